This design comes from an exercise in tuning for small area and a short achievable clock period on the open sky130 flow, not from production work.
Where RTL was checked, it was by simulation tests only, not by an equivalence proof against the original.
Order is by start time. A run may have started before the one above it ended, and the first run may already hold edits.
The series may have gaps, and a smaller design here may also do less where the tests do not look.
The RTL of runs 5 to 8 and 14 was laid out without a check of its function.

==> design/flow/design.v <==
module fm_receiver #(
  parameter int FRAME_LEN = 16
) (
  input  logic        ap_clk,
  input  logic        ap_rst_n,
  input  logic        ap_start,
  output logic        ap_done,
  output logic        ap_idle,
  output logic        ap_ready,
  input  logic [31:0] iq_in_V_TDATA,
  input  logic        iq_in_V_TVALID,
  output logic        iq_in_V_TREADY,
  output logic [31:0] audio_out_V_TDATA,
  output logic        audio_out_V_TVALID,
  input  logic        audio_out_V_TREADY,
  output logic [3:0]  led_out_V,
  input  logic [5:0]  s_axi_API_AWADDR,
  input  logic        s_axi_API_AWVALID,
  output logic        s_axi_API_AWREADY,
  input  logic [31:0] s_axi_API_WDATA,
  input  logic        s_axi_API_WVALID,
  output logic        s_axi_API_WREADY,
  output logic [1:0]  s_axi_API_BRESP,
  output logic        s_axi_API_BVALID,
  input  logic        s_axi_API_BREADY,
  input  logic [5:0]  s_axi_API_ARADDR,
  input  logic        s_axi_API_ARVALID,
  output logic        s_axi_API_ARREADY,
  output logic [31:0] s_axi_API_RDATA,
  output logic [1:0]  s_axi_API_RRESP,
  output logic        s_axi_API_RVALID,
  input  logic        s_axi_API_RREADY
);
  localparam int CW = $clog2(FRAME_LEN + 1);
  localparam logic [CW-1:0] LEN_C  = CW'(FRAME_LEN);
  localparam logic [CW-1:0] LAST_C = CW'(FRAME_LEN - 1);
  typedef enum logic [1:0] {S_IDLE, S_RUN, S_DONE} state_t;
  state_t state, state_nxt;
  logic   start, frame_end, running;
  logic [CW-1:0]      in_cnt, out_cnt;
  logic signed [15:0] prev_i, prev_q, cur_i, cur_q;
  logic signed [32:0] prod_a, prod_b, diff, shifted;
  logic               sat_hi, sat_lo, sat_hit;
  logic [15:0]        sample;
  logic               in_acc, out_hs;
  logic               out_vld;
  logic [31:0]        out_dat;
  logic               sat_sticky, done_sticky;
  logic [31:0]        sample_count;
  logic [4:0]  shift;
  logic        mute;
  logic [3:0]  led_val;
  logic        led_ovr;
  logic        wr_acc, rd_acc;
  logic        bvalid, rvalid, axi_live;
  logic [31:0] rdata, rd_mux;
  logic        unused_wdata;
  always_ff @(posedge ap_clk or negedge ap_rst_n) begin
    if (!ap_rst_n) state <= S_IDLE;
    else           state <= state_nxt;
  end
  always_comb begin
    state_nxt = state;
    start     = 1'b0;
    frame_end = 1'b0;
    unique case (state)
      S_IDLE: begin
        if (ap_start) begin
          state_nxt = S_RUN;
          start     = 1'b1;
        end
      end
      S_RUN: begin
        if (out_hs && (out_cnt == LAST_C)) begin
          state_nxt = S_DONE;
          frame_end = 1'b1;
        end
      end
      S_DONE:  state_nxt = S_IDLE;
      default: state_nxt = S_IDLE;
    endcase
  end
  assign running  = (state == S_RUN);
  assign ap_idle  = (state == S_IDLE);
  assign ap_done  = (state == S_DONE);
  assign ap_ready = (state == S_DONE);
  assign iq_in_V_TREADY = running && (in_cnt < LEN_C) && (!out_vld || audio_out_V_TREADY);
  assign in_acc         = iq_in_V_TVALID && iq_in_V_TREADY;
  assign out_hs         = out_vld && audio_out_V_TREADY;
  assign cur_i = iq_in_V_TDATA[15:0];
  assign cur_q = iq_in_V_TDATA[31:16];
  assign prod_a  = 33'(cur_q) * 33'(prev_i);
  assign prod_b  = 33'(cur_i) * 33'(prev_q);
  assign diff    = prod_a - prod_b;
  assign shifted = diff >>> shift;
  assign sat_hi  = (shifted > 33'sd32767);
  assign sat_lo  = (shifted < -33'sd32768);
  assign sat_hit = sat_hi || sat_lo;
  always_comb begin
    sample = shifted[15:0];
    if (sat_hi) sample = 16'h7FFF;
    if (sat_lo) sample = 16'h8000;
    if (mute)   sample = 16'h0000;
  end
  always_ff @(posedge ap_clk or negedge ap_rst_n) begin
    if (!ap_rst_n) begin
      prev_i       <= '0;
      prev_q       <= '0;
      in_cnt       <= '0;
      out_cnt      <= '0;
      out_vld      <= 1'b0;
      out_dat      <= '0;
      sat_sticky   <= 1'b0;
      done_sticky  <= 1'b0;
      sample_count <= '0;
    end else begin
      if (start) begin
        prev_i      <= '0;
        prev_q      <= '0;
        in_cnt      <= '0;
        out_cnt     <= '0;
        sat_sticky  <= 1'b0;
        done_sticky <= 1'b0;
      end else begin
        if (in_acc) begin
          prev_i <= cur_i;
          prev_q <= cur_q;
          in_cnt <= in_cnt + CW'(1);
          if (sat_hit) sat_sticky <= 1'b1;
        end
        if (out_hs)    out_cnt     <= out_cnt + CW'(1);
        if (frame_end) done_sticky <= 1'b1;
      end
      if (in_acc) sample_count <= sample_count + 32'd1;
      if (in_acc) begin
        out_vld <= 1'b1;
        out_dat <= {sample, sample};
      end else if (out_hs) begin
        out_vld <= 1'b0;
      end
    end
  end
  assign audio_out_V_TDATA  = out_dat;
  assign audio_out_V_TVALID = out_vld;
  assign led_out_V = led_ovr ? led_val : {out_vld, done_sticky, sat_sticky, running};
  assign wr_acc            = s_axi_API_AWVALID && s_axi_API_WVALID && !bvalid;
  assign s_axi_API_AWREADY = wr_acc;
  assign s_axi_API_WREADY  = wr_acc;
  assign s_axi_API_BVALID  = bvalid;
  assign s_axi_API_BRESP   = 2'b00;
  assign s_axi_API_ARREADY = axi_live && !rvalid;
  assign rd_acc            = s_axi_API_ARVALID && s_axi_API_ARREADY;
  assign s_axi_API_RVALID  = rvalid;
  assign s_axi_API_RDATA   = rdata;
  assign s_axi_API_RRESP   = 2'b00;
  assign unused_wdata = ^{s_axi_API_WDATA[31:9], s_axi_API_WDATA[7:5]};
  always_ff @(posedge ap_clk or negedge ap_rst_n) begin
    if (!ap_rst_n) begin
      shift   <= 5'd15;
      mute    <= 1'b0;
      led_val <= 4'h0;
      led_ovr <= 1'b0;
      bvalid  <= 1'b0;
    end else begin
      if (wr_acc) begin
        bvalid <= 1'b1;
        case (s_axi_API_AWADDR)
          6'h10: begin
            shift <= s_axi_API_WDATA[4:0];
            mute  <= s_axi_API_WDATA[8];
          end
          6'h14: begin
            led_val <= s_axi_API_WDATA[3:0];
            led_ovr <= s_axi_API_WDATA[4];
          end
          default: ;
        endcase
      end else if (bvalid && s_axi_API_BREADY) begin
        bvalid <= 1'b0;
      end
    end
  end
  always_comb begin
    rd_mux = '0;
    case (s_axi_API_ARADDR)
      6'h00:   rd_mux = 32'h464D5258;
      6'h10:   rd_mux = {23'b0, mute, 3'b0, shift};
      6'h14:   rd_mux = {27'b0, led_ovr, led_val};
      6'h18:   rd_mux = sample_count;
      6'h20:   rd_mux = {13'b0, done_sticky, sat_sticky, running, out_dat[15:0]};
      default: rd_mux = '0;
    endcase
  end
  always_ff @(posedge ap_clk or negedge ap_rst_n) begin
    if (!ap_rst_n) begin
      axi_live <= 1'b0;
      rvalid   <= 1'b0;
      rdata    <= '0;
    end else begin
      axi_live <= 1'b1;
      if (rd_acc) begin
        rvalid <= 1'b1;
        rdata  <= rd_mux;
      end else if (rvalid && s_axi_API_RREADY) begin
        rvalid <= 1'b0;
      end
    end
  end
endmodule
==> design/flow/run.sh <==
#!/bin/bash
# synth_recipe.tcl (not shown) runs the flow's synth.tcl, then flattens the netlist and writes it again
# the make line also repeats each setting of config.mk as NAME=value (left out here)
make -C /OpenROAD-flow-scripts/flow DESIGN_CONFIG=/design/flow/config.mk WORK_HOME=/design/flow/orfs CLKGATE_MAP_FILE= SYNTH_SCRIPT=/design/flow/synth_recipe.tcl finish
==> design/flow/config.mk <==
export PLATFORM = sky130hd
export DESIGN_NAME = fm_receiver
export DESIGN_NICKNAME = fm_receiver
export VERILOG_FILES = /design/flow/design.v
export SDC_FILE = /design/flow/constraint.sdc
export NUM_CORES = 4
export LEC_CHECK = 0
export CAP_MARGIN = 20
export CORE_MARGIN = 2
export CORE_UTILIZATION = 40
export SLEW_MARGIN = 20
==> design/flow/constraint.sdc <==
create_clock -name core_clock -period 11.0 [get_ports {ap_clk}]
set_input_delay 2.2000 -clock core_clock [delete_from_list [all_inputs] [get_ports {ap_clk}]]
set_output_delay 2.2000 -clock core_clock [all_outputs]
set_load 0.01 [all_outputs]
==> reports/metrics.yaml, run 1 <==
yosys:
  syn_area_sq_um: 29100
  synth_ff_type: "dfrtp_1"
  ys_warn_count: 1
  synth_comb_area_leader: "adder cells"
  ys_async_sr_fraction: 1.00
  synth_cell_types: 99
  ys_seq_elements: 141
  muxShareOfSynthArea: 0.0208
  synth.largest_area_cell: "fa_1"
  synth_top_area_frac: 0.405
  syn_avg_cell_area_sq_um: 9.34
  synth_xor_area_frac: 0.0246
  yosys.area_share.adder: 0.475
  seq_area_frac_synth: 0.121
  synthCells: 3120
  synth_area_leaders: "fa_1 40%, dfrtp_1 12%, and2_1 7.7%, inv_1 7.5%, ha_1 7.1%"
  synth_compound_area_frac: 0.0828
  synthSimpleGateAreaFrac: 0.175
  synth_enable_flop_cells: 0
die:
  row_count: 98
  coreArea_sq_um: 71900
  die_area_sq_um: 75000
  die_height_um: 274
  start_util: 0.406
  ios: 168
  die_w_um: 274
worst_setup_path:
  cpMostUsedCell: "fa_1"
  arrival_ns: 11.11
  critPathMaxStageDelay_ns: 0.60
  cp.required_ns: 11.36
  cp_slowest_cell: "fa_1"
  cp-end-kind: "flip-flop"
  crit_type: "input pin to flip-flop"
  startpoint_type: "input pin"
  worst-path-max-fanout: 10
job:
  cap_violations: 0
sta:
  hold_violations: 0
  slew_viol_final: 0
  fin_crit_ns: 10.75
  tns_ns: 0
  whs_ns: 0.464
  finalCritPeriodShare: 0.977
  setup_violations: 0
  fmax_mhz: 93.0
  relSlewSlack: 0.286
  skew_ns: 0.00922
  worst_pin_slew_ns: 1.07
place:
  io_buffers: 137
  dpl.cell_count: 4348
  dp_hpwl_um: 63800
  gp_congestion: 0.885
clock_network:
  clk_pin_slew_ns: 0.06
  root_buffer: "clkbuf_16"
  clkSinkCount: 141
  cts_tree: "built"
  insertion_delay_ns: 0.44
  cts_max_level: 4
  ctsLongestPathBuffers: 2
  cts-buffers-inserted: 17
global_routing:
  grt_use_total: 0.218
  grt_max_degree: 87
  overflow: 0
  grt_pass1_vias: 24187
  grt_pass1_wl_um: 129000
  antenna_found_initial: 1
drt:
  drc: 0
  wire_per_inst_um: 17.5
  drt-total-wl_um: 77100
  ant_nets: 0
  dr_total_vias: 22121
  via_per_inst: 5.03
  drtPass1Iterations: 5
  drtIter0Drc: 1223
cells_and_area:
  final_cell_mix: "575 x inv_1, 568 x fa_1, 359 x and2_1, 359 x nand2_1, 267 x buf_4"
  final_common_cell: "inv_1"
  drive_gt1_frac: 0.152
  nets: 4271
  fin_cells: 4395
  syn2layout_area_growth_pct: 20.8
min_path:
  hp-class: "flip-flop to flip-flop"
run_status:
  outcome: "no timing/DRC/antenna violations"
## kinds of logic (layout without fill, tap and decap cells)
group,Yosys count,in the layout
AND/OR/NAND/NOR,1003,1004
adder cells (fa/ha/maj),754,754
buffers and inverters,743,1063
AO/OA/AOI/OAI,339,339
flip-flops,141,141
XOR/XNOR,81,81
multiplexers,57,57
other,2,6
## registers in the layout, summed over array words and instances, names as in the netlist
register      cells
led_ovr           1
out_dat          16
rvalid            1
mute              1
axi_live          1
in_cnt            5
shift             5
prev_i           16
out_cnt           5
prev_q           16
sample_count     32
state             2
bvalid            1
done_sticky       1
rdata            32
led_val           4
out_vld           1
sat_sticky        1
## layer usage
layer  vias to the layer above  track usage  share of wire  wire, um
met1                     11287        0.275           0.41     31900
met2                       453        0.390           0.52     39800
met5                         -            0              0         0
li1                      10256            -              -         -
met3                       125       0.0151          0.032      2440
met4                         0       0.0837          0.039      2990
## timing repair
item / CTS / global route
setup endpoints to repair: 16 / 16
gates cloned: 1 / 0
resized for setup: 7 / 142
setup buffers: 0 / 13
hold buffers: 0 / 0
pin swaps: 3 / 110
## worst max-delay path: cells and delay by family
| family | cells | cell delay (ns) |
|---|---|---|
| fa+ha+maj | 9 | 4.31 |
| simple gates | 4 | 1.11 |
| buf+inv | 4 | 0.82 |
| xor+xnor | 1 | 0.12 |
| compound gates | 10 | 2.51 |
## cells in the mapped netlist, types with 30 or more instances
cell,n
dfrtp_1,137
nand2_1,361
a211oi_1,30
nor2_1,92
nor2b_1,38
xnor2_1,61
nand3_1,57
a21oi_1,65
fa_1,589
ha_1,165
inv_1,581
o21ai_0,69
and2_1,361
clkbuf_1,118
## cell type report
class / instances / area, sq um
Sequential cell: 141 / 3530
Multi-Input combinational cell: 2240 / 23400
Tap cell: 950 / 1190
Clock inverter: 14 / 179
Inverter: 582 / 2190
Clock buffer: 18 / 439
Timing Repair Buffer: 449 / 4240
Fill cell: 6830 / 36700
Antenna cell: 1 / 2.50
## per-stage QoR
step | setup WS (ns) | instance area (sq um) | util
finish | 0.251 | 35200 | 0.490
global route | -0.0397 | 35200 | 0.490
CTS | 0.00155 | 34400 | 0.478
detailed placement | -0.557 | 33700 | 0.469
global placement | -0.497 | 33700 | 0.469
floorplan | 0.0994 | 29200 | -
## worst paths after layout
kind	from	to	slack, ns	cells after the start
worst max-delay path	iq_in_V_TDATA[10]	out_dat[21]	0.25	28
worst min-delay path	state[1]	state[0]	0.46	1
worst max register to register	prev_i[3]	out_dat[21]	1.75	29
worst min register to register	state[1]	state[0]	0.46	1
max in group asynchronous	ap_rst_n	sample_count[2]	7.94	2
min in group asynchronous	ap_rst_n	prev_i[6]	1.83	1
Power of run 1 is not shown: default switching activity piles up to over one toggle a cycle in this logic, so the estimate is an artifact.
==> run 2: changes to the inputs <==
--- a/design/flow/design.v
+++ b/design/flow/design.v
@@ -1 +1,11 @@
+module fm_fa (
+  input  logic a,
+  input  logic b,
+  input  logic c,
+  output logic s,
+  output logic co
+);
+  assign s  = a ^ b ^ c;
+  assign co = (a & b) | (a & c) | (b & c);
+endmodule
 module fm_receiver #(
@@ -40,4 +50,7 @@
   logic [CW-1:0]      in_cnt, out_cnt;
-  logic signed [15:0] prev_i, prev_q, cur_i, cur_q;
-  logic signed [32:0] prod_a, prod_b, diff, shifted;
+  logic [15:0]        prev_i, prev_q, cur_i, cur_q;
+  logic [32:0]        cs_a_nxt, cs_b_nxt, cs_a, cs_b;
+  logic [4:0]         out_shift;
+  logic               out_mute, out_new;
+  logic signed [32:0] diff, shifted;
   logic               sat_hi, sat_lo, sat_hit;
@@ -46,4 +59,3 @@
   logic               out_vld;
-  logic [31:0]        out_dat;
-  logic               sat_sticky, done_sticky;
+  logic               sat_held, sat_sticky, done_sticky;
   logic [31:0]        sample_count;
@@ -91,6 +103,638 @@
   assign cur_q = iq_in_V_TDATA[31:16];
-  assign prod_a  = 33'(cur_q) * 33'(prev_i);
-  assign prod_b  = 33'(cur_i) * 33'(prev_q);
-  assign diff    = prod_a - prod_b;
-  assign shifted = diff >>> shift;
+  wire bo0_0 = prev_i[0] ^ 1'b0;
+  wire bt0_0 = (prev_i[1] & ~prev_i[0] & ~1'b0) | (~prev_i[1] & prev_i[0] & 1'b0);
+  wire bn0_0 = prev_i[1];
+  wire pp0_0_0 = ((bo0_0 & cur_q[0]) | (bt0_0 & 1'b0)) ^ bn0_0;
+  wire pp0_0_1 = ((bo0_0 & cur_q[1]) | (bt0_0 & cur_q[0])) ^ bn0_0;
+  wire pp0_0_2 = ((bo0_0 & cur_q[2]) | (bt0_0 & cur_q[1])) ^ bn0_0;
+  wire pp0_0_3 = ((bo0_0 & cur_q[3]) | (bt0_0 & cur_q[2])) ^ bn0_0;
+  wire pp0_0_4 = ((bo0_0 & cur_q[4]) | (bt0_0 & cur_q[3])) ^ bn0_0;
+  wire pp0_0_5 = ((bo0_0 & cur_q[5]) | (bt0_0 & cur_q[4])) ^ bn0_0;
+  wire pp0_0_6 = ((bo0_0 & cur_q[6]) | (bt0_0 & cur_q[5])) ^ bn0_0;
+  wire pp0_0_7 = ((bo0_0 & cur_q[7]) | (bt0_0 & cur_q[6])) ^ bn0_0;
+  wire pp0_0_8 = ((bo0_0 & cur_q[8]) | (bt0_0 & cur_q[7])) ^ bn0_0;
+  wire pp0_0_9 = ((bo0_0 & cur_q[9]) | (bt0_0 & cur_q[8])) ^ bn0_0;
+  wire pp0_0_10 = ((bo0_0 & cur_q[10]) | (bt0_0 & cur_q[9])) ^ bn0_0;
+  wire pp0_0_11 = ((bo0_0 & cur_q[11]) | (bt0_0 & cur_q[10])) ^ bn0_0;
+  wire pp0_0_12 = ((bo0_0 & cur_q[12]) | (bt0_0 & cur_q[11])) ^ bn0_0;
+  wire pp0_0_13 = ((bo0_0 & cur_q[13]) | (bt0_0 & cur_q[12])) ^ bn0_0;
+  wire pp0_0_14 = ((bo0_0 & cur_q[14]) | (bt0_0 & cur_q[13])) ^ bn0_0;
+  wire pp0_0_15 = ((bo0_0 & cur_q[15]) | (bt0_0 & cur_q[14])) ^ bn0_0;
+  wire pp0_0_16 = ((bo0_0 & cur_q[15]) | (bt0_0 & cur_q[15])) ^ bn0_0;
+  wire pp0_0_17 = ~(((bo0_0 & cur_q[15]) | (bt0_0 & cur_q[15])) ^ bn0_0);
+  wire bo0_1 = prev_i[2] ^ prev_i[1];
+  wire bt0_1 = (prev_i[3] & ~prev_i[2] & ~prev_i[1]) | (~prev_i[3] & prev_i[2] & prev_i[1]);
+  wire bn0_1 = prev_i[3];
+  wire pp0_1_0 = ((bo0_1 & cur_q[0]) | (bt0_1 & 1'b0)) ^ bn0_1;
+  wire pp0_1_1 = ((bo0_1 & cur_q[1]) | (bt0_1 & cur_q[0])) ^ bn0_1;
+  wire pp0_1_2 = ((bo0_1 & cur_q[2]) | (bt0_1 & cur_q[1])) ^ bn0_1;
+  wire pp0_1_3 = ((bo0_1 & cur_q[3]) | (bt0_1 & cur_q[2])) ^ bn0_1;
+  wire pp0_1_4 = ((bo0_1 & cur_q[4]) | (bt0_1 & cur_q[3])) ^ bn0_1;
+  wire pp0_1_5 = ((bo0_1 & cur_q[5]) | (bt0_1 & cur_q[4])) ^ bn0_1;
+  wire pp0_1_6 = ((bo0_1 & cur_q[6]) | (bt0_1 & cur_q[5])) ^ bn0_1;
+  wire pp0_1_7 = ((bo0_1 & cur_q[7]) | (bt0_1 & cur_q[6])) ^ bn0_1;
+  wire pp0_1_8 = ((bo0_1 & cur_q[8]) | (bt0_1 & cur_q[7])) ^ bn0_1;
+  wire pp0_1_9 = ((bo0_1 & cur_q[9]) | (bt0_1 & cur_q[8])) ^ bn0_1;
+  wire pp0_1_10 = ((bo0_1 & cur_q[10]) | (bt0_1 & cur_q[9])) ^ bn0_1;
+  wire pp0_1_11 = ((bo0_1 & cur_q[11]) | (bt0_1 & cur_q[10])) ^ bn0_1;
+  wire pp0_1_12 = ((bo0_1 & cur_q[12]) | (bt0_1 & cur_q[11])) ^ bn0_1;
+  wire pp0_1_13 = ((bo0_1 & cur_q[13]) | (bt0_1 & cur_q[12])) ^ bn0_1;
+  wire pp0_1_14 = ((bo0_1 & cur_q[14]) | (bt0_1 & cur_q[13])) ^ bn0_1;
+  wire pp0_1_15 = ((bo0_1 & cur_q[15]) | (bt0_1 & cur_q[14])) ^ bn0_1;
+  wire pp0_1_16 = ((bo0_1 & cur_q[15]) | (bt0_1 & cur_q[15])) ^ bn0_1;
+  wire pp0_1_17 = ~(((bo0_1 & cur_q[15]) | (bt0_1 & cur_q[15])) ^ bn0_1);
+  wire bo0_2 = prev_i[4] ^ prev_i[3];
+  wire bt0_2 = (prev_i[5] & ~prev_i[4] & ~prev_i[3]) | (~prev_i[5] & prev_i[4] & prev_i[3]);
+  wire bn0_2 = prev_i[5];
+  wire pp0_2_0 = ((bo0_2 & cur_q[0]) | (bt0_2 & 1'b0)) ^ bn0_2;
+  wire pp0_2_1 = ((bo0_2 & cur_q[1]) | (bt0_2 & cur_q[0])) ^ bn0_2;
+  wire pp0_2_2 = ((bo0_2 & cur_q[2]) | (bt0_2 & cur_q[1])) ^ bn0_2;
+  wire pp0_2_3 = ((bo0_2 & cur_q[3]) | (bt0_2 & cur_q[2])) ^ bn0_2;
+  wire pp0_2_4 = ((bo0_2 & cur_q[4]) | (bt0_2 & cur_q[3])) ^ bn0_2;
+  wire pp0_2_5 = ((bo0_2 & cur_q[5]) | (bt0_2 & cur_q[4])) ^ bn0_2;
+  wire pp0_2_6 = ((bo0_2 & cur_q[6]) | (bt0_2 & cur_q[5])) ^ bn0_2;
+  wire pp0_2_7 = ((bo0_2 & cur_q[7]) | (bt0_2 & cur_q[6])) ^ bn0_2;
+  wire pp0_2_8 = ((bo0_2 & cur_q[8]) | (bt0_2 & cur_q[7])) ^ bn0_2;
+  wire pp0_2_9 = ((bo0_2 & cur_q[9]) | (bt0_2 & cur_q[8])) ^ bn0_2;
+  wire pp0_2_10 = ((bo0_2 & cur_q[10]) | (bt0_2 & cur_q[9])) ^ bn0_2;
+  wire pp0_2_11 = ((bo0_2 & cur_q[11]) | (bt0_2 & cur_q[10])) ^ bn0_2;
+  wire pp0_2_12 = ((bo0_2 & cur_q[12]) | (bt0_2 & cur_q[11])) ^ bn0_2;
+  wire pp0_2_13 = ((bo0_2 & cur_q[13]) | (bt0_2 & cur_q[12])) ^ bn0_2;
+  wire pp0_2_14 = ((bo0_2 & cur_q[14]) | (bt0_2 & cur_q[13])) ^ bn0_2;
+  wire pp0_2_15 = ((bo0_2 & cur_q[15]) | (bt0_2 & cur_q[14])) ^ bn0_2;
+  wire pp0_2_16 = ((bo0_2 & cur_q[15]) | (bt0_2 & cur_q[15])) ^ bn0_2;
+  wire pp0_2_17 = ~(((bo0_2 & cur_q[15]) | (bt0_2 & cur_q[15])) ^ bn0_2);
+  wire bo0_3 = prev_i[6] ^ prev_i[5];
+  wire bt0_3 = (prev_i[7] & ~prev_i[6] & ~prev_i[5]) | (~prev_i[7] & prev_i[6] & prev_i[5]);
+  wire bn0_3 = prev_i[7];
+  wire pp0_3_0 = ((bo0_3 & cur_q[0]) | (bt0_3 & 1'b0)) ^ bn0_3;
+  wire pp0_3_1 = ((bo0_3 & cur_q[1]) | (bt0_3 & cur_q[0])) ^ bn0_3;
+  wire pp0_3_2 = ((bo0_3 & cur_q[2]) | (bt0_3 & cur_q[1])) ^ bn0_3;
+  wire pp0_3_3 = ((bo0_3 & cur_q[3]) | (bt0_3 & cur_q[2])) ^ bn0_3;
+  wire pp0_3_4 = ((bo0_3 & cur_q[4]) | (bt0_3 & cur_q[3])) ^ bn0_3;
+  wire pp0_3_5 = ((bo0_3 & cur_q[5]) | (bt0_3 & cur_q[4])) ^ bn0_3;
+  wire pp0_3_6 = ((bo0_3 & cur_q[6]) | (bt0_3 & cur_q[5])) ^ bn0_3;
+  wire pp0_3_7 = ((bo0_3 & cur_q[7]) | (bt0_3 & cur_q[6])) ^ bn0_3;
+  wire pp0_3_8 = ((bo0_3 & cur_q[8]) | (bt0_3 & cur_q[7])) ^ bn0_3;
+  wire pp0_3_9 = ((bo0_3 & cur_q[9]) | (bt0_3 & cur_q[8])) ^ bn0_3;
+  wire pp0_3_10 = ((bo0_3 & cur_q[10]) | (bt0_3 & cur_q[9])) ^ bn0_3;
+  wire pp0_3_11 = ((bo0_3 & cur_q[11]) | (bt0_3 & cur_q[10])) ^ bn0_3;
+  wire pp0_3_12 = ((bo0_3 & cur_q[12]) | (bt0_3 & cur_q[11])) ^ bn0_3;
+  wire pp0_3_13 = ((bo0_3 & cur_q[13]) | (bt0_3 & cur_q[12])) ^ bn0_3;
+  wire pp0_3_14 = ((bo0_3 & cur_q[14]) | (bt0_3 & cur_q[13])) ^ bn0_3;
+  wire pp0_3_15 = ((bo0_3 & cur_q[15]) | (bt0_3 & cur_q[14])) ^ bn0_3;
+  wire pp0_3_16 = ((bo0_3 & cur_q[15]) | (bt0_3 & cur_q[15])) ^ bn0_3;
+  wire pp0_3_17 = ~(((bo0_3 & cur_q[15]) | (bt0_3 & cur_q[15])) ^ bn0_3);
+  wire bo0_4 = prev_i[8] ^ prev_i[7];
+  wire bt0_4 = (prev_i[9] & ~prev_i[8] & ~prev_i[7]) | (~prev_i[9] & prev_i[8] & prev_i[7]);
+  wire bn0_4 = prev_i[9];
+  wire pp0_4_0 = ((bo0_4 & cur_q[0]) | (bt0_4 & 1'b0)) ^ bn0_4;
+  wire pp0_4_1 = ((bo0_4 & cur_q[1]) | (bt0_4 & cur_q[0])) ^ bn0_4;
+  wire pp0_4_2 = ((bo0_4 & cur_q[2]) | (bt0_4 & cur_q[1])) ^ bn0_4;
+  wire pp0_4_3 = ((bo0_4 & cur_q[3]) | (bt0_4 & cur_q[2])) ^ bn0_4;
+  wire pp0_4_4 = ((bo0_4 & cur_q[4]) | (bt0_4 & cur_q[3])) ^ bn0_4;
+  wire pp0_4_5 = ((bo0_4 & cur_q[5]) | (bt0_4 & cur_q[4])) ^ bn0_4;
+  wire pp0_4_6 = ((bo0_4 & cur_q[6]) | (bt0_4 & cur_q[5])) ^ bn0_4;
+  wire pp0_4_7 = ((bo0_4 & cur_q[7]) | (bt0_4 & cur_q[6])) ^ bn0_4;
+  wire pp0_4_8 = ((bo0_4 & cur_q[8]) | (bt0_4 & cur_q[7])) ^ bn0_4;
+  wire pp0_4_9 = ((bo0_4 & cur_q[9]) | (bt0_4 & cur_q[8])) ^ bn0_4;
+  wire pp0_4_10 = ((bo0_4 & cur_q[10]) | (bt0_4 & cur_q[9])) ^ bn0_4;
+  wire pp0_4_11 = ((bo0_4 & cur_q[11]) | (bt0_4 & cur_q[10])) ^ bn0_4;
+  wire pp0_4_12 = ((bo0_4 & cur_q[12]) | (bt0_4 & cur_q[11])) ^ bn0_4;
+  wire pp0_4_13 = ((bo0_4 & cur_q[13]) | (bt0_4 & cur_q[12])) ^ bn0_4;
+  wire pp0_4_14 = ((bo0_4 & cur_q[14]) | (bt0_4 & cur_q[13])) ^ bn0_4;
+  wire pp0_4_15 = ((bo0_4 & cur_q[15]) | (bt0_4 & cur_q[14])) ^ bn0_4;
+  wire pp0_4_16 = ((bo0_4 & cur_q[15]) | (bt0_4 & cur_q[15])) ^ bn0_4;
+  wire pp0_4_17 = ~(((bo0_4 & cur_q[15]) | (bt0_4 & cur_q[15])) ^ bn0_4);
+  wire bo0_5 = prev_i[10] ^ prev_i[9];
+  wire bt0_5 = (prev_i[11] & ~prev_i[10] & ~prev_i[9]) | (~prev_i[11] & prev_i[10] & prev_i[9]);
+  wire bn0_5 = prev_i[11];
+  wire pp0_5_0 = ((bo0_5 & cur_q[0]) | (bt0_5 & 1'b0)) ^ bn0_5;
+  wire pp0_5_1 = ((bo0_5 & cur_q[1]) | (bt0_5 & cur_q[0])) ^ bn0_5;
+  wire pp0_5_2 = ((bo0_5 & cur_q[2]) | (bt0_5 & cur_q[1])) ^ bn0_5;
+  wire pp0_5_3 = ((bo0_5 & cur_q[3]) | (bt0_5 & cur_q[2])) ^ bn0_5;
+  wire pp0_5_4 = ((bo0_5 & cur_q[4]) | (bt0_5 & cur_q[3])) ^ bn0_5;
+  wire pp0_5_5 = ((bo0_5 & cur_q[5]) | (bt0_5 & cur_q[4])) ^ bn0_5;
+  wire pp0_5_6 = ((bo0_5 & cur_q[6]) | (bt0_5 & cur_q[5])) ^ bn0_5;
+  wire pp0_5_7 = ((bo0_5 & cur_q[7]) | (bt0_5 & cur_q[6])) ^ bn0_5;
+  wire pp0_5_8 = ((bo0_5 & cur_q[8]) | (bt0_5 & cur_q[7])) ^ bn0_5;
+  wire pp0_5_9 = ((bo0_5 & cur_q[9]) | (bt0_5 & cur_q[8])) ^ bn0_5;
+  wire pp0_5_10 = ((bo0_5 & cur_q[10]) | (bt0_5 & cur_q[9])) ^ bn0_5;
+  wire pp0_5_11 = ((bo0_5 & cur_q[11]) | (bt0_5 & cur_q[10])) ^ bn0_5;
+  wire pp0_5_12 = ((bo0_5 & cur_q[12]) | (bt0_5 & cur_q[11])) ^ bn0_5;
+  wire pp0_5_13 = ((bo0_5 & cur_q[13]) | (bt0_5 & cur_q[12])) ^ bn0_5;
+  wire pp0_5_14 = ((bo0_5 & cur_q[14]) | (bt0_5 & cur_q[13])) ^ bn0_5;
+  wire pp0_5_15 = ((bo0_5 & cur_q[15]) | (bt0_5 & cur_q[14])) ^ bn0_5;
+  wire pp0_5_16 = ((bo0_5 & cur_q[15]) | (bt0_5 & cur_q[15])) ^ bn0_5;
+  wire pp0_5_17 = ~(((bo0_5 & cur_q[15]) | (bt0_5 & cur_q[15])) ^ bn0_5);
+  wire bo0_6 = prev_i[12] ^ prev_i[11];
+  wire bt0_6 = (prev_i[13] & ~prev_i[12] & ~prev_i[11]) | (~prev_i[13] & prev_i[12] & prev_i[11]);
+  wire bn0_6 = prev_i[13];
+  wire pp0_6_0 = ((bo0_6 & cur_q[0]) | (bt0_6 & 1'b0)) ^ bn0_6;
+  wire pp0_6_1 = ((bo0_6 & cur_q[1]) | (bt0_6 & cur_q[0])) ^ bn0_6;
+  wire pp0_6_2 = ((bo0_6 & cur_q[2]) | (bt0_6 & cur_q[1])) ^ bn0_6;
+  wire pp0_6_3 = ((bo0_6 & cur_q[3]) | (bt0_6 & cur_q[2])) ^ bn0_6;
+  wire pp0_6_4 = ((bo0_6 & cur_q[4]) | (bt0_6 & cur_q[3])) ^ bn0_6;
+  wire pp0_6_5 = ((bo0_6 & cur_q[5]) | (bt0_6 & cur_q[4])) ^ bn0_6;
+  wire pp0_6_6 = ((bo0_6 & cur_q[6]) | (bt0_6 & cur_q[5])) ^ bn0_6;
+  wire pp0_6_7 = ((bo0_6 & cur_q[7]) | (bt0_6 & cur_q[6])) ^ bn0_6;
+  wire pp0_6_8 = ((bo0_6 & cur_q[8]) | (bt0_6 & cur_q[7])) ^ bn0_6;
+  wire pp0_6_9 = ((bo0_6 & cur_q[9]) | (bt0_6 & cur_q[8])) ^ bn0_6;
+  wire pp0_6_10 = ((bo0_6 & cur_q[10]) | (bt0_6 & cur_q[9])) ^ bn0_6;
+  wire pp0_6_11 = ((bo0_6 & cur_q[11]) | (bt0_6 & cur_q[10])) ^ bn0_6;
+  wire pp0_6_12 = ((bo0_6 & cur_q[12]) | (bt0_6 & cur_q[11])) ^ bn0_6;
+  wire pp0_6_13 = ((bo0_6 & cur_q[13]) | (bt0_6 & cur_q[12])) ^ bn0_6;
+  wire pp0_6_14 = ((bo0_6 & cur_q[14]) | (bt0_6 & cur_q[13])) ^ bn0_6;
+  wire pp0_6_15 = ((bo0_6 & cur_q[15]) | (bt0_6 & cur_q[14])) ^ bn0_6;
+  wire pp0_6_16 = ((bo0_6 & cur_q[15]) | (bt0_6 & cur_q[15])) ^ bn0_6;
+  wire pp0_6_17 = ~(((bo0_6 & cur_q[15]) | (bt0_6 & cur_q[15])) ^ bn0_6);
+  wire bo0_7 = prev_i[14] ^ prev_i[13];
+  wire bt0_7 = (prev_i[15] & ~prev_i[14] & ~prev_i[13]) | (~prev_i[15] & prev_i[14] & prev_i[13]);
+  wire bn0_7 = prev_i[15];
+  wire pp0_7_0 = ((bo0_7 & cur_q[0]) | (bt0_7 & 1'b0)) ^ bn0_7;
+  wire pp0_7_1 = ((bo0_7 & cur_q[1]) | (bt0_7 & cur_q[0])) ^ bn0_7;
+  wire pp0_7_2 = ((bo0_7 & cur_q[2]) | (bt0_7 & cur_q[1])) ^ bn0_7;
+  wire pp0_7_3 = ((bo0_7 & cur_q[3]) | (bt0_7 & cur_q[2])) ^ bn0_7;
+  wire pp0_7_4 = ((bo0_7 & cur_q[4]) | (bt0_7 & cur_q[3])) ^ bn0_7;
+  wire pp0_7_5 = ((bo0_7 & cur_q[5]) | (bt0_7 & cur_q[4])) ^ bn0_7;
+  wire pp0_7_6 = ((bo0_7 & cur_q[6]) | (bt0_7 & cur_q[5])) ^ bn0_7;
+  wire pp0_7_7 = ((bo0_7 & cur_q[7]) | (bt0_7 & cur_q[6])) ^ bn0_7;
+  wire pp0_7_8 = ((bo0_7 & cur_q[8]) | (bt0_7 & cur_q[7])) ^ bn0_7;
+  wire pp0_7_9 = ((bo0_7 & cur_q[9]) | (bt0_7 & cur_q[8])) ^ bn0_7;
+  wire pp0_7_10 = ((bo0_7 & cur_q[10]) | (bt0_7 & cur_q[9])) ^ bn0_7;
+  wire pp0_7_11 = ((bo0_7 & cur_q[11]) | (bt0_7 & cur_q[10])) ^ bn0_7;
+  wire pp0_7_12 = ((bo0_7 & cur_q[12]) | (bt0_7 & cur_q[11])) ^ bn0_7;
+  wire pp0_7_13 = ((bo0_7 & cur_q[13]) | (bt0_7 & cur_q[12])) ^ bn0_7;
+  wire pp0_7_14 = ((bo0_7 & cur_q[14]) | (bt0_7 & cur_q[13])) ^ bn0_7;
+  wire pp0_7_15 = ((bo0_7 & cur_q[15]) | (bt0_7 & cur_q[14])) ^ bn0_7;
+  wire pp0_7_16 = ((bo0_7 & cur_q[15]) | (bt0_7 & cur_q[15])) ^ bn0_7;
+  wire pp0_7_17 = ~(((bo0_7 & cur_q[15]) | (bt0_7 & cur_q[15])) ^ bn0_7);
+  wire bo1_0 = prev_q[0] ^ 1'b0;
+  wire bt1_0 = (prev_q[1] & ~prev_q[0] & ~1'b0) | (~prev_q[1] & prev_q[0] & 1'b0);
+  wire bn1_0 = ~prev_q[1];
+  wire pp1_0_0 = ((bo1_0 & cur_i[0]) | (bt1_0 & 1'b0)) ^ bn1_0;
+  wire pp1_0_1 = ((bo1_0 & cur_i[1]) | (bt1_0 & cur_i[0])) ^ bn1_0;
+  wire pp1_0_2 = ((bo1_0 & cur_i[2]) | (bt1_0 & cur_i[1])) ^ bn1_0;
+  wire pp1_0_3 = ((bo1_0 & cur_i[3]) | (bt1_0 & cur_i[2])) ^ bn1_0;
+  wire pp1_0_4 = ((bo1_0 & cur_i[4]) | (bt1_0 & cur_i[3])) ^ bn1_0;
+  wire pp1_0_5 = ((bo1_0 & cur_i[5]) | (bt1_0 & cur_i[4])) ^ bn1_0;
+  wire pp1_0_6 = ((bo1_0 & cur_i[6]) | (bt1_0 & cur_i[5])) ^ bn1_0;
+  wire pp1_0_7 = ((bo1_0 & cur_i[7]) | (bt1_0 & cur_i[6])) ^ bn1_0;
+  wire pp1_0_8 = ((bo1_0 & cur_i[8]) | (bt1_0 & cur_i[7])) ^ bn1_0;
+  wire pp1_0_9 = ((bo1_0 & cur_i[9]) | (bt1_0 & cur_i[8])) ^ bn1_0;
+  wire pp1_0_10 = ((bo1_0 & cur_i[10]) | (bt1_0 & cur_i[9])) ^ bn1_0;
+  wire pp1_0_11 = ((bo1_0 & cur_i[11]) | (bt1_0 & cur_i[10])) ^ bn1_0;
+  wire pp1_0_12 = ((bo1_0 & cur_i[12]) | (bt1_0 & cur_i[11])) ^ bn1_0;
+  wire pp1_0_13 = ((bo1_0 & cur_i[13]) | (bt1_0 & cur_i[12])) ^ bn1_0;
+  wire pp1_0_14 = ((bo1_0 & cur_i[14]) | (bt1_0 & cur_i[13])) ^ bn1_0;
+  wire pp1_0_15 = ((bo1_0 & cur_i[15]) | (bt1_0 & cur_i[14])) ^ bn1_0;
+  wire pp1_0_16 = ((bo1_0 & cur_i[15]) | (bt1_0 & cur_i[15])) ^ bn1_0;
+  wire pp1_0_17 = ~(((bo1_0 & cur_i[15]) | (bt1_0 & cur_i[15])) ^ bn1_0);
+  wire bo1_1 = prev_q[2] ^ prev_q[1];
+  wire bt1_1 = (prev_q[3] & ~prev_q[2] & ~prev_q[1]) | (~prev_q[3] & prev_q[2] & prev_q[1]);
+  wire bn1_1 = ~prev_q[3];
+  wire pp1_1_0 = ((bo1_1 & cur_i[0]) | (bt1_1 & 1'b0)) ^ bn1_1;
+  wire pp1_1_1 = ((bo1_1 & cur_i[1]) | (bt1_1 & cur_i[0])) ^ bn1_1;
+  wire pp1_1_2 = ((bo1_1 & cur_i[2]) | (bt1_1 & cur_i[1])) ^ bn1_1;
+  wire pp1_1_3 = ((bo1_1 & cur_i[3]) | (bt1_1 & cur_i[2])) ^ bn1_1;
+  wire pp1_1_4 = ((bo1_1 & cur_i[4]) | (bt1_1 & cur_i[3])) ^ bn1_1;
+  wire pp1_1_5 = ((bo1_1 & cur_i[5]) | (bt1_1 & cur_i[4])) ^ bn1_1;
+  wire pp1_1_6 = ((bo1_1 & cur_i[6]) | (bt1_1 & cur_i[5])) ^ bn1_1;
+  wire pp1_1_7 = ((bo1_1 & cur_i[7]) | (bt1_1 & cur_i[6])) ^ bn1_1;
+  wire pp1_1_8 = ((bo1_1 & cur_i[8]) | (bt1_1 & cur_i[7])) ^ bn1_1;
+  wire pp1_1_9 = ((bo1_1 & cur_i[9]) | (bt1_1 & cur_i[8])) ^ bn1_1;
+  wire pp1_1_10 = ((bo1_1 & cur_i[10]) | (bt1_1 & cur_i[9])) ^ bn1_1;
+  wire pp1_1_11 = ((bo1_1 & cur_i[11]) | (bt1_1 & cur_i[10])) ^ bn1_1;
+  wire pp1_1_12 = ((bo1_1 & cur_i[12]) | (bt1_1 & cur_i[11])) ^ bn1_1;
+  wire pp1_1_13 = ((bo1_1 & cur_i[13]) | (bt1_1 & cur_i[12])) ^ bn1_1;
+  wire pp1_1_14 = ((bo1_1 & cur_i[14]) | (bt1_1 & cur_i[13])) ^ bn1_1;
+  wire pp1_1_15 = ((bo1_1 & cur_i[15]) | (bt1_1 & cur_i[14])) ^ bn1_1;
+  wire pp1_1_16 = ((bo1_1 & cur_i[15]) | (bt1_1 & cur_i[15])) ^ bn1_1;
+  wire pp1_1_17 = ~(((bo1_1 & cur_i[15]) | (bt1_1 & cur_i[15])) ^ bn1_1);
+  wire bo1_2 = prev_q[4] ^ prev_q[3];
+  wire bt1_2 = (prev_q[5] & ~prev_q[4] & ~prev_q[3]) | (~prev_q[5] & prev_q[4] & prev_q[3]);
+  wire bn1_2 = ~prev_q[5];
+  wire pp1_2_0 = ((bo1_2 & cur_i[0]) | (bt1_2 & 1'b0)) ^ bn1_2;
+  wire pp1_2_1 = ((bo1_2 & cur_i[1]) | (bt1_2 & cur_i[0])) ^ bn1_2;
+  wire pp1_2_2 = ((bo1_2 & cur_i[2]) | (bt1_2 & cur_i[1])) ^ bn1_2;
+  wire pp1_2_3 = ((bo1_2 & cur_i[3]) | (bt1_2 & cur_i[2])) ^ bn1_2;
+  wire pp1_2_4 = ((bo1_2 & cur_i[4]) | (bt1_2 & cur_i[3])) ^ bn1_2;
+  wire pp1_2_5 = ((bo1_2 & cur_i[5]) | (bt1_2 & cur_i[4])) ^ bn1_2;
+  wire pp1_2_6 = ((bo1_2 & cur_i[6]) | (bt1_2 & cur_i[5])) ^ bn1_2;
+  wire pp1_2_7 = ((bo1_2 & cur_i[7]) | (bt1_2 & cur_i[6])) ^ bn1_2;
+  wire pp1_2_8 = ((bo1_2 & cur_i[8]) | (bt1_2 & cur_i[7])) ^ bn1_2;
+  wire pp1_2_9 = ((bo1_2 & cur_i[9]) | (bt1_2 & cur_i[8])) ^ bn1_2;
+  wire pp1_2_10 = ((bo1_2 & cur_i[10]) | (bt1_2 & cur_i[9])) ^ bn1_2;
+  wire pp1_2_11 = ((bo1_2 & cur_i[11]) | (bt1_2 & cur_i[10])) ^ bn1_2;
+  wire pp1_2_12 = ((bo1_2 & cur_i[12]) | (bt1_2 & cur_i[11])) ^ bn1_2;
+  wire pp1_2_13 = ((bo1_2 & cur_i[13]) | (bt1_2 & cur_i[12])) ^ bn1_2;
+  wire pp1_2_14 = ((bo1_2 & cur_i[14]) | (bt1_2 & cur_i[13])) ^ bn1_2;
+  wire pp1_2_15 = ((bo1_2 & cur_i[15]) | (bt1_2 & cur_i[14])) ^ bn1_2;
+  wire pp1_2_16 = ((bo1_2 & cur_i[15]) | (bt1_2 & cur_i[15])) ^ bn1_2;
+  wire pp1_2_17 = ~(((bo1_2 & cur_i[15]) | (bt1_2 & cur_i[15])) ^ bn1_2);
+  wire bo1_3 = prev_q[6] ^ prev_q[5];
+  wire bt1_3 = (prev_q[7] & ~prev_q[6] & ~prev_q[5]) | (~prev_q[7] & prev_q[6] & prev_q[5]);
+  wire bn1_3 = ~prev_q[7];
+  wire pp1_3_0 = ((bo1_3 & cur_i[0]) | (bt1_3 & 1'b0)) ^ bn1_3;
+  wire pp1_3_1 = ((bo1_3 & cur_i[1]) | (bt1_3 & cur_i[0])) ^ bn1_3;
+  wire pp1_3_2 = ((bo1_3 & cur_i[2]) | (bt1_3 & cur_i[1])) ^ bn1_3;
+  wire pp1_3_3 = ((bo1_3 & cur_i[3]) | (bt1_3 & cur_i[2])) ^ bn1_3;
+  wire pp1_3_4 = ((bo1_3 & cur_i[4]) | (bt1_3 & cur_i[3])) ^ bn1_3;
+  wire pp1_3_5 = ((bo1_3 & cur_i[5]) | (bt1_3 & cur_i[4])) ^ bn1_3;
+  wire pp1_3_6 = ((bo1_3 & cur_i[6]) | (bt1_3 & cur_i[5])) ^ bn1_3;
+  wire pp1_3_7 = ((bo1_3 & cur_i[7]) | (bt1_3 & cur_i[6])) ^ bn1_3;
+  wire pp1_3_8 = ((bo1_3 & cur_i[8]) | (bt1_3 & cur_i[7])) ^ bn1_3;
+  wire pp1_3_9 = ((bo1_3 & cur_i[9]) | (bt1_3 & cur_i[8])) ^ bn1_3;
+  wire pp1_3_10 = ((bo1_3 & cur_i[10]) | (bt1_3 & cur_i[9])) ^ bn1_3;
+  wire pp1_3_11 = ((bo1_3 & cur_i[11]) | (bt1_3 & cur_i[10])) ^ bn1_3;
+  wire pp1_3_12 = ((bo1_3 & cur_i[12]) | (bt1_3 & cur_i[11])) ^ bn1_3;
+  wire pp1_3_13 = ((bo1_3 & cur_i[13]) | (bt1_3 & cur_i[12])) ^ bn1_3;
+  wire pp1_3_14 = ((bo1_3 & cur_i[14]) | (bt1_3 & cur_i[13])) ^ bn1_3;
+  wire pp1_3_15 = ((bo1_3 & cur_i[15]) | (bt1_3 & cur_i[14])) ^ bn1_3;
+  wire pp1_3_16 = ((bo1_3 & cur_i[15]) | (bt1_3 & cur_i[15])) ^ bn1_3;
+  wire pp1_3_17 = ~(((bo1_3 & cur_i[15]) | (bt1_3 & cur_i[15])) ^ bn1_3);
+  wire bo1_4 = prev_q[8] ^ prev_q[7];
+  wire bt1_4 = (prev_q[9] & ~prev_q[8] & ~prev_q[7]) | (~prev_q[9] & prev_q[8] & prev_q[7]);
+  wire bn1_4 = ~prev_q[9];
+  wire pp1_4_0 = ((bo1_4 & cur_i[0]) | (bt1_4 & 1'b0)) ^ bn1_4;
+  wire pp1_4_1 = ((bo1_4 & cur_i[1]) | (bt1_4 & cur_i[0])) ^ bn1_4;
+  wire pp1_4_2 = ((bo1_4 & cur_i[2]) | (bt1_4 & cur_i[1])) ^ bn1_4;
+  wire pp1_4_3 = ((bo1_4 & cur_i[3]) | (bt1_4 & cur_i[2])) ^ bn1_4;
+  wire pp1_4_4 = ((bo1_4 & cur_i[4]) | (bt1_4 & cur_i[3])) ^ bn1_4;
+  wire pp1_4_5 = ((bo1_4 & cur_i[5]) | (bt1_4 & cur_i[4])) ^ bn1_4;
+  wire pp1_4_6 = ((bo1_4 & cur_i[6]) | (bt1_4 & cur_i[5])) ^ bn1_4;
+  wire pp1_4_7 = ((bo1_4 & cur_i[7]) | (bt1_4 & cur_i[6])) ^ bn1_4;
+  wire pp1_4_8 = ((bo1_4 & cur_i[8]) | (bt1_4 & cur_i[7])) ^ bn1_4;
+  wire pp1_4_9 = ((bo1_4 & cur_i[9]) | (bt1_4 & cur_i[8])) ^ bn1_4;
+  wire pp1_4_10 = ((bo1_4 & cur_i[10]) | (bt1_4 & cur_i[9])) ^ bn1_4;
+  wire pp1_4_11 = ((bo1_4 & cur_i[11]) | (bt1_4 & cur_i[10])) ^ bn1_4;
+  wire pp1_4_12 = ((bo1_4 & cur_i[12]) | (bt1_4 & cur_i[11])) ^ bn1_4;
+  wire pp1_4_13 = ((bo1_4 & cur_i[13]) | (bt1_4 & cur_i[12])) ^ bn1_4;
+  wire pp1_4_14 = ((bo1_4 & cur_i[14]) | (bt1_4 & cur_i[13])) ^ bn1_4;
+  wire pp1_4_15 = ((bo1_4 & cur_i[15]) | (bt1_4 & cur_i[14])) ^ bn1_4;
+  wire pp1_4_16 = ((bo1_4 & cur_i[15]) | (bt1_4 & cur_i[15])) ^ bn1_4;
+  wire pp1_4_17 = ~(((bo1_4 & cur_i[15]) | (bt1_4 & cur_i[15])) ^ bn1_4);
+  wire bo1_5 = prev_q[10] ^ prev_q[9];
+  wire bt1_5 = (prev_q[11] & ~prev_q[10] & ~prev_q[9]) | (~prev_q[11] & prev_q[10] & prev_q[9]);
+  wire bn1_5 = ~prev_q[11];
+  wire pp1_5_0 = ((bo1_5 & cur_i[0]) | (bt1_5 & 1'b0)) ^ bn1_5;
+  wire pp1_5_1 = ((bo1_5 & cur_i[1]) | (bt1_5 & cur_i[0])) ^ bn1_5;
+  wire pp1_5_2 = ((bo1_5 & cur_i[2]) | (bt1_5 & cur_i[1])) ^ bn1_5;
+  wire pp1_5_3 = ((bo1_5 & cur_i[3]) | (bt1_5 & cur_i[2])) ^ bn1_5;
+  wire pp1_5_4 = ((bo1_5 & cur_i[4]) | (bt1_5 & cur_i[3])) ^ bn1_5;
+  wire pp1_5_5 = ((bo1_5 & cur_i[5]) | (bt1_5 & cur_i[4])) ^ bn1_5;
+  wire pp1_5_6 = ((bo1_5 & cur_i[6]) | (bt1_5 & cur_i[5])) ^ bn1_5;
+  wire pp1_5_7 = ((bo1_5 & cur_i[7]) | (bt1_5 & cur_i[6])) ^ bn1_5;
+  wire pp1_5_8 = ((bo1_5 & cur_i[8]) | (bt1_5 & cur_i[7])) ^ bn1_5;
+  wire pp1_5_9 = ((bo1_5 & cur_i[9]) | (bt1_5 & cur_i[8])) ^ bn1_5;
+  wire pp1_5_10 = ((bo1_5 & cur_i[10]) | (bt1_5 & cur_i[9])) ^ bn1_5;
+  wire pp1_5_11 = ((bo1_5 & cur_i[11]) | (bt1_5 & cur_i[10])) ^ bn1_5;
+  wire pp1_5_12 = ((bo1_5 & cur_i[12]) | (bt1_5 & cur_i[11])) ^ bn1_5;
+  wire pp1_5_13 = ((bo1_5 & cur_i[13]) | (bt1_5 & cur_i[12])) ^ bn1_5;
+  wire pp1_5_14 = ((bo1_5 & cur_i[14]) | (bt1_5 & cur_i[13])) ^ bn1_5;
+  wire pp1_5_15 = ((bo1_5 & cur_i[15]) | (bt1_5 & cur_i[14])) ^ bn1_5;
+  wire pp1_5_16 = ((bo1_5 & cur_i[15]) | (bt1_5 & cur_i[15])) ^ bn1_5;
+  wire pp1_5_17 = ~(((bo1_5 & cur_i[15]) | (bt1_5 & cur_i[15])) ^ bn1_5);
+  wire bo1_6 = prev_q[12] ^ prev_q[11];
+  wire bt1_6 = (prev_q[13] & ~prev_q[12] & ~prev_q[11]) | (~prev_q[13] & prev_q[12] & prev_q[11]);
+  wire bn1_6 = ~prev_q[13];
+  wire pp1_6_0 = ((bo1_6 & cur_i[0]) | (bt1_6 & 1'b0)) ^ bn1_6;
+  wire pp1_6_1 = ((bo1_6 & cur_i[1]) | (bt1_6 & cur_i[0])) ^ bn1_6;
+  wire pp1_6_2 = ((bo1_6 & cur_i[2]) | (bt1_6 & cur_i[1])) ^ bn1_6;
+  wire pp1_6_3 = ((bo1_6 & cur_i[3]) | (bt1_6 & cur_i[2])) ^ bn1_6;
+  wire pp1_6_4 = ((bo1_6 & cur_i[4]) | (bt1_6 & cur_i[3])) ^ bn1_6;
+  wire pp1_6_5 = ((bo1_6 & cur_i[5]) | (bt1_6 & cur_i[4])) ^ bn1_6;
+  wire pp1_6_6 = ((bo1_6 & cur_i[6]) | (bt1_6 & cur_i[5])) ^ bn1_6;
+  wire pp1_6_7 = ((bo1_6 & cur_i[7]) | (bt1_6 & cur_i[6])) ^ bn1_6;
+  wire pp1_6_8 = ((bo1_6 & cur_i[8]) | (bt1_6 & cur_i[7])) ^ bn1_6;
+  wire pp1_6_9 = ((bo1_6 & cur_i[9]) | (bt1_6 & cur_i[8])) ^ bn1_6;
+  wire pp1_6_10 = ((bo1_6 & cur_i[10]) | (bt1_6 & cur_i[9])) ^ bn1_6;
+  wire pp1_6_11 = ((bo1_6 & cur_i[11]) | (bt1_6 & cur_i[10])) ^ bn1_6;
+  wire pp1_6_12 = ((bo1_6 & cur_i[12]) | (bt1_6 & cur_i[11])) ^ bn1_6;
+  wire pp1_6_13 = ((bo1_6 & cur_i[13]) | (bt1_6 & cur_i[12])) ^ bn1_6;
+  wire pp1_6_14 = ((bo1_6 & cur_i[14]) | (bt1_6 & cur_i[13])) ^ bn1_6;
+  wire pp1_6_15 = ((bo1_6 & cur_i[15]) | (bt1_6 & cur_i[14])) ^ bn1_6;
+  wire pp1_6_16 = ((bo1_6 & cur_i[15]) | (bt1_6 & cur_i[15])) ^ bn1_6;
+  wire pp1_6_17 = ~(((bo1_6 & cur_i[15]) | (bt1_6 & cur_i[15])) ^ bn1_6);
+  wire bo1_7 = prev_q[14] ^ prev_q[13];
+  wire bt1_7 = (prev_q[15] & ~prev_q[14] & ~prev_q[13]) | (~prev_q[15] & prev_q[14] & prev_q[13]);
+  wire bn1_7 = ~prev_q[15];
+  wire pp1_7_0 = ((bo1_7 & cur_i[0]) | (bt1_7 & 1'b0)) ^ bn1_7;
+  wire pp1_7_1 = ((bo1_7 & cur_i[1]) | (bt1_7 & cur_i[0])) ^ bn1_7;
+  wire pp1_7_2 = ((bo1_7 & cur_i[2]) | (bt1_7 & cur_i[1])) ^ bn1_7;
+  wire pp1_7_3 = ((bo1_7 & cur_i[3]) | (bt1_7 & cur_i[2])) ^ bn1_7;
+  wire pp1_7_4 = ((bo1_7 & cur_i[4]) | (bt1_7 & cur_i[3])) ^ bn1_7;
+  wire pp1_7_5 = ((bo1_7 & cur_i[5]) | (bt1_7 & cur_i[4])) ^ bn1_7;
+  wire pp1_7_6 = ((bo1_7 & cur_i[6]) | (bt1_7 & cur_i[5])) ^ bn1_7;
+  wire pp1_7_7 = ((bo1_7 & cur_i[7]) | (bt1_7 & cur_i[6])) ^ bn1_7;
+  wire pp1_7_8 = ((bo1_7 & cur_i[8]) | (bt1_7 & cur_i[7])) ^ bn1_7;
+  wire pp1_7_9 = ((bo1_7 & cur_i[9]) | (bt1_7 & cur_i[8])) ^ bn1_7;
+  wire pp1_7_10 = ((bo1_7 & cur_i[10]) | (bt1_7 & cur_i[9])) ^ bn1_7;
+  wire pp1_7_11 = ((bo1_7 & cur_i[11]) | (bt1_7 & cur_i[10])) ^ bn1_7;
+  wire pp1_7_12 = ((bo1_7 & cur_i[12]) | (bt1_7 & cur_i[11])) ^ bn1_7;
+  wire pp1_7_13 = ((bo1_7 & cur_i[13]) | (bt1_7 & cur_i[12])) ^ bn1_7;
+  wire pp1_7_14 = ((bo1_7 & cur_i[14]) | (bt1_7 & cur_i[13])) ^ bn1_7;
+  wire pp1_7_15 = ((bo1_7 & cur_i[15]) | (bt1_7 & cur_i[14])) ^ bn1_7;
+  wire pp1_7_16 = ((bo1_7 & cur_i[15]) | (bt1_7 & cur_i[15])) ^ bn1_7;
+  wire pp1_7_17 = ~(((bo1_7 & cur_i[15]) | (bt1_7 & cur_i[15])) ^ bn1_7);
+  wire hs0 = bn0_5 ^ bn1_5;
+  wire hc0 = bn0_5 & bn1_5;
+  fm_fa u_fa0 (.a(bn0_6), .b(bn1_6), .c(pp0_0_12), .s(fs0), .co(fc0));
+  wire hs1 = pp0_1_10 ^ pp0_2_8;
+  wire hc1 = pp0_1_10 & pp0_2_8;
+  fm_fa u_fa1 (.a(pp0_0_13), .b(pp0_1_11), .c(pp0_2_9), .s(fs1), .co(fc1));
+  wire hs2 = pp0_3_7 ^ pp0_4_5;
+  wire hc2 = pp0_3_7 & pp0_4_5;
+  fm_fa u_fa2 (.a(bn0_7), .b(bn1_7), .c(pp0_0_14), .s(fs2), .co(fc2));
+  fm_fa u_fa3 (.a(pp0_1_12), .b(pp0_2_10), .c(pp0_3_8), .s(fs3), .co(fc3));
+  fm_fa u_fa4 (.a(pp0_4_6), .b(pp0_5_4), .c(pp0_6_2), .s(fs4), .co(fc4));
+  wire hs3 = pp0_7_0 ^ pp1_0_14;
+  wire hc3 = pp0_7_0 & pp1_0_14;
+  fm_fa u_fa5 (.a(pp0_0_15), .b(pp0_1_13), .c(pp0_2_11), .s(fs5), .co(fc5));
+  fm_fa u_fa6 (.a(pp0_3_9), .b(pp0_4_7), .c(pp0_5_5), .s(fs6), .co(fc6));
+  fm_fa u_fa7 (.a(pp0_6_3), .b(pp0_7_1), .c(pp1_0_15), .s(fs7), .co(fc7));
+  wire hs4 = pp1_1_13 ^ pp1_2_11;
+  wire hc4 = pp1_1_13 & pp1_2_11;
+  fm_fa u_fa8 (.a(pp0_0_16), .b(pp0_1_14), .c(pp0_2_12), .s(fs8), .co(fc8));
+  fm_fa u_fa9 (.a(pp0_3_10), .b(pp0_4_8), .c(pp0_5_6), .s(fs9), .co(fc9));
+  fm_fa u_fa10 (.a(pp0_6_4), .b(pp0_7_2), .c(pp1_0_16), .s(fs10), .co(fc10));
+  wire hs5 = pp1_1_14 ^ pp1_2_12;
+  wire hc5 = pp1_1_14 & pp1_2_12;
+  fm_fa u_fa11 (.a(pp0_0_17), .b(pp0_1_15), .c(pp0_2_13), .s(fs11), .co(fc11));
+  fm_fa u_fa12 (.a(pp0_3_11), .b(pp0_4_9), .c(pp0_5_7), .s(fs12), .co(fc12));
+  fm_fa u_fa13 (.a(pp0_6_5), .b(pp0_7_3), .c(pp1_0_17), .s(fs13), .co(fc13));
+  wire hs6 = pp1_1_15 ^ pp1_2_13;
+  wire hc6 = pp1_1_15 & pp1_2_13;
+  fm_fa u_fa14 (.a(1'b1), .b(pp0_1_16), .c(pp0_2_14), .s(fs14), .co(fc14));
+  fm_fa u_fa15 (.a(pp0_3_12), .b(pp0_4_10), .c(pp0_5_8), .s(fs15), .co(fc15));
+  fm_fa u_fa16 (.a(pp0_6_6), .b(pp0_7_4), .c(pp1_1_16), .s(fs16), .co(fc16));
+  fm_fa u_fa17 (.a(1'b1), .b(pp0_1_17), .c(pp0_2_15), .s(fs17), .co(fc17));
+  fm_fa u_fa18 (.a(pp0_3_13), .b(pp0_4_11), .c(pp0_5_9), .s(fs18), .co(fc18));
+  wire hs7 = pp0_6_7 ^ pp0_7_5;
+  wire hc7 = pp0_6_7 & pp0_7_5;
+  fm_fa u_fa19 (.a(pp0_2_16), .b(pp0_3_14), .c(pp0_4_12), .s(fs19), .co(fc19));
+  wire hs8 = 1'b1 ^ pp0_2_17;
+  wire hc8 = 1'b1 & pp0_2_17;
+  wire hs9 = bn0_3 ^ bn1_3;
+  wire hc9 = bn0_3 & bn1_3;
+  fm_fa u_fa20 (.a(bn0_4), .b(bn1_4), .c(pp0_0_8), .s(fs20), .co(fc20));
+  wire hs10 = pp0_1_6 ^ pp0_2_4;
+  wire hc10 = pp0_1_6 & pp0_2_4;
+  fm_fa u_fa21 (.a(pp0_0_9), .b(pp0_1_7), .c(pp0_2_5), .s(fs21), .co(fc21));
+  wire hs11 = pp0_3_3 ^ pp0_4_1;
+  wire hc11 = pp0_3_3 & pp0_4_1;
+  fm_fa u_fa22 (.a(hs0), .b(pp0_0_10), .c(pp0_1_8), .s(fs22), .co(fc22));
+  fm_fa u_fa23 (.a(pp0_2_6), .b(pp0_3_4), .c(pp0_4_2), .s(fs23), .co(fc23));
+  fm_fa u_fa24 (.a(pp0_5_0), .b(pp1_0_10), .c(pp1_1_8), .s(fs24), .co(fc24));
+  fm_fa u_fa25 (.a(hc0), .b(pp0_0_11), .c(pp0_1_9), .s(fs25), .co(fc25));
+  fm_fa u_fa26 (.a(pp0_2_7), .b(pp0_3_5), .c(pp0_4_3), .s(fs26), .co(fc26));
+  fm_fa u_fa27 (.a(pp0_5_1), .b(pp1_0_11), .c(pp1_1_9), .s(fs27), .co(fc27));
+  wire hs12 = pp1_2_7 ^ pp1_3_5;
+  wire hc12 = pp1_2_7 & pp1_3_5;
+  fm_fa u_fa28 (.a(pp0_3_6), .b(pp0_4_4), .c(pp0_5_2), .s(fs28), .co(fc28));
+  fm_fa u_fa29 (.a(pp0_6_0), .b(pp1_0_12), .c(pp1_1_10), .s(fs29), .co(fc29));
+  fm_fa u_fa30 (.a(pp1_2_8), .b(pp1_3_6), .c(pp1_4_4), .s(fs30), .co(fc30));
+  fm_fa u_fa31 (.a(pp1_5_2), .b(pp1_6_0), .c(hs1), .s(fs31), .co(fc31));
+  fm_fa u_fa32 (.a(pp0_5_3), .b(pp0_6_1), .c(pp1_0_13), .s(fs32), .co(fc32));
+  fm_fa u_fa33 (.a(pp1_1_11), .b(pp1_2_9), .c(pp1_3_7), .s(fs33), .co(fc33));
+  fm_fa u_fa34 (.a(pp1_4_5), .b(pp1_5_3), .c(pp1_6_1), .s(fs34), .co(fc34));
+  fm_fa u_fa35 (.a(hc1), .b(hs2), .c(fc0), .s(fs35), .co(fc35));
+  fm_fa u_fa36 (.a(pp1_1_12), .b(pp1_2_10), .c(pp1_3_8), .s(fs36), .co(fc36));
+  fm_fa u_fa37 (.a(pp1_4_6), .b(pp1_5_4), .c(pp1_6_2), .s(fs37), .co(fc37));
+  fm_fa u_fa38 (.a(pp1_7_0), .b(hc2), .c(hs3), .s(fs38), .co(fc38));
+  fm_fa u_fa39 (.a(fc1), .b(fs2), .c(fs3), .s(fs39), .co(fc39));
+  fm_fa u_fa40 (.a(pp1_3_9), .b(pp1_4_7), .c(pp1_5_5), .s(fs40), .co(fc40));
+  fm_fa u_fa41 (.a(pp1_6_3), .b(pp1_7_1), .c(hc3), .s(fs41), .co(fc41));
+  fm_fa u_fa42 (.a(hs4), .b(fc2), .c(fc3), .s(fs42), .co(fc42));
+  fm_fa u_fa43 (.a(fc4), .b(fs5), .c(fs6), .s(fs43), .co(fc43));
+  fm_fa u_fa44 (.a(pp1_3_10), .b(pp1_4_8), .c(pp1_5_6), .s(fs44), .co(fc44));
+  fm_fa u_fa45 (.a(pp1_6_4), .b(pp1_7_2), .c(hc4), .s(fs45), .co(fc45));
+  fm_fa u_fa46 (.a(hs5), .b(fc5), .c(fc6), .s(fs46), .co(fc46));
+  fm_fa u_fa47 (.a(fc7), .b(fs8), .c(fs9), .s(fs47), .co(fc47));
+  fm_fa u_fa48 (.a(pp1_3_11), .b(pp1_4_9), .c(pp1_5_7), .s(fs48), .co(fc48));
+  fm_fa u_fa49 (.a(pp1_6_5), .b(pp1_7_3), .c(hc5), .s(fs49), .co(fc49));
+  fm_fa u_fa50 (.a(hs6), .b(fc8), .c(fc9), .s(fs50), .co(fc50));
+  fm_fa u_fa51 (.a(fc10), .b(fs11), .c(fs12), .s(fs51), .co(fc51));
+  fm_fa u_fa52 (.a(pp1_2_14), .b(pp1_3_12), .c(pp1_4_10), .s(fs52), .co(fc52));
+  fm_fa u_fa53 (.a(pp1_5_8), .b(pp1_6_6), .c(pp1_7_4), .s(fs53), .co(fc53));
+  fm_fa u_fa54 (.a(hc6), .b(fc11), .c(fc12), .s(fs54), .co(fc54));
+  fm_fa u_fa55 (.a(fc13), .b(fs14), .c(fs15), .s(fs55), .co(fc55));
+  fm_fa u_fa56 (.a(pp1_1_17), .b(pp1_2_15), .c(pp1_3_13), .s(fs56), .co(fc56));
+  fm_fa u_fa57 (.a(pp1_4_11), .b(pp1_5_9), .c(pp1_6_7), .s(fs57), .co(fc57));
+  fm_fa u_fa58 (.a(pp1_7_5), .b(hs7), .c(fc14), .s(fs58), .co(fc58));
+  fm_fa u_fa59 (.a(fc15), .b(fc16), .c(fs17), .s(fs59), .co(fc59));
+  fm_fa u_fa60 (.a(pp0_5_10), .b(pp0_6_8), .c(pp0_7_6), .s(fs60), .co(fc60));
+  fm_fa u_fa61 (.a(pp1_2_16), .b(pp1_3_14), .c(pp1_4_12), .s(fs61), .co(fc61));
+  fm_fa u_fa62 (.a(pp1_5_10), .b(pp1_6_8), .c(pp1_7_6), .s(fs62), .co(fc62));
+  fm_fa u_fa63 (.a(hc7), .b(fc17), .c(fc18), .s(fs63), .co(fc63));
+  fm_fa u_fa64 (.a(pp0_3_15), .b(pp0_4_13), .c(pp0_5_11), .s(fs64), .co(fc64));
+  fm_fa u_fa65 (.a(pp0_6_9), .b(pp0_7_7), .c(pp1_2_17), .s(fs65), .co(fc65));
+  fm_fa u_fa66 (.a(pp1_3_15), .b(pp1_4_13), .c(pp1_5_11), .s(fs66), .co(fc66));
+  fm_fa u_fa67 (.a(pp1_6_9), .b(pp1_7_7), .c(hs8), .s(fs67), .co(fc67));
+  fm_fa u_fa68 (.a(pp0_3_16), .b(pp0_4_14), .c(pp0_5_12), .s(fs68), .co(fc68));
+  fm_fa u_fa69 (.a(pp0_6_10), .b(pp0_7_8), .c(pp1_3_16), .s(fs69), .co(fc69));
+  fm_fa u_fa70 (.a(pp1_4_14), .b(pp1_5_12), .c(pp1_6_10), .s(fs70), .co(fc70));
+  fm_fa u_fa71 (.a(1'b1), .b(pp0_3_17), .c(pp0_4_15), .s(fs71), .co(fc71));
+  fm_fa u_fa72 (.a(pp0_5_13), .b(pp0_6_11), .c(pp0_7_9), .s(fs72), .co(fc72));
+  wire hs13 = pp1_3_17 ^ pp1_4_15;
+  wire hc13 = pp1_3_17 & pp1_4_15;
+  fm_fa u_fa73 (.a(pp0_4_16), .b(pp0_5_14), .c(pp0_6_12), .s(fs73), .co(fc73));
+  wire hs14 = 1'b1 ^ pp0_4_17;
+  wire hc14 = 1'b1 & pp0_4_17;
+  fm_fa u_fa74 (.a(bn0_2), .b(bn1_2), .c(pp0_0_4), .s(fs74), .co(fc74));
+  wire hs15 = pp0_0_5 ^ pp0_1_3;
+  wire hc15 = pp0_0_5 & pp0_1_3;
+  fm_fa u_fa75 (.a(hs9), .b(pp0_0_6), .c(pp0_1_4), .s(fs75), .co(fc75));
+  fm_fa u_fa76 (.a(pp0_2_2), .b(pp0_3_0), .c(pp1_0_6), .s(fs76), .co(fc76));
+  fm_fa u_fa77 (.a(hc9), .b(pp0_0_7), .c(pp0_1_5), .s(fs77), .co(fc77));
+  fm_fa u_fa78 (.a(pp0_2_3), .b(pp0_3_1), .c(pp1_0_7), .s(fs78), .co(fc78));
+  wire hs16 = pp1_1_5 ^ pp1_2_3;
+  wire hc16 = pp1_1_5 & pp1_2_3;
+  fm_fa u_fa79 (.a(pp0_3_2), .b(pp0_4_0), .c(pp1_0_8), .s(fs79), .co(fc79));
+  fm_fa u_fa80 (.a(pp1_1_6), .b(pp1_2_4), .c(pp1_3_2), .s(fs80), .co(fc80));
+  fm_fa u_fa81 (.a(pp1_4_0), .b(hs10), .c(fs20), .s(fs81), .co(fc81));
+  fm_fa u_fa82 (.a(pp1_0_9), .b(pp1_1_7), .c(pp1_2_5), .s(fs82), .co(fc82));
+  fm_fa u_fa83 (.a(pp1_3_3), .b(pp1_4_1), .c(hc10), .s(fs83), .co(fc83));
+  fm_fa u_fa84 (.a(hs11), .b(fc20), .c(fs21), .s(fs84), .co(fc84));
+  fm_fa u_fa85 (.a(pp1_2_6), .b(pp1_3_4), .c(pp1_4_2), .s(fs85), .co(fc85));
+  fm_fa u_fa86 (.a(pp1_5_0), .b(hc11), .c(fc21), .s(fs86), .co(fc86));
+  fm_fa u_fa87 (.a(fs22), .b(fs23), .c(fs24), .s(fs87), .co(fc87));
+  fm_fa u_fa88 (.a(pp1_4_3), .b(pp1_5_1), .c(hs12), .s(fs88), .co(fc88));
+  fm_fa u_fa89 (.a(fc22), .b(fc23), .c(fc24), .s(fs89), .co(fc89));
+  fm_fa u_fa90 (.a(fs25), .b(fs26), .c(fs27), .s(fs90), .co(fc90));
+  fm_fa u_fa91 (.a(hc12), .b(fc25), .c(fc26), .s(fs91), .co(fc91));
+  fm_fa u_fa92 (.a(fc27), .b(fs28), .c(fs29), .s(fs92), .co(fc92));
+  fm_fa u_fa93 (.a(fs30), .b(fs0), .c(fs31), .s(fs93), .co(fc93));
+  fm_fa u_fa94 (.a(fc28), .b(fc29), .c(fc30), .s(fs94), .co(fc94));
+  fm_fa u_fa95 (.a(fs32), .b(fs33), .c(fs34), .s(fs95), .co(fc95));
+  fm_fa u_fa96 (.a(fs1), .b(fc31), .c(fs35), .s(fs96), .co(fc96));
+  fm_fa u_fa97 (.a(fc32), .b(fc33), .c(fc34), .s(fs97), .co(fc97));
+  fm_fa u_fa98 (.a(fs36), .b(fs37), .c(fs4), .s(fs98), .co(fc98));
+  fm_fa u_fa99 (.a(fc35), .b(fs38), .c(fs39), .s(fs99), .co(fc99));
+  fm_fa u_fa100 (.a(fc36), .b(fc37), .c(fs40), .s(fs100), .co(fc100));
+  fm_fa u_fa101 (.a(fs7), .b(fc38), .c(fs41), .s(fs101), .co(fc101));
+  fm_fa u_fa102 (.a(fc39), .b(fs42), .c(fs43), .s(fs102), .co(fc102));
+  fm_fa u_fa103 (.a(fc40), .b(fs44), .c(fs10), .s(fs103), .co(fc103));
+  fm_fa u_fa104 (.a(fc41), .b(fs45), .c(fc42), .s(fs104), .co(fc104));
+  fm_fa u_fa105 (.a(fc43), .b(fs46), .c(fs47), .s(fs105), .co(fc105));
+  fm_fa u_fa106 (.a(fc44), .b(fs48), .c(fs13), .s(fs106), .co(fc106));
+  fm_fa u_fa107 (.a(fc45), .b(fs49), .c(fc46), .s(fs107), .co(fc107));
+  fm_fa u_fa108 (.a(fc47), .b(fs50), .c(fs51), .s(fs108), .co(fc108));
+  fm_fa u_fa109 (.a(fc48), .b(fs52), .c(fs53), .s(fs109), .co(fc109));
+  fm_fa u_fa110 (.a(fs16), .b(fc49), .c(fc50), .s(fs110), .co(fc110));
+  fm_fa u_fa111 (.a(fc51), .b(fs54), .c(fs55), .s(fs111), .co(fc111));
+  fm_fa u_fa112 (.a(fc52), .b(fc53), .c(fs56), .s(fs112), .co(fc112));
+  fm_fa u_fa113 (.a(fs57), .b(fs18), .c(fc54), .s(fs113), .co(fc113));
+  fm_fa u_fa114 (.a(fc55), .b(fs58), .c(fs59), .s(fs114), .co(fc114));
+  fm_fa u_fa115 (.a(fc56), .b(fc57), .c(fs60), .s(fs115), .co(fc115));
+  fm_fa u_fa116 (.a(fs61), .b(fs62), .c(fs19), .s(fs116), .co(fc116));
+  fm_fa u_fa117 (.a(fc58), .b(fc59), .c(fs63), .s(fs117), .co(fc117));
+  fm_fa u_fa118 (.a(fc60), .b(fc61), .c(fc62), .s(fs118), .co(fc118));
+  fm_fa u_fa119 (.a(fc19), .b(fs64), .c(fs65), .s(fs119), .co(fc119));
+  fm_fa u_fa120 (.a(fs66), .b(fc63), .c(fs67), .s(fs120), .co(fc120));
+  fm_fa u_fa121 (.a(pp1_7_8), .b(hc8), .c(fc64), .s(fs121), .co(fc121));
+  fm_fa u_fa122 (.a(fc65), .b(fc66), .c(fs68), .s(fs122), .co(fc122));
+  fm_fa u_fa123 (.a(fs69), .b(fs70), .c(fc67), .s(fs123), .co(fc123));
+  fm_fa u_fa124 (.a(pp1_5_13), .b(pp1_6_11), .c(pp1_7_9), .s(fs124), .co(fc124));
+  fm_fa u_fa125 (.a(hs13), .b(fc68), .c(fc69), .s(fs125), .co(fc125));
+  fm_fa u_fa126 (.a(fc70), .b(fs71), .c(fs72), .s(fs126), .co(fc126));
+  fm_fa u_fa127 (.a(pp0_7_10), .b(pp1_4_16), .c(pp1_5_14), .s(fs127), .co(fc127));
+  fm_fa u_fa128 (.a(pp1_6_12), .b(pp1_7_10), .c(hc13), .s(fs128), .co(fc128));
+  fm_fa u_fa129 (.a(fc71), .b(fc72), .c(fs73), .s(fs129), .co(fc129));
+  fm_fa u_fa130 (.a(pp0_5_15), .b(pp0_6_13), .c(pp0_7_11), .s(fs130), .co(fc130));
+  fm_fa u_fa131 (.a(pp1_4_17), .b(pp1_5_15), .c(pp1_6_13), .s(fs131), .co(fc131));
+  fm_fa u_fa132 (.a(pp1_7_11), .b(hs14), .c(fc73), .s(fs132), .co(fc132));
+  fm_fa u_fa133 (.a(pp0_5_16), .b(pp0_6_14), .c(pp0_7_12), .s(fs133), .co(fc133));
+  fm_fa u_fa134 (.a(pp1_5_16), .b(pp1_6_14), .c(pp1_7_12), .s(fs134), .co(fc134));
+  fm_fa u_fa135 (.a(1'b1), .b(pp0_5_17), .c(pp0_6_15), .s(fs135), .co(fc135));
+  wire hs17 = pp0_7_13 ^ pp1_5_17;
+  wire hc17 = pp0_7_13 & pp1_5_17;
+  fm_fa u_fa136 (.a(bn0_1), .b(bn1_1), .c(pp0_0_2), .s(fs136), .co(fc136));
+  wire hs18 = pp0_0_3 ^ pp0_1_1;
+  wire hc18 = pp0_0_3 & pp0_1_1;
+  fm_fa u_fa137 (.a(pp0_1_2), .b(pp0_2_0), .c(pp1_0_4), .s(fs137), .co(fc137));
+  wire hs19 = pp1_1_2 ^ pp1_2_0;
+  wire hc19 = pp1_1_2 & pp1_2_0;
+  fm_fa u_fa138 (.a(pp0_2_1), .b(pp1_0_5), .c(pp1_1_3), .s(fs138), .co(fc138));
+  fm_fa u_fa139 (.a(pp1_2_1), .b(hs15), .c(fc74), .s(fs139), .co(fc139));
+  fm_fa u_fa140 (.a(pp1_1_4), .b(pp1_2_2), .c(pp1_3_0), .s(fs140), .co(fc140));
+  fm_fa u_fa141 (.a(hc15), .b(fs75), .c(fs76), .s(fs141), .co(fc141));
+  fm_fa u_fa142 (.a(pp1_3_1), .b(hs16), .c(fc75), .s(fs142), .co(fc142));
+  fm_fa u_fa143 (.a(fc76), .b(fs77), .c(fs78), .s(fs143), .co(fc143));
+  fm_fa u_fa144 (.a(hc16), .b(fc77), .c(fc78), .s(fs144), .co(fc144));
+  fm_fa u_fa145 (.a(fs79), .b(fs80), .c(fs81), .s(fs145), .co(fc145));
+  fm_fa u_fa146 (.a(fc79), .b(fc80), .c(fs82), .s(fs146), .co(fc146));
+  fm_fa u_fa147 (.a(fs83), .b(fc81), .c(fs84), .s(fs147), .co(fc147));
+  fm_fa u_fa148 (.a(fc82), .b(fs85), .c(fc83), .s(fs148), .co(fc148));
+  fm_fa u_fa149 (.a(fc84), .b(fs86), .c(fs87), .s(fs149), .co(fc149));
+  fm_fa u_fa150 (.a(fc85), .b(fc86), .c(fs88), .s(fs150), .co(fc150));
+  fm_fa u_fa151 (.a(fc87), .b(fs89), .c(fs90), .s(fs151), .co(fc151));
+  fm_fa u_fa152 (.a(fc88), .b(fc89), .c(fc90), .s(fs152), .co(fc152));
+  fm_fa u_fa153 (.a(fs91), .b(fs92), .c(fs93), .s(fs153), .co(fc153));
+  fm_fa u_fa154 (.a(fc91), .b(fc92), .c(fs94), .s(fs154), .co(fc154));
+  fm_fa u_fa155 (.a(fs95), .b(fc93), .c(fs96), .s(fs155), .co(fc155));
+  fm_fa u_fa156 (.a(fc94), .b(fc95), .c(fs97), .s(fs156), .co(fc156));
+  fm_fa u_fa157 (.a(fs98), .b(fc96), .c(fs99), .s(fs157), .co(fc157));
+  fm_fa u_fa158 (.a(fc97), .b(fc98), .c(fs100), .s(fs158), .co(fc158));
+  fm_fa u_fa159 (.a(fs101), .b(fc99), .c(fs102), .s(fs159), .co(fc159));
+  fm_fa u_fa160 (.a(fc100), .b(fs103), .c(fc101), .s(fs160), .co(fc160));
+  fm_fa u_fa161 (.a(fs104), .b(fc102), .c(fs105), .s(fs161), .co(fc161));
+  fm_fa u_fa162 (.a(fc103), .b(fs106), .c(fc104), .s(fs162), .co(fc162));
+  fm_fa u_fa163 (.a(fs107), .b(fc105), .c(fs108), .s(fs163), .co(fc163));
+  fm_fa u_fa164 (.a(fc106), .b(fs109), .c(fc107), .s(fs164), .co(fc164));
+  fm_fa u_fa165 (.a(fs110), .b(fc108), .c(fs111), .s(fs165), .co(fc165));
+  fm_fa u_fa166 (.a(fc109), .b(fs112), .c(fc110), .s(fs166), .co(fc166));
+  fm_fa u_fa167 (.a(fs113), .b(fc111), .c(fs114), .s(fs167), .co(fc167));
+  fm_fa u_fa168 (.a(fc112), .b(fs115), .c(fs116), .s(fs168), .co(fc168));
+  fm_fa u_fa169 (.a(fc113), .b(fc114), .c(fs117), .s(fs169), .co(fc169));
+  fm_fa u_fa170 (.a(fc115), .b(fc116), .c(fs118), .s(fs170), .co(fc170));
+  fm_fa u_fa171 (.a(fs119), .b(fc117), .c(fs120), .s(fs171), .co(fc171));
+  fm_fa u_fa172 (.a(fc118), .b(fc119), .c(fs121), .s(fs172), .co(fc172));
+  fm_fa u_fa173 (.a(fs122), .b(fc120), .c(fs123), .s(fs173), .co(fc173));
+  fm_fa u_fa174 (.a(fs124), .b(fc121), .c(fc122), .s(fs174), .co(fc174));
+  fm_fa u_fa175 (.a(fs125), .b(fs126), .c(fc123), .s(fs175), .co(fc175));
+  fm_fa u_fa176 (.a(fc124), .b(fs127), .c(fs128), .s(fs176), .co(fc176));
+  fm_fa u_fa177 (.a(fc125), .b(fc126), .c(fs129), .s(fs177), .co(fc177));
+  fm_fa u_fa178 (.a(fc127), .b(fs130), .c(fs131), .s(fs178), .co(fc178));
+  fm_fa u_fa179 (.a(fc128), .b(fc129), .c(fs132), .s(fs179), .co(fc179));
+  fm_fa u_fa180 (.a(hc14), .b(fc130), .c(fc131), .s(fs180), .co(fc180));
+  fm_fa u_fa181 (.a(fs133), .b(fs134), .c(fc132), .s(fs181), .co(fc181));
+  fm_fa u_fa182 (.a(pp1_6_15), .b(pp1_7_13), .c(hs17), .s(fs182), .co(fc182));
+  fm_fa u_fa183 (.a(fc133), .b(fc134), .c(fs135), .s(fs183), .co(fc183));
+  fm_fa u_fa184 (.a(pp0_6_16), .b(pp0_7_14), .c(pp1_6_16), .s(fs184), .co(fc184));
+  fm_fa u_fa185 (.a(pp1_7_14), .b(hc17), .c(fc135), .s(fs185), .co(fc185));
+  fm_fa u_fa186 (.a(1'b1), .b(pp0_6_17), .c(pp0_7_15), .s(fs186), .co(fc186));
+  wire hs20 = pp1_6_17 ^ pp1_7_15;
+  wire hc20 = pp1_6_17 & pp1_7_15;
+  wire hs21 = bn0_0 ^ bn1_0;
+  wire hc21 = bn0_0 & bn1_0;
+  wire hs22 = pp0_1_0 ^ pp1_0_2;
+  wire hc22 = pp0_1_0 & pp1_0_2;
+  fm_fa u_fa187 (.a(pp1_0_3), .b(pp1_1_1), .c(hs18), .s(fs187), .co(fc187));
+  fm_fa u_fa188 (.a(hc18), .b(hs19), .c(fs137), .s(fs188), .co(fc188));
+  fm_fa u_fa189 (.a(hc19), .b(fc137), .c(fs138), .s(fs189), .co(fc189));
+  fm_fa u_fa190 (.a(fc138), .b(fs140), .c(fc139), .s(fs190), .co(fc190));
+  fm_fa u_fa191 (.a(fc140), .b(fc141), .c(fs142), .s(fs191), .co(fc191));
+  fm_fa u_fa192 (.a(fc142), .b(fc143), .c(fs144), .s(fs192), .co(fc192));
+  fm_fa u_fa193 (.a(fc144), .b(fs146), .c(fc145), .s(fs193), .co(fc193));
+  fm_fa u_fa194 (.a(fc146), .b(fs148), .c(fc147), .s(fs194), .co(fc194));
+  fm_fa u_fa195 (.a(fc148), .b(fs150), .c(fc149), .s(fs195), .co(fc195));
+  fm_fa u_fa196 (.a(fc150), .b(fc151), .c(fs152), .s(fs196), .co(fc196));
+  fm_fa u_fa197 (.a(fc152), .b(fs154), .c(fc153), .s(fs197), .co(fc197));
+  fm_fa u_fa198 (.a(fc154), .b(fs156), .c(fc155), .s(fs198), .co(fc198));
+  fm_fa u_fa199 (.a(fc156), .b(fs158), .c(fc157), .s(fs199), .co(fc199));
+  fm_fa u_fa200 (.a(fc158), .b(fs160), .c(fc159), .s(fs200), .co(fc200));
+  fm_fa u_fa201 (.a(fc160), .b(fs162), .c(fc161), .s(fs201), .co(fc201));
+  fm_fa u_fa202 (.a(fc162), .b(fs164), .c(fc163), .s(fs202), .co(fc202));
+  fm_fa u_fa203 (.a(fc164), .b(fs166), .c(fc165), .s(fs203), .co(fc203));
+  fm_fa u_fa204 (.a(fs168), .b(fc166), .c(fc167), .s(fs204), .co(fc204));
+  fm_fa u_fa205 (.a(fc168), .b(fs170), .c(fc169), .s(fs205), .co(fc205));
+  fm_fa u_fa206 (.a(fc170), .b(fs172), .c(fc171), .s(fs206), .co(fc206));
+  fm_fa u_fa207 (.a(fc172), .b(fs174), .c(fc173), .s(fs207), .co(fc207));
+  fm_fa u_fa208 (.a(fs176), .b(fc174), .c(fc175), .s(fs208), .co(fc208));
+  fm_fa u_fa209 (.a(fs178), .b(fc176), .c(fc177), .s(fs209), .co(fc209));
+  fm_fa u_fa210 (.a(fc178), .b(fs180), .c(fc179), .s(fs210), .co(fc210));
+  fm_fa u_fa211 (.a(fc180), .b(fs182), .c(fs183), .s(fs211), .co(fc211));
+  fm_fa u_fa212 (.a(fs184), .b(fc182), .c(fc183), .s(fs212), .co(fc212));
+  fm_fa u_fa213 (.a(hs20), .b(fc184), .c(fs186), .s(fs213), .co(fc213));
+  fm_fa u_fa214 (.a(pp0_7_16), .b(pp1_7_16), .c(hc20), .s(fs214), .co(fc214));
+  wire hs23 = 1'b1 ^ pp0_7_17;
+  wire hc23 = 1'b1 & pp0_7_17;
+  wire hs24 = hs21 ^ pp0_0_0;
+  wire hc24 = hs21 & pp0_0_0;
+  fm_fa u_fa215 (.a(hc21), .b(pp0_0_1), .c(pp1_0_1), .s(fs215), .co(fc215));
+  fm_fa u_fa216 (.a(pp1_1_0), .b(hs22), .c(fs136), .s(fs216), .co(fc216));
+  fm_fa u_fa217 (.a(hc22), .b(fc136), .c(fs187), .s(fs217), .co(fc217));
+  fm_fa u_fa218 (.a(fs74), .b(fc187), .c(fs188), .s(fs218), .co(fc218));
+  fm_fa u_fa219 (.a(fc188), .b(fs139), .c(fs189), .s(fs219), .co(fc219));
+  fm_fa u_fa220 (.a(fc189), .b(fs141), .c(fs190), .s(fs220), .co(fc220));
+  fm_fa u_fa221 (.a(fs143), .b(fc190), .c(fs191), .s(fs221), .co(fc221));
+  fm_fa u_fa222 (.a(fc191), .b(fs192), .c(fs145), .s(fs222), .co(fc222));
+  fm_fa u_fa223 (.a(fc192), .b(fs147), .c(fs193), .s(fs223), .co(fc223));
+  fm_fa u_fa224 (.a(fs149), .b(fc193), .c(fs194), .s(fs224), .co(fc224));
+  fm_fa u_fa225 (.a(fs151), .b(fc194), .c(fs195), .s(fs225), .co(fc225));
+  fm_fa u_fa226 (.a(fc195), .b(fs153), .c(fs196), .s(fs226), .co(fc226));
+  fm_fa u_fa227 (.a(fc196), .b(fs155), .c(fs197), .s(fs227), .co(fc227));
+  fm_fa u_fa228 (.a(fs157), .b(fc197), .c(fs198), .s(fs228), .co(fc228));
+  fm_fa u_fa229 (.a(fs159), .b(fc198), .c(fs199), .s(fs229), .co(fc229));
+  fm_fa u_fa230 (.a(fs161), .b(fc199), .c(fs200), .s(fs230), .co(fc230));
+  fm_fa u_fa231 (.a(fs163), .b(fc200), .c(fs201), .s(fs231), .co(fc231));
+  fm_fa u_fa232 (.a(fs165), .b(fc201), .c(fs202), .s(fs232), .co(fc232));
+  fm_fa u_fa233 (.a(fs167), .b(fc202), .c(fs203), .s(fs233), .co(fc233));
+  fm_fa u_fa234 (.a(fs169), .b(fc203), .c(fs204), .s(fs234), .co(fc234));
+  fm_fa u_fa235 (.a(fs171), .b(fc204), .c(fs205), .s(fs235), .co(fc235));
+  fm_fa u_fa236 (.a(fs173), .b(fc205), .c(fs206), .s(fs236), .co(fc236));
+  fm_fa u_fa237 (.a(fs175), .b(fc206), .c(fs207), .s(fs237), .co(fc237));
+  fm_fa u_fa238 (.a(fs177), .b(fc207), .c(fs208), .s(fs238), .co(fc238));
+  fm_fa u_fa239 (.a(fs179), .b(fc208), .c(fs209), .s(fs239), .co(fc239));
+  fm_fa u_fa240 (.a(fs181), .b(fc209), .c(fs210), .s(fs240), .co(fc240));
+  fm_fa u_fa241 (.a(fc181), .b(fs211), .c(fc210), .s(fs241), .co(fc241));
+  fm_fa u_fa242 (.a(fs185), .b(fc211), .c(fs212), .s(fs242), .co(fc242));
+  fm_fa u_fa243 (.a(fc185), .b(fs213), .c(fc212), .s(fs243), .co(fc243));
+  fm_fa u_fa244 (.a(fc186), .b(fs214), .c(fc213), .s(fs244), .co(fc244));
+  fm_fa u_fa245 (.a(pp1_7_17), .b(hs23), .c(fc214), .s(fs245), .co(fc245));
+  assign cs_a_nxt = {fc245, fc244, fc243, fc242, fc241, fc240, fc239, fc238, fc237, fc236, fc235, fc234, fc233, fc232, fc231, fc230, fc229, fc228, fc227, fc226, fc225, fc224, fc223, fc222, fc221, fc220, fc219, fc218, fc217, fc216, fc215, hc24, hs24};
+  assign cs_b_nxt = {hc23, fs245, fs244, fs243, fs242, fs241, fs240, fs239, fs238, fs237, fs236, fs235, fs234, fs233, fs232, fs231, fs230, fs229, fs228, fs227, fs226, fs225, fs224, fs223, fs222, fs221, fs220, fs219, fs218, fs217, fs216, fs215, pp1_0_0};
+  assign diff    = cs_a + cs_b;
+  assign shifted = diff >>> out_shift;
   assign sat_hi  = (shifted > 33'sd32767);
@@ -100,6 +744,7 @@
     sample = shifted[15:0];
-    if (sat_hi) sample = 16'h7FFF;
-    if (sat_lo) sample = 16'h8000;
-    if (mute)   sample = 16'h0000;
+    if (sat_hi)   sample = 16'h7FFF;
+    if (sat_lo)   sample = 16'h8000;
+    if (out_mute) sample = 16'h0000;
   end
+  assign sat_sticky = sat_held || (out_new && sat_hit);
   always_ff @(posedge ap_clk or negedge ap_rst_n) begin
@@ -111,4 +756,8 @@
       out_vld      <= 1'b0;
-      out_dat      <= '0;
-      sat_sticky   <= 1'b0;
+      cs_a         <= '0;
+      cs_b         <= '0;
+      out_shift    <= '0;
+      out_mute     <= 1'b0;
+      out_new      <= 1'b0;
+      sat_held     <= 1'b0;
       done_sticky  <= 1'b0;
@@ -116,2 +765,3 @@
     end else begin
+      out_new <= in_acc;
       if (start) begin
@@ -121,3 +771,3 @@
         out_cnt     <= '0;
-        sat_sticky  <= 1'b0;
+        sat_held    <= 1'b0;
         done_sticky <= 1'b0;
@@ -128,4 +778,4 @@
           in_cnt <= in_cnt + CW'(1);
-          if (sat_hit) sat_sticky <= 1'b1;
         end
+        sat_held <= sat_sticky;
         if (out_hs)    out_cnt     <= out_cnt + CW'(1);
@@ -135,4 +785,7 @@
       if (in_acc) begin
-        out_vld <= 1'b1;
-        out_dat <= {sample, sample};
+        out_vld   <= 1'b1;
+        cs_a      <= cs_a_nxt;
+        cs_b      <= cs_b_nxt;
+        out_shift <= shift;
+        out_mute  <= mute;
       end else if (out_hs) begin
@@ -142,3 +795,3 @@
   end
-  assign audio_out_V_TDATA  = out_dat;
+  assign audio_out_V_TDATA  = {sample, sample};
   assign audio_out_V_TVALID = out_vld;
@@ -189,3 +842,3 @@
       6'h18:   rd_mux = sample_count;
-      6'h20:   rd_mux = {13'b0, done_sticky, sat_sticky, running, out_dat[15:0]};
+      6'h20:   rd_mux = {13'b0, done_sticky, sat_sticky, running, sample};
       default: rd_mux = '0;
==> reports/metrics.yaml, run 2 <==
sta:
  slew_viol_final: 0  # unchanged
  hold_violations: 0  # unchanged
  fmax_mhz: 120  # was 93.0 MHz
  finalCritPeriodShare: 0.757  # was 0.977
  tns_ns: 0  # unchanged
  skew_ns: 0.0232  # was 0.00922 ns
  fin_crit_ns: 8.33  # was 10.75 ns
  worst_pin_slew_ns: 1.05  # was 1.07 ns
  rsz0062_at_grt: "no"
  setup_violations: 0  # unchanged
  relSlewSlack: 0.296  # was 0.286
  post-route-worst-setup-slack_ns: 2.67  # was 0.251 ns
cells_and_area:
  fin_util: 0.435  # was 0.490
  drive_gt1_frac: 0.0604  # was 0.152
  final_cell_mix: "572 x nand2_1, 329 x nor2_1, 324 x a21oi_1"  # was 575 x inv_1, 568 x fa_1, 359 x and2_1, 359 x nand2_1, 267 x buf_4
  seq_area_sq_um: 4970  # was 3530 sq um
  multi_input_area_sq_um: 21200  # was 23,400 sq um
  nets: 4087  # was 4,271
  insertedDiodeCount: 0  # was 1
  n_fill_cell: 7309  # was 6,830
  final_common_cell: "nand2_1"  # was inv_1
  largest_registers: "cs_a x33, cs_b x33"  # was rdata x32, sample_count x32
  syn2layout_area_growth_pct: 7.65  # was 20.8%
yosys:
  synth_top_area_frac: 0.168  # was 0.405
  seq_area_frac_synth: 0.172  # was 0.121
  synth_ff_type: "dfrtp_1"  # unchanged
  synth.largest_area_cell: "dfrtp_1"  # was fa_1
  synth_cell_types: 101  # was 99
  ys_warn_count: 493  # was 1
  ys_async_sr_fraction: 1.00  # unchanged
  synth_enable_flop_cells: 0  # unchanged
  syn_area_sq_um: 28900  # was 29,100 sq um
  synthTopCellsByCount: "573 x nand2_1, 331 x nor2_1, 324 x a21oi_1"  # was 589 x fa_1, 581 x inv_1, 361 x and2_1, 361 x nand2_1, 165 x ha_1
  synth_most_common_cell: "nand2_1"  # was fa_1
  ys_seq_elements: 198  # was 141
  synthCells: 3855  # was 3,120
  synth_area_leaders: "dfrtp_1 17%, fa_1 17%, nand2_1 7.4%, a21oi_1 5.6%, o21ai_0 4.4%"  # was fa_1 40%, dfrtp_1 12%, and2_1 7.7%, inv_1 7.5%, ha_1 7.1%
  syn_avg_cell_area_sq_um: 7.50  # was 9.34 sq um
clock_network:
  ctsLongestPathBuffers: 2  # unchanged
  postCtsSetupRepairBufs: 0  # unchanged
  root_buffer: "clkbuf_16"  # unchanged
  cts_resized: 0  # was 7
  clk_pin_slew_ns: 0.09  # was 0.06 ns
  cts_max_level: 4  # unchanged
  holdBufCountCts: 0  # unchanged
  clkSinkCount: 198  # was 141
  insertion_delay_ns: 0.50  # was 0.44 ns
  cts-buffers-inserted: 17  # unchanged
  cts_tree: "built"  # unchanged
global_routing:
  antenna_found_initial: 1  # unchanged
  grt_pass1_vias: 25374  # was 24,187
  overflow: 0  # unchanged
  grt_max_degree: 140  # was 87
  grt_pass1_wl_um: 154000  # was 129,000 um
  grt_use_total: 0.264  # was 0.218
die:
  ios: 168  # unchanged
  die_w_um: 273  # was 274 um
  coreArea_sq_um: 71500  # was 71,900 sq um
  die_area_sq_um: 74400  # was 75,000 sq um
  row_count: 98  # unchanged
  start_util: 0.404  # was 0.406
  die_height_um: 273  # was 274 um
worst_setup_path:
  cp-end-kind: "output pin"  # was flip-flop
  cp_slowest_cell: "clkdlybuf4s50_1"  # was fa_1
  worst-path-max-fanout: 17  # was 10
  startpoint_type: "flip-flop"  # was input pin
  arrival_ns: 6.13  # was 11.11 ns
  crit_chain: "ha_1, a21oi_1, o21a_1, a2bb2oi_1, a21oi_1, o21ai_0, a21oi_1, a2111oi_4, a21oi_2, nor4_1, nand4_1, o21ai_2, nand2b_1, a21oi_1, clkdlybuf4s50_1"
  critical-path-top-delay-family: "compound AO/OA/AOI/OAI gates"  # was adder cells
  cpMostUsedCell: "a21oi_1"  # was fa_1
  cp.required_ns: 8.80  # was 11.36 ns
  crit_type: "flip-flop to output pin"  # was input pin to flip-flop
  critPathBufInv: 1  # was 4
  critPathMaxStageDelay_ns: 0.62  # was 0.60 ns
drt:
  drc: 0  # unchanged
  drtPass1Iterations: 6  # was 5
  drt-total-wl_um: 99400  # was 77,100 um
  via_per_inst: 5.91  # was 5.03
  dr_total_vias: 27545  # was 22,121
  ant_nets: 0  # unchanged
  wire_per_inst_um: 21.3  # was 17.5 um
  drtIter0Drc: 2936  # was 1,223
place:
  dp_hpwl_um: 73000  # was 63,800 um
  dp_slack_ns: 3.23  # was -0.557 ns
  io_buffers: 137  # unchanged
  gp_congestion: 0.920  # was 0.885
run_status:
  outcome: "no timing/DRC/antenna violations"  # unchanged
min_path:
  hp-class: "flip-flop to flip-flop"  # unchanged
job:
  cap_violations: 0  # unchanged
-- run 2: cell type report --
class                   count  area share
multi-input cells        2956       0.681
flip-flops and latches    198       0.160
repair buffers            210      0.0622
well taps                 950      0.0382
inverters                 313      0.0378
clock buffers              17      0.0137
clock inverters            15     0.00776
-- run 2: path summary, 6_finish.rpt --
kind,from,endpoint,slack [ns],cells past startpoint
worst max-delay path,cs_a[14],audio_out_V_TDATA[22],2.67,15
worst min-delay path,state[1],state[0],0.46,1
worst max register to register,prev_q[5],cs_b[18],5.37,16
worst min register to register,state[1],state[0],0.46,1
max in group asynchronous,ap_rst_n,prev_i[5],8.05,2
min in group asynchronous,ap_rst_n,rdata[23],1.66,1
-- run 2: layer usage --
metal  wire length [um]  part of all wire  vias to the layer above  track usage
met3               5570             0.056                      169       0.0261
met4               4470             0.045                        2        0.112
met1              42600              0.43                    13329        0.360
met2              46700              0.47                     1017        0.429
met5                 20           0.00020                        -            0
li1                   -                 -                    13028            -
-- run 2: through the flow --
step	cells	instance area (sq um)	hold WS [ns]
after floorplan	3858	28900	0.431
after detailed placement	4627	30400	0.460
after global routing	4659	31100	0.491
after global placement	4627	30400	0.452
final	4659	31100	0.461
after CTS	4659	31100	0.465
-- run 2: cell families (layout without fill, tap and decap cells) --
family	after synthesis	count (layout)	synth area share
AO/OA/AOI/OAI	1180	1180	0.269
flip-flops	198	198	0.172
other	2	5	0.000260
XOR/XNOR	118	118	0.0358
buffers and inverters	704	555	0.0967
multiplexers	67	67	0.0276
adder cells (fa/ha/maj)	363	363	0.215
AND/OR/NAND/NOR	1223	1223	0.184
Power of run 2 is left out for the same reason.
==> run 3: changes to the inputs <==
--- a/design/flow/config.mk
+++ b/design/flow/config.mk
@@ -7,2 +7,3 @@
 export LEC_CHECK = 0
+export ABC_AREA = 1
 export CAP_MARGIN = 20
==> reports/metrics.yaml, run 3 <==
sta:
  tns_ns: 0  # unchanged
  hold_violations: 0  # unchanged
  setup_violations: 0  # unchanged
  fin_crit_ns: 8.02  # was 8.33 ns
  worst_pin_slew_ns: 1.12  # was 1.05 ns
  rsz0062_at_grt: "no"  # unchanged
  slew_viol_final: 0  # unchanged
  relSlewSlack: 0.253  # was 0.296
  fmax_mhz: 125  # was 120 MHz
  finalCritPeriodShare: 0.729  # was 0.757
  skew_ns: 0.0206  # was 0.0232 ns
drt:
  top_layer: "met4"  # was met5
  drt-total-wl_um: 79500  # was 99,400 um
  ant_nets: 0  # unchanged
  drtPass1Iterations: 5  # was 6
  drtIter0Drc: 2170  # was 2,936
  wl_met3_um: 5520  # was 5570 um
  via_per_inst: 5.30  # was 5.91
  dr_total_vias: 22645  # was 27,545
  wl_met1_um: 35300  # was 42,600 um
  wire_per_inst_um: 18.6  # was 21.3 um
  drc: 0  # unchanged
  wl_met2_um: 35700  # was 46,700 um
place:
  dp_hpwl_um: 60000  # was 73,000 um
  io_buffers: 137  # unchanged
  gp_congestion: 0.967  # was 0.920
yosys:
  ys_async_sr_fraction: 1.00  # unchanged
  syn_area_sq_um: 25100  # was 28,900 sq um
  synthTopCellsByCount: "855 x nand2_1, 519 x inv_1, 323 x nand3_1"  # was 573 x nand2_1, 331 x nor2_1, 324 x a21oi_1
  ys_seq_elements: 198  # unchanged
  synth_comb_area_leader: "simple AND/OR/NAND/NOR gates"  # was compound AO/OA/AOI/OAI gates
  synth_top_area_frac: 0.193  # was 0.168
  synth.largest_area_cell: "dfrtp_1"  # unchanged
  synth_area_leaders: "dfrtp_1 19%, fa_1 19%, nand2_1 13%, xor2_1 10%, inv_1 7.8%"  # was dfrtp_1 17%, fa_1 17%, nand2_1 7.4%, a21oi_1 5.6%, o21ai_0 4.4%
  seq_area_frac_synth: 0.198  # was 0.172
  muxShareOfSynthArea: 0  # was 0.0276
  synth_most_common_cell: "nand2_1"  # unchanged
  synth_ff_type: "dfrtp_1"  # unchanged
  synth_enable_flop_cells: 0  # unchanged
  synthCells: 3434  # was 3,855
  yosys.area_share.adder: 0.224  # was 0.215
  synth_xor_area_frac: 0.103  # was 0.0358
  synth_compound_area_frac: 0.108  # was 0.269
  synth_cell_types: 54  # was 101
  synthSimpleGateAreaFrac: 0.245  # was 0.184
  syn_avg_cell_area_sq_um: 7.31  # was 7.50 sq um
  ys_warn_count: 493  # unchanged
clock_network:
  cts-buffers-inserted: 17  # unchanged
  ctsLongestPathBuffers: 2  # unchanged
  holdBufCountCts: 0  # unchanged
  clkSinkCount: 198  # unchanged
  insertion_delay_ns: 0.48  # was 0.50 ns
  root_buffer: "clkbuf_16"  # unchanged
  cts_tree: "built"  # unchanged
  cts_resized: 0  # unchanged
  cts_max_level: 4  # unchanged
  clk_pin_slew_ns: 0.08  # was 0.09 ns
  postCtsSetupRepairBufs: 0  # unchanged
worst_setup_path:
  crit_type: "flip-flop to output pin"  # unchanged
  cp.required_ns: 8.80  # about the same
  cpMostUsedCell: "nand2_1"  # was a21oi_1
  worst-path-max-fanout: 31  # was 17
  arrival_ns: 5.82  # was 6.13 ns
  cp-end-kind: "output pin"  # unchanged
  critPathMaxStageDelay_ns: 0.58  # was 0.62 ns
  cp_slowest_cell: "clkdlybuf4s50_1"  # unchanged
  startpoint_type: "flip-flop"  # unchanged
cells_and_area:
  insertedDiodeCount: 0  # unchanged
  final_cell_mix: "855 x nand2_1, 519 x inv_1, 323 x nand3_1"  # was 572 x nand2_1, 329 x nor2_1, 324 x a21oi_1
  syn2layout_area_growth_pct: 9.60  # was 7.65%
  final_common_cell: "nand2_1"  # unchanged
  nets: 3817  # was 4,087
  drive_gt1_frac: 0.0506  # was 0.0604
  largest_registers: "cs_a x33, cs_b x33"  # unchanged
global_routing:
  antenna_found_initial: 0  # was 1
  grt_use_total: 0.250  # was 0.264
  grt_pass1_wl_um: 126000  # was 154,000 um
  grt_max_degree: 83  # was 140
  overflow: 0  # unchanged
  grt_pass1_vias: 21909  # was 25,374
die:
  coreArea_sq_um: 61800  # was 71,500 sq um
  die_area_sq_um: 64800  # was 74,400 sq um
  start_util: 0.406  # was 0.404
  die_w_um: 254  # was 273 um
  row_count: 91  # was 98
  die_height_um: 254  # was 273 um
  ios: 168  # unchanged
run_status:
  outcome: "no timing/DRC/antenna violations"  # unchanged
min_path:
  hp-class: "flip-flop to flip-flop"  # unchanged
job:
  cap_violations: 0  # unchanged
## run 3: cell count changes after synthesis, moves of 131 or more
cell	previous run	this run
o22ai_1	51	259
nor2_1	331	115
clkbuf_1	282	122
nand2_1	573	855
o21ai_0	256	74
inv_1	306	519
a21oi_1	324	59
nand3_1	88	323
xor2_1	49	287
a211oi_1	134	3
## run 3: area by class of cell
| class | count | area (sq um) |
|---|---|---|
| inverters | 577 | 2180 |
| well taps | 837 | 1050 |
| clock inverters | 11 | 153 |
| repair buffers | 168 | 1610 |
| clock buffers | 21 | 460 |
| flip-flops and latches | 198 | 4960 |
| fillers | 6375 | 34300 |
| multi-input cells | 2464 | 17100 |
## run 3: per-layer routing
layer  track usage  vias up
met3        0.0343      172
met2         0.389      861
met5             0        -
met4         0.103        0
met1         0.349    10774
li1              -    10838
## run 3: kinds of logic (layout without fill, tap and decap cells)
kind of cell,count (synthesis),count (layout)
simple gates,1407,1407
fa+ha+maj,305,305
flops,198,198
compound gates,451,451
xor+xnor,296,296
other cells,2,5
buf+inv,775,777
## run 3: path summary, 6_finish.rpt
path	startpoint	end	slack, ns	depth (start not counted)
hold reg to reg	rdata[15]	rdata[15]	0.48	2
min in group asynchronous	ap_rst_n	rdata[4]	1.73	1
setup / recovery	cs_a[0]	led_out_V[1]	2.98	32
hold / removal	rdata[15]	rdata[15]	0.48	2
setup reg to reg	prev_i[7]	cs_b[17]	4.76	15
max in group asynchronous	ap_rst_n	prev_q[6]	7.88	2
## run 3: metrics by stage
stage	hold WS, ns	util	std cells	instance area (sq um)	setup WS, ns
3_5_place_dp	0.464	0.435	4244	26900	3.58
2_1_floorplan	0.453	-	3437	25100	5.07
6_report	0.478	0.445	4276	27500	2.98
4_1_cts	0.485	0.445	4276	27500	3.03
5_1_grt	0.501	0.445	4276	27500	2.53
3_3_place_gp	0.464	0.435	4244	26900	3.63
## run 3: critical path, delay by kind of cell (launching register included)
kind / cells / cell delay (ns)
AND/OR/NAND/NOR: 26 / 3.51
buffers and inverters: 3 / 0.76
adder cells (fa/ha/maj): 2 / 0.62
flip-flops: 1 / 0.36
AO/OA/AOI/OAI: 1 / 0.07
Power of run 3 is left out for the same reason.
==> run 4: changes to the inputs <==
--- a/design/flow/config.mk
+++ b/design/flow/config.mk
@@ -11,2 +11,3 @@
 export CORE_UTILIZATION = 40
+export SETUP_SLACK_MARGIN = 5
 export SLEW_MARGIN = 20
==> reports/metrics.yaml, run 4 <==
run_status:
  outcome: "no timing/DRC/antenna violations"  # unchanged
sta:
  slew_viol_final: 0  # unchanged
  post-route-worst-setup-slack_ns: 4.67  # was 2.98 ns
  fmax_mhz: 158  # was 125 MHz
  hold_violations: 0  # unchanged
  fin_crit_ns: 6.33  # was 8.02 ns
  rsz0062_at_grt: "yes"  # was no
  finalCritPeriodShare: 0.575  # was 0.729
  setup_violations: 0  # unchanged
  relSlewSlack: 0.294  # was 0.253
  skew_ns: 0.0217  # was 0.0206 ns
  worst_pin_slew_ns: 1.06  # was 1.12 ns
  tns_ns: 0  # unchanged
die:
  die_w_um: 254  # unchanged
  die_height_um: 254  # unchanged
  start_util: 0.406  # unchanged
  ios: 168  # unchanged
  row_count: 91  # unchanged
  die_area_sq_um: 64800  # unchanged
  coreArea_sq_um: 61800  # unchanged
worst_setup_path:
  startpoint: "cs_a[0]"  # unchanged
  cpMostUsedCell: "nand2_2"  # was nand2_1
  timing.rr.start: "cs_a[0]"  # was prev_i[7]
  worst-path-max-fanout: 4  # was 31
  rr_endpoint: "rdata[11]"  # was cs_b[17]
  arrival_ns: 4.13  # was 5.82 ns
  cp.required_ns: 8.80  # about the same
  critPathMaxStageDelay_ns: 0.40  # was 0.58 ns
  startpoint_type: "flip-flop"  # unchanged
  reg2reg_slack_ns: 4.90  # was 4.76 ns
  r2r_cells: 53  # was 15
  cp-endpoint: "led_out_V[1]"  # unchanged
  cp_slowest_cell: "dfrtp_1"  # was clkdlybuf4s50_1
  crit_type: "flip-flop to output pin"  # unchanged
  cp-end-kind: "output pin"  # unchanged
global_routing:
  antenna_found_initial: 1  # was 0
  grt_max_degree: 83  # unchanged
  grt_pass1_vias: 22567  # was 21,909
  grtUsageMet2: 0.404  # was 0.389
  grt_use_total: 0.256  # was 0.250
  grt_util_met3: 0.0365  # was 0.0343
  busiest_layer: "met2"  # unchanged
  met1_usage: 0.354  # was 0.349
  overflow: 0  # unchanged
  grt_pass1_wl_um: 129000  # was 126,000 um
yosys:
  synth_area_leaders: "dfrtp_1 19%, fa_1 19%, nand2_1 13%, xor2_1 10%, inv_1 7.8%"  # unchanged
  synthTopCellsByCount: "855 x nand2_1, 519 x inv_1, 323 x nand3_1"  # unchanged
  syn_area_sq_um: 25100  # unchanged
  synthCells: 3434  # unchanged
  synth_enable_flop_cells: 0  # unchanged
  seq_area_frac_synth: 0.198  # unchanged
  syn_avg_cell_area_sq_um: 7.31  # unchanged
  synth_ff_type: "dfrtp_1"  # unchanged
  synth_top_area_frac: 0.193  # unchanged
  synth.largest_area_cell: "dfrtp_1"  # unchanged
  synth_most_common_cell: "nand2_1"  # unchanged
  synth_cell_types: 54  # unchanged
  ys_warn_count: 493  # unchanged
  ys_seq_elements: 198  # unchanged
  ys_async_sr_fraction: 1.00  # unchanged
min_path:
  worstHoldPathCells: 2  # unchanged
  hp-class: "flip-flop to flip-flop"  # unchanged
drt:
  drtIter0Drc: 2318  # was 2,170
  ant_nets: 0  # unchanged
  drc: 0  # unchanged
  drtPass1Iterations: 6  # was 5
  dr_total_vias: 23635  # was 22,645
  via_per_inst: 5.34  # was 5.30
  drt-total-wl_um: 83400  # was 79,500 um
  wire_per_inst_um: 18.8  # was 18.6 um
clock_network:
  root_buffer: "clkbuf_16"  # unchanged
  clk_pin_slew_ns: 0.08  # about the same
  cts_max_level: 4  # unchanged
  clkSinkCount: 198  # unchanged
  cts_tree: "built"  # unchanged
  insertion_delay_ns: 0.48  # about the same
  cts-buffers-inserted: 17  # unchanged
  ctsLongestPathBuffers: 2  # unchanged
place:
  io_buffers: 137  # unchanged
  dp_hpwl_um: 60000  # unchanged
  placed_area_sq_um: 26900  # unchanged
  dpl.cell_count: 4244  # unchanged
  dp_slack_ns: 3.58  # unchanged
  gp_congestion: 0.967  # unchanged
cells_and_area:
  largest_registers: "cs_a x33, cs_b x33"  # unchanged
  nets: 3966  # was 3,817
  n_fill_cell: 6024  # was 6,375
  final_cell_mix: "744 x nand2_1, 511 x inv_1, 282 x xor2_1"  # was 855 x nand2_1, 519 x inv_1, 323 x nand3_1
  syn2layout_area_growth_pct: 22.4  # was 9.60%
  final_area_sq_um: 30700  # was 27,500 sq um
  final_common_cell: "nand2_1"  # unchanged
  fin_cells: 4425  # was 4,276
  insertedDiodeCount: 0  # unchanged
  drive_gt1_frac: 0.193  # was 0.0506
job:
  cap_violations: 0  # unchanged
-- run 4: cell counts after synthesis --
Identical to the previous run, type by type.
-- run 4: worst min-delay path by stage --
| stage | end | start | slack (ns) |
|---|---|---|---|
| global placement | rdata[14] | rdata[14] | 0.46 |
| detailed placement | rdata[15] | rdata[15] | 0.46 |
| CTS | rdata[15] | rdata[15] | 0.49 |
| finish | rdata[15] | rdata[15] | 0.48 |
| floorplan | cs_b[10] | cs_b[10] | 0.45 |
| global route | rdata[15] | rdata[15] | 0.50 |
-- run 4: critical path, delay by kind of cell (launching register included) --
family / cells / cell delay [ns]
flops: 1 / 0.40
simple gates: 26 / 2.37
buf+inv: 3 / 0.28
compound gates: 1 / 0.06
fa+ha+maj: 2 / 0.51
-- run 4: cell families after synthesis --
group	Yosys count	share of synthesized area
other	2	0.000299
flip-flops	198	0.198
XOR/XNOR	296	0.103
AND/OR/NAND/NOR	1407	0.245
buffers and inverters	775	0.122
AO/OA/AOI/OAI	451	0.108
adder cells (fa/ha/maj)	305	0.224
-- run 4: what timing repair did --
action	CTS	global route
gates resized for setup	359	308
setup buffers	72	68
setup endpoints to repair	57	65
gates cloned	3	6
pin swaps	42	123
hold buffers	0	0
-- run 4: area by class of cell --
cell class / count / area [sq um] / area share
Clock buffer: 21 / 460 / 0.0150
Clock inverter: 11 / 153 / 0.00497
Inverter: 577 / 2320 / 0.0755
Multi-Input combinational cell: 2466 / 18900 / 0.615
Sequential cell: 198 / 4960 / 0.161
Tap cell: 837 / 1050 / 0.0341
Timing Repair Buffer: 309 / 2850 / 0.0928
Timing Repair inverter: 6 / 33.8 / 0.00110
-- run 4: layer usage --
metal  up-vias  routed length [um]  share of wire
met4         2                3200          0.038
met1     11290               36200           0.43
li1      11128                   -              -
met3       211                6030          0.072
met2      1004               37900           0.45
met5         -                  13        0.00016
-- run 4: through the flow --
stage	util	hold WS, ns
6_report	0.497	0.478
3_3_place_gp	0.435	0.464
4_1_cts	0.467	0.485
5_1_grt	0.497	0.501
2_1_floorplan	-	0.453
3_5_place_dp	0.435	0.464
Power of run 4 is left out for the same reason.
==> run 5: too many edits to list; what changed since run 4 <==
design/flow/design.v: 862 -> 1110 lines; modules unchanged: 1
  fm_ha: new, 9 lines
  fm_bsel: new, 10 lines
  fm_receiver: edited, 852 -> 1081 lines, shown in part
==> module fm_ha as of run 5 <==
module fm_ha (
  input  logic a,
  input  logic b,
  output logic s,
  output logic co
);
  assign s  = a ^ b;
  assign co = a & b;
endmodule
==> module fm_bsel as of run 5 <==
module fm_bsel (
  input  logic one,
  input  logic two,
  input  logic neg,
  input  logic x,
  input  logic xm,
  output logic pp
);
  assign pp = ((one & x) | (two & xm)) ^ neg;
endmodule
==> module fm_receiver, changes in run 5, first 34 of 1459 lines <==
@@ -44,4 +44,10 @@
   logic               out_mute, out_new;
-  logic signed [32:0] diff, shifted;
-  logic               sat_hi, sat_lo, sat_hit;
+  logic [32:0]        diff;
+  logic               sgn, sat_hit;
+  logic [30:0]        win4;
+  logic [22:0]        win3;
+  logic [18:0]        win2;
+  logic [16:0]        win1;
+  logic [15:0]        win0;
+  logic [16:0]        ov_mask;
   logic [15:0]        sample;
@@ -96,20 +102,36 @@
   wire bn0_0 = prev_i[1];
-  wire pp0_0_0 = ((bo0_0 & cur_q[0]) | (bt0_0 & 1'b0)) ^ bn0_0;
-  wire pp0_0_1 = ((bo0_0 & cur_q[1]) | (bt0_0 & cur_q[0])) ^ bn0_0;
-  wire pp0_0_2 = ((bo0_0 & cur_q[2]) | (bt0_0 & cur_q[1])) ^ bn0_0;
-  wire pp0_0_3 = ((bo0_0 & cur_q[3]) | (bt0_0 & cur_q[2])) ^ bn0_0;
-  wire pp0_0_4 = ((bo0_0 & cur_q[4]) | (bt0_0 & cur_q[3])) ^ bn0_0;
-  wire pp0_0_5 = ((bo0_0 & cur_q[5]) | (bt0_0 & cur_q[4])) ^ bn0_0;
-  wire pp0_0_6 = ((bo0_0 & cur_q[6]) | (bt0_0 & cur_q[5])) ^ bn0_0;
-  wire pp0_0_7 = ((bo0_0 & cur_q[7]) | (bt0_0 & cur_q[6])) ^ bn0_0;
-  wire pp0_0_8 = ((bo0_0 & cur_q[8]) | (bt0_0 & cur_q[7])) ^ bn0_0;
-  wire pp0_0_9 = ((bo0_0 & cur_q[9]) | (bt0_0 & cur_q[8])) ^ bn0_0;
-  wire pp0_0_10 = ((bo0_0 & cur_q[10]) | (bt0_0 & cur_q[9])) ^ bn0_0;
-  wire pp0_0_11 = ((bo0_0 & cur_q[11]) | (bt0_0 & cur_q[10])) ^ bn0_0;
-  wire pp0_0_12 = ((bo0_0 & cur_q[12]) | (bt0_0 & cur_q[11])) ^ bn0_0;
-  wire pp0_0_13 = ((bo0_0 & cur_q[13]) | (bt0_0 & cur_q[12])) ^ bn0_0;
-  wire pp0_0_14 = ((bo0_0 & cur_q[14]) | (bt0_0 & cur_q[13])) ^ bn0_0;
-  wire pp0_0_15 = ((bo0_0 & cur_q[15]) | (bt0_0 & cur_q[14])) ^ bn0_0;
-  wire pp0_0_16 = ((bo0_0 & cur_q[15]) | (bt0_0 & cur_q[15])) ^ bn0_0;
-  wire pp0_0_17 = ~(((bo0_0 & cur_q[15]) | (bt0_0 & cur_q[15])) ^ bn0_0);
+  wire pp0_0_0;
--- a/design/flow/config.mk
+++ b/design/flow/config.mk
@@ -7,3 +7,2 @@
 export LEC_CHECK = 0
-export ABC_AREA = 1
 export CAP_MARGIN = 20
@@ -13 +12,2 @@
 export SLEW_MARGIN = 20
+export SYNTH_HIERARCHICAL = 1
==> reports/metrics.yaml, run 5 <==
drt:
  drt-total-wl_um: 75600  # was 83,400 um
  ant_nets: 0  # unchanged
  drtPass1Iterations: 5  # was 6
  drtIter0Drc: 1675  # was 2,318
  wire_per_inst_um: 23.2  # was 18.8 um
  via_per_inst: 5.92  # was 5.34
  drc: 0  # unchanged
  dr_total_vias: 19322  # was 23,635
job:
  cap_violations: 0  # unchanged
worst_setup_path:
  startpoint_type: "flip-flop"  # unchanged
  reg2reg_slack_ns: 5.47  # was 4.90 ns
  cp.required_ns: 8.80  # about the same
  cp-end-kind: "output pin"  # unchanged
  crit_type: "flip-flop to output pin"  # unchanged
  arrival_ns: 4.45  # was 4.13 ns
  r2r_cells: 13  # was 53
  timing.rr.start: "prev_i[5]"  # was cs_a[0]
  rr_endpoint: "cs_b[15]"  # was rdata[11]
  worst-path-max-fanout: 6  # was 4
die:
  die_area_sq_um: 59900  # was 64,800 sq um
  die_w_um: 245  # was 254 um
  row_count: 88  # was 91
  die_height_um: 245  # was 254 um
  coreArea_sq_um: 57500  # was 61,800 sq um
  start_util: 0.404  # was 0.406
  ios: 168  # unchanged
clock_network:
  ctsLongestPathBuffers: 2  # unchanged
  insertion_delay_ns: 0.50  # was 0.48 ns
  clk_pin_slew_ns: 0.09  # was 0.08 ns
  cts_max_level: 4  # unchanged
  cts-buffers-inserted: 17  # unchanged
  clkSinkCount: 197  # was 198
  cts_tree: "built"  # unchanged
  root_buffer: "clkbuf_16"  # unchanged
yosys:
  synth_ff_type: "dfrtp_1"  # unchanged
  syn_area_sq_um: 23200  # was 25,100 sq um
  ys_async_sr_fraction: 1.00  # unchanged
  synth.largest_area_cell: "dfrtp_1"  # unchanged
  synth_most_common_cell: "xnor2_1"  # was nand2_1
  ys_seq_elements: 197  # was 198
  synth_enable_flop_cells: 0  # unchanged
  synth_cell_types: 78  # was 54
  synth_top_area_frac: 0.208  # was 0.193
  synthCells: 2191  # was 3,434
  synthTopCellsByCount: "308 x xnor2_1, 272 x a22oi_2, 233 x fa_1"  # was 855 x nand2_1, 519 x inv_1, 323 x nand3_1
  ys_warn_count: 519  # was 493
  synth_area_leaders: "dfrtp_1 21%, fa_1 20%, a22oi_2 15%, xnor2_1 12%, mux2_2 4.1%"  # was dfrtp_1 19%, fa_1 19%, nand2_1 13%, xor2_1 10%, inv_1 7.8%
  syn_avg_cell_area_sq_um: 10.6  # was 7.31 sq um
  seq_area_frac_synth: 0.213  # was 0.198
cells_and_area:
  final_cell_mix: "295 x xnor2_1, 273 x a22oi_2, 225 x fa_1"  # was 744 x nand2_1, 511 x inv_1, 282 x xor2_1
  final_common_cell: "xnor2_1"  # was nand2_1
  syn2layout_area_growth_pct: 25.0  # was 22.4%
  nets: 2867  # was 3,966
  regMostFlops: "cs_a"
  drive_gt1_frac: 0.339  # was 0.193
  largest_register_ffs: 33
  insertedDiodeCount: 0  # unchanged
sta:
  worst_pin_slew_ns: 1.13  # was 1.06 ns
  fin_crit_ns: 6.65  # was 6.33 ns
  hold_violations: 0  # unchanged
  tns_ns: 0  # unchanged
  rsz0062_at_grt: "yes"  # unchanged
  setup_violations: 0  # unchanged
  finalCritPeriodShare: 0.605  # was 0.575
  skew_ns: 0.0193  # was 0.0217 ns
  fmax_mhz: 150  # was 158 MHz
  relSlewSlack: 0.247  # was 0.294
  slew_viol_final: 0  # unchanged
place:
  dp_hpwl_um: 54300  # was 60,000 um
  gp_congestion: 0.910  # was 0.967
  io_buffers: 137  # unchanged
run_status:
  outcome: "no timing/DRC/antenna violations"  # unchanged
global_routing:
  overflow: 0  # unchanged
  grt_pass1_vias: 19513  # was 22,567
  grt_pass1_wl_um: 116000  # was 129,000 um
  grt_max_degree: 83  # unchanged
  antenna_found_initial: 0  # was 1
  grt_use_total: 0.251  # was 0.256
min_path:
  hold-path-endpoint: "rdata[23]"  # was rdata[15]
  hp-class: "flip-flop to flip-flop"  # unchanged
  min-delay-start: "rdata[23]"  # was rdata[15]
  worstHoldPathCells: 2  # unchanged
run 5: changes by cell type in the layout (fill, tap and decap cells not counted), moves of 85 or more:
cell,before,now
a22oi_2,0,273
xor2_1,282,22
xnor2_1,9,295
nand3_2,105,1
nand2_2,113,8
nand3_1,226,42
mux2_2,0,85
o22ai_1,251,15
inv_1,511,32
nand2_1,744,190
run 5: layout make-up:
class / count / area [sq um]
clock buffers: 17 / 425
flip-flops and latches: 197 / 4930
inverters: 36 / 139
repair buffers: 347 / 3180
multi-input cells: 1889 / 19100
fillers: 5246 / 28500
clock inverters: 15 / 241
well taps: 765 / 957
run 5: cell families (layout without fill, tap and decap cells):
family / Yosys count / in the layout / synth area share
AO/OA/AOI/OAI: 637 / 638 / 0.251
XOR/XNOR: 348 / 348 / 0.131
adder cells (fa/ha/maj): 293 / 293 / 0.233
buffers and inverters: 135 / 415 / 0.0273
flip-flops: 197 / 197 / 0.213
multiplexers: 99 / 99 / 0.0478
other: 2 / 29 / 0.000324
AND/OR/NAND/NOR: 480 / 482 / 0.0962
run 5: timing repair:
item,4_1_cts,5_1_grt
setup endpoints to repair,60,47
setup buffers,44,74
gates cloned,4,0
hold buffers,0,0
gates resized for setup,294,121
pin swaps,34,43
run 5: per-stage QoR:
step	cell area, sq um	instances	utilization	setup WS [ns]	hold slack [ns]
after floorplan	23500	2218	-	5.00	0.431
after detailed placement	26100	3112	0.455	3.38	0.456
final	29000	3266	0.505	4.35	0.472
after global placement	26100	3112	0.455	3.42	0.451
after CTS	27900	3192	0.486	4.29	0.478
after global routing	29000	3266	0.505	4.22	0.501
run 5: per-layer routing:
metal  global-route usage  up-vias  share of wire
met5                    0        -              0
met4               0.0968        0          0.038
met3               0.0363      173          0.060
met2                0.410      785           0.47
met1                0.336     9814           0.43
li1                     -     8550              -
run 5: how the worst max path moves through the flow:
stage	start	endpoint	slack, ns	depth (start not counted)
after floorplan	cs_a[12]	audio_out_V_TDATA[17]	5.00	17
after global placement	cs_a[14]	audio_out_V_TDATA[12]	3.42	14
after detailed placement	cs_b[14]	audio_out_V_TDATA[8]	3.38	14
after CTS	cs_b[0]	audio_out_V_TDATA[7]	4.29	18
after global routing	cs_a[4]	audio_out_V_TDATA[21]	4.22	17
final	cs_a[7]	audio_out_V_TDATA[2]	4.35	17
run 5: modules after synthesis, one instance, submodules excluded:
module       cell area [sq um]  cells inside  times used
fm_receiver              12500          1391           1
fm_bsel                   21.3             2         272
fm_fa                     20.0             1         232
fm_ha                     12.5             1          24
run 5: critical path, cell delays in order (launching register included):
cell       delay [ns]
dfrtp_1          0.42
ha_4             0.29
buf_4            0.10
nand2_1          0.14
a2111oi_4        0.47
nand2_2          0.16
and2_4           0.22
o21ai_2          0.18
xor2_1           0.13
a221o_1          0.36
a2bb2oi_2        0.15
a211o_1          0.29
or2_4            0.29
buf_6            0.13
a21o_4           0.21
buf_6            0.13
nor2b_4          0.16
buf_6            0.12
Power of run 5 is left out for the same reason.
==> run 6: changes to the inputs <==
==> design/flow/design.v (replaced) <==
module fm_fa (
  input  logic a,
  input  logic b,
  input  logic c,
  output logic s,
  output logic co
);
  assign s  = a ^ b ^ c;
  assign co = (a & b) | (a & c) | (b & c);
endmodule
module fm_ha (
  input  logic a,
  input  logic b,
  output logic s,
  output logic co
);
  assign s  = a ^ b;
  assign co = a & b;
endmodule
module fm_bsel (
  input  logic one,
  input  logic two,
  input  logic neg,
  input  logic x,
  input  logic xm,
  output logic pp
);
  assign pp = ((one & x) | (two & xm)) ^ neg;
endmodule
module fm_receiver #(
  parameter int FRAME_LEN = 16
) (
  input  logic        ap_clk,
  input  logic        ap_rst_n,
  input  logic        ap_start,
  output logic        ap_done,
  output logic        ap_idle,
  output logic        ap_ready,
  input  logic [31:0] iq_in_V_TDATA,
  input  logic        iq_in_V_TVALID,
  output logic        iq_in_V_TREADY,
  output logic [31:0] audio_out_V_TDATA,
  output logic        audio_out_V_TVALID,
  input  logic        audio_out_V_TREADY,
  output logic [3:0]  led_out_V,
  input  logic [5:0]  s_axi_API_AWADDR,
  input  logic        s_axi_API_AWVALID,
  output logic        s_axi_API_AWREADY,
  input  logic [31:0] s_axi_API_WDATA,
  input  logic        s_axi_API_WVALID,
  output logic        s_axi_API_WREADY,
  output logic [1:0]  s_axi_API_BRESP,
  output logic        s_axi_API_BVALID,
  input  logic        s_axi_API_BREADY,
  input  logic [5:0]  s_axi_API_ARADDR,
  input  logic        s_axi_API_ARVALID,
  output logic        s_axi_API_ARREADY,
  output logic [31:0] s_axi_API_RDATA,
  output logic [1:0]  s_axi_API_RRESP,
  output logic        s_axi_API_RVALID,
  input  logic        s_axi_API_RREADY
);
  localparam int CW = $clog2(FRAME_LEN + 1);
  localparam logic [CW-1:0] LEN_C  = CW'(FRAME_LEN);
  localparam logic [CW-1:0] LAST_C = CW'(FRAME_LEN - 1);
  typedef enum logic [1:0] {S_IDLE, S_RUN, S_DONE} state_t;
  state_t state, state_nxt;
  logic   start, frame_end, running;
  logic [CW-1:0]      in_cnt, out_cnt;
  logic [15:0]        prev_i, prev_q, cur_i, cur_q;
  logic [32:0]        cs_a_nxt, cs_b_nxt, cs_a, cs_b;
  logic [4:0]         out_shift;
  logic               out_mute, out_new;
  logic [32:0]        diff;
  logic               sgn, sat_hit;
  logic [30:0]        win4;
  logic [22:0]        win3;
  logic [18:0]        win2;
  logic [16:0]        win1;
  logic [15:0]        win0;
  logic [16:0]        ov_mask;
  logic [15:0]        sample;
  logic               in_acc, out_hs;
  logic               out_vld;
  logic               sat_held, sat_sticky, done_sticky;
  logic [31:0]        sample_count;
  logic [4:0]  shift;
  logic        mute;
  logic [3:0]  led_val;
  logic        led_ovr;
  logic        wr_acc, rd_acc;
  logic        bvalid, rvalid, axi_live;
  logic [31:0] rdata, rd_mux;
  logic        unused_wdata;
  always_ff @(posedge ap_clk or negedge ap_rst_n) begin
    if (!ap_rst_n) state <= S_IDLE;
    else           state <= state_nxt;
  end
  always_comb begin
    state_nxt = state;
    start     = 1'b0;
    frame_end = 1'b0;
    unique case (state)
      S_IDLE: begin
        if (ap_start) begin
          state_nxt = S_RUN;
          start     = 1'b1;
        end
      end
      S_RUN: begin
        if (out_hs && (out_cnt == LAST_C)) begin
          state_nxt = S_DONE;
          frame_end = 1'b1;
        end
      end
      S_DONE:  state_nxt = S_IDLE;
      default: state_nxt = S_IDLE;
    endcase
  end
  assign running  = (state == S_RUN);
  assign ap_idle  = (state == S_IDLE);
  assign ap_done  = (state == S_DONE);
  assign ap_ready = (state == S_DONE);
  assign iq_in_V_TREADY = running && (in_cnt < LEN_C) && (!out_vld || audio_out_V_TREADY);
  assign in_acc         = iq_in_V_TVALID && iq_in_V_TREADY;
  assign out_hs         = out_vld && audio_out_V_TREADY;
  assign cur_i = iq_in_V_TDATA[15:0];
  assign cur_q = iq_in_V_TDATA[31:16];
  wire bo0_0 = prev_i[0] ^ 1'b0;
  wire bt0_0 = (prev_i[1] & ~prev_i[0] & ~1'b0) | (~prev_i[1] & prev_i[0] & 1'b0);
  wire bn0_0 = prev_i[1];
  wire pp0_0_0 = ((bo0_0 & cur_q[0]) | (bt0_0 & 1'b0)) ^ bn0_0;
  wire pp0_0_1 = ((bo0_0 & cur_q[1]) | (bt0_0 & cur_q[0])) ^ bn0_0;
  wire pp0_0_2 = ((bo0_0 & cur_q[2]) | (bt0_0 & cur_q[1])) ^ bn0_0;
  wire pp0_0_3 = ((bo0_0 & cur_q[3]) | (bt0_0 & cur_q[2])) ^ bn0_0;
  wire pp0_0_4 = ((bo0_0 & cur_q[4]) | (bt0_0 & cur_q[3])) ^ bn0_0;
  wire pp0_0_5 = ((bo0_0 & cur_q[5]) | (bt0_0 & cur_q[4])) ^ bn0_0;
  wire pp0_0_6 = ((bo0_0 & cur_q[6]) | (bt0_0 & cur_q[5])) ^ bn0_0;
  wire pp0_0_7 = ((bo0_0 & cur_q[7]) | (bt0_0 & cur_q[6])) ^ bn0_0;
  wire pp0_0_8 = ((bo0_0 & cur_q[8]) | (bt0_0 & cur_q[7])) ^ bn0_0;
  wire pp0_0_9 = ((bo0_0 & cur_q[9]) | (bt0_0 & cur_q[8])) ^ bn0_0;
  wire pp0_0_10 = ((bo0_0 & cur_q[10]) | (bt0_0 & cur_q[9])) ^ bn0_0;
  wire pp0_0_11 = ((bo0_0 & cur_q[11]) | (bt0_0 & cur_q[10])) ^ bn0_0;
  wire pp0_0_12 = ((bo0_0 & cur_q[12]) | (bt0_0 & cur_q[11])) ^ bn0_0;
  wire pp0_0_13 = ((bo0_0 & cur_q[13]) | (bt0_0 & cur_q[12])) ^ bn0_0;
  wire pp0_0_14 = ((bo0_0 & cur_q[14]) | (bt0_0 & cur_q[13])) ^ bn0_0;
  wire pp0_0_15 = ((bo0_0 & cur_q[15]) | (bt0_0 & cur_q[14])) ^ bn0_0;
  wire pp0_0_16 = ((bo0_0 & cur_q[15]) | (bt0_0 & cur_q[15])) ^ ~bn0_0;
  wire bo0_1 = prev_i[2] ^ prev_i[1];
  wire bt0_1 = (prev_i[3] & ~prev_i[2] & ~prev_i[1]) | (~prev_i[3] & prev_i[2] & prev_i[1]);
  wire bn0_1 = prev_i[3];
  wire pp0_1_0 = ((bo0_1 & cur_q[0]) | (bt0_1 & 1'b0)) ^ bn0_1;
  wire pp0_1_1 = ((bo0_1 & cur_q[1]) | (bt0_1 & cur_q[0])) ^ bn0_1;
  wire pp0_1_2 = ((bo0_1 & cur_q[2]) | (bt0_1 & cur_q[1])) ^ bn0_1;
  wire pp0_1_3 = ((bo0_1 & cur_q[3]) | (bt0_1 & cur_q[2])) ^ bn0_1;
  wire pp0_1_4 = ((bo0_1 & cur_q[4]) | (bt0_1 & cur_q[3])) ^ bn0_1;
  wire pp0_1_5 = ((bo0_1 & cur_q[5]) | (bt0_1 & cur_q[4])) ^ bn0_1;
  wire pp0_1_6 = ((bo0_1 & cur_q[6]) | (bt0_1 & cur_q[5])) ^ bn0_1;
  wire pp0_1_7 = ((bo0_1 & cur_q[7]) | (bt0_1 & cur_q[6])) ^ bn0_1;
  wire pp0_1_8 = ((bo0_1 & cur_q[8]) | (bt0_1 & cur_q[7])) ^ bn0_1;
  wire pp0_1_9 = ((bo0_1 & cur_q[9]) | (bt0_1 & cur_q[8])) ^ bn0_1;
  wire pp0_1_10 = ((bo0_1 & cur_q[10]) | (bt0_1 & cur_q[9])) ^ bn0_1;
  wire pp0_1_11 = ((bo0_1 & cur_q[11]) | (bt0_1 & cur_q[10])) ^ bn0_1;
  wire pp0_1_12 = ((bo0_1 & cur_q[12]) | (bt0_1 & cur_q[11])) ^ bn0_1;
  wire pp0_1_13 = ((bo0_1 & cur_q[13]) | (bt0_1 & cur_q[12])) ^ bn0_1;
  wire pp0_1_14 = ((bo0_1 & cur_q[14]) | (bt0_1 & cur_q[13])) ^ bn0_1;
  wire pp0_1_15 = ((bo0_1 & cur_q[15]) | (bt0_1 & cur_q[14])) ^ bn0_1;
  wire pp0_1_16 = ((bo0_1 & cur_q[15]) | (bt0_1 & cur_q[15])) ^ ~bn0_1;
  wire bo0_2 = prev_i[4] ^ prev_i[3];
  wire bt0_2 = (prev_i[5] & ~prev_i[4] & ~prev_i[3]) | (~prev_i[5] & prev_i[4] & prev_i[3]);
  wire bn0_2 = prev_i[5];
  wire pp0_2_0 = ((bo0_2 & cur_q[0]) | (bt0_2 & 1'b0)) ^ bn0_2;
  wire pp0_2_1 = ((bo0_2 & cur_q[1]) | (bt0_2 & cur_q[0])) ^ bn0_2;
  wire pp0_2_2 = ((bo0_2 & cur_q[2]) | (bt0_2 & cur_q[1])) ^ bn0_2;
  wire pp0_2_3 = ((bo0_2 & cur_q[3]) | (bt0_2 & cur_q[2])) ^ bn0_2;
  wire pp0_2_4 = ((bo0_2 & cur_q[4]) | (bt0_2 & cur_q[3])) ^ bn0_2;
  wire pp0_2_5 = ((bo0_2 & cur_q[5]) | (bt0_2 & cur_q[4])) ^ bn0_2;
  wire pp0_2_6 = ((bo0_2 & cur_q[6]) | (bt0_2 & cur_q[5])) ^ bn0_2;
  wire pp0_2_7 = ((bo0_2 & cur_q[7]) | (bt0_2 & cur_q[6])) ^ bn0_2;
  wire pp0_2_8 = ((bo0_2 & cur_q[8]) | (bt0_2 & cur_q[7])) ^ bn0_2;
  wire pp0_2_9 = ((bo0_2 & cur_q[9]) | (bt0_2 & cur_q[8])) ^ bn0_2;
  wire pp0_2_10 = ((bo0_2 & cur_q[10]) | (bt0_2 & cur_q[9])) ^ bn0_2;
  wire pp0_2_11 = ((bo0_2 & cur_q[11]) | (bt0_2 & cur_q[10])) ^ bn0_2;
  wire pp0_2_12 = ((bo0_2 & cur_q[12]) | (bt0_2 & cur_q[11])) ^ bn0_2;
  wire pp0_2_13 = ((bo0_2 & cur_q[13]) | (bt0_2 & cur_q[12])) ^ bn0_2;
  wire pp0_2_14 = ((bo0_2 & cur_q[14]) | (bt0_2 & cur_q[13])) ^ bn0_2;
  wire pp0_2_15 = ((bo0_2 & cur_q[15]) | (bt0_2 & cur_q[14])) ^ bn0_2;
  wire pp0_2_16 = ((bo0_2 & cur_q[15]) | (bt0_2 & cur_q[15])) ^ ~bn0_2;
  wire bo0_3 = prev_i[6] ^ prev_i[5];
  wire bt0_3 = (prev_i[7] & ~prev_i[6] & ~prev_i[5]) | (~prev_i[7] & prev_i[6] & prev_i[5]);
  wire bn0_3 = prev_i[7];
  wire pp0_3_0 = ((bo0_3 & cur_q[0]) | (bt0_3 & 1'b0)) ^ bn0_3;
  wire pp0_3_1 = ((bo0_3 & cur_q[1]) | (bt0_3 & cur_q[0])) ^ bn0_3;
  wire pp0_3_2 = ((bo0_3 & cur_q[2]) | (bt0_3 & cur_q[1])) ^ bn0_3;
  wire pp0_3_3 = ((bo0_3 & cur_q[3]) | (bt0_3 & cur_q[2])) ^ bn0_3;
  wire pp0_3_4 = ((bo0_3 & cur_q[4]) | (bt0_3 & cur_q[3])) ^ bn0_3;
  wire pp0_3_5 = ((bo0_3 & cur_q[5]) | (bt0_3 & cur_q[4])) ^ bn0_3;
  wire pp0_3_6 = ((bo0_3 & cur_q[6]) | (bt0_3 & cur_q[5])) ^ bn0_3;
  wire pp0_3_7 = ((bo0_3 & cur_q[7]) | (bt0_3 & cur_q[6])) ^ bn0_3;
  wire pp0_3_8 = ((bo0_3 & cur_q[8]) | (bt0_3 & cur_q[7])) ^ bn0_3;
  wire pp0_3_9 = ((bo0_3 & cur_q[9]) | (bt0_3 & cur_q[8])) ^ bn0_3;
  wire pp0_3_10 = ((bo0_3 & cur_q[10]) | (bt0_3 & cur_q[9])) ^ bn0_3;
  wire pp0_3_11 = ((bo0_3 & cur_q[11]) | (bt0_3 & cur_q[10])) ^ bn0_3;
  wire pp0_3_12 = ((bo0_3 & cur_q[12]) | (bt0_3 & cur_q[11])) ^ bn0_3;
  wire pp0_3_13 = ((bo0_3 & cur_q[13]) | (bt0_3 & cur_q[12])) ^ bn0_3;
  wire pp0_3_14 = ((bo0_3 & cur_q[14]) | (bt0_3 & cur_q[13])) ^ bn0_3;
  wire pp0_3_15 = ((bo0_3 & cur_q[15]) | (bt0_3 & cur_q[14])) ^ bn0_3;
  wire pp0_3_16 = ((bo0_3 & cur_q[15]) | (bt0_3 & cur_q[15])) ^ ~bn0_3;
  wire bo0_4 = prev_i[8] ^ prev_i[7];
  wire bt0_4 = (prev_i[9] & ~prev_i[8] & ~prev_i[7]) | (~prev_i[9] & prev_i[8] & prev_i[7]);
  wire bn0_4 = prev_i[9];
  wire pp0_4_0 = ((bo0_4 & cur_q[0]) | (bt0_4 & 1'b0)) ^ bn0_4;
  wire pp0_4_1 = ((bo0_4 & cur_q[1]) | (bt0_4 & cur_q[0])) ^ bn0_4;
  wire pp0_4_2 = ((bo0_4 & cur_q[2]) | (bt0_4 & cur_q[1])) ^ bn0_4;
  wire pp0_4_3 = ((bo0_4 & cur_q[3]) | (bt0_4 & cur_q[2])) ^ bn0_4;
  wire pp0_4_4 = ((bo0_4 & cur_q[4]) | (bt0_4 & cur_q[3])) ^ bn0_4;
  wire pp0_4_5 = ((bo0_4 & cur_q[5]) | (bt0_4 & cur_q[4])) ^ bn0_4;
  wire pp0_4_6 = ((bo0_4 & cur_q[6]) | (bt0_4 & cur_q[5])) ^ bn0_4;
  wire pp0_4_7 = ((bo0_4 & cur_q[7]) | (bt0_4 & cur_q[6])) ^ bn0_4;
  wire pp0_4_8 = ((bo0_4 & cur_q[8]) | (bt0_4 & cur_q[7])) ^ bn0_4;
  wire pp0_4_9 = ((bo0_4 & cur_q[9]) | (bt0_4 & cur_q[8])) ^ bn0_4;
  wire pp0_4_10 = ((bo0_4 & cur_q[10]) | (bt0_4 & cur_q[9])) ^ bn0_4;
  wire pp0_4_11 = ((bo0_4 & cur_q[11]) | (bt0_4 & cur_q[10])) ^ bn0_4;
  wire pp0_4_12 = ((bo0_4 & cur_q[12]) | (bt0_4 & cur_q[11])) ^ bn0_4;
  wire pp0_4_13 = ((bo0_4 & cur_q[13]) | (bt0_4 & cur_q[12])) ^ bn0_4;
  wire pp0_4_14 = ((bo0_4 & cur_q[14]) | (bt0_4 & cur_q[13])) ^ bn0_4;
  wire pp0_4_15 = ((bo0_4 & cur_q[15]) | (bt0_4 & cur_q[14])) ^ bn0_4;
  wire pp0_4_16 = ((bo0_4 & cur_q[15]) | (bt0_4 & cur_q[15])) ^ ~bn0_4;
  wire bo0_5 = prev_i[10] ^ prev_i[9];
  wire bt0_5 = (prev_i[11] & ~prev_i[10] & ~prev_i[9]) | (~prev_i[11] & prev_i[10] & prev_i[9]);
  wire bn0_5 = prev_i[11];
  wire pp0_5_0 = ((bo0_5 & cur_q[0]) | (bt0_5 & 1'b0)) ^ bn0_5;
  wire pp0_5_1 = ((bo0_5 & cur_q[1]) | (bt0_5 & cur_q[0])) ^ bn0_5;
  wire pp0_5_2 = ((bo0_5 & cur_q[2]) | (bt0_5 & cur_q[1])) ^ bn0_5;
  wire pp0_5_3 = ((bo0_5 & cur_q[3]) | (bt0_5 & cur_q[2])) ^ bn0_5;
  wire pp0_5_4 = ((bo0_5 & cur_q[4]) | (bt0_5 & cur_q[3])) ^ bn0_5;
  wire pp0_5_5 = ((bo0_5 & cur_q[5]) | (bt0_5 & cur_q[4])) ^ bn0_5;
  wire pp0_5_6 = ((bo0_5 & cur_q[6]) | (bt0_5 & cur_q[5])) ^ bn0_5;
  wire pp0_5_7 = ((bo0_5 & cur_q[7]) | (bt0_5 & cur_q[6])) ^ bn0_5;
  wire pp0_5_8 = ((bo0_5 & cur_q[8]) | (bt0_5 & cur_q[7])) ^ bn0_5;
  wire pp0_5_9 = ((bo0_5 & cur_q[9]) | (bt0_5 & cur_q[8])) ^ bn0_5;
  wire pp0_5_10 = ((bo0_5 & cur_q[10]) | (bt0_5 & cur_q[9])) ^ bn0_5;
  wire pp0_5_11 = ((bo0_5 & cur_q[11]) | (bt0_5 & cur_q[10])) ^ bn0_5;
  wire pp0_5_12 = ((bo0_5 & cur_q[12]) | (bt0_5 & cur_q[11])) ^ bn0_5;
  wire pp0_5_13 = ((bo0_5 & cur_q[13]) | (bt0_5 & cur_q[12])) ^ bn0_5;
  wire pp0_5_14 = ((bo0_5 & cur_q[14]) | (bt0_5 & cur_q[13])) ^ bn0_5;
  wire pp0_5_15 = ((bo0_5 & cur_q[15]) | (bt0_5 & cur_q[14])) ^ bn0_5;
  wire pp0_5_16 = ((bo0_5 & cur_q[15]) | (bt0_5 & cur_q[15])) ^ ~bn0_5;
  wire bo0_6 = prev_i[12] ^ prev_i[11];
  wire bt0_6 = (prev_i[13] & ~prev_i[12] & ~prev_i[11]) | (~prev_i[13] & prev_i[12] & prev_i[11]);
  wire bn0_6 = prev_i[13];
  wire pp0_6_0 = ((bo0_6 & cur_q[0]) | (bt0_6 & 1'b0)) ^ bn0_6;
  wire pp0_6_1 = ((bo0_6 & cur_q[1]) | (bt0_6 & cur_q[0])) ^ bn0_6;
  wire pp0_6_2 = ((bo0_6 & cur_q[2]) | (bt0_6 & cur_q[1])) ^ bn0_6;
  wire pp0_6_3 = ((bo0_6 & cur_q[3]) | (bt0_6 & cur_q[2])) ^ bn0_6;
  wire pp0_6_4 = ((bo0_6 & cur_q[4]) | (bt0_6 & cur_q[3])) ^ bn0_6;
  wire pp0_6_5 = ((bo0_6 & cur_q[5]) | (bt0_6 & cur_q[4])) ^ bn0_6;
  wire pp0_6_6 = ((bo0_6 & cur_q[6]) | (bt0_6 & cur_q[5])) ^ bn0_6;
  wire pp0_6_7 = ((bo0_6 & cur_q[7]) | (bt0_6 & cur_q[6])) ^ bn0_6;
  wire pp0_6_8 = ((bo0_6 & cur_q[8]) | (bt0_6 & cur_q[7])) ^ bn0_6;
  wire pp0_6_9 = ((bo0_6 & cur_q[9]) | (bt0_6 & cur_q[8])) ^ bn0_6;
  wire pp0_6_10 = ((bo0_6 & cur_q[10]) | (bt0_6 & cur_q[9])) ^ bn0_6;
  wire pp0_6_11 = ((bo0_6 & cur_q[11]) | (bt0_6 & cur_q[10])) ^ bn0_6;
  wire pp0_6_12 = ((bo0_6 & cur_q[12]) | (bt0_6 & cur_q[11])) ^ bn0_6;
  wire pp0_6_13 = ((bo0_6 & cur_q[13]) | (bt0_6 & cur_q[12])) ^ bn0_6;
  wire pp0_6_14 = ((bo0_6 & cur_q[14]) | (bt0_6 & cur_q[13])) ^ bn0_6;
  wire pp0_6_15 = ((bo0_6 & cur_q[15]) | (bt0_6 & cur_q[14])) ^ bn0_6;
  wire pp0_6_16 = ((bo0_6 & cur_q[15]) | (bt0_6 & cur_q[15])) ^ ~bn0_6;
  wire bo0_7 = prev_i[14] ^ prev_i[13];
  wire bt0_7 = (prev_i[15] & ~prev_i[14] & ~prev_i[13]) | (~prev_i[15] & prev_i[14] & prev_i[13]);
  wire bn0_7 = prev_i[15];
  wire pp0_7_0 = ((bo0_7 & cur_q[0]) | (bt0_7 & 1'b0)) ^ bn0_7;
  wire pp0_7_1 = ((bo0_7 & cur_q[1]) | (bt0_7 & cur_q[0])) ^ bn0_7;
  wire pp0_7_2 = ((bo0_7 & cur_q[2]) | (bt0_7 & cur_q[1])) ^ bn0_7;
  wire pp0_7_3 = ((bo0_7 & cur_q[3]) | (bt0_7 & cur_q[2])) ^ bn0_7;
  wire pp0_7_4 = ((bo0_7 & cur_q[4]) | (bt0_7 & cur_q[3])) ^ bn0_7;
  wire pp0_7_5 = ((bo0_7 & cur_q[5]) | (bt0_7 & cur_q[4])) ^ bn0_7;
  wire pp0_7_6 = ((bo0_7 & cur_q[6]) | (bt0_7 & cur_q[5])) ^ bn0_7;
  wire pp0_7_7 = ((bo0_7 & cur_q[7]) | (bt0_7 & cur_q[6])) ^ bn0_7;
  wire pp0_7_8 = ((bo0_7 & cur_q[8]) | (bt0_7 & cur_q[7])) ^ bn0_7;
  wire pp0_7_9 = ((bo0_7 & cur_q[9]) | (bt0_7 & cur_q[8])) ^ bn0_7;
  wire pp0_7_10 = ((bo0_7 & cur_q[10]) | (bt0_7 & cur_q[9])) ^ bn0_7;
  wire pp0_7_11 = ((bo0_7 & cur_q[11]) | (bt0_7 & cur_q[10])) ^ bn0_7;
  wire pp0_7_12 = ((bo0_7 & cur_q[12]) | (bt0_7 & cur_q[11])) ^ bn0_7;
  wire pp0_7_13 = ((bo0_7 & cur_q[13]) | (bt0_7 & cur_q[12])) ^ bn0_7;
  wire pp0_7_14 = ((bo0_7 & cur_q[14]) | (bt0_7 & cur_q[13])) ^ bn0_7;
  wire pp0_7_15 = ((bo0_7 & cur_q[15]) | (bt0_7 & cur_q[14])) ^ bn0_7;
  wire pp0_7_16 = ((bo0_7 & cur_q[15]) | (bt0_7 & cur_q[15])) ^ ~bn0_7;
  wire bo1_0 = prev_q[0] ^ 1'b0;
  wire bt1_0 = (prev_q[1] & ~prev_q[0] & ~1'b0) | (~prev_q[1] & prev_q[0] & 1'b0);
  wire bn1_0 = ~prev_q[1];
  wire pp1_0_0 = ((bo1_0 & cur_i[0]) | (bt1_0 & 1'b0)) ^ bn1_0;
  wire pp1_0_1 = ((bo1_0 & cur_i[1]) | (bt1_0 & cur_i[0])) ^ bn1_0;
  wire pp1_0_2 = ((bo1_0 & cur_i[2]) | (bt1_0 & cur_i[1])) ^ bn1_0;
  wire pp1_0_3 = ((bo1_0 & cur_i[3]) | (bt1_0 & cur_i[2])) ^ bn1_0;
  wire pp1_0_4 = ((bo1_0 & cur_i[4]) | (bt1_0 & cur_i[3])) ^ bn1_0;
  wire pp1_0_5 = ((bo1_0 & cur_i[5]) | (bt1_0 & cur_i[4])) ^ bn1_0;
  wire pp1_0_6 = ((bo1_0 & cur_i[6]) | (bt1_0 & cur_i[5])) ^ bn1_0;
  wire pp1_0_7 = ((bo1_0 & cur_i[7]) | (bt1_0 & cur_i[6])) ^ bn1_0;
  wire pp1_0_8 = ((bo1_0 & cur_i[8]) | (bt1_0 & cur_i[7])) ^ bn1_0;
  wire pp1_0_9 = ((bo1_0 & cur_i[9]) | (bt1_0 & cur_i[8])) ^ bn1_0;
  wire pp1_0_10 = ((bo1_0 & cur_i[10]) | (bt1_0 & cur_i[9])) ^ bn1_0;
  wire pp1_0_11 = ((bo1_0 & cur_i[11]) | (bt1_0 & cur_i[10])) ^ bn1_0;
  wire pp1_0_12 = ((bo1_0 & cur_i[12]) | (bt1_0 & cur_i[11])) ^ bn1_0;
  wire pp1_0_13 = ((bo1_0 & cur_i[13]) | (bt1_0 & cur_i[12])) ^ bn1_0;
  wire pp1_0_14 = ((bo1_0 & cur_i[14]) | (bt1_0 & cur_i[13])) ^ bn1_0;
  wire pp1_0_15 = ((bo1_0 & cur_i[15]) | (bt1_0 & cur_i[14])) ^ bn1_0;
  wire pp1_0_16 = ((bo1_0 & cur_i[15]) | (bt1_0 & cur_i[15])) ^ ~bn1_0;
  wire bo1_1 = prev_q[2] ^ prev_q[1];
  wire bt1_1 = (prev_q[3] & ~prev_q[2] & ~prev_q[1]) | (~prev_q[3] & prev_q[2] & prev_q[1]);
  wire bn1_1 = ~prev_q[3];
  wire pp1_1_0 = ((bo1_1 & cur_i[0]) | (bt1_1 & 1'b0)) ^ bn1_1;
  wire pp1_1_1 = ((bo1_1 & cur_i[1]) | (bt1_1 & cur_i[0])) ^ bn1_1;
  wire pp1_1_2 = ((bo1_1 & cur_i[2]) | (bt1_1 & cur_i[1])) ^ bn1_1;
  wire pp1_1_3 = ((bo1_1 & cur_i[3]) | (bt1_1 & cur_i[2])) ^ bn1_1;
  wire pp1_1_4 = ((bo1_1 & cur_i[4]) | (bt1_1 & cur_i[3])) ^ bn1_1;
  wire pp1_1_5 = ((bo1_1 & cur_i[5]) | (bt1_1 & cur_i[4])) ^ bn1_1;
  wire pp1_1_6 = ((bo1_1 & cur_i[6]) | (bt1_1 & cur_i[5])) ^ bn1_1;
  wire pp1_1_7 = ((bo1_1 & cur_i[7]) | (bt1_1 & cur_i[6])) ^ bn1_1;
  wire pp1_1_8 = ((bo1_1 & cur_i[8]) | (bt1_1 & cur_i[7])) ^ bn1_1;
  wire pp1_1_9 = ((bo1_1 & cur_i[9]) | (bt1_1 & cur_i[8])) ^ bn1_1;
  wire pp1_1_10 = ((bo1_1 & cur_i[10]) | (bt1_1 & cur_i[9])) ^ bn1_1;
  wire pp1_1_11 = ((bo1_1 & cur_i[11]) | (bt1_1 & cur_i[10])) ^ bn1_1;
  wire pp1_1_12 = ((bo1_1 & cur_i[12]) | (bt1_1 & cur_i[11])) ^ bn1_1;
  wire pp1_1_13 = ((bo1_1 & cur_i[13]) | (bt1_1 & cur_i[12])) ^ bn1_1;
  wire pp1_1_14 = ((bo1_1 & cur_i[14]) | (bt1_1 & cur_i[13])) ^ bn1_1;
  wire pp1_1_15 = ((bo1_1 & cur_i[15]) | (bt1_1 & cur_i[14])) ^ bn1_1;
  wire pp1_1_16 = ((bo1_1 & cur_i[15]) | (bt1_1 & cur_i[15])) ^ ~bn1_1;
  wire bo1_2 = prev_q[4] ^ prev_q[3];
  wire bt1_2 = (prev_q[5] & ~prev_q[4] & ~prev_q[3]) | (~prev_q[5] & prev_q[4] & prev_q[3]);
  wire bn1_2 = ~prev_q[5];
  wire pp1_2_0 = ((bo1_2 & cur_i[0]) | (bt1_2 & 1'b0)) ^ bn1_2;
  wire pp1_2_1 = ((bo1_2 & cur_i[1]) | (bt1_2 & cur_i[0])) ^ bn1_2;
  wire pp1_2_2 = ((bo1_2 & cur_i[2]) | (bt1_2 & cur_i[1])) ^ bn1_2;
  wire pp1_2_3 = ((bo1_2 & cur_i[3]) | (bt1_2 & cur_i[2])) ^ bn1_2;
  wire pp1_2_4 = ((bo1_2 & cur_i[4]) | (bt1_2 & cur_i[3])) ^ bn1_2;
  wire pp1_2_5 = ((bo1_2 & cur_i[5]) | (bt1_2 & cur_i[4])) ^ bn1_2;
  wire pp1_2_6 = ((bo1_2 & cur_i[6]) | (bt1_2 & cur_i[5])) ^ bn1_2;
  wire pp1_2_7 = ((bo1_2 & cur_i[7]) | (bt1_2 & cur_i[6])) ^ bn1_2;
  wire pp1_2_8 = ((bo1_2 & cur_i[8]) | (bt1_2 & cur_i[7])) ^ bn1_2;
  wire pp1_2_9 = ((bo1_2 & cur_i[9]) | (bt1_2 & cur_i[8])) ^ bn1_2;
  wire pp1_2_10 = ((bo1_2 & cur_i[10]) | (bt1_2 & cur_i[9])) ^ bn1_2;
  wire pp1_2_11 = ((bo1_2 & cur_i[11]) | (bt1_2 & cur_i[10])) ^ bn1_2;
  wire pp1_2_12 = ((bo1_2 & cur_i[12]) | (bt1_2 & cur_i[11])) ^ bn1_2;
  wire pp1_2_13 = ((bo1_2 & cur_i[13]) | (bt1_2 & cur_i[12])) ^ bn1_2;
  wire pp1_2_14 = ((bo1_2 & cur_i[14]) | (bt1_2 & cur_i[13])) ^ bn1_2;
  wire pp1_2_15 = ((bo1_2 & cur_i[15]) | (bt1_2 & cur_i[14])) ^ bn1_2;
  wire pp1_2_16 = ((bo1_2 & cur_i[15]) | (bt1_2 & cur_i[15])) ^ ~bn1_2;
  wire bo1_3 = prev_q[6] ^ prev_q[5];
  wire bt1_3 = (prev_q[7] & ~prev_q[6] & ~prev_q[5]) | (~prev_q[7] & prev_q[6] & prev_q[5]);
  wire bn1_3 = ~prev_q[7];
  wire pp1_3_0 = ((bo1_3 & cur_i[0]) | (bt1_3 & 1'b0)) ^ bn1_3;
  wire pp1_3_1 = ((bo1_3 & cur_i[1]) | (bt1_3 & cur_i[0])) ^ bn1_3;
  wire pp1_3_2 = ((bo1_3 & cur_i[2]) | (bt1_3 & cur_i[1])) ^ bn1_3;
  wire pp1_3_3 = ((bo1_3 & cur_i[3]) | (bt1_3 & cur_i[2])) ^ bn1_3;
  wire pp1_3_4 = ((bo1_3 & cur_i[4]) | (bt1_3 & cur_i[3])) ^ bn1_3;
  wire pp1_3_5 = ((bo1_3 & cur_i[5]) | (bt1_3 & cur_i[4])) ^ bn1_3;
  wire pp1_3_6 = ((bo1_3 & cur_i[6]) | (bt1_3 & cur_i[5])) ^ bn1_3;
  wire pp1_3_7 = ((bo1_3 & cur_i[7]) | (bt1_3 & cur_i[6])) ^ bn1_3;
  wire pp1_3_8 = ((bo1_3 & cur_i[8]) | (bt1_3 & cur_i[7])) ^ bn1_3;
  wire pp1_3_9 = ((bo1_3 & cur_i[9]) | (bt1_3 & cur_i[8])) ^ bn1_3;
  wire pp1_3_10 = ((bo1_3 & cur_i[10]) | (bt1_3 & cur_i[9])) ^ bn1_3;
  wire pp1_3_11 = ((bo1_3 & cur_i[11]) | (bt1_3 & cur_i[10])) ^ bn1_3;
  wire pp1_3_12 = ((bo1_3 & cur_i[12]) | (bt1_3 & cur_i[11])) ^ bn1_3;
  wire pp1_3_13 = ((bo1_3 & cur_i[13]) | (bt1_3 & cur_i[12])) ^ bn1_3;
  wire pp1_3_14 = ((bo1_3 & cur_i[14]) | (bt1_3 & cur_i[13])) ^ bn1_3;
  wire pp1_3_15 = ((bo1_3 & cur_i[15]) | (bt1_3 & cur_i[14])) ^ bn1_3;
  wire pp1_3_16 = ((bo1_3 & cur_i[15]) | (bt1_3 & cur_i[15])) ^ ~bn1_3;
  wire bo1_4 = prev_q[8] ^ prev_q[7];
  wire bt1_4 = (prev_q[9] & ~prev_q[8] & ~prev_q[7]) | (~prev_q[9] & prev_q[8] & prev_q[7]);
  wire bn1_4 = ~prev_q[9];
  wire pp1_4_0 = ((bo1_4 & cur_i[0]) | (bt1_4 & 1'b0)) ^ bn1_4;
  wire pp1_4_1 = ((bo1_4 & cur_i[1]) | (bt1_4 & cur_i[0])) ^ bn1_4;
  wire pp1_4_2 = ((bo1_4 & cur_i[2]) | (bt1_4 & cur_i[1])) ^ bn1_4;
  wire pp1_4_3 = ((bo1_4 & cur_i[3]) | (bt1_4 & cur_i[2])) ^ bn1_4;
  wire pp1_4_4 = ((bo1_4 & cur_i[4]) | (bt1_4 & cur_i[3])) ^ bn1_4;
  wire pp1_4_5 = ((bo1_4 & cur_i[5]) | (bt1_4 & cur_i[4])) ^ bn1_4;
  wire pp1_4_6 = ((bo1_4 & cur_i[6]) | (bt1_4 & cur_i[5])) ^ bn1_4;
  wire pp1_4_7 = ((bo1_4 & cur_i[7]) | (bt1_4 & cur_i[6])) ^ bn1_4;
  wire pp1_4_8 = ((bo1_4 & cur_i[8]) | (bt1_4 & cur_i[7])) ^ bn1_4;
  wire pp1_4_9 = ((bo1_4 & cur_i[9]) | (bt1_4 & cur_i[8])) ^ bn1_4;
  wire pp1_4_10 = ((bo1_4 & cur_i[10]) | (bt1_4 & cur_i[9])) ^ bn1_4;
  wire pp1_4_11 = ((bo1_4 & cur_i[11]) | (bt1_4 & cur_i[10])) ^ bn1_4;
  wire pp1_4_12 = ((bo1_4 & cur_i[12]) | (bt1_4 & cur_i[11])) ^ bn1_4;
  wire pp1_4_13 = ((bo1_4 & cur_i[13]) | (bt1_4 & cur_i[12])) ^ bn1_4;
  wire pp1_4_14 = ((bo1_4 & cur_i[14]) | (bt1_4 & cur_i[13])) ^ bn1_4;
  wire pp1_4_15 = ((bo1_4 & cur_i[15]) | (bt1_4 & cur_i[14])) ^ bn1_4;
  wire pp1_4_16 = ((bo1_4 & cur_i[15]) | (bt1_4 & cur_i[15])) ^ ~bn1_4;
  wire bo1_5 = prev_q[10] ^ prev_q[9];
  wire bt1_5 = (prev_q[11] & ~prev_q[10] & ~prev_q[9]) | (~prev_q[11] & prev_q[10] & prev_q[9]);
  wire bn1_5 = ~prev_q[11];
  wire pp1_5_0 = ((bo1_5 & cur_i[0]) | (bt1_5 & 1'b0)) ^ bn1_5;
  wire pp1_5_1 = ((bo1_5 & cur_i[1]) | (bt1_5 & cur_i[0])) ^ bn1_5;
  wire pp1_5_2 = ((bo1_5 & cur_i[2]) | (bt1_5 & cur_i[1])) ^ bn1_5;
  wire pp1_5_3 = ((bo1_5 & cur_i[3]) | (bt1_5 & cur_i[2])) ^ bn1_5;
  wire pp1_5_4 = ((bo1_5 & cur_i[4]) | (bt1_5 & cur_i[3])) ^ bn1_5;
  wire pp1_5_5 = ((bo1_5 & cur_i[5]) | (bt1_5 & cur_i[4])) ^ bn1_5;
  wire pp1_5_6 = ((bo1_5 & cur_i[6]) | (bt1_5 & cur_i[5])) ^ bn1_5;
  wire pp1_5_7 = ((bo1_5 & cur_i[7]) | (bt1_5 & cur_i[6])) ^ bn1_5;
  wire pp1_5_8 = ((bo1_5 & cur_i[8]) | (bt1_5 & cur_i[7])) ^ bn1_5;
  wire pp1_5_9 = ((bo1_5 & cur_i[9]) | (bt1_5 & cur_i[8])) ^ bn1_5;
  wire pp1_5_10 = ((bo1_5 & cur_i[10]) | (bt1_5 & cur_i[9])) ^ bn1_5;
  wire pp1_5_11 = ((bo1_5 & cur_i[11]) | (bt1_5 & cur_i[10])) ^ bn1_5;
  wire pp1_5_12 = ((bo1_5 & cur_i[12]) | (bt1_5 & cur_i[11])) ^ bn1_5;
  wire pp1_5_13 = ((bo1_5 & cur_i[13]) | (bt1_5 & cur_i[12])) ^ bn1_5;
  wire pp1_5_14 = ((bo1_5 & cur_i[14]) | (bt1_5 & cur_i[13])) ^ bn1_5;
  wire pp1_5_15 = ((bo1_5 & cur_i[15]) | (bt1_5 & cur_i[14])) ^ bn1_5;
  wire pp1_5_16 = ((bo1_5 & cur_i[15]) | (bt1_5 & cur_i[15])) ^ ~bn1_5;
  wire bo1_6 = prev_q[12] ^ prev_q[11];
  wire bt1_6 = (prev_q[13] & ~prev_q[12] & ~prev_q[11]) | (~prev_q[13] & prev_q[12] & prev_q[11]);
  wire bn1_6 = ~prev_q[13];
  wire pp1_6_0 = ((bo1_6 & cur_i[0]) | (bt1_6 & 1'b0)) ^ bn1_6;
  wire pp1_6_1 = ((bo1_6 & cur_i[1]) | (bt1_6 & cur_i[0])) ^ bn1_6;
  wire pp1_6_2 = ((bo1_6 & cur_i[2]) | (bt1_6 & cur_i[1])) ^ bn1_6;
  wire pp1_6_3 = ((bo1_6 & cur_i[3]) | (bt1_6 & cur_i[2])) ^ bn1_6;
  wire pp1_6_4 = ((bo1_6 & cur_i[4]) | (bt1_6 & cur_i[3])) ^ bn1_6;
  wire pp1_6_5 = ((bo1_6 & cur_i[5]) | (bt1_6 & cur_i[4])) ^ bn1_6;
  wire pp1_6_6 = ((bo1_6 & cur_i[6]) | (bt1_6 & cur_i[5])) ^ bn1_6;
  wire pp1_6_7 = ((bo1_6 & cur_i[7]) | (bt1_6 & cur_i[6])) ^ bn1_6;
  wire pp1_6_8 = ((bo1_6 & cur_i[8]) | (bt1_6 & cur_i[7])) ^ bn1_6;
  wire pp1_6_9 = ((bo1_6 & cur_i[9]) | (bt1_6 & cur_i[8])) ^ bn1_6;
  wire pp1_6_10 = ((bo1_6 & cur_i[10]) | (bt1_6 & cur_i[9])) ^ bn1_6;
  wire pp1_6_11 = ((bo1_6 & cur_i[11]) | (bt1_6 & cur_i[10])) ^ bn1_6;
  wire pp1_6_12 = ((bo1_6 & cur_i[12]) | (bt1_6 & cur_i[11])) ^ bn1_6;
  wire pp1_6_13 = ((bo1_6 & cur_i[13]) | (bt1_6 & cur_i[12])) ^ bn1_6;
  wire pp1_6_14 = ((bo1_6 & cur_i[14]) | (bt1_6 & cur_i[13])) ^ bn1_6;
  wire pp1_6_15 = ((bo1_6 & cur_i[15]) | (bt1_6 & cur_i[14])) ^ bn1_6;
  wire pp1_6_16 = ((bo1_6 & cur_i[15]) | (bt1_6 & cur_i[15])) ^ ~bn1_6;
  wire bo1_7 = prev_q[14] ^ prev_q[13];
  wire bt1_7 = (prev_q[15] & ~prev_q[14] & ~prev_q[13]) | (~prev_q[15] & prev_q[14] & prev_q[13]);
  wire bn1_7 = ~prev_q[15];
  wire pp1_7_0 = ((bo1_7 & cur_i[0]) | (bt1_7 & 1'b0)) ^ bn1_7;
  wire pp1_7_1 = ((bo1_7 & cur_i[1]) | (bt1_7 & cur_i[0])) ^ bn1_7;
  wire pp1_7_2 = ((bo1_7 & cur_i[2]) | (bt1_7 & cur_i[1])) ^ bn1_7;
  wire pp1_7_3 = ((bo1_7 & cur_i[3]) | (bt1_7 & cur_i[2])) ^ bn1_7;
  wire pp1_7_4 = ((bo1_7 & cur_i[4]) | (bt1_7 & cur_i[3])) ^ bn1_7;
  wire pp1_7_5 = ((bo1_7 & cur_i[5]) | (bt1_7 & cur_i[4])) ^ bn1_7;
  wire pp1_7_6 = ((bo1_7 & cur_i[6]) | (bt1_7 & cur_i[5])) ^ bn1_7;
  wire pp1_7_7 = ((bo1_7 & cur_i[7]) | (bt1_7 & cur_i[6])) ^ bn1_7;
  wire pp1_7_8 = ((bo1_7 & cur_i[8]) | (bt1_7 & cur_i[7])) ^ bn1_7;
  wire pp1_7_9 = ((bo1_7 & cur_i[9]) | (bt1_7 & cur_i[8])) ^ bn1_7;
  wire pp1_7_10 = ((bo1_7 & cur_i[10]) | (bt1_7 & cur_i[9])) ^ bn1_7;
  wire pp1_7_11 = ((bo1_7 & cur_i[11]) | (bt1_7 & cur_i[10])) ^ bn1_7;
  wire pp1_7_12 = ((bo1_7 & cur_i[12]) | (bt1_7 & cur_i[11])) ^ bn1_7;
  wire pp1_7_13 = ((bo1_7 & cur_i[13]) | (bt1_7 & cur_i[12])) ^ bn1_7;
  wire pp1_7_14 = ((bo1_7 & cur_i[14]) | (bt1_7 & cur_i[13])) ^ bn1_7;
  wire pp1_7_15 = ((bo1_7 & cur_i[15]) | (bt1_7 & cur_i[14])) ^ bn1_7;
  wire pp1_7_16 = ((bo1_7 & cur_i[15]) | (bt1_7 & cur_i[15])) ^ ~bn1_7;
  fm_ha u_ha0 (.a(bn0_5), .b(bn1_5), .s(hs0), .co(hc0));
  fm_fa u_fa0 (.a(bn0_6), .b(bn1_6), .c(pp0_0_12), .s(fs0), .co(fc0));
  fm_ha u_ha1 (.a(pp0_1_10), .b(pp0_2_8), .s(hs1), .co(hc1));
  fm_fa u_fa1 (.a(pp0_0_13), .b(pp0_1_11), .c(pp0_2_9), .s(fs1), .co(fc1));
  fm_ha u_ha2 (.a(pp0_3_7), .b(pp0_4_5), .s(hs2), .co(hc2));
  fm_fa u_fa2 (.a(bn0_7), .b(bn1_7), .c(pp0_0_14), .s(fs2), .co(fc2));
  fm_fa u_fa3 (.a(pp0_1_12), .b(pp0_2_10), .c(pp0_3_8), .s(fs3), .co(fc3));
  fm_fa u_fa4 (.a(pp0_4_6), .b(pp0_5_4), .c(pp0_6_2), .s(fs4), .co(fc4));
  fm_ha u_ha3 (.a(pp0_7_0), .b(pp1_0_14), .s(hs3), .co(hc3));
  fm_fa u_fa5 (.a(pp0_0_15), .b(pp0_1_13), .c(pp0_2_11), .s(fs5), .co(fc5));
  fm_fa u_fa6 (.a(pp0_3_9), .b(pp0_4_7), .c(pp0_5_5), .s(fs6), .co(fc6));
  fm_fa u_fa7 (.a(pp0_6_3), .b(pp0_7_1), .c(pp1_0_15), .s(fs7), .co(fc7));
  fm_ha u_ha4 (.a(pp1_1_13), .b(pp1_2_11), .s(hs4), .co(hc4));
  fm_fa u_fa8 (.a(pp0_0_16), .b(pp0_1_14), .c(pp0_2_12), .s(fs8), .co(fc8));
  fm_fa u_fa9 (.a(pp0_3_10), .b(pp0_4_8), .c(pp0_5_6), .s(fs9), .co(fc9));
  fm_fa u_fa10 (.a(pp0_6_4), .b(pp0_7_2), .c(pp1_0_16), .s(fs10), .co(fc10));
  fm_ha u_ha5 (.a(pp1_1_14), .b(pp1_2_12), .s(hs5), .co(hc5));
  fm_fa u_fa11 (.a(1'b1), .b(pp0_1_15), .c(pp0_2_13), .s(fs11), .co(fc11));
  fm_fa u_fa12 (.a(pp0_3_11), .b(pp0_4_9), .c(pp0_5_7), .s(fs12), .co(fc12));
  fm_fa u_fa13 (.a(pp0_6_5), .b(pp0_7_3), .c(pp1_1_15), .s(fs13), .co(fc13));
  fm_fa u_fa14 (.a(1'b1), .b(pp0_1_16), .c(pp0_2_14), .s(fs14), .co(fc14));
  fm_fa u_fa15 (.a(pp0_3_12), .b(pp0_4_10), .c(pp0_5_8), .s(fs15), .co(fc15));
  fm_ha u_ha6 (.a(pp0_6_6), .b(pp0_7_4), .s(hs6), .co(hc6));
  fm_fa u_fa16 (.a(pp0_2_15), .b(pp0_3_13), .c(pp0_4_11), .s(fs16), .co(fc16));
  fm_ha u_ha7 (.a(1'b1), .b(pp0_2_16), .s(hs7), .co(hc7));
  fm_ha u_ha8 (.a(bn0_3), .b(bn1_3), .s(hs8), .co(hc8));
  fm_fa u_fa17 (.a(bn0_4), .b(bn1_4), .c(pp0_0_8), .s(fs17), .co(fc17));
  fm_ha u_ha9 (.a(pp0_1_6), .b(pp0_2_4), .s(hs9), .co(hc9));
  fm_fa u_fa18 (.a(pp0_0_9), .b(pp0_1_7), .c(pp0_2_5), .s(fs18), .co(fc18));
  fm_ha u_ha10 (.a(pp0_3_3), .b(pp0_4_1), .s(hs10), .co(hc10));
  fm_fa u_fa19 (.a(hs0), .b(pp0_0_10), .c(pp0_1_8), .s(fs19), .co(fc19));
  fm_fa u_fa20 (.a(pp0_2_6), .b(pp0_3_4), .c(pp0_4_2), .s(fs20), .co(fc20));
  fm_fa u_fa21 (.a(pp0_5_0), .b(pp1_0_10), .c(pp1_1_8), .s(fs21), .co(fc21));
  fm_fa u_fa22 (.a(hc0), .b(pp0_0_11), .c(pp0_1_9), .s(fs22), .co(fc22));
  fm_fa u_fa23 (.a(pp0_2_7), .b(pp0_3_5), .c(pp0_4_3), .s(fs23), .co(fc23));
  fm_fa u_fa24 (.a(pp0_5_1), .b(pp1_0_11), .c(pp1_1_9), .s(fs24), .co(fc24));
  fm_ha u_ha11 (.a(pp1_2_7), .b(pp1_3_5), .s(hs11), .co(hc11));
  fm_fa u_fa25 (.a(pp0_3_6), .b(pp0_4_4), .c(pp0_5_2), .s(fs25), .co(fc25));
  fm_fa u_fa26 (.a(pp0_6_0), .b(pp1_0_12), .c(pp1_1_10), .s(fs26), .co(fc26));
  fm_fa u_fa27 (.a(pp1_2_8), .b(pp1_3_6), .c(pp1_4_4), .s(fs27), .co(fc27));
  fm_fa u_fa28 (.a(pp1_5_2), .b(pp1_6_0), .c(hs1), .s(fs28), .co(fc28));
  fm_fa u_fa29 (.a(pp0_5_3), .b(pp0_6_1), .c(pp1_0_13), .s(fs29), .co(fc29));
  fm_fa u_fa30 (.a(pp1_1_11), .b(pp1_2_9), .c(pp1_3_7), .s(fs30), .co(fc30));
  fm_fa u_fa31 (.a(pp1_4_5), .b(pp1_5_3), .c(pp1_6_1), .s(fs31), .co(fc31));
  fm_fa u_fa32 (.a(hc1), .b(hs2), .c(fc0), .s(fs32), .co(fc32));
  fm_fa u_fa33 (.a(pp1_1_12), .b(pp1_2_10), .c(pp1_3_8), .s(fs33), .co(fc33));
  fm_fa u_fa34 (.a(pp1_4_6), .b(pp1_5_4), .c(pp1_6_2), .s(fs34), .co(fc34));
  fm_fa u_fa35 (.a(pp1_7_0), .b(hc2), .c(hs3), .s(fs35), .co(fc35));
  fm_fa u_fa36 (.a(fc1), .b(fs2), .c(fs3), .s(fs36), .co(fc36));
  fm_fa u_fa37 (.a(pp1_3_9), .b(pp1_4_7), .c(pp1_5_5), .s(fs37), .co(fc37));
  fm_fa u_fa38 (.a(pp1_6_3), .b(pp1_7_1), .c(hc3), .s(fs38), .co(fc38));
  fm_fa u_fa39 (.a(hs4), .b(fc2), .c(fc3), .s(fs39), .co(fc39));
  fm_fa u_fa40 (.a(fc4), .b(fs5), .c(fs6), .s(fs40), .co(fc40));
  fm_fa u_fa41 (.a(pp1_3_10), .b(pp1_4_8), .c(pp1_5_6), .s(fs41), .co(fc41));
  fm_fa u_fa42 (.a(pp1_6_4), .b(pp1_7_2), .c(hc4), .s(fs42), .co(fc42));
  fm_fa u_fa43 (.a(hs5), .b(fc5), .c(fc6), .s(fs43), .co(fc43));
  fm_fa u_fa44 (.a(fc7), .b(fs8), .c(fs9), .s(fs44), .co(fc44));
  fm_fa u_fa45 (.a(pp1_2_13), .b(pp1_3_11), .c(pp1_4_9), .s(fs45), .co(fc45));
  fm_fa u_fa46 (.a(pp1_5_7), .b(pp1_6_5), .c(pp1_7_3), .s(fs46), .co(fc46));
  fm_fa u_fa47 (.a(hc5), .b(fc8), .c(fc9), .s(fs47), .co(fc47));
  fm_fa u_fa48 (.a(fc10), .b(fs11), .c(fs12), .s(fs48), .co(fc48));
  fm_fa u_fa49 (.a(pp1_1_16), .b(pp1_2_14), .c(pp1_3_12), .s(fs49), .co(fc49));
  fm_fa u_fa50 (.a(pp1_4_10), .b(pp1_5_8), .c(pp1_6_6), .s(fs50), .co(fc50));
  fm_fa u_fa51 (.a(pp1_7_4), .b(hs6), .c(fc11), .s(fs51), .co(fc51));
  fm_fa u_fa52 (.a(fc12), .b(fc13), .c(fs14), .s(fs52), .co(fc52));
  fm_fa u_fa53 (.a(pp0_5_9), .b(pp0_6_7), .c(pp0_7_5), .s(fs53), .co(fc53));
  fm_fa u_fa54 (.a(pp1_2_15), .b(pp1_3_13), .c(pp1_4_11), .s(fs54), .co(fc54));
  fm_fa u_fa55 (.a(pp1_5_9), .b(pp1_6_7), .c(pp1_7_5), .s(fs55), .co(fc55));
  fm_fa u_fa56 (.a(hc6), .b(fc14), .c(fc15), .s(fs56), .co(fc56));
  fm_fa u_fa57 (.a(pp0_3_14), .b(pp0_4_12), .c(pp0_5_10), .s(fs57), .co(fc57));
  fm_fa u_fa58 (.a(pp0_6_8), .b(pp0_7_6), .c(pp1_2_16), .s(fs58), .co(fc58));
  fm_fa u_fa59 (.a(pp1_3_14), .b(pp1_4_12), .c(pp1_5_10), .s(fs59), .co(fc59));
  fm_fa u_fa60 (.a(pp1_6_8), .b(pp1_7_6), .c(hs7), .s(fs60), .co(fc60));
  fm_fa u_fa61 (.a(pp0_3_15), .b(pp0_4_13), .c(pp0_5_11), .s(fs61), .co(fc61));
  fm_fa u_fa62 (.a(pp0_6_9), .b(pp0_7_7), .c(pp1_3_15), .s(fs62), .co(fc62));
  fm_fa u_fa63 (.a(pp1_4_13), .b(pp1_5_11), .c(pp1_6_9), .s(fs63), .co(fc63));
  fm_fa u_fa64 (.a(1'b1), .b(pp0_3_16), .c(pp0_4_14), .s(fs64), .co(fc64));
  fm_fa u_fa65 (.a(pp0_5_12), .b(pp0_6_10), .c(pp0_7_8), .s(fs65), .co(fc65));
  fm_ha u_ha12 (.a(pp1_3_16), .b(pp1_4_14), .s(hs12), .co(hc12));
  fm_fa u_fa66 (.a(pp0_4_15), .b(pp0_5_13), .c(pp0_6_11), .s(fs66), .co(fc66));
  fm_ha u_ha13 (.a(1'b1), .b(pp0_4_16), .s(hs13), .co(hc13));
  fm_fa u_fa67 (.a(bn0_2), .b(bn1_2), .c(pp0_0_4), .s(fs67), .co(fc67));
  fm_ha u_ha14 (.a(pp0_0_5), .b(pp0_1_3), .s(hs14), .co(hc14));
  fm_fa u_fa68 (.a(hs8), .b(pp0_0_6), .c(pp0_1_4), .s(fs68), .co(fc68));
  fm_fa u_fa69 (.a(pp0_2_2), .b(pp0_3_0), .c(pp1_0_6), .s(fs69), .co(fc69));
  fm_fa u_fa70 (.a(hc8), .b(pp0_0_7), .c(pp0_1_5), .s(fs70), .co(fc70));
  fm_fa u_fa71 (.a(pp0_2_3), .b(pp0_3_1), .c(pp1_0_7), .s(fs71), .co(fc71));
  fm_ha u_ha15 (.a(pp1_1_5), .b(pp1_2_3), .s(hs15), .co(hc15));
  fm_fa u_fa72 (.a(pp0_3_2), .b(pp0_4_0), .c(pp1_0_8), .s(fs72), .co(fc72));
  fm_fa u_fa73 (.a(pp1_1_6), .b(pp1_2_4), .c(pp1_3_2), .s(fs73), .co(fc73));
  fm_fa u_fa74 (.a(pp1_4_0), .b(hs9), .c(fs17), .s(fs74), .co(fc74));
  fm_fa u_fa75 (.a(pp1_0_9), .b(pp1_1_7), .c(pp1_2_5), .s(fs75), .co(fc75));
  fm_fa u_fa76 (.a(pp1_3_3), .b(pp1_4_1), .c(hc9), .s(fs76), .co(fc76));
  fm_fa u_fa77 (.a(hs10), .b(fc17), .c(fs18), .s(fs77), .co(fc77));
  fm_fa u_fa78 (.a(pp1_2_6), .b(pp1_3_4), .c(pp1_4_2), .s(fs78), .co(fc78));
  fm_fa u_fa79 (.a(pp1_5_0), .b(hc10), .c(fc18), .s(fs79), .co(fc79));
  fm_fa u_fa80 (.a(fs19), .b(fs20), .c(fs21), .s(fs80), .co(fc80));
  fm_fa u_fa81 (.a(pp1_4_3), .b(pp1_5_1), .c(hs11), .s(fs81), .co(fc81));
  fm_fa u_fa82 (.a(fc19), .b(fc20), .c(fc21), .s(fs82), .co(fc82));
  fm_fa u_fa83 (.a(fs22), .b(fs23), .c(fs24), .s(fs83), .co(fc83));
  fm_fa u_fa84 (.a(hc11), .b(fc22), .c(fc23), .s(fs84), .co(fc84));
  fm_fa u_fa85 (.a(fc24), .b(fs25), .c(fs26), .s(fs85), .co(fc85));
  fm_fa u_fa86 (.a(fs27), .b(fs0), .c(fs28), .s(fs86), .co(fc86));
  fm_fa u_fa87 (.a(fc25), .b(fc26), .c(fc27), .s(fs87), .co(fc87));
  fm_fa u_fa88 (.a(fs29), .b(fs30), .c(fs31), .s(fs88), .co(fc88));
  fm_fa u_fa89 (.a(fs1), .b(fc28), .c(fs32), .s(fs89), .co(fc89));
  fm_fa u_fa90 (.a(fc29), .b(fc30), .c(fc31), .s(fs90), .co(fc90));
  fm_fa u_fa91 (.a(fs33), .b(fs34), .c(fs4), .s(fs91), .co(fc91));
  fm_fa u_fa92 (.a(fc32), .b(fs35), .c(fs36), .s(fs92), .co(fc92));
  fm_fa u_fa93 (.a(fc33), .b(fc34), .c(fs37), .s(fs93), .co(fc93));
  fm_fa u_fa94 (.a(fs7), .b(fc35), .c(fs38), .s(fs94), .co(fc94));
  fm_fa u_fa95 (.a(fc36), .b(fs39), .c(fs40), .s(fs95), .co(fc95));
  fm_fa u_fa96 (.a(fc37), .b(fs41), .c(fs10), .s(fs96), .co(fc96));
  fm_fa u_fa97 (.a(fc38), .b(fs42), .c(fc39), .s(fs97), .co(fc97));
  fm_fa u_fa98 (.a(fc40), .b(fs43), .c(fs44), .s(fs98), .co(fc98));
  fm_fa u_fa99 (.a(fc41), .b(fs45), .c(fs46), .s(fs99), .co(fc99));
  fm_fa u_fa100 (.a(fs13), .b(fc42), .c(fc43), .s(fs100), .co(fc100));
  fm_fa u_fa101 (.a(fc44), .b(fs47), .c(fs48), .s(fs101), .co(fc101));
  fm_fa u_fa102 (.a(fc45), .b(fc46), .c(fs49), .s(fs102), .co(fc102));
  fm_fa u_fa103 (.a(fs50), .b(fs15), .c(fc47), .s(fs103), .co(fc103));
  fm_fa u_fa104 (.a(fc48), .b(fs51), .c(fs52), .s(fs104), .co(fc104));
  fm_fa u_fa105 (.a(fc49), .b(fc50), .c(fs53), .s(fs105), .co(fc105));
  fm_fa u_fa106 (.a(fs54), .b(fs55), .c(fs16), .s(fs106), .co(fc106));
  fm_fa u_fa107 (.a(fc51), .b(fc52), .c(fs56), .s(fs107), .co(fc107));
  fm_fa u_fa108 (.a(fc53), .b(fc54), .c(fc55), .s(fs108), .co(fc108));
  fm_fa u_fa109 (.a(fc16), .b(fs57), .c(fs58), .s(fs109), .co(fc109));
  fm_fa u_fa110 (.a(fs59), .b(fc56), .c(fs60), .s(fs110), .co(fc110));
  fm_fa u_fa111 (.a(pp1_7_7), .b(hc7), .c(fc57), .s(fs111), .co(fc111));
  fm_fa u_fa112 (.a(fc58), .b(fc59), .c(fs61), .s(fs112), .co(fc112));
  fm_fa u_fa113 (.a(fs62), .b(fs63), .c(fc60), .s(fs113), .co(fc113));
  fm_fa u_fa114 (.a(pp1_5_12), .b(pp1_6_10), .c(pp1_7_8), .s(fs114), .co(fc114));
  fm_fa u_fa115 (.a(hs12), .b(fc61), .c(fc62), .s(fs115), .co(fc115));
  fm_fa u_fa116 (.a(fc63), .b(fs64), .c(fs65), .s(fs116), .co(fc116));
  fm_fa u_fa117 (.a(pp0_7_9), .b(pp1_4_15), .c(pp1_5_13), .s(fs117), .co(fc117));
  fm_fa u_fa118 (.a(pp1_6_11), .b(pp1_7_9), .c(hc12), .s(fs118), .co(fc118));
  fm_fa u_fa119 (.a(fc64), .b(fc65), .c(fs66), .s(fs119), .co(fc119));
  fm_fa u_fa120 (.a(pp0_5_14), .b(pp0_6_12), .c(pp0_7_10), .s(fs120), .co(fc120));
  fm_fa u_fa121 (.a(pp1_4_16), .b(pp1_5_14), .c(pp1_6_12), .s(fs121), .co(fc121));
  fm_fa u_fa122 (.a(pp1_7_10), .b(hs13), .c(fc66), .s(fs122), .co(fc122));
  fm_fa u_fa123 (.a(pp0_5_15), .b(pp0_6_13), .c(pp0_7_11), .s(fs123), .co(fc123));
  fm_fa u_fa124 (.a(pp1_5_15), .b(pp1_6_13), .c(pp1_7_11), .s(fs124), .co(fc124));
  fm_fa u_fa125 (.a(1'b1), .b(pp0_5_16), .c(pp0_6_14), .s(fs125), .co(fc125));
  fm_ha u_ha16 (.a(pp0_7_12), .b(pp1_5_16), .s(hs16), .co(hc16));
  fm_fa u_fa126 (.a(bn0_1), .b(bn1_1), .c(pp0_0_2), .s(fs126), .co(fc126));
  fm_ha u_ha17 (.a(pp0_0_3), .b(pp0_1_1), .s(hs17), .co(hc17));
  fm_fa u_fa127 (.a(pp0_1_2), .b(pp0_2_0), .c(pp1_0_4), .s(fs127), .co(fc127));
  fm_ha u_ha18 (.a(pp1_1_2), .b(pp1_2_0), .s(hs18), .co(hc18));
  fm_fa u_fa128 (.a(pp0_2_1), .b(pp1_0_5), .c(pp1_1_3), .s(fs128), .co(fc128));
  fm_fa u_fa129 (.a(pp1_2_1), .b(hs14), .c(fc67), .s(fs129), .co(fc129));
  fm_fa u_fa130 (.a(pp1_1_4), .b(pp1_2_2), .c(pp1_3_0), .s(fs130), .co(fc130));
  fm_fa u_fa131 (.a(hc14), .b(fs68), .c(fs69), .s(fs131), .co(fc131));
  fm_fa u_fa132 (.a(pp1_3_1), .b(hs15), .c(fc68), .s(fs132), .co(fc132));
  fm_fa u_fa133 (.a(fc69), .b(fs70), .c(fs71), .s(fs133), .co(fc133));
  fm_fa u_fa134 (.a(hc15), .b(fc70), .c(fc71), .s(fs134), .co(fc134));
  fm_fa u_fa135 (.a(fs72), .b(fs73), .c(fs74), .s(fs135), .co(fc135));
  fm_fa u_fa136 (.a(fc72), .b(fc73), .c(fs75), .s(fs136), .co(fc136));
  fm_fa u_fa137 (.a(fs76), .b(fc74), .c(fs77), .s(fs137), .co(fc137));
  fm_fa u_fa138 (.a(fc75), .b(fs78), .c(fc76), .s(fs138), .co(fc138));
  fm_fa u_fa139 (.a(fc77), .b(fs79), .c(fs80), .s(fs139), .co(fc139));
  fm_fa u_fa140 (.a(fc78), .b(fc79), .c(fs81), .s(fs140), .co(fc140));
  fm_fa u_fa141 (.a(fc80), .b(fs82), .c(fs83), .s(fs141), .co(fc141));
  fm_fa u_fa142 (.a(fc81), .b(fc82), .c(fc83), .s(fs142), .co(fc142));
  fm_fa u_fa143 (.a(fs84), .b(fs85), .c(fs86), .s(fs143), .co(fc143));
  fm_fa u_fa144 (.a(fc84), .b(fc85), .c(fs87), .s(fs144), .co(fc144));
  fm_fa u_fa145 (.a(fs88), .b(fc86), .c(fs89), .s(fs145), .co(fc145));
  fm_fa u_fa146 (.a(fc87), .b(fc88), .c(fs90), .s(fs146), .co(fc146));
  fm_fa u_fa147 (.a(fs91), .b(fc89), .c(fs92), .s(fs147), .co(fc147));
  fm_fa u_fa148 (.a(fc90), .b(fc91), .c(fs93), .s(fs148), .co(fc148));
  fm_fa u_fa149 (.a(fs94), .b(fc92), .c(fs95), .s(fs149), .co(fc149));
  fm_fa u_fa150 (.a(fc93), .b(fs96), .c(fc94), .s(fs150), .co(fc150));
  fm_fa u_fa151 (.a(fs97), .b(fc95), .c(fs98), .s(fs151), .co(fc151));
  fm_fa u_fa152 (.a(fc96), .b(fs99), .c(fc97), .s(fs152), .co(fc152));
  fm_fa u_fa153 (.a(fs100), .b(fc98), .c(fs101), .s(fs153), .co(fc153));
  fm_fa u_fa154 (.a(fc99), .b(fs102), .c(fc100), .s(fs154), .co(fc154));
  fm_fa u_fa155 (.a(fs103), .b(fc101), .c(fs104), .s(fs155), .co(fc155));
  fm_fa u_fa156 (.a(fc102), .b(fs105), .c(fs106), .s(fs156), .co(fc156));
  fm_fa u_fa157 (.a(fc103), .b(fc104), .c(fs107), .s(fs157), .co(fc157));
  fm_fa u_fa158 (.a(fc105), .b(fc106), .c(fs108), .s(fs158), .co(fc158));
  fm_fa u_fa159 (.a(fs109), .b(fc107), .c(fs110), .s(fs159), .co(fc159));
  fm_fa u_fa160 (.a(fc108), .b(fc109), .c(fs111), .s(fs160), .co(fc160));
  fm_fa u_fa161 (.a(fs112), .b(fc110), .c(fs113), .s(fs161), .co(fc161));
  fm_fa u_fa162 (.a(fs114), .b(fc111), .c(fc112), .s(fs162), .co(fc162));
  fm_fa u_fa163 (.a(fs115), .b(fs116), .c(fc113), .s(fs163), .co(fc163));
  fm_fa u_fa164 (.a(fc114), .b(fs117), .c(fs118), .s(fs164), .co(fc164));
  fm_fa u_fa165 (.a(fc115), .b(fc116), .c(fs119), .s(fs165), .co(fc165));
  fm_fa u_fa166 (.a(fc117), .b(fs120), .c(fs121), .s(fs166), .co(fc166));
  fm_fa u_fa167 (.a(fc118), .b(fc119), .c(fs122), .s(fs167), .co(fc167));
  fm_fa u_fa168 (.a(hc13), .b(fc120), .c(fc121), .s(fs168), .co(fc168));
  fm_fa u_fa169 (.a(fs123), .b(fs124), .c(fc122), .s(fs169), .co(fc169));
  fm_fa u_fa170 (.a(pp1_6_14), .b(pp1_7_12), .c(hs16), .s(fs170), .co(fc170));
  fm_fa u_fa171 (.a(fc123), .b(fc124), .c(fs125), .s(fs171), .co(fc171));
  fm_fa u_fa172 (.a(pp0_6_15), .b(pp0_7_13), .c(pp1_6_15), .s(fs172), .co(fc172));
  fm_fa u_fa173 (.a(pp1_7_13), .b(hc16), .c(fc125), .s(fs173), .co(fc173));
  fm_fa u_fa174 (.a(1'b1), .b(pp0_6_16), .c(pp0_7_14), .s(fs174), .co(fc174));
  fm_ha u_ha19 (.a(pp1_6_16), .b(pp1_7_14), .s(hs19), .co(hc19));
  fm_ha u_ha20 (.a(bn0_0), .b(bn1_0), .s(hs20), .co(hc20));
  fm_ha u_ha21 (.a(pp0_1_0), .b(pp1_0_2), .s(hs21), .co(hc21));
  fm_fa u_fa175 (.a(pp1_0_3), .b(pp1_1_1), .c(hs17), .s(fs175), .co(fc175));
  fm_fa u_fa176 (.a(hc17), .b(hs18), .c(fs127), .s(fs176), .co(fc176));
  fm_fa u_fa177 (.a(hc18), .b(fc127), .c(fs128), .s(fs177), .co(fc177));
  fm_fa u_fa178 (.a(fc128), .b(fs130), .c(fc129), .s(fs178), .co(fc178));
  fm_fa u_fa179 (.a(fc130), .b(fc131), .c(fs132), .s(fs179), .co(fc179));
  fm_fa u_fa180 (.a(fc132), .b(fc133), .c(fs134), .s(fs180), .co(fc180));
  fm_fa u_fa181 (.a(fc134), .b(fs136), .c(fc135), .s(fs181), .co(fc181));
  fm_fa u_fa182 (.a(fc136), .b(fs138), .c(fc137), .s(fs182), .co(fc182));
  fm_fa u_fa183 (.a(fc138), .b(fs140), .c(fc139), .s(fs183), .co(fc183));
  fm_fa u_fa184 (.a(fc140), .b(fc141), .c(fs142), .s(fs184), .co(fc184));
  fm_fa u_fa185 (.a(fc142), .b(fs144), .c(fc143), .s(fs185), .co(fc185));
  fm_fa u_fa186 (.a(fc144), .b(fs146), .c(fc145), .s(fs186), .co(fc186));
  fm_fa u_fa187 (.a(fc146), .b(fs148), .c(fc147), .s(fs187), .co(fc187));
  fm_fa u_fa188 (.a(fc148), .b(fs150), .c(fc149), .s(fs188), .co(fc188));
  fm_fa u_fa189 (.a(fc150), .b(fs152), .c(fc151), .s(fs189), .co(fc189));
  fm_fa u_fa190 (.a(fc152), .b(fs154), .c(fc153), .s(fs190), .co(fc190));
  fm_fa u_fa191 (.a(fs156), .b(fc154), .c(fc155), .s(fs191), .co(fc191));
  fm_fa u_fa192 (.a(fc156), .b(fs158), .c(fc157), .s(fs192), .co(fc192));
  fm_fa u_fa193 (.a(fc158), .b(fs160), .c(fc159), .s(fs193), .co(fc193));
  fm_fa u_fa194 (.a(fc160), .b(fs162), .c(fc161), .s(fs194), .co(fc194));
  fm_fa u_fa195 (.a(fs164), .b(fc162), .c(fc163), .s(fs195), .co(fc195));
  fm_fa u_fa196 (.a(fs166), .b(fc164), .c(fc165), .s(fs196), .co(fc196));
  fm_fa u_fa197 (.a(fc166), .b(fs168), .c(fc167), .s(fs197), .co(fc197));
  fm_fa u_fa198 (.a(fc168), .b(fs170), .c(fs171), .s(fs198), .co(fc198));
  fm_fa u_fa199 (.a(fs172), .b(fc170), .c(fc171), .s(fs199), .co(fc199));
  fm_fa u_fa200 (.a(hs19), .b(fc172), .c(fs174), .s(fs200), .co(fc200));
  fm_fa u_fa201 (.a(pp0_7_15), .b(pp1_7_15), .c(hc19), .s(fs201), .co(fc201));
  fm_ha u_ha22 (.a(1'b1), .b(pp0_7_16), .s(hs22), .co(hc22));
  fm_ha u_ha23 (.a(hs20), .b(pp0_0_0), .s(hs23), .co(hc23));
  fm_fa u_fa202 (.a(hc20), .b(pp0_0_1), .c(pp1_0_1), .s(fs202), .co(fc202));
  fm_fa u_fa203 (.a(pp1_1_0), .b(hs21), .c(fs126), .s(fs203), .co(fc203));
  fm_fa u_fa204 (.a(hc21), .b(fc126), .c(fs175), .s(fs204), .co(fc204));
  fm_fa u_fa205 (.a(fs67), .b(fc175), .c(fs176), .s(fs205), .co(fc205));
  fm_fa u_fa206 (.a(fc176), .b(fs129), .c(fs177), .s(fs206), .co(fc206));
  fm_fa u_fa207 (.a(fc177), .b(fs131), .c(fs178), .s(fs207), .co(fc207));
  fm_fa u_fa208 (.a(fs133), .b(fc178), .c(fs179), .s(fs208), .co(fc208));
  fm_fa u_fa209 (.a(fc179), .b(fs180), .c(fs135), .s(fs209), .co(fc209));
  fm_fa u_fa210 (.a(fc180), .b(fs137), .c(fs181), .s(fs210), .co(fc210));
  fm_fa u_fa211 (.a(fs139), .b(fc181), .c(fs182), .s(fs211), .co(fc211));
  fm_fa u_fa212 (.a(fs141), .b(fc182), .c(fs183), .s(fs212), .co(fc212));
  fm_fa u_fa213 (.a(fc183), .b(fs143), .c(fs184), .s(fs213), .co(fc213));
  fm_fa u_fa214 (.a(fc184), .b(fs145), .c(fs185), .s(fs214), .co(fc214));
  fm_fa u_fa215 (.a(fs147), .b(fc185), .c(fs186), .s(fs215), .co(fc215));
  fm_fa u_fa216 (.a(fs149), .b(fc186), .c(fs187), .s(fs216), .co(fc216));
  fm_fa u_fa217 (.a(fs151), .b(fc187), .c(fs188), .s(fs217), .co(fc217));
  fm_fa u_fa218 (.a(fs153), .b(fc188), .c(fs189), .s(fs218), .co(fc218));
  fm_fa u_fa219 (.a(fs155), .b(fc189), .c(fs190), .s(fs219), .co(fc219));
  fm_fa u_fa220 (.a(fs157), .b(fc190), .c(fs191), .s(fs220), .co(fc220));
  fm_fa u_fa221 (.a(fs159), .b(fc191), .c(fs192), .s(fs221), .co(fc221));
  fm_fa u_fa222 (.a(fs161), .b(fc192), .c(fs193), .s(fs222), .co(fc222));
  fm_fa u_fa223 (.a(fs163), .b(fc193), .c(fs194), .s(fs223), .co(fc223));
  fm_fa u_fa224 (.a(fs165), .b(fc194), .c(fs195), .s(fs224), .co(fc224));
  fm_fa u_fa225 (.a(fs167), .b(fc195), .c(fs196), .s(fs225), .co(fc225));
  fm_fa u_fa226 (.a(fs169), .b(fc196), .c(fs197), .s(fs226), .co(fc226));
  fm_fa u_fa227 (.a(fc169), .b(fs198), .c(fc197), .s(fs227), .co(fc227));
  fm_fa u_fa228 (.a(fs173), .b(fc198), .c(fs199), .s(fs228), .co(fc228));
  fm_fa u_fa229 (.a(fc173), .b(fs200), .c(fc199), .s(fs229), .co(fc229));
  fm_fa u_fa230 (.a(fc174), .b(fs201), .c(fc200), .s(fs230), .co(fc230));
  fm_fa u_fa231 (.a(pp1_7_16), .b(hs22), .c(fc201), .s(fs231), .co(fc231));
  assign cs_a_nxt = {1'b1, fc231, fc230, fc229, fc228, fc227, fc226, fc225, fc224, fc223, fc222, fc221, fc220, fc219, fc218, fc217, fc216, fc215, fc214, fc213, fc212, fc211, fc210, fc209, fc208, fc207, fc206, fc205, fc204, fc203, fc202, hc23, hs23};
  assign cs_b_nxt = {1'b0, hc22, fs231, fs230, fs229, fs228, fs227, fs226, fs225, fs224, fs223, fs222, fs221, fs220, fs219, fs218, fs217, fs216, fs215, fs214, fs213, fs212, fs211, fs210, fs209, fs208, fs207, fs206, fs205, fs204, fs203, fs202, pp1_0_0};
  assign diff = cs_a + cs_b;
  assign sgn  = diff[32];
  always_comb begin
    for (int i = 0; i < 31; i++) win4[i] = out_shift[4] ? ((i + 16 <= 32) ? diff[(i + 16 <= 32) ? i + 16 : 32] : sgn) : diff[i];
    for (int i = 0; i < 23; i++) win3[i] = out_shift[3] ? win4[i + 8] : win4[i];
    for (int i = 0; i < 19; i++) win2[i] = out_shift[2] ? win3[i + 4] : win3[i];
    for (int i = 0; i < 17; i++) win1[i] = out_shift[1] ? win2[i + 2] : win2[i];
    for (int i = 0; i < 16; i++) win0[i] = out_shift[0] ? win1[i + 1] : win1[i];
  end
  always_comb begin
    for (int j = 0; j < 17; j++) ov_mask[j] = (5'(j) >= out_shift);
  end
  assign sat_hit = |((diff[31:15] ^ {17{sgn}}) & ov_mask);
  always_comb begin
    sample = win0;
    if (sat_hit)  sample = sgn ? 16'h8000 : 16'h7FFF;
    if (out_mute) sample = 16'h0000;
  end
  assign sat_sticky = sat_held || (out_new && sat_hit);
  always_ff @(posedge ap_clk or negedge ap_rst_n) begin
    if (!ap_rst_n) begin
      prev_i       <= '0;
      prev_q       <= '0;
      in_cnt       <= '0;
      out_cnt      <= '0;
      out_vld      <= 1'b0;
      cs_a         <= '0;
      cs_b         <= '0;
      out_shift    <= '0;
      out_mute     <= 1'b0;
      out_new      <= 1'b0;
      sat_held     <= 1'b0;
      done_sticky  <= 1'b0;
      sample_count <= '0;
    end else begin
      out_new <= in_acc;
      if (start) begin
        prev_i      <= '0;
        prev_q      <= '0;
        in_cnt      <= '0;
        out_cnt     <= '0;
        sat_held    <= 1'b0;
        done_sticky <= 1'b0;
      end else begin
        if (in_acc) begin
          prev_i <= cur_i;
          prev_q <= cur_q;
          in_cnt <= in_cnt + CW'(1);
        end
        sat_held <= sat_sticky;
        if (out_hs)    out_cnt     <= out_cnt + CW'(1);
        if (frame_end) done_sticky <= 1'b1;
      end
      if (in_acc) sample_count <= sample_count + 32'd1;
      if (in_acc) begin
        out_vld   <= 1'b1;
        cs_a      <= cs_a_nxt;
        cs_b      <= cs_b_nxt;
        out_shift <= shift;
        out_mute  <= mute;
      end else if (out_hs) begin
        out_vld <= 1'b0;
      end
    end
  end
  assign audio_out_V_TDATA  = {sample, sample};
  assign audio_out_V_TVALID = out_vld;
  assign led_out_V = led_ovr ? led_val : {out_vld, done_sticky, sat_sticky, running};
  assign wr_acc            = s_axi_API_AWVALID && s_axi_API_WVALID && !bvalid;
  assign s_axi_API_AWREADY = wr_acc;
  assign s_axi_API_WREADY  = wr_acc;
  assign s_axi_API_BVALID  = bvalid;
  assign s_axi_API_BRESP   = 2'b00;
  assign s_axi_API_ARREADY = axi_live && !rvalid;
  assign rd_acc            = s_axi_API_ARVALID && s_axi_API_ARREADY;
  assign s_axi_API_RVALID  = rvalid;
  assign s_axi_API_RDATA   = rdata;
  assign s_axi_API_RRESP   = 2'b00;
  assign unused_wdata = ^{s_axi_API_WDATA[31:9], s_axi_API_WDATA[7:5]};
  always_ff @(posedge ap_clk or negedge ap_rst_n) begin
    if (!ap_rst_n) begin
      shift   <= 5'd15;
      mute    <= 1'b0;
      led_val <= 4'h0;
      led_ovr <= 1'b0;
      bvalid  <= 1'b0;
    end else begin
      if (wr_acc) begin
        bvalid <= 1'b1;
        case (s_axi_API_AWADDR)
          6'h10: begin
            shift <= s_axi_API_WDATA[4:0];
            mute  <= s_axi_API_WDATA[8];
          end
          6'h14: begin
            led_val <= s_axi_API_WDATA[3:0];
            led_ovr <= s_axi_API_WDATA[4];
          end
          default: ;
        endcase
      end else if (bvalid && s_axi_API_BREADY) begin
        bvalid <= 1'b0;
      end
    end
  end
  always_comb begin
    rd_mux = '0;
    case (s_axi_API_ARADDR)
      6'h00:   rd_mux = 32'h464D5258;
      6'h10:   rd_mux = {23'b0, mute, 3'b0, shift};
      6'h14:   rd_mux = {27'b0, led_ovr, led_val};
      6'h18:   rd_mux = sample_count;
      6'h20:   rd_mux = {13'b0, done_sticky, sat_sticky, running, sample};
      default: rd_mux = '0;
    endcase
  end
  always_ff @(posedge ap_clk or negedge ap_rst_n) begin
    if (!ap_rst_n) begin
      axi_live <= 1'b0;
      rvalid   <= 1'b0;
      rdata    <= '0;
    end else begin
      axi_live <= 1'b1;
      if (rd_acc) begin
        rvalid <= 1'b1;
        rdata  <= rd_mux;
      end else if (rvalid && s_axi_API_RREADY) begin
        rvalid <= 1'b0;
      end
    end
  end
endmodule
==> reports/metrics.yaml, run 6 <==
run_status:
  outcome: "no timing/DRC/antenna violations"  # unchanged
worst_setup_path:
  crit_type: "flip-flop to output pin"  # unchanged
  arrival_ns: 4.50  # was 4.45 ns
  rr_endpoint: "cs_b[18]"  # was cs_b[15]
  worst-path-max-fanout: 7  # was 6
  reg2reg_slack_ns: 5.60  # was 5.47 ns
  r2r_cells: 13  # unchanged
  cp-end-kind: "output pin"  # unchanged
  startpoint_type: "flip-flop"  # unchanged
  timing.rr.start: "prev_i[3]"  # was prev_i[5]
  cp.required_ns: 8.80  # about the same
sta:
  setup_violations: 0  # unchanged
  skew_ns: 0.0310  # was 0.0193 ns
  slew_viol_final: 0  # unchanged
  rsz0062_at_grt: "yes"  # unchanged
  fin_crit_ns: 6.70  # was 6.65 ns
  finalCritPeriodShare: 0.609  # was 0.605
  relSlewSlack: 0.331  # was 0.247
  hold_violations: 0  # unchanged
  worst_pin_slew_ns: 1.00  # was 1.13 ns
  fmax_mhz: 149  # was 150 MHz
  tns_ns: 0  # unchanged
yosys:
  ys_seq_elements: 197  # unchanged
  synth_enable_flop_cells: 0  # unchanged
  synth.largest_area_cell: "dfrtp_1"  # unchanged
  synthCells: 3294  # was 2,191
  ys_warn_count: 519  # unchanged
  syn_avg_cell_area_sq_um: 7.73  # was 10.6 sq um
  synth_area_leaders: "dfrtp_1 19%, fa_1 18%, nand2_1 12%, a21oi_1 5.6%, clkbuf_1 3.9%"  # was dfrtp_1 21%, fa_1 20%, a22oi_2 15%, xnor2_1 12%, mux2_2 4.1%
  synth_top_area_frac: 0.190  # was 0.208
  seq_area_frac_synth: 0.194  # was 0.213
  synth_cell_types: 101  # was 78
  ys_async_sr_fraction: 1.00  # unchanged
  synth_most_common_cell: "nand2_1"  # was xnor2_1
  syn_area_sq_um: 25400  # was 23,200 sq um
  synth_ff_type: "dfrtp_1"  # unchanged
  synthTopCellsByCount: "836 x nand2_1, 287 x a21oi_1, 267 x clkbuf_1"  # was 308 x xnor2_1, 272 x a22oi_2, 233 x fa_1
drt:
  dr_total_vias: 25815  # was 19,322
  drt-total-wl_um: 97600  # was 75,600 um
  drtPass1Iterations: 6  # was 5
  via_per_inst: 6.18  # was 5.92
  ant_nets: 0  # unchanged
  drc: 0  # unchanged
  drtIter0Drc: 2811  # was 1,675
  wire_per_inst_um: 23.4  # was 23.2 um
cells_and_area:
  regMostFlops: "cs_a"  # unchanged
  final_common_cell: "nand2_1"  # was xnor2_1
  drive_gt1_frac: 0.169  # was 0.339
  n_fill_cell: 6009  # was 5,246
  final_cell_mix: "830 x nand2_1, 269 x a21oi_1, 228 x fa_1"  # was 295 x xnor2_1, 273 x a22oi_2, 225 x fa_1
  largest_register_ffs: 33  # unchanged
  syn2layout_area_growth_pct: 20.4  # was 25.0%
  nets: 3696  # was 2,867
die:
  row_count: 92  # was 88
  die_area_sq_um: 65700  # was 59,900 sq um
  die_height_um: 256  # was 245 um
  ios: 168  # unchanged
  start_util: 0.404  # about the same
  coreArea_sq_um: 63000  # was 57,500 sq um
  die_w_um: 256  # was 245 um
global_routing:
  antenna_found_initial: 1  # was 0
  grt_use_total: 0.289  # was 0.251
  grt_pass1_wl_um: 148000  # was 116,000 um
  overflow: 0  # unchanged
  grt_max_degree: 77  # was 83
  grt_pass1_vias: 24426  # was 19,513
min_path:
  worstHoldPathCells: 1  # was 2
  hp-class: "flip-flop to flip-flop"  # unchanged
  hold-path-endpoint: "state[0]"  # was rdata[23]
  min-delay-start: "state[1]"  # was rdata[23]
clock_network:
  clkSinkCount: 197  # unchanged
  cts_max_level: 4  # unchanged
  insertion_delay_ns: 0.52  # was 0.50 ns
  cts_tree: "built"  # unchanged
  clk_pin_slew_ns: 0.08  # was 0.09 ns
  ctsLongestPathBuffers: 2  # unchanged
  root_buffer: "clkbuf_16"  # unchanged
  cts-buffers-inserted: 17  # unchanged
place:
  gp_congestion: 0.943  # was 0.910
  io_buffers: 137  # unchanged
  dp_hpwl_um: 67900  # was 54,300 um
job:
  cap_violations: 0  # unchanged
-- run 6: area by class of cell --
class | count | area [sq um] | share of cell area
multi-input combinational | 2725 | 20400 | 0.667
sequential | 197 | 4940 | 0.161
timing repair buffer | 343 | 3440 | 0.112
tap | 846 | 1060 | 0.0345
clock buffer | 17 | 425 | 0.0139
clock inverter | 15 | 223 | 0.00727
inverter | 32 | 130 | 0.00425
timing repair inverter | 1 | 5.00 | 0.000163
antenna | 1 | 2.50 | 0.0000816
-- run 6: timing repair --
item | 4_1_cts | 5_1_grt
gates resized for setup | 352 | 145
setup buffers | 99 | 29
hold buffers | 0 | 0
gates cloned | 12 | 5
pin swaps | 65 | 58
endpoints found under the setup margin | 51 | 56
-- run 6: per-stage QoR --
| step | hold WS (ns) | util | setup WS, ns | instances | area [sq um] |
|---|---|---|---|---|---|
| after global routing | 0.485 | 0.487 | 4.19 | 4177 | 30600 |
| final | 0.466 | 0.487 | 4.30 | 4177 | 30600 |
| after floorplan | 0.431 | - | 5.04 | 3305 | 25600 |
| after global placement | 0.454 | 0.429 | 3.51 | 3998 | 27000 |
| after detailed placement | 0.457 | 0.429 | 3.43 | 3998 | 27000 |
| after CTS | 0.468 | 0.472 | 4.27 | 4141 | 29700 |
-- run 6: how the worst max path moves through the flow --
| stage | to | cells past startpoint | from | slack (ns) |
|---|---|---|---|---|
| after floorplan | audio_out_V_TDATA[25] | 16 | cs_a[0] | 5.04 |
| after global placement | audio_out_V_TDATA[29] | 13 | cs_a[12] | 3.51 |
| after detailed placement | audio_out_V_TDATA[13] | 13 | cs_a[12] | 3.43 |
| after CTS | audio_out_V_TDATA[19] | 16 | cs_a[0] | 4.27 |
| after global routing | audio_out_V_TDATA[22] | 15 | cs_b[2] | 4.19 |
| final | audio_out_V_TDATA[22] | 15 | cs_a[8] | 4.30 |
-- run 6: routing by layer --
layer	GRT usage	routed length, um	vias to the layer above
li1	-	-	11554
met1	0.385	39900	12687
met2	0.477	46100	1326
met3	0.0336	6970	248
met4	0.118	4720	0
met5	0	0	-
-- run 6: critical path: stages (launching register included) --
cell       delay [ns]
dfrtp_1          0.45
ha_4             0.30
a21o_1           0.20
a31oi_4          0.22
a21boi_4         0.39
a211oi_4         0.11
o311a_4          0.41
buf_4            0.16
a211o_1          0.30
o41ai_2          0.05
buf_4            0.20
mux2i_4          0.10
mux2_4           0.34
a2111oi_4        0.48
nor3_2           0.10
buf_2            0.19
-- run 6: logic make-up (layout without fill, tap and decap cells) --
group                    Yosys count  after routing  synth area share
XOR/XNOR                         104            104            0.0358
buffers and inverters            384            408            0.0619
multiplexers                      67             67            0.0335
other                              2             14          0.000295
adder cells (fa/ha/maj)          307            307             0.218
AO/OA/AOI/OAI                    917            917             0.238
AND/OR/NAND/NOR                 1316           1317             0.218
flip-flops                       197            197             0.194
-- run 6: Yosys stat by module, one instance, submodules excluded --
| module | cells | area [sq um] | flops+latches |
|---|---|---|---|
| fm_fa | 1 | 20.0 | 0 |
| fm_ha | 1 | 12.5 | 0 |
| fm_receiver | 3038 | 20500 | 197 |
Power of run 6 is left out for the same reason.
==> run 7: too many edits to list; what changed since run 6 <==
design/flow/design.v: 838 -> 1318 lines; modules unchanged: 2
  fm_ao22: new, 9 lines
  fm_bsel: edited, 10 -> 12 lines
  fm_receiver: edited, 809 -> 1278 lines, shown in part
==> module fm_ao22 as of run 7 <==
module fm_ao22 (
  input  logic a,
  input  logic b,
  input  logic c,
  input  logic d,
  output logic y
);
  assign y = (a & b) | (c & d);
endmodule
==> module fm_bsel as of run 7 <==
module fm_bsel (
  input  logic one,
  input  logic two,
  input  logic neg,
  input  logic x,
  input  logic xm,
  output logic pp
);
  logic sel;
  fm_ao22 u_ao (.a(one), .b(x), .c(two), .d(xm), .y(sel));
  assign pp = sel ^ neg;
endmodule
==> module fm_receiver, changes in run 7, first 30 of 1138 lines <==
@@ -41,5 +41,5 @@
   logic [15:0]        prev_i, prev_q, cur_i, cur_q;
-  logic [32:0]        cs_a_nxt, cs_b_nxt, cs_a, cs_b;
+  logic [32:0]        cs_p_nxt, cs_g_nxt, cs_p, cs_g, cy;
   logic [4:0]         out_shift;
-  logic               out_mute, out_new;
+  logic               out_mute, out_new, out_any, out_zero;
   logic [32:0]        diff;
@@ -102,19 +102,36 @@
   wire bn0_0 = prev_i[1];
-  wire pp0_0_0 = ((bo0_0 & cur_q[0]) | (bt0_0 & 1'b0)) ^ bn0_0;
-  wire pp0_0_1 = ((bo0_0 & cur_q[1]) | (bt0_0 & cur_q[0])) ^ bn0_0;
-  wire pp0_0_2 = ((bo0_0 & cur_q[2]) | (bt0_0 & cur_q[1])) ^ bn0_0;
-  wire pp0_0_3 = ((bo0_0 & cur_q[3]) | (bt0_0 & cur_q[2])) ^ bn0_0;
-  wire pp0_0_4 = ((bo0_0 & cur_q[4]) | (bt0_0 & cur_q[3])) ^ bn0_0;
-  wire pp0_0_5 = ((bo0_0 & cur_q[5]) | (bt0_0 & cur_q[4])) ^ bn0_0;
-  wire pp0_0_6 = ((bo0_0 & cur_q[6]) | (bt0_0 & cur_q[5])) ^ bn0_0;
-  wire pp0_0_7 = ((bo0_0 & cur_q[7]) | (bt0_0 & cur_q[6])) ^ bn0_0;
-  wire pp0_0_8 = ((bo0_0 & cur_q[8]) | (bt0_0 & cur_q[7])) ^ bn0_0;
-  wire pp0_0_9 = ((bo0_0 & cur_q[9]) | (bt0_0 & cur_q[8])) ^ bn0_0;
-  wire pp0_0_10 = ((bo0_0 & cur_q[10]) | (bt0_0 & cur_q[9])) ^ bn0_0;
-  wire pp0_0_11 = ((bo0_0 & cur_q[11]) | (bt0_0 & cur_q[10])) ^ bn0_0;
-  wire pp0_0_12 = ((bo0_0 & cur_q[12]) | (bt0_0 & cur_q[11])) ^ bn0_0;
-  wire pp0_0_13 = ((bo0_0 & cur_q[13]) | (bt0_0 & cur_q[12])) ^ bn0_0;
-  wire pp0_0_14 = ((bo0_0 & cur_q[14]) | (bt0_0 & cur_q[13])) ^ bn0_0;
-  wire pp0_0_15 = ((bo0_0 & cur_q[15]) | (bt0_0 & cur_q[14])) ^ bn0_0;
-  wire pp0_0_16 = ((bo0_0 & cur_q[15]) | (bt0_0 & cur_q[15])) ^ ~bn0_0;
+  wire pp0_0_0;
+  fm_bsel u_pp0_0_0 (.one(bo0_0), .two(bt0_0), .neg(bn0_0), .x(cur_q[0]), .xm(1'b0), .pp(pp0_0_0));
+  wire pp0_0_1;
==> reports/metrics.yaml, run 7 <==
drt:
  wire_per_inst_um: 23.7  # was 23.4 um
  ant_nets: 0  # unchanged
  drc: 0  # unchanged
  dr_total_vias: 18061  # was 25,815
  drtPass1Iterations: 5  # was 6
  via_per_inst: 6.02  # was 6.18
  drtIter0Drc: 1281  # was 2,811
  drt-total-wl_um: 71100  # was 97,600 um
min_path:
  hp-class: "flip-flop to flip-flop"  # unchanged
  worstHoldPathCells: 2  # was 1
sta:
  slew_viol_final: 0  # unchanged
  skew_ns: 0.0198  # was 0.0310 ns
  relSlewSlack: 0.284  # was 0.331
  hold_violations: 0  # unchanged
  post-route-worst-setup-slack_ns: 4.52  # was 4.30 ns
  tns_ns: 0  # unchanged
  finalCritPeriodShare: 0.589  # was 0.609
  fmax_mhz: 154  # was 149 MHz
  rsz0062_at_grt: "yes"  # unchanged
  fin_crit_ns: 6.48  # was 6.70 ns
  worst_pin_slew_ns: 1.07  # was 1.00 ns
  setup_violations: 0  # unchanged
die:
  ios: 168  # unchanged
  die_w_um: 236  # was 256 um
  die_area_sq_um: 55600  # was 65,700 sq um
  coreArea_sq_um: 52900  # was 63,000 sq um
  start_util: 0.407  # was 0.404
  row_count: 84  # was 92
  die_height_um: 236  # was 256 um
yosys:
  synthTopCellsByCount: "304 x xor2_1, 283 x a22o_1, 232 x fa_1"  # was 836 x nand2_1, 287 x a21oi_1, 267 x clkbuf_1
  synth_cell_types: 95  # was 101
  synth_ff_type: "dfrtp_1"  # unchanged
  ys_async_sr_fraction: 0.482  # was 1.00
  seq_area_frac_synth: 0.238  # was 0.194
  synth_enable_flop_cells: 70  # was 0
  synth_most_common_cell: "xor2_1"  # was nand2_1
  syn_avg_cell_area_sq_um: 10.5  # was 7.73 sq um
  ys_seq_elements: 197  # unchanged
  ys_warn_count: 583  # was 519
  synthCells: 2051  # was 3,294
  syn_area_sq_um: 21500  # was 25,400 sq um
  synth.largest_area_cell: "fa_1"  # was dfrtp_1
  synth_top_area_frac: 0.216  # was 0.190
  synth_area_leaders: "fa_1 22%, xor2_1 12%, a22o_1 12%, dfrtp_1 11%, edfxtp_1 9.8%"  # was dfrtp_1 19%, fa_1 18%, nand2_1 12%, a21oi_1 5.6%, clkbuf_1 3.9%
cells_and_area:
  final_area_sq_um: 25900  # was 30,600 sq um
  seq_area_sq_um: 5120  # was 4940 sq um
  n_fill_cell: 4869  # was 6,009
  syn2layout_area_growth_pct: 20.6  # was 20.4%
  insertedDiodeCount: 0  # was 1
  multi_input_area_sq_um: 16800  # was 20,400 sq um
  fin_util: 0.491  # was 0.487
  final_cell_mix: "294 x xor2_1, 283 x a22o_1, 225 x fa_1"  # was 830 x nand2_1, 269 x a21oi_1, 228 x fa_1
  drive_gt1_frac: 0.171  # was 0.169
  final_common_cell: "xor2_1"  # was nand2_1
  nets: 2680  # was 3,696
run_status:
  outcome: "no timing/DRC/antenna violations"  # unchanged
worst_setup_path:
  crit_type: "flip-flop to output pin"  # unchanged
  r2r_cells: 14  # was 13
  worst-path-max-fanout: 5  # was 7
  cp.required_ns: 8.80  # about the same
  startpoint_type: "flip-flop"  # unchanged
  cp-end-kind: "output pin"  # unchanged
  arrival_ns: 4.28  # was 4.50 ns
place:
  placed_area_sq_um: 23900  # was 27,000 sq um
  dp_slack_ns: 3.57  # was 3.43 ns
  io_buffers: 137  # unchanged
  gp_congestion: 0.914  # was 0.943
  dp_hpwl_um: 51000  # was 67,900 um
clock_network:
  cts_tree: "built"  # unchanged
  root_buffer: "clkbuf_16"  # unchanged
  clk_pin_slew_ns: 0.08  # about the same
  cts_max_level: 4  # unchanged
  holdBufCountCts: 0  # unchanged
  ctsLongestPathBuffers: 2  # unchanged
  cts-buffers-inserted: 17  # unchanged
  clkSinkCount: 197  # unchanged
  insertion_delay_ns: 0.50  # was 0.52 ns
global_routing:
  grt_max_degree: 63  # was 77
  overflow: 0  # unchanged
  grt_pass1_vias: 18417  # was 24,426
  antenna_found_initial: 0  # was 1
  grt_use_total: 0.255  # was 0.289
  grt_pass1_wl_um: 110000  # was 148,000 um
job:
  cap_violations: 0  # unchanged
## run 7: changes by cell type in the layout (fill, tap and decap cells not counted), moves of 73 or more
cell      before  now
nor2_1       209   72
dfrtp_1      191   91
a22oi_1      122   12
xor2_1        42  294
a21oi_1      269   76
nand2_1      830  171
a22o_1         3  283
a221oi_1      82    9
o21ai_0      157   37
## run 7: modules after synthesis, one instance, submodules excluded
module       copies in the design  area [sq um]  cells inside  flops+latches
fm_fa                         232          20.0             1              0
fm_receiver                     1         11400          1219            197
fm_bsel                       272          8.76             1              0
fm_ao22                       272          8.76             1              0
fm_ha                          56          12.5             1              0
## run 7: stage by stage
stage                     hold slack, ns  std cells
after floorplan                    0.425       2078
after global placement             0.444       2877
after detailed placement           0.456       2877
after CTS                          0.467       2983
after global routing               0.481       2998
final                              0.460       2998
## run 7: cell families after synthesis
logic type / count (synthesis) / share of synthesized area
adder cells (fa/ha/maj): 297 / 0.254
AND/OR/NAND/NOR: 415 / 0.0917
XOR/XNOR: 336 / 0.137
flip-flops: 197 / 0.238
other: 2 / 0.000349
AO/OA/AOI/OAI: 649 / 0.235
multiplexers: 38 / 0.0194
buffers and inverters: 117 / 0.0252
## run 7: metal layers
layer,track usage,part of all wire
met5,0,0
met2,0.412,0.46
met3,0.0531,0.074
met1,0.341,0.43
met4,0.0907,0.032
## run 7: final timing paths
kind                                  from                    end  slack (ns)
worst max-delay path               cs_p[8]  audio_out_V_TDATA[24]        4.52
worst max register to register   prev_i[9]               cs_p[16]        5.36
max in group asynchronous         ap_rst_n             out_cnt[0]        8.26
worst min register to register  prev_i[11]             prev_i[11]        0.46
worst min-delay path            prev_i[11]             prev_i[11]        0.46
min in group asynchronous         ap_rst_n       sample_count[31]        1.70
## run 7: timing repair
action                                  CTS  global route
endpoints found under the setup margin   62            47
pin swaps                                47            22
setup buffers                            73            13
gates cloned                              1             2
gates resized for setup                 322            76
endpoints found under the hold margin     0             0
## run 7: layout make-up
class                           count  area share
Tap cell                          688      0.0332
Inverter                           35     0.00530
Timing Repair Buffer              281      0.0936
Timing Repair inverter              1    0.000193
Clock inverter                     15     0.00743
Multi-Input combinational cell   1764       0.646
Clock buffer                       17      0.0164
Sequential cell                   197       0.198
## run 7: critical path, stage by stage (launching register included)
cell       delay (ns)
edfxtp_1         0.44
nand2_1          0.19
nor3_4           0.33
buf_4            0.17
o311a_4          0.25
nor2_4           0.07
o21ai_0          0.59
a21oi_1          0.16
o2111ai_1        0.21
o211ai_1         0.17
or4_4            0.60
buf_6            0.16
a221oi_4         0.22
nor2_2           0.08
buf_2            0.14
Power of run 7 is left out for the same reason.
==> run 8: changes to the inputs <==
--- a/design/flow/config.mk
+++ b/design/flow/config.mk
@@ -7,2 +7,3 @@
 export LEC_CHECK = 0
+export ABC_CLOCK_PERIOD_IN_PS = 3000
 export CAP_MARGIN = 20
==> reports/metrics.yaml, run 8 <==
cells_and_area:
  drive_gt1_frac: 0.171  # unchanged
  final_common_cell: "xor2_1"  # unchanged
  nets: 2680  # unchanged
  final_cell_mix: "294 x xor2_1, 283 x a22o_1, 225 x fa_1"  # unchanged
  syn2layout_area_growth_pct: 20.6  # unchanged
  insertedDiodeCount: 0  # unchanged
global_routing:
  antenna_found_initial: 0  # unchanged
  grt_pass1_vias: 18417  # unchanged
  grt_pass1_wl_um: 110000  # unchanged
  grt_use_total: 0.255  # unchanged
  overflow: 0  # unchanged
  grt_max_degree: 63  # unchanged
clock_network:
  clk_pin_slew_ns: 0.08  # about the same
  insertion_delay_ns: 0.50  # about the same
  ctsLongestPathBuffers: 2  # unchanged
  root_buffer: "clkbuf_16"  # unchanged
  holdBufCountCts: 0  # unchanged
  cts-buffers-inserted: 17  # unchanged
  cts_tree: "built"  # unchanged
  clkSinkCount: 197  # unchanged
  cts_max_level: 4  # unchanged
run_status:
  outcome: "no timing/DRC/antenna violations"  # unchanged
yosys:
  synth_area_leaders: "fa_1 22%, xor2_1 12%, a22o_1 12%, dfrtp_1 11%, edfxtp_1 9.8%"  # unchanged
  synthCells: 2051  # unchanged
  syn_avg_cell_area_sq_um: 10.5  # unchanged
  ys_async_sr_fraction: 0.482  # unchanged
  synth_ff_type: "dfrtp_1"  # unchanged
  synth_enable_flop_cells: 70  # unchanged
  synth_cell_types: 95  # unchanged
  ys_warn_count: 583  # unchanged
  synth_top_area_frac: 0.216  # unchanged
  syn_area_sq_um: 21500  # unchanged
  seq_area_frac_synth: 0.238  # unchanged
  ys_seq_elements: 197  # unchanged
  synth.largest_area_cell: "fa_1"  # unchanged
  synth_most_common_cell: "xor2_1"  # unchanged
  synthTopCellsByCount: "304 x xor2_1, 283 x a22o_1, 232 x fa_1"  # unchanged
sta:
  setup_violations: 0  # unchanged
  fmax_mhz: 154  # unchanged
  slew_viol_final: 0  # unchanged
  hold_violations: 0  # unchanged
  fin_crit_ns: 6.48  # unchanged
  tns_ns: 0  # unchanged
  skew_ns: 0.0198  # unchanged
  rsz0062_at_grt: "yes"  # unchanged
  relSlewSlack: 0.284  # unchanged
  worst_pin_slew_ns: 1.07  # unchanged
  finalCritPeriodShare: 0.589  # unchanged
  whs_ns: 0.460  # unchanged
worst_setup_path:
  reg2reg_slack_ns: 5.36  # about the same
  worst-path-max-fanout: 5  # unchanged
  startpoint: "cs_p[8]"  # unchanged
  rr_endpoint: "cs_p[16]"  # unchanged
  crit_type: "flip-flop to output pin"  # unchanged
  cp.required_ns: 8.80  # about the same
  timing.rr.start: "prev_i[9]"  # unchanged
  critPathBufInv: 3  # unchanged
  crit_chain: "nand2_1, nor3_4, buf_4, o311a_4, nor2_4, o21ai_0, a21oi_1, o2111ai_1, o211ai_1, or4_4, buf_6, a221oi_4, nor2_2, buf_2"  # unchanged
  cp-end-kind: "output pin"  # unchanged
  critPathMaxStageDelay_ns: 0.60  # about the same
  startpoint_type: "flip-flop"  # unchanged
  r2r_cells: 14  # unchanged
  critical-path-top-delay-family: "compound AO/OA/AOI/OAI gates"  # unchanged
  arrival_ns: 4.28  # about the same
  cp_slowest_cell: "or4_4"  # unchanged
drt:
  dr_total_vias: 18061  # unchanged
  wl_met1_um: 30500  # unchanged
  drc: 0  # unchanged
  wl_met2_um: 33000  # unchanged
  via_per_inst: 6.02  # unchanged
  ant_nets: 0  # unchanged
  drt-total-wl_um: 71100  # unchanged
  drtPass1Iterations: 5  # unchanged
  wl_met3_um: 5290  # unchanged
  drtIter0Drc: 1281  # unchanged
  top_layer: "met4"  # unchanged
  wire_per_inst_um: 23.7  # unchanged
min_path:
  hp-class: "flip-flop to flip-flop"  # unchanged
  worstHoldPathCells: 2  # unchanged
  hold-path-endpoint: "prev_i[11]"  # unchanged
  min-delay-start: "prev_i[11]"  # unchanged
die:
  die_area_sq_um: 55600  # unchanged
  start_util: 0.407  # unchanged
  die_height_um: 236  # unchanged
  row_count: 84  # unchanged
  die_w_um: 236  # unchanged
  coreArea_sq_um: 52900  # unchanged
  ios: 168  # unchanged
job:
  cap_violations: 0  # unchanged
place:
  dp_hpwl_um: 51000  # unchanged
  io_buffers: 137  # unchanged
  gp_congestion: 0.914  # unchanged
==> run 8: kinds of logic (layout without fill, tap and decap cells) <==
family | count (synthesis) | count (layout) | synth area share
buffers and inverters | 117 | 349 | 0.0252
other | 2 | 29 | 0.000349
AO/OA/AOI/OAI | 649 | 649 | 0.235
multiplexers | 38 | 38 | 0.0194
adder cells (fa/ha/maj) | 297 | 297 | 0.254
flip-flops | 197 | 197 | 0.238
AND/OR/NAND/NOR | 415 | 415 | 0.0917
XOR/XNOR | 336 | 336 | 0.137
==> run 8: final cells by class <==
class	instances	area, sq um
fill	4869	26900
multi-input combinational	1764	16800
sequential	197	5120
timing repair buffer	281	2430
tap	688	861
clock buffer	17	425
clock inverter	15	193
inverter	35	138
timing repair inverter	1	5.00
==> run 8: per-layer routing <==
layer	global-route usage	up-vias
met5	0	-
li1	-	8061
met2	0.412	784
met3	0.0531	160
met4	0.0907	0
met1	0.341	9056
==> run 8: worst max-delay path by stage <==
stage	endpoint	depth (start not counted)	slack, ns
floorplan	audio_out_V_TDATA[29]	14	5.06
global placement	audio_out_V_TDATA[0]	14	3.61
detailed placement	audio_out_V_TDATA[16]	14	3.57
CTS	audio_out_V_TDATA[24]	16	4.61
global route	audio_out_V_TDATA[0]	18	4.39
finish	audio_out_V_TDATA[24]	14	4.52
==> run 8: metrics by stage <==
step	std cells	setup WS, ns	instance area (sq um)	utilization
after floorplan	2078	5.06	21600	-
after global placement	2877	3.61	23900	0.452
after detailed placement	2877	3.57	23900	0.452
after CTS	2983	4.61	25700	0.486
after global routing	2998	4.39	25900	0.491
final	2998	4.52	25900	0.491
==> run 8: what timing repair did <==
action / 4_1_cts / 5_1_grt
resized for setup: 322 / 76
cloned: 1 / 2
hold endpoints to repair: 0 / 0
setup endpoints to repair: 62 / 47
pin swaps: 47 / 22
setup buffers: 73 / 13
==> run 8: modules after synthesis (local to each module, per instance) <==
module,times used,flops+latches,cell area [sq um],cells
fm_ao22,272,0,8.76,1
fm_fa,232,0,20.0,1
fm_receiver,1,197,11400,1219
fm_ha,56,0,12.5,1
fm_bsel,272,0,8.76,1
==> run 8: worst min-delay path: cells and delay by family, from the launching register on <==
family	cells	cell delay, ns
compound gates	1	0.05
flops	1	0.31
simple gates	1	0.05
Power of run 8 is left out for the same reason.
--- run 9: outline of the changes from run 8 ---
design/flow/design.v: 1318 -> 2320 lines; modules unchanged: 4
  fm_bsel1: new, 8 lines
  fm_fa1: new, 9 lines
  fm_inv: new, 1 line
  fm_nand2: new, 1 line
  fm_nor2: new, 1 line
  fm_or2: new, 1 line
  fm_nand3: new, 1 line
  fm_nor3: new, 1 line
  fm_xor2: new, 1 line
  fm_xnor2: new, 1 line
  fm_a21oi: new, 1 line
  fm_o21ai: new, 1 line
  fm_mux2i: new, 1 line
  fm_receiver: edited, 1278 -> 2252 lines, shown in part
==> module fm_bsel1 as of run 9 <==
module fm_bsel1 (
  input  logic sel,
  input  logic x,
  input  logic neg,
  output logic pp
);
  assign pp = (sel & x) ^ neg;
endmodule
==> module fm_fa1 as of run 9 <==
module fm_fa1 (
  input  logic a,
  input  logic b,
  output logic s,
  output logic co
);
  assign s  = ~(a ^ b);
  assign co = a | b;
endmodule
==> module fm_inv as of run 9 <==
module fm_inv   (input logic a, output logic y);                 assign y = ~a;                      endmodule
==> module fm_nand2 as of run 9 <==
module fm_nand2 (input logic a, b, output logic y);              assign y = ~(a & b);                endmodule
==> module fm_nor2 as of run 9 <==
module fm_nor2  (input logic a, b, output logic y);              assign y = ~(a | b);                endmodule
==> module fm_or2 as of run 9 <==
module fm_or2   (input logic a, b, output logic y);              assign y = a | b;                   endmodule
==> module fm_nand3 as of run 9 <==
module fm_nand3 (input logic a, b, c, output logic y);           assign y = ~(a & b & c);            endmodule
==> module fm_nor3 as of run 9 <==
module fm_nor3  (input logic a, b, c, output logic y);           assign y = ~(a | b | c);            endmodule
==> module fm_xor2 as of run 9 <==
module fm_xor2  (input logic a, b, output logic y);              assign y = a ^ b;                   endmodule
==> module fm_xnor2 as of run 9 <==
module fm_xnor2 (input logic a, b, output logic y);              assign y = ~(a ^ b);                endmodule
==> module fm_a21oi as of run 9 <==
module fm_a21oi (input logic a1, a2, b1, output logic y);        assign y = ~((a1 & a2) | b1);       endmodule
==> module fm_o21ai as of run 9 <==
module fm_o21ai (input logic a1, a2, b1, output logic y);        assign y = ~((a1 | a2) & b1);       endmodule
==> module fm_mux2i as of run 9 <==
module fm_mux2i (input logic s, a0, a1, output logic y);         assign y = ~(s ? a1 : a0);          endmodule
==> module fm_receiver, changes in run 9, first 41 of 3106 lines <==
@@ -35,3 +35,2 @@
   localparam logic [CW-1:0] LEN_C  = CW'(FRAME_LEN);
-  localparam logic [CW-1:0] LAST_C = CW'(FRAME_LEN - 1);
   typedef enum logic [1:0] {S_IDLE, S_RUN, S_DONE} state_t;
@@ -39,14 +38,9 @@
   logic   start, frame_end, running;
-  logic [CW-1:0]      in_cnt, out_cnt;
+  logic [CW-1:0]      in_cnt;
   logic [15:0]        prev_i, prev_q, cur_i, cur_q;
-  logic [32:0]        cs_p_nxt, cs_g_nxt, cs_p, cs_g, cy;
+  logic [32:0]        cs_p;
+  logic [31:0]        cs_g;
   logic [4:0]         out_shift;
   logic               out_mute, out_new, out_any, out_zero;
-  logic [32:0]        diff;
-  logic               sgn, sat_hit;
-  logic [30:0]        win4;
-  logic [22:0]        win3;
-  logic [18:0]        win2;
-  logic [16:0]        win1;
-  logic [15:0]        win0;
+  logic               sat_hit, out_keep;
   logic [16:0]        ov_mask;
@@ -81,3 +75,3 @@
       S_RUN: begin
-        if (out_hs && (out_cnt == LAST_C)) begin
+        if (out_hs && (in_cnt == LEN_C)) begin
           state_nxt = S_DONE;
@@ -102,36 +96,38 @@
   wire bn0_0 = prev_i[1];
-  wire pp0_0_0;
-  fm_bsel u_pp0_0_0 (.one(bo0_0), .two(bt0_0), .neg(bn0_0), .x(cur_q[0]), .xm(1'b0), .pp(pp0_0_0));
-  wire pp0_0_1;
-  fm_bsel u_pp0_0_1 (.one(bo0_0), .two(bt0_0), .neg(bn0_0), .x(cur_q[1]), .xm(cur_q[0]), .pp(pp0_0_1));
-  wire pp0_0_2;
-  fm_bsel u_pp0_0_2 (.one(bo0_0), .two(bt0_0), .neg(bn0_0), .x(cur_q[2]), .xm(cur_q[1]), .pp(pp0_0_2));
-  wire pp0_0_3;
-  fm_bsel u_pp0_0_3 (.one(bo0_0), .two(bt0_0), .neg(bn0_0), .x(cur_q[3]), .xm(cur_q[2]), .pp(pp0_0_3));
-  wire pp0_0_4;
-  fm_bsel u_pp0_0_4 (.one(bo0_0), .two(bt0_0), .neg(bn0_0), .x(cur_q[4]), .xm(cur_q[3]), .pp(pp0_0_4));
-  wire pp0_0_5;
removed: design/flow/run.sh
==> design/flow/flow/run.sh (new file) <==
#!/bin/bash
# The standard layout, with the ports buffered by plain buffers instead of the delay cells
# buffer_ports picks by default.
set -euo pipefail
bash standard.sh BUFFER_PORTS_ARGS="-buffer_cell sky130_fd_sc_hd__buf_2" finish > flow_standard.log 2>&1
==> design/flow/standard.sh (new file) <==
#!/bin/bash
# synth_recipe.tcl (not shown) runs the flow's synth.tcl, then flattens the netlist and writes it again
# the make line also repeats each setting of config.mk as NAME=value (left out here)
make -C /OpenROAD-flow-scripts/flow DESIGN_CONFIG=/design/flow/config.mk WORK_HOME=/design/flow/orfs CLKGATE_MAP_FILE= SYNTH_SCRIPT=/design/flow/synth_recipe.tcl "${@:-finish}"
--- a/design/flow/config.mk
+++ b/design/flow/config.mk
@@ -7,3 +7,2 @@
 export LEC_CHECK = 0
-export ABC_CLOCK_PERIOD_IN_PS = 3000
 export CAP_MARGIN = 20
@@ -11,3 +10,3 @@
 export CORE_UTILIZATION = 40
-export SETUP_SLACK_MARGIN = 5
+export SETUP_SLACK_MARGIN = 4.5
 export SLEW_MARGIN = 20
==> reports/metrics.yaml, run 9 <==
worst_setup_path:
  crit_type: "flip-flop to output pin"  # unchanged
  timing.rr.start: "prev_i[9]"  # unchanged
  reg2reg_slack_ns: 5.64  # was 5.36 ns
  worst-path-max-fanout: 18  # was 5
  startpoint_type: "flip-flop"  # unchanged
  cp.required_ns: 8.80  # about the same
  arrival_ns: 4.12  # was 4.28 ns
  cp-end-kind: "output pin"  # unchanged
  r2r_cells: 11  # was 14
  cp-endpoint: "audio_out_V_TDATA[14]"  # was audio_out_V_TDATA[24]
  rr_endpoint: "cs_p[16]"  # unchanged
  startpoint: "cs_p[25]"  # was cs_p[8]
cells_and_area:
  largest_registers: "cs_p x32, rdata x32, sample_count x32"
  nets: 2554  # was 2,680
  drive_gt1_frac: 0.144  # was 0.171
  final_common_cell: "xor2_1"  # unchanged
  n_fill_cell: 4963  # was 4,869
  syn2layout_area_growth_pct: 10.5  # was 20.6%
  fin_cells: 2873  # was 2,998
  insertedDiodeCount: 0  # unchanged
  final_cell_mix: "280 x xor2_1, 275 x nand2_1, 240 x a22o_1"  # was 294 x xor2_1, 283 x a22o_1, 225 x fa_1
sta:
  finalCritPeriodShare: 0.575  # was 0.589
  worst_pin_slew_ns: 1.12  # was 1.07 ns
  setup_violations: 0  # unchanged
  slew_viol_final: 0  # unchanged
  fmax_mhz: 158  # was 154 MHz
  fin_crit_ns: 6.32  # was 6.48 ns
  tns_ns: 0  # unchanged
  relSlewSlack: 0.254  # was 0.284
  rsz0062_at_grt: "yes"  # unchanged
  skew_ns: 0.0202  # was 0.0198 ns
  hold_violations: 0  # unchanged
drt:
  via_per_inst: 5.83  # was 6.02
  drtPass1Iterations: 5  # unchanged
  dr_total_vias: 16741  # was 18,061
  drt-total-wl_um: 64600  # was 71,100 um
  wire_per_inst_um: 22.5  # was 23.7 um
  drtIter0Drc: 1506  # was 1,281
  ant_nets: 0  # unchanged
  drc: 0  # unchanged
job:
  cap_violations: 0  # unchanged
yosys:
  synth_xor_area_frac: 0.151  # was 0.137
  seq_area_frac_synth: 0.230  # was 0.238
  synth_comb_area_leader: "adder cells"  # unchanged
  synth_most_common_cell: "xor2_1"  # unchanged
  ys_seq_elements: 186  # was 197
  synth.largest_area_cell: "fa_1"  # unchanged
  synthTopCellsByCount: "284 x xor2_1, 276 x nand2_1, 240 x a22o_1"  # was 304 x xor2_1, 283 x a22o_1, 232 x fa_1
  synthSimpleGateAreaFrac: 0.0940  # was 0.0917
  synth_area_leaders: "fa_1 22%, xor2_1 12%, dfrtp_1 10%, a22o_1 10%, edfxtp_1 9.2%"  # was fa_1 22%, xor2_1 12%, a22o_1 12%, dfrtp_1 11%, edfxtp_1 9.8%
  synth_ff_type: "dfrtp_1"  # unchanged
  yosys.area_share.adder: 0.255  # was 0.254
  synth_top_area_frac: 0.222  # was 0.216
  muxShareOfSynthArea: 0.0691  # was 0.0194
  ys_warn_count: 7  # was 583
  synthCells: 2040  # was 2,051
  synth_cell_types: 58  # was 95
  syn_area_sq_um: 21000  # was 21,500 sq um
  synth_compound_area_frac: 0.172  # was 0.235
  synth_enable_flop_cells: 64  # was 70
  ys_async_sr_fraction: 0.484  # was 0.482
  syn_avg_cell_area_sq_um: 10.3  # was 10.5 sq um
global_routing:
  grt_pass1_wl_um: 100000  # was 110,000 um
  grt_max_degree: 87  # was 63
  overflow: 0  # unchanged
  antenna_found_initial: 0  # unchanged
  grt_use_total: 0.241  # was 0.255
  grt_pass1_vias: 17103  # was 18,417
die:
  row_count: 83  # was 84
  start_util: 0.407  # about the same
  die_height_um: 233  # was 236 um
  ios: 168  # unchanged
  coreArea_sq_um: 51600  # was 52,900 sq um
  die_area_sq_um: 54300  # was 55,600 sq um
  die_w_um: 233  # was 236 um
clock_network:
  clkSinkCount: 186  # was 197
  clk_pin_slew_ns: 0.08  # about the same
  cts_max_level: 4  # unchanged
  holdBufCountCts: 0  # unchanged
  cts-buffers-inserted: 17  # unchanged
  cts_tree: "built"  # unchanged
  ctsLongestPathBuffers: 2  # unchanged
  root_buffer: "clkbuf_16"  # unchanged
  insertion_delay_ns: 0.48  # was 0.50 ns
  postCtsSetupRepairBufs: 0  # was 73
place:
  gp_congestion: 0.928  # was 0.914
  dp_hpwl_um: 47000  # was 51,000 um
  dpl.cell_count: 2841  # was 2,877
  io_buffers: 137  # unchanged
min_path:
  hp-class: "flip-flop to flip-flop"  # unchanged
run_status:
  outcome: "no timing/DRC/antenna violations"  # unchanged
[run 9: cell count changes after synthesis, moves of 15 or more]
cell and delta:
nand2_1 +104, o21ai_1 +56, a21oi_2 +54, a21oi_1 -36, or3_1 -19, xnor2_1 +46
mux2i_1 +110, o211ai_1 -18, clkbuf_1 -15, inv_1 +26, o21ai_0 -28, xor2_1 -20
a22o_1 -43
[run 9: how the worst min path moves through the flow]
| stage | start | endpoint | depth (start not counted) |
|---|---|---|---|
| 3_3_place_gp | prev_i[5] | prev_i[5] | 2 |
| 5_1_grt | prev_i[5] | prev_i[5] | 2 |
| 6_report | prev_i[5] | prev_i[5] | 2 |
| 3_5_place_dp | prev_i[5] | prev_i[5] | 2 |
| 2_1_floorplan | mute | out_mute | 0 |
| 4_1_cts | prev_i[5] | prev_i[5] | 2 |
[run 9: worst max-delay path: stages, from the launching register on]
cell      delay (ns)
edfxtp_1        0.50
a21oi_2         0.23
o21ai_1         0.17
a21oi_2         0.24
o21ai_1         0.11
a21oi_2         0.63
mux2i_1         0.22
mux2i_1         0.29
mux2i_1         0.15
mux2i_1         0.27
mux2i_1         0.11
mux2i_1         0.46
buf_2           0.23
[run 9: through the flow]
| stage | instance area [sq um] | hold WS [ns] | setup WS [ns] | util |
|---|---|---|---|---|
| after floorplan | 21000 | 0.439 | 5.16 | - |
| after global placement | 22500 | 0.442 | 4.60 | 0.437 |
| after detailed placement | 22600 | 0.449 | 4.59 | 0.437 |
| after CTS | 23200 | 0.462 | 4.72 | 0.449 |
| after global routing | 23200 | 0.480 | 4.47 | 0.450 |
| final | 23200 | 0.460 | 4.68 | 0.450 |
[run 9: area by class of cell]
cell class,instances,area (sq um),share of cell area
inverter,60,228,0.00981
tap,680,851,0.0367
timing repair buffer,185,1060,0.0457
clock buffer,18,450,0.0194
sequential,186,4820,0.208
multi-input combinational,1730,15600,0.673
clock inverter,14,186,0.00803
[run 9: modules after synthesis (local to each module, per instance), excerpt]
module / times used / flops+latches / cells inside
fm_nor2: 32 / 0 / 1
fm_nand3: 10 / 0 / 1
fm_xor2: 20 / 0 / 1
fm_ao22: 240 / 0 / 1
fm_nand2: 81 / 0 / 1
fm_mux2i: 123 / 0 / 1
fm_bsel: 240 / 0 / 1
fm_bsel1: 32 / 0 / 2
fm_receiver: 1 / 186 / 789
fm_a21oi: 57 / 0 / 1
fm_ha: 47 / 0 / 1
fm_or2: 2 / 0 / 1
fm_o21ai: 42 / 0 / 1
fm_xnor2: 22 / 0 / 1
fm_nor3: 4 / 0 / 1
fm_inv: 9 / 0 / 1
[run 9: logic make-up (layout without fill, tap and decap cells)]
kind of cell / Yosys count / count (layout)
multiplexers: 143 / 143
flip-flops: 186 / 186
XOR/XNOR: 362 / 362
buffers and inverters: 127 / 277
AO/OA/AOI/OAI: 481 / 481
other: 2 / 5
adder cells (fa/ha/maj): 288 / 288
AND/OR/NAND/NOR: 451 / 451
[run 9: metal layers]
layer	track usage	part of all wire	vias up
met5	0	0	-
met4	0.0870	0.028	0
met3	0.0432	0.079	151
met2	0.385	0.46	736
met1	0.328	0.44	8418
li1	-	-	7436
[run 9: what timing repair did]
item                                    in CTS  in global routing
resized for setup                            2                  1
endpoints found under the setup margin       8                 11
gates cloned                                 0                  0
Power of run 9 is left out for the same reason.
==> run 10: changes to the inputs <==
--- a/design/flow/config.mk
+++ b/design/flow/config.mk
@@ -10,3 +10,3 @@
 export CORE_UTILIZATION = 40
-export SETUP_SLACK_MARGIN = 4.5
+export SETUP_SLACK_MARGIN = 5
 export SLEW_MARGIN = 20
==> reports/metrics.yaml, run 10 <==
global_routing:
  grt_use_total: 0.242  # was 0.241
  grt_pass1_wl_um: 101000  # was 100,000 um
  grt_pass1_vias: 17168  # was 17,103
  overflow: 0  # unchanged
  antenna_found_initial: 0  # unchanged
  grt_max_degree: 87  # unchanged
cells_and_area:
  largest_registers: "cs_p x32, rdata x32, sample_count x32"  # unchanged
  final_common_cell: "xor2_1"  # unchanged
  final_cell_mix: "277 x xor2_1, 275 x nand2_1, 240 x a22o_1"  # was 280 x xor2_1, 275 x nand2_1, 240 x a22o_1
  fin_cells: 2898  # was 2,873
  insertedDiodeCount: 0  # unchanged
  drive_gt1_frac: 0.170  # was 0.144
  syn2layout_area_growth_pct: 12.8  # was 10.5%
  nets: 2579  # was 2,554
  fin_util: 0.459  # was 0.450
place:
  gp_congestion: 0.928  # unchanged
  dp_hpwl_um: 47000  # unchanged
  dpl.cell_count: 2841  # unchanged
  io_buffers: 137  # unchanged
sta:
  worst_pin_slew_ns: 1.11  # was 1.12 ns
  setup_violations: 0  # unchanged
  tns_ns: 0  # unchanged
  hold_violations: 0  # unchanged
  rsz0062_at_grt: "no"  # was yes
  whs_ns: 0.460  # about the same
  relSlewSlack: 0.260  # was 0.254
  fin_crit_ns: 5.96  # was 6.32 ns
  finalCritPeriodShare: 0.542  # was 0.575
  skew_ns: 0.0215  # was 0.0202 ns
  fmax_mhz: 168  # was 158 MHz
  slew_viol_final: 0  # unchanged
worst_setup_path:
  cp_slowest_cell: "fa_1"  # was a21oi_2
  cp-endpoint: "cs_p[16]"  # was audio_out_V_TDATA[14]
  crit_chain: "buf_2, a22o_1, xor2_1, fa_1, fa_1, fa_1, fa_1, fa_1, fa_1, ha_1"  # was a21oi_2, o21ai_1, a21oi_2, o21ai_1, a21oi_2, mux2i_1, mux2i_1, mux2i_1, mux2i_1, mux2i_1, mux2i_1, buf_2
  critPathBufInv: 1  # unchanged
  critical-path-top-delay-family: "adder cells"  # was multiplexers
  cpMostUsedCell: "fa_1"  # was mux2i_1
  critPathMaxStageDelay_ns: 0.58  # was 0.63 ns
  startpoint_type: "input pin"  # was flip-flop
  startpoint: "iq_in_V_TDATA[28]"  # was cs_p[25]
  crit_type: "input pin to flip-flop"  # was flip-flop to output pin
  r2r_cells: 11  # unchanged
  cp-end-kind: "flip-flop"  # was output pin
  path_depth: 10  # was 12
  rr_endpoint: "cs_p[18]"  # was cs_p[16]
  reg2reg_slack_ns: 5.63  # was 5.64 ns
  arrival_ns: 6.18  # was 4.12 ns
  worst-path-max-fanout: 17  # was 18
  cp.required_ns: 11.22  # was 8.80 ns
  timing.rr.start: "prev_i[9]"  # unchanged
yosys:
  synth_cell_types: 58  # unchanged
  seq_area_frac_synth: 0.230  # unchanged
  synth_ff_type: "dfrtp_1"  # unchanged
  ys_async_sr_fraction: 0.484  # unchanged
  synthTopCellsByCount: "284 x xor2_1, 276 x nand2_1, 240 x a22o_1"  # unchanged
  ys_warn_count: 7  # unchanged
  ys_seq_elements: 186  # unchanged
  syn_area_sq_um: 21000  # unchanged
  synth_top_area_frac: 0.222  # unchanged
  synth.largest_area_cell: "fa_1"  # unchanged
  synthCells: 2040  # unchanged
  synth_area_leaders: "fa_1 22%, xor2_1 12%, dfrtp_1 10%, a22o_1 10%, edfxtp_1 9.2%"  # unchanged
  synth_enable_flop_cells: 64  # unchanged
  synth_most_common_cell: "xor2_1"  # unchanged
  syn_avg_cell_area_sq_um: 10.3  # unchanged
clock_network:
  cts_max_level: 4  # unchanged
  clkSinkCount: 186  # unchanged
  cts_tree: "built"  # unchanged
  cts-buffers-inserted: 17  # unchanged
  root_buffer: "clkbuf_16"  # unchanged
  holdBufCountCts: 0  # unchanged
  clk_pin_slew_ns: 0.08  # about the same
  insertion_delay_ns: 0.48  # about the same
  ctsLongestPathBuffers: 2  # unchanged
die:
  die_area_sq_um: 54300  # unchanged
  start_util: 0.407  # unchanged
  die_w_um: 233  # unchanged
  die_height_um: 233  # unchanged
  row_count: 83  # unchanged
  coreArea_sq_um: 51600  # unchanged
  ios: 168  # unchanged
drt:
  via_per_inst: 5.82  # was 5.83
  drt-total-wl_um: 65200  # was 64,600 um
  dr_total_vias: 16877  # was 16,741
  drc: 0  # unchanged
  drtPass1Iterations: 5  # unchanged
  ant_nets: 0  # unchanged
  wire_per_inst_um: 22.5  # about the same
  drtIter0Drc: 1445  # was 1,506
min_path:
  hp-class: "flip-flop to flip-flop"  # unchanged
  min-delay-start: "prev_i[5]"  # unchanged
run_status:
  outcome: "no timing/DRC/antenna violations"  # unchanged
job:
  cap_violations: 0  # unchanged
-- run 10: cell counts after synthesis --
Identical to the previous run, type by type.
-- run 10: metrics by stage --
stage | setup WS (ns) | cell area, sq um
6_report | 5.04 | 23700
5_1_grt | 4.99 | 23700
4_1_cts | 5.01 | 23300
3_5_place_dp | 4.59 | 22600
3_3_place_gp | 4.60 | 22500
2_1_floorplan | 5.16 | 21000
-- run 10: how the worst min path moves through the flow --
stage / end / slack (ns) / cells past startpoint
after floorplan: out_mute / 0.44 / 0
after global routing: prev_i[5] / 0.48 / 2
after detailed placement: prev_i[5] / 0.45 / 2
after CTS: prev_i[5] / 0.46 / 2
after global placement: prev_i[5] / 0.44 / 2
final: prev_i[5] / 0.46 / 2
-- run 10: tightest hold or removal path: stages (launching register included) --
cell and delay (ns):
dfxtp_1 0.32, nand2_1 0.05, a21oi_1 0.05
-- run 10: cell type report --
type	instances	area [sq um]
Clock inverter	14	186
Sequential cell	186	4820
Timing Repair Buffer	210	1290
Multi-Input combinational cell	1730	15900
Tap cell	680	851
Inverter	60	228
Fill cell	4926	27900
Clock buffer	18	450
-- run 10: cell families (layout without fill, tap and decap cells) --
kind of cell	count (synthesis)	in the layout	synth area share
xor+xnor	362	362	0.151
flops	186	186	0.230
compound gates	481	481	0.172
mux	143	143	0.0691
fa+ha+maj	288	288	0.255
buf+inv	127	302	0.0295
simple gates	451	451	0.0940
other cells	2	5	0.000358
-- run 10: per-module statistics from Yosys (local to each module, per instance), a selection --
module	cell area (sq um)	copies in the design	cells	flip-flops and latches
fm_fa	20.0	233	1	0
fm_xnor2	8.76	22	1	0
fm_receiver	8130	1	789	186
fm_fa1	27.5	5	5	0
fm_bsel1	12.5	32	2	0
fm_mux2i	10.0	123	1	0
fm_ha	12.5	47	1	0
fm_inv	3.75	9	1	0
fm_or2	6.26	2	1	0
fm_nand2	3.75	81	1	0
-- run 10: metal layers --
layer | wire [um] | up-vias | track usage
li1 | - | 7495 | -
met4 | 1890 | 0 | 0.0878
met1 | 27900 | 8461 | 0.328
met5 | 0 | - | 0
met3 | 5470 | 147 | 0.0437
met2 | 30000 | 774 | 0.387
-- run 10: timing repair --
action                                  in CTS  in global routing
endpoints found under the setup margin      32                 38
cloned                                       0                  0
setup buffers                                2                 23
gates resized for setup                     25                 32
pin swaps                                    1                  5
Power of run 10 is left out for the same reason.
==> run 11: changes to the inputs <==
--- a/design/flow/config.mk
+++ b/design/flow/config.mk
@@ -9,3 +9,4 @@
 export CORE_MARGIN = 2
-export CORE_UTILIZATION = 40
+export CORE_UTILIZATION = 70
+export PLACE_DENSITY = 0.82
 export SETUP_SLACK_MARGIN = 5
==> reports/metrics.yaml, run 11 <==
drt:
  dr_total_vias: 17371  # was 16,877
  drtPass1Iterations: 7  # was 5
  via_per_inst: 6.68  # was 5.82
  drtIter0Drc: 1867  # was 1,445
  drc: 0  # unchanged
  ant_nets: 0  # unchanged
  drt-total-wl_um: 62800  # was 65,200 um
  wire_per_inst_um: 24.2  # was 22.5 um
worst_setup_path:
  critPathBufInv: 1  # unchanged
  crit_type: "input pin to flip-flop"  # unchanged
  worst-path-max-fanout: 17  # unchanged
  cpMostUsedCell: "fa_1"  # unchanged
  cp-end-kind: "flip-flop"  # unchanged
  startpoint_type: "input pin"  # unchanged
  crit_chain: "buf_2, a22o_1, xor2_1, fa_1, fa_1, fa_1, fa_1, fa_1, fa_1, ha_1"  # unchanged
  critical-path-top-delay-family: "adder cells"  # unchanged
  reg2reg_slack_ns: 5.42  # was 5.63 ns
  cp.required_ns: 11.18  # was 11.22 ns
  critPathMaxStageDelay_ns: 0.57  # was 0.58 ns
  cp_slowest_cell: "fa_1"  # unchanged
  arrival_ns: 6.13  # was 6.18 ns
cells_and_area:
  insertedDiodeCount: 0  # unchanged
  syn2layout_area_growth_pct: 10.7  # was 12.8%
  final_cell_mix: "275 x nand2_1, 275 x xor2_1, 240 x a22o_1"  # was 277 x xor2_1, 275 x nand2_1, 240 x a22o_1
  seq_area_sq_um: 4820  # about the same
  drive_gt1_frac: 0.164  # was 0.170
  largest_registers: "cs_p x32, rdata x32, sample_count x32"  # unchanged
  nets: 2572  # was 2,579
  fin_util: 0.786  # was 0.459
  n_fill_cell: 2011  # was 4,926
  multi_input_area_sq_um: 15800  # was 15,900 sq um
yosys:
  synth_most_common_cell: "xor2_1"  # unchanged
  synth_area_leaders: "fa_1 22%, xor2_1 12%, dfrtp_1 10%, a22o_1 10%, edfxtp_1 9.2%"  # unchanged
  ys_seq_elements: 186  # unchanged
  synthCells: 2040  # unchanged
  ys_async_sr_fraction: 0.484  # unchanged
  synth_ff_type: "dfrtp_1"  # unchanged
  syn_area_sq_um: 21000  # unchanged
  ys_warn_count: 7  # unchanged
  synth_top_area_frac: 0.222  # unchanged
  synth.largest_area_cell: "fa_1"  # unchanged
  synth_cell_types: 58  # unchanged
  synthTopCellsByCount: "284 x xor2_1, 276 x nand2_1, 240 x a22o_1"  # unchanged
  synth_enable_flop_cells: 64  # unchanged
  syn_avg_cell_area_sq_um: 10.3  # unchanged
  seq_area_frac_synth: 0.230  # unchanged
sta:
  fmax_mhz: 168  # about the same
  worst_pin_slew_ns: 1.18  # was 1.11 ns
  finalCritPeriodShare: 0.541  # was 0.542
  slew_viol_final: 0  # unchanged
  fin_crit_ns: 5.95  # was 5.96 ns
  skew_ns: 0.0288  # was 0.0215 ns
  hold_violations: 0  # unchanged
  rsz0062_at_grt: "no"  # unchanged
  relSlewSlack: 0.211  # was 0.260
  setup_violations: 0  # unchanged
  tns_ns: 0  # unchanged
clock_network:
  cts_tree: "built"  # unchanged
  ctsLongestPathBuffers: 2  # unchanged
  clkSinkCount: 186  # unchanged
  holdBufCountCts: 0  # unchanged
  root_buffer: "clkbuf_16"  # unchanged
  cts_max_level: 4  # unchanged
  cts-buffers-inserted: 17  # unchanged
  clk_pin_slew_ns: 0.08  # about the same
  insertion_delay_ns: 0.45  # was 0.48 ns
global_routing:
  grt_pass1_vias: 17548  # was 17,168
  grt_use_total: 0.405  # was 0.242
  grt_max_degree: 91  # was 87
  antenna_found_initial: 0  # unchanged
  overflow: 0  # unchanged
  grt_pass1_wl_um: 96600  # was 101,000 um
job:
  cap_violations: 0  # unchanged
die:
  ios: 168  # unchanged
  coreArea_sq_um: 29600  # was 51,600 sq um
  start_util: 0.710  # was 0.407
  die_w_um: 177  # was 233 um
  die_height_um: 177  # was 233 um
  die_area_sq_um: 31400  # was 54,300 sq um
  row_count: 63  # was 83
place:
  gp_congestion: 0.956  # was 0.928
  dp_hpwl_um: 45200  # was 47,000 um
  io_buffers: 137  # unchanged
run_status:
  outcome: "no timing/DRC/antenna violations"  # unchanged
min_path:
  hp-class: "flip-flop to flip-flop"  # unchanged
==> run 11: kinds of logic after synthesis <==
family | Yosys count | share of synthesized area
DFF | 186 | 0.230
muxes | 143 | 0.0691
xor gates and xnor gates | 362 | 0.151
adders and majority gates | 288 | 0.255
AOI/OAI and AO/OA | 481 | 0.172
other | 2 | 0.000358
and+or+nand+nor | 451 | 0.0940
buffers and inverters | 127 | 0.0295
==> run 11: through the flow <==
step	worst slack, ns	instance area [sq um]	hold WS, ns	cells
floorplan	5.16	21000	0.439	2043
global placement	4.68	22200	0.457	2547
detailed placement	4.62	22200	0.464	2547
CTS	5.00	22900	0.485	2579
global route	4.97	23200	0.500	2601
finish	5.05	23200	0.481	2601
==> run 11: area by class of cell <==
class / count / share of cell area
tap: 390 / 0.0210
inverter: 60 / 0.00980
clock inverter: 15 / 0.00942
clock buffer: 17 / 0.0183
timing repair buffer: 203 / 0.0534
sequential: 186 / 0.207
multi-input combinational: 1730 / 0.681
==> run 11: timing repair <==
| action | in CTS | in global routing |
|---|---|---|
| endpoints found under the hold margin | 0 | 0 |
| resized for setup | 20 | 23 |
| endpoints found under the setup margin | 32 | 38 |
| pin swaps | 0 | 3 |
| setup buffers | 0 | 21 |
| gates cloned | 0 | 0 |
==> run 11: per-layer routing <==
metal / global-route usage / vias to the layer above / routed length (um)
li1: - / 7468 / -
met2: 0.664 / 1207 / 29500
met4: 0.210 / 0 / 3440
met1: 0.493 / 8415 / 22900
met3: 0.107 / 281 / 6950
met5: 0 / - / 0
==> run 11: worst paths after layout <==
path,cells past startpoint,end,from
worst min register to register,1,out_any,out_any
min in group asynchronous,1,rdata[22],ap_rst_n
worst max-delay path,10,cs_p[15],iq_in_V_TDATA[25]
worst max register to register,11,cs_p[15],prev_i[1]
max in group asynchronous,1,led_ovr,ap_rst_n
worst min-delay path,1,out_any,out_any
==> run 11: modules after synthesis (local to each module, per instance), a selection <==
module       cell area, sq um  flip-flops and latches
fm_nand3                 5.00                       0
fm_receiver              8130                     186
fm_mux2i                 10.0                       0
fm_fa                    20.0                       0
fm_nor2                  3.75                       0
fm_inv                   3.75                       0
fm_nand2                 3.75                       0
fm_or2                   6.26                       0
fm_bsel1                 12.5                       0
fm_ha                    12.5                       0
fm_xnor2                 8.76                       0
fm_a21oi                 8.76                       0
fm_o21ai                 5.00                       0
fm_bsel                  8.76                       0
fm_xor2                  8.76                       0
Power of run 11 is left out for the same reason.
==> run 12: changes to the inputs <==
==> design/flow/flow/run.sh (replaced) <==
#!/bin/bash
# The standard layout, with the ports buffered by plain buffers instead of the delay cells
# buffer_ports picks by default.
set -euo pipefail
bash standard.sh BUFFER_PORTS_ARGS="-buffer_cell sky130_fd_sc_hd__buf_1" finish > flow_standard.log 2>&1
--- a/design/flow/config.mk
+++ b/design/flow/config.mk
@@ -9,4 +9,4 @@
 export CORE_MARGIN = 2
-export CORE_UTILIZATION = 70
-export PLACE_DENSITY = 0.82
+export CORE_UTILIZATION = 60
+export PLACE_DENSITY = 0.72
 export SETUP_SLACK_MARGIN = 5
==> reports/metrics.yaml, run 12 <==
sta:
  fmax_mhz: 168  # about the same
  fin_crit_ns: 5.94  # was 5.95 ns
  hold_violations: 0  # unchanged
  skew_ns: 0.0169  # was 0.0288 ns
  finalCritPeriodShare: 0.540  # was 0.541
  slew_viol_final: 0  # unchanged
  tns_ns: 0  # unchanged
  rsz0062_at_grt: "no"  # unchanged
  setup_violations: 0  # unchanged
  relSlewSlack: 0.244  # was 0.211
  worst_pin_slew_ns: 1.13  # was 1.18 ns
yosys:
  synth_cell_types: 58  # unchanged
  ys_warn_count: 7  # unchanged
  synth_enable_flop_cells: 64  # unchanged
  synth_top_area_frac: 0.222  # unchanged
  synth_most_common_cell: "xor2_1"  # unchanged
  syn_avg_cell_area_sq_um: 10.3  # unchanged
  ys_seq_elements: 186  # unchanged
  ys_async_sr_fraction: 0.484  # unchanged
  seq_area_frac_synth: 0.230  # unchanged
  synth_area_leaders: "fa_1 22%, xor2_1 12%, dfrtp_1 10%, a22o_1 10%, edfxtp_1 9.2%"  # unchanged
  synthTopCellsByCount: "284 x xor2_1, 276 x nand2_1, 240 x a22o_1"  # unchanged
  synth_ff_type: "dfrtp_1"  # unchanged
  synthCells: 2040  # unchanged
  synth.largest_area_cell: "fa_1"  # unchanged
  syn_area_sq_um: 21000  # unchanged
die:
  coreArea_sq_um: 34500  # was 29,600 sq um
  row_count: 68  # was 63
  start_util: 0.608  # was 0.710
  die_w_um: 191  # was 177 um
  die_area_sq_um: 36500  # was 31,400 sq um
  die_height_um: 191  # was 177 um
  ios: 168  # unchanged
global_routing:
  grt_pass1_vias: 17307  # was 17,548
  grt_pass1_wl_um: 95900  # was 96,600 um
  grt_max_degree: 82  # was 91
  overflow: 0  # unchanged
  antenna_found_initial: 0  # unchanged
  grt_use_total: 0.345  # was 0.405
cells_and_area:
  multi_input_area_sq_um: 15800  # about the same
  n_fill_cell: 2782  # was 2,011
  final_cell_mix: "275 x nand2_1, 275 x xor2_1, 240 x a22o_1"  # unchanged
  seq_area_sq_um: 4820  # about the same
  fin_util: 0.675  # was 0.786
  nets: 2596  # was 2,572
  insertedDiodeCount: 0  # unchanged
  largest_registers: "cs_p x32, rdata x32, sample_count x32"  # unchanged
  final_area_sq_um: 23300  # was 23,200 sq um
  syn2layout_area_growth_pct: 11.1  # was 10.7%
  drive_gt1_frac: 0.115  # was 0.164
place:
  dp_hpwl_um: 45800  # was 45,200 um
  gp_congestion: 0.976  # was 0.956
  io_buffers: 137  # unchanged
  placed_area_sq_um: 22300  # was 22,200 sq um
worst_setup_path:
  startpoint: "iq_in_V_TDATA[30]"  # was iq_in_V_TDATA[25]
  arrival_ns: 6.14  # was 6.13 ns
  rr_endpoint: "cs_p[18]"  # was cs_p[15]
  crit_type: "input pin to flip-flop"  # unchanged
  startpoint_type: "input pin"  # unchanged
  cp.required_ns: 11.20  # was 11.18 ns
  r2r_cells: 11  # unchanged
  cp-endpoint: "cs_p[15]"  # unchanged
  worst-path-max-fanout: 17  # unchanged
  cp-end-kind: "flip-flop"  # unchanged
  reg2reg_slack_ns: 5.15  # was 5.42 ns
  timing.rr.start: "prev_i[7]"  # was prev_i[1]
clock_network:
  cts-buffers-inserted: 17  # unchanged
  insertion_delay_ns: 0.46  # was 0.45 ns
  cts_max_level: 4  # unchanged
  holdBufCountCts: 0  # unchanged
  cts_tree: "built"  # unchanged
  clkSinkCount: 186  # unchanged
  root_buffer: "clkbuf_16"  # unchanged
  clk_pin_slew_ns: 0.09  # was 0.08 ns
  ctsLongestPathBuffers: 2  # unchanged
run_status:
  outcome: "no timing/DRC/antenna violations"  # unchanged
min_path:
  min-delay-start: "prev_i[9]"  # was out_any
  hp-class: "flip-flop to flip-flop"  # unchanged
drt:
  ant_nets: 0  # unchanged
  drtIter0Drc: 1417  # was 1,867
  wire_per_inst_um: 23.1  # was 24.2 um
  drtPass1Iterations: 6  # was 7
  via_per_inst: 6.37  # was 6.68
  drt-total-wl_um: 62300  # was 62,800 um
  dr_total_vias: 17126  # was 17,371
  drc: 0  # unchanged
job:
  cap_violations: 0  # unchanged
## run 12: cell counts after synthesis
Identical to the previous run, type by type.
## run 12: worst min path at each step
stage,end,slack [ns],cells after the start
global placement,prev_i[9],0.44,2
floorplan,out_mute,0.44,0
global route,sample_count[31],0.49,1
finish,prev_i[9],0.46,2
detailed placement,prev_i[9],0.45,2
CTS,prev_i[9],0.46,2
## run 12: through the flow
stage	hold slack, ns	cells	worst slack [ns]
final	0.459	2690	5.06
after global routing	0.492	2690	4.99
after CTS	0.461	2672	5.01
after detailed placement	0.448	2638	4.19
after global placement	0.444	2638	4.26
after floorplan	0.439	2043	5.16
## run 12: area by class of cell
class,count,area share
tap,455,0.0244
multi-input combinational,1730,0.678
timing repair buffer,227,0.0545
clock inverter,15,0.00880
sequential,186,0.207
inverter,60,0.00976
clock buffer,17,0.0182
## run 12: logic make-up (layout without fill, tap and decap cells)
logic type,count (synthesis),in the layout,synth area share
AO/OA/AOI/OAI,481,481,0.172
XOR/XNOR,362,362,0.151
adder cells (fa/ha/maj),288,288,0.255
buffers and inverters,127,319,0.0295
flip-flops,186,186,0.230
multiplexers,143,143,0.0691
other,2,5,0.000358
AND/OR/NAND/NOR,451,451,0.0940
## run 12: timing repair
action,CTS,global route
endpoints found under the setup margin,54,49
pin swaps,1,3
gates resized for setup,38,26
setup buffers,2,17
## run 12: Yosys stat by module, one instance, submodules excluded, excerpt
module       times used  cell area (sq um)
fm_fa               233               20.0
fm_nor3               4               10.0
fm_xnor2             22               8.76
fm_bsel             240               8.76
fm_receiver           1               8130
fm_mux2i            123               10.0
fm_nand3             10               5.00
fm_ha                47               12.5
fm_nand2             81               3.75
## run 12: critical path, cell delays in order
cell,delay (ns)
buf_1,0.08
buf_6,0.20
a22o_1,0.19
xor2_1,0.25
fa_1,0.49
fa_1,0.55
fa_1,0.45
fa_1,0.39
fa_1,0.58
fa_1,0.44
ha_1,0.28
## run 12: metal layers
metal / part of all wire / vias to the layer above / track usage
met5: 0 / - / 0
met4: 0.036 / 0 / 0.137
met3: 0.094 / 172 / 0.0587
met2: 0.48 / 946 / 0.579
met1: 0.39 / 8499 / 0.446
li1: - / 7509 / -
Power of run 12 is left out for the same reason.
==> run 13: changes to the inputs <==
==> design/flow/flow/run.sh (replaced) <==
#!/bin/bash
# The standard layout, with the ports buffered by plain buffers instead of the delay cells
# buffer_ports picks by default.
set -euo pipefail
bash standard.sh BUFFER_PORTS_ARGS="-buffer_cell sky130_fd_sc_hd__buf_2" SETUP_SLACK_MARGIN=5.5 finish > flow_standard.log 2>&1
--- a/design/flow/config.mk
+++ b/design/flow/config.mk
@@ -11,3 +11,2 @@
 export PLACE_DENSITY = 0.72
-export SETUP_SLACK_MARGIN = 5
 export SLEW_MARGIN = 20
==> reports/metrics.yaml, run 13 <==
yosys:
  ys_seq_elements: 186  # unchanged
  synth_top_area_frac: 0.222  # unchanged
  synth_cell_types: 58  # unchanged
  syn_avg_cell_area_sq_um: 10.3  # unchanged
  synth_area_leaders: "fa_1 22%, xor2_1 12%, dfrtp_1 10%, a22o_1 10%, edfxtp_1 9.2%"  # unchanged
  synth_most_common_cell: "xor2_1"  # unchanged
  syn_area_sq_um: 21000  # unchanged
  synth_enable_flop_cells: 64  # unchanged
  ys_async_sr_fraction: 0.484  # unchanged
  seq_area_frac_synth: 0.230  # unchanged
  ys_warn_count: 7  # unchanged
  synth.largest_area_cell: "fa_1"  # unchanged
  synthCells: 2040  # unchanged
  synth_ff_type: "dfrtp_1"  # unchanged
  synthTopCellsByCount: "284 x xor2_1, 276 x nand2_1, 240 x a22o_1"  # unchanged
die:
  die_area_sq_um: 36500  # unchanged
  coreArea_sq_um: 34500  # unchanged
  die_height_um: 191  # unchanged
  row_count: 68  # unchanged
  start_util: 0.608  # unchanged
  ios: 168  # unchanged
  die_w_um: 191  # unchanged
place:
  gp_congestion: 0.958  # was 0.976
  dp_hpwl_um: 45500  # was 45,800 um
  io_buffers: 137  # unchanged
sta:
  hold_violations: 0  # unchanged
  setup_violations: 0  # unchanged
  rsz0062_at_grt: "yes"  # was no
  fmax_mhz: 174  # was 168 MHz
  finalCritPeriodShare: 0.523  # was 0.540
  slew_viol_final: 0  # unchanged
  skew_ns: 0.0152  # was 0.0169 ns
  tns_ns: 0  # unchanged
  relSlewSlack: 0.267  # was 0.244
  worst_pin_slew_ns: 1.10  # was 1.13 ns
  fin_crit_ns: 5.75  # was 5.94 ns
worst_setup_path:
  reg2reg_slack_ns: 5.52  # was 5.15 ns
  startpoint: "cs_p[13]"  # was iq_in_V_TDATA[30]
  cp.required_ns: 8.80  # was 11.20 ns
  r2r_cells: 12  # was 11
  timing.rr.start: "prev_i[1]"  # was prev_i[7]
  crit_type: "flip-flop to output pin"  # was input pin to flip-flop
  cp-end-kind: "output pin"  # was flip-flop
  cp-endpoint: "audio_out_V_TDATA[25]"  # was cs_p[15]
  startpoint_type: "flip-flop"  # was input pin
  worst-path-max-fanout: 5  # was 17
  arrival_ns: 3.55  # was 6.14 ns
  rr_endpoint: "cs_p[15]"  # was cs_p[18]
min_path:
  hp-class: "flip-flop to flip-flop"  # unchanged
  min-delay-start: "prev_i[11]"  # was prev_i[9]
clock_network:
  clk_pin_slew_ns: 0.08  # was 0.09 ns
  clkSinkCount: 186  # unchanged
  holdBufCountCts: 0  # unchanged
  cts_max_level: 4  # unchanged
  cts-buffers-inserted: 17  # unchanged
  root_buffer: "clkbuf_16"  # unchanged
  insertion_delay_ns: 0.46  # about the same
  cts_tree: "built"  # unchanged
  ctsLongestPathBuffers: 2  # unchanged
global_routing:
  grt_use_total: 0.360  # was 0.345
  antenna_found_initial: 0  # unchanged
  overflow: 0  # unchanged
  grt_pass1_vias: 18036  # was 17,307
  grt_max_degree: 91  # was 82
  grt_pass1_wl_um: 100000  # was 95,900 um
job:
  cap_violations: 0  # unchanged
cells_and_area:
  final_cell_mix: "263 x nand2_1, 258 x xor2_1, 236 x a22o_1"  # was 275 x nand2_1, 275 x xor2_1, 240 x a22o_1
  n_fill_cell: 2441  # was 2,782
  largest_registers: "cs_p x32, rdata x32, sample_count x32"  # unchanged
  syn2layout_area_growth_pct: 21.5  # was 11.1%
  nets: 2663  # was 2,596
  drive_gt1_frac: 0.265  # was 0.115
  final_common_cell: "nand2_1"
  seq_area_sq_um: 4820  # about the same
  multi_input_area_sq_um: 16800  # was 15,800 sq um
  insertedDiodeCount: 0  # unchanged
drt:
  wire_per_inst_um: 24.1  # was 23.1 um
  drc: 0  # unchanged
  drtIter0Drc: 1802  # was 1,417
  via_per_inst: 6.38  # was 6.37
  dr_total_vias: 17576  # was 17,126
  drtPass1Iterations: 6  # unchanged
  ant_nets: 0  # unchanged
  drt-total-wl_um: 66500  # was 62,300 um
run_status:
  outcome: "no timing/DRC/antenna violations"  # unchanged
-- run 13: layer usage --
metal / routed length [um] / GRT usage
met4: 2970 / 0.172
met1: 25200 / 0.448
met3: 6240 / 0.0701
met5: 0 / 0
met2: 32100 / 0.606
-- run 13: Yosys stat by module, one instance, submodules excluded, excerpt --
module,cells inside,flip-flops and latches,cell area (sq um)
fm_nor2,1,0,3.75
fm_bsel,1,0,8.76
fm_nand3,1,0,5.00
fm_fa,1,0,20.0
fm_o21ai,1,0,5.00
fm_ha,1,0,12.5
fm_a21oi,1,0,8.76
fm_receiver,789,186,8130
fm_nand2,1,0,3.75
fm_nor3,1,0,10.0
fm_or2,1,0,6.26
fm_fa1,5,0,27.5
fm_bsel1,2,0,12.5
fm_xnor2,1,0,8.76
fm_mux2i,1,0,10.0
fm_inv,1,0,3.75
-- run 13: kinds of logic (layout without fill, tap and decap cells) --
kind of cell,count (synthesis),after routing,synth area share
DFF,186,186,0.230
and+or+nand+nor,451,451,0.0940
muxes,143,143,0.0691
adders and majority gates,288,288,0.255
AOI/OAI and AO/OA,481,481,0.172
buffers and inverters,127,386,0.0295
other,2,5,0.000358
xor gates and xnor gates,362,362,0.151
-- run 13: worst min path at each step --
stage,endpoint,depth (start not counted)
after floorplan,out_mute,0
after global placement,prev_i[11],2
after detailed placement,prev_i[11],2
after CTS,prev_i[11],2
after global routing,out_any,1
final,prev_i[11],2
-- run 13: final cells by class --
class | instances | share of cell area
clock buffer | 17 | 0.0167
timing repair buffer | 294 | 0.0957
tap | 455 | 0.0223
clock inverter | 15 | 0.00672
multi-input combinational | 1730 | 0.661
inverter | 60 | 0.00903
sequential | 186 | 0.189
-- run 13: per-stage QoR --
step                area (sq um)  cells  setup WS [ns]  utilization  hold slack, ns
CTS                        24500   2722           5.34        0.710           0.461
detailed placement         22500   2614           4.64        0.651           0.449
floorplan                  21300   2043           5.21            -           0.439
finish                     25500   2757           5.25        0.738           0.458
global placement           22500   2614           4.67        0.651           0.443
global route               25500   2757           5.06        0.738           0.488
-- run 13: worst max-delay path, cell delays in order, from the launching register on --
cell	delay (ns)
edfxtp_1	0.43
buf_6	0.15
a21oi_4	0.24
o21ai_4	0.13
a21oi_2	0.19
buf_4	0.15
o21ai_4	0.08
xor2_4	0.17
nand2_1	0.10
nand3_2	0.08
nor3_4	0.21
nand2_2	0.09
mux2i_4	0.29
nand2_8	0.11
buf_12	0.16
mux2i_4	0.30
buf_2	0.20
-- run 13: what timing repair did --
action / CTS / global route
cloned: 1 / 2
setup buffers: 75 / 32
resized for setup: 172 / 135
setup endpoints to repair: 56 / 55
pin swaps: 57 / 48
Power of run 13 is left out for the same reason.
==> run 14: changes to the inputs <==
--- a/design/flow/design.v
+++ b/design/flow/design.v
@@ -1308,52 +1308,2 @@
   fm_fa u_fa233 (.a(fc207), .b(fs208), .c(fc237), .s(fs238), .co(fc238));
-  wire hs26, hc23;
-  fm_ha u_ha23 (.a(fc208), .b(fs209), .s(hs26), .co(hc23));
-  wire hs27, hc24;
-  fm_ha u_ha24 (.a(fc209), .b(fs210), .s(hs27), .co(hc24));
-  wire hs28, hc25;
-  fm_ha u_ha25 (.a(fc210), .b(fs211), .s(hs28), .co(hc25));
-  wire hs29, hc26;
-  fm_ha u_ha26 (.a(fc211), .b(fs212), .s(hs29), .co(hc26));
-  wire hs30, hc27;
-  fm_ha u_ha27 (.a(fc212), .b(fs213), .s(hs30), .co(hc27));
-  wire hs31, hc28;
-  fm_ha u_ha28 (.a(fc213), .b(fs214), .s(hs31), .co(hc28));
-  wire hs32, hc29;
-  fm_ha u_ha29 (.a(fc214), .b(fs215), .s(hs32), .co(hc29));
-  wire hs33, hc30;
-  fm_ha u_ha30 (.a(fc215), .b(fs216), .s(hs33), .co(hc30));
-  wire hs34, hc31;
-  fm_ha u_ha31 (.a(fc216), .b(fs217), .s(hs34), .co(hc31));
-  wire hs35, hc32;
-  fm_ha u_ha32 (.a(fc217), .b(fs218), .s(hs35), .co(hc32));
-  wire hs36, hc33;
-  fm_ha u_ha33 (.a(fc218), .b(fs219), .s(hs36), .co(hc33));
-  wire hs37, hc34;
-  fm_ha u_ha34 (.a(fc219), .b(fs220), .s(hs37), .co(hc34));
-  wire hs38, hc35;
-  fm_ha u_ha35 (.a(fc220), .b(fs221), .s(hs38), .co(hc35));
-  wire hs39, hc36;
-  fm_ha u_ha36 (.a(fc221), .b(fs222), .s(hs39), .co(hc36));
-  wire hs40, hc37;
-  fm_ha u_ha37 (.a(fc222), .b(fs223), .s(hs40), .co(hc37));
-  wire hs41, hc38;
-  fm_ha u_ha38 (.a(fc223), .b(fs224), .s(hs41), .co(hc38));
-  wire hs42, hc39;
-  fm_ha u_ha39 (.a(fc224), .b(fs225), .s(hs42), .co(hc39));
-  wire hs43, hc40;
-  fm_ha u_ha40 (.a(fc225), .b(fs226), .s(hs43), .co(hc40));
-  wire hs44, hc41;
-  fm_ha u_ha41 (.a(fc226), .b(fs227), .s(hs44), .co(hc41));
-  wire hs45, hc42;
-  fm_ha u_ha42 (.a(fc227), .b(fs228), .s(hs45), .co(hc42));
-  wire hs46, hc43;
-  fm_ha u_ha43 (.a(fc228), .b(fs229), .s(hs46), .co(hc43));
-  wire hs47, hc44;
-  fm_ha u_ha44 (.a(fc229), .b(fs230), .s(hs47), .co(hc44));
-  wire hs48, hc45;
-  fm_ha u_ha45 (.a(fc230), .b(fs231), .s(hs48), .co(hc45));
-  wire hs49, hc46;
-  fm_ha u_ha46 (.a(fc231), .b(fs232), .s(hs49), .co(hc46));
-  wire hs50, hc47;
-  fm_ha u_ha47 (.a(fc232), .b(ppb0_7_16), .s(hs50), .co(hc47));
   always_comb begin
@@ -1361,196 +1311,346 @@
   end
+  wire hg1;
+  fm_nand2 u_nand2_1 (cs_p[7], cs_g[7], hg1);
+  wire ht1;
+  fm_nor2 u_nor2_1 (cs_p[7], cs_g[7], ht1);
+  wire hp1;
+  fm_xor2 u_xor2_1 (cs_p[7], cs_g[7], hp1);
+  wire hg2;
+  fm_nand2 u_nand2_2 (cs_p[8], cs_g[8], hg2);
+  wire ht2;
+  fm_nor2 u_nor2_2 (cs_p[8], cs_g[8], ht2);
+  wire hp2;
+  fm_xor2 u_xor2_2 (cs_p[8], cs_g[8], hp2);
+  wire hg3;
+  fm_nand2 u_nand2_3 (cs_p[9], cs_g[9], hg3);
+  wire ht3;
+  fm_nor2 u_nor2_3 (cs_p[9], cs_g[9], ht3);
+  wire hp3;
+  fm_xor2 u_xor2_3 (cs_p[9], cs_g[9], hp3);
+  wire hg4;
+  fm_nand2 u_nand2_4 (cs_p[10], cs_g[10], hg4);
+  wire ht4;
+  fm_nor2 u_nor2_4 (cs_p[10], cs_g[10], ht4);
+  wire hp4;
+  fm_xor2 u_xor2_4 (cs_p[10], cs_g[10], hp4);
+  wire hg5;
+  fm_nand2 u_nand2_5 (cs_p[11], cs_g[11], hg5);
+  wire ht5;
+  fm_nor2 u_nor2_5 (cs_p[11], cs_g[11], ht5);
+  wire hp5;
+  fm_xor2 u_xor2_5 (cs_p[11], cs_g[11], hp5);
+  wire hg6;
+  fm_nand2 u_nand2_6 (cs_p[12], cs_g[12], hg6);
+  wire ht6;
+  fm_nor2 u_nor2_6 (cs_p[12], cs_g[12], ht6);
+  wire hp6;
+  fm_xor2 u_xor2_6 (cs_p[12], cs_g[12], hp6);
+  wire hg7;
+  fm_nand2 u_nand2_7 (cs_p[13], cs_g[13], hg7);
+  wire ht7;
+  fm_nor2 u_nor2_7 (cs_p[13], cs_g[13], ht7);
+  wire hp7;
+  fm_xor2 u_xor2_7 (cs_p[13], cs_g[13], hp7);
+  wire hg8;
+  fm_nand2 u_nand2_8 (cs_p[14], cs_g[14], hg8);
+  wire ht8;
+  fm_nor2 u_nor2_8 (cs_p[14], cs_g[14], ht8);
+  wire hp8;
+  fm_xor2 u_xor2_8 (cs_p[14], cs_g[14], hp8);
+  wire hg9;
+  fm_nand2 u_nand2_9 (cs_p[15], cs_g[15], hg9);
+  wire ht9;
+  fm_nor2 u_nor2_9 (cs_p[15], cs_g[15], ht9);
+  wire hp9;
+  fm_xor2 u_xor2_9 (cs_p[15], cs_g[15], hp9);
+  wire hg10;
+  fm_nand2 u_nand2_10 (cs_p[16], cs_g[16], hg10);
+  wire ht10;
+  fm_nor2 u_nor2_10 (cs_p[16], cs_g[16], ht10);
+  wire hp10;
+  fm_xor2 u_xor2_10 (cs_p[16], cs_g[16], hp10);
+  wire hg11;
+  fm_nand2 u_nand2_11 (cs_p[17], cs_g[17], hg11);
+  wire ht11;
+  fm_nor2 u_nor2_11 (cs_p[17], cs_g[17], ht11);
+  wire hp11;
+  fm_xor2 u_xor2_11 (cs_p[17], cs_g[17], hp11);
+  wire hg12;
+  fm_nand2 u_nand2_12 (cs_p[18], cs_g[18], hg12);
+  wire ht12;
+  fm_nor2 u_nor2_12 (cs_p[18], cs_g[18], ht12);
+  wire hp12;
+  fm_xor2 u_xor2_12 (cs_p[18], cs_g[18], hp12);
+  wire hg13;
+  fm_nand2 u_nand2_13 (cs_p[19], cs_g[19], hg13);
+  wire ht13;
+  fm_nor2 u_nor2_13 (cs_p[19], cs_g[19], ht13);
+  wire hp13;
+  fm_xor2 u_xor2_13 (cs_p[19], cs_g[19], hp13);
+  wire hg14;
+  fm_nand2 u_nand2_14 (cs_p[20], cs_g[20], hg14);
+  wire ht14;
+  fm_nor2 u_nor2_14 (cs_p[20], cs_g[20], ht14);
+  wire hp14;
+  fm_xor2 u_xor2_14 (cs_p[20], cs_g[20], hp14);
+  wire hg15;
+  fm_nand2 u_nand2_15 (cs_p[21], cs_g[21], hg15);
+  wire ht15;
+  fm_nor2 u_nor2_15 (cs_p[21], cs_g[21], ht15);
+  wire hp15;
+  fm_xor2 u_xor2_15 (cs_p[21], cs_g[21], hp15);
+  wire hg16;
+  fm_nand2 u_nand2_16 (cs_p[22], cs_g[22], hg16);
+  wire ht16;
+  fm_nor2 u_nor2_16 (cs_p[22], cs_g[22], ht16);
+  wire hp16;
+  fm_xor2 u_xor2_16 (cs_p[22], cs_g[22], hp16);
+  wire hg17;
+  fm_nand2 u_nand2_17 (cs_p[23], cs_g[23], hg17);
+  wire ht17;
+  fm_nor2 u_nor2_17 (cs_p[23], cs_g[23], ht17);
+  wire hp17;
+  fm_xor2 u_xor2_17 (cs_p[23], cs_g[23], hp17);
+  wire hg18;
+  fm_nand2 u_nand2_18 (cs_p[24], cs_g[24], hg18);
+  wire ht18;
+  fm_nor2 u_nor2_18 (cs_p[24], cs_g[24], ht18);
+  wire hp18;
+  fm_xor2 u_xor2_18 (cs_p[24], cs_g[24], hp18);
+  wire hg19;
+  fm_nand2 u_nand2_19 (cs_p[25], cs_g[25], hg19);
+  wire ht19;
+  fm_nor2 u_nor2_19 (cs_p[25], cs_g[25], ht19);
+  wire hp19;
+  fm_xor2 u_xor2_19 (cs_p[25], cs_g[25], hp19);
+  wire hg20;
+  fm_nand2 u_nand2_20 (cs_p[26], cs_g[26], hg20);
+  wire ht20;
+  fm_nor2 u_nor2_20 (cs_p[26], cs_g[26], ht20);
+  wire hp20;
+  fm_xor2 u_xor2_20 (cs_p[26], cs_g[26], hp20);
+  wire hg21;
+  fm_nand2 u_nand2_21 (cs_p[27], cs_g[27], hg21);
+  wire ht21;
+  fm_nor2 u_nor2_21 (cs_p[27], cs_g[27], ht21);
+  wire hp21;
+  fm_xor2 u_xor2_21 (cs_p[27], cs_g[27], hp21);
+  wire hg22;
+  fm_nand2 u_nand2_22 (cs_p[28], cs_g[28], hg22);
+  wire ht22;
+  fm_nor2 u_nor2_22 (cs_p[28], cs_g[28], ht22);
+  wire hp22;
+  fm_xor2 u_xor2_22 (cs_p[28], cs_g[28], hp22);
+  wire hg23;
+  fm_nand2 u_nand2_23 (cs_p[29], cs_g[29], hg23);
+  wire ht23;
+  fm_nor2 u_nor2_23 (cs_p[29], cs_g[29], ht23);
+  wire hp23;
+  fm_xor2 u_xor2_23 (cs_p[29], cs_g[29], hp23);
+  wire hg24;
+  fm_nand2 u_nand2_24 (cs_p[30], cs_g[30], hg24);
+  wire ht24;
+  fm_nor2 u_nor2_24 (cs_p[30], cs_g[30], ht24);
+  wire hp24;
+  fm_xor2 u_xor2_24 (cs_p[30], cs_g[30], hp24);
+  wire hg25;
+  fm_nand2 u_nand2_25 (cs_p[31], cs_g[31], hg25);
+  wire ht25;
+  fm_nor2 u_nor2_25 (cs_p[31], cs_g[31], ht25);
+  wire hp25;
+  fm_xor2 u_xor2_25 (cs_p[31], cs_g[31], hp25);
+  wire iv1;
+  fm_inv u_inv_1 (cs_g[6], iv1);
   wire kg1;
-  fm_a21oi u_a21oi_1 (cs_p[7], cs_g[6], cs_g[7], kg1);
+  fm_o21ai u_o21ai_1 (ht1, iv1, hg1, kg1);
   wire kg2;
-  fm_a21oi u_a21oi_2 (cs_p[8], cs_g[7], cs_g[8], kg2);
+  fm_o21ai u_o21ai_2 (ht2, hg1, hg2, kg2);
   wire kp1;
-  fm_nand2 u_nand2_1 (cs_p[8], cs_p[7], kp1);
+  fm_nor2 u_nor2_26 (ht2, ht1, kp1);
   wire kg3;
-  fm_a21oi u_a21oi_3 (cs_p[9], cs_g[8], cs_g[9], kg3);
+  fm_o21ai u_o21ai_3 (ht3, hg2, hg3, kg3);
   wire kp2;
-  fm_nand2 u_nand2_2 (cs_p[9], cs_p[8], kp2);
+  fm_nor2 u_nor2_27 (ht3, ht2, kp2);
   wire kg4;
-  fm_a21oi u_a21oi_4 (cs_p[10], cs_g[9], cs_g[10], kg4);
+  fm_o21ai u_o21ai_4 (ht4, hg3, hg4, kg4);
   wire kp3;
-  fm_nand2 u_nand2_3 (cs_p[10], cs_p[9], kp3);
+  fm_nor2 u_nor2_28 (ht4, ht3, kp3);
   wire kg5;
-  fm_a21oi u_a21oi_5 (cs_p[11], cs_g[10], cs_g[11], kg5);
+  fm_o21ai u_o21ai_5 (ht5, hg4, hg5, kg5);
   wire kp4;
-  fm_nand2 u_nand2_4 (cs_p[11], cs_p[10], kp4);
+  fm_nor2 u_nor2_29 (ht5, ht4, kp4);
   wire kg6;
-  fm_a21oi u_a21oi_6 (cs_p[12], cs_g[11], cs_g[12], kg6);
+  fm_o21ai u_o21ai_6 (ht6, hg5, hg6, kg6);
   wire kp5;
-  fm_nand2 u_nand2_5 (cs_p[12], cs_p[11], kp5);
+  fm_nor2 u_nor2_30 (ht6, ht5, kp5);
   wire kg7;
-  fm_a21oi u_a21oi_7 (cs_p[13], cs_g[12], cs_g[13], kg7);
+  fm_o21ai u_o21ai_7 (ht7, hg6, hg7, kg7);
   wire kp6;
-  fm_nand2 u_nand2_6 (cs_p[13], cs_p[12], kp6);
+  fm_nor2 u_nor2_31 (ht7, ht6, kp6);
   wire kg8;
-  fm_a21oi u_a21oi_8 (cs_p[14], cs_g[13], cs_g[14], kg8);
+  fm_o21ai u_o21ai_8 (ht8, hg7, hg8, kg8);
   wire kp7;
-  fm_nand2 u_nand2_7 (cs_p[14], cs_p[13], kp7);
+  fm_nor2 u_nor2_32 (ht8, ht7, kp7);
   wire kg9;
-  fm_a21oi u_a21oi_9 (cs_p[15], cs_g[14], cs_g[15], kg9);
+  fm_o21ai u_o21ai_9 (ht9, hg8, hg9, kg9);
   wire kp8;
-  fm_nand2 u_nand2_8 (cs_p[15], cs_p[14], kp8);
+  fm_nor2 u_nor2_33 (ht9, ht8, kp8);
   wire kg10;
-  fm_a21oi u_a21oi_10 (cs_p[16], cs_g[15], cs_g[16], kg10);
+  fm_o21ai u_o21ai_10 (ht10, hg9, hg10, kg10);
   wire kp9;
-  fm_nand2 u_nand2_9 (cs_p[16], cs_p[15], kp9);
+  fm_nor2 u_nor2_34 (ht10, ht9, kp9);
   wire kg11;
-  fm_a21oi u_a21oi_11 (cs_p[17], cs_g[16], cs_g[17], kg11);
+  fm_o21ai u_o21ai_11 (ht11, hg10, hg11, kg11);
   wire kp10;
-  fm_nand2 u_nand2_10 (cs_p[17], cs_p[16], kp10);
+  fm_nor2 u_nor2_35 (ht11, ht10, kp10);
   wire kg12;
-  fm_a21oi u_a21oi_12 (cs_p[18], cs_g[17], cs_g[18], kg12);
+  fm_o21ai u_o21ai_12 (ht12, hg11, hg12, kg12);
   wire kp11;
-  fm_nand2 u_nand2_11 (cs_p[18], cs_p[17], kp11);
+  fm_nor2 u_nor2_36 (ht12, ht11, kp11);
   wire kg13;
-  fm_a21oi u_a21oi_13 (cs_p[19], cs_g[18], cs_g[19], kg13);
+  fm_o21ai u_o21ai_13 (ht13, hg12, hg13, kg13);
   wire kp12;
-  fm_nand2 u_nand2_12 (cs_p[19], cs_p[18], kp12);
+  fm_nor2 u_nor2_37 (ht13, ht12, kp12);
   wire kg14;
-  fm_a21oi u_a21oi_14 (cs_p[20], cs_g[19], cs_g[20], kg14);
+  fm_o21ai u_o21ai_14 (ht14, hg13, hg14, kg14);
   wire kp13;
-  fm_nand2 u_nand2_13 (cs_p[20], cs_p[19], kp13);
+  fm_nor2 u_nor2_38 (ht14, ht13, kp13);
   wire kg15;
-  fm_a21oi u_a21oi_15 (cs_p[21], cs_g[20], cs_g[21], kg15);
+  fm_o21ai u_o21ai_15 (ht15, hg14, hg15, kg15);
   wire kp14;
-  fm_nand2 u_nand2_14 (cs_p[21], cs_p[20], kp14);
+  fm_nor2 u_nor2_39 (ht15, ht14, kp14);
   wire kg16;
-  fm_a21oi u_a21oi_16 (cs_p[22], cs_g[21], cs_g[22], kg16);
+  fm_o21ai u_o21ai_16 (ht16, hg15, hg16, kg16);
   wire kp15;
-  fm_nand2 u_nand2_15 (cs_p[22], cs_p[21], kp15);
+  fm_nor2 u_nor2_40 (ht16, ht15, kp15);
   wire kg17;
-  fm_a21oi u_a21oi_17 (cs_p[23], cs_g[22], cs_g[23], kg17);
+  fm_o21ai u_o21ai_17 (ht17, hg16, hg17, kg17);
   wire kp16;
-  fm_nand2 u_nand2_16 (cs_p[23], cs_p[22], kp16);
+  fm_nor2 u_nor2_41 (ht17, ht16, kp16);
   wire kg18;
-  fm_a21oi u_a21oi_18 (cs_p[24], cs_g[23], cs_g[24], kg18);
+  fm_o21ai u_o21ai_18 (ht18, hg17, hg18, kg18);
   wire kp17;
-  fm_nand2 u_nand2_17 (cs_p[24], cs_p[23], kp17);
+  fm_nor2 u_nor2_42 (ht18, ht17, kp17);
   wire kg19;
-  fm_a21oi u_a21oi_19 (cs_p[25], cs_g[24], cs_g[25], kg19);
+  fm_o21ai u_o21ai_19 (ht19, hg18, hg19, kg19);
   wire kp18;
-  fm_nand2 u_nand2_18 (cs_p[25], cs_p[24], kp18);
+  fm_nor2 u_nor2_43 (ht19, ht18, kp18);
   wire kg20;
-  fm_a21oi u_a21oi_20 (cs_p[26], cs_g[25], cs_g[26], kg20);
+  fm_o21ai u_o21ai_20 (ht20, hg19, hg20, kg20);
   wire kp19;
-  fm_nand2 u_nand2_19 (cs_p[26], cs_p[25], kp19);
+  fm_nor2 u_nor2_44 (ht20, ht19, kp19);
   wire kg21;
-  fm_a21oi u_a21oi_21 (cs_p[27], cs_g[26], cs_g[27], kg21);
+  fm_o21ai u_o21ai_21 (ht21, hg20, hg21, kg21);
   wire kp20;
-  fm_nand2 u_nand2_20 (cs_p[27], cs_p[26], kp20);
+  fm_nor2 u_nor2_45 (ht21, ht20, kp20);
   wire kg22;
-  fm_a21oi u_a21oi_22 (cs_p[28], cs_g[27], cs_g[28], kg22);
+  fm_o21ai u_o21ai_22 (ht22, hg21, hg22, kg22);
   wire kp21;
-  fm_nand2 u_nand2_21 (cs_p[28], cs_p[27], kp21);
+  fm_nor2 u_nor2_46 (ht22, ht21, kp21);
   wire kg23;
-  fm_a21oi u_a21oi_23 (cs_p[29], cs_g[28], cs_g[29], kg23);
+  fm_o21ai u_o21ai_23 (ht23, hg22, hg23, kg23);
   wire kp22;
-  fm_nand2 u_nand2_22 (cs_p[29], cs_p[28], kp22);
+  fm_nor2 u_nor2_47 (ht23, ht22, kp22);
   wire kg24;
-  fm_a21oi u_a21oi_24 (cs_p[30], cs_g[29], cs_g[30], kg24);
+  fm_o21ai u_o21ai_24 (ht24, hg23, hg24, kg24);
   wire kp23;
-  fm_nand2 u_nand2_23 (cs_p[30], cs_p[29], kp23);
+  fm_nor2 u_nor2_48 (ht24, ht23, kp23);
   wire kg25;
-  fm_a21oi u_a21oi_25 (cs_p[31], cs_g[30], cs_g[31], kg25);
+  fm_o21ai u_o21ai_25 (ht25, hg24, hg25, kg25);
   wire kp24;
-  fm_nand2 u_nand2_24 (cs_p[31], cs_p[30], kp24);
-  wire iv1;
-  fm_inv u_inv_1 (cs_g[6], iv1);
+  fm_nor2 u_nor2_49 (ht25, ht24, kp24);
   wire kg26;
-  fm_o21ai u_o21ai_1 (kp1, iv1, kg2, kg26);
+  fm_a21oi u_a21oi_1 (kp1, cs_g[6], kg2, kg26);
   wire kg27;
-  fm_o21ai u_o21ai_2 (kp2, kg1, kg3, kg27);
+  fm_a21oi u_a21oi_2 (kp2, kg1, kg3, kg27);
   wire kg28;
-  fm_o21ai u_o21ai_3 (kp3, kg2, kg4, kg28);
+  fm_a21oi u_a21oi_3 (kp3, kg2, kg4, kg28);
   wire kp25;
-  fm_nor2 u_nor2_1 (kp3, kp1, kp25);
+  fm_nand2 u_nand2_26 (kp3, kp1, kp25);
   wire kg29;
-  fm_o21ai u_o21ai_4 (kp4, kg3, kg5, kg29);
+  fm_a21oi u_a21oi_4 (kp4, kg3, kg5, kg29);
   wire kp26;
-  fm_nor2 u_nor2_2 (kp4, kp2, kp26);
+  fm_nand2 u_nand2_27 (kp4, kp2, kp26);
   wire kg30;
-  fm_o21ai u_o21ai_5 (kp5, kg4, kg6, kg30);
+  fm_a21oi u_a21oi_5 (kp5, kg4, kg6, kg30);
   wire kp27;
-  fm_nor2 u_nor2_3 (kp5, kp3, kp27);
+  fm_nand2 u_nand2_28 (kp5, kp3, kp27);
   wire kg31;
-  fm_o21ai u_o21ai_6 (kp6, kg5, kg7, kg31);
+  fm_a21oi u_a21oi_6 (kp6, kg5, kg7, kg31);
   wire kp28;
-  fm_nor2 u_nor2_4 (kp6, kp4, kp28);
+  fm_nand2 u_nand2_29 (kp6, kp4, kp28);
   wire kg32;
-  fm_o21ai u_o21ai_7 (kp7, kg6, kg8, kg32);
+  fm_a21oi u_a21oi_7 (kp7, kg6, kg8, kg32);
   wire kp29;
-  fm_nor2 u_nor2_5 (kp7, kp5, kp29);
+  fm_nand2 u_nand2_30 (kp7, kp5, kp29);
   wire kg33;
-  fm_o21ai u_o21ai_8 (kp8, kg7, kg9, kg33);
+  fm_a21oi u_a21oi_8 (kp8, kg7, kg9, kg33);
   wire kp30;
-  fm_nor2 u_nor2_6 (kp8, kp6, kp30);
+  fm_nand2 u_nand2_31 (kp8, kp6, kp30);
   wire kg34;
-  fm_o21ai u_o21ai_9 (kp9, kg8, kg10, kg34);
+  fm_a21oi u_a21oi_9 (kp9, kg8, kg10, kg34);
   wire kp31;
-  fm_nor2 u_nor2_7 (kp9, kp7, kp31);
+  fm_nand2 u_nand2_32 (kp9, kp7, kp31);
   wire kg35;
-  fm_o21ai u_o21ai_10 (kp10, kg9, kg11, kg35);
+  fm_a21oi u_a21oi_10 (kp10, kg9, kg11, kg35);
   wire kp32;
-  fm_nor2 u_nor2_8 (kp10, kp8, kp32);
+  fm_nand2 u_nand2_33 (kp10, kp8, kp32);
   wire kg36;
-  fm_o21ai u_o21ai_11 (kp11, kg10, kg12, kg36);
+  fm_a21oi u_a21oi_11 (kp11, kg10, kg12, kg36);
   wire kp33;
-  fm_nor2 u_nor2_9 (kp11, kp9, kp33);
+  fm_nand2 u_nand2_34 (kp11, kp9, kp33);
   wire kg37;
-  fm_o21ai u_o21ai_12 (kp12, kg11, kg13, kg37);
+  fm_a21oi u_a21oi_12 (kp12, kg11, kg13, kg37);
   wire kp34;
-  fm_nor2 u_nor2_10 (kp12, kp10, kp34);
+  fm_nand2 u_nand2_35 (kp12, kp10, kp34);
   wire kg38;
-  fm_o21ai u_o21ai_13 (kp13, kg12, kg14, kg38);
+  fm_a21oi u_a21oi_13 (kp13, kg12, kg14, kg38);
   wire kp35;
-  fm_nor2 u_nor2_11 (kp13, kp11, kp35);
+  fm_nand2 u_nand2_36 (kp13, kp11, kp35);
   wire kg39;
-  fm_o21ai u_o21ai_14 (kp14, kg13, kg15, kg39);
+  fm_a21oi u_a21oi_14 (kp14, kg13, kg15, kg39);
   wire kp36;
-  fm_nor2 u_nor2_12 (kp14, kp12, kp36);
+  fm_nand2 u_nand2_37 (kp14, kp12, kp36);
   wire kg40;
-  fm_o21ai u_o21ai_15 (kp15, kg14, kg16, kg40);
+  fm_a21oi u_a21oi_15 (kp15, kg14, kg16, kg40);
   wire kp37;
-  fm_nor2 u_nor2_13 (kp15, kp13, kp37);
+  fm_nand2 u_nand2_38 (kp15, kp13, kp37);
   wire kg41;
-  fm_o21ai u_o21ai_16 (kp16, kg15, kg17, kg41);
+  fm_a21oi u_a21oi_16 (kp16, kg15, kg17, kg41);
   wire kp38;
-  fm_nor2 u_nor2_14 (kp16, kp14, kp38);
+  fm_nand2 u_nand2_39 (kp16, kp14, kp38);
   wire kg42;
-  fm_o21ai u_o21ai_17 (kp17, kg16, kg18, kg42);
+  fm_a21oi u_a21oi_17 (kp17, kg16, kg18, kg42);
   wire kp39;
-  fm_nor2 u_nor2_15 (kp17, kp15, kp39);
+  fm_nand2 u_nand2_40 (kp17, kp15, kp39);
   wire kg43;
-  fm_o21ai u_o21ai_18 (kp18, kg17, kg19, kg43);
+  fm_a21oi u_a21oi_18 (kp18, kg17, kg19, kg43);
   wire kp40;
-  fm_nor2 u_nor2_16 (kp18, kp16, kp40);
+  fm_nand2 u_nand2_41 (kp18, kp16, kp40);
   wire kg44;
-  fm_o21ai u_o21ai_19 (kp19, kg18, kg20, kg44);
+  fm_a21oi u_a21oi_19 (kp19, kg18, kg20, kg44);
   wire kp41;
-  fm_nor2 u_nor2_17 (kp19, kp17, kp41);
+  fm_nand2 u_nand2_42 (kp19, kp17, kp41);
   wire kg45;
-  fm_o21ai u_o21ai_20 (kp20, kg19, kg21, kg45);
+  fm_a21oi u_a21oi_20 (kp20, kg19, kg21, kg45);
   wire kp42;
-  fm_nor2 u_nor2_18 (kp20, kp18, kp42);
+  fm_nand2 u_nand2_43 (kp20, kp18, kp42);
   wire kg46;
-  fm_o21ai u_o21ai_21 (kp21, kg20, kg22, kg46);
+  fm_a21oi u_a21oi_21 (kp21, kg20, kg22, kg46);
   wire kp43;
-  fm_nor2 u_nor2_19 (kp21, kp19, kp43);
+  fm_nand2 u_nand2_44 (kp21, kp19, kp43);
   wire kg47;
-  fm_o21ai u_o21ai_22 (kp22, kg21, kg23, kg47);
+  fm_a21oi u_a21oi_22 (kp22, kg21, kg23, kg47);
   wire kp44;
-  fm_nor2 u_nor2_20 (kp22, kp20, kp44);
+  fm_nand2 u_nand2_45 (kp22, kp20, kp44);
   wire kg48;
-  fm_o21ai u_o21ai_23 (kp23, kg22, kg24, kg48);
+  fm_a21oi u_a21oi_23 (kp23, kg22, kg24, kg48);
   wire kp45;
-  fm_nor2 u_nor2_21 (kp23, kp21, kp45);
+  fm_nand2 u_nand2_46 (kp23, kp21, kp45);
   wire kg49;
-  fm_o21ai u_o21ai_24 (kp24, kg23, kg25, kg49);
+  fm_a21oi u_a21oi_24 (kp24, kg23, kg25, kg49);
   wire kp46;
-  fm_nor2 u_nor2_22 (kp24, kp22, kp46);
+  fm_nand2 u_nand2_47 (kp24, kp22, kp46);
   wire kg50;
-  fm_a21oi u_a21oi_26 (kp25, cs_g[6], kg28, kg50);
+  fm_o21ai u_o21ai_26 (kp25, iv1, kg28, kg50);
   wire iv2;
@@ -1558,83 +1658,83 @@
   wire kg51;
-  fm_a21oi u_a21oi_27 (kp26, iv2, kg29, kg51);
+  fm_o21ai u_o21ai_27 (kp26, iv2, kg29, kg51);
   wire kg52;
-  fm_a21oi u_a21oi_28 (kp27, kg26, kg30, kg52);
+  fm_o21ai u_o21ai_28 (kp27, kg26, kg30, kg52);
   wire kg53;
-  fm_a21oi u_a21oi_29 (kp28, kg27, kg31, kg53);
+  fm_o21ai u_o21ai_29 (kp28, kg27, kg31, kg53);
   wire kg54;
-  fm_a21oi u_a21oi_30 (kp29, kg28, kg32, kg54);
+  fm_o21ai u_o21ai_30 (kp29, kg28, kg32, kg54);
   wire kp47;
-  fm_nand2 u_nand2_25 (kp29, kp25, kp47);
+  fm_nor2 u_nor2_50 (kp29, kp25, kp47);
   wire kg55;
-  fm_a21oi u_a21oi_31 (kp30, kg29, kg33, kg55);
+  fm_o21ai u_o21ai_31 (kp30, kg29, kg33, kg55);
   wire kp48;
-  fm_nand2 u_nand2_26 (kp30, kp26, kp48);
+  fm_nor2 u_nor2_51 (kp30, kp26, kp48);
   wire kg56;
-  fm_a21oi u_a21oi_32 (kp31, kg30, kg34, kg56);
+  fm_o21ai u_o21ai_32 (kp31, kg30, kg34, kg56);
   wire kp49;
-  fm_nand2 u_nand2_27 (kp31, kp27, kp49);
+  fm_nor2 u_nor2_52 (kp31, kp27, kp49);
   wire kg57;
-  fm_a21oi u_a21oi_33 (kp32, kg31, kg35, kg57);
+  fm_o21ai u_o21ai_33 (kp32, kg31, kg35, kg57);
   wire kp50;
-  fm_nand2 u_nand2_28 (kp32, kp28, kp50);
+  fm_nor2 u_nor2_53 (kp32, kp28, kp50);
   wire kg58;
-  fm_a21oi u_a21oi_34 (kp33, kg32, kg36, kg58);
+  fm_o21ai u_o21ai_34 (kp33, kg32, kg36, kg58);
   wire kp51;
-  fm_nand2 u_nand2_29 (kp33, kp29, kp51);
+  fm_nor2 u_nor2_54 (kp33, kp29, kp51);
   wire kg59;
-  fm_a21oi u_a21oi_35 (kp34, kg33, kg37, kg59);
+  fm_o21ai u_o21ai_35 (kp34, kg33, kg37, kg59);
   wire kp52;
-  fm_nand2 u_nand2_30 (kp34, kp30, kp52);
+  fm_nor2 u_nor2_55 (kp34, kp30, kp52);
   wire kg60;
-  fm_a21oi u_a21oi_36 (kp35, kg34, kg38, kg60);
+  fm_o21ai u_o21ai_36 (kp35, kg34, kg38, kg60);
   wire kp53;
-  fm_nand2 u_nand2_31 (kp35, kp31, kp53);
+  fm_nor2 u_nor2_56 (kp35, kp31, kp53);
   wire kg61;
-  fm_a21oi u_a21oi_37 (kp36, kg35, kg39, kg61);
+  fm_o21ai u_o21ai_37 (kp36, kg35, kg39, kg61);
   wire kp54;
-  fm_nand2 u_nand2_32 (kp36, kp32, kp54);
+  fm_nor2 u_nor2_57 (kp36, kp32, kp54);
   wire kg62;
-  fm_a21oi u_a21oi_38 (kp37, kg36, kg40, kg62);
+  fm_o21ai u_o21ai_38 (kp37, kg36, kg40, kg62);
   wire kp55;
-  fm_nand2 u_nand2_33 (kp37, kp33, kp55);
+  fm_nor2 u_nor2_58 (kp37, kp33, kp55);
   wire kg63;
-  fm_a21oi u_a21oi_39 (kp38, kg37, kg41, kg63);
+  fm_o21ai u_o21ai_39 (kp38, kg37, kg41, kg63);
   wire kp56;
-  fm_nand2 u_nand2_34 (kp38, kp34, kp56);
+  fm_nor2 u_nor2_59 (kp38, kp34, kp56);
   wire kg64;
-  fm_a21oi u_a21oi_40 (kp39, kg38, kg42, kg64);
+  fm_o21ai u_o21ai_40 (kp39, kg38, kg42, kg64);
   wire kp57;
-  fm_nand2 u_nand2_35 (kp39, kp35, kp57);
+  fm_nor2 u_nor2_60 (kp39, kp35, kp57);
   wire kg65;
-  fm_a21oi u_a21oi_41 (kp40, kg39, kg43, kg65);
+  fm_o21ai u_o21ai_41 (kp40, kg39, kg43, kg65);
   wire kp58;
-  fm_nand2 u_nand2_36 (kp40, kp36, kp58);
+  fm_nor2 u_nor2_61 (kp40, kp36, kp58);
   wire kg66;
-  fm_a21oi u_a21oi_42 (kp41, kg40, kg44, kg66);
+  fm_o21ai u_o21ai_42 (kp41, kg40, kg44, kg66);
   wire kp59;
-  fm_nand2 u_nand2_37 (kp41, kp37, kp59);
+  fm_nor2 u_nor2_62 (kp41, kp37, kp59);
   wire kg67;
-  fm_a21oi u_a21oi_43 (kp42, kg41, kg45, kg67);
+  fm_o21ai u_o21ai_43 (kp42, kg41, kg45, kg67);
   wire kp60;
-  fm_nand2 u_nand2_38 (kp42, kp38, kp60);
+  fm_nor2 u_nor2_63 (kp42, kp38, kp60);
   wire kg68;
-  fm_a21oi u_a21oi_44 (kp43, kg42, kg46, kg68);
+  fm_o21ai u_o21ai_44 (kp43, kg42, kg46, kg68);
   wire kp61;
-  fm_nand2 u_nand2_39 (kp43, kp39, kp61);
+  fm_nor2 u_nor2_64 (kp43, kp39, kp61);
   wire kg69;
-  fm_a21oi u_a21oi_45 (kp44, kg43, kg47, kg69);
+  fm_o21ai u_o21ai_45 (kp44, kg43, kg47, kg69);
   wire kp62;
-  fm_nand2 u_nand2_40 (kp44, kp40, kp62);
+  fm_nor2 u_nor2_65 (kp44, kp40, kp62);
   wire kg70;
-  fm_a21oi u_a21oi_46 (kp45, kg44, kg48, kg70);
+  fm_o21ai u_o21ai_46 (kp45, kg44, kg48, kg70);
   wire kp63;
-  fm_nand2 u_nand2_41 (kp45, kp41, kp63);
+  fm_nor2 u_nor2_66 (kp45, kp41, kp63);
   wire kg71;
-  fm_a21oi u_a21oi_47 (kp46, kg45, kg49, kg71);
+  fm_o21ai u_o21ai_47 (kp46, kg45, kg49, kg71);
   wire kp64;
-  fm_nand2 u_nand2_42 (kp46, kp42, kp64);
+  fm_nor2 u_nor2_67 (kp46, kp42, kp64);
   wire kg72;
-  fm_o21ai u_o21ai_25 (kp47, iv1, kg54, kg72);
+  fm_a21oi u_a21oi_25 (kp47, cs_g[6], kg54, kg72);
   wire kg73;
-  fm_o21ai u_o21ai_26 (kp48, kg1, kg55, kg73);
+  fm_a21oi u_a21oi_26 (kp48, kg1, kg55, kg73);
   wire iv3;
@@ -1642,3 +1742,3 @@
   wire kg74;
-  fm_o21ai u_o21ai_27 (kp49, iv3, kg56, kg74);
+  fm_a21oi u_a21oi_27 (kp49, iv3, kg56, kg74);
   wire iv4;
@@ -1646,59 +1746,59 @@
   wire kg75;
-  fm_o21ai u_o21ai_28 (kp50, iv4, kg57, kg75);
+  fm_a21oi u_a21oi_28 (kp50, iv4, kg57, kg75);
   wire kg76;
-  fm_o21ai u_o21ai_29 (kp51, kg50, kg58, kg76);
+  fm_a21oi u_a21oi_29 (kp51, kg50, kg58, kg76);
   wire kg77;
-  fm_o21ai u_o21ai_30 (kp52, kg51, kg59, kg77);
+  fm_a21oi u_a21oi_30 (kp52, kg51, kg59, kg77);
   wire kg78;
-  fm_o21ai u_o21ai_31 (kp53, kg52, kg60, kg78);
+  fm_a21oi u_a21oi_31 (kp53, kg52, kg60, kg78);
   wire kg79;
-  fm_o21ai u_o21ai_32 (kp54, kg53, kg61, kg79);
+  fm_a21oi u_a21oi_32 (kp54, kg53, kg61, kg79);
   wire kg80;
-  fm_o21ai u_o21ai_33 (kp55, kg54, kg62, kg80);
+  fm_a21oi u_a21oi_33 (kp55, kg54, kg62, kg80);
   wire kp65;
-  fm_nor2 u_nor2_23 (kp55, kp47, kp65);
+  fm_nand2 u_nand2_48 (kp55, kp47, kp65);
   wire kg81;
-  fm_o21ai u_o21ai_34 (kp56, kg55, kg63, kg81);
+  fm_a21oi u_a21oi_34 (kp56, kg55, kg63, kg81);
   wire kp66;
-  fm_nor2 u_nor2_24 (kp56, kp48, kp66);
+  fm_nand2 u_nand2_49 (kp56, kp48, kp66);
   wire kg82;
-  fm_o21ai u_o21ai_35 (kp57, kg56, kg64, kg82);
+  fm_a21oi u_a21oi_35 (kp57, kg56, kg64, kg82);
   wire kp67;
-  fm_nor2 u_nor2_25 (kp57, kp49, kp67);
+  fm_nand2 u_nand2_50 (kp57, kp49, kp67);
   wire kg83;
-  fm_o21ai u_o21ai_36 (kp58, kg57, kg65, kg83);
+  fm_a21oi u_a21oi_36 (kp58, kg57, kg65, kg83);
   wire kp68;
-  fm_nor2 u_nor2_26 (kp58, kp50, kp68);
+  fm_nand2 u_nand2_51 (kp58, kp50, kp68);
   wire kg84;
-  fm_o21ai u_o21ai_37 (kp59, kg58, kg66, kg84);
+  fm_a21oi u_a21oi_37 (kp59, kg58, kg66, kg84);
   wire kp69;
-  fm_nor2 u_nor2_27 (kp59, kp51, kp69);
+  fm_nand2 u_nand2_52 (kp59, kp51, kp69);
   wire kg85;
-  fm_o21ai u_o21ai_38 (kp60, kg59, kg67, kg85);
+  fm_a21oi u_a21oi_38 (kp60, kg59, kg67, kg85);
   wire kp70;
-  fm_nor2 u_nor2_28 (kp60, kp52, kp70);
+  fm_nand2 u_nand2_53 (kp60, kp52, kp70);
   wire kg86;
-  fm_o21ai u_o21ai_39 (kp61, kg60, kg68, kg86);
+  fm_a21oi u_a21oi_39 (kp61, kg60, kg68, kg86);
   wire kp71;
-  fm_nor2 u_nor2_29 (kp61, kp53, kp71);
+  fm_nand2 u_nand2_54 (kp61, kp53, kp71);
   wire kg87;
-  fm_o21ai u_o21ai_40 (kp62, kg61, kg69, kg87);
+  fm_a21oi u_a21oi_40 (kp62, kg61, kg69, kg87);
   wire kp72;
-  fm_nor2 u_nor2_30 (kp62, kp54, kp72);
+  fm_nand2 u_nand2_55 (kp62, kp54, kp72);
   wire kg88;
-  fm_o21ai u_o21ai_41 (kp63, kg62, kg70, kg88);
+  fm_a21oi u_a21oi_41 (kp63, kg62, kg70, kg88);
   wire kp73;
-  fm_nor2 u_nor2_31 (kp63, kp55, kp73);
+  fm_nand2 u_nand2_56 (kp63, kp55, kp73);
   wire kg89;
-  fm_o21ai u_o21ai_42 (kp64, kg63, kg71, kg89);
+  fm_a21oi u_a21oi_42 (kp64, kg63, kg71, kg89);
   wire kp74;
-  fm_nor2 u_nor2_32 (kp64, kp56, kp74);
+  fm_nand2 u_nand2_57 (kp64, kp56, kp74);
   wire kg90;
-  fm_a21oi u_a21oi_48 (kp65, cs_g[6], kg80, kg90);
+  fm_o21ai u_o21ai_48 (kp65, iv1, kg80, kg90);
   wire kg91;
-  fm_a21oi u_a21oi_49 (kp66, iv2, kg81, kg91);
+  fm_o21ai u_o21ai_49 (kp66, iv2, kg81, kg91);
   wire kg92;
-  fm_a21oi u_a21oi_50 (kp67, kg26, kg82, kg92);
+  fm_o21ai u_o21ai_50 (kp67, kg26, kg82, kg92);
   wire kg93;
-  fm_a21oi u_a21oi_51 (kp68, kg27, kg83, kg93);
+  fm_o21ai u_o21ai_51 (kp68, kg27, kg83, kg93);
   wire iv5;
@@ -1706,3 +1806,3 @@
   wire kg94;
-  fm_a21oi u_a21oi_52 (kp69, iv5, kg84, kg94);
+  fm_o21ai u_o21ai_52 (kp69, iv5, kg84, kg94);
   wire iv6;
@@ -1710,3 +1810,3 @@
   wire kg95;
-  fm_a21oi u_a21oi_53 (kp70, iv6, kg85, kg95);
+  fm_o21ai u_o21ai_53 (kp70, iv6, kg85, kg95);
   wire iv7;
@@ -1714,3 +1814,3 @@
   wire kg96;
-  fm_a21oi u_a21oi_54 (kp71, iv7, kg86, kg96);
+  fm_o21ai u_o21ai_54 (kp71, iv7, kg86, kg96);
   wire iv8;
@@ -1718,93 +1818,93 @@
   wire kg97;
-  fm_a21oi u_a21oi_55 (kp72, iv8, kg87, kg97);
+  fm_o21ai u_o21ai_55 (kp72, iv8, kg87, kg97);
   wire kg98;
-  fm_a21oi u_a21oi_56 (kp73, kg72, kg88, kg98);
+  fm_o21ai u_o21ai_56 (kp73, kg72, kg88, kg98);
   wire kg99;
-  fm_a21oi u_a21oi_57 (kp74, kg73, kg89, kg99);
+  fm_o21ai u_o21ai_57 (kp74, kg73, kg89, kg99);
   wire df1;
-  fm_xor2 u_xor2_1 (cs_p[7], cs_g[6], df1);
+  fm_xor2 u_xor2_26 (hp1, cs_g[6], df1);
   wire df2;
-  fm_xnor2 u_xnor2_1 (cs_p[8], kg1, df2);
+  fm_xor2 u_xor2_27 (hp2, kg1, df2);
   wire df3;
-  fm_xor2 u_xor2_2 (cs_p[9], kg26, df3);
+  fm_xnor2 u_xnor2_1 (hp3, kg26, df3);
   wire df4;
-  fm_xor2 u_xor2_3 (cs_p[10], kg27, df4);
+  fm_xnor2 u_xnor2_2 (hp4, kg27, df4);
   wire df5;
-  fm_xnor2 u_xnor2_2 (cs_p[11], kg50, df5);
+  fm_xor2 u_xor2_28 (hp5, kg50, df5);
   wire df6;
-  fm_xnor2 u_xnor2_3 (cs_p[12], kg51, df6);
+  fm_xor2 u_xor2_29 (hp6, kg51, df6);
   wire df7;
-  fm_xnor2 u_xnor2_4 (cs_p[13], kg52, df7);
+  fm_xor2 u_xor2_30 (hp7, kg52, df7);
   wire df8;
-  fm_xnor2 u_xnor2_5 (cs_p[14], kg53, df8);
+  fm_xor2 u_xor2_31 (hp8, kg53, df8);
   wire df9;
-  fm_xor2 u_xor2_4 (cs_p[15], kg72, df9);
+  fm_xnor2 u_xnor2_3 (hp9, kg72, df9);
   wire df10;
-  fm_xor2 u_xor2_5 (cs_p[16], kg73, df10);
+  fm_xnor2 u_xnor2_4 (hp10, kg73, df10);
   wire df11;
-  fm_xor2 u_xor2_6 (cs_p[17], kg74, df11);
+  fm_xnor2 u_xnor2_5 (hp11, kg74, df11);
   wire df12;
-  fm_xor2 u_xor2_7 (cs_p[18], kg75, df12);
+  fm_xnor2 u_xnor2_6 (hp12, kg75, df12);
   wire df13;
-  fm_xor2 u_xor2_8 (cs_p[19], kg76, df13);
+  fm_xnor2 u_xnor2_7 (hp13, kg76, df13);
   wire df14;
-  fm_xor2 u_xor2_9 (cs_p[20], kg77, df14);
+  fm_xnor2 u_xnor2_8 (hp14, kg77, df14);
   wire df15;
-  fm_xor2 u_xor2_10 (cs_p[21], kg78, df15);
+  fm_xnor2 u_xnor2_9 (hp15, kg78, df15);
   wire df16;
-  fm_xor2 u_xor2_11 (cs_p[22], kg79, df16);
+  fm_xnor2 u_xnor2_10 (hp16, kg79, df16);
   wire df17;
-  fm_xnor2 u_xnor2_6 (cs_p[23], kg90, df17);
+  fm_xor2 u_xor2_32 (hp17, kg90, df17);
   wire df18;
-  fm_xnor2 u_xnor2_7 (cs_p[24], kg91, df18);
+  fm_xor2 u_xor2_33 (hp18, kg91, df18);
   wire df19;
-  fm_xnor2 u_xnor2_8 (cs_p[25], kg92, df19);
+  fm_xor2 u_xor2_34 (hp19, kg92, df19);
   wire df20;
-  fm_xnor2 u_xnor2_9 (cs_p[26], kg93, df20);
+  fm_xor2 u_xor2_35 (hp20, kg93, df20);
   wire df21;
-  fm_xnor2 u_xnor2_10 (cs_p[27], kg94, df21);
+  fm_xor2 u_xor2_36 (hp21, kg94, df21);
   wire df22;
-  fm_xnor2 u_xnor2_11 (cs_p[28], kg95, df22);
+  fm_xor2 u_xor2_37 (hp22, kg95, df22);
   wire df23;
-  fm_xnor2 u_xnor2_12 (cs_p[29], kg96, df23);
+  fm_xor2 u_xor2_38 (hp23, kg96, df23);
   wire df24;
-  fm_xnor2 u_xnor2_13 (cs_p[30], kg97, df24);
+  fm_xor2 u_xor2_39 (hp24, kg97, df24);
   wire df25;
-  fm_xnor2 u_xnor2_14 (cs_p[31], kg98, df25);
+  fm_xor2 u_xor2_40 (hp25, kg98, df25);
+  wire iv9;
+  fm_inv u_inv_9 (kg99, iv9);
   wire dn1;
-  fm_xnor2 u_xnor2_15 (cs_p[15], kg72, dn1);
+  fm_xor2 u_xor2_41 (hp9, kg72, dn1);
   wire dn2;
-  fm_xnor2 u_xnor2_16 (cs_p[16], kg73, dn2);
+  fm_xor2 u_xor2_42 (hp10, kg73, dn2);
   wire dn3;
-  fm_xnor2 u_xnor2_17 (cs_p[17], kg74, dn3);
+  fm_xor2 u_xor2_43 (hp11, kg74, dn3);
   wire dn4;
-  fm_xnor2 u_xnor2_18 (cs_p[18], kg75, dn4);
+  fm_xor2 u_xor2_44 (hp12, kg75, dn4);
   wire dn5;
-  fm_xnor2 u_xnor2_19 (cs_p[19], kg76, dn5);
+  fm_xor2 u_xor2_45 (hp13, kg76, dn5);
   wire dn6;
-  fm_xnor2 u_xnor2_20 (cs_p[20], kg77, dn6);
+  fm_xor2 u_xor2_46 (hp14, kg77, dn6);
   wire dn7;
-  fm_xnor2 u_xnor2_21 (cs_p[21], kg78, dn7);
+  fm_xor2 u_xor2_47 (hp15, kg78, dn7);
   wire dn8;
-  fm_xnor2 u_xnor2_22 (cs_p[22], kg79, dn8);
+  fm_xor2 u_xor2_48 (hp16, kg79, dn8);
   wire dn9;
-  fm_xor2 u_xor2_12 (cs_p[23], kg90, dn9);
+  fm_xnor2 u_xnor2_11 (hp17, kg90, dn9);
   wire dn10;
-  fm_xor2 u_xor2_13 (cs_p[24], kg91, dn10);
+  fm_xnor2 u_xnor2_12 (hp18, kg91, dn10);
   wire dn11;
-  fm_xor2 u_xor2_14 (cs_p[25], kg92, dn11);
+  fm_xnor2 u_xnor2_13 (hp19, kg92, dn11);
   wire dn12;
-  fm_xor2 u_xor2_15 (cs_p[26], kg93, dn12);
+  fm_xnor2 u_xnor2_14 (hp20, kg93, dn12);
   wire dn13;
-  fm_xor2 u_xor2_16 (cs_p[27], kg94, dn13);
+  fm_xnor2 u_xnor2_15 (hp21, kg94, dn13);
   wire dn14;
-  fm_xor2 u_xor2_17 (cs_p[28], kg95, dn14);
+  fm_xnor2 u_xnor2_16 (hp22, kg95, dn14);
   wire dn15;
-  fm_xor2 u_xor2_18 (cs_p[29], kg96, dn15);
+  fm_xnor2 u_xnor2_17 (hp23, kg96, dn15);
   wire dn16;
-  fm_xor2 u_xor2_19 (cs_p[30], kg97, dn16);
+  fm_xnor2 u_xnor2_18 (hp24, kg97, dn16);
   wire dn17;
-  fm_xor2 u_xor2_20 (cs_p[31], kg98, dn17);
-  wire iv9;
-  fm_inv u_inv_9 (kg99, iv9);
+  fm_xnor2 u_xnor2_19 (hp25, kg98, dn17);
   wire w4_1;
@@ -1842,31 +1942,31 @@
   wire w4_17;
-  fm_mux2i u_mux2i_17 (out_shift[4], df10, kg99, w4_17);
+  fm_mux2i u_mux2i_17 (out_shift[4], df10, iv9, w4_17);
   wire w4_18;
-  fm_mux2i u_mux2i_18 (out_shift[4], df11, kg99, w4_18);
+  fm_mux2i u_mux2i_18 (out_shift[4], df11, iv9, w4_18);
   wire w4_19;
-  fm_mux2i u_mux2i_19 (out_shift[4], df12, kg99, w4_19);
+  fm_mux2i u_mux2i_19 (out_shift[4], df12, iv9, w4_19);
   wire w4_20;
-  fm_mux2i u_mux2i_20 (out_shift[4], df13, kg99, w4_20);
+  fm_mux2i u_mux2i_20 (out_shift[4], df13, iv9, w4_20);
   wire w4_21;
-  fm_mux2i u_mux2i_21 (out_shift[4], df14, kg99, w4_21);
+  fm_mux2i u_mux2i_21 (out_shift[4], df14, iv9, w4_21);
   wire w4_22;
-  fm_mux2i u_mux2i_22 (out_shift[4], df15, kg99, w4_22);
+  fm_mux2i u_mux2i_22 (out_shift[4], df15, iv9, w4_22);
   wire w4_23;
-  fm_mux2i u_mux2i_23 (out_shift[4], df16, kg99, w4_23);
+  fm_mux2i u_mux2i_23 (out_shift[4], df16, iv9, w4_23);
   wire w4_24;
-  fm_mux2i u_mux2i_24 (out_shift[4], df17, kg99, w4_24);
+  fm_mux2i u_mux2i_24 (out_shift[4], df17, iv9, w4_24);
   wire w4_25;
-  fm_mux2i u_mux2i_25 (out_shift[4], df18, kg99, w4_25);
+  fm_mux2i u_mux2i_25 (out_shift[4], df18, iv9, w4_25);
   wire w4_26;
-  fm_mux2i u_mux2i_26 (out_shift[4], df19, kg99, w4_26);
+  fm_mux2i u_mux2i_26 (out_shift[4], df19, iv9, w4_26);
   wire w4_27;
-  fm_mux2i u_mux2i_27 (out_shift[4], df20, kg99, w4_27);
+  fm_mux2i u_mux2i_27 (out_shift[4], df20, iv9, w4_27);
   wire w4_28;
-  fm_mux2i u_mux2i_28 (out_shift[4], df21, kg99, w4_28);
+  fm_mux2i u_mux2i_28 (out_shift[4], df21, iv9, w4_28);
   wire w4_29;
-  fm_mux2i u_mux2i_29 (out_shift[4], df22, kg99, w4_29);
+  fm_mux2i u_mux2i_29 (out_shift[4], df22, iv9, w4_29);
   wire w4_30;
-  fm_mux2i u_mux2i_30 (out_shift[4], df23, kg99, w4_30);
+  fm_mux2i u_mux2i_30 (out_shift[4], df23, iv9, w4_30);
   wire w4_31;
-  fm_mux2i u_mux2i_31 (out_shift[4], df24, kg99, w4_31);
+  fm_mux2i u_mux2i_31 (out_shift[4], df24, iv9, w4_31);
   wire w3_1;
@@ -2022,69 +2122,69 @@
   wire op1;
-  fm_nand2 u_nand2_43 (df9, ov_mask[0], op1);
+  fm_nand2 u_nand2_58 (df9, ov_mask[0], op1);
   wire op2;
-  fm_nand2 u_nand2_44 (df10, ov_mask[1], op2);
+  fm_nand2 u_nand2_59 (df10, ov_mask[1], op2);
   wire op3;
-  fm_nand2 u_nand2_45 (df11, ov_mask[2], op3);
+  fm_nand2 u_nand2_60 (df11, ov_mask[2], op3);
   wire op4;
-  fm_nand2 u_nand2_46 (df12, ov_mask[3], op4);
+  fm_nand2 u_nand2_61 (df12, ov_mask[3], op4);
   wire op5;
-  fm_nand2 u_nand2_47 (df13, ov_mask[4], op5);
+  fm_nand2 u_nand2_62 (df13, ov_mask[4], op5);
   wire op6;
-  fm_nand2 u_nand2_48 (df14, ov_mask[5], op6);
+  fm_nand2 u_nand2_63 (df14, ov_mask[5], op6);
   wire op7;
-  fm_nand2 u_nand2_49 (df15, ov_mask[6], op7);
+  fm_nand2 u_nand2_64 (df15, ov_mask[6], op7);
   wire op8;
-  fm_nand2 u_nand2_50 (df16, ov_mask[7], op8);
+  fm_nand2 u_nand2_65 (df16, ov_mask[7], op8);
   wire op9;
-  fm_nand2 u_nand2_51 (df17, ov_mask[8], op9);
+  fm_nand2 u_nand2_66 (df17, ov_mask[8], op9);
   wire op10;
-  fm_nand2 u_nand2_52 (df18, ov_mask[9], op10);
+  fm_nand2 u_nand2_67 (df18, ov_mask[9], op10);
   wire op11;
-  fm_nand2 u_nand2_53 (df19, ov_mask[10], op11);
+  fm_nand2 u_nand2_68 (df19, ov_mask[10], op11);
   wire op12;
-  fm_nand2 u_nand2_54 (df20, ov_mask[11], op12);
+  fm_nand2 u_nand2_69 (df20, ov_mask[11], op12);
   wire op13;
-  fm_nand2 u_nand2_55 (df21, ov_mask[12], op13);
+  fm_nand2 u_nand2_70 (df21, ov_mask[12], op13);
   wire op14;
-  fm_nand2 u_nand2_56 (df22, ov_mask[13], op14);
+  fm_nand2 u_nand2_71 (df22, ov_mask[13], op14);
   wire op15;
-  fm_nand2 u_nand2_57 (df23, ov_mask[14], op15);
+  fm_nand2 u_nand2_72 (df23, ov_mask[14], op15);
   wire op16;
-  fm_nand2 u_nand2_58 (df24, ov_mask[15], op16);
+  fm_nand2 u_nand2_73 (df24, ov_mask[15], op16);
   wire op17;
-  fm_nand2 u_nand2_59 (df25, ov_mask[16], op17);
+  fm_nand2 u_nand2_74 (df25, ov_mask[16], op17);
   wire on1;
-  fm_nand2 u_nand2_60 (dn1, ov_mask[0], on1);
+  fm_nand2 u_nand2_75 (dn1, ov_mask[0], on1);
   wire on2;
-  fm_nand2 u_nand2_61 (dn2, ov_mask[1], on2);
+  fm_nand2 u_nand2_76 (dn2, ov_mask[1], on2);
   wire on3;
-  fm_nand2 u_nand2_62 (dn3, ov_mask[2], on3);
+  fm_nand2 u_nand2_77 (dn3, ov_mask[2], on3);
   wire on4;
-  fm_nand2 u_nand2_63 (dn4, ov_mask[3], on4);
+  fm_nand2 u_nand2_78 (dn4, ov_mask[3], on4);
   wire on5;
-  fm_nand2 u_nand2_64 (dn5, ov_mask[4], on5);
+  fm_nand2 u_nand2_79 (dn5, ov_mask[4], on5);
   wire on6;
-  fm_nand2 u_nand2_65 (dn6, ov_mask[5], on6);
+  fm_nand2 u_nand2_80 (dn6, ov_mask[5], on6);
   wire on7;
-  fm_nand2 u_nand2_66 (dn7, ov_mask[6], on7);
+  fm_nand2 u_nand2_81 (dn7, ov_mask[6], on7);
   wire on8;
-  fm_nand2 u_nand2_67 (dn8, ov_mask[7], on8);
+  fm_nand2 u_nand2_82 (dn8, ov_mask[7], on8);
   wire on9;
-  fm_nand2 u_nand2_68 (dn9, ov_mask[8], on9);
+  fm_nand2 u_nand2_83 (dn9, ov_mask[8], on9);
   wire on10;
-  fm_nand2 u_nand2_69 (dn10, ov_mask[9], on10);
+  fm_nand2 u_nand2_84 (dn10, ov_mask[9], on10);
   wire on11;
-  fm_nand2 u_nand2_70 (dn11, ov_mask[10], on11);
+  fm_nand2 u_nand2_85 (dn11, ov_mask[10], on11);
   wire on12;
-  fm_nand2 u_nand2_71 (dn12, ov_mask[11], on12);
+  fm_nand2 u_nand2_86 (dn12, ov_mask[11], on12);
   wire on13;
-  fm_nand2 u_nand2_72 (dn13, ov_mask[12], on13);
+  fm_nand2 u_nand2_87 (dn13, ov_mask[12], on13);
   wire on14;
-  fm_nand2 u_nand2_73 (dn14, ov_mask[13], on14);
+  fm_nand2 u_nand2_88 (dn14, ov_mask[13], on14);
   wire on15;
-  fm_nand2 u_nand2_74 (dn15, ov_mask[14], on15);
+  fm_nand2 u_nand2_89 (dn15, ov_mask[14], on15);
   wire on16;
-  fm_nand2 u_nand2_75 (dn16, ov_mask[15], on16);
+  fm_nand2 u_nand2_90 (dn16, ov_mask[15], on16);
   wire on17;
-  fm_nand2 u_nand2_76 (dn17, ov_mask[16], on17);
+  fm_nand2 u_nand2_91 (dn17, ov_mask[16], on17);
   wire o2_1;
@@ -2100,3 +2200,3 @@
   wire o2_6;
-  fm_nand2 u_nand2_77 (op16, op17, o2_6);
+  fm_nand2 u_nand2_92 (op16, op17, o2_6);
   wire o3_1;
@@ -2106,3 +2206,3 @@
   wire o4_1;
-  fm_nand2 u_nand2_78 (o3_1, o3_2, o4_1);
+  fm_nand2 u_nand2_93 (o3_1, o3_2, o4_1);
   wire o2_7;
@@ -2118,3 +2218,3 @@
   wire o2_12;
-  fm_nand2 u_nand2_79 (on16, on17, o2_12);
+  fm_nand2 u_nand2_94 (on16, on17, o2_12);
   wire o3_3;
@@ -2124,11 +2224,11 @@
   wire o4_2;
-  fm_nand2 u_nand2_80 (o3_3, o3_4, o4_2);
+  fm_nand2 u_nand2_95 (o3_3, o3_4, o4_2);
   wire ovm1;
-  fm_mux2i u_mux2i_107 (kg99, o4_1, o4_2, ovm1);
+  fm_mux2i u_mux2i_107 (iv9, o4_1, o4_2, ovm1);
   wire sel1;
-  fm_nand2 u_nand2_81 (out_keep, ovm1, sel1);
+  fm_nand2 u_nand2_96 (out_keep, ovm1, sel1);
   wire sv1;
-  fm_or2 u_or2_1 (out_zero, kg99, sv1);
+  fm_or2 u_or2_1 (out_zero, iv9, sv1);
   wire sv2;
-  fm_or2 u_or2_2 (out_zero, iv9, sv2);
+  fm_or2 u_or2_2 (out_zero, kg99, sv2);
   fm_mux2i u_out1 (sel1, w0_1, sv1, sample[0]);
@@ -2199,52 +2299,52 @@
       cs_g[6] <= fc238;
-      cs_p[7] <= hs26;
-      cs_g[7] <= hc23;
-      cs_p[8] <= hs27;
-      cs_g[8] <= hc24;
-      cs_p[9] <= hs28;
-      cs_g[9] <= hc25;
-      cs_p[10] <= hs29;
-      cs_g[10] <= hc26;
-      cs_p[11] <= hs30;
-      cs_g[11] <= hc27;
-      cs_p[12] <= hs31;
-      cs_g[12] <= hc28;
-      cs_p[13] <= hs32;
-      cs_g[13] <= hc29;
-      cs_p[14] <= hs33;
-      cs_g[14] <= hc30;
-      cs_p[15] <= hs34;
-      cs_g[15] <= hc31;
-      cs_p[16] <= hs35;
-      cs_g[16] <= hc32;
-      cs_p[17] <= hs36;
-      cs_g[17] <= hc33;
-      cs_p[18] <= hs37;
-      cs_g[18] <= hc34;
-      cs_p[19] <= hs38;
-      cs_g[19] <= hc35;
-      cs_p[20] <= hs39;
-      cs_g[20] <= hc36;
-      cs_p[21] <= hs40;
-      cs_g[21] <= hc37;
-      cs_p[22] <= hs41;
-      cs_g[22] <= hc38;
-      cs_p[23] <= hs42;
-      cs_g[23] <= hc39;
-      cs_p[24] <= hs43;
-      cs_g[24] <= hc40;
-      cs_p[25] <= hs44;
-      cs_g[25] <= hc41;
-      cs_p[26] <= hs45;
-      cs_g[26] <= hc42;
-      cs_p[27] <= hs46;
-      cs_g[27] <= hc43;
-      cs_p[28] <= hs47;
-      cs_g[28] <= hc44;
-      cs_p[29] <= hs48;
-      cs_g[29] <= hc45;
-      cs_p[30] <= hs49;
-      cs_g[30] <= hc46;
-      cs_p[31] <= hs50;
-      cs_g[31] <= hc47;
+      cs_p[7] <= fc208;
+      cs_g[7] <= fs209;
+      cs_p[8] <= fc209;
+      cs_g[8] <= fs210;
+      cs_p[9] <= fc210;
+      cs_g[9] <= fs211;
+      cs_p[10] <= fc211;
+      cs_g[10] <= fs212;
+      cs_p[11] <= fc212;
+      cs_g[11] <= fs213;
+      cs_p[12] <= fc213;
+      cs_g[12] <= fs214;
+      cs_p[13] <= fc214;
+      cs_g[13] <= fs215;
+      cs_p[14] <= fc215;
+      cs_g[14] <= fs216;
+      cs_p[15] <= fc216;
+      cs_g[15] <= fs217;
+      cs_p[16] <= fc217;
+      cs_g[16] <= fs218;
+      cs_p[17] <= fc218;
+      cs_g[17] <= fs219;
+      cs_p[18] <= fc219;
+      cs_g[18] <= fs220;
+      cs_p[19] <= fc220;
+      cs_g[19] <= fs221;
+      cs_p[20] <= fc221;
+      cs_g[20] <= fs222;
+      cs_p[21] <= fc222;
+      cs_g[21] <= fs223;
+      cs_p[22] <= fc223;
+      cs_g[22] <= fs224;
+      cs_p[23] <= fc224;
+      cs_g[23] <= fs225;
+      cs_p[24] <= fc225;
+      cs_g[24] <= fs226;
+      cs_p[25] <= fc226;
+      cs_g[25] <= fs227;
+      cs_p[26] <= fc227;
+      cs_g[26] <= fs228;
+      cs_p[27] <= fc228;
+      cs_g[27] <= fs229;
+      cs_p[28] <= fc229;
+      cs_g[28] <= fs230;
+      cs_p[29] <= fc230;
+      cs_g[29] <= fs231;
+      cs_p[30] <= fc231;
+      cs_g[30] <= fs232;
+      cs_p[31] <= fc232;
+      cs_g[31] <= ppb0_7_16;
       out_shift <= shift;
==> design/flow/flow/run.sh (replaced) <==
#!/bin/bash
# The standard layout, with the ports buffered by plain buffers instead of the delay cells
# buffer_ports picks by default.
set -euo pipefail
bash standard.sh BUFFER_PORTS_ARGS="-buffer_cell sky130_fd_sc_hd__buf_2" finish > flow_standard.log 2>&1
--- a/design/flow/config.mk
+++ b/design/flow/config.mk
@@ -11,2 +11,3 @@
 export PLACE_DENSITY = 0.72
+export SETUP_SLACK_MARGIN = 5
 export SLEW_MARGIN = 20
==> reports/metrics.yaml, run 14 <==
clock_network:
  ctsLongestPathBuffers: 2  # unchanged
  cts_tree: "built"  # unchanged
  cts_max_level: 4  # unchanged
  clk_pin_slew_ns: 0.08  # about the same
  root_buffer: "clkbuf_16"  # unchanged
  holdBufCountCts: 0  # unchanged
  cts-buffers-inserted: 17  # unchanged
  insertion_delay_ns: 0.46  # about the same
  clkSinkCount: 186  # unchanged
yosys:
  seq_area_frac_synth: 0.229  # was 0.230
  synth_top_area_frac: 0.222  # about the same
  ys_warn_count: 7  # unchanged
  synthTopCellsByCount: "312 x xor2_1, 291 x nand2_1, 240 x a22o_1"  # was 284 x xor2_1, 276 x nand2_1, 240 x a22o_1
  ys_seq_elements: 186  # unchanged
  syn_avg_cell_area_sq_um: 10.1  # was 10.3 sq um
  synth_enable_flop_cells: 64  # unchanged
  synthCells: 2090  # was 2,040
  ys_async_sr_fraction: 0.484  # unchanged
  synth_area_leaders: "fa_1 22%, xor2_1 13%, dfrtp_1 10%, a22o_1 10%, edfxtp_1 9.1%"  # was fa_1 22%, xor2_1 12%, dfrtp_1 10%, a22o_1 10%, edfxtp_1 9.2%
  syn_area_sq_um: 21000  # about the same
  synth.largest_area_cell: "fa_1"  # unchanged
  synth_most_common_cell: "xor2_1"  # unchanged
  synth_cell_types: 58  # unchanged
  synth_ff_type: "dfrtp_1"  # unchanged
worst_setup_path:
  cp-end-kind: "output pin"  # unchanged
  cp_slowest_cell: "edfxtp_1"  # unchanged
  worst-path-max-fanout: 3  # was 5
  cpMostUsedCell: "mux2i_1"
  crit_chain: "nand2_1, o21ai_1, a21oi_2, o21ai_1, a21oi_2, xnor2_1, mux2i_1, mux2i_1, mux2i_1, mux2i_1, mux2i_1, mux2i_2, buf_2"  # was buf_6, a21oi_4, o21ai_4, a21oi_2, buf_4, o21ai_4, xor2_4, nand2_1, nand3_2, nor3_4, nand2_2, mux2i_4, nand2_8, buf_12, mux2i_4, buf_2
  startpoint_type: "flip-flop"  # unchanged
  crit_type: "flip-flop to output pin"  # unchanged
  critPathBufInv: 1  # was 4
  critPathMaxStageDelay_ns: 0.44  # was 0.43 ns
  critical-path-top-delay-family: "multiplexers"  # was buffers and inverters
  cp.required_ns: 8.80  # about the same
  arrival_ns: 3.76  # was 3.55 ns
die:
  coreArea_sq_um: 34500  # unchanged
  start_util: 0.609  # was 0.608
  die_w_um: 191  # about the same
  row_count: 68  # unchanged
  die_area_sq_um: 36600  # was 36,500 sq um
  die_height_um: 191  # about the same
  ios: 168  # unchanged
global_routing:
  grt_use_total: 0.356  # was 0.360
  grt_pass1_vias: 17220  # was 18,036
  antenna_found_initial: 1  # was 0
  grt_max_degree: 91  # unchanged
  grt_pass1_wl_um: 98000  # was 100,000 um
  overflow: 0  # unchanged
drt:
  drc: 0  # unchanged
  drt-total-wl_um: 64300  # was 66,500 um
  wire_per_inst_um: 23.6  # was 24.1 um
  via_per_inst: 6.34  # was 6.38
  ant_nets: 0  # unchanged
  drtIter0Drc: 1544  # was 1,802
  drtPass1Iterations: 6  # unchanged
  dr_total_vias: 17241  # was 17,576
cells_and_area:
  final_cell_mix: "298 x xor2_1, 290 x nand2_1, 240 x a22o_1"  # was 263 x nand2_1, 258 x xor2_1, 236 x a22o_1
  nets: 2601  # was 2,663
  syn2layout_area_growth_pct: 12.6  # was 21.5%
  final_common_cell: "xor2_1"  # was nand2_1
  largest_registers: "cs_p x32, rdata x32, sample_count x32"  # unchanged
  insertedDiodeCount: 0  # unchanged
  drive_gt1_frac: 0.185  # was 0.265
sta:
  worst_pin_slew_ns: 1.16  # was 1.10 ns
  slew_viol_final: 0  # unchanged
  skew_ns: 0.0174  # was 0.0152 ns
  relSlewSlack: 0.229  # was 0.267
  finalCritPeriodShare: 0.542  # was 0.523
  rsz0062_at_grt: "no"  # was yes
  fin_crit_ns: 5.96  # was 5.75 ns
  fmax_mhz: 168  # was 174 MHz
  tns_ns: 0  # unchanged
  setup_violations: 0  # unchanged
  hold_violations: 0  # unchanged
place:
  gp_congestion: 0.949  # was 0.958
  io_buffers: 137  # unchanged
  dp_hpwl_um: 46300  # was 45,500 um
run_status:
  outcome: "no timing/DRC/antenna violations"  # unchanged
job:
  cap_violations: 0  # unchanged
min_path:
  hp-class: "flip-flop to flip-flop"  # unchanged
## run 14: cell types whose count changed after synthesis, sizes merged, moves of 15 or more
| cell | delta |
|---|---|
| o21ai | +15 |
| xor2 | +28 |
| nand2 | +15 |
| a21oi | -15 |
| nor2 | +35 |
| ha | -25 |
## run 14: layout make-up
type	count	area, sq um
timing repair buffer	207	1240
clock inverter	14	196
inverter	60	241
clock buffer	18	439
multi-input combinational	1780	16200
fill	2733	10900
tap	455	569
sequential	186	4820
## run 14: cell families (layout without fill, tap and decap cells)
family	after synthesis	in the layout	share of synthesized area
and+or+nand+nor	501	501	0.103
other	2	5	0.000357
DFF	186	186	0.229
AOI/OAI and AO/OA	481	481	0.169
buffers and inverters	127	299	0.0294
xor gates and xnor gates	387	387	0.161
adders and majority gates	263	263	0.240
muxes	143	143	0.0689
## run 14: metrics by stage
stage                     hold WS (ns)  utilization  instances  instance area [sq um]  setup WS [ns]
final                            0.476        0.686       2720                  23700           5.04
after global routing             0.495        0.686       2720                  23700           4.92
after CTS                        0.478        0.672       2702                  23200           5.00
after detailed placement         0.462        0.646       2666                  22300           4.70
after global placement           0.454        0.646       2666                  22300           4.73
after floorplan                  0.439            -       2093                  21000           5.16
## run 14: final timing paths
kind | start | endpoint | slack [ns] | depth (start not counted)
max in group asynchronous | ap_rst_n | led_ovr | 8.62 | 1
setup reg to reg | prev_i[3] | cs_g[16] | 5.85 | 10
hold / removal | rdata[6] | rdata[6] | 0.48 | 2
min in group asynchronous | ap_rst_n | rdata[6] | 1.80 | 1
setup / recovery | cs_p[12] | audio_out_V_TDATA[24] | 5.04 | 13
hold reg to reg | rdata[6] | rdata[6] | 0.48 | 2
## run 14: worst reg2reg max path, delay by kind of cell (launching register included)
family                     cells  cell delay (ns)
adders and majority gates      6             2.79
xor gates and xnor gates       2             1.10
buffers and inverters          1             0.36
DFF                            1             0.31
AOI/OAI and AO/OA              1             0.31
## run 14: metal layers
layer,vias to the layer above,part of all wire,track usage
met3,228,0.095,0.0755
met1,8414,0.38,0.443
met5,-,0.00026,0
li1,7592,-,-
met4,2,0.047,0.162
met2,1005,0.48,0.594
## run 14: what timing repair did
action | in CTS | in global routing
setup buffers | 4 | 17
setup endpoints to repair | 33 | 33
gates resized for setup | 42 | 82
hold endpoints to repair | 0 | 0
pin swaps | 3 | 6
## run 14: per-module statistics from Yosys (local to each module, per instance), excerpt
module / times used / flip-flops and latches / cells
fm_a21oi: 42 / 0 / 1
fm_o21ai: 57 / 0 / 1
fm_or2: 2 / 0 / 1
fm_xnor2: 19 / 0 / 1
fm_xor2: 48 / 0 / 1
fm_fa1: 5 / 0 / 5
fm_bsel1: 32 / 0 / 2
fm_ao22: 240 / 0 / 1
fm_nand3: 10 / 0 / 1
Power of run 14 is left out for the same reason.
==> run 15: changes to the inputs <==
==> design/flow/design.v: back to that of run 9 <==
--- a/design/flow/config.mk
+++ b/design/flow/config.mk
@@ -10,2 +10,3 @@
 export CORE_UTILIZATION = 60
+export GPL_TIMING_DRIVEN = 0
 export PLACE_DENSITY = 0.72
==> reports/metrics.yaml, run 15 <==
sta:
  fin_crit_ns: 5.98  # was 5.96 ns
  skew_ns: 0.0309  # was 0.0174 ns
  hold_violations: 0  # unchanged
  relSlewSlack: 0.248  # was 0.229
  worst_pin_slew_ns: 1.13  # was 1.16 ns
  setup_violations: 0  # unchanged
  rsz0062_at_grt: "no"  # unchanged
  fmax_mhz: 167  # was 168 MHz
  slew_viol_final: 0  # unchanged
  tns_ns: 0  # unchanged
  finalCritPeriodShare: 0.543  # was 0.542
die:
  die_area_sq_um: 36500  # was 36,600 sq um
  coreArea_sq_um: 34500  # unchanged
  row_count: 68  # unchanged
  die_w_um: 191  # about the same
  die_height_um: 191  # about the same
  start_util: 0.608  # was 0.609
  ios: 168  # unchanged
yosys:
  synth_enable_flop_cells: 64  # unchanged
  synthCells: 2040  # was 2,090
  synth_comb_area_leader: "adder cells"  # unchanged
  synth_top_area_frac: 0.222  # about the same
  synth_area_leaders: "fa_1 22%, xor2_1 12%, dfrtp_1 10%, a22o_1 10%, edfxtp_1 9.2%"  # was fa_1 22%, xor2_1 13%, dfrtp_1 10%, a22o_1 10%, edfxtp_1 9.1%
  synth_xor_area_frac: 0.151  # was 0.161
  synth_cell_types: 58  # unchanged
  muxShareOfSynthArea: 0.0691  # was 0.0689
  seq_area_frac_synth: 0.230  # was 0.229
  synth_most_common_cell: "xor2_1"  # unchanged
  ys_async_sr_fraction: 0.484  # unchanged
  synth_ff_type: "dfrtp_1"  # unchanged
  syn_avg_cell_area_sq_um: 10.3  # was 10.1 sq um
  ys_seq_elements: 186  # unchanged
  yosys.area_share.adder: 0.255  # was 0.240
  synth_compound_area_frac: 0.172  # was 0.169
  ys_warn_count: 7  # unchanged
  synthSimpleGateAreaFrac: 0.0940  # was 0.103
  synth.largest_area_cell: "fa_1"  # unchanged
  synthTopCellsByCount: "284 x xor2_1, 276 x nand2_1, 240 x a22o_1"  # was 312 x xor2_1, 291 x nand2_1, 240 x a22o_1
  syn_area_sq_um: 21000  # about the same
cells_and_area:
  final_cell_mix: "275 x nand2_1, 266 x xor2_1, 240 x a22o_1"  # was 298 x xor2_1, 290 x nand2_1, 240 x a22o_1
  syn2layout_area_growth_pct: 14.4  # was 12.6%
  n_fill_cell: 2748  # was 2,733
  largest_registers: "cs_p x32, rdata x32, sample_count x32"  # unchanged
  insertedDiodeCount: 0  # unchanged
  drive_gt1_frac: 0.187  # was 0.185
  nets: 2635  # was 2,601
  final_common_cell: "nand2_1"  # was xor2_1
worst_setup_path:
  critPathMaxStageDelay_ns: 0.53  # was 0.44 ns
  cpMostUsedCell: "fa_1"  # was mux2i_1
  cp.required_ns: 11.20  # was 8.80 ns
  worst-path-max-fanout: 17  # was 3
  crit_chain: "buf_2, a22o_1, xor2_1, fa_1, fa_1, fa_1, fa_1, fa_1, fa_1, ha_1"  # was nand2_1, o21ai_1, a21oi_2, o21ai_1, a21oi_2, xnor2_1, mux2i_1, mux2i_1, mux2i_1, mux2i_1, mux2i_1, mux2i_2, buf_2
  crit_type: "input pin to flip-flop"  # was flip-flop to output pin
  arrival_ns: 6.18  # was 3.76 ns
  cp-end-kind: "flip-flop"  # was output pin
  cp_slowest_cell: "fa_1"  # was edfxtp_1
  startpoint_type: "input pin"  # was flip-flop
drt:
  ant_nets: 0  # unchanged
  drt-total-wl_um: 64000  # was 64,300 um
  drc: 0  # unchanged
  wire_per_inst_um: 23.5  # was 23.6 um
  via_per_inst: 6.29  # was 6.34
  dr_total_vias: 17167  # was 17,241
  drtIter0Drc: 1647  # was 1,544
  drtPass1Iterations: 6  # unchanged
job:
  cap_violations: 0  # unchanged
clock_network:
  cts_tree: "built"  # unchanged
  cts_max_level: 4  # unchanged
  cts-buffers-inserted: 17  # unchanged
  insertion_delay_ns: 0.47  # was 0.46 ns
  clkSinkCount: 186  # unchanged
  ctsLongestPathBuffers: 2  # unchanged
  clk_pin_slew_ns: 0.09  # was 0.08 ns
  holdBufCountCts: 0  # unchanged
  root_buffer: "clkbuf_16"  # unchanged
place:
  dp_hpwl_um: 48800  # was 46,300 um
  gp_congestion: 0.955  # was 0.949
  io_buffers: 135  # was 137
run_status:
  outcome: "no timing/DRC/antenna violations"  # unchanged
global_routing:
  grt_pass1_vias: 17836  # was 17,220
  grt_use_total: 0.357  # was 0.356
  overflow: 0  # unchanged
  grt_pass1_wl_um: 98900  # was 98,000 um
  antenna_found_initial: 0  # was 1
  grt_max_degree: 54  # was 91
min_path:
  hp-class: "flip-flop to flip-flop"  # unchanged
## run 15: cells by family after synthesis
kind of cell / after synthesis
AOI/OAI and AO/OA: 481
and+or+nand+nor: 451
xor gates and xnor gates: 362
adders and majority gates: 288
DFF: 186
muxes: 143
buffers and inverters: 127
other: 2
## run 15: critical path: cells and delay by family
family                     cells  cell delay (ns)
buffers and inverters          1             0.39
xor gates and xnor gates       1             0.20
adders and majority gates      7             3.12
AOI/OAI and AO/OA              1             0.24
## run 15: timing repair
action	CTS	global route
setup buffers	6	30
setup endpoints to repair	37	35
pin swaps	2	2
cloned	0	0
resized for setup	29	19
## run 15: layout make-up
type | instances | area [sq um] | share of cell area
clock buffer | 17 | 425 | 0.0177
timing repair buffer | 199 | 1370 | 0.0568
multi-input combinational | 1730 | 16000 | 0.666
inverter | 60 | 225 | 0.00938
tap | 455 | 569 | 0.0237
sequential | 186 | 4830 | 0.201
clock inverter | 15 | 219 | 0.00912
buffer | 67 | 397 | 0.0165
## run 15: modules after synthesis (local to each module, per instance), a selection
module,flip-flops and latches,copies in the design
fm_bsel1,0,32
fm_inv,0,9
fm_mux2i,0,123
fm_nor2,0,32
fm_bsel,0,240
fm_receiver,186,1
fm_xnor2,0,22
fm_fa1,0,5
fm_nor3,0,4
fm_nand3,0,10
fm_ao22,0,240
## run 15: path summary, 6_finish.rpt
path	slack (ns)	startpoint	cells after the start	end
hold / removal	0.48	sample_count[31]	1	sample_count[31]
setup reg to reg	5.20	prev_i[3]	12	cs_p[15]
max in group asynchronous	8.59	ap_rst_n	2	shift[3]
hold reg to reg	0.48	sample_count[31]	1	sample_count[31]
setup / recovery	5.02	iq_in_V_TDATA[26]	10	cs_p[15]
min in group asynchronous	1.70	ap_rst_n	1	rdata[20]
## run 15: per-layer routing
metal	share of wire	track usage	wire length (um)
met5	0	0	0
met1	0.39	0.452	25000
met3	0.087	0.0611	5570
met4	0.040	0.145	2570
met2	0.48	0.608	30800
## run 15: metrics by stage
stage | std cells | hold slack, ns | util | setup WS (ns) | cell area (sq um)
global route | 2729 | 0.499 | 0.695 | 4.99 | 24000
finish | 2729 | 0.477 | 0.695 | 5.02 | 24000
CTS | 2698 | 0.479 | 0.685 | 5.01 | 23700
floorplan | 2043 | 0.439 | - | 5.16 | 21000
global placement | 2633 | 0.457 | 0.644 | 3.57 | 22300
detailed placement | 2660 | 0.456 | 0.660 | 4.65 | 22800
Power of run 15 is left out for the same reason.
==> run 16: changes to the inputs <==
--- a/design/flow/config.mk
+++ b/design/flow/config.mk
@@ -10,3 +10,4 @@
 export CORE_UTILIZATION = 60
-export GPL_TIMING_DRIVEN = 0
+export CTS_CLUSTER_DIAMETER = 150
+export CTS_CLUSTER_SIZE = 40
 export PLACE_DENSITY = 0.72
==> reports/metrics.yaml, run 16 <==
run_status:
  outcome: "no timing/DRC/antenna violations"  # unchanged
clock_network:
  clk_pin_slew_ns: 0.08  # was 0.09 ns
  insertion_delay_ns: 0.47  # about the same
  holdBufCountCts: 0  # unchanged
  clkSinkCount: 186  # unchanged
  cts-buffers-inserted: 17  # unchanged
  ctsLongestPathBuffers: 2  # unchanged
  root_buffer: "clkbuf_16"  # unchanged
  cts_max_level: 4  # unchanged
  cts_tree: "built"  # unchanged
die:
  row_count: 68  # unchanged
  die_w_um: 191  # unchanged
  die_area_sq_um: 36500  # unchanged
  coreArea_sq_um: 34500  # unchanged
  start_util: 0.608  # unchanged
  ios: 168  # unchanged
  die_height_um: 191  # unchanged
worst_setup_path:
  worst-path-max-fanout: 17  # unchanged
  crit_chain: "buf_2, a22o_1, xor2_1, fa_1, fa_1, fa_1, fa_1, fa_1, fa_1, ha_1"  # unchanged
  cp_slowest_cell: "fa_1"  # unchanged
  critPathMaxStageDelay_ns: 0.51  # was 0.53 ns
  cpMostUsedCell: "fa_1"  # unchanged
  critical-path-top-delay-family: "adder cells"  # unchanged
  crit_type: "input pin to flip-flop"  # unchanged
  cp.required_ns: 11.20  # about the same
  startpoint_type: "input pin"  # unchanged
  critPathBufInv: 1  # unchanged
  cp-end-kind: "flip-flop"  # unchanged
  arrival_ns: 6.12  # was 6.18 ns
yosys:
  synth_area_leaders: "fa_1 22%, xor2_1 12%, dfrtp_1 10%, a22o_1 10%, edfxtp_1 9.2%"  # unchanged
  ys_async_sr_fraction: 0.484  # unchanged
  syn_area_sq_um: 21000  # unchanged
  synth_top_area_frac: 0.222  # unchanged
  synth_enable_flop_cells: 64  # unchanged
  ys_seq_elements: 186  # unchanged
  seq_area_frac_synth: 0.230  # unchanged
  synthTopCellsByCount: "284 x xor2_1, 276 x nand2_1, 240 x a22o_1"  # unchanged
  syn_avg_cell_area_sq_um: 10.3  # unchanged
  synth_ff_type: "dfrtp_1"  # unchanged
  ys_warn_count: 7  # unchanged
  synth_most_common_cell: "xor2_1"  # unchanged
  synth_cell_types: 58  # unchanged
  synthCells: 2040  # unchanged
  synth.largest_area_cell: "fa_1"  # unchanged
sta:
  setup_violations: 0  # unchanged
  fin_crit_ns: 5.92  # was 5.98 ns
  finalCritPeriodShare: 0.538  # was 0.543
  fmax_mhz: 169  # was 167 MHz
  relSlewSlack: 0.273  # was 0.248
  slew_viol_final: 0  # unchanged
  worst_pin_slew_ns: 1.09  # was 1.13 ns
  whs_ns: 0.458  # was 0.477 ns
  hold_violations: 0  # unchanged
  rsz0062_at_grt: "no"  # unchanged
  skew_ns: 0.0226  # was 0.0309 ns
  tns_ns: 0  # unchanged
global_routing:
  antenna_found_initial: 0  # unchanged
  grt_pass1_vias: 17085  # was 17,836
  overflow: 0  # unchanged
  grt_use_total: 0.347  # was 0.357
  grt_pass1_wl_um: 96500  # was 98,900 um
  grt_max_degree: 84  # was 54
job:
  cap_violations: 0  # unchanged
place:
  gp_congestion: 0.974  # was 0.955
  io_buffers: 137  # was 135
  dp_hpwl_um: 45000  # was 48,800 um
drt:
  via_per_inst: 6.31  # was 6.29
  drt-total-wl_um: 62300  # was 64,000 um
  drtPass1Iterations: 7  # was 6
  drc: 0  # unchanged
  wire_per_inst_um: 23.2  # was 23.5 um
  ant_nets: 0  # unchanged
  drtIter0Drc: 1572  # was 1,647
  dr_total_vias: 16900  # was 17,167
cells_and_area:
  final_cell_mix: "277 x xor2_1, 275 x nand2_1, 240 x a22o_1"  # was 275 x nand2_1, 266 x xor2_1, 240 x a22o_1
  drive_gt1_frac: 0.170  # was 0.187
  syn2layout_area_growth_pct: 11.6  # was 14.4%
  nets: 2585  # was 2,635
  n_fill_cell: 2755  # was 2,748
  final_common_cell: "xor2_1"  # was nand2_1
  largest_registers: "cs_p x32, rdata x32, sample_count x32"  # unchanged
  multi_input_area_sq_um: 15900  # was 16,000 sq um
  seq_area_sq_um: 4820  # was 4830 sq um
min_path:
  hp-class: "flip-flop to flip-flop"  # unchanged
[run 16: changes by cell type in the layout (fill, tap and decap cells not counted), sizes merged]
cell      before  now
clkinvlp       0    1
diode          0    1
clkbuf        51   17
buf          232  216
inv           70   69
[run 16: Yosys stat by module (local to each module, per instance), excerpt]
module       cells  area [sq um]
fm_a21oi         1          8.76
fm_ao22          1          8.76
fm_bsel1         2          12.5
fm_fa1           5          27.5
fm_inv           1          3.75
fm_mux2i         1          10.0
fm_nand3         1          5.00
fm_nor2          1          3.75
fm_o21ai         1          5.00
fm_or2           1          6.26
fm_receiver    789          8130
fm_xnor2         1          8.76
fm_xor2          1          8.76
[run 16: routing by layer]
layer  GRT usage  vias up  routed length (um)
met5           0        -                   0
met4       0.144        0                2650
met3      0.0784      217                6070
met2       0.568      947               29200
met1       0.446     8229               24400
li1            -     7507                   -
[run 16: stage by stage]
step | instance area (sq um) | worst slack (ns) | util | std cells
final | 23400 | 5.08 | 0.678 | 2680
after global routing | 23400 | 4.99 | 0.678 | 2679
after CTS | 23100 | 4.97 | 0.667 | 2649
after detailed placement | 22300 | 4.65 | 0.645 | 2616
after global placement | 22300 | 4.65 | 0.645 | 2616
after floorplan | 21000 | 5.16 | - | 2043
[run 16: area by class of cell]
class / count / share of cell area
Clock inverter: 15 / 0.00876
Timing Repair Buffer: 216 / 0.0562
Inverter: 60 / 0.00972
Tap cell: 455 / 0.0243
Multi-Input combinational cell: 1730 / 0.677
Antenna cell: 1 / 0.000107
Clock buffer: 17 / 0.0182
Sequential cell: 186 / 0.206
[run 16: cell families after synthesis]
kind of cell	share of synthesized area
other cells	0.000358
flops	0.230
xor+xnor	0.151
buf+inv	0.0295
simple gates	0.0940
mux	0.0691
fa+ha+maj	0.255
compound gates	0.172
[run 16: path summary, 6_finish.rpt]
path | startpoint | to | slack, ns | cells after the start
worst min-delay path | prev_i[9] | prev_i[9] | 0.46 | 2
worst max register to register | prev_i[1] | cs_p[17] | 5.66 | 12
max in group asynchronous | ap_rst_n | rdata[7] | 8.51 | 2
worst max-delay path | iq_in_V_TDATA[22] | cs_p[17] | 5.08 | 10
min in group asynchronous | ap_rst_n | axi_live | 1.54 | 1
worst min register to register | prev_i[9] | prev_i[9] | 0.46 | 2
[run 16: what timing repair did]
item	4_1_cts	5_1_grt
setup buffers	1	29
pin swaps	1	2
endpoints found under the setup margin	32	33
endpoints found under the hold margin	0	0
resized for setup	25	20
[run 16: worst reg2reg max path: cells and delay by family (launching register included)]
kind            cells  cell delay, ns
fa+ha+maj           7            3.03
simple gates        1            0.83
buf+inv             2            0.44
flops               1            0.31
compound gates      1            0.27
xor+xnor            1            0.21
Power of run 16 is left out for the same reason.
==> run 17: changes to the inputs <==
--- a/design/flow/config.mk
+++ b/design/flow/config.mk
@@ -10,4 +10,2 @@
 export CORE_UTILIZATION = 60
-export CTS_CLUSTER_DIAMETER = 150
-export CTS_CLUSTER_SIZE = 40
 export PLACE_DENSITY = 0.72
==> reports/metrics.yaml, run 17 <==
worst_setup_path:
  crit_chain: "buf_2, a22o_1, xor2_1, fa_1, fa_1, fa_1, fa_1, fa_1, fa_1, ha_1"  # unchanged
  cp.required_ns: 11.20  # about the same
  critPathMaxStageDelay_ns: 0.51  # about the same
  critPathBufInv: 1  # unchanged
  worst-path-max-fanout: 17  # unchanged
  crit_type: "input pin to flip-flop"  # unchanged
  cp_slowest_cell: "fa_1"  # unchanged
  arrival_ns: 6.12  # about the same
  startpoint_type: "input pin"  # unchanged
  cpMostUsedCell: "fa_1"  # unchanged
  critical-path-top-delay-family: "adder cells"  # unchanged
  cp-end-kind: "flip-flop"  # unchanged
clock_network:
  root_buffer: "clkbuf_16"  # unchanged
  insertion_delay_ns: 0.47  # about the same
  cts_max_level: 4  # unchanged
  clkSinkCount: 186  # unchanged
  holdBufCountCts: 0  # unchanged
  ctsLongestPathBuffers: 2  # unchanged
  cts-buffers-inserted: 17  # unchanged
  cts_tree: "built"  # unchanged
  clk_pin_slew_ns: 0.08  # about the same
global_routing:
  antenna_found_initial: 0  # unchanged
  grt_max_degree: 84  # unchanged
  overflow: 0  # unchanged
  grt_pass1_wl_um: 96500  # unchanged
  grt_use_total: 0.347  # unchanged
  grt_pass1_vias: 17085  # unchanged
drt:
  wl_met2_um: 29200  # unchanged
  wl_met3_um: 6070  # unchanged
  via_per_inst: 6.31  # unchanged
  ant_nets: 0  # unchanged
  drtIter0Drc: 1572  # unchanged
  dr_total_vias: 16900  # unchanged
  drc: 0  # unchanged
  top_layer: "met4"  # unchanged
  drtPass1Iterations: 7  # unchanged
  wire_per_inst_um: 23.2  # unchanged
  wl_met1_um: 24400  # unchanged
  drt-total-wl_um: 62300  # unchanged
yosys:
  seq_area_frac_synth: 0.230  # unchanged
  synthSimpleGateAreaFrac: 0.0940  # unchanged
  synthTopCellsByCount: "284 x xor2_1, 276 x nand2_1, 240 x a22o_1"  # unchanged
  syn_area_sq_um: 21000  # unchanged
  synth_area_leaders: "fa_1 22%, xor2_1 12%, dfrtp_1 10%, a22o_1 10%, edfxtp_1 9.2%"  # unchanged
  muxShareOfSynthArea: 0.0691  # unchanged
  syn_avg_cell_area_sq_um: 10.3  # unchanged
  synth_compound_area_frac: 0.172  # unchanged
  yosys.area_share.adder: 0.255  # unchanged
  synth_cell_types: 58  # unchanged
  synth_enable_flop_cells: 64  # unchanged
  synth_ff_type: "dfrtp_1"  # unchanged
  ys_seq_elements: 186  # unchanged
  synthCells: 2040  # unchanged
  ys_async_sr_fraction: 0.484  # unchanged
  synth_comb_area_leader: "adder cells"  # unchanged
  synth_top_area_frac: 0.222  # unchanged
  synth_most_common_cell: "xor2_1"  # unchanged
  ys_warn_count: 7  # unchanged
  synth.largest_area_cell: "fa_1"  # unchanged
  synth_xor_area_frac: 0.151  # unchanged
die:
  die_height_um: 191  # unchanged
  die_w_um: 191  # unchanged
  coreArea_sq_um: 34500  # unchanged
  die_area_sq_um: 36500  # unchanged
  ios: 168  # unchanged
  row_count: 68  # unchanged
  start_util: 0.608  # unchanged
sta:
  fin_crit_ns: 5.92  # unchanged
  relSlewSlack: 0.273  # unchanged
  fmax_mhz: 169  # unchanged
  setup_violations: 0  # unchanged
  finalCritPeriodShare: 0.538  # unchanged
  tns_ns: 0  # unchanged
  skew_ns: 0.0226  # unchanged
  slew_viol_final: 0  # unchanged
  hold_violations: 0  # unchanged
  rsz0062_at_grt: "no"  # unchanged
  worst_pin_slew_ns: 1.09  # unchanged
place:
  gp_congestion: 0.974  # unchanged
  dpl.cell_count: 2616  # unchanged
  io_buffers: 137  # unchanged
  dp_hpwl_um: 45000  # unchanged
job:
  cap_violations: 0  # unchanged
cells_and_area:
  nets: 2585  # unchanged
  fin_cells: 2680  # unchanged
  largest_registers: "cs_p x32, rdata x32, sample_count x32"  # unchanged
  final_cell_mix: "277 x xor2_1, 275 x nand2_1, 240 x a22o_1"  # unchanged
  final_common_cell: "xor2_1"  # unchanged
  syn2layout_area_growth_pct: 11.6  # unchanged
  drive_gt1_frac: 0.170  # unchanged
run_status:
  outcome: "no timing/DRC/antenna violations"  # unchanged
min_path:
  hp-class: "flip-flop to flip-flop"  # unchanged
-- run 17: cell counts after synthesis --
No cell type changed its count.
-- run 17: path summary, 6_finish.rpt --
| check | startpoint | to | slack, ns | cells after the start |
|---|---|---|---|---|
| max in group asynchronous | ap_rst_n | rdata[7] | 8.51 | 2 |
| max | iq_in_V_TDATA[22] | cs_p[17] | 5.08 | 10 |
| max reg2reg | prev_i[1] | cs_p[17] | 5.66 | 12 |
| min in group asynchronous | ap_rst_n | axi_live | 1.54 | 1 |
| min reg2reg | prev_i[9] | prev_i[9] | 0.46 | 2 |
| min | prev_i[9] | prev_i[9] | 0.46 | 2 |
-- run 17: Yosys stat by module, one instance, submodules excluded, excerpt --
| module | copies in the design | cells | flip-flops and latches |
|---|---|---|---|
| fm_receiver | 1 | 789 | 186 |
| fm_fa | 233 | 1 | 0 |
| fm_mux2i | 123 | 1 | 0 |
| fm_a21oi | 57 | 1 | 0 |
| fm_ao22 | 240 | 1 | 0 |
| fm_xnor2 | 22 | 1 | 0 |
| fm_bsel | 240 | 1 | 0 |
| fm_or2 | 2 | 1 | 0 |
| fm_o21ai | 42 | 1 | 0 |
| fm_nand3 | 10 | 1 | 0 |
| fm_nor2 | 32 | 1 | 0 |
-- run 17: worst min-delay path: cells and delay by family, from the launching register on --
family,cells,cell delay (ns)
AND/OR/NAND/NOR,1,0.05
AO/OA/AOI/OAI,1,0.05
flip-flops,1,0.32
-- run 17: cell type report --
cell class / count / area, sq um
timing repair buffer: 216 / 1320
fill: 2755 / 11100
clock buffer: 17 / 425
multi-input combinational: 1730 / 15900
inverter: 60 / 228
sequential: 186 / 4820
clock inverter: 15 / 205
tap: 455 / 569
antenna: 1 / 2.50
-- run 17: metrics by stage --
| step | util | hold slack [ns] | setup slack (ns) | instance area [sq um] |
|---|---|---|---|---|
| 2_1_floorplan | - | 0.439 | 5.16 | 21000 |
| 3_3_place_gp | 0.645 | 0.442 | 4.65 | 22300 |
| 3_5_place_dp | 0.645 | 0.447 | 4.65 | 22300 |
| 4_1_cts | 0.667 | 0.459 | 4.97 | 23100 |
| 5_1_grt | 0.678 | 0.492 | 4.99 | 23400 |
| 6_report | 0.678 | 0.458 | 5.08 | 23400 |
-- run 17: repair_timing --
action,4_1_cts,5_1_grt
endpoints found under the setup margin,32,33
gates resized for setup,25,20
pin swaps,1,2
setup buffers,1,29
-- run 17: per-layer routing --
metal  vias to the layer above  global-route usage
li1                       7507                   -
met1                      8229               0.446
met2                       947               0.568
met3                       217              0.0784
met4                         0               0.144
met5                         -                   0
-- run 17: cells by family after synthesis --
group	after synthesis
AO/OA/AOI/OAI	481
AND/OR/NAND/NOR	451
XOR/XNOR	362
adder cells (fa/ha/maj)	288
flip-flops	186
multiplexers	143
buffers and inverters	127
other	2
Power of run 17 is left out for the same reason.
==> run 18: changes to the inputs <==
--- a/design/flow/config.mk
+++ b/design/flow/config.mk
@@ -9,4 +9,4 @@
 export CORE_MARGIN = 2
-export CORE_UTILIZATION = 60
-export PLACE_DENSITY = 0.72
+export CORE_UTILIZATION = 55
+export PLACE_DENSITY = 0.6
 export SETUP_SLACK_MARGIN = 5
==> reports/metrics.yaml, run 18 <==
min_path:
  worstHoldPathCells: 2  # unchanged
  hold-path-endpoint: "prev_i[9]"  # unchanged
  hp-class: "flip-flop to flip-flop"  # unchanged
  min-delay-start: "prev_i[9]"  # unchanged
yosys:
  ys_warn_count: 7  # unchanged
  synthTopCellsByCount: "284 x xor2_1, 276 x nand2_1, 240 x a22o_1"  # unchanged
  syn_area_sq_um: 21000  # unchanged
  synthSimpleGateAreaFrac: 0.0940  # unchanged
  synthCells: 2040  # unchanged
  synth_compound_area_frac: 0.172  # unchanged
  synth_enable_flop_cells: 64  # unchanged
  seq_area_frac_synth: 0.230  # unchanged
  synth_ff_type: "dfrtp_1"  # unchanged
  syn_avg_cell_area_sq_um: 10.3  # unchanged
  synth_cell_types: 58  # unchanged
  yosys.area_share.adder: 0.255  # unchanged
  ys_async_sr_fraction: 0.484  # unchanged
  synth_comb_area_leader: "adder cells"  # unchanged
  synth_xor_area_frac: 0.151  # unchanged
  synth.largest_area_cell: "fa_1"  # unchanged
  synth_top_area_frac: 0.222  # unchanged
  ys_seq_elements: 186  # unchanged
  synth_area_leaders: "fa_1 22%, xor2_1 12%, dfrtp_1 10%, a22o_1 10%, edfxtp_1 9.2%"  # unchanged
  muxShareOfSynthArea: 0.0691  # unchanged
  synth_most_common_cell: "xor2_1"  # unchanged
global_routing:
  antenna_found_initial: 0  # unchanged
  grt_max_degree: 91  # was 84
  grt_pass1_vias: 16591  # was 17,085
  grt_pass1_wl_um: 97800  # was 96,500 um
  overflow: 0  # unchanged
  grt_use_total: 0.330  # was 0.347
clock_network:
  ctsLongestPathBuffers: 2  # unchanged
  root_buffer: "clkbuf_16"  # unchanged
  cts_tree: "built"  # unchanged
  cts_max_level: 4  # unchanged
  cts-buffers-inserted: 17  # unchanged
  clk_pin_slew_ns: 0.08  # about the same
  holdBufCountCts: 0  # unchanged
  insertion_delay_ns: 0.48  # was 0.47 ns
  clkSinkCount: 186  # unchanged
cells_and_area:
  final_common_cell: "nand2_1"  # was xor2_1
  insertedDiodeCount: 0  # was 1
  syn2layout_area_growth_pct: 12.0  # was 11.6%
  drive_gt1_frac: 0.169  # was 0.170
  fin_cells: 2727  # was 2,680
  largest_registers: "cs_p x32, rdata x32, sample_count x32"  # unchanged
  final_cell_mix: "275 x nand2_1, 272 x xor2_1, 240 x a22o_1"  # was 277 x xor2_1, 275 x nand2_1, 240 x a22o_1
  nets: 2577  # was 2,585
run_status:
  outcome: "no timing/DRC/antenna violations"  # unchanged
drt:
  wl_met2_um: 30000  # was 29,200 um
  wire_per_inst_um: 23.6  # was 23.2 um
  ant_nets: 0  # unchanged
  wl_met3_um: 5090  # was 6070 um
  dr_total_vias: 16664  # was 16,900
  top_layer: "met4"  # unchanged
  drtPass1Iterations: 5  # was 7
  drt-total-wl_um: 64300  # was 62,300 um
  via_per_inst: 6.11  # was 6.31
  wl_met1_um: 26900  # was 24,400 um
  drtIter0Drc: 1379  # was 1,572
  drc: 0  # unchanged
die:
  die_area_sq_um: 39800  # was 36,500 sq um
  die_w_um: 199  # was 191 um
  die_height_um: 199  # was 191 um
  coreArea_sq_um: 37700  # was 34,500 sq um
  row_count: 71  # was 68
  ios: 168  # unchanged
  start_util: 0.557  # was 0.608
sta:
  finalCritPeriodShare: 0.543  # was 0.538
  fin_crit_ns: 5.98  # was 5.92 ns
  relSlewSlack: 0.286  # was 0.273
  fmax_mhz: 167  # was 169 MHz
  rsz0062_at_grt: "no"  # unchanged
  hold_violations: 0  # unchanged
  worst_pin_slew_ns: 1.07  # was 1.09 ns
  tns_ns: 0  # unchanged
  setup_violations: 0  # unchanged
  slew_viol_final: 0  # unchanged
  skew_ns: 0.0235  # was 0.0226 ns
worst_setup_path:
  cp_slowest_cell: "fa_1"  # unchanged
  critPathMaxStageDelay_ns: 0.54  # was 0.51 ns
  startpoint_type: "input pin"  # unchanged
  reg2reg_slack_ns: 5.61  # was 5.66 ns
  r2r_cells: 13  # was 12
  crit_type: "input pin to flip-flop"  # unchanged
  rr_endpoint: "cs_p[16]"  # was cs_p[17]
  cp-end-kind: "flip-flop"  # unchanged
  crit_chain: "buf_2, a22o_1, xor2_1, fa_1, fa_1, fa_1, fa_1, fa_1, fa_1, ha_1"  # unchanged
  timing.rr.start: "prev_i[7]"  # was prev_i[1]
  cpMostUsedCell: "fa_1"  # unchanged
  cp.required_ns: 11.21  # was 11.20 ns
  arrival_ns: 6.18  # was 6.12 ns
  worst-path-max-fanout: 17  # unchanged
place:
  gp_congestion: 0.936  # was 0.974
  dpl.cell_count: 2670  # was 2,616
  io_buffers: 137  # unchanged
  dp_hpwl_um: 46500  # was 45,000 um
job:
  cap_violations: 0  # unchanged
==> run 18: per-layer routing <==
metal  GRT usage  vias to the layer above
met4       0.120                        0
met2       0.533                      803
met5           0                        -
met3      0.0574                      146
met1       0.449                     8237
li1            -                     7478
==> run 18: how the worst max path moves through the flow <==
stage	from	end	slack, ns	depth (start not counted)
floorplan	out_shift[4]	audio_out_V_TDATA[21]	5.16	12
global placement	iq_in_V_TDATA[31]	cs_p[17]	4.59	10
detailed placement	iq_in_V_TDATA[22]	cs_p[16]	4.58	10
CTS	cs_p[15]	audio_out_V_TDATA[5]	4.96	12
global route	cs_p[14]	audio_out_V_TDATA[10]	4.96	12
finish	iq_in_V_TDATA[24]	cs_p[17]	5.02	10
==> run 18: logic make-up after synthesis <==
logic type	count (synthesis)
mux	143
other cells	2
xor+xnor	362
flops	186
fa+ha+maj	288
buf+inv	127
compound gates	481
simple gates	451
==> run 18: critical path: cells and delay by family <==
family	cells	cell delay [ns]
AO/OA/AOI/OAI	1	0.27
adder cells (fa/ha/maj)	7	3.09
XOR/XNOR	1	0.21
buffers and inverters	1	0.39
==> run 18: Yosys stat by module (local to each module, per instance), a selection <==
module / cells inside / times used / flops+latches
fm_a21oi: 1 / 57 / 0
fm_nor2: 1 / 32 / 0
fm_xor2: 1 / 20 / 0
fm_inv: 1 / 9 / 0
fm_ao22: 1 / 240 / 0
fm_ha: 1 / 47 / 0
fm_bsel1: 2 / 32 / 0
fm_bsel: 1 / 240 / 0
fm_or2: 1 / 2 / 0
fm_mux2i: 1 / 123 / 0
fm_fa: 1 / 233 / 0
fm_nand3: 1 / 10 / 0
fm_nor3: 1 / 4 / 0
fm_nand2: 1 / 81 / 0
fm_o21ai: 1 / 42 / 0
==> run 18: area by class of cell <==
class	count	area (sq um)
well taps	511	639
clock buffers	18	429
flip-flops and latches	186	4820
repair buffers	208	1280
inverters	60	228
multi-input cells	1730	16000
clock inverters	14	169
fillers	3285	14100
==> run 18: timing repair <==
| action | 4_1_cts | 5_1_grt |
|---|---|---|
| setup endpoints to repair | 32 | 38 |
| resized for setup | 19 | 45 |
| setup buffers | 4 | 20 |
| pin swaps | 1 | 1 |
==> run 18: per-stage QoR <==
stage | instance area (sq um) | hold slack (ns) | setup slack [ns] | util
finish | 23500 | 0.458 | 5.02 | 0.624
global route | 23500 | 0.486 | 4.96 | 0.624
CTS | 23100 | 0.459 | 4.96 | 0.613
detailed placement | 22300 | 0.447 | 4.58 | 0.593
global placement | 22300 | 0.443 | 4.59 | 0.593
floorplan | 21000 | 0.439 | 5.16 | -
Power of run 18 is left out for the same reason.
==> run 19: changes to the inputs <==
--- a/design/flow/config.mk
+++ b/design/flow/config.mk
@@ -7,8 +7,8 @@
 export LEC_CHECK = 0
-export CAP_MARGIN = 20
+export CAP_MARGIN = 5
 export CORE_MARGIN = 2
-export CORE_UTILIZATION = 55
-export PLACE_DENSITY = 0.6
+export CORE_UTILIZATION = 60
+export PLACE_DENSITY = 0.72
 export SETUP_SLACK_MARGIN = 5
-export SLEW_MARGIN = 20
+export SLEW_MARGIN = 5
 export SYNTH_HIERARCHICAL = 1
==> reports/metrics.yaml, run 19 <==
run_status:
  outcome: "no timing/DRC/antenna violations"  # unchanged
sta:
  rsz0062_at_grt: "yes"  # was no
  relSlewSlack: 0.155  # was 0.286
  finalCritPeriodShare: 0.540  # was 0.543
  fin_crit_ns: 5.95  # was 5.98 ns
  worst_pin_slew_ns: 1.27  # was 1.07 ns
  slew_viol_final: 0  # unchanged
  hold_violations: 0  # unchanged
  skew_ns: 0.0234  # was 0.0235 ns
  tns_ns: 0  # unchanged
  fmax_mhz: 168  # was 167 MHz
  setup_violations: 0  # unchanged
yosys:
  ys_seq_elements: 186  # unchanged
  ys_async_sr_fraction: 0.484  # unchanged
  synth.largest_area_cell: "fa_1"  # unchanged
  ys_warn_count: 7  # unchanged
  synth_top_area_frac: 0.222  # unchanged
  synthTopCellsByCount: "284 x xor2_1, 276 x nand2_1, 240 x a22o_1"  # unchanged
  synth_area_leaders: "fa_1 22%, xor2_1 12%, dfrtp_1 10%, a22o_1 10%, edfxtp_1 9.2%"  # unchanged
  synth_cell_types: 58  # unchanged
  synth_most_common_cell: "xor2_1"  # unchanged
  synthCells: 2040  # unchanged
  syn_area_sq_um: 21000  # unchanged
  synth_enable_flop_cells: 64  # unchanged
  synth_ff_type: "dfrtp_1"  # unchanged
  seq_area_frac_synth: 0.230  # unchanged
  syn_avg_cell_area_sq_um: 10.3  # unchanged
place:
  dp_hpwl_um: 45000  # was 46,500 um
  gp_congestion: 0.974  # was 0.936
  io_buffers: 137  # unchanged
clock_network:
  cts-buffers-inserted: 17  # unchanged
  holdBufCountCts: 0  # unchanged
  cts_max_level: 4  # unchanged
  ctsLongestPathBuffers: 2  # unchanged
  insertion_delay_ns: 0.46  # was 0.48 ns
  clk_pin_slew_ns: 0.08  # about the same
  clkSinkCount: 186  # unchanged
  root_buffer: "clkbuf_16"  # unchanged
  cts_tree: "built"  # unchanged
cells_and_area:
  fin_util: 0.678  # was 0.624
  final_common_cell: "xor2_1"  # was nand2_1
  drive_gt1_frac: 0.170  # was 0.169
  final_cell_mix: "277 x xor2_1, 275 x nand2_1, 240 x a22o_1"  # was 275 x nand2_1, 272 x xor2_1, 240 x a22o_1
  largest_registers: "cs_p x32, rdata x32, sample_count x32"  # unchanged
  nets: 2585  # was 2,577
  syn2layout_area_growth_pct: 11.5  # was 12.0%
worst_setup_path:
  critPathMaxStageDelay_ns: 0.51  # was 0.54 ns
  arrival_ns: 6.14  # was 6.18 ns
  cp-end-kind: "flip-flop"  # unchanged
  worst-path-max-fanout: 17  # unchanged
  crit_chain: "buf_2, a22o_1, xor2_1, fa_1, fa_1, fa_1, fa_1, fa_1, fa_1, ha_1"  # unchanged
  critPathBufInv: 1  # unchanged
  startpoint_type: "input pin"  # unchanged
  cp_slowest_cell: "fa_1"  # unchanged
  cp.required_ns: 11.20  # was 11.21 ns
  critical-path-top-delay-family: "adder cells"  # unchanged
  cpMostUsedCell: "fa_1"  # unchanged
  crit_type: "input pin to flip-flop"  # unchanged
job:
  cap_violations: 0  # unchanged
die:
  die_area_sq_um: 36500  # was 39,800 sq um
  die_height_um: 191  # was 199 um
  coreArea_sq_um: 34500  # was 37,700 sq um
  start_util: 0.608  # was 0.557
  die_w_um: 191  # was 199 um
  row_count: 68  # was 71
  ios: 168  # unchanged
drt:
  ant_nets: 0  # unchanged
  drtIter0Drc: 1481  # was 1,379
  drc: 0  # unchanged
  dr_total_vias: 16847  # was 16,664
  drtPass1Iterations: 5  # unchanged
  via_per_inst: 6.29  # was 6.11
  wire_per_inst_um: 23.2  # was 23.6 um
  drt-total-wl_um: 62200  # was 64,300 um
global_routing:
  overflow: 0  # unchanged
  grt_use_total: 0.347  # was 0.330
  antenna_found_initial: 0  # unchanged
  grt_pass1_vias: 17085  # was 16,591
  grt_pass1_wl_um: 96500  # was 97,800 um
  grt_max_degree: 84  # was 91
min_path:
  hp-class: "flip-flop to flip-flop"  # unchanged
-- run 19: cell counts after synthesis --
No cell type changed its count.
-- run 19: layer usage --
layer	share of wire	track usage	wire, um	vias up
li1	-	-	-	7504
met1	0.40	0.446	24600	8205
met2	0.47	0.568	29300	942
met3	0.094	0.0784	5860	196
met4	0.039	0.144	2460	0
met5	0	0	0	-
-- run 19: logic make-up (layout without fill, tap and decap cells) --
group | Yosys count | after routing | share of synthesized area
DFF | 186 | 186 | 0.230
AOI/OAI and AO/OA | 481 | 481 | 0.172
xor gates and xnor gates | 362 | 362 | 0.151
buffers and inverters | 127 | 308 | 0.0295
muxes | 143 | 143 | 0.0691
other | 2 | 6 | 0.000358
adders and majority gates | 288 | 288 | 0.255
and+or+nand+nor | 451 | 451 | 0.0940
-- run 19: through the flow --
stage / setup slack, ns / hold WS (ns) / area [sq um] / std cells
3_5_place_dp: 4.65 / 0.447 / 22300 / 2616
2_1_floorplan: 5.16 / 0.439 / 21000 / 2043
6_report: 5.05 / 0.457 / 23400 / 2680
5_1_grt: 4.99 / 0.492 / 23400 / 2679
3_3_place_gp: 4.65 / 0.442 / 22300 / 2616
4_1_cts: 4.97 / 0.459 / 23100 / 2649
-- run 19: final cells by class --
cell class | count | area (sq um)
Multi-Input combinational cell | 1730 | 15800
Fill cell | 2754 | 11100
Sequential cell | 186 | 4820
Timing Repair Buffer | 216 | 1310
Tap cell | 455 | 569
Clock buffer | 17 | 425
Inverter | 60 | 228
Clock inverter | 15 | 205
Antenna cell | 1 | 2.50
-- run 19: final timing paths --
path	start	endpoint	slack, ns	depth (start not counted)
max in group asynchronous	ap_rst_n	rdata[7]	8.21	2
worst min register to register	prev_i[9]	prev_i[9]	0.46	2
worst max register to register	prev_i[1]	cs_p[17]	5.64	12
worst max-delay path	iq_in_V_TDATA[22]	cs_p[17]	5.05	10
min in group asynchronous	ap_rst_n	rdata[23]	1.54	1
worst min-delay path	prev_i[9]	prev_i[9]	0.46	2
-- run 19: timing repair --
item / CTS / global route
resized for setup: 25 / 19
setup buffers: 1 / 30
setup endpoints to repair: 32 / 33
pin swaps: 1 / 1
-- run 19: worst reg2reg max path: cells and delay by family, from the launching register on --
kind                     cells  cell delay (ns)
adder cells (fa/ha/maj)      7             3.05
buffers and inverters        2             0.43
AO/OA/AOI/OAI                1             0.27
flip-flops                   1             0.31
AND/OR/NAND/NOR              1             0.85
XOR/XNOR                     1             0.21
-- run 19: modules after synthesis (local to each module, per instance), excerpt --
module       area (sq um)  cells inside  flops+latches  times used
fm_xor2              8.76             1              0          20
fm_or2               6.26             1              0           2
fm_nand2             3.75             1              0          81
fm_bsel              8.76             1              0         240
fm_ao22              8.76             1              0         240
fm_a21oi             8.76             1              0          57
fm_nand3             5.00             1              0          10
fm_xnor2             8.76             1              0          22
fm_o21ai             5.00             1              0          42
fm_nor2              3.75             1              0          32
fm_receiver          8130           789            186           1
fm_fa                20.0             1              0         233
fm_fa1               27.5             5              0           5
fm_mux2i             10.0             1              0         123
Power of run 19 is left out for the same reason.

[separate check: timing with driven ports]
No port has a modelled driver above. Below, the same layouts with a new extraction and two added sets of constraints. Step 1 sets driving cells, clkbuf_16 on the clock port and buf_2 on the other inputs (assumed; they add their load-dependent delay and slew). Step 2 adds t to the input delays and takes it off the output delays; t is the mean of the earliest and latest rising clock arrival at the registers after step 1. Input paths then give back, and output paths get back, about the clock's delay inside the block. Slacks: ideal / step 1 / step 2; pairs: ideal / step 1.
run | shift t [ns] | setup WS [ns] | worst hold slack (ns) | worst register clock-pin slew, ns | cell pins on the clock port's net
run 1 | 0.488 | 0.251 / 0.273 / -0.215 | 0.464 / 0.464 / 0.464 | 0.07 / 0.07 | 1
run 2 | 0.553 | 2.669 / 2.604 / 3.096 | 0.461 / 0.461 / 0.461 | 0.10 / 0.10 | 1
run 3 | 0.526 | 2.984 / 2.927 / 3.453 | 0.478 / 0.478 / 0.478 | 0.08 / 0.08 | 1
run 4 | 0.531 | 4.672 / 4.611 / 4.603 | 0.478 / 0.478 / 0.478 | 0.08 / 0.08 | 1
run 5 | 0.548 | 4.347 / 4.285 / 4.501 | 0.472 / 0.472 / 0.472 | 0.09 / 0.09 | 1
run 6 | 0.567 | 4.299 / 4.233 / 4.555 | 0.466 / 0.466 / 0.466 | 0.11 / 0.11 | 1
run 7 | 0.548 | 4.516 / 4.463 / 4.550 | 0.460 / 0.460 / 0.460 | 0.09 / 0.09 | 1
run 8 | 0.548 | 4.516 / 4.463 / 4.550 | 0.460 / 0.460 / 0.460 | 0.09 / 0.09 | 1
run 9 | 0.528 | 4.676 / 4.622 / 4.511 | 0.460 / 0.460 / 0.460 | 0.08 / 0.08 | 1
run 10 | 0.526 | 5.038 / 5.067 / 4.545 | 0.460 / 0.460 / 0.460 | 0.08 / 0.08 | 1
run 11 | 0.494 | 5.047 / 5.054 / 4.585 | 0.481 / 0.481 / 0.481 | 0.09 / 0.09 | 1
run 12 | 0.505 | 5.059 / 5.088 / 4.583 | 0.459 / 0.459 / 0.459 | 0.09 / 0.09 | 1
run 13 | 0.503 | 5.245 / 5.191 / 4.769 | 0.458 / 0.458 / 0.458 | 0.08 / 0.08 | 1
run 14 | 0.503 | 5.039 / 4.985 / 4.616 | 0.476 / 0.476 / 0.476 | 0.09 / 0.09 | 1
run 15 | 0.512 | 5.024 / 5.061 / 4.548 | 0.477 / 0.477 / 0.477 | 0.09 / 0.09 | 1
run 16 | 0.512 | 5.083 / 5.109 / 4.608 | 0.458 / 0.458 / 0.458 | 0.10 / 0.10 | 1
run 17 | 0.512 | 5.083 / 5.109 / 4.608 | 0.458 / 0.458 / 0.458 | 0.10 / 0.10 | 1
run 18 | 0.522 | 5.023 / 5.056 / 4.533 | 0.458 / 0.458 / 0.458 | 0.09 / 0.09 | 1
run 19 | 0.508 | 5.055 / 5.090 / 4.582 | 0.457 / 0.457 / 0.457 | 0.10 / 0.10 | 1
Met with ideal ports but missed after step 2: setup timing in run 1. The setup slack of run 10, which loses most, moves by +0.029 ns with the drivers and by -0.493 ns with both steps.
